From an optimization exercise on the open Yosys and OpenROAD flow, aimed at small area, a short achievable clock period and few clock cycles; shortcuts taken in it are not production practice.
Where RTL was checked, it was by simulation tests only, not by an equivalence proof against the original.
Order is by start time. A run may have started before the one above it ended, and the first run may already hold edits.
The series may have gaps, and a smaller design here may also do less where the tests do not look.
Function not checked in runs 2 to 18, 20, 21, 24, 32 to 35, 40 to 43 and 45: the RTL went through the layout flow alone.

==> flow/design.v <==
package buffet_pkg;
    localparam int DATA_W = 32;
    localparam int ADDR_W = 4;
    localparam int DEPTH = 16;
    localparam int SB_DEPTH = 4;
    typedef logic [DATA_W-1:0] data_t;
    typedef logic [ADDR_W-1:0] idx_t;
    typedef logic [ADDR_W:0] count_t;
    typedef struct packed {
        idx_t offset;
        logic will_update;
        logic is_shrink;
    } read_req_t;
    typedef struct packed {
        logic en;
        idx_t idx;
        data_t data;
    } wr_port_t;
    typedef enum logic {
        RD_IDLE,
        RD_WAIT
    } rd_state_e;
endpackage
`timescale 1ns/1ps
module buffet_window (
    input  logic                clk,
    input  logic                nreset_i,
    input  logic                push_valid_i,
    input  buffet_pkg::data_t   push_data_i,
    input  logic                credit_req_i,
    input  logic                shrink_i,
    input  buffet_pkg::idx_t    shrink_amount_i,
    output buffet_pkg::idx_t    head_o,
    output buffet_pkg::count_t  occupancy_o,
    output logic                credit_valid_o,
    output buffet_pkg::count_t  credit_o,
    output buffet_pkg::wr_port_t push_wr_o
);
    buffet_pkg::count_t head_q;
    buffet_pkg::count_t tail_q;
    buffet_pkg::count_t occupancy;
    assign occupancy = tail_q - head_q;
    always_ff @(posedge clk or negedge nreset_i) begin
        if (!nreset_i) begin
            head_q <= '0;
            tail_q <= '0;
        end else begin
            if (push_valid_i) begin
                tail_q <= tail_q + 1'b1;
            end
            if (shrink_i) begin
                head_q <= head_q + buffet_pkg::count_t'(shrink_amount_i);
            end
        end
    end
    assign head_o = head_q[buffet_pkg::ADDR_W-1:0];
    assign occupancy_o = occupancy;
    always_ff @(posedge clk or negedge nreset_i) begin
        if (!nreset_i) begin
            credit_valid_o <= 1'b0;
        end else begin
            credit_valid_o <= credit_req_i;
        end
    end
    always_ff @(posedge clk) begin
        if (credit_req_i) begin
            credit_o <= buffet_pkg::count_t'(buffet_pkg::DEPTH) - occupancy;
        end
    end
    always_comb begin
        push_wr_o.en = push_valid_i;
        push_wr_o.idx = tail_q[buffet_pkg::ADDR_W-1:0];
        push_wr_o.data = push_data_i;
    end
endmodule
`timescale 1ns/1ps
module buffet_update_tracker (
    input  logic                 clk,
    input  logic                 nreset_i,
    input  logic                 update_valid_i,
    input  buffet_pkg::idx_t     update_offset_i,
    input  buffet_pkg::data_t    update_data_i,
    input  buffet_pkg::idx_t     head_i,
    input  logic                 alloc_i,
    input  buffet_pkg::idx_t     alloc_idx_i,
    input  buffet_pkg::idx_t     probe_idx_i,
    output logic                 match_o,
    output logic                 full_o,
    output buffet_pkg::wr_port_t update_wr_o
);
    logic [buffet_pkg::SB_DEPTH-1:0] sb_valid_q;
    buffet_pkg::idx_t sb_idx_q [buffet_pkg::SB_DEPTH];
    logic upd_valid_q;
    buffet_pkg::idx_t upd_idx_q;
    buffet_pkg::data_t upd_data_q;
    logic [buffet_pkg::SB_DEPTH-1:0] free;
    logic [buffet_pkg::SB_DEPTH-1:0] alloc_onehot;
    logic [buffet_pkg::SB_DEPTH-1:0] probe_hit;
    logic [buffet_pkg::SB_DEPTH-1:0] upd_hit;
    assign free = ~sb_valid_q;
    assign alloc_onehot = free & (~free + 1'b1);
    always_comb begin
        for (int i = 0; i < buffet_pkg::SB_DEPTH; i++) begin
            probe_hit[i] = sb_valid_q[i] && (sb_idx_q[i] == probe_idx_i);
            upd_hit[i] = sb_valid_q[i] && (sb_idx_q[i] == upd_idx_q);
        end
    end
    assign match_o = |probe_hit;
    assign full_o = &sb_valid_q;
    always_ff @(posedge clk or negedge nreset_i) begin
        if (!nreset_i) begin
            upd_valid_q <= 1'b0;
        end else begin
            upd_valid_q <= update_valid_i;
        end
    end
    always_ff @(posedge clk) begin
        if (update_valid_i) begin
            upd_idx_q <= head_i + update_offset_i;
            upd_data_q <= update_data_i;
        end
    end
    always_ff @(posedge clk or negedge nreset_i) begin
        if (!nreset_i) begin
            sb_valid_q <= '0;
        end else begin
            for (int i = 0; i < buffet_pkg::SB_DEPTH; i++) begin
                if (upd_valid_q && upd_hit[i]) begin
                    sb_valid_q[i] <= 1'b0;
                end else if (alloc_i && alloc_onehot[i]) begin
                    sb_valid_q[i] <= 1'b1;
                end
            end
        end
    end
    always_ff @(posedge clk) begin
        for (int i = 0; i < buffet_pkg::SB_DEPTH; i++) begin
            if (alloc_i && alloc_onehot[i]) begin
                sb_idx_q[i] <= alloc_idx_i;
            end
        end
    end
    always_comb begin
        update_wr_o.en = upd_valid_q;
        update_wr_o.idx = upd_idx_q;
        update_wr_o.data = upd_data_q;
    end
endmodule
`timescale 1ns/1ps
module buffet_read_ctrl (
    input  logic                  clk,
    input  logic                  nreset_i,
    input  logic                  read_valid_i,
    input  buffet_pkg::read_req_t read_req_i,
    input  logic                  read_data_ready_i,
    input  buffet_pkg::idx_t      head_i,
    input  buffet_pkg::count_t    occupancy_i,
    input  logic                  match_i,
    input  logic                  full_i,
    output logic                  read_ready_o,
    output logic                  shrink_o,
    output buffet_pkg::idx_t      shrink_amount_o,
    output logic                  alloc_o,
    output buffet_pkg::idx_t      probe_idx_o,
    output logic                  ram_rd_en_o,
    output buffet_pkg::idx_t      ram_rd_idx_o,
    output logic                  read_data_valid_o
);
    buffet_pkg::rd_state_e state_q;
    buffet_pkg::idx_t offset_q;
    buffet_pkg::idx_t abs_idx_q;
    logic will_update_q;
    logic accept;
    logic war_clear;
    logic sb_room;
    logic issue;
    assign read_ready_o = (state_q == buffet_pkg::RD_IDLE) && (occupancy_i != '0);
    assign accept = read_valid_i && read_ready_o;
    assign shrink_o = accept && read_req_i.is_shrink;
    assign shrink_amount_o = read_req_i.offset;
    assign war_clear = buffet_pkg::count_t'(offset_q) < occupancy_i;
    assign sb_room = !will_update_q || !full_i;
    assign issue = (state_q == buffet_pkg::RD_WAIT) && war_clear && !match_i &&
                   read_data_ready_i && sb_room;
    always_ff @(posedge clk or negedge nreset_i) begin
        if (!nreset_i) begin
            state_q <= buffet_pkg::RD_IDLE;
        end else begin
            case (state_q)
                buffet_pkg::RD_IDLE: begin
                    if (accept && !read_req_i.is_shrink) begin
                        state_q <= buffet_pkg::RD_WAIT;
                    end
                end
                buffet_pkg::RD_WAIT: begin
                    if (issue) begin
                        state_q <= buffet_pkg::RD_IDLE;
                    end
                end
                default: state_q <= buffet_pkg::RD_IDLE;
            endcase
        end
    end
    always_ff @(posedge clk) begin
        if (accept && !read_req_i.is_shrink) begin
            offset_q <= read_req_i.offset;
            abs_idx_q <= head_i + read_req_i.offset;
            will_update_q <= read_req_i.will_update;
        end
    end
    assign probe_idx_o = abs_idx_q;
    assign alloc_o = issue && will_update_q;
    assign ram_rd_en_o = issue;
    assign ram_rd_idx_o = abs_idx_q;
    always_ff @(posedge clk or negedge nreset_i) begin
        if (!nreset_i) begin
            read_data_valid_o <= 1'b0;
        end else begin
            read_data_valid_o <= issue;
        end
    end
endmodule
`timescale 1ns/1ps
module buffet_data_ram (
    input  logic                 clk,
    input  buffet_pkg::wr_port_t push_wr_i,
    input  buffet_pkg::wr_port_t update_wr_i,
    input  logic                 rd_en_i,
    input  buffet_pkg::idx_t     rd_idx_i,
    output buffet_pkg::data_t    rd_data_o
);
    buffet_pkg::data_t mem [buffet_pkg::DEPTH];
    always_ff @(posedge clk) begin
        if (push_wr_i.en) begin
            mem[push_wr_i.idx] <= push_wr_i.data;
        end
        if (update_wr_i.en) begin
            mem[update_wr_i.idx] <= update_wr_i.data;
        end
    end
    always_ff @(posedge clk) begin
        if (rd_en_i) begin
            rd_data_o <= mem[rd_idx_i];
        end
    end
endmodule
`timescale 1ns/1ps
module buffet_top (
    input  logic                  clk,
    input  logic                  nreset_i,
    input  logic                  push_valid_i,
    input  buffet_pkg::data_t     push_data_i,
    input  logic                  credit_req_i,
    output logic                  credit_valid_o,
    output buffet_pkg::count_t    credit_o,
    input  logic                  read_valid_i,
    input  buffet_pkg::read_req_t read_req_i,
    output logic                  read_ready_o,
    output logic                  read_data_valid_o,
    output buffet_pkg::data_t     read_data_o,
    input  logic                  read_data_ready_i,
    input  logic                  update_valid_i,
    input  buffet_pkg::idx_t      update_offset_i,
    input  buffet_pkg::data_t     update_data_i
);
    buffet_pkg::idx_t head;
    buffet_pkg::count_t occupancy;
    logic shrink;
    buffet_pkg::idx_t shrink_amount;
    logic match;
    logic sb_full;
    logic alloc;
    buffet_pkg::idx_t probe_idx;
    logic ram_rd_en;
    buffet_pkg::idx_t ram_rd_idx;
    buffet_pkg::wr_port_t push_wr;
    buffet_pkg::wr_port_t update_wr;
    buffet_window u_window (
        .clk             (clk),
        .nreset_i        (nreset_i),
        .push_valid_i    (push_valid_i),
        .push_data_i     (push_data_i),
        .credit_req_i    (credit_req_i),
        .shrink_i        (shrink),
        .shrink_amount_i (shrink_amount),
        .head_o          (head),
        .occupancy_o     (occupancy),
        .credit_valid_o  (credit_valid_o),
        .credit_o        (credit_o),
        .push_wr_o       (push_wr)
    );
    buffet_update_tracker u_tracker (
        .clk             (clk),
        .nreset_i        (nreset_i),
        .update_valid_i  (update_valid_i),
        .update_offset_i (update_offset_i),
        .update_data_i   (update_data_i),
        .head_i          (head),
        .alloc_i         (alloc),
        .alloc_idx_i     (probe_idx),
        .probe_idx_i     (probe_idx),
        .match_o         (match),
        .full_o          (sb_full),
        .update_wr_o     (update_wr)
    );
    buffet_read_ctrl u_read_ctrl (
        .clk               (clk),
        .nreset_i          (nreset_i),
        .read_valid_i      (read_valid_i),
        .read_req_i        (read_req_i),
        .read_data_ready_i (read_data_ready_i),
        .head_i            (head),
        .occupancy_i       (occupancy),
        .match_i           (match),
        .full_i            (sb_full),
        .read_ready_o      (read_ready_o),
        .shrink_o          (shrink),
        .shrink_amount_o   (shrink_amount),
        .alloc_o           (alloc),
        .probe_idx_o       (probe_idx),
        .ram_rd_en_o       (ram_rd_en),
        .ram_rd_idx_o      (ram_rd_idx),
        .read_data_valid_o (read_data_valid_o)
    );
    buffet_data_ram u_ram (
        .clk         (clk),
        .push_wr_i   (push_wr),
        .update_wr_i (update_wr),
        .rd_en_i     (ram_rd_en),
        .rd_idx_i    (ram_rd_idx),
        .rd_data_o   (read_data_o)
    );
endmodule
==> flow/run.sh <==
#!/bin/bash
# synth_recipe.tcl (not shown) runs the flow's synth.tcl, then flattens the netlist and writes it again
# the make line also repeats each setting of config.mk as NAME=value (left out here)
make -C /OpenROAD-flow-scripts/flow DESIGN_CONFIG=/design/flow/config.mk WORK_HOME=/design/flow/orfs CLKGATE_MAP_FILE= SYNTH_SCRIPT=/design/flow/synth_recipe.tcl finish
==> flow/config.mk <==
export PLATFORM = sky130hd
export DESIGN_NAME = buffet_top
export DESIGN_NICKNAME = buffet_top
export VERILOG_FILES = /design/flow/design.v
export SDC_FILE = /design/flow/constraint.sdc
export NUM_CORES = 4
export LEC_CHECK = 0
export CAP_MARGIN = 20
export CORE_MARGIN = 2
export CORE_UTILIZATION = 40
export SLEW_MARGIN = 20
==> flow/constraint.sdc <==
create_clock -name core_clock -period 4.4 [get_ports {clk}]
set_input_delay 0.8800 -clock core_clock [delete_from_list [all_inputs] [get_ports {clk}]]
set_output_delay 0.8800 -clock core_clock [all_outputs]
set_load 0.01 [all_outputs]
==> run_results.csv, run 1 <==
group,metric,value,unit
outcome,outcome,"no timing/DRC/antenna violations",
global_route,grt_usage,0.2064,
layout,n_diodes,0,
layout,mostFrequentLayoutCells,"sky130_fd_sc_hd__edfxtp_1, sky130_fd_sc_hd__mux2_2, sky130_fd_sc_hd__mux4_2",
synth,muxShareOfSynthArea,0.3099,
layout,final_common_cell,"sky130_fd_sc_hd__edfxtp_1",
clocking,path_clk_slew,0.06,ns
routing,routed_wirelength,80090,µm
sta,layout_worst_path_cycle_share,0.9228,
placed_design,place.port_buffers,120,
global_route,initial_antenna_violation_count,0,
synth,number_of_flops_mapped_to_enable_cells_by_yosys,610,
sta,finalHoldViolCount,0,
synth,post_syn_nets,1771,
worst_setup_path,setup.worst_path.start_class,"register",
clocking,ctsLongestPathBuffers,3,
clocking,tritoncts,"built",
synth,seq_area_frac_synth,0.6179,
clocking,total_clock_buffers_created_by_cts,74,
routing,drt.antenna.violating_nets,0,
synth,synth.cell_area,0.03037,mm²
routing,vias,16090,
routing,detail_route.wl_per_cell,28.68,µm
worst_setup_path,ff2ff_setup_slack,0.73,ns
synth,ys_ff_latch,628,
die,core_region_area,0.07557,mm²
synth,yosys_warnings,5,
synth,largest_family_of_logic_cells_by_synthesized_area,"multiplexers",
worst_setup_path,worstPathMaxFanout,5,
placed_design,place_congestion,0.7711,
worst_hold_path,worstHoldPathType,"primary input to asynchronous set/reset pin",
global_route,grt_first_pass_wirelength,117700,µm
layout,drive_gt1_frac,0.4294,
routing,drt-initial-drc-count,1547,
worst_setup_path,setup.worst_path.end_class,"output pin",
synth,synth-adder-area-share,0.009722,
synth,postSynthCellCount,1669,
sta,unrepaired_setup_endpoints_after_global_routing,"false",
die,die_area,0.07815,mm²
global_route,pin_count_of_the_biggest_net_entering_global_routing,72,
die,floorplan.initialDensity,0.4019,
layout,area_growth_syn_to_layout,15.62,%
sta,layout_min_cycle_time,4.060,ns
worst_setup_path,setup.worst_path.class,"register to output pin",
die,core.rowCount,101,
sta,timing.final.setup_violations,0,
clocking,cts_repair_resize_count,0,
synth,synth_top_cell_by_area,"sky130_fd_sc_hd__edfxtp_1",
sta,worst_pin_slew,1.072,ns
global_route,grt_overflow_total,0,
worst_setup_path,regToRegStartpoint,"u_window.tail_q[0]$_DFFE_PN0P_",
layout,num-nets-final,1858,
sta,slew_viol_final,0,
die,floorplan.die.width,279.6,µm
die,fp.dieH,279.6,µm
sta,timing.slew.headroom,0.2850,
global_route,vias_in_the_first_global_route,17010,
clocking,postCtsSetupRepairBufs,0,
routing,drt_first_pass_iters,5,
worst_setup_path,critPathArrivalTime,3.18,ns
sta,totalNegativeSetupSlack,0,ns
synth,synth_top_cells_by_area,"sky130_fd_sc_hd__edfxtp_1, sky130_fd_sc_hd__mux2_2, sky130_fd_sc_hd__mux4_2",
synth,dominantRegCellSynth,"sky130_fd_sc_hd__edfxtp_1",
routing,drc,0,
synth,synth.distinct_cells,48,
synth,synthXorXnorAreaFrac,0.01355,
clocking,cts.sink_count,628,
worst_setup_path,worstRegToRegCells,10,
worst_setup_path,worst-endpoint-required,3.52,ns
synth,post-synth-top-area-fraction,0.6031,
clocking,later_pin_clock_latency_in_the_skew_report,0.61,ns
die,ios,121,
worst_setup_path,worst_r2r_endpoint,"u_tracker.sb_idx_q[0][3]$_DFFE_PP_",
synth,synth-compound-area-share,0.008363,
sta,max_clock_freq,246.3,MHz
clocking,number_of_buffers_added_to_fix_hold_violations_after_cts,0,
synth,asyncSetResetFlopFracSynth,0.02866,
synth,synth.avg_cell_area,18.20,µm²
clocking,level_count_of_the_clock_h_tree,3,
sta,clock-skew-final,0.02006,ns
flow_run,drv_cap,0,
routing,average_via_count_per_standard_cell,5.764,
clocking,root_buffer_selected_by_cts,"sky130_fd_sc_hd__clkbuf_16",
placed_design,place_hpwl,46370,µm
synth,synth-simple-area-share,0.01409,
==> synthesized netlist by cell type, types with 2 or more instances <==
cell type                    n
sky130_fd_sc_hd__edfxtp_1  610
sky130_fd_sc_hd__nand4_1     4
sky130_fd_sc_hd__nor3_1      3
sky130_fd_sc_hd__nand2_1    31
sky130_fd_sc_hd__inv_1      17
sky130_fd_sc_hd__clkbuf_1   85
sky130_fd_sc_hd__or3_1       2
sky130_fd_sc_hd__nor4_1      4
sky130_fd_sc_hd__a21o_1     11
sky130_fd_sc_hd__o31ai_1     2
sky130_fd_sc_hd__o21ai_0     4
sky130_fd_sc_hd__xor2_1     26
sky130_fd_sc_hd__ha_1       18
sky130_fd_sc_hd__buf_1      12
sky130_fd_sc_hd__nor2_1     20
sky130_fd_sc_hd__fa_1        3
sky130_fd_sc_hd__mux4_2    160
sky130_fd_sc_hd__buf_2      50
sky130_fd_sc_hd__dfrtp_1    18
sky130_fd_sc_hd__xnor2_1    21
sky130_fd_sc_hd__and3_1      2
sky130_fd_sc_hd__buf_6      10
sky130_fd_sc_hd__nand2b_1    4
sky130_fd_sc_hd__nand3_1     4
sky130_fd_sc_hd__nor2b_1     2
sky130_fd_sc_hd__mux2_1     87
sky130_fd_sc_hd__o41ai_1     3
sky130_fd_sc_hd__and3b_1     2
sky130_fd_sc_hd__mux2_2    428
sky130_fd_sc_hd__nand3b_1    4
sky130_fd_sc_hd__a21oi_1     5
==> worst max-delay path by stage <==
stage	from	end	slack (ns)	depth (start not counted)
5_1_grt	u_window.tail_q[0]$_DFFE_PN0P_	read_ready_o	0.13	9
3_3_place_gp	u_window.tail_q[0]$_DFFE_PN0P_	u_tracker.sb_idx_q[0][0]$_DFFE_PP_	0.82	10
6_report	u_window.tail_q[0]$_DFFE_PN0P_	read_ready_o	0.34	9
2_1_floorplan	u_window.tail_q[0]$_DFFE_PN0P_	u_ram.rd_data_o[0]$_DFFE_PN_	0.18	10
3_5_place_dp	u_window.tail_q[0]$_DFFE_PN0P_	u_tracker.sb_idx_q[0][3]$_DFFE_PP_	0.70	10
4_1_cts	u_window.tail_q[0]$_DFFE_PN0P_	read_ready_o	0.23	9
==> stage by stage <==
| stage | hold WS, ns | cells | area, µm² | setup slack, ns | util |
|---|---|---|---|---|---|
| 6_report | 0.2513 | 2792 | 35120 | 0.3399 | 0.4647 |
| 5_1_grt | 0.2652 | 2792 | 35120 | 0.1304 | 0.4647 |
| 4_1_cts | 0.5291 | 2792 | 35120 | 0.2313 | 0.4648 |
| 3_5_place_dp | 0.5219 | 2658 | 32700 | 0.7002 | 0.4327 |
| 3_3_place_gp | 0.4992 | 2658 | 32700 | 0.8167 | 0.4327 |
| 2_1_floorplan | 0.4619 | 1669 | 30370 | 0.1771 | - |
==> worst max-delay path: stages (launching register included) <==
cell	delay, ns
sky130_fd_sc_hd__dfrtp_1	0.43
sky130_fd_sc_hd__inv_1	0.12
sky130_fd_sc_hd__ha_1	0.22
sky130_fd_sc_hd__fa_1	0.49
sky130_fd_sc_hd__ha_1	0.24
sky130_fd_sc_hd__nand2_1	0.07
sky130_fd_sc_hd__nor2_1	0.05
sky130_fd_sc_hd__ha_1	0.18
sky130_fd_sc_hd__nor2_1	0.17
sky130_fd_sc_hd__clkdlybuf4s50_1	0.60
==> metal layers <==
metal,track usage,wire [µm]
met1,0.2936,35980
met2,0.3328,38270
met3,0.03586,4283
met4,0.04566,1551
met5,0,0
==> flip-flops by register name, indices dropped and copies added, names as in the netlist, 4 cells and up <==
register / count
u_read_ctrl.abs_idx_q: 4
u_tracker.upd_data_q: 32
u_tracker.sb_valid_q: 4
u_ram.rd_data_o: 32
u_window.credit_o: 5
u_read_ctrl.offset_q: 4
u_tracker.upd_idx_q: 4
u_window.tail_q: 5
u_tracker.sb_idx_q: 16
u_window.head_q: 5
u_ram.mem: 512
==> cell families after synthesis <==
logic type | count (synthesis)
buffers and inverters | 176
multiplexers | 676
adder cells (fa/ha/maj) | 22
XOR/XNOR | 47
AND/OR/NAND/NOR | 86
flip-flops | 628
AO/OA/AOI/OAI | 34
==> layout make-up <==
cell class,count,area (µm²)
fill,6414,40450
sequential,628,18770
multi-input combinational,865,10920
clock buffer,91,1979
timing repair buffer,170,1717
tap,978,1224
clock inverter,43,445.4
inverter,17,63.81
Testbench counts, summed over its fixed seeds: cycles 15,482.
Power of run 1 is not shown: the default activity estimate is doubtful for this run.
## Run 2: large edit since run 1, in outline
flow/design.v: 333 -> 332 lines; modules unchanged: 0
  buffet_window: edited, 51 -> 42 lines, not shown
  buffet_update_tracker: edited, 72 -> 49 lines, not shown
  buffet_read_ctrl: edited, 73 -> 109 lines, shown in part
  buffet_data_ram: edited, 23 -> 18 lines
  buffet_top: edited, 86 -> 86 lines, not shown
==> module buffet_read_ctrl, changes in run 2, first 19 of 151 lines <==
@@ -1,68 +1,95 @@
-module buffet_read_ctrl (
+module buffet_read_ctrl #(
+    parameter int QD = 3,
+    parameter bit BYP = 1'b0
+) (
     input  logic                  clk,
     input  logic                  nreset_i,
     input  logic                  read_valid_i,
     input  buffet_pkg::read_req_t read_req_i,
     input  logic                  read_data_ready_i,
-    input  buffet_pkg::idx_t      head_i,
-    input  buffet_pkg::count_t    occupancy_i,
-    input  logic                  match_i,
-    input  logic                  full_i,
+    input  buffet_pkg::count_t    head_i,
+    input  buffet_pkg::count_t    tail_i,
+    input  logic                  push_valid_i,
+    input  buffet_pkg::data_t     push_data_i,
==> module buffet_data_ram as of run 2 <==
module buffet_data_ram (
    input  logic                 clk,
    input  buffet_pkg::wr_port_t push_wr_i,
    input  buffet_pkg::wr_port_t update_wr_i,
    input  buffet_pkg::idx_t     rd_idx_i,
    output buffet_pkg::data_t    rd_data_o
);
    buffet_pkg::data_t mem [buffet_pkg::DEPTH];
    always_ff @(posedge clk) begin
        if (push_wr_i.en) begin
            mem[push_wr_i.idx] <= push_wr_i.data;
        end
        if (update_wr_i.en) begin
            mem[update_wr_i.idx] <= update_wr_i.data;
        end
    end
    assign rd_data_o = mem[rd_idx_i];
endmodule
==> run 2 against run 1 <==
Net effect: still clean on timing, DRC and antenna; worst hold slack improved by 0.23 ns; sequential share of layout area is 1.5 points lower; core utilization up 0.082 points; maximum frequency increased by 20%; final cell count up 7.4%; critical path type is now register to register; largest cell class unchanged.
==> run_results.csv, run 2 <==
group,metric,value,unit
die,fp.dieH,282.4,µm
clocking,number_of_buffers_added_to_fix_hold_violations_after_cts,0,
synth,asyncSetResetFlopFracSynth,0.04859,
synth,seq_area_frac_synth,0.6013,
sta,slew_viol_final,0,
synth,synth.cell_area,0.03100,mm²
clocking,total_clock_buffers_created_by_cts,74,
sta,timing.final.setup_violations,0,
routing,drc,0,
sta,totalNegativeSetupSlack,0,ns
routing,vias,16970,
synth,ys_ff_latch,638,
sta,layout_worst_path_cycle_share,0.7675,
die,core_region_area,0.07708,mm²
clocking,ctsLongestPathBuffers,3,
routing,drt.antenna.violating_nets,0,
die,core.rowCount,102,
synth,netlist_top_cells_count,"sky130_fd_sc_hd__edfxtp_1, sky130_fd_sc_hd__mux2_2, sky130_fd_sc_hd__mux4_2",
sta,layout_min_cycle_time,3.377,ns
clocking,postCtsSetupRepairBufs,0,
synth,synth.avg_cell_area,16.98,µm²
global_route,pin_count_of_the_biggest_net_entering_global_routing,48,
worst_setup_path,timing.critical_path.slowest_stage_cell,"sky130_fd_sc_hd__edfxtp_1",
synth,post_syn_nets,1934,
layout,layoutNonFillerInstCount,3000,
global_route,grt_usage,0.2063,
clocking,cts.sink_count,638,
layout,max_flop_register,"u_ram.mem",
sta,timing.final.ws_setup,1.023,ns
worst_setup_path,path_cells,"inv_1 > ha_1 > a21oi_1 > a21oi_1 > o2bb2ai_1 > a211oi_4 > ha_1 > inv_1 > or3_1 > mux2_2 > mux2_4",
layout,n_diodes,0,
worst_setup_path,setup.worst_path.end_class,"register",
synth,synth_top_cells_by_area,"sky130_fd_sc_hd__edfxtp_1, sky130_fd_sc_hd__mux2_2, sky130_fd_sc_hd__mux4_2",
synth,postSynthCellCount,1826,
synth,synth_top_cell_by_area,"sky130_fd_sc_hd__edfxtp_1",
placed_design,place.port_buffers,120,
worst_setup_path,critPathArrivalTime,3.86,ns
synth,post-synth-top-area-fraction,0.5530,
clocking,tritoncts,"built",
worst_setup_path,worstPathMaxFanout,9,
flow_run,drv_cap,0,
sta,clock-skew-final,0.01872,ns
routing,detail_route.wl_per_cell,27.02,µm
layout,num-nets-final,2009,
global_route,grt_first_pass_wirelength,120500,µm
routing,routed_wirelength,81070,µm
synth,most_common_cell_in_the_netlist,"sky130_fd_sc_hd__edfxtp_1",
clocking,level_count_of_the_clock_h_tree,3,
outcome,outcome,"no timing/DRC/antenna violations",
layout,largest_register_ffs,512,
sta,finalHoldViolCount,0,
sta,unrepaired_setup_endpoints_after_global_routing,"false",
worst_setup_path,worst-endpoint-required,4.89,ns
layout,largest_registers,"u_ram.mem x512, u_read_ctrl.read_data_o x32, u_tracker.upd_data_q x32",
die,floorplan.initialDensity,0.4022,
placed_design,dp_worst_setup_slack,0.6575,ns
synth,synth.distinct_cells,41,
layout,drive_gt1_frac,0.4500,
layout,final_common_cell,"sky130_fd_sc_hd__edfxtp_1",
sta,max_clock_freq,296.1,MHz
global_route,vias_in_the_first_global_route,18240,
global_route,initial_antenna_violation_count,1,
worst_hold_path,worstHoldPathType,"register to register",
clocking,later_pin_clock_latency_in_the_skew_report,0.61,ns
worst_setup_path,worst_path_largest_cell_delay,0.60,ns
die,ios,121,
worst_setup_path,setup.worst_path.start_class,"register",
worst_setup_path,setup.worst_path.class,"register to register",
routing,drt_first_pass_iters,5,
clocking,path_clk_slew,0.06,ns
synth,dominantRegCellSynth,"sky130_fd_sc_hd__edfxtp_1",
die,floorplan.die.width,282.4,µm
sta,worst_hold_slack,0.4789,ns
synth,yosys_warnings,6,
sta,worst_pin_slew,1.024,ns
layout,area_growth_syn_to_layout,15.74,%
layout,mostFrequentLayoutCells,"sky130_fd_sc_hd__edfxtp_1, sky130_fd_sc_hd__mux2_2, sky130_fd_sc_hd__mux4_2",
routing,drt-initial-drc-count,1213,
synth,number_of_flops_mapped_to_enable_cells_by_yosys,571,
routing,average_via_count_per_standard_cell,5.657,
placed_design,place_hpwl,48230,µm
sta,timing.slew.headroom,0.3149,
placed_design,place_congestion,0.8030,
clocking,root_buffer_selected_by_cts,"sky130_fd_sc_hd__clkbuf_16",
die,die_area,0.07975,mm²
placed_design,place.detailed.instances,2865,
clocking,cts_repair_resize_count,0,
global_route,grt_overflow_total,0,
run 2: cell count changes after synthesis, sizes merged, moves of 7 or more:
cell	change
mux2	+8
edfxtp	-39
inv	+8
nand2	+39
xnor2	-7
o21ai	+65
mux2i	+31
dfrtp	+13
dfxtp	+36
clkbuf	+58
xor2	-19
buf	-42
run 2: final timing paths:
path                            slack [ns]                                to                                 from  cells past startpoint
worst max-delay path                  1.02                          register  u_read_ctrl.q_pos_q[0][1]$_DFFE_PP_                     11
worst min-delay path                  0.48   u_tracker.pend_q[1]$_DFFE_PN0P_      u_tracker.pend_q[1]$_DFFE_PN0P_                      2
worst max register to register        1.02                          register  u_read_ctrl.q_pos_q[0][1]$_DFFE_PP_                     11
worst min register to register        0.48   u_tracker.pend_q[1]$_DFFE_PN0P_      u_tracker.pend_q[1]$_DFFE_PN0P_                      2
max in group asynchronous             3.38  u_tracker.pend_q[11]$_DFFE_PN0P_                             nreset_i                      2
min in group asynchronous             0.69    u_window.head_q[3]$_DFFE_PN0P_                             nreset_i                      2
run 2: cell type report:
cell class / instances / area (µm²)
fill: 6664 / 41200
clock inverter: 17 / 125.1
clock buffer: 118 / 2172
sequential: 638 / 18660
tap: 1040 / 1301
timing repair buffer: 174 / 1764
multi-input combinational: 988 / 11770
inverter: 25 / 93.84
run 2: critical path, delay by kind of cell (launching register included):
kind / cells / cell delay (ns)
compound gates: 4 / 0.68
simple gates: 1 / 0.49
fa+ha+maj: 2 / 0.67
buf+inv: 2 / 0.20
flops: 1 / 0.60
mux: 2 / 0.61
run 2: cell families (layout without fill, tap and decap cells):
group | Yosys count | after routing | share of synthesized area
xor gates and xnor gates | 21 | 21 | 0.005933
muxes | 719 | 719 | 0.3200
and+or+nand+nor | 123 | 123 | 0.01792
buffers and inverters | 200 | 334 | 0.02530
AOI/OAI and AO/OA | 98 | 98 | 0.01788
adders and majority gates | 27 | 27 | 0.01162
DFF | 638 | 638 | 0.6013
run 2: per-stage QoR:
step | util | cell area [µm²]
2_1_floorplan | - | 31000
3_3_place_gp | 0.4357 | 33590
3_5_place_dp | 0.4357 | 33590
4_1_cts | 0.4655 | 35880
5_1_grt | 0.4655 | 35880
6_report | 0.4655 | 35880
run 2: per-layer routing:
| layer | up-vias | track usage | wire (µm) |
|---|---|---|---|
| met1 | 9009 | 0.2823 | 35550 |
| met2 | 467 | 0.3426 | 39730 |
| met5 | - | 0 | 0 |
| met3 | 115 | 0.03015 | 3957 |
| met4 | 0 | 0.05996 | 1830 |
| li1 | 7380 | - | - |
Power of run 2 is not shown: the default activity estimate is doubtful for this run.
==> run 3, diff against run 2 <==
--- a/flow/design.v
+++ b/flow/design.v
@@ -117,7 +117,7 @@
 `timescale 1ns/1ps
 module buffet_read_ctrl #(
     parameter int QD = 3,
-    parameter bit BYP = 1'b0
+    parameter bit BYP = 1'b1
 ) (
     input  logic                  clk,
     input  logic                  nreset_i,
==> run 3 against run 2 <==
Net effect: the layout now fails its checks (negative setup slack); non-clock buffer count is 53 higher; design area increased by 3.9%; first-iteration DRC count up 70%; global-route usage up 2.3 points; die area grew 3.2%.
==> run_results.csv, run 3 <==
group,metric,value,unit
outcome,outcome,"finished with violations",
outcome,violations,"negative setup slack",
synth,asyncSetResetFlopFracSynth,0.04890,
global_route,grt_usage,0.2297,
die,core_region_area,0.07913,mm²
clocking,level_count_of_the_clock_h_tree,3,
clocking,ctsLongestPathBuffers,3,
sta,clock-skew-final,0.01809,ns
global_route,initial_antenna_violation_count,2,
worst_setup_path,path_cells,"ha_4 > fa_2 > nand2_2 > nand2_4 > clkinv_4 > ha_4 > a21oi_2 > maj3_2 > maj3_2 > mux2i_4 > o2111ai_4 > nor2_2 > ha_1 > or4_1 > a21oi_1 > a31o_1 > buf_6 > mux2_4",
sta,finalHoldViolCount,0,
worst_setup_path,setup.worst_path.start_class,"register",
sta,timing.final.setup_violations,6,
worst_setup_path,timing.critical_path.slowest_stage_cell,"sky130_fd_sc_hd__fa_2",
die,floorplan.initialDensity,0.4047,
routing,highest-signal-layer,"met5",
synth,synth.cell_area,0.03203,mm²
sta,unrepaired_setup_endpoints_after_global_routing,"true",
synth,seq_area_frac_synth,0.5796,
clocking,cts.sink_count,634,
layout,filler_cells_inserted,7146,
layout,num-nets-final,2772,
worst_setup_path,setup.worst_path.end_class,"register",
layout,summed_area_of_non_filler_cells_in_the_final_layout,0.03729,mm²
routing,wirelength_met1,39500,µm
clocking,path_clk_slew,0.05,ns
worst_setup_path,crit_path_leading_delay_family,"adder cells",
worst_setup_path,setup.worst_path.class,"register to register",
layout,final_common_cell,"sky130_fd_sc_hd__edfxtp_1",
global_route,global_route.peak_usage_layer,"met2",
flow_run,drv_cap,0,
global_route,met3_usage,0.03540,
routing,drc,0,
routing,drt_first_pass_iters,5,
placed_design,place.port_buffers,120,
global_route,grt_first_pass_wirelength,142300,µm
global_route,grt_overflow_total,0,
die,die_area,0.08234,mm²
global_route,met1_use_gr,0.2982,
synth,ys_ff_latch,634,
clocking,cts_repair_resize_count,11,
sta,worst_pin_slew,1.104,ns
global_route,globalRouteMet2Util,0.3917,
layout,layout.core_utilization,0.4712,
global_route,vias_in_the_first_global_route,22180,
synth,synth.distinct_cells,55,
routing,drt-initial-drc-count,2057,
layout,max_flop_register,"u_ram.mem",
synth,number_of_flops_mapped_to_enable_cells_by_yosys,571,
die,fp.dieH,287.0,µm
die,core.rowCount,103,
sta,timing.slew.headroom,0.2639,
synth,dominantRegCellSynth,"sky130_fd_sc_hd__edfxtp_1",
worst_setup_path,timing.critical_path.buf_inv,2,
placed_design,place_congestion,0.8234,
synth,postSynthCellCount,2612,
routing,vias,21720,
clocking,later_pin_clock_latency_in_the_skew_report,0.63,ns
sta,layout_worst_path_cycle_share,1.003,
worst_setup_path,critPathArrivalTime,4.77,ns
layout,largest_registers,"u_ram.mem x512, u_read_ctrl.read_data_o x32, u_tracker.upd_data_q x32",
layout,mostFrequentLayoutCells,"sky130_fd_sc_hd__edfxtp_1, sky130_fd_sc_hd__nand2_1, sky130_fd_sc_hd__mux2_2",
synth,most_common_cell_in_the_netlist,"sky130_fd_sc_hd__edfxtp_1",
routing,detail_route.wl_per_cell,25.22,µm
synth,synth_top_cell_by_area,"sky130_fd_sc_hd__edfxtp_1",
die,ios,121,
global_route,pin_count_of_the_biggest_net_entering_global_routing,161,
worst_hold_path,worstHoldPathType,"register to register",
routing,met3_wirelength,5729,µm
routing,routed_wirelength,95190,µm
synth,synth_top_cells_by_area,"sky130_fd_sc_hd__edfxtp_1, sky130_fd_sc_hd__mux2_2, sky130_fd_sc_hd__nand2_1",
worst_setup_path,ff2ff_setup_slack,-0.01,ns
synth,post_syn_nets,2718,
synth,synth.avg_cell_area,12.26,µm²
worst_setup_path,worstPathMaxFanout,3,
routing,average_via_count_per_standard_cell,5.754,
synth,post-synth-top-area-fraction,0.5354,
clocking,root_buffer_selected_by_cts,"sky130_fd_sc_hd__clkbuf_16",
synth,yosys_warnings,6,
sta,layout_min_cycle_time,4.413,ns
clocking,total_clock_buffers_created_by_cts,73,
routing,met2WireLength,46860,µm
clocking,number_of_buffers_added_to_fix_hold_violations_after_cts,0,
clocking,tritoncts,"built",
worst_setup_path,worst-endpoint-required,4.76,ns
sta,timing.final.ws_setup,-0.01349,ns
layout,seqCellArea,0.01856,mm²
placed_design,placed_cell_area,0.03487,mm²
clocking,postCtsSetupRepairBufs,3,
layout,area_growth_syn_to_layout,16.43,%
routing,drt.antenna.violating_nets,0,
layout,drive_gt1_frac,0.2955,
layout,multiInputGateArea,0.01283,mm²
worst_setup_path,worst_path_largest_cell_delay,0.55,ns
sta,max_clock_freq,226.6,MHz
layout,n_diodes,0,
sta,slew_viol_final,0,
synth,netlist_top_cells_count,"sky130_fd_sc_hd__edfxtp_1, sky130_fd_sc_hd__nand2_1, sky130_fd_sc_hd__mux2_2",
placed_design,place_hpwl,51730,µm
die,floorplan.die.width,287.0,µm
layout,largest_register_ffs,512,
[run 3: changes by cell type in the layout (fill, tap and decap cells not counted), moves of 32 or more]
cell	previous run	this run
sky130_fd_sc_hd__nand2_1	64	544
sky130_fd_sc_hd__mux4_2	163	1
sky130_fd_sc_hd__a311oi_1	0	98
sky130_fd_sc_hd__and3_1	6	100
sky130_fd_sc_hd__a21oi_1	9	70
sky130_fd_sc_hd__nand3_1	8	68
sky130_fd_sc_hd__buf_4	41	93
sky130_fd_sc_hd__o21ai_0	68	24
sky130_fd_sc_hd__nor3_1	1	34
sky130_fd_sc_hd__a31oi_1	0	32
[run 3: metrics by stage]
stage	cells	worst slack, ns	setup TNS, ns	hold WS (ns)
after floorplan	2612	-1.181	-29.46	0.4492
after global placement	3636	-1.163	-31.93	0.4827
after detailed placement	3636	-1.177	-35.99	0.4926
after CTS	3772	-0.00007505	-0.00007505	0.5094
after global routing	3774	-0.1408	-2.715	0.5372
final	3774	-0.01349	-0.04398	0.5066
[run 3: worst paths after layout]
| path | endpoint | depth (start not counted) | start |
|---|---|---|---|
| worst max-delay path | u_read_ctrl.q_pos_q[1][1]$_DFFE_PP_ | 18 | u_window.head_q[0]$_DFFE_PN0P_ |
| worst min-delay path | u_tracker.pend_q[12]$_DFFE_PN0P_ | 2 | u_tracker.pend_q[12]$_DFFE_PN0P_ |
| worst max register to register | u_read_ctrl.q_pos_q[1][1]$_DFFE_PP_ | 18 | u_window.head_q[0]$_DFFE_PN0P_ |
| worst min register to register | u_tracker.pend_q[12]$_DFFE_PN0P_ | 2 | u_tracker.pend_q[12]$_DFFE_PN0P_ |
| max in group asynchronous | u_tracker.pend_q[0]$_DFFE_PN0P_ | 2 | nreset_i |
| min in group asynchronous | u_window.credit_valid_o$_DFF_PN0_ | 2 | nreset_i |
[run 3: logic make-up (layout without fill, tap and decap cells)]
kind of cell | Yosys count | in the layout | synth area share
multiplexers | 569 | 569 | 0.1996
buffers and inverters | 266 | 378 | 0.03293
AO/OA/AOI/OAI | 259 | 259 | 0.05692
AND/OR/NAND/NOR | 832 | 832 | 0.1127
XOR/XNOR | 24 | 24 | 0.006798
flip-flops | 634 | 634 | 0.5796
adder cells (fa/ha/maj) | 28 | 28 | 0.01141
[run 3: area by class of cell]
cell class / count / share of cell area
clock inverters: 25 / 0.005839
multi-input cells: 1712 / 0.3441
inverters: 18 / 0.002148
well taps: 1050 / 0.03523
flip-flops and latches: 634 / 0.4978
clock buffers: 108 / 0.05714
repair buffers: 227 / 0.05768
Power of run 3 is not shown: the default activity estimate is doubtful for this run.
==> run 4, diff against run 3 <==
--- a/flow/design.v
+++ b/flow/design.v
@@ -59,9 +59,7 @@
         end
     end
     always_ff @(posedge clk) begin
-        if (credit_req_i) begin
-            credit_o <= buffet_pkg::count_t'(buffet_pkg::DEPTH) - (tail_q - head_q);
-        end
+        credit_o <= buffet_pkg::count_t'(buffet_pkg::DEPTH) - (tail_q - head_q);
     end
 endmodule
 `timescale 1ns/1ps
@@ -78,22 +76,8 @@
     output buffet_pkg::wr_port_t update_wr_o
 );
     logic [buffet_pkg::DEPTH-1:0] pend_q;
-    logic upd_valid_q;
-    buffet_pkg::idx_t upd_idx_q;
-    buffet_pkg::data_t upd_data_q;
-    always_ff @(posedge clk or negedge nreset_i) begin
-        if (!nreset_i) begin
-            upd_valid_q <= 1'b0;
-        end else begin
-            upd_valid_q <= update_valid_i;
-        end
-    end
-    always_ff @(posedge clk) begin
-        if (update_valid_i) begin
-            upd_idx_q <= head_i + update_offset_i;
-            upd_data_q <= update_data_i;
-        end
-    end
+    buffet_pkg::idx_t upd_idx;
+    assign upd_idx = head_i + update_offset_i;
     always_ff @(posedge clk or negedge nreset_i) begin
         if (!nreset_i) begin
             pend_q <= '0;
@@ -101,7 +85,7 @@
             for (int i = 0; i < buffet_pkg::DEPTH; i++) begin
                 if (alloc_i && alloc_idx_i == buffet_pkg::idx_t'(i)) begin
                     pend_q[i] <= 1'b1;
-                end else if (upd_valid_q && upd_idx_q == buffet_pkg::idx_t'(i)) begin
+                end else if (update_valid_i && upd_idx == buffet_pkg::idx_t'(i)) begin
                     pend_q[i] <= 1'b0;
                 end
             end
@@ -109,15 +93,14 @@
     end
     assign pend_o = pend_q;
     always_comb begin
-        update_wr_o.en = upd_valid_q;
-        update_wr_o.idx = upd_idx_q;
-        update_wr_o.data = upd_data_q;
+        update_wr_o.en = update_valid_i;
+        update_wr_o.idx = upd_idx;
+        update_wr_o.data = update_data_i;
     end
 endmodule
 `timescale 1ns/1ps
 module buffet_read_ctrl #(
-    parameter int QD = 3,
-    parameter bit BYP = 1'b1
+    parameter int QD = 3
 ) (
     input  logic                  clk,
     input  logic                  nreset_i,
@@ -129,7 +112,6 @@
     input  logic                  push_valid_i,
     input  buffet_pkg::data_t     push_data_i,
     input  logic [buffet_pkg::DEPTH-1:0] pend_i,
-    input  buffet_pkg::wr_port_t  upd_wr_i,
     output logic                  read_ready_o,
     output logic                  shrink_o,
     output buffet_pkg::idx_t      shrink_amount_o,
@@ -139,69 +121,65 @@
     output logic                  read_data_valid_o,
     output buffet_pkg::data_t     read_data_o
 );
-    localparam int CW = $clog2(QD + 1);
     buffet_pkg::count_t q_pos_q [QD];
     logic [QD-1:0] q_wu_q;
-    logic [CW-1:0] q_cnt_q;
+    logic [QD-1:0] q_v_q;
+    logic [QD-1:0] q_v_d;
+    logic ready_q;
     logic accept;
-    logic rd_accept;
+    logic enq;
+    logic deq;
     buffet_pkg::count_t in_pos;
-    logic q_empty;
-    logic cand_valid;
     buffet_pkg::count_t cand_pos;
-    logic cand_wu;
     buffet_pkg::count_t fill;
     logic pushed;
     logic byp_push;
-    logic byp_upd;
     logic raw_ok;
     logic issue;
-    logic enq;
-    logic deq;
-    assign read_ready_o = (q_cnt_q != CW'(QD));
-    assign accept = read_valid_i && read_ready_o;
-    assign rd_accept = accept && !read_req_i.is_shrink;
+    assign read_ready_o = ready_q;
+    assign accept = read_valid_i && ready_q;
+    assign enq = accept && !read_req_i.is_shrink;
     assign shrink_o = accept && read_req_i.is_shrink;
     assign shrink_amount_o = read_req_i.offset;
     assign in_pos = head_i + buffet_pkg::count_t'(read_req_i.offset);
-    assign q_empty = (q_cnt_q == '0);
-    always_comb begin
-        if (BYP && q_empty) begin
-            cand_valid = rd_accept;
-            cand_pos = in_pos;
-            cand_wu = read_req_i.will_update;
-        end else begin
-            cand_valid = !q_empty;
-            cand_pos = q_pos_q[0];
-            cand_wu = q_wu_q[0];
-        end
-    end
+    assign cand_pos = q_pos_q[0];
     assign fill = tail_i - cand_pos - 1'b1;
     assign pushed = !fill[buffet_pkg::ADDR_W];
     assign byp_push = push_valid_i && (tail_i == cand_pos);
-    assign byp_upd = upd_wr_i.en && (upd_wr_i.idx == cand_pos[buffet_pkg::ADDR_W-1:0]);
-    assign raw_ok = !pend_i[cand_pos[buffet_pkg::ADDR_W-1:0]] || byp_upd;
-    assign issue = cand_valid && (pushed || byp_push) && raw_ok && read_data_ready_i;
-    assign alloc_o = issue && cand_wu;
+    assign raw_ok = !pend_i[cand_pos[buffet_pkg::ADDR_W-1:0]];
+    assign issue = q_v_q[0] && (pushed || byp_push) && raw_ok && read_data_ready_i;
+    assign deq = issue;
+    assign alloc_o = issue && q_wu_q[0];
     assign ram_rd_idx_o = cand_pos[buffet_pkg::ADDR_W-1:0];
-    assign deq = issue && !q_empty;
-    assign enq = rd_accept && !(BYP && q_empty && issue);
+    always_comb begin
+        for (int i = 0; i < QD; i++) begin
+            if (deq) begin
+                q_v_d[i] = (i + 1 < QD) ? (q_v_q[i+1] || (enq && q_v_q[i])) : 1'b0;
+            end else begin
+                q_v_d[i] = q_v_q[i] || (enq && (i == 0 || q_v_q[i-1]));
+            end
+        end
+    end
     always_ff @(posedge clk or negedge nreset_i) begin
         if (!nreset_i) begin
-            q_cnt_q <= '0;
+            q_v_q <= '0;
+            ready_q <= 1'b1;
         end else begin
-            q_cnt_q <= q_cnt_q + CW'(enq) - CW'(deq);
+            q_v_q <= q_v_d;
+            ready_q <= !q_v_d[QD-1];
         end
     end
     always_ff @(posedge clk) begin
         for (int i = 0; i < QD; i++) begin
             if (deq) begin
-                if (i + 1 < QD) begin
+                if (i + 1 < QD && q_v_q[i+1]) begin
                     q_pos_q[i] <= q_pos_q[i+1];
                     q_wu_q[i] <= q_wu_q[i+1];
+                end else if (q_v_q[i]) begin
+                    q_pos_q[i] <= in_pos;
+                    q_wu_q[i] <= read_req_i.will_update;
                 end
-            end
-            if (enq && (CW'(i) == q_cnt_q - CW'(deq))) begin
+            end else if (!q_v_q[i] && (i == 0 || q_v_q[i-1])) begin
                 q_pos_q[i] <= in_pos;
                 q_wu_q[i] <= read_req_i.will_update;
             end
@@ -217,8 +195,6 @@
     always_ff @(posedge clk) begin
         if (byp_push) begin
             read_data_o <= push_data_i;
-        end else if (byp_upd) begin
-            read_data_o <= upd_wr_i.data;
         end else begin
             read_data_o <= ram_rd_data_i;
         end
@@ -312,7 +288,6 @@
         .push_valid_i      (push_valid_i),
         .push_data_i       (push_data_i),
         .pend_i            (pend),
-        .upd_wr_i          (update_wr),
         .read_ready_o      (read_ready_o),
         .shrink_o          (shrink),
         .shrink_amount_o   (shrink_amount),
--- a/flow/config.mk
+++ b/flow/config.mk
@@ -5,6 +5,7 @@
 export SDC_FILE = /design/flow/constraint.sdc
 export NUM_CORES = 4
 export LEC_CHECK = 0
+export ABC_CLOCK_PERIOD_IN_PS = 2000
 export CAP_MARGIN = 20
 export CORE_MARGIN = 2
 export CORE_UTILIZATION = 40
==> run 4 against run 3 <==
Net effect: the run now finishes clean; sequential cell count shrank 31; via count shrank 24%; global-route usage shrank 1.7 points; clock skew rose by 0.011 ns; first-iteration DRC count fell by 30%; sequential share of layout area up 0.71 points; critical path type is now primary input to register; worst hold slack got worse by 0.0089 ns; maximum frequency up 24%.
==> run_results.csv, run 4 <==
group,metric,value,unit
synth,dominantRegCellSynth,"sky130_fd_sc_hd__edfxtp_1",
die,core_region_area,0.07407,mm²
die,ios,121,
sta,unrepaired_setup_endpoints_after_global_routing,"false",
placed_design,place_congestion,0.7604,
synth,synth.cell_area,0.02977,mm²
clocking,ctsLongestPathBuffers,3,
synth,synth_top_cells_by_area,"sky130_fd_sc_hd__edfxtp_1, sky130_fd_sc_hd__mux2_2, sky130_fd_sc_hd__mux4_2",
sta,worst_pin_slew,1.039,ns
worst_setup_path,timing.critical_path.slowest_stage_cell,"sky130_fd_sc_hd__xor2_1",
global_route,met1_use_gr,0.2956,
sta,timing.slew.headroom,0.3054,
global_route,grt_first_pass_wirelength,120800,µm
sta,timing.final.setup_violations,0,
layout,mostFrequentLayoutCells,"sky130_fd_sc_hd__mux2_2, sky130_fd_sc_hd__edfxtp_1, sky130_fd_sc_hd__mux4_2",
global_route,globalRouteMet2Util,0.3482,
worst_setup_path,worstPathMaxFanout,15,
sta,finalHoldViolCount,0,
routing,routed_wirelength,81320,µm
global_route,global_route.peak_usage_layer,"met2",
worst_setup_path,setup.worst_path.start_class,"primary input",
clocking,postCtsSetupRepairBufs,0,
routing,drt_first_pass_iters,5,
synth,synth_top_cell_by_area,"sky130_fd_sc_hd__edfxtp_1",
synth,post-synth-top-area-fraction,0.5345,
die,die_area,0.07663,mm²
die,core.rowCount,100,
outcome,outcome,"no timing/DRC/antenna violations",
global_route,met3_usage,0.03138,
routing,drc,0,
sta,layout_worst_path_cycle_share,0.8096,
clocking,root_buffer_selected_by_cts,"sky130_fd_sc_hd__clkbuf_16",
worst_setup_path,path_cells,"clkdlybuf4s50_1 > ha_1 > a21o_1 > a21oi_2 > xor2_1 > and3_2 > buf_4 > mux2_2",
synth,number_of_flops_mapped_to_enable_cells_by_yosys,530,
synth,postSynthCellCount,1699,
layout,num-nets-final,1908,
clocking,path_clk_slew,0.06,ns
routing,highest-signal-layer,"met5",
routing,vias,16490,
synth,asyncSetResetFlopFracSynth,0.05307,
die,floorplan.die.width,276.8,µm
placed_design,place_hpwl,49980,µm
worst_setup_path,worstRegToRegCells,7,
clocking,tritoncts,"built",
synth,synth.avg_cell_area,17.52,µm²
sta,clock-skew-final,0.02873,ns
routing,wirelength_met1,35650,µm
layout,layoutNonFillerInstCount,2827,
worst_setup_path,cp-endpoint,"u_ram.mem[12][15]$_DFFE_PP_",
worst_setup_path,setup.worst_path.end_class,"register",
routing,met3_wirelength,4193,µm
die,fp.dieH,276.8,µm
clocking,cts_repair_resize_count,0,
worst_setup_path,setup.worst_path.class,"primary input to register",
routing,drt.antenna.violating_nets,0,
routing,detail_route.wl_per_cell,28.76,µm
layout,layout.core_utilization,0.4693,
sta,slew_viol_final,0,
synth,yosys_warnings,10,
worst_setup_path,worst_path_largest_cell_delay,0.59,ns
layout,largest_register_ffs,512,
die,floorplan.initialDensity,0.4020,
sta,worst_hold_slack,0.4977,ns
global_route,initial_antenna_violation_count,4,
clocking,level_count_of_the_clock_h_tree,3,
routing,average_via_count_per_standard_cell,5.832,
synth,post_syn_nets,1805,
worst_hold_path,worstHoldPathType,"register to register",
sta,max_clock_freq,280.7,MHz
routing,drt-initial-drc-count,1432,
placed_design,place.port_buffers,120,
-- run 4: changes by cell type in the layout (fill, tap and decap cells not counted), sizes merged, moves of 38 or more --
| cell | change |
|---|---|
| a21oi | -64 |
| a311oi | -98 |
| and3 | -94 |
| buf | -38 |
| edfxtp | -41 |
| mux2i | -38 |
| mux4 | +161 |
| nand2 | -526 |
| nand3 | -50 |
-- run 4: worst min path at each step --
stage | start | end | slack, ns | depth (start not counted)
2_1_floorplan | u_tracker.pend_q[0]$_DFFE_PN0P_ | u_tracker.pend_q[0]$_DFFE_PN0P_ | 0.45 | 1
3_3_place_gp | u_tracker.pend_q[0]$_DFFE_PN0P_ | u_tracker.pend_q[0]$_DFFE_PN0P_ | 0.46 | 1
3_5_place_dp | u_tracker.pend_q[13]$_DFFE_PN0P_ | u_tracker.pend_q[13]$_DFFE_PN0P_ | 0.48 | 1
4_1_cts | u_tracker.pend_q[1]$_DFFE_PN0P_ | u_tracker.pend_q[1]$_DFFE_PN0P_ | 0.49 | 1
5_1_grt | u_tracker.pend_q[1]$_DFFE_PN0P_ | u_tracker.pend_q[1]$_DFFE_PN0P_ | 0.51 | 1
6_report | u_tracker.pend_q[2]$_DFFE_PN0P_ | u_tracker.pend_q[2]$_DFFE_PN0P_ | 0.50 | 1
-- run 4: critical path: cells and delay by family --
| kind | cells | cell delay (ns) |
|---|---|---|
| AOI/OAI and AO/OA | 2 | 0.42 |
| xor gates and xnor gates | 1 | 0.59 |
| adders and majority gates | 1 | 0.32 |
| buffers and inverters | 2 | 0.82 |
| muxes | 1 | 0.37 |
| and+or+nand+nor | 1 | 0.47 |
-- run 4: cell type report --
class | count | area (µm²) | area share
sequential | 603 | 17550 | 0.5049
multi-input combinational | 913 | 11620 | 0.3344
inverter | 23 | 86.33 | 0.002484
clock inverter | 33 | 320.3 | 0.009215
clock buffer | 95 | 1928 | 0.05547
timing repair buffer | 191 | 2039 | 0.05867
tap | 969 | 1212 | 0.03488
-- run 4: kinds of logic after synthesis --
family          after synthesis  share of synthesized area
mux                         726                     0.3357
xor+xnor                     17                   0.005253
buf+inv                     183                    0.02677
fa+ha+maj                    25                    0.01126
flops                       603                     0.5890
simple gates                 77                    0.01580
compound gates               68                    0.01614
-- run 4: stage by stage --
stage	setup WS (ns)	instance area, µm²
2_1_floorplan	0.1726	29770
3_5_place_dp	0.2262	32510
5_1_grt	0.7231	34760
4_1_cts	0.8721	34760
3_3_place_gp	0.2410	32400
6_report	0.8378	34760
Power of run 4 is not shown: the default activity estimate is doubtful for this run.
==> run 5, diff against run 4 <==
--- a/flow/config.mk
+++ b/flow/config.mk
@@ -9,4 +9,5 @@
 export CAP_MARGIN = 20
 export CORE_MARGIN = 2
 export CORE_UTILIZATION = 40
+export SETUP_SLACK_MARGIN = 2.3
 export SLEW_MARGIN = 20
==> run 5 against run 4 <==
Net effect: die area is the same; worst setup slack improved by 0.89 ns; critical endpoint is now u_ram.mem[10][8]$_DFFE_PP_; wire length increased by 28%; critical path type is now register to register; first-iteration DRC count grew 25%; highest routed layer unchanged.
==> run_results.csv, run 5 <==
group,metric,value,unit
layout,area_growth_syn_to_layout,40.36,%
synth,dominantRegCellSynth,"sky130_fd_sc_hd__edfxtp_1",
die,die_area,0.07663,mm²
worst_setup_path,worst_path_largest_cell_delay,0.44,ns
global_route,met3_usage,0.05391,
layout,seqCellArea,0.01756,mm²
global_route,grt_usage,0.2567,
global_route,grt_first_pass_wirelength,140600,µm
sta,layout_min_cycle_time,2.672,ns
layout,summed_area_of_non_filler_cells_in_the_final_layout,0.04179,mm²
synth,ys_ff_latch,603,
clocking,cts_repair_resize_count,465,
clocking,cts.sink_count,603,
worst_setup_path,setup.worst_path.class,"register to register",
outcome,outcome,"no timing/DRC/antenna violations",
die,floorplan.initialDensity,0.4020,
worst_setup_path,path_cells,"ha_4 > fa_2 > xnor2_4 > buf_12 > buf_4 > nand3_4 > buf_6 > o21ai_4 > buf_12",
synth,synth_top_cells_by_area,"sky130_fd_sc_hd__edfxtp_1, sky130_fd_sc_hd__mux2_2, sky130_fd_sc_hd__mux4_2",
clocking,level_count_of_the_clock_h_tree,3,
synth,number_of_flops_mapped_to_enable_cells_by_yosys,530,
routing,drc,0,
layout,final_common_cell,"sky130_fd_sc_hd__edfxtp_1",
clocking,later_pin_clock_latency_in_the_skew_report,0.63,ns
synth,yosys_warnings,10,
layout,layout.core_utilization,0.5642,
worst_hold_path,worstHoldPathType,"register to register",
die,core_region_area,0.07407,mm²
routing,vias,18840,
worst_setup_path,crit_path_leading_delay_family,"buffers and inverters",
layout,layoutNonFillerInstCount,3147,
synth,netlist_top_cells_count,"sky130_fd_sc_hd__mux2_2, sky130_fd_sc_hd__edfxtp_1, sky130_fd_sc_hd__mux4_2",
sta,totalNegativeSetupSlack,0,ns
sta,worst_hold_slack,0.4937,ns
placed_design,place_hpwl,48830,µm
die,floorplan.die.width,276.8,µm
worst_setup_path,setup.worst_path.start_class,"register",
global_route,initial_antenna_violation_count,3,
routing,drt-initial-drc-count,1797,
flow_run,drv_cap,0,
synth,synth.avg_cell_area,17.52,µm²
routing,average_via_count_per_standard_cell,5.988,
routing,drt.antenna.violating_nets,0,
sta,timing.final.setup_violations,0,
placed_design,place.port_buffers,120,
placed_design,dp_worst_setup_slack,0.5664,ns
global_route,global_route.peak_usage_layer,"met2",
worst_setup_path,timing.critical_path.mode_cell,"sky130_fd_sc_hd__buf_12",
synth,synth_top_cell_by_area,"sky130_fd_sc_hd__edfxtp_1",
layout,largest_register_ffs,512,
clocking,number_of_buffers_added_to_fix_hold_violations_after_cts,0,
placed_design,place.detailed.instances,2703,
global_route,pin_count_of_the_biggest_net_entering_global_routing,41,
worst_setup_path,worst-endpoint-required,4.71,ns
global_route,vias_in_the_first_global_route,19170,
sta,finalHoldViolCount,0,
sta,slew_viol_final,0,
clocking,path_clk_slew,0.06,ns
sta,timing.slew.headroom,0.3975,
placed_design,placed_cell_area,0.03284,mm²
layout,filler_cells_inserted,5438,
die,fp.dieH,276.8,µm
sta,max_clock_freq,374.2,MHz
global_route,met1_use_gr,0.3264,
routing,detail_route.wl_per_cell,33.06,µm
routing,drt_first_pass_iters,7,
layout,mostFrequentLayoutCells,"sky130_fd_sc_hd__edfxtp_1, sky130_fd_sc_hd__mux2_2, sky130_fd_sc_hd__mux2_4",
synth,synth.distinct_cells,51,
sta,timing.final.ws_setup,1.728,ns
synth,seq_area_frac_synth,0.5890,
synth,post_syn_nets,1805,
clocking,ctsLongestPathBuffers,3,
clocking,postCtsSetupRepairBufs,183,
clocking,tritoncts,"built",
sta,clock-skew-final,0.02384,ns
layout,largest_registers,"u_ram.mem x512, u_read_ctrl.read_data_o x32, u_tracker.pend_q x16",
layout,num-nets-final,2225,
worst_setup_path,worstPathMaxFanout,13,
sta,layout_worst_path_cycle_share,0.6074,
clocking,total_clock_buffers_created_by_cts,70,
worst_setup_path,critPathArrivalTime,2.98,ns
global_route,globalRouteMet2Util,0.4275,
global_route,grt_overflow_total,0,
sta,worst_pin_slew,0.9037,ns
routing,routed_wirelength,104100,µm
layout,drive_gt1_frac,0.6108,
synth,post-synth-top-area-fraction,0.5345,
worst_setup_path,timing.critical_path.slowest_stage_cell,"sky130_fd_sc_hd__dfrtp_2",
sta,unrepaired_setup_endpoints_after_global_routing,"true",
synth,synth.cell_area,0.02977,mm²
synth,postSynthCellCount,1699,
die,core.rowCount,100,
synth,asyncSetResetFlopFracSynth,0.05307,
layout,max_flop_register,"u_ram.mem",
die,ios,121,
placed_design,place_congestion,0.7622,
layout,multiInputGateArea,0.01294,mm²
worst_setup_path,timing.critical_path.buf_inv,4,
synth,most_common_cell_in_the_netlist,"sky130_fd_sc_hd__mux2_2",
clocking,root_buffer_selected_by_cts,"sky130_fd_sc_hd__clkbuf_16",
worst_setup_path,setup.worst_path.end_class,"register",
-- run 5: changes by cell type in the layout (fill, tap and decap cells not counted), moves of 18 or more --
cell                              previous run  this run
sky130_fd_sc_hd__buf_12                     18       121
sky130_fd_sc_hd__buf_16                      4        69
sky130_fd_sc_hd__buf_4                      49        67
sky130_fd_sc_hd__buf_6                       0       103
sky130_fd_sc_hd__clkbuf_16                  72        90
sky130_fd_sc_hd__clkdlybuf4s50_1           120        74
sky130_fd_sc_hd__dlygate4sd2_1               0        24
sky130_fd_sc_hd__mux2_2                    561       388
sky130_fd_sc_hd__mux2_4                      0       173
-- run 5: final cells by class --
class / count / area share
well taps: 969 / 0.02901
inverters: 23 / 0.002305
clock buffers: 103 / 0.04832
repair buffers: 506 / 0.1842
multi-input cells: 915 / 0.3097
flip-flops and latches: 603 / 0.4202
clock inverters: 26 / 0.006078
diodes: 2 / 0.0001198
-- run 5: layer usage --
| layer | wire length [µm] | part of all wire | up-vias |
|---|---|---|---|
| li1 | - | - | 7713 |
| met2 | 50140 | 0.48 | 870 |
| met3 | 7449 | 0.072 | 269 |
| met5 | 13 | 0.00012 | - |
| met1 | 40290 | 0.39 | 9989 |
| met4 | 6157 | 0.059 | 2 |
-- run 5: worst paths after layout --
| path | slack (ns) | startpoint | end | depth (start not counted) |
|---|---|---|---|---|
| max | 1.73 | u_window.head_q[0]$_DFFE_PN0P_ | u_ram.mem[10][8]$_DFFE_PP_ | 9 |
| min | 0.49 | u_tracker.pend_q[5]$_DFFE_PN0P_ | u_tracker.pend_q[5]$_DFFE_PN0P_ | 1 |
| max reg2reg | 1.73 | u_window.head_q[0]$_DFFE_PN0P_ | u_ram.mem[10][8]$_DFFE_PP_ | 9 |
| min reg2reg | 0.49 | u_tracker.pend_q[5]$_DFFE_PN0P_ | u_tracker.pend_q[5]$_DFFE_PN0P_ | 1 |
| max in group asynchronous | 3.37 | nreset_i | u_window.head_q[0]$_DFFE_PN0P_ | 2 |
| min in group asynchronous | 0.68 | nreset_i | u_window.credit_valid_o$_DFF_PN0_ | 2 |
-- run 5: kinds of logic after synthesis --
kind of cell,count (synthesis),synth area share
multiplexers,726,0.3357
flip-flops,603,0.5890
buffers and inverters,183,0.02677
AND/OR/NAND/NOR,77,0.01580
AO/OA/AOI/OAI,68,0.01614
adder cells (fa/ha/maj),25,0.01126
XOR/XNOR,17,0.005253
Power of run 5 is not shown: the default activity estimate is doubtful for this run.
--- run 6: outline of the changes from run 5 ---
flow/design.v: 307 -> 399 lines; modules unchanged: 1
  buffet_update_tracker: edited, 35 -> 115 lines, shown in part
  buffet_read_ctrl: edited, 101 -> 107 lines, not shown
  buffet_data_ram: edited, 18 -> 14 lines
  buffet_top: edited, 85 -> 95 lines, not shown
==> module buffet_update_tracker, changes in run 6, first 22 of 122 lines <==
@@ -1,18 +1,83 @@
-module buffet_update_tracker (
+module buffet_update_tracker #(
+    parameter int UB_SLOTS = 2
+) (
     input  logic                 clk,
     input  logic                 nreset_i,
     input  logic                 update_valid_i,
     input  buffet_pkg::idx_t     update_offset_i,
     input  buffet_pkg::data_t    update_data_i,
     input  buffet_pkg::idx_t     head_i,
+    input  buffet_pkg::wr_port_t push_wr_i,
     input  logic                 alloc_i,
     input  buffet_pkg::idx_t     alloc_idx_i,
     output logic [buffet_pkg::DEPTH-1:0] pend_o,
-    output buffet_pkg::wr_port_t update_wr_o
+    output logic                 wu_room_o,
+    input  buffet_pkg::idx_t     probe_idx_i,
+    output logic                 probe_hit_o,
+    output buffet_pkg::data_t    probe_data_o,
+    output buffet_pkg::wr_port_t ram_wr_o
 );
==> module buffet_data_ram as of run 6 <==
module buffet_data_ram (
    input  logic                 clk,
    input  buffet_pkg::wr_port_t wr_i,
    input  buffet_pkg::idx_t     rd_idx_i,
    output buffet_pkg::data_t    rd_data_o
);
    buffet_pkg::data_t mem [buffet_pkg::DEPTH];
    always_ff @(posedge clk) begin
        if (wr_i.en) begin
            mem[wr_i.idx] <= wr_i.data;
        end
    end
    assign rd_data_o = mem[rd_idx_i];
endmodule
==> run 6 against run 5 <==
Net effect: non-clock buffer count shrank 129; first-iteration DRC count shrank 1.8%; wire length shrank 24%; final cell count shrank 12%.
==> run_results.csv, run 6 <==
group,metric,value,unit
clocking,path_clk_slew,0.06,ns
outcome,outcome,"no timing/DRC/antenna violations",
clocking,tritoncts,"built",
routing,average_via_count_per_standard_cell,5.827,
clocking,later_pin_clock_latency_in_the_skew_report,0.65,ns
sta,totalNegativeSetupSlack,0,ns
layout,layoutNonFillerInstCount,2781,
synth,synth_top_cell_by_area,"sky130_fd_sc_hd__edfxtp_1",
synth,ys_ff_latch,679,
global_route,grt_overflow_total,0,
sta,layout_min_cycle_time,2.658,ns
die,ios,121,
die,fp.dieH,265.3,µm
layout,max_flop_register,"u_ram.mem",
global_route,globalRouteMet2Util,0.3556,
global_route,vias_in_the_first_global_route,16460,
worst_setup_path,cp-startpoint,"u_tracker.ub_idx_q[1][1]$_DFFE_PP_",
placed_design,place.port_buffers,120,
synth,synth.cell_area,0.02731,mm²
global_route,initial_antenna_violation_count,1,
global_route,grt_usage,0.2242,
routing,detail_route.wl_per_cell,28.59,µm
worst_setup_path,setup.worst_path.class,"register to register",
synth,post_syn_nets,1583,
synth,netlist_top_cells_count,"sky130_fd_sc_hd__edfxtp_1, sky130_fd_sc_hd__mux4_2, sky130_fd_sc_hd__nand2_1",
routing,highest-signal-layer,"met5",
placed_design,place.detailed.instances,2426,
routing,met3_wirelength,6852,µm
die,floorplan.initialDensity,0.4052,
layout,largest_register_ffs,512,
worst_setup_path,worstPathMaxFanout,6,
worst_setup_path,critPathArrivalTime,2.99,ns
synth,post-synth-top-area-fraction,0.6620,
synth,asyncSetResetFlopFracSynth,0.05302,
sta,finalHoldViolCount,0,
routing,drc,0,
die,core.rowCount,95,
flow_run,drv_cap,0,
layout,final_common_cell,"sky130_fd_sc_hd__edfxtp_1",
synth,largest_family_of_logic_cells_by_synthesized_area,"multiplexers",
synth,synthXorXnorAreaFrac,0.01058,
clocking,cts.sink_count,679,
sta,timing.final.setup_violations,0,
layout,largest_registers,"u_ram.mem x512, u_tracker.ub_data_q x64, u_read_ctrl.read_data_o x32",
sta,worst_hold_slack,0.3837,ns
sta,worst_pin_slew,0.9063,ns
sta,slew_viol_final,0,
sta,layout_worst_path_cycle_share,0.6041,
global_route,pin_count_of_the_biggest_net_entering_global_routing,41,
placed_design,place_hpwl,38730,µm
routing,met2WireLength,38060,µm
placed_design,place_congestion,0.7866,
layout,mostFrequentLayoutCells,"sky130_fd_sc_hd__edfxtp_1, sky130_fd_sc_hd__mux4_2, sky130_fd_sc_hd__clkbuf_16",
synth,synth-adder-area-share,0.01182,
global_route,grt_first_pass_wirelength,113400,µm
worst_hold_path,worstHoldPathType,"primary input to asynchronous set/reset pin",
worst_setup_path,setup.worst_path.start_class,"register",
routing,drt.antenna.violating_nets,0,
synth,synth-simple-area-share,0.03611,
synth,most_common_cell_in_the_netlist,"sky130_fd_sc_hd__edfxtp_1",
layout,num-nets-final,1952,
global_route,met1_use_gr,0.3090,
routing,vias,16210,
worst_setup_path,worstRegToRegCells,9,
synth,yosys_warnings,12,
routing,routed_wirelength,79500,µm
clocking,level_count_of_the_clock_h_tree,3,
layout,filler_cells_inserted,4931,
synth,postSynthCellCount,1478,
clocking,number_of_buffers_added_to_fix_hold_violations_after_cts,0,
synth,seq_area_frac_synth,0.7251,
routing,wirelength_met1,32020,µm
layout,area_growth_syn_to_layout,35.82,%
clocking,total_clock_buffers_created_by_cts,75,
die,core_region_area,0.06740,mm²
synth,muxShareOfSynthArea,0.1518,
global_route,met3_usage,0.04296,
layout,n_diodes,0,
sta,unrepaired_setup_endpoints_after_global_routing,"true",
global_route,global_route.peak_usage_layer,"met2",
worst_setup_path,ff2ff_setup_slack,1.74,ns
synth,synth-compound-area-share,0.04665,
clocking,ctsLongestPathBuffers,3,
die,die_area,0.07037,mm²
worst_setup_path,regToRegStartpoint,"u_tracker.ub_idx_q[1][1]$_DFFE_PP_",
worst_setup_path,worst_r2r_endpoint,"u_ram.mem[15][20]$_DFFE_PP_",
routing,drt-initial-drc-count,1764,
worst_setup_path,worst-endpoint-required,4.73,ns
routing,drt_first_pass_iters,5,
synth,synth_top_cells_by_area,"sky130_fd_sc_hd__edfxtp_1, sky130_fd_sc_hd__mux4_2, sky130_fd_sc_hd__dfrtp_1",
worst_setup_path,setup.worst_path.end_class,"register",
sta,timing.slew.headroom,0.3958,
sta,clock-skew-final,0.05473,ns
synth,dominantRegCellSynth,"sky130_fd_sc_hd__edfxtp_1",
synth,number_of_flops_mapped_to_enable_cells_by_yosys,602,
synth,synth.distinct_cells,53,
die,floorplan.die.width,265.3,µm
synth,synth.avg_cell_area,18.48,µm²
layout,drive_gt1_frac,0.3763,
sta,max_clock_freq,376.2,MHz
clocking,root_buffer_selected_by_cts,"sky130_fd_sc_hd__clkbuf_16",
==> run 6: logic make-up (layout without fill, tap and decap cells) <==
logic type                 count (synthesis)  count (layout)
buffers and inverters                    120             549
DFF                                      679             679
muxes                                    217             217
adders and majority gates                 24              24
and+or+nand+nor                          210             211
AOI/OAI and AO/OA                        195             195
xor gates and xnor gates                  33              33
==> run 6: worst max-delay path: stages (launching register included) <==
cell and delay [ns]:
sky130_fd_sc_hd__edfxtp_1 0.45, sky130_fd_sc_hd__xnor2_1 0.20, sky130_fd_sc_hd__nand4_1 0.17, sky130_fd_sc_hd__a21o_4 0.31, sky130_fd_sc_hd__buf_6 0.13, sky130_fd_sc_hd__mux2_4 0.30, sky130_fd_sc_hd__o21a_4 0.25, sky130_fd_sc_hd__nor2_4 0.22
sky130_fd_sc_hd__buf_6 0.19, sky130_fd_sc_hd__buf_12 0.15
==> run 6: final cells by class <==
| class | instances | area (µm²) | share of cell area |
|---|---|---|---|
| clock buffer | 94 | 2019 | 0.05445 |
| tap | 873 | 1092 | 0.02945 |
| timing repair buffer | 377 | 5214 | 0.1406 |
| sequential | 679 | 19820 | 0.5344 |
| clock inverter | 44 | 601.8 | 0.01623 |
| inverter | 34 | 127.6 | 0.003441 |
| multi-input combinational | 680 | 8213 | 0.2215 |
==> run 6: per-stage QoR <==
step,instance area [µm²],utilization,setup WS (ns)
2_1_floorplan,27780,-,1.571
3_3_place_gp,30110,0.4468,0.7783
3_5_place_dp,30110,0.4468,0.7048
4_1_cts,36400,0.5401,1.725
5_1_grt,37090,0.5503,1.650
6_report,37090,0.5503,1.742
==> run 6: worst max-delay path by stage <==
| stage | cells past startpoint | slack [ns] | to |
|---|---|---|---|
| 6_report | 9 | 1.74 | u_ram.mem[15][20]$_DFFE_PP_ |
| 5_1_grt | 9 | 1.65 | u_ram.mem[15][21]$_DFFE_PP_ |
| 4_1_cts | 12 | 1.72 | u_tracker.wu_cnt_q[1]$_DFF_PN0_ |
| 3_5_place_dp | 8 | 0.70 | u_ram.mem[1][27]$_DFFE_PP_ |
| 3_3_place_gp | 8 | 0.78 | u_ram.mem[1][3]$_DFFE_PP_ |
| 2_1_floorplan | 6 | 1.57 | u_ram.mem[15][0]$_DFFE_PP_ |
==> run 6: timing repair <==
| action | 4_1_cts | 5_1_grt |
|---|---|---|
| setup buffers | 136 | 28 |
| resized for setup | 328 | 97 |
| cloned | 51 | 2 |
| pin swaps | 34 | 37 |
| endpoints found under the setup margin | 1177 | 1030 |
Power of run 6 is not shown: the default activity estimate is doubtful for this run.
==> run 7, diff against run 6 <==
--- a/flow/design.v
+++ b/flow/design.v
@@ -63,9 +63,7 @@
     end
 endmodule
 `timescale 1ns/1ps
-module buffet_update_tracker #(
-    parameter int UB_SLOTS = 2
-) (
+module buffet_update_tracker (
     input  logic                 clk,
     input  logic                 nreset_i,
     input  logic                 update_valid_i,
@@ -79,9 +77,9 @@
     output logic                 wu_room_o,
     input  buffet_pkg::idx_t     probe_idx_i,
     output logic                 probe_hit_o,
-    output buffet_pkg::data_t    probe_data_o,
     output buffet_pkg::wr_port_t ram_wr_o
 );
+    localparam int UB_SLOTS = 2;
     localparam int CW = $clog2(UB_SLOTS + 1);
     logic [buffet_pkg::DEPTH-1:0] pend_q;
     logic [CW-1:0] wu_cnt_q;
@@ -89,40 +87,50 @@
     buffet_pkg::idx_t ub_idx_q [UB_SLOTS];
     buffet_pkg::data_t ub_data_q [UB_SLOTS];
     buffet_pkg::idx_t upd_idx;
-    logic [UB_SLOTS-1:0] ub_free;
-    logic [UB_SLOTS-1:0] ub_ins;
     logic [UB_SLOTS-1:0] ub_wr;
     logic [UB_SLOTS-1:0] ub_drop;
     logic retire;
     buffet_pkg::idx_t retire_idx;
-    buffet_pkg::data_t wr_data;
     assign upd_idx = head_i + update_offset_i;
     always_comb begin
-        ub_ins = '0;
-        ub_wr = '0;
-        for (int i = UB_SLOTS - 1; i >= 0; i--) begin
-            if (!ub_v_q[i]) begin
-                ub_ins = '0;
-                ub_ins[i] = update_valid_i;
-            end
-            if (ub_v_q[i]) begin
-                ub_wr = '0;
-                ub_wr[i] = !push_wr_i.en;
-            end
-        end
         for (int i = 0; i < UB_SLOTS; i++) begin
             ub_drop[i] = ub_v_q[i] && push_wr_i.en && (ub_idx_q[i] == push_wr_i.idx);
+            ub_wr[i] = (i == 0) && ub_v_q[i] && !push_wr_i.en;
+        end
+    end
+    logic [UB_SLOTS-1:0] ub_keep;
+    logic [UB_SLOTS-1:0] ub_v_d;
+    buffet_pkg::idx_t ub_idx_d [UB_SLOTS];
+    buffet_pkg::data_t ub_data_d [UB_SLOTS];
+    assign ub_keep = ub_v_q & ~ub_wr & ~ub_drop;
+    always_comb begin
+        ub_v_d[0] = ub_keep[0] || ub_keep[1] || update_valid_i;
+        ub_v_d[1] = (ub_keep[0] && ub_keep[1]) || ((ub_keep[0] || ub_keep[1]) && update_valid_i);
+        if (ub_keep[0]) begin
+            ub_idx_d[0] = ub_idx_q[0];
+            ub_data_d[0] = ub_data_q[0];
+        end else if (ub_keep[1]) begin
+            ub_idx_d[0] = ub_idx_q[1];
+            ub_data_d[0] = ub_data_q[1];
+        end else begin
+            ub_idx_d[0] = upd_idx;
+            ub_data_d[0] = update_data_i;
+        end
+        if (ub_keep[0] && ub_keep[1]) begin
+            ub_idx_d[1] = ub_idx_q[1];
+            ub_data_d[1] = ub_data_q[1];
+        end else begin
+            ub_idx_d[1] = upd_idx;
+            ub_data_d[1] = update_data_i;
         end
     end
     always_comb begin
         retire = 1'b0;
         retire_idx = ub_idx_q[0];
-        wr_data = ub_data_q[0];
         for (int i = 0; i < UB_SLOTS; i++) begin
             if (ub_wr[i] || ub_drop[i]) begin
                 retire = 1'b1;
                 retire_idx = ub_idx_q[i];
-                wr_data = ub_data_q[i];
             end
         end
     end
@@ -131,16 +139,14 @@
             ub_v_q <= '0;
             wu_cnt_q <= '0;
         end else begin
-            ub_v_q <= (ub_v_q & ~ub_wr & ~ub_drop) | ub_ins;
+            ub_v_q <= ub_v_d;
             wu_cnt_q <= wu_cnt_q + CW'(alloc_i) - CW'(retire);
         end
     end
     always_ff @(posedge clk) begin
         for (int i = 0; i < UB_SLOTS; i++) begin
-            if (ub_ins[i]) begin
-                ub_idx_q[i] <= upd_idx;
-                ub_data_q[i] <= update_data_i;
-            end
+            ub_idx_q[i] <= ub_idx_d[i];
+            ub_data_q[i] <= ub_data_d[i];
         end
     end
     always_ff @(posedge clk or negedge nreset_i) begin
@@ -157,24 +163,15 @@
         end
     end
     assign pend_o = pend_q;
-    always_comb begin
-        probe_hit_o = 1'b0;
-        probe_data_o = ub_data_q[0];
-        for (int i = 0; i < UB_SLOTS; i++) begin
-            if (ub_v_q[i] && ub_idx_q[i] == probe_idx_i) begin
-                probe_hit_o = 1'b1;
-                probe_data_o = ub_data_q[i];
-            end
-        end
-    end
+    assign probe_hit_o = ub_wr[0] && (ub_idx_q[0] == probe_idx_i);
     assign wu_room_o = (wu_cnt_q != CW'(UB_SLOTS));
     always_comb begin
         if (push_wr_i.en) begin
             ram_wr_o = push_wr_i;
         end else begin
-            ram_wr_o.en = |ub_v_q;
-            ram_wr_o.idx = retire_idx;
-            ram_wr_o.data = wr_data;
+            ram_wr_o.en = ub_v_q[0];
+            ram_wr_o.idx = ub_idx_q[0];
+            ram_wr_o.data = ub_data_q[0];
         end
     end
 endmodule
@@ -190,11 +187,10 @@
     input  buffet_pkg::count_t    head_i,
     input  buffet_pkg::count_t    tail_i,
     input  logic                  push_valid_i,
-    input  buffet_pkg::data_t     push_data_i,
     input  logic [buffet_pkg::DEPTH-1:0] pend_i,
     input  logic                  wu_room_i,
     input  logic                  ub_hit_i,
-    input  buffet_pkg::data_t     ub_data_i,
+    input  buffet_pkg::data_t     ram_wr_data_i,
     output logic                  read_ready_o,
     output logic                  shrink_o,
     output buffet_pkg::idx_t      shrink_amount_o,
@@ -229,7 +225,7 @@
     assign fill = tail_i - cand_pos - 1'b1;
     assign pushed = !fill[buffet_pkg::ADDR_W];
     assign byp_push = push_valid_i && (tail_i == cand_pos);
-    assign raw_ok = !pend_i[cand_pos[buffet_pkg::ADDR_W-1:0]] || (ub_hit_i && !q_wu_q[0]);
+    assign raw_ok = !pend_i[cand_pos[buffet_pkg::ADDR_W-1:0]] || ub_hit_i;
     assign issue = q_v_q[0] && (pushed || byp_push) && raw_ok && read_data_ready_i &&
                    (wu_room_i || !q_wu_q[0]);
     assign deq = issue;
@@ -277,10 +273,8 @@
         end
     end
     always_ff @(posedge clk) begin
-        if (byp_push) begin
-            read_data_o <= push_data_i;
-        end else if (ub_hit_i) begin
-            read_data_o <= ub_data_i;
+        if (byp_push || ub_hit_i) begin
+            read_data_o <= ram_wr_data_i;
         end else begin
             read_data_o <= ram_rd_data_i;
         end
@@ -328,7 +322,6 @@
     logic [buffet_pkg::DEPTH-1:0] pend;
     logic wu_room;
     logic ub_hit;
-    buffet_pkg::data_t ub_data;
     buffet_pkg::idx_t ram_rd_idx;
     buffet_pkg::data_t ram_rd_data;
     buffet_pkg::wr_port_t push_wr;
@@ -364,7 +357,6 @@
         .wu_room_o       (wu_room),
         .probe_idx_i     (ram_rd_idx),
         .probe_hit_o     (ub_hit),
-        .probe_data_o    (ub_data),
         .ram_wr_o        (ram_wr)
     );
     buffet_read_ctrl u_read_ctrl (
@@ -376,11 +368,10 @@
         .head_i            (head),
         .tail_i            (tail),
         .push_valid_i      (push_valid_i),
-        .push_data_i       (push_data_i),
         .pend_i            (pend),
         .wu_room_i         (wu_room),
         .ub_hit_i          (ub_hit),
-        .ub_data_i         (ub_data),
+        .ram_wr_data_i     (ram_wr.data),
         .read_ready_o      (read_ready_o),
         .shrink_o          (shrink),
         .shrink_amount_o   (shrink_amount),
==> run 7 against run 6 <==
Net effect: still clean; sequential cell count unchanged; area after synthesis decreased by 1.9%; core utilization decreased by 2.2 points; non-clock buffer count decreased by 91; critical path depth increased by 3; sequential share of layout area increased by 3.4 points; final cell count decreased by 9.8%; critical path type unchanged.
==> run_results.csv, run 7 <==
group,metric,value,unit
layout,final_common_cell,"sky130_fd_sc_hd__edfxtp_1",
die,core.rowCount,94,
die,floorplan.die.width,262.8,µm
global_route,grt_usage,0.2022,
sta,totalNegativeSetupSlack,0,ns
sta,max_clock_freq,368.5,MHz
synth,yosys_warnings,14,
synth,synth.cell_area,0.02678,mm²
worst_hold_path,worstHoldPathType,"primary input to asynchronous set/reset pin",
synth,largest_family_of_logic_cells_by_synthesized_area,"multiplexers",
layout,drive_gt1_frac,0.4142,
worst_setup_path,worst_path_largest_cell_delay,0.50,ns
routing,drt-initial-drc-count,1301,
flow_run,drv_cap,0,
layout,largest_register_ffs,512,
synth,netlist_top_cells_count,"sky130_fd_sc_hd__edfxtp_1, sky130_fd_sc_hd__mux4_2, sky130_fd_sc_hd__mux2_2",
clocking,number_of_buffers_added_to_fix_hold_violations_after_cts,0,
clocking,root_buffer_selected_by_cts,"sky130_fd_sc_hd__clkbuf_16",
sta,unrepaired_setup_endpoints_after_global_routing,"true",
synth,number_of_flops_mapped_to_enable_cells_by_yosys,602,
clocking,cts.sink_count,679,
sta,layout_worst_path_cycle_share,0.6167,
synth,most_common_cell_in_the_netlist,"sky130_fd_sc_hd__edfxtp_1",
synth,synth-simple-area-share,0.01724,
die,die_area,0.06904,mm²
placed_design,place_hpwl,36840,µm
routing,average_via_count_per_standard_cell,5.529,
worst_setup_path,setup.worst_path.start_class,"register",
synth,synth.avg_cell_area,20.87,µm²
routing,vias,13870,
layout,largest_registers,"u_ram.mem x512, u_tracker.ub_data_q x64, u_read_ctrl.read_data_o x32",
clocking,path_clk_slew,0.06,ns
worst_setup_path,critPathArrivalTime,3.20,ns
synth,synth-compound-area-share,0.01976,
outcome,outcome,"no timing/DRC/antenna violations",
global_route,grt_first_pass_wirelength,100300,µm
placed_design,place_congestion,0.7777,
sta,timing.slew.headroom,0.4078,
layout,filler_cells_inserted,5061,
layout,n_diodes,0,
synth,post_syn_nets,1388,
layout,num-nets-final,1690,
sta,timing.final.setup_violations,0,
routing,drc,0,
global_route,initial_antenna_violation_count,3,
synth,seq_area_frac_synth,0.7393,
synth,synth-adder-area-share,0.01205,
worst_setup_path,timing.critical_path.buf_inv,3,
clocking,later_pin_clock_latency_in_the_skew_report,0.60,ns
layout,area_growth_syn_to_layout,30.17,%
die,floorplan.initialDensity,0.4059,
worst_setup_path,worst-endpoint-required,4.89,ns
routing,drt.antenna.violating_nets,0,
worst_setup_path,setup.worst_path.class,"register to register",
synth,synth.distinct_cells,50,
layout,mostFrequentLayoutCells,"sky130_fd_sc_hd__edfxtp_1, sky130_fd_sc_hd__mux4_2, sky130_fd_sc_hd__clkbuf_16",
worst_setup_path,path_cells,"buf_12 > mux4_2 > a22oi_2 > nand3_2 > a211oi_4 > buf_12 > nand2_4 > ha_4 > inv_2 > ha_4 > xnor2_2 > xnor2_1",
sta,layout_min_cycle_time,2.714,ns
clocking,tritoncts,"built",
synth,asyncSetResetFlopFracSynth,0.05302,
die,ios,121,
routing,routed_wirelength,71040,µm
clocking,level_count_of_the_clock_h_tree,3,
synth,ys_ff_latch,679,
placed_design,place.port_buffers,120,
sta,worst_pin_slew,0.8883,ns
synth,postSynthCellCount,1283,
die,fp.dieH,262.8,µm
sta,finalHoldViolCount,0,
global_route,vias_in_the_first_global_route,14300,
die,core_region_area,0.06598,mm²
layout,max_flop_register,"u_ram.mem",
synth,synthXorXnorAreaFrac,0.009157,
synth,dominantRegCellSynth,"sky130_fd_sc_hd__edfxtp_1",
clocking,ctsLongestPathBuffers,3,
global_route,pin_count_of_the_biggest_net_entering_global_routing,38,
synth,post-synth-top-area-fraction,0.6750,
worst_setup_path,crit_path_leading_delay_family,"multiplexers",
clocking,total_clock_buffers_created_by_cts,73,
global_route,grt_overflow_total,0,
worst_setup_path,timing.critical_path.slowest_stage_cell,"sky130_fd_sc_hd__mux4_2",
worst_setup_path,worstPathMaxFanout,5,
sta,slew_viol_final,0,
routing,drt_first_pass_iters,7,
sta,clock-skew-final,0.01794,ns
synth,synth_top_cell_by_area,"sky130_fd_sc_hd__edfxtp_1",
synth,synth_top_cells_by_area,"sky130_fd_sc_hd__edfxtp_1, sky130_fd_sc_hd__mux4_2, sky130_fd_sc_hd__mux2_2",
synth,muxShareOfSynthArea,0.1885,
routing,detail_route.wl_per_cell,28.33,µm
worst_setup_path,setup.worst_path.end_class,"register",
-- run 7: cell count changes in the layout (fill, tap and decap cells not counted), moves of 26 or more --
cell and delta:
sky130_fd_sc_hd__mux2_4 +58, sky130_fd_sc_hd__mux2i_1 -34, sky130_fd_sc_hd__nand4_1 -26, sky130_fd_sc_hd__buf_6 -35, sky130_fd_sc_hd__mux2_2 +40, sky130_fd_sc_hd__o21ai_4 -28, sky130_fd_sc_hd__nor2_1 -32, sky130_fd_sc_hd__buf_16 -30
sky130_fd_sc_hd__nand2_1 -53
-- run 7: worst paths after layout --
check	cells after the start	endpoint	slack [ns]	from
max	12	u_tracker.wu_cnt_q[1]$_DFF_PN0_	1.69	u_read_ctrl.q_pos_q[0][0]$_DFFE_PP_
min	1	u_window.tail_q[1]$_DFFE_PN0P_	0.40	nreset_i
max reg2reg	12	u_tracker.wu_cnt_q[1]$_DFF_PN0_	1.69	u_read_ctrl.q_pos_q[0][0]$_DFFE_PP_
min reg2reg	1	u_tracker.wu_cnt_q[1]$_DFF_PN0_	0.47	u_tracker.wu_cnt_q[1]$_DFF_PN0_
max in group asynchronous	1	u_tracker.ub_v_q[1]$_DFF_PN0_	3.34	nreset_i
min in group core_clock	1	u_tracker.wu_cnt_q[1]$_DFF_PN0_	0.47	u_tracker.wu_cnt_q[1]$_DFF_PN0_
-- run 7: stage by stage --
step	util	setup WS (ns)	std cells	hold slack [ns]	instance area, µm²
3_3_place_gp	0.4523	0.7544	2232	0.4620	29840
2_1_floorplan	-	1.664	1283	0.4374	27530
3_5_place_dp	0.4523	0.6993	2232	0.4643	29840
4_1_cts	0.5152	1.682	2473	0.4110	33990
6_report	0.5284	1.686	2508	0.3979	34860
5_1_grt	0.5284	1.610	2508	0.4498	34860
-- run 7: layout make-up --
cell class,count,area (µm²),area share
Clock buffer,100,2023,0.05804
Clock inverter,34,254.0,0.007286
Inverter,28,116.4,0.003338
Multi-Input combinational cell,517,7767,0.2228
Sequential cell,679,19830,0.5688
Tap cell,864,1081,0.03101
Timing Repair Buffer,286,3789,0.1087
-- run 7: metal layers --
metal	up-vias	wire, µm	GRT usage	share of wire
met4	2	1758	0.05980	0.025
met1	7415	28640	0.2613	0.40
met2	472	36550	0.3466	0.51
met3	82	4081	0.04020	0.057
met5	-	13	0	0.00018
li1	5896	-	-	-
-- run 7: timing repair --
action,CTS,global route
gates resized for setup,171,118
setup buffers,86,29
pin swaps,20,26
cloned,21,6
endpoints found under the setup margin,755,330
Power of run 7 is not shown: the default activity estimate is doubtful for this run.
==> run 8, diff against run 7 <==
--- a/flow/config.mk
+++ b/flow/config.mk
@@ -5,9 +5,9 @@
 export SDC_FILE = /design/flow/constraint.sdc
 export NUM_CORES = 4
 export LEC_CHECK = 0
-export ABC_CLOCK_PERIOD_IN_PS = 2000
+export ABC_CLOCK_PERIOD_IN_PS = 2400
 export CAP_MARGIN = 20
 export CORE_MARGIN = 2
 export CORE_UTILIZATION = 40
-export SETUP_SLACK_MARGIN = 2.3
+export SETUP_SLACK_MARGIN = 1.9
 export SLEW_MARGIN = 20
==> run 8 against run 7 <==
Net effect: core utilization shrank 3.1 points; register-to-register slack gained 0.07 ns; first-iteration DRC count shrank 25%; count of clock-buffer cells in the layout grew 3; critical endpoint unchanged; still clean on timing, DRC and antenna; sequential cell count is the same; critical path depth grew 1; wire length shrank 16%; final cell count shrank 3.0%; worst hold slack lost 0.017 ns; area after synthesis is the same; worst setup slack gained 0.073 ns; clock skew shrank 0.00055 ns; highest routed layer is now met4.
==> run_results.csv, run 8 <==
group,metric,value,unit
outcome,outcome,"no timing/DRC/antenna violations",
worst_setup_path,setup.worst_path.class,"register to register",
synth,most_common_cell_in_the_netlist,"sky130_fd_sc_hd__edfxtp_1",
global_route,initial_antenna_violation_count,0,
layout,drive_gt1_frac,0.3525,
sta,worst_hold_slack,0.3806,ns
sta,timing.final.setup_violations,0,
routing,vias,13090,
die,floorplan.initialDensity,0.4059,
worst_hold_path,worstHoldPathType,"primary input to asynchronous set/reset pin",
synth,number_of_flops_mapped_to_enable_cells_by_yosys,602,
sta,slew_viol_final,0,
synth,synth_top_cells_by_area,"sky130_fd_sc_hd__edfxtp_1, sky130_fd_sc_hd__mux4_2, sky130_fd_sc_hd__mux2_2",
clocking,tritoncts,"built",
clocking,later_pin_clock_latency_in_the_skew_report,0.61,ns
placed_design,place.port_buffers,120,
layout,max_flop_register,"u_ram.mem",
sta,layout_worst_path_cycle_share,0.6003,
synth,post_syn_nets,1388,
layout,mostFrequentLayoutCells,"sky130_fd_sc_hd__edfxtp_1, sky130_fd_sc_hd__mux4_2, sky130_fd_sc_hd__clkdlybuf4s50_1",
die,ios,121,
synth,synth.cell_area,0.02678,mm²
worst_setup_path,setup.worst_path.start_class,"register",
layout,layoutNonFillerInstCount,2433,
synth,seq_area_frac_synth,0.7393,
routing,drt_first_pass_iters,5,
die,die_area,0.06904,mm²
clocking,ctsLongestPathBuffers,3,
routing,drt-initial-drc-count,980,
routing,drc,0,
clocking,total_clock_buffers_created_by_cts,73,
sta,clock-skew-final,0.01739,ns
synth,post-synth-top-area-fraction,0.6750,
global_route,grt_first_pass_wirelength,90230,µm
worst_setup_path,timing.critical_path.buf_inv,4,
routing,detail_route.wl_per_cell,24.60,µm
global_route,grt_usage,0.1757,
synth,synth_top_cell_by_area,"sky130_fd_sc_hd__edfxtp_1",
sta,timing.slew.headroom,0.4151,
sta,max_clock_freq,378.6,MHz
worst_setup_path,worstPathMaxFanout,5,
synth,synth.avg_cell_area,20.87,µm²
synth,yosys_warnings,14,
worst_setup_path,worst-endpoint-required,4.90,ns
synth,synth.distinct_cells,50,
synth,postSynthCellCount,1283,
global_route,vias_in_the_first_global_route,14030,
clocking,root_buffer_selected_by_cts,"sky130_fd_sc_hd__clkbuf_16",
global_route,pin_count_of_the_biggest_net_entering_global_routing,43,
routing,routed_wirelength,59850,µm
worst_setup_path,critPathArrivalTime,3.14,ns
placed_design,place_hpwl,34140,µm
sta,totalNegativeSetupSlack,0,ns
flow_run,drv_cap,0,
layout,final_common_cell,"sky130_fd_sc_hd__edfxtp_1",
die,floorplan.die.width,262.8,µm
die,core_region_area,0.06598,mm²
layout,n_diodes,0,
sta,unrepaired_setup_endpoints_after_global_routing,"true",
clocking,path_clk_slew,0.06,ns
synth,asyncSetResetFlopFracSynth,0.05302,
synth,ys_ff_latch,679,
sta,finalHoldViolCount,0,
worst_setup_path,worst_path_largest_cell_delay,0.43,ns
clocking,number_of_buffers_added_to_fix_hold_violations_after_cts,0,
placed_design,dp_worst_setup_slack,0.8050,ns
worst_setup_path,timing.critical_path.slowest_stage_cell,"sky130_fd_sc_hd__edfxtp_1",
sta,timing.final.ws_setup,1.759,ns
clocking,level_count_of_the_clock_h_tree,3,
die,fp.dieH,262.8,µm
global_route,grt_overflow_total,0,
sta,worst_pin_slew,0.8774,ns
die,core.rowCount,94,
routing,drt.antenna.violating_nets,0,
layout,area_growth_syn_to_layout,22.53,%
worst_setup_path,path_cells,"buf_12 > buf_6 > mux4_2 > a22oi_2 > nand3_2 > a211oi_4 > buf_6 > nand2_4 > ha_4 > inv_2 > ha_4 > xnor2_2 > xnor2_1",
worst_setup_path,setup.worst_path.end_class,"register",
layout,largest_register_ffs,512,
sta,layout_min_cycle_time,2.641,ns
routing,average_via_count_per_standard_cell,5.382,
synth,dominantRegCellSynth,"sky130_fd_sc_hd__edfxtp_1",
placed_design,place.detailed.instances,2236,
worst_setup_path,crit_path_leading_delay_family,"buffers and inverters",
layout,num-nets-final,1618,
layout,largest_registers,"u_ram.mem x512, u_tracker.ub_data_q x64, u_read_ctrl.read_data_o x32",
clocking,cts.sink_count,679,
placed_design,place_congestion,0.7578,
synth,netlist_top_cells_count,"sky130_fd_sc_hd__edfxtp_1, sky130_fd_sc_hd__mux4_2, sky130_fd_sc_hd__mux2_2",
-- run 8: cell counts after synthesis --
No cell type changed its count.
-- run 8: layout make-up --
| type | instances | area, µm² |
|---|---|---|
| timing repair buffer | 219 | 2416 |
| fill | 5264 | 33160 |
| inverter | 28 | 108.9 |
| multi-input combinational | 512 | 7154 |
| tap | 864 | 1081 |
| clock buffer | 103 | 2011 |
| sequential | 679 | 19820 |
| clock inverter | 28 | 221.5 |
-- run 8: layer usage --
| layer | track usage | up-vias | wire [µm] |
|---|---|---|---|
| met1 | 0.2485 | 6939 | 26690 |
| met5 | 0 | - | 0 |
| met2 | 0.2832 | 348 | 28890 |
| li1 | - | 5721 | - |
| met3 | 0.03017 | 86 | 2987 |
| met4 | 0.04644 | 0 | 1273 |
-- run 8: final timing paths --
kind                                                     startpoint                                 to  slack, ns  cells past startpoint
worst max register to register  u_read_ctrl.q_pos_q[0][0]$_DFFE_PP_    u_tracker.wu_cnt_q[1]$_DFF_PN0_       1.76                     13
max in group asynchronous                                  nreset_i     u_window.tail_q[0]$_DFFE_PN0P_       3.36                      1
worst min register to register      u_tracker.wu_cnt_q[1]$_DFF_PN0_    u_tracker.wu_cnt_q[1]$_DFF_PN0_       0.48                      1
worst min-delay path                                       nreset_i  u_window.credit_valid_o$_DFF_PN0_       0.38                      1
min in group core_clock             u_tracker.wu_cnt_q[1]$_DFF_PN0_    u_tracker.wu_cnt_q[1]$_DFF_PN0_       0.48                      1
worst max-delay path            u_read_ctrl.q_pos_q[0][0]$_DFFE_PP_    u_tracker.wu_cnt_q[1]$_DFF_PN0_       1.76                     13
-- run 8: per-stage QoR --
stage | area (µm²) | util
after global placement | 29580 | 0.4484
after detailed placement | 29590 | 0.4484
after CTS | 32520 | 0.4929
after floorplan | 27220 | -
final | 32820 | 0.4974
after global routing | 32820 | 0.4974
-- run 8: timing repair --
action                                  CTS  global route
endpoints found under the setup margin  673           194
setup buffers                            46            20
gates resized for setup                  39            26
pin swaps                                11             7
-- run 8: logic make-up (layout without fill, tap and decap cells) --
group | count (synthesis) | after routing | share of synthesized area
buf+inv | 92 | 378 | 0.01397
xor+xnor | 28 | 28 | 0.009157
mux | 285 | 285 | 0.1885
fa+ha+maj | 24 | 24 | 0.01205
compound gates | 82 | 82 | 0.01976
flops | 679 | 679 | 0.7393
simple gates | 93 | 93 | 0.01724
Power of run 8 is not shown: the default activity estimate is doubtful for this run.
==> run 9, diff against run 8 <==
--- a/flow/design.v
+++ b/flow/design.v
@@ -74,15 +74,16 @@
     input  logic                 alloc_i,
     input  buffet_pkg::idx_t     alloc_idx_i,
     output logic [buffet_pkg::DEPTH-1:0] pend_o,
+    output logic                 retire_o,
+    output buffet_pkg::idx_t     retire_idx_o,
     output logic                 wu_room_o,
     input  buffet_pkg::idx_t     probe_idx_i,
     output logic                 probe_hit_o,
     output buffet_pkg::wr_port_t ram_wr_o
 );
     localparam int UB_SLOTS = 2;
-    localparam int CW = $clog2(UB_SLOTS + 1);
     logic [buffet_pkg::DEPTH-1:0] pend_q;
-    logic [CW-1:0] wu_cnt_q;
+    logic [UB_SLOTS-1:0] wu_cnt_q;
     logic [UB_SLOTS-1:0] ub_v_q;
     buffet_pkg::idx_t ub_idx_q [UB_SLOTS];
     buffet_pkg::data_t ub_data_q [UB_SLOTS];
@@ -140,7 +141,11 @@
             wu_cnt_q <= '0;
         end else begin
             ub_v_q <= ub_v_d;
-            wu_cnt_q <= wu_cnt_q + CW'(alloc_i) - CW'(retire);
+            if (alloc_i && !retire) begin
+                wu_cnt_q <= {wu_cnt_q[UB_SLOTS-2:0], 1'b1};
+            end else if (!alloc_i && retire) begin
+                wu_cnt_q <= {1'b0, wu_cnt_q[UB_SLOTS-1:1]};
+            end
         end
     end
     always_ff @(posedge clk) begin
@@ -163,8 +168,10 @@
         end
     end
     assign pend_o = pend_q;
+    assign retire_o = retire;
+    assign retire_idx_o = retire_idx;
     assign probe_hit_o = ub_wr[0] && (ub_idx_q[0] == probe_idx_i);
-    assign wu_room_o = (wu_cnt_q != CW'(UB_SLOTS));
+    assign wu_room_o = !wu_cnt_q[UB_SLOTS-1];
     always_comb begin
         if (push_wr_i.en) begin
             ram_wr_o = push_wr_i;
@@ -188,6 +195,8 @@
     input  buffet_pkg::count_t    tail_i,
     input  logic                  push_valid_i,
     input  logic [buffet_pkg::DEPTH-1:0] pend_i,
+    input  logic                  retire_i,
+    input  buffet_pkg::idx_t      retire_idx_i,
     input  logic                  wu_room_i,
     input  logic                  ub_hit_i,
     input  buffet_pkg::data_t     ram_wr_data_i,
@@ -200,37 +209,49 @@
     output logic                  read_data_valid_o,
     output buffet_pkg::data_t     read_data_o
 );
+    localparam int AW = buffet_pkg::ADDR_W;
     buffet_pkg::count_t q_pos_q [QD];
     logic [QD-1:0] q_wu_q;
+    logic [QD-1:0] q_pd_q;
+    logic [QD-1:0] q_blk_q;
     logic [QD-1:0] q_v_q;
     logic [QD-1:0] q_v_d;
     logic ready_q;
     logic accept;
     logic enq;
     logic deq;
-    buffet_pkg::count_t in_pos;
-    buffet_pkg::count_t cand_pos;
-    buffet_pkg::count_t fill;
-    logic pushed;
-    logic byp_push;
-    logic raw_ok;
     logic issue;
+    logic byp_push;
+    logic [QD-1:0] pd_d;
+    logic [QD-1:0] blk_d;
+    buffet_pkg::count_t in_pos;
+    buffet_pkg::count_t occ;
+    logic in_pd;
+    logic in_blk;
     assign read_ready_o = ready_q;
     assign accept = read_valid_i && ready_q;
     assign enq = accept && !read_req_i.is_shrink;
     assign shrink_o = accept && read_req_i.is_shrink;
     assign shrink_amount_o = read_req_i.offset;
-    assign in_pos = head_i + buffet_pkg::count_t'(read_req_i.offset);
-    assign cand_pos = q_pos_q[0];
-    assign fill = tail_i - cand_pos - 1'b1;
-    assign pushed = !fill[buffet_pkg::ADDR_W];
-    assign byp_push = push_valid_i && (tail_i == cand_pos);
-    assign raw_ok = !pend_i[cand_pos[buffet_pkg::ADDR_W-1:0]] || ub_hit_i;
-    assign issue = q_v_q[0] && (pushed || byp_push) && raw_ok && read_data_ready_i &&
-                   (wu_room_i || !q_wu_q[0]);
+    assign byp_push = push_valid_i && (tail_i == q_pos_q[0]);
+    assign issue = q_v_q[0] && (q_pd_q[0] || byp_push) && (!q_blk_q[0] || ub_hit_i) &&
+                   read_data_ready_i && (!q_wu_q[0] || wu_room_i);
     assign deq = issue;
     assign alloc_o = issue && q_wu_q[0];
-    assign ram_rd_idx_o = cand_pos[buffet_pkg::ADDR_W-1:0];
+    assign ram_rd_idx_o = q_pos_q[0][AW-1:0];
+    always_comb begin
+        for (int i = 0; i < QD; i++) begin
+            pd_d[i] = q_pd_q[i] || (push_valid_i && (tail_i == q_pos_q[i]));
+            blk_d[i] = (q_blk_q[i] && !(retire_i && (retire_idx_i == q_pos_q[i][AW-1:0]))) ||
+                       (alloc_o && (q_pos_q[0][AW-1:0] == q_pos_q[i][AW-1:0]));
+        end
+    end
+    assign occ = tail_i - head_i;
+    assign in_pos = head_i + buffet_pkg::count_t'(read_req_i.offset);
+    assign in_pd = (buffet_pkg::count_t'(read_req_i.offset) < occ) ||
+                   (push_valid_i && (buffet_pkg::count_t'(read_req_i.offset) == occ));
+    assign in_blk = (pend_i[in_pos[AW-1:0]] && !(retire_i && (retire_idx_i == in_pos[AW-1:0]))) ||
+                    (alloc_o && (q_pos_q[0][AW-1:0] == in_pos[AW-1:0]));
     always_comb begin
         for (int i = 0; i < QD; i++) begin
             if (deq) begin
@@ -255,13 +276,22 @@
                 if (i + 1 < QD && q_v_q[i+1]) begin
                     q_pos_q[i] <= q_pos_q[i+1];
                     q_wu_q[i] <= q_wu_q[i+1];
-                end else if (q_v_q[i]) begin
+                    q_pd_q[i] <= pd_d[i+1];
+                    q_blk_q[i] <= blk_d[i+1];
+                end else begin
                     q_pos_q[i] <= in_pos;
                     q_wu_q[i] <= read_req_i.will_update;
+                    q_pd_q[i] <= in_pd;
+                    q_blk_q[i] <= in_blk;
                 end
-            end else if (!q_v_q[i] && (i == 0 || q_v_q[i-1])) begin
+            end else if (q_v_q[i]) begin
+                q_pd_q[i] <= pd_d[i];
+                q_blk_q[i] <= blk_d[i];
+            end else begin
                 q_pos_q[i] <= in_pos;
                 q_wu_q[i] <= read_req_i.will_update;
+                q_pd_q[i] <= in_pd;
+                q_blk_q[i] <= in_blk;
             end
         end
     end
@@ -321,6 +351,8 @@
     logic alloc;
     logic [buffet_pkg::DEPTH-1:0] pend;
     logic wu_room;
+    logic retire;
+    buffet_pkg::idx_t retire_idx;
     logic ub_hit;
     buffet_pkg::idx_t ram_rd_idx;
     buffet_pkg::data_t ram_rd_data;
@@ -354,6 +386,8 @@
         .alloc_i         (alloc),
         .alloc_idx_i     (ram_rd_idx),
         .pend_o          (pend),
+        .retire_o        (retire),
+        .retire_idx_o    (retire_idx),
         .wu_room_o       (wu_room),
         .probe_idx_i     (ram_rd_idx),
         .probe_hit_o     (ub_hit),
@@ -369,6 +403,8 @@
         .tail_i            (tail),
         .push_valid_i      (push_valid_i),
         .pend_i            (pend),
+        .retire_i          (retire),
+        .retire_idx_i      (retire_idx),
         .wu_room_i         (wu_room),
         .ub_hit_i          (ub_hit),
         .ram_wr_data_i     (ram_wr.data),
==> run 9 against run 8 <==
Net effect: still clean on timing, DRC and antenna; critical path depth fell by 5; area after synthesis rose by 4.0%; sequential cell count rose by 6; first-iteration DRC count rose by 22%; via count rose by 11%; core utilization rose by 0.27 points; worst hold slack got worse by 0.011 ns; register-to-register slack got worse by 0.05 ns; non-clock buffer count rose by 22; design area rose by 4.7%; count of clock-buffer cells in the layout fell by 12; final cell count rose by 11%; critical endpoint is now u_read_ctrl.q_blk_q[1]$_DFF_P_.
==> run_results.csv, run 9 <==
group,metric,value,unit
outcome,outcome,"no timing/DRC/antenna violations",
clocking,root_buffer_selected_by_cts,"sky130_fd_sc_hd__clkbuf_16",
routing,routed_wirelength,65320,µm
placed_design,placed_cell_area,0.03072,mm²
worst_setup_path,timing.critical_path.slowest_stage_cell,"sky130_fd_sc_hd__or4_4",
worst_setup_path,regToRegStartpoint,"u_window.tail_q[0]$_DFFE_PN0P_",
worst_setup_path,setup.worst_path.end_class,"register",
placed_design,place.detailed.instances,2478,
sta,timing.final.setup_violations,0,
clocking,ctsLongestPathBuffers,3,
sta,unrepaired_setup_endpoints_after_global_routing,"true",
clocking,path_clk_slew,0.06,ns
sta,finalHoldViolCount,0,
layout,final_common_cell,"sky130_fd_sc_hd__edfxtp_1",
worst_setup_path,path_cells,"xor2_4 > or4_4 > buf_6 > or4_1 > o311a_1 > a311oi_2 > a22oi_1 > o21ai_1",
synth,post-synth-top-area-fraction,0.6361,
layout,seqCellArea,0.01982,mm²
sta,clock-skew-final,0.02978,ns
synth,netlist_top_cells_count,"sky130_fd_sc_hd__edfxtp_1, sky130_fd_sc_hd__mux4_2, sky130_fd_sc_hd__mux2_2",
sta,slew_viol_final,0,
layout,summed_area_of_non_filler_cells_in_the_final_layout,0.03436,mm²
die,core_region_area,0.06871,mm²
layout,largest_registers,"u_ram.mem x512, u_tracker.ub_data_q x64, u_read_ctrl.read_data_o x32",
routing,average_via_count_per_standard_cell,5.397,
synth,seq_area_frac_synth,0.7109,
routing,drc,0,
layout,num-nets-final,1805,
clocking,cts.sink_count,685,
die,core.rowCount,96,
die,floorplan.initialDensity,0.4054,
layout,drive_gt1_frac,0.3605,
synth,dominantRegCellSynth,"sky130_fd_sc_hd__edfxtp_1",
synth,synth_top_cells_by_area,"sky130_fd_sc_hd__edfxtp_1, sky130_fd_sc_hd__mux4_2, sky130_fd_sc_hd__mux2_2",
clocking,tritoncts,"built",
sta,layout_min_cycle_time,2.695,ns
global_route,initial_antenna_violation_count,0,
routing,detail_route.wl_per_cell,24.24,µm
synth,post_syn_nets,1570,
clocking,level_count_of_the_clock_h_tree,3,
worst_setup_path,setup.worst_path.class,"register to register",
synth,most_common_cell_in_the_netlist,"sky130_fd_sc_hd__edfxtp_1",
global_route,vias_in_the_first_global_route,15390,
global_route,grt_overflow_total,0,
placed_design,place.port_buffers,120,
sta,timing.final.ws_setup,1.705,ns
placed_design,place_congestion,0.8657,
routing,drt_first_pass_iters,5,
worst_setup_path,setup.worst_path.start_class,"register",
routing,vias,14550,
synth,synth.avg_cell_area,18.97,µm²
global_route,grt_first_pass_wirelength,97960,µm
synth,yosys_warnings,15,
clocking,cts_repair_resize_count,63,
synth,synth.distinct_cells,72,
die,ios,121,
worst_setup_path,ff2ff_setup_slack,1.71,ns
synth,synth.cell_area,0.02785,mm²
global_route,grt_usage,0.1860,
synth,number_of_flops_mapped_to_enable_cells_by_yosys,590,
placed_design,dp_worst_setup_slack,0.4468,ns
synth,postSynthCellCount,1468,
routing,drt.antenna.violating_nets,0,
layout,max_flop_register,"u_ram.mem",
worst_setup_path,worst_r2r_endpoint,"u_read_ctrl.q_blk_q[1]$_DFF_P_",
worst_setup_path,worstPathMaxFanout,5,
synth,asyncSetResetFlopFracSynth,0.05255,
die,floorplan.die.width,267.9,µm
die,die_area,0.07175,mm²
clocking,later_pin_clock_latency_in_the_skew_report,0.62,ns
layout,layoutNonFillerInstCount,2695,
synth,synth_top_cell_by_area,"sky130_fd_sc_hd__edfxtp_1",
run 9: cell types whose count changed after synthesis, sizes merged, moves of 14 or more:
cell    before  now
o21ai       30   57
xor2        16   42
clkbuf      35   56
dfxtp       41   59
nand2       27   45
o31ai       16    1
nor2        28   42
run 9: stage by stage:
step,hold slack (ns),utilization
2_1_floorplan,0.4438,-
3_3_place_gp,0.4569,0.4471
3_5_place_dp,0.4632,0.4471
4_1_cts,0.3746,0.4954
5_1_grt,0.4102,0.5000
6_report,0.3695,0.5000
run 9: worst max path at each step:
stage / slack, ns / cells after the start / endpoint / start
floorplan: 1.34 / 6 / u_tracker.ub_data_q[1][0]$_DFFE_PN_ / push_valid_i
global placement: 0.51 / 9 / u_read_ctrl.q_blk_q[0]$_DFF_P_ / read_req_i[3]
detailed placement: 0.45 / 9 / u_read_ctrl.q_blk_q[0]$_DFF_P_ / read_req_i[3]
CTS: 1.66 / 8 / u_read_ctrl.q_blk_q[0]$_DFF_P_ / u_window.tail_q[2]$_DFFE_PN0P_
global route: 1.62 / 8 / u_read_ctrl.q_blk_q[1]$_DFF_P_ / u_window.tail_q[0]$_DFFE_PN0P_
finish: 1.71 / 8 / u_read_ctrl.q_blk_q[1]$_DFF_P_ / u_window.tail_q[0]$_DFFE_PN0P_
run 9: critical path: cells and delay by family, from the launching register on:
kind	cells	cell delay (ns)
AND/OR/NAND/NOR	2	1.06
buffers and inverters	1	0.17
flip-flops	1	0.49
AO/OA/AOI/OAI	4	0.68
XOR/XNOR	1	0.22
run 9: area by class of cell:
| cell class | count | share of cell area |
|---|---|---|
| flip-flops and latches | 685 | 0.5768 |
| multi-input cells | 671 | 0.2452 |
| repair buffers | 241 | 0.06741 |
| clock buffers | 91 | 0.05663 |
| well taps | 931 | 0.03391 |
| clock inverters | 46 | 0.01646 |
| inverters | 30 | 0.003533 |
run 9: cells by family (layout without fill, tap and decap cells):
family / after synthesis / after routing / synth area share
and+or+nand+nor: 165 / 165 / 0.02889
AOI/OAI and AO/OA: 137 / 137 / 0.03244
muxes: 283 / 283 / 0.1805
buffers and inverters: 112 / 408 / 0.01604
adders and majority gates: 21 / 21 / 0.01024
DFF: 685 / 685 / 0.7109
xor gates and xnor gates: 65 / 65 / 0.02098
run 9: metal layers:
metal / vias to the layer above / part of all wire / track usage
li1: 6400 / - / -
met1: 7677 / 0.42 / 0.2475
met2: 379 / 0.51 / 0.3153
met3: 90 / 0.044 / 0.03189
met4: 0 / 0.024 / 0.05360
met5: - / 0 / 0
Power of run 9 is not shown: the default activity estimate is doubtful for this run.
==> run 10, diff against run 9 <==
--- a/flow/config.mk
+++ b/flow/config.mk
@@ -9,5 +9,5 @@
 export CAP_MARGIN = 20
 export CORE_MARGIN = 2
 export CORE_UTILIZATION = 40
-export SETUP_SLACK_MARGIN = 1.9
+export SETUP_SLACK_MARGIN = 2.3
 export SLEW_MARGIN = 20
==> run 10 against run 9 <==
Net effect: area after synthesis unchanged; core utilization is 2.7 points higher; clock skew down 0.015 ns; highest routed layer unchanged; still clean; largest cell class unchanged; count of clock-buffer cells in the layout increased by 12; wire length rose by 17%; maximum frequency is 4.1% lower; first-iteration DRC count up 11%.
==> run_results.csv, run 10 <==
group,metric,value,unit
sta,layout_worst_path_cycle_share,0.6385,
routing,vias,15380,
layout,final_common_cell,"sky130_fd_sc_hd__edfxtp_1",
layout,largest_register_ffs,512,
placed_design,place_hpwl,38900,µm
worst_setup_path,timing.critical_path.slowest_stage_cell,"sky130_fd_sc_hd__o41ai_2",
sta,totalNegativeSetupSlack,0,ns
layout,mostFrequentLayoutCells,"sky130_fd_sc_hd__edfxtp_1, sky130_fd_sc_hd__mux4_2, sky130_fd_sc_hd__buf_4",
layout,drive_gt1_frac,0.4144,
worst_setup_path,worstPathMaxFanout,7,
synth,synth.cell_area,0.02785,mm²
worst_setup_path,critPathArrivalTime,3.31,ns
sta,unrepaired_setup_endpoints_after_global_routing,"true",
worst_setup_path,setup.worst_path.end_class,"register",
layout,largest_registers,"u_ram.mem x512, u_tracker.ub_data_q x64, u_read_ctrl.read_data_o x32",
synth,yosys_warnings,15,
die,ios,121,
worst_setup_path,setup.worst_path.class,"primary input to register",
worst_setup_path,setup.worst_path.start_class,"primary input",
layout,num-nets-final,1898,
synth,synth.avg_cell_area,18.97,µm²
clocking,level_count_of_the_clock_h_tree,3,
clocking,later_pin_clock_latency_in_the_skew_report,0.62,ns
clocking,total_clock_buffers_created_by_cts,75,
routing,routed_wirelength,76300,µm
die,core_region_area,0.06871,mm²
die,floorplan.initialDensity,0.4054,
worst_setup_path,timing.critical_path.buf_inv,2,
synth,most_common_cell_in_the_netlist,"sky130_fd_sc_hd__edfxtp_1",
routing,average_via_count_per_standard_cell,5.514,
placed_design,place.port_buffers,120,
worst_hold_path,worstHoldPathType,"primary input to asynchronous set/reset pin",
sta,timing.slew.headroom,0.3726,
worst_setup_path,worst-endpoint-required,4.90,ns
sta,worst_pin_slew,0.9410,ns
clocking,ctsLongestPathBuffers,3,
global_route,met1_use_gr,0.2869,
clocking,cts.sink_count,685,
sta,finalHoldViolCount,0,
global_route,globalRouteMet2Util,0.3592,
global_route,initial_antenna_violation_count,1,
synth,postSynthCellCount,1468,
routing,drt.antenna.violating_nets,0,
layout,max_flop_register,"u_ram.mem",
synth,synth_top_cells_by_area,"sky130_fd_sc_hd__edfxtp_1, sky130_fd_sc_hd__mux4_2, sky130_fd_sc_hd__mux2_2",
worst_setup_path,path_cells,"dlygate4sd2_1 > ha_1 > a211oi_4 > o21ba_4 > a2bb2oi_2 > a221oi_2 > o41ai_2 > buf_4 > nor2_1 > a311o_1",
global_route,pin_count_of_the_biggest_net_entering_global_routing,44,
synth,synth.distinct_cells,72,
placed_design,place_congestion,0.8664,
die,fp.dieH,267.9,µm
global_route,grt_overflow_total,0,
synth,synth_top_cell_by_area,"sky130_fd_sc_hd__edfxtp_1",
global_route,global_route.peak_usage_layer,"met2",
routing,drc,0,
die,core.rowCount,96,
global_route,grt_usage,0.2125,
synth,post-synth-top-area-fraction,0.6361,
die,die_area,0.07175,mm²
worst_setup_path,crit_path_leading_delay_family,"compound AO/OA/AOI/OAI gates",
global_route,vias_in_the_first_global_route,16180,
flow_run,drv_cap,0,
sta,clock-skew-final,0.01518,ns
sta,slew_viol_final,0,
sta,max_clock_freq,356.0,MHz
clocking,tritoncts,"built",
worst_setup_path,worst_path_largest_cell_delay,0.43,ns
synth,number_of_flops_mapped_to_enable_cells_by_yosys,590,
clocking,root_buffer_selected_by_cts,"sky130_fd_sc_hd__clkbuf_16",
synth,seq_area_frac_synth,0.7109,
global_route,grt_first_pass_wirelength,109200,µm
clocking,path_clk_slew,0.06,ns
clocking,number_of_buffers_added_to_fix_hold_violations_after_cts,0,
die,floorplan.die.width,267.9,µm
synth,asyncSetResetFlopFracSynth,0.05255,
outcome,outcome,"no timing/DRC/antenna violations",
routing,detail_route.wl_per_cell,27.35,µm
synth,post_syn_nets,1570,
layout,area_growth_syn_to_layout,30.01,%
routing,drt-initial-drc-count,1321,
synth,ys_ff_latch,685,
sta,timing.final.setup_violations,0,
sta,layout_min_cycle_time,2.809,ns
synth,dominantRegCellSynth,"sky130_fd_sc_hd__edfxtp_1",
synth,netlist_top_cells_count,"sky130_fd_sc_hd__edfxtp_1, sky130_fd_sc_hd__mux4_2, sky130_fd_sc_hd__mux2_2",
global_route,met3_usage,0.03482,
routing,drt_first_pass_iters,5,
[run 10: cell counts after synthesis]
No cell type changed its count.
[run 10: path summary, 6_finish.rpt]
check / start / to / slack [ns] / cells past startpoint
worst max-delay path: read_req_i[3] / u_read_ctrl.q_blk_q[0]$_DFF_P_ / 1.59 / 10
worst min-delay path: nreset_i / u_window.credit_valid_o$_DFF_PN0_ / 0.40 / 1
worst max register to register: u_window.tail_q[0]$_DFFE_PN0P_ / u_read_ctrl.q_blk_q[0]$_DFF_P_ / 1.60 / 8
worst min register to register: u_read_ctrl.q_blk_q[2]$_DFF_P_ / u_read_ctrl.q_blk_q[2]$_DFF_P_ / 0.48 / 2
max in group asynchronous: nreset_i / u_tracker.ub_v_q[0]$_DFF_PN0_ / 3.30 / 1
min in group core_clock: u_read_ctrl.q_blk_q[2]$_DFF_P_ / u_read_ctrl.q_blk_q[2]$_DFF_P_ / 0.48 / 2
[run 10: logic make-up (layout without fill, tap and decap cells)]
family          after synthesis  count (layout)  synth area share
fa+ha+maj                    21              21           0.01024
flops                       685             685            0.7109
compound gates              137             137           0.03244
simple gates                165             169           0.02889
xor+xnor                     65              65           0.02098
mux                         283             283            0.1805
buf+inv                     112             498           0.01604
other cells                   0               1                 0
[run 10: cell type report]
cell class	count	area (µm²)
fill	5427	32500
sequential	685	19830
multi-input combinational	675	8755
timing repair buffer	329	3837
clock buffer	103	2167
tap	931	1165
clock inverter	36	332.8
inverter	30	121.4
antenna	1	2.502
[run 10: layer usage]
layer | part of all wire | routed length, µm | up-vias
met4 | 0.028 | 2165 | 0
met1 | 0.42 | 31900 | 8170
met3 | 0.057 | 4385 | 105
met5 | 0 | 0 | -
met2 | 0.50 | 37850 | 518
li1 | - | - | 6590
[run 10: through the flow]
| step | hold slack [ns] | cell area [µm²] | setup WS (ns) | util | instances |
|---|---|---|---|---|---|
| after floorplan | 0.4423 | 28660 | 1.358 | - | 1468 |
| after global placement | 0.4612 | 30930 | 0.5652 | 0.4502 | 2479 |
| after detailed placement | 0.4742 | 30930 | 0.4168 | 0.4502 | 2479 |
| after CTS | 0.3999 | 35580 | 1.622 | 0.5178 | 2756 |
| after global routing | 0.4367 | 36200 | 1.503 | 0.5270 | 2789 |
| final | 0.4011 | 36210 | 1.591 | 0.5270 | 2790 |
[run 10: what timing repair did]
item,CTS,global route
cloned,23,4
setup endpoints to repair,753,415
setup buffers,115,29
resized for setup,230,80
pin swaps,38,25
Power of run 10 is not shown: the default activity estimate is doubtful for this run.
## Run 11: large edit since run 10, in outline
flow/design.v: 426 -> 420 lines; modules unchanged: 2
  buffet_update_tracker: edited, 119 -> 102 lines, not shown
  buffet_read_ctrl: edited, 127 -> 133 lines, shown in part
  buffet_top: edited, 98 -> 103 lines, not shown
==> module buffet_read_ctrl, changes in run 11, first 22 of 181 lines <==
@@ -10,104 +10,110 @@
     input  buffet_pkg::count_t    tail_i,
     input  logic                  push_valid_i,
     input  logic [buffet_pkg::DEPTH-1:0] pend_i,
-    input  logic                  retire_i,
-    input  buffet_pkg::idx_t      retire_idx_i,
     input  logic                  wu_room_i,
-    input  logic                  ub_hit_i,
+    input  logic [1:0]            ub_v_i,
+    input  buffet_pkg::idx_t      ub_idx0_i,
+    input  buffet_pkg::idx_t      ub_idx1_i,
+    input  logic [1:0]            ub_retire_i,
     input  buffet_pkg::data_t     ram_wr_data_i,
     output logic                  read_ready_o,
     output logic                  shrink_o,
     output buffet_pkg::idx_t      shrink_amount_o,
-    output logic                  alloc_o,
+    output logic                  issue_o,
+    output logic                  issue_wu_o,
     output buffet_pkg::idx_t      ram_rd_idx_o,
     input  buffet_pkg::data_t     ram_rd_data_i,
     output logic                  read_data_valid_o,
--- a/flow/config.mk
+++ b/flow/config.mk
@@ -9,5 +9,5 @@
 export CAP_MARGIN = 20
 export CORE_MARGIN = 2
 export CORE_UTILIZATION = 40
-export SETUP_SLACK_MARGIN = 2.3
+export SETUP_SLACK_MARGIN = 1.9
 export SLEW_MARGIN = 20
==> run 11 against run 10 <==
Net effect: area after synthesis decreased by 74%; count of clock-buffer cells in the layout down 85; via count down 71%; first-iteration DRC count fell by 82%; worst setup slack better by 0.40 ns; sequential cell count down 526; final cell count is 69% lower; clock skew decreased by 0.0076 ns; core utilization down 0.80 points; maximum frequency up 17%; synthesized cell count down 66%; register-to-register slack better by 0.48 ns.
==> run_results.csv, run 11 <==
group,metric,value,unit
worst_setup_path,timing.critical_path.slowest_stage_cell,"sky130_fd_sc_hd__nor2b_4",
synth,synth_top_cells_by_area,"sky130_fd_sc_hd__edfxtp_1, sky130_fd_sc_hd__dfxtp_1, sky130_fd_sc_hd__mux2_2",
worst_setup_path,worst-endpoint-required,4.51,ns
placed_design,dp_worst_setup_slack,1.389,ns
routing,average_via_count_per_standard_cell,5.180,
layout,largest_registers,"u_tracker.ub_data_q x64, u_ram.mem x32, u_read_ctrl.read_data_o x32",
synth,postSynthCellCount,497,
clocking,number_of_buffers_added_to_fix_hold_violations_after_cts,0,
global_route,vias_in_the_first_global_route,4680,
sta,timing.final.ws_setup,1.991,ns
synth,synth.cell_area,0.007307,mm²
worst_setup_path,cp-startpoint,"update_valid_i",
routing,drt.antenna.violating_nets,0,
worst_setup_path,crit_path_leading_delay_family,"buffers and inverters",
synth,yosys_warnings,66,
routing,vias,4460,
die,floorplan.die.width,139.2,µm
synth,dominantRegCellSynth,"sky130_fd_sc_hd__edfxtp_1",
die,core.rowCount,49,
routing,routed_wirelength,14790,µm
routing,drt-initial-drc-count,242,
sta,unrepaired_setup_endpoints_after_global_routing,"false",
sta,totalNegativeSetupSlack,0,ns
clocking,ctsLongestPathBuffers,2,
clocking,level_count_of_the_clock_h_tree,4,
synth,post_syn_nets,596,
placed_design,place.port_buffers,119,
layout,area_growth_syn_to_layout,27.59,%
routing,drt_first_pass_iters,4,
synth,post-synth-top-area-fraction,0.4274,
sta,worst_pin_slew,1.094,ns
sta,finalHoldViolCount,0,
worst_setup_path,critPathArrivalTime,2.52,ns
global_route,grt_overflow_total,0,
sta,layout_min_cycle_time,2.409,ns
routing,detail_route.wl_per_cell,17.18,µm
layout,max_flop_register,"u_tracker.ub_data_q",
sta,clock-skew-final,0.007568,ns
clocking,total_clock_buffers_created_by_cts,17,
clocking,path_clk_slew,0.06,ns
layout,n_diodes,0,
layout,final_common_cell,"sky130_fd_sc_hd__clkdlybuf4s50_1",
worst_setup_path,setup.worst_path.class,"primary input to register",
worst_setup_path,setup.worst_path.end_class,"register",
die,ios,121,
worst_setup_path,setup.worst_path.start_class,"primary input",
layout,filler_cells_inserted,1528,
worst_setup_path,worstPathMaxFanout,27,
global_route,initial_antenna_violation_count,1,
worst_setup_path,worst_path_largest_cell_delay,0.78,ns
clocking,tritoncts,"built",
sta,timing.slew.headroom,0.2707,
synth,synth_top_cell_by_area,"sky130_fd_sc_hd__edfxtp_1",
worst_setup_path,timing.critical_path.buf_inv,2,
synth,seq_area_frac_synth,0.5906,
sta,slew_viol_final,0,
flow_run,drv_cap,0,
worst_setup_path,regToRegStartpoint,"u_tracker.ub_v_q[0]$_DFF_PN0_",
die,fp.dieH,139.2,µm
sta,timing.final.setup_violations,0,
layout,num-nets-final,718,
global_route,grt_usage,0.1593,
synth,most_common_cell_in_the_netlist,"sky130_fd_sc_hd__edfxtp_1",
synth,ys_ff_latch,159,
synth,asyncSetResetFlopFracSynth,0.1132,
die,core_region_area,0.01796,mm²
layout,layout.core_utilization,0.5190,
worst_hold_path,worst_hold_startpoint,"u_read_ctrl.q_v_q[1]$_DFF_PN0_",
synth,netlist_top_cells_count,"sky130_fd_sc_hd__edfxtp_1, sky130_fd_sc_hd__mux2_2, sky130_fd_sc_hd__nand2_1",
outcome,outcome,"no timing/DRC/antenna violations",
clocking,cts.sink_count,159,
layout,mostFrequentLayoutCells,"sky130_fd_sc_hd__clkdlybuf4s50_1, sky130_fd_sc_hd__edfxtp_1, sky130_fd_sc_hd__mux2_2",
layout,largest_register_ffs,64,
global_route,pin_count_of_the_biggest_net_entering_global_routing,65,
synth,synth.distinct_cells,42,
sta,layout_worst_path_cycle_share,0.5475,
sta,max_clock_freq,415.1,MHz
layout,drive_gt1_frac,0.2896,
die,floorplan.initialDensity,0.4068,
clocking,root_buffer_selected_by_cts,"sky130_fd_sc_hd__clkbuf_16",
synth,number_of_flops_mapped_to_enable_cells_by_yosys,104,
worst_setup_path,path_cells,"clkdlybuf4s50_1 > nor2b_4 > buf_4",
clocking,later_pin_clock_latency_in_the_skew_report,0.42,ns
synth,synth.avg_cell_area,14.70,µm²
placed_design,place_hpwl,9459,µm
global_route,grt_first_pass_wirelength,24090,µm
routing,drc,0,
worst_hold_path,worstHoldPathType,"register to register",
placed_design,place_congestion,0.7610,
die,die_area,0.01936,mm²
-- run 11: what timing repair did --
item / in CTS / in global routing
gates resized for setup: 3 / 1
setup buffers: 0 / 9
setup endpoints to repair: 85 / 8
cloned: 1 / 0
-- run 11: logic make-up after synthesis --
kind of cell / count (synthesis) / synth area share
AO/OA/AOI/OAI: 56 / 0.08784
XOR/XNOR: 20 / 0.02397
adder cells (fa/ha/maj): 18 / 0.03390
buffers and inverters: 53 / 0.03784
flip-flops: 159 / 0.5906
multiplexers: 98 / 0.1454
AND/OR/NAND/NOR: 93 / 0.08048
-- run 11: path summary, 6_finish.rpt --
check	endpoint	slack [ns]	depth (start not counted)
max	u_tracker.ub_data_q[0][19]$_DFFE_PP_	1.99	3
min	u_read_ctrl.ready_q$_DFF_PN1_	0.48	1
max reg2reg	u_ram.mem[0][4]$_DFFE_PP_	2.08	3
min reg2reg	u_read_ctrl.ready_q$_DFF_PN1_	0.48	1
max in group asynchronous	u_tracker.ub_v_q[0]$_DFF_PN0_	2.84	1
min in group asynchronous	u_window.head_q[4]$_DFFE_PN0P_	0.94	1
-- run 11: metrics by stage --
| stage | area, µm² | cells | hold WS (ns) |
|---|---|---|---|
| 2_1_floorplan | 7322 | 497 | 0.4301 |
| 3_3_place_gp | 8655 | 819 | 0.4654 |
| 3_5_place_dp | 8655 | 819 | 0.4613 |
| 4_1_cts | 9249 | 852 | 0.4872 |
| 5_1_grt | 9323 | 861 | 0.5026 |
| 6_report | 9323 | 861 | 0.4839 |
-- run 11: final cells by class --
cell class / instances / area, µm² / area share
clock inverter: 14 / 143.9 / 0.01543
timing repair buffer: 134 / 1305 / 0.1400
inverter: 21 / 78.83 / 0.008455
multi-input combinational: 286 / 2760 / 0.2961
tap: 229 / 286.5 / 0.03073
sequential: 159 / 4319 / 0.4633
clock buffer: 18 / 429.2 / 0.04603
-- run 11: worst register-to-register path, cell delays in order, from the launching register on --
cell and delay, ns:
sky130_fd_sc_hd__dfrtp_4 0.73, sky130_fd_sc_hd__nor4b_1 0.49, sky130_fd_sc_hd__a221oi_2 0.20, sky130_fd_sc_hd__a21oi_4 0.54
-- run 11: routing by layer --
layer / wire length, µm / up-vias / track usage / part of all wire
li1: - / 2122 / - / -
met1: 6456 / 2204 / 0.1930 / 0.44
met2: 7467 / 111 / 0.2756 / 0.50
met3: 620 / 21 / 0.03971 / 0.042
met4: 233 / 2 / 0.05848 / 0.016
met5: 13 / - / 0 / 0.00088
Power of run 11 is not shown: the default activity estimate is doubtful for this run.
==> run 12, diff against run 11 <==
--- a/flow/config.mk
+++ b/flow/config.mk
@@ -5,9 +5,9 @@
 export SDC_FILE = /design/flow/constraint.sdc
 export NUM_CORES = 4
 export LEC_CHECK = 0
-export ABC_CLOCK_PERIOD_IN_PS = 2400
+export ABC_CLOCK_PERIOD_IN_PS = 2200
 export CAP_MARGIN = 20
 export CORE_MARGIN = 2
 export CORE_UTILIZATION = 40
-export SETUP_SLACK_MARGIN = 1.9
+export SETUP_SLACK_MARGIN = 2.1
 export SLEW_MARGIN = 20
==> run 12 against run 11 <==
Net effect: first-iteration DRC count decreased by 11%; final cell count decreased by 0.70%; area after synthesis unchanged; worst setup slack improved by 0.22 ns; wire length increased by 1.7%; sequential cell count unchanged; sequential share of layout area decreased by 0.083 points; synthesized cell count unchanged; critical path type unchanged; critical path depth unchanged.
==> run_results.csv, run 12 <==
group,metric,value,unit
global_route,grt_usage,0.1621,
global_route,grt_overflow_total,0,
sta,layout_min_cycle_time,2.193,ns
worst_setup_path,setup.worst_path.end_class,"register",
sta,totalNegativeSetupSlack,0,ns
sta,max_clock_freq,455.9,MHz
synth,synth.cell_area,0.007307,mm²
routing,detail_route.wl_per_cell,17.59,µm
routing,drc,0,
layout,largest_register_ffs,64,
layout,layoutNonFillerInstCount,855,
synth,dominantRegCellSynth,"sky130_fd_sc_hd__edfxtp_1",
routing,drt_first_pass_iters,4,
clocking,root_buffer_selected_by_cts,"sky130_fd_sc_hd__clkbuf_16",
worst_setup_path,worstPathMaxFanout,76,
worst_setup_path,path_cells,"buf_6 > buf_8 > mux2_2",
placed_design,dp_worst_setup_slack,1.443,ns
clocking,total_clock_buffers_created_by_cts,17,
layout,final_common_cell,"sky130_fd_sc_hd__clkdlybuf4s50_1",
worst_setup_path,critPathArrivalTime,2.37,ns
layout,drive_gt1_frac,0.2764,
clocking,number_of_buffers_added_to_fix_hold_violations_after_cts,0,
clocking,cts.sink_count,159,
worst_setup_path,timing.critical_path.buf_inv,2,
synth,synth.distinct_cells,42,
layout,seqCellArea,0.004317,mm²
sta,clock-skew-final,0.01077,ns
sta,finalHoldViolCount,0,
worst_setup_path,setup.worst_path.start_class,"primary input",
worst_hold_path,hold_path_depth,1,
placed_design,place.detailed.instances,818,
synth,ys_ff_latch,159,
layout,max_flop_register,"u_tracker.ub_data_q",
routing,drt-initial-drc-count,216,
worst_setup_path,timing.critical_path.slowest_stage_cell,"sky130_fd_sc_hd__buf_8",
worst_hold_path,hold-path-endpoint,"u_read_ctrl.ready_q$_DFF_PN1_",
sta,unrepaired_setup_endpoints_after_global_routing,"false",
synth,asyncSetResetFlopFracSynth,0.1132,
synth,seq_area_frac_synth,0.5906,
sta,layout_worst_path_cycle_share,0.4985,
clocking,path_clk_slew,0.06,ns
worst_setup_path,regToRegStartpoint,"u_tracker.ub_v_q[0]$_DFF_PN0_",
routing,vias,4404,
global_route,initial_antenna_violation_count,0,
synth,most_common_cell_in_the_netlist,"sky130_fd_sc_hd__edfxtp_1",
sta,timing.slew.headroom,0.3880,
sta,timing.final.ws_setup,2.207,ns
worst_setup_path,ff2ff_setup_slack,2.36,ns
die,ios,121,
clocking,ctsLongestPathBuffers,2,
sta,timing.final.setup_violations,0,
worst_setup_path,setup.worst_path.class,"primary input to register",
sta,slew_viol_final,0,
die,core_region_area,0.01796,mm²
layout,mostFrequentLayoutCells,"sky130_fd_sc_hd__clkdlybuf4s50_1, sky130_fd_sc_hd__edfxtp_1, sky130_fd_sc_hd__mux2_2",
layout,num-nets-final,712,
worst_hold_path,worstHoldPathType,"register to register",
synth,post-synth-top-area-fraction,0.4274,
worst_setup_path,worst_path_largest_cell_delay,0.52,ns
routing,average_via_count_per_standard_cell,5.151,
routing,drt.antenna.violating_nets,0,
worst_hold_path,worst_hold_startpoint,"u_read_ctrl.q_v_q[1]$_DFF_PN0_",
synth,postSynthCellCount,497,
global_route,pin_count_of_the_biggest_net_entering_global_routing,77,
clocking,later_pin_clock_latency_in_the_skew_report,0.42,ns
layout,area_growth_syn_to_layout,27.74,%
sta,worst_pin_slew,0.9180,ns
clocking,level_count_of_the_clock_h_tree,4,
global_route,vias_in_the_first_global_route,4695,
layout,multiInputGateArea,0.002760,mm²
die,core.rowCount,49,
layout,filler_cells_inserted,1526,
layout,layout.core_utilization,0.5196,
synth,yosys_warnings,66,
die,fp.dieH,139.2,µm
global_route,grt_first_pass_wirelength,24290,µm
synth,netlist_top_cells_count,"sky130_fd_sc_hd__edfxtp_1, sky130_fd_sc_hd__mux2_2, sky130_fd_sc_hd__nand2_1",
routing,routed_wirelength,15040,µm
placed_design,place_congestion,0.7694,
clocking,tritoncts,"built",
synth,synth.avg_cell_area,14.70,µm²
layout,n_diodes,0,
worst_setup_path,worst_r2r_endpoint,"u_read_ctrl.read_data_o[20]$_DFF_P_",
placed_design,place_hpwl,9322,µm
synth,synth_top_cell_by_area,"sky130_fd_sc_hd__edfxtp_1",
outcome,outcome,"no timing/DRC/antenna violations",
worst_setup_path,worstRegToRegCells,5,
placed_design,place.port_buffers,119,
synth,post_syn_nets,596,
synth,synth_top_cells_by_area,"sky130_fd_sc_hd__edfxtp_1, sky130_fd_sc_hd__dfxtp_1, sky130_fd_sc_hd__mux2_2",
layout,largest_registers,"u_tracker.ub_data_q x64, u_ram.mem x32, u_read_ctrl.read_data_o x32",
flow_run,drv_cap,0,
worst_setup_path,worst-endpoint-required,4.57,ns
die,floorplan.initialDensity,0.4068,
die,die_area,0.01936,mm²
die,floorplan.die.width,139.2,µm
synth,number_of_flops_mapped_to_enable_cells_by_yosys,104,
worst_setup_path,crit_path_leading_delay_family,"buffers and inverters",
[run 12: cell counts after synthesis]
Identical to the previous run, type by type.
[run 12: stage by stage]
stage	instance area, µm²	hold WS, ns
2_1_floorplan	7326	0.4301
6_report	9334	0.4856
4_1_cts	9275	0.4822
5_1_grt	9334	0.5142
3_3_place_gp	8647	0.4651
3_5_place_dp	8647	0.4683
[run 12: per-layer routing]
metal  global-route usage  routed length [µm]
met5                    0                   0
met4              0.05529                 212
met3              0.04385                 612
met2               0.2733                7384
met1               0.2022                6831
[run 12: final cells by class]
class                      instances  share of cell area
clock inverter                     4            0.005094
timing repair buffer             127              0.1387
tap                              229             0.03070
sequential                       159              0.4625
inverter                          21            0.008445
clock buffer                      28             0.05885
multi-input combinational        287              0.2957
[run 12: worst max path at each step]
stage	startpoint	end	depth (start not counted)
2_1_floorplan	push_valid_i	u_ram.mem[0][0]$_DFFE_PP_	4
3_3_place_gp	push_valid_i	u_ram.mem[0][23]$_DFFE_PP_	4
3_5_place_dp	push_valid_i	u_ram.mem[0][19]$_DFFE_PP_	4
4_1_cts	update_valid_i	u_tracker.ub_v_q[1]$_DFF_PN0_	4
5_1_grt	push_valid_i	u_ram.mem[0][11]$_DFFE_PP_	3
6_report	push_valid_i	u_ram.mem[0][16]$_DFFE_PP_	3
[run 12: cell families after synthesis]
kind of cell               synth area share
adders and majority gates           0.03390
xor gates and xnor gates            0.02397
muxes                                0.1454
and+or+nand+nor                     0.08048
DFF                                  0.5906
AOI/OAI and AO/OA                   0.08784
buffers and inverters               0.03784
[run 12: repair_timing]
action                                  in CTS  in global routing
setup buffers                                1                  0
gates resized for setup                      3                  3
gates cloned                                 2                  0
endpoints found under the setup margin      89                 29
pin swaps                                    1                  0
Power of run 12 is not shown: the default activity estimate is doubtful for this run.
==> run 13, diff against run 12 <==
--- a/flow/design.v
+++ b/flow/design.v
@@ -195,13 +195,10 @@
     output buffet_pkg::data_t     read_data_o
 );
     localparam int AW = buffet_pkg::ADDR_W;
-    typedef struct packed {
-        buffet_pkg::count_t pos;
-        logic wu;
-        logic pd;
-        logic blk;
-    } entry_t;
-    entry_t q_q [QD];
+    logic [QD-1:0][buffet_pkg::ADDR_W:0] q_pos_q;
+    logic [QD-1:0] q_wu_q;
+    logic [QD-1:0] q_pd_q;
+    logic [QD-1:0] q_blk_q;
     logic [QD-1:0] q_v_q;
     logic ready_q;
     logic accept;
@@ -209,62 +206,74 @@
     logic issue;
     logic byp_push;
     logic ub_hit;
-    entry_t held [QD+1];
-    entry_t gone [QD+1];
-    entry_t nx_a [QD];
-    entry_t nx_b [QD];
+    logic [QD:0][buffet_pkg::ADDR_W:0] e_pos;
+    logic [QD:0] e_wu;
+    logic [QD:0] e_pd;
+    logic [QD:0] e_blk_held;
+    logic [QD:0] e_blk_gone;
+    logic [QD:0] retire_hit;
+    logic [QD:0] issue_hit;
+    logic [QD:0] valid_ext;
+    logic [QD-1:0] valid_prev;
+    logic [QD-1:0][buffet_pkg::ADDR_W:0] pos_a;
+    logic [QD-1:0][buffet_pkg::ADDR_W:0] pos_b;
+    logic [QD-1:0] wu_a, wu_b, pd_a, pd_b, blk_a, blk_b;
     logic [QD-1:0] v_a;
     logic [QD-1:0] v_b;
     buffet_pkg::count_t in_pos;
     buffet_pkg::count_t occ;
-    logic [QD:0] retire_hit;
-    logic [QD:0] issue_hit;
-    logic [QD:0] valid_ext;
     assign read_ready_o = ready_q;
     assign accept = read_valid_i && ready_q;
     assign enq = accept && !read_req_i.is_shrink;
     assign shrink_o = accept && read_req_i.is_shrink;
     assign shrink_amount_o = read_req_i.offset;
-    assign byp_push = push_valid_i && (tail_i == q_q[0].pos);
+    assign byp_push = push_valid_i && (tail_i == q_pos_q[0]);
     assign ub_hit = !push_valid_i &&
-                    ((ub_v_i[0] && ub_idx0_i == q_q[0].pos[AW-1:0]) ||
-                     (!ub_v_i[0] && ub_v_i[1] && ub_idx1_i == q_q[0].pos[AW-1:0]));
-    assign issue = q_v_q[0] && (q_q[0].pd || byp_push) && (!q_q[0].blk || ub_hit) &&
-                   read_data_ready_i && (!q_q[0].wu || wu_room_i);
+                    ((ub_v_i[0] && ub_idx0_i == q_pos_q[0][AW-1:0]) ||
+                     (!ub_v_i[0] && ub_v_i[1] && ub_idx1_i == q_pos_q[0][AW-1:0]));
+    assign issue = q_v_q[0] && (q_pd_q[0] || byp_push) && (!q_blk_q[0] || ub_hit) &&
+                   read_data_ready_i && (!q_wu_q[0] || wu_room_i);
     assign issue_o = issue;
-    assign issue_wu_o = q_q[0].wu;
-    assign ram_rd_idx_o = q_q[0].pos[AW-1:0];
+    assign issue_wu_o = q_wu_q[0];
+    assign ram_rd_idx_o = q_pos_q[0][AW-1:0];
     assign occ = tail_i - head_i;
     assign in_pos = head_i + buffet_pkg::count_t'(read_req_i.offset);
     always_comb begin
-        entry_t e;
+        logic blk;
         for (int i = 0; i <= QD; i++) begin
             if (i < QD) begin
-                e = q_q[i];
-                e.pd = q_q[i].pd || (push_valid_i && (tail_i == q_q[i].pos));
+                e_pos[i] = q_pos_q[i];
+                e_wu[i] = q_wu_q[i];
+                e_pd[i] = q_pd_q[i] || (push_valid_i && (tail_i == q_pos_q[i]));
+                blk = q_blk_q[i];
             end else begin
-                e.pos = in_pos;
-                e.wu = read_req_i.will_update;
-                e.pd = (buffet_pkg::count_t'(read_req_i.offset) < occ) ||
-                       (push_valid_i && (buffet_pkg::count_t'(read_req_i.offset) == occ));
-                e.blk = pend_i[in_pos[AW-1:0]];
+                e_pos[i] = in_pos;
+                e_wu[i] = read_req_i.will_update;
+                e_pd[i] = (buffet_pkg::count_t'(read_req_i.offset) < occ) ||
+                          (push_valid_i && (buffet_pkg::count_t'(read_req_i.offset) == occ));
+                blk = pend_i[in_pos[AW-1:0]];
             end
-            retire_hit[i] = (ub_retire_i[0] && ub_idx0_i == e.pos[AW-1:0]) ||
-                            (ub_retire_i[1] && ub_idx1_i == e.pos[AW-1:0]);
-            issue_hit[i] = q_q[0].wu && (q_q[0].pos[AW-1:0] == e.pos[AW-1:0]);
-            e.blk = e.blk && !retire_hit[i];
-            held[i] = e;
-            gone[i] = e;
-            gone[i].blk = e.blk || issue_hit[i];
+            retire_hit[i] = (ub_retire_i[0] && ub_idx0_i == e_pos[i][AW-1:0]) ||
+                            (ub_retire_i[1] && ub_idx1_i == e_pos[i][AW-1:0]);
+            issue_hit[i] = q_wu_q[0] && (q_pos_q[0][AW-1:0] == e_pos[i][AW-1:0]);
+            e_blk_held[i] = blk && !retire_hit[i];
+            e_blk_gone[i] = e_blk_held[i] || issue_hit[i];
         end
     end
     assign valid_ext = {1'b0, q_v_q};
+    assign valid_prev = {q_v_q[QD-2:0], 1'b1};
     always_comb begin
         for (int i = 0; i < QD; i++) begin
-            v_b[i] = q_v_q[i] || (enq && (i == 0 || q_v_q[i-1]));
-            nx_b[i] = q_v_q[i] ? held[i] : held[QD];
+            v_b[i] = q_v_q[i] || (enq && valid_prev[i]);
+            pos_b[i] = q_v_q[i] ? e_pos[i] : e_pos[QD];
+            wu_b[i] = q_v_q[i] ? e_wu[i] : e_wu[QD];
+            pd_b[i] = q_v_q[i] ? e_pd[i] : e_pd[QD];
+            blk_b[i] = q_v_q[i] ? e_blk_held[i] : e_blk_held[QD];
             v_a[i] = valid_ext[i+1] || (enq && q_v_q[i]);
-            nx_a[i] = valid_ext[i+1] ? gone[i+1] : gone[QD];
+            pos_a[i] = valid_ext[i+1] ? e_pos[i+1] : e_pos[QD];
+            wu_a[i] = valid_ext[i+1] ? e_wu[i+1] : e_wu[QD];
+            pd_a[i] = valid_ext[i+1] ? e_pd[i+1] : e_pd[QD];
+            blk_a[i] = valid_ext[i+1] ? e_blk_gone[i+1] : e_blk_gone[QD];
         end
     end
     always_ff @(posedge clk or negedge nreset_i) begin
@@ -280,8 +289,16 @@
         end
     end
     always_ff @(posedge clk) begin
-        for (int i = 0; i < QD; i++) begin
-            q_q[i] <= issue ? nx_a[i] : nx_b[i];
+        if (issue) begin
+            q_pos_q <= pos_a;
+            q_wu_q <= wu_a;
+            q_pd_q <= pd_a;
+            q_blk_q <= blk_a;
+        end else begin
+            q_pos_q <= pos_b;
+            q_wu_q <= wu_b;
+            q_pd_q <= pd_b;
+            q_blk_q <= blk_b;
         end
     end
     always_ff @(posedge clk or negedge nreset_i) begin
--- a/flow/config.mk
+++ b/flow/config.mk
@@ -5,9 +5,9 @@
 export SDC_FILE = /design/flow/constraint.sdc
 export NUM_CORES = 4
 export LEC_CHECK = 0
-export ABC_CLOCK_PERIOD_IN_PS = 2200
+export ABC_CLOCK_PERIOD_IN_PS = 2400
 export CAP_MARGIN = 20
 export CORE_MARGIN = 2
 export CORE_UTILIZATION = 40
-export SETUP_SLACK_MARGIN = 2.1
+export SETUP_SLACK_MARGIN = 1.9
 export SLEW_MARGIN = 20
==> run 13 against run 12 <==
Net effect: still clean on timing, DRC and antenna; area after synthesis rose to 3.8 times the previous value; final cell count rose to 3.2 times the previous value; design area rose to 3.7 times the previous value; first-iteration DRC count rose to 4.7 times the previous value; maximum frequency down 20%; wire length rose to 4.4 times the previous value; global-route usage up 2.8 points; die area rose to 3.7 times the previous value; via count rose to 3.3 times the previous value; critical path depth up 6.
==> run_results.csv, run 13 <==
group,metric,value,unit
worst_hold_path,hold-path-endpoint,"u_read_ctrl.q_wu_q[2]$_DFF_P_",
global_route,grt_first_pass_wirelength,99460,µm
worst_hold_path,worstHoldPathType,"register to register",
synth,post-synth-top-area-fraction,0.6394,
routing,vias,14550,
outcome,outcome,"no timing/DRC/antenna violations",
sta,finalHoldViolCount,0,
synth,asyncSetResetFlopFracSynth,0.05255,
routing,met2WireLength,32940,µm
global_route,met3_usage,0.02915,
clocking,cts.sink_count,685,
routing,met3_wirelength,2922,µm
clocking,cts_repair_resize_count,53,
flow_run,drv_cap,0,
global_route,grt_usage,0.1898,
synth,synth.avg_cell_area,18.67,µm²
sta,max_clock_freq,364.4,MHz
layout,num-nets-final,1833,
die,core.rowCount,96,
synth,netlist_top_cells_count,"sky130_fd_sc_hd__edfxtp_1, sky130_fd_sc_hd__mux4_2, sky130_fd_sc_hd__nand2_1",
global_route,global_route.peak_usage_layer,"met2",
placed_design,place_congestion,0.8384,
routing,drt.antenna.violating_nets,0,
worst_setup_path,setup.worst_path.class,"primary input to register",
layout,final_common_cell,"sky130_fd_sc_hd__edfxtp_1",
synth,seq_area_frac_synth,0.7146,
layout,max_flop_register,"u_ram.mem",
routing,drt-initial-drc-count,1025,
synth,synth.cell_area,0.02771,mm²
routing,wirelength_met1,28610,µm
synth,most_common_cell_in_the_netlist,"sky130_fd_sc_hd__edfxtp_1",
die,ios,121,
synth,synth_top_cells_by_area,"sky130_fd_sc_hd__edfxtp_1, sky130_fd_sc_hd__mux4_2, sky130_fd_sc_hd__dfxtp_1",
die,fp.dieH,267.2,µm
clocking,total_clock_buffers_created_by_cts,74,
routing,highest-signal-layer,"met4",
sta,timing.final.setup_violations,0,
routing,drc,0,
synth,ys_ff_latch,685,
sta,clock-skew-final,0.02274,ns
sta,layout_min_cycle_time,2.745,ns
synth,postSynthCellCount,1484,
global_route,globalRouteMet2Util,0.3176,
worst_setup_path,setup.worst_path.end_class,"register",
sta,timing.slew.headroom,0.4261,
routing,drt_first_pass_iters,5,
worst_hold_path,hold_path_depth,2,
routing,routed_wirelength,66080,µm
sta,unrepaired_setup_endpoints_after_global_routing,"true",
placed_design,place.port_buffers,120,
placed_design,placed_cell_area,0.03072,mm²
die,core_region_area,0.06859,mm²
routing,average_via_count_per_standard_cell,5.346,
synth,post_syn_nets,1586,
synth,number_of_flops_mapped_to_enable_cells_by_yosys,590,
clocking,ctsLongestPathBuffers,3,
placed_design,dp_worst_setup_slack,0.2771,ns
clocking,tritoncts,"built",
synth,yosys_warnings,7,
worst_setup_path,worstRegToRegCells,8,
layout,largest_register_ffs,512,
worst_setup_path,critPathArrivalTime,3.24,ns
die,floorplan.initialDensity,0.4040,
global_route,pin_count_of_the_biggest_net_entering_global_routing,57,
layout,summed_area_of_non_filler_cells_in_the_final_layout,0.03415,mm²
layout,largest_registers,"u_ram.mem x512, u_tracker.ub_data_q x64, u_read_ctrl.read_data_o x32",
layout,drive_gt1_frac,0.3101,
routing,detail_route.wl_per_cell,24.29,µm
global_route,initial_antenna_violation_count,0,
clocking,postCtsSetupRepairBufs,53,
sta,worst_pin_slew,0.8609,ns
-- run 13: changes by cell type in the layout (fill, tap and decap cells not counted), moves of 27 or more --
cell                        delta
sky130_fd_sc_hd__edfxtp_1    +486
sky130_fd_sc_hd__mux4_2      +164
sky130_fd_sc_hd__buf_4       +110
sky130_fd_sc_hd__clkbuf_16    +57
sky130_fd_sc_hd__xor2_1       +44
sky130_fd_sc_hd__o21ai_0      +43
sky130_fd_sc_hd__nand2_1      +33
sky130_fd_sc_hd__o221ai_2     -32
sky130_fd_sc_hd__mux2_2       -27
sky130_fd_sc_hd__nand3_2      -27
-- run 13: through the flow --
stage | hold WS [ns] | std cells | utilization
2_1_floorplan | 0.4254 | 1484 | -
3_3_place_gp | 0.4369 | 2520 | 0.4479
3_5_place_dp | 0.4485 | 2520 | 0.4479
4_1_cts | 0.4615 | 2709 | 0.4940
5_1_grt | 0.5201 | 2721 | 0.4979
6_report | 0.4672 | 2721 | 0.4979
-- run 13: worst max path at each step --
stage	start	end	depth (start not counted)
finish	read_req_i[4]	u_read_ctrl.q_blk_q[2]$_DFF_P_	9
global route	read_req_i[4]	u_read_ctrl.q_blk_q[2]$_DFF_P_	9
CTS	read_req_i[4]	u_read_ctrl.q_blk_q[2]$_DFF_P_	9
detailed placement	read_req_i[2]	u_read_ctrl.q_blk_q[2]$_DFF_P_	9
global placement	read_req_i[2]	u_read_ctrl.q_blk_q[0]$_DFF_P_	9
floorplan	read_req_i[2]	u_read_ctrl.q_blk_q[0]$_DFF_P_	9
-- run 13: cells by family (layout without fill, tap and decap cells) --
logic type	count (synthesis)	in the layout	synth area share
flops	685	685	0.7146
mux	243	243	0.1636
simple gates	187	187	0.03206
compound gates	144	144	0.03513
buf+inv	120	426	0.01775
xor+xnor	83	83	0.02624
fa+ha+maj	22	22	0.01066
-- run 13: cell type report --
cell class	instances	area, µm²
Clock inverter	32	329.1
Fill cell	5619	34440
Tap cell	931	1165
Multi-Input combinational cell	679	8028
Sequential cell	685	19830
Clock buffer	103	2073
Inverter	28	117.6
Timing Repair Buffer	263	2609
-- run 13: worst max-delay path, stage by stage --
cell	delay (ns)
sky130_fd_sc_hd__clkdlybuf4s50_1	0.52
sky130_fd_sc_hd__ha_4	0.37
sky130_fd_sc_hd__xor2_4	0.26
sky130_fd_sc_hd__mux4_2	0.35
sky130_fd_sc_hd__mux2i_1	0.14
sky130_fd_sc_hd__a311oi_1	0.08
sky130_fd_sc_hd__a32oi_2	0.29
sky130_fd_sc_hd__nor2_1	0.08
sky130_fd_sc_hd__o31a_1	0.26
Power of run 13 is not shown: the default activity estimate is doubtful for this run.
==> run 14, diff against run 13 <==
--- a/flow/config.mk
+++ b/flow/config.mk
@@ -5,9 +5,9 @@
 export SDC_FILE = /design/flow/constraint.sdc
 export NUM_CORES = 4
 export LEC_CHECK = 0
-export ABC_CLOCK_PERIOD_IN_PS = 2400
+export ABC_CLOCK_PERIOD_IN_PS = 2200
 export CAP_MARGIN = 20
 export CORE_MARGIN = 2
 export CORE_UTILIZATION = 40
-export SETUP_SLACK_MARGIN = 1.9
+export SETUP_SLACK_MARGIN = 2.1
 export SLEW_MARGIN = 20
==> run 14 against run 13 <==
Net effect: still clean on timing, DRC and antenna; count of clock-buffer cells in the layout up 1; clock skew about the same; area after synthesis unchanged; sequential cell count unchanged; die area unchanged; wire length up 5.4%; maximum frequency down 3.3%; worst setup slack worse by 0.092 ns; global-route usage up 0.50 points; sequential share of layout area down 1.8 points; core utilization up 1.6 points; register-to-register slack worse by 0.09 ns; highest routed layer is now met5.
==> run_results.csv, run 14 <==
group,metric,value,unit
sta,layout_worst_path_cycle_share,0.6448,
routing,detail_route.wl_per_cell,25.13,µm
clocking,tritoncts,"built",
worst_setup_path,setup.worst_path.class,"register to register",
global_route,initial_antenna_violation_count,4,
die,floorplan.die.width,267.2,µm
layout,final_common_cell,"sky130_fd_sc_hd__edfxtp_1",
sta,timing.slew.headroom,0.2039,
sta,totalNegativeSetupSlack,0,ns
sta,max_clock_freq,352.5,MHz
sta,worst_pin_slew,1.186,ns
flow_run,drv_cap,0,
global_route,pin_count_of_the_biggest_net_entering_global_routing,45,
synth,seq_area_frac_synth,0.7146,
synth,netlist_top_cells_count,"sky130_fd_sc_hd__edfxtp_1, sky130_fd_sc_hd__mux4_2, sky130_fd_sc_hd__nand2_1",
synth,dominantRegCellSynth,"sky130_fd_sc_hd__edfxtp_1",
synth,synth_top_cell_by_area,"sky130_fd_sc_hd__edfxtp_1",
global_route,vias_in_the_first_global_route,15820,
worst_setup_path,setup.worst_path.end_class,"register",
synth,number_of_flops_mapped_to_enable_cells_by_yosys,590,
sta,clock-skew-final,0.02285,ns
layout,area_growth_syn_to_layout,27.28,%
clocking,level_count_of_the_clock_h_tree,3,
layout,filler_cells_inserted,5460,
worst_setup_path,critPathArrivalTime,3.30,ns
die,die_area,0.07139,mm²
layout,layout.core_utilization,0.5142,
worst_hold_path,worstHoldPathType,"primary input to asynchronous set/reset pin",
routing,drc,0,
routing,vias,15110,
clocking,root_buffer_selected_by_cts,"sky130_fd_sc_hd__clkbuf_16",
die,core_region_area,0.06859,mm²
synth,largest_family_of_logic_cells_by_synthesized_area,"multiplexers",
routing,drt_first_pass_iters,7,
global_route,grt_first_pass_wirelength,101200,µm
clocking,number_of_buffers_added_to_fix_hold_violations_after_cts,0,
layout,num-nets-final,1883,
synth,post_syn_nets,1586,
die,fp.dieH,267.2,µm
synth,yosys_warnings,7,
synth,synthXorXnorAreaFrac,0.02624,
sta,finalHoldViolCount,0,
routing,drt.antenna.violating_nets,0,
layout,max_flop_register,"u_ram.mem",
layout,multiInputGateArea,0.008423,mm²
clocking,cts.sink_count,685,
routing,drt-initial-drc-count,1314,
layout,seqCellArea,0.01982,mm²
placed_design,place_congestion,0.8233,
synth,most_common_cell_in_the_netlist,"sky130_fd_sc_hd__edfxtp_1",
synth,synth_top_cells_by_area,"sky130_fd_sc_hd__edfxtp_1, sky130_fd_sc_hd__mux4_2, sky130_fd_sc_hd__dfxtp_1",
layout,n_diodes,0,
global_route,grt_overflow_total,0,
synth,synth-adder-area-share,0.01066,
synth,synth.avg_cell_area,18.67,µm²
outcome,outcome,"no timing/DRC/antenna violations",
sta,slew_viol_final,0,
sta,timing.final.setup_violations,0,
synth,postSynthCellCount,1484,
synth,synth-compound-area-share,0.03513,
synth,synth.distinct_cells,68,
global_route,grt_usage,0.1947,
layout,mostFrequentLayoutCells,"sky130_fd_sc_hd__edfxtp_1, sky130_fd_sc_hd__mux4_2, sky130_fd_sc_hd__buf_4",
clocking,total_clock_buffers_created_by_cts,74,
routing,routed_wirelength,69670,µm
synth,post-synth-top-area-fraction,0.6394,
layout,largest_registers,"u_ram.mem x512, u_tracker.ub_data_q x64, u_read_ctrl.read_data_o x32",
layout,drive_gt1_frac,0.3547,
placed_design,place_hpwl,36920,µm
clocking,later_pin_clock_latency_in_the_skew_report,0.61,ns
worst_setup_path,setup.worst_path.start_class,"register",
synth,asyncSetResetFlopFracSynth,0.05255,
synth,synth-simple-area-share,0.03206,
sta,layout_min_cycle_time,2.837,ns
synth,ys_ff_latch,685,
placed_design,place.port_buffers,120,
synth,muxShareOfSynthArea,0.1636,
worst_setup_path,worst-endpoint-required,4.87,ns
synth,synth.cell_area,0.02771,mm²
layout,largest_register_ffs,512,
sta,unrepaired_setup_endpoints_after_global_routing,"true",
worst_setup_path,worstPathMaxFanout,5,
routing,average_via_count_per_standard_cell,5.450,
die,core.rowCount,96,
clocking,ctsLongestPathBuffers,3,
clocking,path_clk_slew,0.06,ns
die,floorplan.initialDensity,0.4040,
die,ios,121,
==> run 14: what timing repair did <==
| action | in CTS | in global routing |
|---|---|---|
| setup buffers | 105 | 15 |
| pin swaps | 42 | 38 |
| resized for setup | 162 | 105 |
| endpoints found under the setup margin | 1008 | 320 |
| cloned | 2 | 4 |
==> run 14: critical path, cell delays in order (launching register included) <==
cell and delay (ns):
sky130_fd_sc_hd__dfrtp_2 0.44, sky130_fd_sc_hd__buf_12 0.14, sky130_fd_sc_hd__fa_2 0.69, sky130_fd_sc_hd__mux4_2 0.54, sky130_fd_sc_hd__mux2i_2 0.19, sky130_fd_sc_hd__a311oi_2 0.06
sky130_fd_sc_hd__a32oi_2 0.22, sky130_fd_sc_hd__buf_4 0.17, sky130_fd_sc_hd__a311o_1 0.17, sky130_fd_sc_hd__o211ai_1 0.08
==> run 14: area by class of cell <==
cell class | instances | area share
clock buffers | 104 | 0.05914
clock inverters | 32 | 0.01061
inverters | 28 | 0.003406
multi-input cells | 679 | 0.2388
flip-flops and latches | 685 | 0.5621
well taps | 931 | 0.03303
repair buffers | 313 | 0.09288
==> run 14: per-layer routing <==
layer,global-route usage,up-vias,part of all wire
met5,0,-,0.00060
met4,0.06742,6,0.028
met3,0.03319,138,0.059
met2,0.3188,536,0.49
met1,0.2642,7884,0.42
li1,-,6544,-
==> run 14: stage by stage <==
stage	worst slack [ns]	cell area (µm²)	std cells	hold slack, ns
global placement	0.6022	30690	2509	0.4399
detailed placement	0.5246	30690	2509	0.4603
floorplan	1.368	28150	1484	0.4254
finish	1.563	35270	2772	0.4191
global route	1.501	35270	2772	0.4418
CTS	1.605	34610	2752	0.4030
==> run 14: worst paths after layout <==
kind	startpoint	end	slack, ns	cells past startpoint
max	u_window.head_q[1]$_DFFE_PN0P_	u_read_ctrl.q_blk_q[0]$_DFF_P_	1.56	9
min	nreset_i	u_window.credit_valid_o$_DFF_PN0_	0.42	1
max reg2reg	u_window.head_q[1]$_DFFE_PN0P_	u_read_ctrl.q_blk_q[0]$_DFF_P_	1.56	9
min reg2reg	u_read_ctrl.q_wu_q[2]$_DFF_P_	u_read_ctrl.q_wu_q[2]$_DFF_P_	0.48	2
max in group asynchronous	nreset_i	u_window.tail_q[3]$_DFFE_PN0P_	3.29	1
min in group core_clock	u_read_ctrl.q_wu_q[2]$_DFF_P_	u_read_ctrl.q_wu_q[2]$_DFF_P_	0.48	2
Power of run 14 is not shown: the default activity estimate is doubtful for this run.
==> run 15, diff against run 14 <==
==> flow/flow/run.sh (new file) <==
#!/bin/bash
# The standard layout, with sizing free to change a cell's footprint
# and buf_4 cells as the port buffers. make's output goes to make.log;
# each ORFS step keeps its own log under orfs/logs
set -euo pipefail
bash standard.sh MATCH_CELL_FOOTPRINT=0 "BUFFER_PORTS_ARGS=-buffer_cell sky130_fd_sc_hd__buf_4" finish > make.log 2>&1
==> flow/standard.sh (new file) <==
#!/bin/bash
# synth_recipe.tcl (not shown) runs the flow's synth.tcl, then flattens the netlist and writes it again
# the make line also repeats each setting of config.mk as NAME=value (left out here)
make -C /OpenROAD-flow-scripts/flow DESIGN_CONFIG=/design/flow/config.mk WORK_HOME=/design/flow/orfs CLKGATE_MAP_FILE= SYNTH_SCRIPT=/design/flow/synth_recipe.tcl "${@:-finish}"
removed: flow/run.sh
==> run 15 against run 14 <==
Net effect: worst hold slack got worse by 0.18 ns; still clean; critical path depth fell by 1; global-route usage fell by 0.25 points; register-to-register slack improved by 0.13 ns; via count fell by 1.0%; non-clock buffer count fell by 11; wire length fell by 2.0%; design area fell by 0.83%.
==> run_results.csv, run 15 <==
group,metric,value,unit
global_route,grt_first_pass_wirelength,100100,µm
synth,post_syn_nets,1586,
die,core_region_area,0.06859,mm²
clocking,level_count_of_the_clock_h_tree,3,
synth,synthXorXnorAreaFrac,0.02624,
sta,timing.final.setup_violations,0,
sta,unrepaired_setup_endpoints_after_global_routing,"true",
routing,routed_wirelength,68280,µm
layout,mostFrequentLayoutCells,"sky130_fd_sc_hd__edfxtp_1, sky130_fd_sc_hd__buf_4, sky130_fd_sc_hd__mux4_2",
global_route,initial_antenna_violation_count,0,
sta,slew_viol_final,0,
routing,drt.antenna.violating_nets,0,
synth,ys_ff_latch,685,
die,ios,121,
placed_design,place_hpwl,37520,µm
synth,synth_top_cell_by_area,"sky130_fd_sc_hd__edfxtp_1",
synth,synth.cell_area,0.02771,mm²
worst_hold_path,worstHoldPathType,"primary input to asynchronous set/reset pin",
layout,filler_cells_inserted,5514,
synth,asyncSetResetFlopFracSynth,0.05255,
die,floorplan.initialDensity,0.4040,
global_route,pin_count_of_the_biggest_net_entering_global_routing,54,
synth,synth_top_cells_by_area,"sky130_fd_sc_hd__edfxtp_1, sky130_fd_sc_hd__mux4_2, sky130_fd_sc_hd__dfxtp_1",
clocking,path_clk_slew,0.06,ns
routing,detail_route.wl_per_cell,24.69,µm
clocking,later_pin_clock_latency_in_the_skew_report,0.63,ns
worst_setup_path,ff2ff_setup_slack,1.69,ns
worst_setup_path,worstPathMaxFanout,7,
synth,synth-adder-area-share,0.01066,
synth,post-synth-top-area-fraction,0.6394,
global_route,grt_overflow_total,0,
placed_design,place.port_buffers,120,
synth,dominantRegCellSynth,"sky130_fd_sc_hd__edfxtp_1",
layout,num-nets-final,1875,
layout,area_growth_syn_to_layout,26.22,%
layout,multiInputGateArea,0.008456,mm²
routing,vias,14950,
synth,most_common_cell_in_the_netlist,"sky130_fd_sc_hd__edfxtp_1",
sta,timing.slew.headroom,0.4042,
clocking,root_buffer_selected_by_cts,"sky130_fd_sc_hd__clkbuf_16",
synth,netlist_top_cells_count,"sky130_fd_sc_hd__edfxtp_1, sky130_fd_sc_hd__mux4_2, sky130_fd_sc_hd__nand2_1",
synth,yosys_warnings,7,
layout,max_flop_register,"u_ram.mem",
synth,synth.avg_cell_area,18.67,µm²
sta,finalHoldViolCount,0,
synth,largest_family_of_logic_cells_by_synthesized_area,"multiplexers",
worst_setup_path,critPathArrivalTime,3.18,ns
layout,seqCellArea,0.01982,mm²
worst_setup_path,worst-endpoint-required,4.87,ns
die,die_area,0.07139,mm²
outcome,outcome,"no timing/DRC/antenna violations",
layout,drive_gt1_frac,0.4155,
die,core.rowCount,96,
worst_setup_path,cp-startpoint,"u_window.head_q[0]$_DFFE_PN0P_",
synth,number_of_flops_mapped_to_enable_cells_by_yosys,590,
worst_setup_path,regToRegStartpoint,"u_window.head_q[0]$_DFFE_PN0P_",
placed_design,place_congestion,0.8525,
sta,totalNegativeSetupSlack,0,ns
sta,layout_worst_path_cycle_share,0.6160,
worst_setup_path,setup.worst_path.start_class,"register",
sta,clock-skew-final,0.02622,ns
synth,postSynthCellCount,1484,
sta,worst_pin_slew,0.8937,ns
global_route,grt_usage,0.1922,
flow_run,drv_cap,0,
sta,max_clock_freq,368.9,MHz
clocking,ctsLongestPathBuffers,3,
clocking,cts.sink_count,685,
layout,largest_register_ffs,512,
sta,layout_min_cycle_time,2.711,ns
synth,muxShareOfSynthArea,0.1636,
layout,largest_registers,"u_ram.mem x512, u_tracker.ub_data_q x64, u_read_ctrl.read_data_o x32",
synth,synth-compound-area-share,0.03513,
clocking,total_clock_buffers_created_by_cts,75,
layout,final_common_cell,"sky130_fd_sc_hd__edfxtp_1",
routing,drt_first_pass_iters,5,
layout,n_diodes,0,
die,floorplan.die.width,267.2,µm
die,fp.dieH,267.2,µm
clocking,tritoncts,"built",
global_route,vias_in_the_first_global_route,15620,
synth,synth-simple-area-share,0.03206,
worst_setup_path,worstRegToRegCells,8,
synth,seq_area_frac_synth,0.7146,
worst_setup_path,setup.worst_path.class,"register to register",
synth,synth.distinct_cells,68,
routing,drc,0,
worst_setup_path,worst_r2r_endpoint,"u_read_ctrl.q_blk_q[0]$_DFF_P_",
worst_setup_path,cp-endpoint,"u_read_ctrl.q_blk_q[0]$_DFF_P_",
routing,average_via_count_per_standard_cell,5.407,
routing,drt-initial-drc-count,1277,
worst_setup_path,setup.worst_path.end_class,"register",
[run 15: cell counts after synthesis]
Identical to the previous run, type by type.
[run 15: how the worst min path moves through the flow]
stage,from,end,depth (start not counted)
after CTS,nreset_i,u_window.credit_valid_o$_DFF_PN0_,1
after detailed placement,u_read_ctrl.q_wu_q[2]$_DFF_P_,u_read_ctrl.q_wu_q[2]$_DFF_P_,2
final,nreset_i,u_window.credit_valid_o$_DFF_PN0_,1
after global placement,u_read_ctrl.q_wu_q[2]$_DFF_P_,u_read_ctrl.q_wu_q[2]$_DFF_P_,2
after floorplan,u_read_ctrl.q_wu_q[2]$_DFF_P_,u_read_ctrl.q_wu_q[2]$_DFF_P_,2
after global routing,nreset_i,u_window.credit_valid_o$_DFF_PN0_,1
[run 15: stage by stage]
stage               hold WS, ns  setup slack, ns  area [µm²]  cells    util
finish                   0.2364            1.689       34970   2765  0.5099
global route             0.2451            1.579       34970   2765  0.5099
CTS                      0.2236            1.635       34320   2734  0.5004
detailed placement       0.4643           0.7035       30390   2501  0.4430
global placement         0.4398           0.7150       30380   2501  0.4429
floorplan                0.4254            1.368       28170   1484       -
[run 15: timing repair]
item | in CTS | in global routing
setup endpoints to repair | 719 | 333
pin swaps | 49 | 32
hold buffers | 0 | 0
gates resized for setup | 113 | 74
gates cloned | 8 | 4
setup buffers | 87 | 27
[run 15: final cells by class]
class,instances,share of cell area
clock buffer,99,0.06060
clock inverter,39,0.01095
timing repair buffer,302,0.08321
multi-input combinational,681,0.2418
sequential,685,0.5668
inverter,28,0.003363
tap,931,0.03331
[run 15: metal layers]
metal | GRT usage | routed length, µm | vias up
met1 | 0.2558 | 28390 | 7850
met2 | 0.3195 | 34410 | 472
li1 | - | - | 6513
met5 | 0 | 0 | -
met4 | 0.05785 | 1543 | 0
met3 | 0.03880 | 3935 | 115
[run 15: kinds of logic after synthesis]
kind of cell | Yosys count
adders and majority gates | 22
buffers and inverters | 120
and+or+nand+nor | 187
AOI/OAI and AO/OA | 144
DFF | 685
xor gates and xnor gates | 83
muxes | 243
[run 15: critical path, stage by stage (launching register included)]
cell	delay, ns
sky130_fd_sc_hd__dfrtp_2	0.42
sky130_fd_sc_hd__ha_4	0.17
sky130_fd_sc_hd__fa_2	0.67
sky130_fd_sc_hd__mux4_2	0.54
sky130_fd_sc_hd__mux2i_1	0.15
sky130_fd_sc_hd__a311oi_1	0.08
sky130_fd_sc_hd__a32oi_2	0.26
sky130_fd_sc_hd__a311o_1	0.20
sky130_fd_sc_hd__o211ai_1	0.08
Power of run 15 is not shown: the default activity estimate is doubtful for this run.
## Run 16: large edit since run 15, in outline
flow/design.v: 437 -> 462 lines; modules unchanged: 2
  buffet_update_tracker: edited, 102 -> 101 lines, not shown
  buffet_read_ctrl: edited, 150 -> 170 lines, shown in part
  buffet_top: edited, 103 -> 109 lines, not shown
==> module buffet_read_ctrl, changes in run 16, first 22 of 165 lines <==
@@ -9,7 +9,10 @@
     input  buffet_pkg::count_t    head_i,
     input  buffet_pkg::count_t    tail_i,
     input  logic                  push_valid_i,
-    input  logic [buffet_pkg::DEPTH-1:0] pend_i,
+    input  logic [1:0]            wu_v_i,
+    input  buffet_pkg::idx_t      wu_idx0_i,
+    input  buffet_pkg::idx_t      wu_idx1_i,
+    input  logic [1:0]            wu_done_i,
     input  logic                  wu_room_i,
     input  logic [1:0]            ub_v_i,
     input  buffet_pkg::idx_t      ub_idx0_i,
@@ -19,17 +22,17 @@
     output logic                  read_ready_o,
     output logic                  shrink_o,
     output buffet_pkg::idx_t      shrink_amount_o,
-    output logic                  issue_o,
-    output logic                  issue_wu_o,
+    output logic                  alloc_o,
     output buffet_pkg::idx_t      ram_rd_idx_o,
     input  buffet_pkg::data_t     ram_rd_data_i,
     output logic                  read_data_valid_o,
removed: flow/flow/run.sh
removed: flow/standard.sh
==> flow/run.sh (new file) <==
#!/bin/bash
# synth_recipe.tcl (not shown) runs the flow's synth.tcl, then flattens the netlist and writes it again
# the make line also repeats each setting of config.mk as NAME=value (left out here)
make -C /OpenROAD-flow-scripts/flow DESIGN_CONFIG=/design/flow/config.mk WORK_HOME=/design/flow/orfs CLKGATE_MAP_FILE= SYNTH_SCRIPT=/design/flow/synth_recipe.tcl finish
==> run 16 against run 15 <==
Net effect: critical path type unchanged; via count fell by 2.1%; non-clock buffer count down 30; highest routed layer unchanged; area after synthesis increased by 0.32%; register-to-register slack got worse by 0.33 ns; synthesized cell count fell by 0.88%; wire length shrank 3.1%; sequential share of layout area is 0.48 points higher.
==> run_results.csv, run 16 <==
group,metric,value,unit
outcome,outcome,"no timing/DRC/antenna violations",
die,floorplan.die.width,267.6,µm
worst_setup_path,regToRegStartpoint,"u_window.tail_q[0]$_DFFE_PN0P_",
worst_setup_path,setup.worst_path.end_class,"register",
layout,num-nets-final,1847,
worst_setup_path,worstPathMaxFanout,4,
clocking,cts.sink_count,680,
layout,max_flop_register,"u_ram.mem",
layout,layoutNonFillerInstCount,2725,
placed_design,place.port_buffers,120,
synth,ys_ff_latch,680,
placed_design,place_hpwl,37310,µm
routing,vias,14640,
routing,drc,0,
worst_hold_path,worstHoldPathType,"register to register",
synth,post-synth-top-area-fraction,0.6471,
sta,slew_viol_final,0,
synth,dominantRegCellSynth,"sky130_fd_sc_hd__edfxtp_1",
worst_hold_path,worst_hold_startpoint,"u_read_ctrl.q_wu_q[2]$_DFF_P_",
clocking,total_clock_buffers_created_by_cts,74,
worst_setup_path,timing.critical_path.slowest_stage_cell,"sky130_fd_sc_hd__fa_2",
routing,drt.antenna.violating_nets,0,
worst_setup_path,path_cells,"buf_8 > inv_4 > ha_4 > inv_2 > fa_2 > inv_2 > ha_4 > xor2_1 > or4_1 > and4bb_2 > o32ai_2 > a22oi_1",
worst_setup_path,worst-endpoint-required,4.85,ns
global_route,initial_antenna_violation_count,0,
worst_setup_path,ff2ff_setup_slack,1.36,ns
sta,finalHoldViolCount,0,
clocking,path_clk_slew,0.06,ns
clocking,root_buffer_selected_by_cts,"sky130_fd_sc_hd__clkbuf_16",
sta,timing.slew.headroom,0.3076,
layout,filler_cells_inserted,5585,
synth,synth.cell_area,0.02780,mm²
layout,n_diodes,0,
clocking,tritoncts,"built",
global_route,grt_usage,0.1883,
flow_run,drv_cap,0,
clocking,level_count_of_the_clock_h_tree,3,
synth,seq_area_frac_synth,0.7091,
worst_setup_path,setup.worst_path.start_class,"register",
die,ios,121,
sta,worst_pin_slew,1.032,ns
die,core_region_area,0.06871,mm²
synth,number_of_flops_mapped_to_enable_cells_by_yosys,599,
layout,area_growth_syn_to_layout,24.17,%
sta,unrepaired_setup_endpoints_after_global_routing,"true",
worst_setup_path,setup.worst_path.class,"register to register",
sta,totalNegativeSetupSlack,0,ns
routing,average_via_count_per_standard_cell,5.374,
synth,synth.avg_cell_area,18.90,µm²
sta,max_clock_freq,329.0,MHz
worst_setup_path,critPathArrivalTime,3.49,ns
layout,largest_register_ffs,512,
synth,synth_top_cell_by_area,"sky130_fd_sc_hd__edfxtp_1",
sta,clock-skew-final,0.02579,ns
routing,detail_route.wl_per_cell,24.28,µm
layout,final_common_cell,"sky130_fd_sc_hd__edfxtp_1",
worst_setup_path,worstRegToRegCells,12,
placed_design,place.detailed.instances,2500,
layout,largest_registers,"u_ram.mem x512, u_tracker.ub_data_q x64, u_read_ctrl.read_data_o x32",
synth,synth.distinct_cells,64,
synth,asyncSetResetFlopFracSynth,0.02941,
placed_design,place_congestion,0.8530,
layout,seqCellArea,0.01973,mm²
worst_setup_path,cp-startpoint,"u_window.tail_q[0]$_DFFE_PN0P_",
routing,drt-initial-drc-count,1021,
synth,post_syn_nets,1585,
layout,mostFrequentLayoutCells,"sky130_fd_sc_hd__edfxtp_1, sky130_fd_sc_hd__mux4_2, sky130_fd_sc_hd__buf_4",
global_route,vias_in_the_first_global_route,15510,
global_route,pin_count_of_the_biggest_net_entering_global_routing,49,
synth,yosys_warnings,8,
sta,layout_worst_path_cycle_share,0.6907,
run 16: cell type report:
type / count / area share
sequential: 680 / 0.5716
clock buffer: 97 / 0.05913
multi-input combinational: 673 / 0.2352
tap: 931 / 0.03375
clock inverter: 40 / 0.01494
inverter: 32 / 0.004024
timing repair buffer: 272 / 0.08131
run 16: worst max-delay path by stage:
stage / endpoint / slack, ns / cells after the start
6_report: u_read_ctrl.q_nx_q[0]$_DFFE_PP_ / 1.36 / 12
5_1_grt: u_read_ctrl.q_pd_q[0]$_DFF_P_ / 1.28 / 15
4_1_cts: u_read_ctrl.q_nx_q[0]$_DFFE_PP_ / 1.37 / 12
3_5_place_dp: register / 0.96 / 9
3_3_place_gp: register / 1.09 / 9
2_1_floorplan: u_read_ctrl.q_nx_q[0]$_DFFE_PP_ / 1.51 / 12
run 16: what timing repair did:
action	4_1_cts	5_1_grt
resized for setup	101	20
pin swaps	35	18
cloned	1	2
setup buffers	79	6
endpoints found under the setup margin	696	143
run 16: cell families after synthesis:
kind of cell | share of synthesized area
AO/OA/AOI/OAI | 0.03007
multiplexers | 0.1619
buffers and inverters | 0.01990
AND/OR/NAND/NOR | 0.02521
adder cells (fa/ha/maj) | 0.01648
flip-flops | 0.7091
XOR/XNOR | 0.03732
run 16: routing by layer:
metal  up-vias  GRT usage  share of wire
li1       6387          -              -
met1      7773     0.2547           0.43
met3        99    0.03264          0.049
met5         -          0              0
met2       384     0.3153           0.50
met4         0    0.05073          0.022
run 16: stage by stage:
step | hold WS [ns] | instance area [µm²] | setup WS, ns | util
after detailed placement | 0.4848 | 30830 | 0.9609 | 0.4487
final | 0.4956 | 34510 | 1.361 | 0.5023
after global placement | 0.4764 | 30820 | 1.086 | 0.4486
after global routing | 0.5167 | 34510 | 1.282 | 0.5023
after CTS | 0.5015 | 34320 | 1.373 | 0.4995
after floorplan | 0.4463 | 28210 | 1.513 | -
run 16: worst reg2reg max path, stage by stage, from the launching register on:
cell	delay, ns
sky130_fd_sc_hd__dfrtp_1	0.39
sky130_fd_sc_hd__buf_8	0.14
sky130_fd_sc_hd__inv_4	0.05
sky130_fd_sc_hd__ha_4	0.12
sky130_fd_sc_hd__inv_2	0.04
sky130_fd_sc_hd__fa_2	0.59
sky130_fd_sc_hd__inv_2	0.07
sky130_fd_sc_hd__ha_4	0.21
sky130_fd_sc_hd__xor2_1	0.14
sky130_fd_sc_hd__or4_1	0.48
sky130_fd_sc_hd__and4bb_2	0.36
sky130_fd_sc_hd__o32ai_2	0.09
sky130_fd_sc_hd__a22oi_1	0.20
Power of run 16 is not shown: the default activity estimate is doubtful for this run.
==> run 17, diff against run 16 <==
==> flow/flow/run.sh (new file) <==
#!/bin/bash
# The standard layout, with sizing free to change a cell's footprint
# and buf_4 cells as the port buffers. make's output goes to make.log;
# each ORFS step keeps its own log under orfs/logs
set -euo pipefail
bash standard.sh MATCH_CELL_FOOTPRINT=0 "BUFFER_PORTS_ARGS=-buffer_cell sky130_fd_sc_hd__buf_4" finish > make.log 2>&1
==> flow/standard.sh (new file) <==
#!/bin/bash
# synth_recipe.tcl (not shown) runs the flow's synth.tcl, then flattens the netlist and writes it again
# the make line also repeats each setting of config.mk as NAME=value (left out here)
make -C /OpenROAD-flow-scripts/flow DESIGN_CONFIG=/design/flow/config.mk WORK_HOME=/design/flow/orfs CLKGATE_MAP_FILE= SYNTH_SCRIPT=/design/flow/synth_recipe.tcl "${@:-finish}"
removed: flow/run.sh
==> run 17 against run 16 <==
Net effect: clock skew down 0.0050 ns; synthesized cell count did not move; worst setup slack better by 0.077 ns; worst hold slack worse by 0.35 ns; via count is 0.49% lower; count of clock-buffer cells in the layout is the same; maximum frequency grew 2.6%; sequential cell count stayed put; largest cell class unchanged; highest routed layer unchanged; global-route usage shrank 0.28 points; area after synthesis unchanged.
==> run_results.csv, run 17 <==
group,metric,value,unit
synth,dominantRegCellSynth,"sky130_fd_sc_hd__edfxtp_1",
clocking,number_of_buffers_added_to_fix_hold_violations_after_cts,0,
die,die_area,0.07161,mm²
die,core_region_area,0.06871,mm²
die,floorplan.initialDensity,0.4046,
clocking,path_clk_slew,0.06,ns
flow_run,drv_cap,0,
placed_design,place.port_buffers,120,
sta,finalHoldViolCount,0,
worst_setup_path,crit_path_leading_delay_family,"adder cells",
worst_setup_path,crit_cells,11,
layout,filler_cells_inserted,5636,
worst_setup_path,timing.critical_path.buf_inv,3,
global_route,global_route.peak_usage_layer,"met2",
synth,synth_top_cells_by_area,"sky130_fd_sc_hd__edfxtp_1, sky130_fd_sc_hd__mux4_2, sky130_fd_sc_hd__dfxtp_1",
layout,area_growth_syn_to_layout,22.94,%
routing,drt.antenna.violating_nets,0,
sta,layout_worst_path_cycle_share,0.6732,
worst_setup_path,setup.worst_path.end_class,"register",
synth,number_of_flops_mapped_to_enable_cells_by_yosys,599,
placed_design,place_hpwl,37930,µm
synth,postSynthCellCount,1471,
global_route,grt_usage,0.1855,
synth,synth.distinct_cells,64,
global_route,grt_first_pass_wirelength,97080,µm
layout,largest_register_ffs,512,
layout,n_diodes,0,
clocking,root_buffer_selected_by_cts,"sky130_fd_sc_hd__clkbuf_16",
synth,most_common_cell_in_the_netlist,"sky130_fd_sc_hd__edfxtp_1",
synth,asyncSetResetFlopFracSynth,0.02941,
worst_setup_path,cp-startpoint,"u_window.tail_q[0]$_DFFE_PN0P_",
worst_setup_path,worstRegToRegCells,11,
die,floorplan.die.width,267.6,µm
synth,post-synth-top-area-fraction,0.6471,
synth,seq_area_frac_synth,0.7091,
sta,slew_viol_final,0,
clocking,ctsLongestPathBuffers,3,
sta,layout_min_cycle_time,2.962,ns
worst_setup_path,setup.worst_path.class,"register to register",
die,core.rowCount,96,
routing,highest-signal-layer,"met4",
synth,synth_top_cell_by_area,"sky130_fd_sc_hd__edfxtp_1",
clocking,level_count_of_the_clock_h_tree,3,
layout,drive_gt1_frac,0.3919,
sta,totalNegativeSetupSlack,0,ns
clocking,later_pin_clock_latency_in_the_skew_report,0.63,ns
global_route,grt_overflow_total,0,
outcome,outcome,"no timing/DRC/antenna violations",
layout,final_common_cell,"sky130_fd_sc_hd__edfxtp_1",
sta,worst_pin_slew,0.7740,ns
layout,num-nets-final,1862,
layout,largest_registers,"u_ram.mem x512, u_tracker.ub_data_q x64, u_read_ctrl.read_data_o x32",
global_route,vias_in_the_first_global_route,15100,
die,fp.dieH,267.6,µm
clocking,cts.sink_count,680,
worst_setup_path,setup.worst_path.start_class,"register",
worst_setup_path,timing.critical_path.mode_cell,"sky130_fd_sc_hd__inv_2",
worst_setup_path,worst_path_largest_cell_delay,0.58,ns
synth,post_syn_nets,1585,
sta,max_clock_freq,337.6,MHz
global_route,met1_use_gr,0.2465,
layout,max_flop_register,"u_ram.mem",
synth,netlist_top_cells_count,"sky130_fd_sc_hd__edfxtp_1, sky130_fd_sc_hd__mux4_2, sky130_fd_sc_hd__xnor2_1",
routing,drt-initial-drc-count,1025,
routing,vias,14570,
worst_setup_path,regToRegStartpoint,"u_window.tail_q[0]$_DFFE_PN0P_",
sta,timing.final.setup_violations,0,
global_route,pin_count_of_the_biggest_net_entering_global_routing,43,
global_route,met3_usage,0.03282,
synth,ys_ff_latch,680,
routing,average_via_count_per_standard_cell,5.318,
worst_setup_path,worst-endpoint-required,4.87,ns
sta,clock-skew-final,0.02083,ns
sta,unrepaired_setup_endpoints_after_global_routing,"true",
die,ios,121,
clocking,tritoncts,"built",
routing,drc,0,
routing,met3_wirelength,3601,µm
routing,wirelength_met1,27620,µm
placed_design,place_congestion,0.8050,
worst_hold_path,worstHoldPathType,"primary input to asynchronous set/reset pin",
routing,drt_first_pass_iters,6,
sta,timing.slew.headroom,0.4839,
routing,met2WireLength,33120,µm
synth,synth.cell_area,0.02780,mm²
synth,synth.avg_cell_area,18.90,µm²
global_route,globalRouteMet2Util,0.3105,
global_route,initial_antenna_violation_count,0,
worst_setup_path,critPathArrivalTime,3.43,ns
layout,mostFrequentLayoutCells,"sky130_fd_sc_hd__edfxtp_1, sky130_fd_sc_hd__buf_4, sky130_fd_sc_hd__mux4_2",
worst_setup_path,timing.critical_path.slowest_stage_cell,"sky130_fd_sc_hd__fa_2",
worst_setup_path,worstPathMaxFanout,3,
worst_setup_path,path_cells,"inv_2 > ha_4 > inv_2 > fa_2 > inv_2 > ha_4 > xor2_1 > or4_1 > and4bb_2 > o32ai_4 > a22oi_2",
synth,yosys_warnings,8,
clocking,total_clock_buffers_created_by_cts,75,
routing,detail_route.wl_per_cell,24.03,µm
routing,routed_wirelength,65840,µm
[run 17: cell counts after synthesis]
No cell type changed its count.
[run 17: cells by family (layout without fill, tap and decap cells)]
kind of cell / Yosys count / count (layout) / synth area share
DFF: 680 / 680 / 0.7091
muxes: 243 / 243 / 0.1619
and+or+nand+nor: 151 / 151 / 0.02521
AOI/OAI and AO/OA: 130 / 130 / 0.03007
buffers and inverters: 118 / 456 / 0.01990
xor gates and xnor gates: 116 / 116 / 0.03732
adders and majority gates: 33 / 33 / 0.01648
[run 17: layout make-up]
| type | instances | area (µm²) | area share |
|---|---|---|---|
| clock buffer | 97 | 1999 | 0.05851 |
| clock inverter | 41 | 486.7 | 0.01424 |
| inverter | 32 | 138.9 | 0.004064 |
| multi-input combinational | 673 | 8148 | 0.2384 |
| sequential | 680 | 19730 | 0.5774 |
| tap | 931 | 1165 | 0.03409 |
| timing repair buffer | 286 | 2505 | 0.07330 |
[run 17: timing repair]
item | in CTS | in global routing
gates cloned | 1 | 3
setup buffers | 52 | 46
pin swaps | 20 | 11
gates resized for setup | 53 | 42
setup endpoints to repair | 612 | 422
[run 17: metrics by stage]
step / instances / cell area, µm² / util / hold WS [ns] / worst slack (ns)
finish: 2740 / 34170 / 0.4974 / 0.1506 / 1.438
global route: 2740 / 34170 / 0.4974 / 0.1526 / 1.371
CTS: 2691 / 33610 / 0.4892 / 0.1288 / 1.467
detailed placement: 2500 / 30440 / 0.4430 / 0.4811 / 1.084
global placement: 2499 / 30430 / 0.4428 / 0.4752 / 1.148
floorplan: 1471 / 28260 / - / 0.4463 / 1.513
[run 17: path summary, 6_finish.rpt]
path | slack, ns | end
setup / recovery | 1.44 | u_read_ctrl.q_nx_q[0]$_DFFE_PP_
hold / removal | 0.15 | u_tracker.wu_v_q[0]$_DFF_PN0_
setup reg to reg | 1.44 | u_read_ctrl.q_nx_q[0]$_DFFE_PP_
hold reg to reg | 0.50 | u_read_ctrl.q_wu_q[2]$_DFF_P_
max in group asynchronous | 3.95 | u_read_ctrl.ready_q$_DFF_PN1_
min in group core_clock | 0.37 | u_window.credit_valid_o$_DFF_PN0_
[run 17: worst reg2reg max path, delay by kind of cell (launching register included)]
kind	cells	cell delay, ns
buf+inv	3	0.18
flops	1	0.42
xor+xnor	1	0.14
fa+ha+maj	3	0.93
compound gates	2	0.30
simple gates	2	0.84
Power of run 17 is not shown: the default activity estimate is doubtful for this run.
==> run 18, diff against run 17 <==
==> flow/flow/run.sh (replaced) <==
#!/bin/bash
# The standard layout, with three changes to how it is made: adders
# are left to ABC as plain gates (no full/half adder cells), sizing may
# change a cell's footprint, and the port buffers are buf_4 cells.
# make's output goes to make.log; each ORFS step keeps its own log under
# orfs/logs
set -euo pipefail
bash standard.sh ADDER_MAP_FILE= MATCH_CELL_FOOTPRINT=0 \
    "BUFFER_PORTS_ARGS=-buffer_cell sky130_fd_sc_hd__buf_4" finish > make.log 2>&1
==> run 18 against run 17 <==
Net effect: clock skew up 0.014 ns; maximum frequency up 21%; still clean; design area grew 1.9%; count of clock-buffer cells in the layout unchanged; global-route usage rose by 0.70 points.
==> run_results.csv, run 18 <==
group,metric,value,unit
outcome,outcome,"no timing/DRC/antenna violations",
sta,totalNegativeSetupSlack,0,ns
routing,drt.antenna.violating_nets,0,
global_route,pin_count_of_the_biggest_net_entering_global_routing,49,
synth,muxShareOfSynthArea,0.1628,
sta,layout_min_cycle_time,2.439,ns
placed_design,place.port_buffers,120,
sta,clock-skew-final,0.03473,ns
sta,timing.final.ws_setup,1.961,ns
routing,drt_first_pass_iters,5,
clocking,later_pin_clock_latency_in_the_skew_report,0.62,ns
layout,area_growth_syn_to_layout,24.19,%
clocking,level_count_of_the_clock_h_tree,3,
worst_setup_path,regToRegStartpoint,"u_window.tail_q[1]$_DFFE_PN0P_",
worst_setup_path,worst_r2r_endpoint,"u_read_ctrl.q_nx_q[0]$_DFFE_PP_",
global_route,initial_antenna_violation_count,0,
layout,largest_registers,"u_ram.mem x512, u_tracker.ub_data_q x64, u_read_ctrl.read_data_o x32",
global_route,vias_in_the_first_global_route,15660,
global_route,met1_use_gr,0.2634,
clocking,path_clk_slew,0.06,ns
routing,detail_route.wl_per_cell,24.65,µm
die,core_region_area,0.06966,mm²
worst_setup_path,setup.worst_path.start_class,"register",
worst_setup_path,setup.worst_path.end_class,"register",
placed_design,place_congestion,0.8216,
synth,synth.distinct_cells,78,
sta,layout_worst_path_cycle_share,0.5543,
synth,number_of_flops_mapped_to_enable_cells_by_yosys,599,
layout,drive_gt1_frac,0.3990,
global_route,global_route.peak_usage_layer,"met2",
synth,synth.cell_area,0.02804,mm²
placed_design,place_hpwl,37650,µm
sta,worst_pin_slew,1.103,ns
synth,dominantRegCellSynth,"sky130_fd_sc_hd__edfxtp_1",
sta,slew_viol_final,0,
global_route,globalRouteMet2Util,0.3204,
routing,drc,0,
worst_setup_path,cp-startpoint,"u_window.tail_q[1]$_DFFE_PN0P_",
die,floorplan.initialDensity,0.4025,
global_route,grt_usage,0.1924,
sta,timing.slew.headroom,0.2614,
routing,routed_wirelength,69300,µm
die,core.rowCount,97,
layout,n_diodes,0,
synth,synth_top_cell_by_area,"sky130_fd_sc_hd__edfxtp_1",
worst_setup_path,timing.critical_path.slowest_stage_cell,"sky130_fd_sc_hd__dfrtp_4",
worst_setup_path,worstPathMaxFanout,8,
clocking,root_buffer_selected_by_cts,"sky130_fd_sc_hd__clkbuf_16",
layout,num-nets-final,1893,
worst_setup_path,cp-endpoint,"u_read_ctrl.q_nx_q[0]$_DFFE_PP_",
synth,synth-compound-area-share,0.03618,
worst_hold_path,worstHoldPathType,"primary input to asynchronous set/reset pin",
clocking,cts.sink_count,680,
sta,timing.final.setup_violations,0,
synth,post-synth-top-area-fraction,0.6414,
placed_design,dp_worst_setup_slack,0.9997,ns
synth,largest_family_of_logic_cells_by_synthesized_area,"multiplexers",
worst_setup_path,setup.worst_path.class,"register to register",
clocking,number_of_buffers_added_to_fix_hold_violations_after_cts,0,
sta,worst_hold_slack,0.1500,ns
routing,average_via_count_per_standard_cell,5.452,
global_route,met3_usage,0.02959,
die,ios,121,
routing,vias,15330,
synth,synthXorXnorAreaFrac,0.03654,
synth,postSynthCellCount,1548,
worst_setup_path,worst-endpoint-required,4.77,ns
synth,post_syn_nets,1629,
clocking,ctsLongestPathBuffers,3,
synth,seq_area_frac_synth,0.7029,
routing,drt-initial-drc-count,1320,
clocking,total_clock_buffers_created_by_cts,75,
worst_setup_path,path_cells,"and2b_2 > o211ai_4 > nand3_4 > a21o_1 > a32o_2 > a2bb2oi_4 > o221ai_2 > a31o_1",
synth,ys_ff_latch,680,
sta,finalHoldViolCount,0,
synth,synth-simple-area-share,0.04029,
worst_setup_path,worst_path_largest_cell_delay,0.57,ns
worst_setup_path,critPathArrivalTime,2.81,ns
die,floorplan.die.width,268.8,µm
synth,synth_top_cells_by_area,"sky130_fd_sc_hd__edfxtp_1, sky130_fd_sc_hd__mux4_2, sky130_fd_sc_hd__dfxtp_1",
synth,synth-adder-area-share,0.003391,
synth,asyncSetResetFlopFracSynth,0.02941,
layout,max_flop_register,"u_ram.mem",
synth,most_common_cell_in_the_netlist,"sky130_fd_sc_hd__edfxtp_1",
synth,netlist_top_cells_count,"sky130_fd_sc_hd__edfxtp_1, sky130_fd_sc_hd__mux4_2, sky130_fd_sc_hd__nand2_1",
layout,largest_register_ffs,512,
flow_run,drv_cap,0,
sta,max_clock_freq,410.0,MHz
worst_setup_path,worstRegToRegCells,8,
die,die_area,0.07224,mm²
layout,final_common_cell,"sky130_fd_sc_hd__edfxtp_1",
layout,mostFrequentLayoutCells,"sky130_fd_sc_hd__edfxtp_1, sky130_fd_sc_hd__buf_4, sky130_fd_sc_hd__mux4_2",
die,fp.dieH,268.8,µm
synth,yosys_warnings,8,
sta,unrepaired_setup_endpoints_after_global_routing,"true",
clocking,tritoncts,"built",
global_route,grt_first_pass_wirelength,101200,µm
synth,synth.avg_cell_area,18.12,µm²
worst_setup_path,ff2ff_setup_slack,1.96,ns
global_route,grt_overflow_total,0,
==> run 18: what timing repair did <==
action | CTS | global route
cloned | 3 | 1
endpoints found under the setup margin | 1016 | 205
gates resized for setup | 90 | 53
setup buffers | 75 | 30
pin swaps | 19 | 20
==> run 18: metal layers <==
layer  vias to the layer above  routed length (µm)
met3                       104                3481
met1                      8107               29810
met5                         -                   0
met4                         0                1387
met2                       443               34630
li1                       6678                   -
==> run 18: cell families (layout without fill, tap and decap cells) <==
family	count (synthesis)	in the layout
xor gates and xnor gates	110	110
adders and majority gates	9	9
DFF	680	680
and+or+nand+nor	233	235
buffers and inverters	114	436
muxes	249	249
AOI/OAI and AO/OA	153	153
==> run 18: cell type report <==
cell class | count | area (µm²)
well taps | 940 | 1176
inverters | 14 | 68.82
fillers | 5673 | 34840
repair buffers | 285 | 2681
clock buffers | 97 | 2071
flip-flops and latches | 680 | 19750
multi-input cells | 756 | 8653
clock inverters | 40 | 431.7
==> run 18: how the worst min path moves through the flow <==
stage,start,end,cells past startpoint
floorplan,u_read_ctrl.q_pos_q[0]$_DFFE_PN_,u_tracker.wu_idx_q[0][0]$_DFFE_PP_,0
global placement,u_read_ctrl.q_wu_q[2]$_DFF_P_,u_read_ctrl.q_wu_q[2]$_DFF_P_,1
detailed placement,u_read_ctrl.q_wu_q[2]$_DFF_P_,u_read_ctrl.q_wu_q[2]$_DFF_P_,1
CTS,nreset_i,u_window.credit_valid_o$_DFF_PN0_,1
global route,nreset_i,u_window.tail_q[3]$_DFFE_PN0P_,1
finish,nreset_i,u_window.head_q[4]$_DFFE_PN0P_,1
==> run 18: worst max-delay path, delay by kind of cell (launching register included) <==
kind,cells,cell delay [ns]
AO/OA/AOI/OAI,6,1.21
flip-flops,1,0.57
AND/OR/NAND/NOR,2,0.41
==> run 18: per-stage QoR <==
step / utilization / instances / instance area [µm²]
after floorplan: - / 1548 / 28520
after global placement: 0.4404 / 2565 / 30680
after detailed placement: 0.4404 / 2565 / 30680
after CTS: 0.4922 / 2780 / 34290
after global routing: 0.4999 / 2812 / 34830
final: 0.4999 / 2812 / 34830
Power of run 18 is not shown: the default activity estimate is doubtful for this run.
--- run 19: outline of the changes from run 18 ---
flow/design.v: 462 -> 390 lines; modules unchanged: 2
  buffet_update_tracker: edited, 101 -> 112 lines, shown in part
  buffet_read_ctrl: edited, 170 -> 104 lines, not shown
  buffet_top: edited, 109 -> 92 lines, not shown
==> module buffet_update_tracker, changes in run 19, first 13 of 172 lines <==
@@ -8,94 +8,105 @@
     input  buffet_pkg::wr_port_t push_wr_i,
     input  logic                 alloc_i,
     input  buffet_pkg::idx_t     alloc_idx_i,
-    output logic [1:0]           wu_v_o,
-    output buffet_pkg::idx_t     wu_idx0_o,
-    output buffet_pkg::idx_t     wu_idx1_o,
-    output logic [1:0]           wu_done_o,
+    output logic [buffet_pkg::DEPTH-1:0] pend_o,
     output logic                 wu_room_o,
-    output logic [1:0]           ub_v_o,
-    output buffet_pkg::idx_t     ub_idx0_o,
-    output buffet_pkg::idx_t     ub_idx1_o,
removed: flow/flow/run.sh
removed: flow/standard.sh
==> flow/run.sh (new file) <==
#!/bin/bash
# synth_recipe.tcl (not shown) runs the flow's synth.tcl, then flattens the netlist and writes it again
# the make line also repeats each setting of config.mk as NAME=value (left out here)
make -C /OpenROAD-flow-scripts/flow DESIGN_CONFIG=/design/flow/config.mk WORK_HOME=/design/flow/orfs CLKGATE_MAP_FILE= SYNTH_SCRIPT=/design/flow/synth_recipe.tcl finish
--- a/flow/config.mk
+++ b/flow/config.mk
@@ -5,9 +5,9 @@
 export SDC_FILE = /design/flow/constraint.sdc
 export NUM_CORES = 4
 export LEC_CHECK = 0
-export ABC_CLOCK_PERIOD_IN_PS = 2200
+export ABC_CLOCK_PERIOD_IN_PS = 2400
 export CAP_MARGIN = 20
 export CORE_MARGIN = 2
 export CORE_UTILIZATION = 40
-export SETUP_SLACK_MARGIN = 2.1
+export SETUP_SLACK_MARGIN = 1.9
 export SLEW_MARGIN = 20
==> run 19 against run 18 <==
Net effect: worst setup slack got worse by 0.20 ns; maximum frequency is 7.7% lower; highest routed layer unchanged; critical path type unchanged; wire length fell by 14%; non-clock buffer count decreased by 66; sequential share of layout area increased by 3.7 points.
==> run_results.csv, run 19 <==
group,metric,value,unit
worst_setup_path,worstPathMaxFanout,5,
worst_setup_path,regToRegStartpoint,"u_read_ctrl.q_pos_q[0][0]$_DFFE_PP_",
routing,average_via_count_per_standard_cell,5.382,
global_route,grt_first_pass_wirelength,90230,µm
placed_design,place_hpwl,34140,µm
sta,timing.final.setup_violations,0,
clocking,path_clk_slew,0.06,ns
sta,layout_worst_path_cycle_share,0.6003,
sta,layout_min_cycle_time,2.641,ns
routing,highest-signal-layer,"met4",
placed_design,place_congestion,0.7578,
sta,timing.final.ws_setup,1.759,ns
layout,n_diodes,0,
worst_setup_path,critPathArrivalTime,3.14,ns
synth,most_common_cell_in_the_netlist,"sky130_fd_sc_hd__edfxtp_1",
global_route,initial_antenna_violation_count,0,
layout,drive_gt1_frac,0.3525,
synth,seq_area_frac_synth,0.7393,
layout,summed_area_of_non_filler_cells_in_the_final_layout,0.03282,mm²
synth,ys_ff_latch,679,
flow_run,drv_cap,0,
global_route,vias_in_the_first_global_route,14030,
layout,largest_registers,"u_ram.mem x512, u_tracker.ub_data_q x64, u_read_ctrl.read_data_o x32",
sta,totalNegativeSetupSlack,0,ns
synth,synth_top_cell_by_area,"sky130_fd_sc_hd__edfxtp_1",
placed_design,place.port_buffers,120,
layout,area_growth_syn_to_layout,22.53,%
worst_setup_path,worst-endpoint-required,4.90,ns
layout,max_flop_register,"u_ram.mem",
clocking,later_pin_clock_latency_in_the_skew_report,0.61,ns
synth,asyncSetResetFlopFracSynth,0.05302,
routing,detail_route.wl_per_cell,24.60,µm
synth,netlist_top_cells_count,"sky130_fd_sc_hd__edfxtp_1, sky130_fd_sc_hd__mux4_2, sky130_fd_sc_hd__mux2_2",
clocking,cts.sink_count,679,
clocking,level_count_of_the_clock_h_tree,3,
global_route,met3_usage,0.03017,
synth,dominantRegCellSynth,"sky130_fd_sc_hd__edfxtp_1",
placed_design,dp_worst_setup_slack,0.8050,ns
die,die_area,0.06904,mm²
layout,layoutNonFillerInstCount,2433,
global_route,globalRouteMet2Util,0.2832,
layout,mostFrequentLayoutCells,"sky130_fd_sc_hd__edfxtp_1, sky130_fd_sc_hd__mux4_2, sky130_fd_sc_hd__clkdlybuf4s50_1",
synth,postSynthCellCount,1283,
synth,post-synth-top-area-fraction,0.6750,
synth,synth.distinct_cells,50,
sta,slew_viol_final,0,
die,fp.dieH,262.8,µm
routing,met2WireLength,28890,µm
worst_setup_path,setup.worst_path.class,"register to register",
sta,worst_hold_slack,0.3806,ns
die,core_region_area,0.06598,mm²
routing,met3_wirelength,2987,µm
layout,final_common_cell,"sky130_fd_sc_hd__edfxtp_1",
clocking,tritoncts,"built",
sta,unrepaired_setup_endpoints_after_global_routing,"true",
sta,finalHoldViolCount,0,
routing,vias,13090,
placed_design,placed_cell_area,0.02959,mm²
die,floorplan.die.width,262.8,µm
clocking,ctsLongestPathBuffers,3,
die,core.rowCount,94,
routing,drc,0,
global_route,global_route.peak_usage_layer,"met2",
global_route,grt_overflow_total,0,
synth,synth.cell_area,0.02678,mm²
routing,wirelength_met1,26690,µm
layout,num-nets-final,1618,
worst_setup_path,cp-startpoint,"u_read_ctrl.q_pos_q[0][0]$_DFFE_PP_",
layout,layout.core_utilization,0.4974,
global_route,grt_usage,0.1757,
sta,worst_pin_slew,0.8774,ns
clocking,root_buffer_selected_by_cts,"sky130_fd_sc_hd__clkbuf_16",
clocking,total_clock_buffers_created_by_cts,73,
die,floorplan.initialDensity,0.4059,
global_route,met1_use_gr,0.2485,
synth,yosys_warnings,14,
worst_setup_path,setup.worst_path.start_class,"register",
die,ios,121,
routing,drt_first_pass_iters,5,
sta,timing.slew.headroom,0.4151,
placed_design,place.detailed.instances,2236,
layout,largest_register_ffs,512,
synth,number_of_flops_mapped_to_enable_cells_by_yosys,602,
routing,drt-initial-drc-count,980,
worst_setup_path,setup.worst_path.end_class,"register",
routing,routed_wirelength,59850,µm
routing,drt.antenna.violating_nets,0,
global_route,pin_count_of_the_biggest_net_entering_global_routing,43,
sta,clock-skew-final,0.01739,ns
outcome,outcome,"no timing/DRC/antenna violations",
worst_hold_path,worstHoldPathType,"primary input to asynchronous set/reset pin",
synth,synth_top_cells_by_area,"sky130_fd_sc_hd__edfxtp_1, sky130_fd_sc_hd__mux4_2, sky130_fd_sc_hd__mux2_2",
synth,post_syn_nets,1388,
synth,synth.avg_cell_area,20.87,µm²
sta,max_clock_freq,378.6,MHz
run 19: changes by cell type after synthesis, sizes merged, moves of 16 or more:
cell,before,now
buf,47,29
clkbuf,53,35
dfrtp,19,35
dfxtp,61,41
ha,0,21
mux2,44,115
mux2i,45,6
nand2,88,27
nor2,55,28
o21ai,61,30
xnor2,80,12
run 19: area by class of cell:
type,instances,area [µm²]
clock buffer,103,2011
clock inverter,28,221.5
fill,5264,33160
inverter,28,108.9
multi-input combinational,512,7154
sequential,679,19820
tap,864,1081
timing repair buffer,219,2416
run 19: kinds of logic (layout without fill, tap and decap cells):
logic type                 after synthesis  in the layout  share of synthesized area
adders and majority gates               24             24                    0.01205
muxes                                  285            285                     0.1885
DFF                                    679            679                     0.7393
and+or+nand+nor                         93             93                    0.01724
xor gates and xnor gates                28             28                   0.009157
AOI/OAI and AO/OA                       82             82                    0.01976
buffers and inverters                   92            378                    0.01397
run 19: worst paths after layout:
path	to	slack (ns)	cells past startpoint
max	u_tracker.wu_cnt_q[1]$_DFF_PN0_	1.76	13
min in group core_clock	u_tracker.wu_cnt_q[1]$_DFF_PN0_	0.48	1
max in group asynchronous	u_window.tail_q[0]$_DFFE_PN0P_	3.36	1
min reg2reg	u_tracker.wu_cnt_q[1]$_DFF_PN0_	0.48	1
min	u_window.credit_valid_o$_DFF_PN0_	0.38	1
max reg2reg	u_tracker.wu_cnt_q[1]$_DFF_PN0_	1.76	13
run 19: worst max-delay path, stage by stage, from the launching register on:
cell,delay [ns]
sky130_fd_sc_hd__edfxtp_1,0.43
sky130_fd_sc_hd__buf_12,0.16
sky130_fd_sc_hd__buf_6,0.11
sky130_fd_sc_hd__mux4_2,0.41
sky130_fd_sc_hd__a22oi_2,0.16
sky130_fd_sc_hd__nand3_2,0.12
sky130_fd_sc_hd__a211oi_4,0.22
sky130_fd_sc_hd__buf_6,0.16
sky130_fd_sc_hd__nand2_4,0.06
sky130_fd_sc_hd__ha_4,0.27
sky130_fd_sc_hd__inv_2,0.04
sky130_fd_sc_hd__ha_4,0.15
sky130_fd_sc_hd__xnor2_2,0.13
sky130_fd_sc_hd__xnor2_1,0.12
run 19: what timing repair did:
| item | 4_1_cts | 5_1_grt |
|---|---|---|
| resized for setup | 39 | 26 |
| hold buffers | 0 | 0 |
| setup endpoints to repair | 673 | 194 |
| pin swaps | 11 | 7 |
| setup buffers | 46 | 20 |
Testbench counts for the RTL of run 19, summed over its fixed seeds: cycles 9,666.
Power of run 19 is not shown: the default activity estimate is doubtful for this run.
--- run 20: outline of the changes from run 19 ---
flow/design.v: 390 -> 464 lines; modules unchanged: 1
  buffet_update_tracker: edited, 112 -> 101 lines, not shown
  buffet_read_ctrl: edited, 104 -> 170 lines, shown in part
  buffet_data_ram: edited, 14 -> 16 lines, not shown
  buffet_top: edited, 92 -> 109 lines, not shown
==> module buffet_read_ctrl, changes in run 20, first 19 of 196 lines <==
@@ -9,9 +9,15 @@
     input  buffet_pkg::count_t    head_i,
     input  buffet_pkg::count_t    tail_i,
     input  logic                  push_valid_i,
-    input  logic [buffet_pkg::DEPTH-1:0] pend_i,
+    input  logic [1:0]            wu_v_i,
+    input  buffet_pkg::idx_t      wu_idx0_i,
+    input  buffet_pkg::idx_t      wu_idx1_i,
+    input  logic [1:0]            wu_done_i,
     input  logic                  wu_room_i,
-    input  logic                  ub_hit_i,
+    input  logic [1:0]            ub_v_i,
+    input  buffet_pkg::idx_t      ub_idx0_i,
+    input  buffet_pkg::idx_t      ub_idx1_i,
+    input  logic [1:0]            ub_retire_i,
     input  buffet_pkg::data_t     ram_wr_data_i,
     output logic                  read_ready_o,
     output logic                  shrink_o,
@@ -22,69 +28,129 @@
--- a/flow/config.mk
+++ b/flow/config.mk
@@ -5,9 +5,9 @@
 export SDC_FILE = /design/flow/constraint.sdc
 export NUM_CORES = 4
 export LEC_CHECK = 0
-export ABC_CLOCK_PERIOD_IN_PS = 2400
+export ABC_CLOCK_PERIOD_IN_PS = 2200
 export CAP_MARGIN = 20
 export CORE_MARGIN = 2
 export CORE_UTILIZATION = 40
-export SETUP_SLACK_MARGIN = 1.9
+export SETUP_SLACK_MARGIN = 2.1
 export SLEW_MARGIN = 20
==> run 20 against run 19 <==
Net effect: core utilization is 2.6 points higher; synthesized cell count is 14% higher; via count up 17%; clock skew grew 0.0071 ns; non-clock buffer count grew 127; die area increased by 3.0%; maximum frequency is 14% lower; first-iteration DRC count grew 26%; global-route usage increased by 2.3 points; sequential share of layout area down 5.5 points.
==> run_results.csv, run 20 <==
group,metric,value,unit
outcome,outcome,"no timing/DRC/antenna violations",
synth,number_of_flops_mapped_to_enable_cells_by_yosys,599,
clocking,tritoncts,"built",
die,floorplan.initialDensity,0.4029,
clocking,ctsLongestPathBuffers,3,
global_route,initial_antenna_violation_count,2,
worst_setup_path,cp-endpoint,"u_read_ctrl.q_nx_q[0]$_DFFE_PP_",
clocking,level_count_of_the_clock_h_tree,3,
synth,post_syn_nets,1580,
layout,largest_registers,"u_ram.mem x512, u_tracker.ub_data_q x64, u_read_ctrl.read_data_o x32",
synth,seq_area_frac_synth,0.7116,
worst_setup_path,critPathArrivalTime,3.51,ns
worst_hold_path,hold_path_depth,2,
global_route,pin_count_of_the_biggest_net_entering_global_routing,40,
routing,detail_route.wl_per_cell,26.30,µm
worst_setup_path,worst_r2r_endpoint,"u_read_ctrl.q_nx_q[0]$_DFFE_PP_",
placed_design,place_congestion,0.8037,
layout,area_growth_syn_to_layout,29.77,%
sta,totalNegativeSetupSlack,0,ns
global_route,grt_usage,0.1985,
placed_design,place_hpwl,37170,µm
sta,layout_worst_path_cycle_share,0.6971,
sta,finalHoldViolCount,0,
synth,synth.distinct_cells,63,
synth,most_common_cell_in_the_netlist,"sky130_fd_sc_hd__edfxtp_1",
worst_setup_path,worst-endpoint-required,4.84,ns
sta,layout_min_cycle_time,3.067,ns
die,core_region_area,0.06847,mm²
flow_run,drv_cap,0,
clocking,total_clock_buffers_created_by_cts,73,
sta,unrepaired_setup_endpoints_after_global_routing,"true",
sta,slew_viol_final,0,
synth,postSynthCellCount,1466,
die,floorplan.die.width,266.6,µm
worst_hold_path,worst_hold_startpoint,"u_read_ctrl.q_pd_q[2]$_DFF_P_",
die,ios,121,
layout,max_flop_register,"u_ram.mem",
worst_setup_path,worstRegToRegCells,11,
routing,drc,0,
global_route,vias_in_the_first_global_route,15810,
layout,layoutNonFillerInstCount,2745,
sta,timing.final.setup_violations,0,
worst_setup_path,setup.worst_path.start_class,"register",
clocking,path_clk_slew,0.06,ns
sta,timing.slew.headroom,0.3425,
synth,synth.avg_cell_area,18.82,µm²
layout,drive_gt1_frac,0.3539,
global_route,grt_overflow_total,0,
routing,drt_first_pass_iters,5,
routing,routed_wirelength,72190,µm
die,core.rowCount,96,
worst_setup_path,worstPathMaxFanout,4,
synth,dominantRegCellSynth,"sky130_fd_sc_hd__edfxtp_1",
synth,synth_top_cell_by_area,"sky130_fd_sc_hd__edfxtp_1",
worst_hold_path,worstHoldPathType,"register to register",
die,die_area,0.07108,mm²
layout,filler_cells_inserted,5300,
routing,vias,15300,
worst_setup_path,setup.worst_path.end_class,"register",
layout,num-nets-final,1916,
worst_setup_path,ff2ff_setup_slack,1.33,ns
worst_hold_path,hold-path-endpoint,"u_read_ctrl.q_pd_q[2]$_DFF_P_",
layout,mostFrequentLayoutCells,"sky130_fd_sc_hd__edfxtp_1, sky130_fd_sc_hd__mux4_2, sky130_fd_sc_hd__buf_4",
synth,synth_top_cells_by_area,"sky130_fd_sc_hd__edfxtp_1, sky130_fd_sc_hd__mux4_2, sky130_fd_sc_hd__dfxtp_1",
synth,yosys_warnings,8,
global_route,grt_first_pass_wirelength,102600,µm
clocking,root_buffer_selected_by_cts,"sky130_fd_sc_hd__clkbuf_16",
sta,worst_pin_slew,0.9796,ns
sta,max_clock_freq,326.0,MHz
routing,drt.antenna.violating_nets,0,
routing,drt-initial-drc-count,1231,
sta,clock-skew-final,0.02448,ns
placed_design,place.detailed.instances,2443,
synth,netlist_top_cells_count,"sky130_fd_sc_hd__edfxtp_1, sky130_fd_sc_hd__mux4_2, sky130_fd_sc_hd__xnor2_1",
clocking,number_of_buffers_added_to_fix_hold_violations_after_cts,0,
routing,average_via_count_per_standard_cell,5.574,
synth,synth.cell_area,0.02759,mm²
clocking,cts.sink_count,676,
synth,ys_ff_latch,676,
clocking,later_pin_clock_latency_in_the_skew_report,0.62,ns
worst_setup_path,setup.worst_path.class,"register to register",
synth,post-synth-top-area-fraction,0.6520,
worst_setup_path,cp-startpoint,"u_window.tail_q[0]$_DFFE_PN0P_",
layout,final_common_cell,"sky130_fd_sc_hd__edfxtp_1",
layout,largest_register_ffs,512,
die,fp.dieH,266.6,µm
worst_setup_path,regToRegStartpoint,"u_window.tail_q[0]$_DFFE_PN0P_",
placed_design,place.port_buffers,120,
synth,asyncSetResetFlopFracSynth,0.02959,
## run 20: cell types whose count changed after synthesis, sizes merged, moves of 16 or more
cell / previous run / this run
mux2: 115 / 39
xnor2: 12 / 65
xor2: 16 / 47
mux2i: 6 / 40
a21oi: 12 / 28
nand2: 27 / 62
dfrtp: 35 / 19
o21ai: 30 / 53
dfxtp: 41 / 57
## run 20: final cells by class
class                   instances  area [µm²]  share of cell area
diodes                          1       2.502          0.00006990
clock buffers                  94        1937             0.05410
clock inverters                41       513.0             0.01433
inverters                      30       125.1            0.003495
multi-input cells             675        8257              0.2306
flip-flops and latches        676       19640              0.5486
well taps                     882        1104             0.03083
repair buffers                346        4222              0.1179
## run 20: layer usage
layer / share of wire / track usage / wire, µm
met1: 0.42 / 0.2722 / 30660
met2: 0.49 / 0.3242 / 35450
met3: 0.060 / 0.03663 / 4331
met4: 0.024 / 0.05937 / 1734
met5: 0.00018 / 0 / 13
## run 20: per-stage QoR
| step | util | worst slack, ns | cell area (µm²) | hold slack (ns) |
|---|---|---|---|---|
| floorplan | - | 1.280 | 27830 | 0.4393 |
| detailed placement | 0.4423 | 0.9204 | 30280 | 0.4807 |
| global placement | 0.4422 | 1.002 | 30280 | 0.4738 |
| CTS | 0.5082 | 1.208 | 34800 | 0.5073 |
| finish | 0.5229 | 1.333 | 35800 | 0.5104 |
| global route | 0.5228 | 1.205 | 35800 | 0.5321 |
## run 20: repair_timing
item / in CTS / in global routing
resized for setup: 197 / 110
hold endpoints to repair: 0 / 0
pin swaps: 25 / 13
setup buffers: 103 / 28
setup endpoints to repair: 760 / 420
gates cloned: 22 / 13
## run 20: cell families (layout without fill, tap and decap cells)
logic type      after synthesis  after routing  synth area share
xor+xnor                    112            112           0.03583
flops                       676            676            0.7116
other cells                   0              1                 0
compound gates              122            122           0.02740
mux                         239            239            0.1615
simple gates                168            169           0.02885
buf+inv                     116            511           0.01828
fa+ha+maj                    33             33           0.01660
## run 20: critical path, stage by stage (launching register included)
cell,delay [ns]
sky130_fd_sc_hd__dfrtp_1,0.43
sky130_fd_sc_hd__inv_1,0.09
sky130_fd_sc_hd__ha_2,0.18
sky130_fd_sc_hd__inv_2,0.04
sky130_fd_sc_hd__fa_2,0.55
sky130_fd_sc_hd__inv_2,0.06
sky130_fd_sc_hd__ha_4,0.21
sky130_fd_sc_hd__xor2_1,0.14
sky130_fd_sc_hd__or4_4,0.51
sky130_fd_sc_hd__a2111oi_4,0.34
sky130_fd_sc_hd__o31ai_2,0.13
sky130_fd_sc_hd__a22oi_1,0.22
Power of run 20 is not shown: the default activity estimate is doubtful for this run.
==> run 21, diff against run 20 <==
==> flow/flow/run.sh (new file) <==
#!/bin/bash
# The standard layout, with three changes to how it is made: adders
# are left to ABC as plain gates (no full/half adder cells), sizing may
# change a cell's footprint, and the port buffers are buf_4 cells.
# make's output goes to make.log; each ORFS step keeps its own log under
# orfs/logs
set -euo pipefail
bash standard.sh ADDER_MAP_FILE= MATCH_CELL_FOOTPRINT=0 \
    "BUFFER_PORTS_ARGS=-buffer_cell sky130_fd_sc_hd__buf_4" finish > make.log 2>&1
==> flow/standard.sh (new file) <==
#!/bin/bash
# synth_recipe.tcl (not shown) runs the flow's synth.tcl, then flattens the netlist and writes it again
# the make line also repeats each setting of config.mk as NAME=value (left out here)
make -C /OpenROAD-flow-scripts/flow DESIGN_CONFIG=/design/flow/config.mk WORK_HOME=/design/flow/orfs CLKGATE_MAP_FILE= SYNTH_SCRIPT=/design/flow/synth_recipe.tcl "${@:-finish}"
removed: flow/run.sh
==> run 21 against run 20 <==
Net effect: global-route usage barely moved; core utilization is 1.4 points lower; non-clock buffer count down 32; largest cell class unchanged; critical endpoint unchanged; critical path type unchanged; first-iteration DRC count grew 1.1%; worst hold slack worse by 0.33 ns; count of clock-buffer cells in the layout grew 8; still clean.
==> run_results.csv, run 21 <==
group,metric,value,unit
synth,synth_top_cells_by_area,"sky130_fd_sc_hd__edfxtp_1, sky130_fd_sc_hd__mux4_2, sky130_fd_sc_hd__dfxtp_1",
sta,layout_worst_path_cycle_share,0.5945,
synth,post-synth-top-area-fraction,0.6501,
worst_setup_path,timing.critical_path.slowest_stage_cell,"sky130_fd_sc_hd__edfxtp_1",
global_route,met1_use_gr,0.2679,
worst_setup_path,worstPathMaxFanout,5,
synth,number_of_flops_mapped_to_enable_cells_by_yosys,599,
routing,wirelength_met1,30150,µm
worst_setup_path,critPathArrivalTime,2.96,ns
layout,num-nets-final,1900,
sta,max_clock_freq,382.3,MHz
clocking,total_clock_buffers_created_by_cts,73,
routing,drc,0,
synth,most_common_cell_in_the_netlist,"sky130_fd_sc_hd__edfxtp_1",
layout,final_common_cell,"sky130_fd_sc_hd__edfxtp_1",
synth,synth.avg_cell_area,18.08,µm²
routing,met2WireLength,36510,µm
synth,post_syn_nets,1611,
sta,slew_viol_final,0,
die,ios,121,
placed_design,place_hpwl,36590,µm
synth,synth_top_cell_by_area,"sky130_fd_sc_hd__edfxtp_1",
global_route,grt_overflow_total,0,
die,core_region_area,0.06859,mm²
die,floorplan.die.width,267.0,µm
sta,worst_pin_slew,0.9287,ns
sta,layout_min_cycle_time,2.616,ns
layout,layoutNonFillerInstCount,2807,
worst_setup_path,timing.critical_path.buf_inv,1,
placed_design,place.detailed.instances,2544,
worst_setup_path,worst-endpoint-required,4.74,ns
worst_setup_path,ff2ff_setup_slack,1.78,ns
die,die_area,0.07129,mm²
clocking,number_of_buffers_added_to_fix_hold_violations_after_cts,0,
synth,ys_ff_latch,676,
worst_setup_path,worst_path_largest_cell_delay,0.43,ns
die,fp.dieH,267.0,µm
global_route,initial_antenna_violation_count,1,
sta,finalHoldViolCount,0,
flow_run,drv_cap,0,
clocking,level_count_of_the_clock_h_tree,3,
synth,synth.cell_area,0.02767,mm²
routing,drt_first_pass_iters,7,
die,core.rowCount,96,
global_route,vias_in_the_first_global_route,15660,
global_route,grt_usage,0.1986,
outcome,outcome,"no timing/DRC/antenna violations",
placed_design,place.port_buffers,120,
worst_setup_path,crit_cells,9,
global_route,globalRouteMet2Util,0.3382,
die,floorplan.initialDensity,0.4034,
layout,layout.core_utilization,0.5090,
sta,unrepaired_setup_endpoints_after_global_routing,"true",
synth,postSynthCellCount,1530,
routing,drt-initial-drc-count,1245,
layout,max_flop_register,"u_ram.mem",
synth,asyncSetResetFlopFracSynth,0.02959,
synth,netlist_top_cells_count,"sky130_fd_sc_hd__edfxtp_1, sky130_fd_sc_hd__mux4_2, sky130_fd_sc_hd__nand2_1",
worst_setup_path,setup.worst_path.start_class,"register",
synth,dominantRegCellSynth,"sky130_fd_sc_hd__edfxtp_1",
synth,seq_area_frac_synth,0.7095,
routing,routed_wirelength,71980,µm
worst_setup_path,worstRegToRegCells,9,
clocking,ctsLongestPathBuffers,3,
global_route,grt_first_pass_wirelength,102900,µm
worst_setup_path,setup.worst_path.class,"register to register",
clocking,cts.sink_count,676,
worst_setup_path,setup.worst_path.end_class,"register",
sta,totalNegativeSetupSlack,0,ns
worst_hold_path,worstHoldPathType,"primary input to asynchronous set/reset pin",
placed_design,place_congestion,0.8035,
[run 21: worst max-delay path by stage]
stage / startpoint / endpoint
finish: u_read_ctrl.q_pos_q[3]$_DFFE_PP_ / u_read_ctrl.q_nx_q[0]$_DFFE_PP_
CTS: u_window.tail_q[0]$_DFFE_PN0P_ / u_read_ctrl.q_nx_q[0]$_DFFE_PP_
global placement: push_valid_i / u_read_ctrl.q_blk_q[0]$_DFF_P_
global route: u_window.tail_q[0]$_DFFE_PN0P_ / u_read_ctrl.q_nx_q[0]$_DFFE_PP_
detailed placement: push_valid_i / u_read_ctrl.q_blk_q[0]$_DFF_P_
floorplan: push_valid_i / u_ram.mem[100]$_DFFE_PP_
[run 21: worst register-to-register path: stages, from the launching register on]
cell and delay [ns]:
sky130_fd_sc_hd__edfxtp_1 0.43, sky130_fd_sc_hd__buf_12 0.16, sky130_fd_sc_hd__xor2_2 0.17, sky130_fd_sc_hd__nor4_2 0.33, sky130_fd_sc_hd__a22o_1 0.27, sky130_fd_sc_hd__nand2b_1 0.13, sky130_fd_sc_hd__a21o_4 0.30, sky130_fd_sc_hd__or3_1 0.38
sky130_fd_sc_hd__o22ai_2 0.14, sky130_fd_sc_hd__a211oi_2 0.06
[run 21: kinds of logic (layout without fill, tap and decap cells)]
family	count (synthesis)	in the layout	share of synthesized area
AND/OR/NAND/NOR	227	228	0.03925
adder cells (fa/ha/maj)	8	8	0.003030
flip-flops	676	676	0.7095
AO/OA/AOI/OAI	154	155	0.03396
other	0	1	0
XOR/XNOR	106	106	0.03640
multiplexers	243	243	0.1619
buffers and inverters	116	459	0.01601
[run 21: repair_timing]
item | 4_1_cts | 5_1_grt
cloned | 16 | 14
setup endpoints to repair | 907 | 425
gates resized for setup | 127 | 120
pin swaps | 42 | 27
setup buffers | 82 | 19
[run 21: final cells by class]
| type | count | area [µm²] | area share |
|---|---|---|---|
| repair buffers | 314 | 3373 | 0.09662 |
| inverters | 14 | 60.06 | 0.001720 |
| well taps | 931 | 1165 | 0.03337 |
| clock buffers | 102 | 2027 | 0.05806 |
| clock inverters | 29 | 279.0 | 0.007992 |
| flip-flops and latches | 676 | 19640 | 0.5626 |
| diodes | 1 | 2.502 | 0.00007168 |
| multi-input cells | 740 | 8363 | 0.2395 |
[run 21: metrics by stage]
stage	hold WS [ns]	instance area [µm²]
4_1_cts	0.1574	33980
3_3_place_gp	0.4833	30230
6_report	0.1797	34910
2_1_floorplan	0.4430	27880
5_1_grt	0.1775	34910
3_5_place_dp	0.4811	30230
Power of run 21 is not shown: the default activity estimate is doubtful for this run.
## Run 22: large edit since run 21, in outline
flow/design.v: 464 -> 479 lines; modules unchanged: 1
  buffet_window: edited, 40 -> 60 lines, not shown
  buffet_update_tracker: edited, 101 -> 93 lines, not shown
  buffet_read_ctrl: edited, 170 -> 171 lines, shown in part
  buffet_top: edited, 109 -> 111 lines, not shown
==> module buffet_read_ctrl, changes in run 22, first 21 of 178 lines <==
@@ -7,17 +7,17 @@
     input  buffet_pkg::read_req_t read_req_i,
     input  logic                  read_data_ready_i,
     input  buffet_pkg::count_t    head_i,
-    input  buffet_pkg::count_t    tail_i,
+    input  buffet_pkg::count_t    tail1_i,
+    input  buffet_pkg::count_t    occ_i,
+    input  buffet_pkg::count_t    occ1_i,
     input  logic                  push_valid_i,
     input  logic [1:0]            wu_v_i,
     input  buffet_pkg::idx_t      wu_idx0_i,
     input  buffet_pkg::idx_t      wu_idx1_i,
-    input  logic [1:0]            wu_done_i,
+    input  logic [1:0]            wu_next_i,
+    input  logic [1:0]            wu_sel_i,
+    input  logic [1:0]            wu_retire_i,
     input  logic                  wu_room_i,
-    input  logic [1:0]            ub_v_i,
-    input  buffet_pkg::idx_t      ub_idx0_i,
-    input  buffet_pkg::idx_t      ub_idx1_i,
-    input  logic [1:0]            ub_retire_i,
removed: flow/flow/run.sh
removed: flow/standard.sh
==> flow/run.sh (new file) <==
#!/bin/bash
# synth_recipe.tcl (not shown) runs the flow's synth.tcl, then flattens the netlist and writes it again
# the make line also repeats each setting of config.mk as NAME=value (left out here)
make -C /OpenROAD-flow-scripts/flow DESIGN_CONFIG=/design/flow/config.mk WORK_HOME=/design/flow/orfs CLKGATE_MAP_FILE= SYNTH_SCRIPT=/design/flow/synth_recipe.tcl finish
==> run 22 against run 21 <==
Net effect: critical endpoint is now u_read_ctrl.read_data_o[27]$_DFF_P_; sequential share of layout area grew 0.36 points; design area grew 0.34%; sequential cell count increased by 10; final cell count shrank 1.8%; critical path depth is 1 lower; via count fell by 2.7%; maximum frequency up 4.2%; worst setup slack improved by 0.11 ns; synthesized cell count down 1.5%.
==> run_results.csv, run 22 <==
group,metric,value,unit
routing,detail_route.wl_per_cell,24.74,µm
layout,final_common_cell,"sky130_fd_sc_hd__edfxtp_1",
synth,dominantRegCellSynth,"sky130_fd_sc_hd__edfxtp_1",
global_route,grt_usage,0.1916,
die,floorplan.initialDensity,0.4057,
global_route,grt_first_pass_wirelength,100000,µm
sta,timing.final.setup_violations,0,
global_route,vias_in_the_first_global_route,15520,
routing,drt_first_pass_iters,5,
layout,drive_gt1_frac,0.3054,
synth,seq_area_frac_synth,0.7100,
synth,synth.distinct_cells,58,
worst_hold_path,worstHoldPathType,"primary input to asynchronous set/reset pin",
synth,synth.avg_cell_area,18.53,µm²
clocking,later_pin_clock_latency_in_the_skew_report,0.61,ns
layout,mostFrequentLayoutCells,"sky130_fd_sc_hd__edfxtp_1, sky130_fd_sc_hd__mux4_2, sky130_fd_sc_hd__clkbuf_16",
synth,netlist_top_cells_count,"sky130_fd_sc_hd__edfxtp_1, sky130_fd_sc_hd__mux4_2, sky130_fd_sc_hd__nand2_1",
worst_setup_path,ff2ff_setup_slack,1.89,ns
synth,synth_top_cell_by_area,"sky130_fd_sc_hd__edfxtp_1",
clocking,root_buffer_selected_by_cts,"sky130_fd_sc_hd__clkbuf_16",
routing,routed_wirelength,68200,µm
worst_setup_path,path_cells,"buf_6 > buf_12 > buf_12 > buf_12 > buf_16 > mux4_2 > mux4_2 > mux2_4",
clocking,path_clk_slew,0.06,ns
layout,seqCellArea,0.01984,mm²
synth,postSynthCellCount,1507,
die,floorplan.die.width,268.2,µm
synth,synth.cell_area,0.02793,mm²
placed_design,place.port_buffers,120,
worst_setup_path,crit_path_leading_delay_family,"multiplexers",
worst_setup_path,timing.critical_path.mode_cell,"sky130_fd_sc_hd__buf_12",
sta,layout_worst_path_cycle_share,0.5704,
synth,post_syn_nets,1632,
layout,summed_area_of_non_filler_cells_in_the_final_layout,0.03503,mm²
clocking,number_of_buffers_added_to_fix_hold_violations_after_cts,0,
synth,synth_top_cells_by_area,"sky130_fd_sc_hd__edfxtp_1, sky130_fd_sc_hd__mux4_2, sky130_fd_sc_hd__dfxtp_1",
layout,multiInputGateArea,0.008297,mm²
die,fp.dieH,268.2,µm
die,die_area,0.07194,mm²
worst_setup_path,setup.worst_path.class,"register to register",
sta,finalHoldViolCount,0,
clocking,tritoncts,"built",
sta,layout_min_cycle_time,2.510,ns
synth,yosys_warnings,7,
outcome,outcome,"no timing/DRC/antenna violations",
clocking,ctsLongestPathBuffers,3,
synth,most_common_cell_in_the_netlist,"sky130_fd_sc_hd__edfxtp_1",
clocking,total_clock_buffers_created_by_cts,75,
routing,drc,0,
placed_design,place_hpwl,37590,µm
worst_setup_path,worst_path_largest_cell_delay,0.48,ns
worst_setup_path,setup.worst_path.end_class,"register",
layout,area_growth_syn_to_layout,25.45,%
synth,ys_ff_latch,686,
placed_design,placed_cell_area,0.03082,mm²
routing,average_via_count_per_standard_cell,5.392,
die,core.rowCount,96,
layout,largest_register_ffs,512,
synth,number_of_flops_mapped_to_enable_cells_by_yosys,591,
clocking,level_count_of_the_clock_h_tree,3,
routing,drt-initial-drc-count,1172,
sta,clock-skew-final,0.03286,ns
routing,drt.antenna.violating_nets,0,
synth,asyncSetResetFlopFracSynth,0.05102,
global_route,pin_count_of_the_biggest_net_entering_global_routing,53,
layout,largest_registers,"u_ram.mem x512, u_tracker.data_q x64, u_read_ctrl.read_data_o x32",
die,core_region_area,0.06883,mm²
sta,max_clock_freq,398.4,MHz
sta,unrepaired_setup_endpoints_after_global_routing,"true",
sta,timing.slew.headroom,0.3322,
worst_setup_path,worstPathMaxFanout,5,
flow_run,drv_cap,0,
layout,num-nets-final,1888,
sta,worst_pin_slew,0.9950,ns
die,ios,121,
layout,max_flop_register,"u_ram.mem",
placed_design,place_congestion,0.8067,
clocking,cts.sink_count,686,
sta,totalNegativeSetupSlack,0,ns
synth,post-synth-top-area-fraction,0.6355,
worst_setup_path,setup.worst_path.start_class,"register",
sta,slew_viol_final,0,
routing,vias,14860,
layout,filler_cells_inserted,5538,
worst_setup_path,critPathArrivalTime,3.00,ns
worst_setup_path,worst-endpoint-required,4.89,ns
worst_setup_path,timing.critical_path.slowest_stage_cell,"sky130_fd_sc_hd__mux4_2",
worst_setup_path,timing.critical_path.buf_inv,5,
global_route,initial_antenna_violation_count,3,
global_route,grt_overflow_total,0,
[run 22: worst paths after layout]
kind / from / depth (start not counted) / endpoint
max: u_read_ctrl.q_pos_q[0]$_DFFE_PP_ / 8 / u_read_ctrl.read_data_o[27]$_DFF_P_
min: nreset_i / 1 / u_window.occ_q[3]$_DFF_PN0_
max reg2reg: u_read_ctrl.q_pos_q[0]$_DFFE_PP_ / 8 / u_read_ctrl.read_data_o[27]$_DFF_P_
min reg2reg: u_read_ctrl.q_wu_q[2]$_DFF_P_ / 1 / u_read_ctrl.q_wu_q[2]$_DFF_P_
max in group asynchronous: nreset_i / 1 / u_tracker.arr_q[0]$_DFF_PN0_
min in group core_clock: u_read_ctrl.q_wu_q[2]$_DFF_P_ / 1 / u_read_ctrl.q_wu_q[2]$_DFF_P_
[run 22: cell type report]
class                      count  area share
timing repair buffer         254     0.08561
multi-input combinational    701      0.2368
timing repair inverter         1   0.0001429
tap                          931     0.03325
clock buffer                 108     0.06125
inverter                      44    0.005429
antenna                        1  0.00007143
sequential                   686      0.5662
clock inverter                30     0.01121
[run 22: through the flow]
stage | hold WS, ns | cells | utilization | setup WS [ns]
5_1_grt | 0.4516 | 2755 | 0.5090 | 1.834
3_3_place_gp | 0.4495 | 2527 | 0.4478 | 0.9981
4_1_cts | 0.4081 | 2738 | 0.5051 | 1.921
6_report | 0.3972 | 2756 | 0.5090 | 1.890
3_5_place_dp | 0.4612 | 2527 | 0.4478 | 0.9640
2_1_floorplan | 0.3920 | 1507 | - | 1.829
[run 22: cells by family (layout without fill, tap and decap cells)]
| kind of cell | after synthesis | after routing | synth area share |
|---|---|---|---|
| xor gates and xnor gates | 74 | 74 | 0.02321 |
| buffers and inverters | 121 | 437 | 0.01944 |
| and+or+nand+nor | 174 | 175 | 0.02769 |
| DFF | 686 | 686 | 0.7100 |
| adders and majority gates | 44 | 44 | 0.02213 |
| muxes | 249 | 249 | 0.1632 |
| AOI/OAI and AO/OA | 159 | 159 | 0.03432 |
| other | 0 | 1 | 0 |
[run 22: per-layer routing]
metal	GRT usage	up-vias	share of wire
met5	0	-	0.00037
met4	0.05768	4	0.021
met3	0.03885	100	0.063
met2	0.3124	480	0.49
met1	0.2608	7766	0.43
li1	-	6511	-
[run 22: what timing repair did]
item / in CTS / in global routing
setup buffers: 50 / 15
gates resized for setup: 137 / 30
endpoints found under the setup margin: 1148 / 189
pin swaps: 19 / 9
cloned: 23 / 1
Testbench counts for the RTL of run 22, summed over its fixed seeds: cycles 9,660.
Power of run 22 is not shown: the default activity estimate is doubtful for this run.
==> run 23, diff against run 22 <==
==> flow/flow/run.sh (new file) <==
#!/bin/bash
# The standard layout, with three changes to how it is made: adders
# are left to ABC as plain gates (no full/half adder cells), sizing may
# change a cell's footprint, and the port buffers are buf_4 cells.
# make's output goes to make.log; each ORFS step keeps its own log under
# orfs/logs
set -euo pipefail
bash standard.sh ADDER_MAP_FILE= MATCH_CELL_FOOTPRINT=0 \
    "BUFFER_PORTS_ARGS=-buffer_cell sky130_fd_sc_hd__buf_4" finish > make.log 2>&1
==> flow/standard.sh (new file) <==
#!/bin/bash
# synth_recipe.tcl (not shown) runs the flow's synth.tcl, then flattens the netlist and writes it again
# the make line also repeats each setting of config.mk as NAME=value (left out here)
make -C /OpenROAD-flow-scripts/flow DESIGN_CONFIG=/design/flow/config.mk WORK_HOME=/design/flow/orfs CLKGATE_MAP_FILE= SYNTH_SCRIPT=/design/flow/synth_recipe.tcl "${@:-finish}"
--- a/flow/config.mk
+++ b/flow/config.mk
@@ -5,9 +5,9 @@
 export SDC_FILE = /design/flow/constraint.sdc
 export NUM_CORES = 4
 export LEC_CHECK = 0
-export ABC_CLOCK_PERIOD_IN_PS = 2200
+export ABC_CLOCK_PERIOD_IN_PS = 2000
 export CAP_MARGIN = 20
 export CORE_MARGIN = 2
 export CORE_UTILIZATION = 40
-export SETUP_SLACK_MARGIN = 2.1
+export SETUP_SLACK_MARGIN = 2.4
 export SLEW_MARGIN = 20
removed: flow/run.sh
==> run 23 against run 22 <==
Net effect: still clean; clock skew grew 0.00069 ns; synthesized cell count grew 3.6%; worst setup slack improved by 0.20 ns; via count up 9.0%; count of clock-buffer cells in the layout fell by 12; core utilization grew 1.9 points; wire length is 18% higher; sequential share of layout area shrank 2.7 points; largest cell class unchanged; highest routed layer unchanged.
==> run_results.csv, run 23 <==
group,metric,value,unit
outcome,outcome,"no timing/DRC/antenna violations",
synth,synth-adder-area-share,0.004367,
synth,asyncSetResetFlopFracSynth,0.05102,
worst_setup_path,path_cells,"buf_12 > buf_12 > buf_16 > mux4_2 > mux4_2 > mux2_4",
placed_design,place.port_buffers,120,
routing,drc,0,
synth,synth.cell_area,0.02808,mm²
global_route,grt_overflow_total,0,
layout,area_growth_syn_to_layout,31.18,%
worst_setup_path,setup.worst_path.end_class,"register",
synth,synth_top_cells_by_area,"sky130_fd_sc_hd__edfxtp_1, sky130_fd_sc_hd__mux4_2, sky130_fd_sc_hd__dfxtp_1",
synth,netlist_top_cells_count,"sky130_fd_sc_hd__edfxtp_1, sky130_fd_sc_hd__mux4_2, sky130_fd_sc_hd__nand2_1",
sta,unrepaired_setup_endpoints_after_global_routing,"true",
die,die_area,0.07234,mm²
worst_setup_path,timing.critical_path.slowest_stage_cell,"sky130_fd_sc_hd__mux4_2",
die,core_region_area,0.06979,mm²
sta,timing.slew.headroom,0.3524,
clocking,tritoncts,"built",
layout,mostFrequentLayoutCells,"sky130_fd_sc_hd__edfxtp_1, sky130_fd_sc_hd__mux4_2, sky130_fd_sc_hd__buf_4",
sta,totalNegativeSetupSlack,0,ns
synth,synthXorXnorAreaFrac,0.03083,
clocking,ctsLongestPathBuffers,3,
layout,final_common_cell,"sky130_fd_sc_hd__edfxtp_1",
clocking,path_clk_slew,0.06,ns
routing,drt.antenna.violating_nets,0,
worst_setup_path,setup.worst_path.class,"register to register",
worst_setup_path,crit_path_leading_delay_family,"multiplexers",
synth,number_of_flops_mapped_to_enable_cells_by_yosys,591,
worst_setup_path,worstPathMaxFanout,9,
synth,post-synth-top-area-fraction,0.6320,
worst_setup_path,worstRegToRegCells,6,
layout,layout.core_utilization,0.5279,
worst_setup_path,worst_r2r_endpoint,"u_read_ctrl.read_data_o[16]$_DFF_P_",
synth,synth.avg_cell_area,17.98,µm²
worst_setup_path,cp-endpoint,"u_read_ctrl.read_data_o[16]$_DFF_P_",
routing,drt-initial-drc-count,1885,
layout,num-nets-final,1953,
sta,finalHoldViolCount,0,
die,core.rowCount,97,
global_route,pin_count_of_the_biggest_net_entering_global_routing,47,
die,ios,121,
global_route,grt_usage,0.2034,
worst_setup_path,setup.worst_path.start_class,"register",
clocking,cts.sink_count,686,
sta,timing.final.setup_violations,0,
routing,routed_wirelength,80660,µm
worst_setup_path,worst_path_largest_cell_delay,0.54,ns
synth,postSynthCellCount,1562,
clocking,later_pin_clock_latency_in_the_skew_report,0.62,ns
worst_setup_path,timing.critical_path.buf_inv,3,
layout,filler_cells_inserted,5448,
worst_setup_path,critPathArrivalTime,2.82,ns
placed_design,place_congestion,0.8057,
clocking,root_buffer_selected_by_cts,"sky130_fd_sc_hd__clkbuf_16",
synth,dominantRegCellSynth,"sky130_fd_sc_hd__edfxtp_1",
layout,largest_registers,"u_ram.mem x512, u_tracker.data_q x64, u_read_ctrl.read_data_o x32",
layout,largest_register_ffs,512,
synth,synth.distinct_cells,68,
sta,slew_viol_final,0,
synth,seq_area_frac_synth,0.7061,
sta,worst_pin_slew,0.9714,ns
routing,vias,16210,
sta,layout_min_cycle_time,2.313,ns
routing,drt_first_pass_iters,5,
clocking,number_of_buffers_added_to_fix_hold_violations_after_cts,0,
worst_setup_path,crit_cells,6,
routing,detail_route.wl_per_cell,28.10,µm
synth,synth_top_cell_by_area,"sky130_fd_sc_hd__edfxtp_1",
synth,synth-simple-area-share,0.03805,
die,fp.dieH,269.0,µm
sta,clock-skew-final,0.03354,ns
==> run 23: repair_timing <==
| action | CTS | global route |
|---|---|---|
| pin swaps | 25 | 32 |
| resized for setup | 174 | 129 |
| setup buffers | 68 | 42 |
| cloned | 31 | 31 |
| endpoints found under the setup margin | 949 | 1011 |
==> run 23: final cells by class <==
cell class / count / area (µm²) / area share
flip-flops and latches: 686 / 19860 / 0.5392
well taps: 940 / 1176 / 0.03193
repair buffers: 324 / 4363 / 0.1184
clock buffers: 96 / 1987 / 0.05394
repair inverters: 2 / 13.76 / 0.0003736
clock inverters: 38 / 391.6 / 0.01063
multi-input cells: 762 / 8937 / 0.2426
inverters: 22 / 106.4 / 0.002887
==> run 23: worst reg2reg max path, delay by kind of cell (launching register included) <==
kind / cells / cell delay (ns)
multiplexers: 3 / 1.36
buffers and inverters: 3 / 0.49
flip-flops: 1 / 0.38
==> run 23: cell families after synthesis <==
kind of cell | Yosys count
multiplexers | 251
AND/OR/NAND/NOR | 237
adder cells (fa/ha/maj) | 12
AO/OA/AOI/OAI | 166
flip-flops | 686
buffers and inverters | 116
XOR/XNOR | 94
==> run 23: per-stage QoR <==
stage                     std cells  worst slack (ns)  area (µm²)  hold WS, ns
after floorplan                1562             1.630       28730       0.3454
after detailed placement       2564             1.114       30670       0.4811
final                          2870             2.087       36840       0.2340
after global routing           2870             2.055       36840       0.2531
after global placement         2564             1.149       30670       0.4721
after CTS                      2797             2.135       35010       0.2322
==> run 23: per-layer routing <==
layer | global-route usage | up-vias | wire [µm]
met5 | 0 | - | 27
met4 | 0.07132 | 4 | 2674
met2 | 0.3222 | 810 | 38020
met3 | 0.03963 | 147 | 6807
li1 | - | 6815 | -
met1 | 0.2821 | 8429 | 33130
==> run 23: worst min-delay path by stage <==
stage / cells past startpoint / slack [ns] / start / end
after floorplan: 0 / 0.35 / u_window.occ_q[0]$_DFF_PN0_ / u_window.credit_o[0]$_DFF_P_
after global placement: 2 / 0.47 / u_read_ctrl.q_wu_q[1]$_DFF_P_ / u_read_ctrl.q_wu_q[1]$_DFF_P_
after detailed placement: 2 / 0.48 / u_read_ctrl.q_wu_q[1]$_DFF_P_ / u_read_ctrl.q_wu_q[1]$_DFF_P_
after CTS: 1 / 0.23 / nreset_i / u_read_ctrl.read_data_valid_o$_DFF_PN0_
after global routing: 1 / 0.25 / nreset_i / u_read_ctrl.read_data_valid_o$_DFF_PN0_
final: 1 / 0.23 / nreset_i / u_read_ctrl.read_data_valid_o$_DFF_PN0_
Power of run 23 is not shown: the default activity estimate is doubtful for this run.
==> run 24, diff against run 23 <==
--- a/flow/design.v
+++ b/flow/design.v
@@ -363,7 +363,14 @@
             end
         end
     end
-    assign rd_data_o = mem[rd_idx_i];
+    logic [buffet_pkg::DEPTH-1:0] rd_sel;
+    always_comb begin
+        rd_data_o = '0;
+        for (int r = 0; r < buffet_pkg::DEPTH; r++) begin
+            rd_sel[r] = (rd_idx_i == buffet_pkg::idx_t'(r));
+            rd_data_o = rd_data_o | (mem[r] & {buffet_pkg::DATA_W{rd_sel[r]}});
+        end
+    end
 endmodule
 `timescale 1ns/1ps
 module buffet_top (
--- a/flow/config.mk
+++ b/flow/config.mk
@@ -5,9 +5,9 @@
 export SDC_FILE = /design/flow/constraint.sdc
 export NUM_CORES = 4
 export LEC_CHECK = 0
-export ABC_CLOCK_PERIOD_IN_PS = 2000
+export ABC_CLOCK_PERIOD_IN_PS = 2200
 export CAP_MARGIN = 20
 export CORE_MARGIN = 2
 export CORE_UTILIZATION = 40
-export SETUP_SLACK_MARGIN = 2.4
+export SETUP_SLACK_MARGIN = 2.1
 export SLEW_MARGIN = 20
==> run 24 against run 23 <==
Net effect: synthesized cell count up 20%; count of clock-buffer cells in the layout fell by 6; non-clock buffer count is 30 lower; wire length rose by 8.8%; first-iteration DRC count grew 26%; worst hold slack about the same; core utilization shrank 3.0 points; design area decreased by 7.5%; clock skew is 0.013 ns lower; critical path type unchanged; highest routed layer is now met4.
==> run_results.csv, run 24 <==
group,metric,value,unit
worst_setup_path,setup.worst_path.start_class,"register",
routing,drc,0,
die,core_region_area,0.06847,mm²
sta,timing.final.setup_violations,0,
die,core.rowCount,96,
worst_setup_path,timing.critical_path.slowest_stage_cell,"sky130_fd_sc_hd__edfxtp_1",
worst_setup_path,timing.critical_path.buf_inv,3,
synth,asyncSetResetFlopFracSynth,0.05102,
sta,totalNegativeSetupSlack,0,ns
routing,vias,18530,
die,floorplan.initialDensity,0.4027,
synth,postSynthCellCount,1872,
worst_setup_path,setup.worst_path.end_class,"register",
synth,synth.distinct_cells,84,
flow_run,drv_cap,0,
worst_setup_path,setup.worst_path.class,"register to register",
clocking,later_pin_clock_latency_in_the_skew_report,0.62,ns
clocking,cts_repair_resize_count,111,
global_route,pin_count_of_the_biggest_net_entering_global_routing,61,
global_route,grt_first_pass_wirelength,124900,µm
placed_design,place_hpwl,49610,µm
routing,routed_wirelength,87790,µm
layout,max_flop_register,"u_ram.mem",
die,ios,121,
synth,post_syn_nets,1953,
layout,num-nets-final,2211,
worst_setup_path,critPathArrivalTime,2.91,ns
sta,layout_min_cycle_time,2.417,ns
synth,synth_top_cells_by_area,"sky130_fd_sc_hd__edfxtp_1, sky130_fd_sc_hd__dfxtp_1, sky130_fd_sc_hd__dfrtp_1",
layout,largest_register_ffs,512,
clocking,root_buffer_selected_by_cts,"sky130_fd_sc_hd__clkbuf_16",
die,floorplan.die.width,266.6,µm
clocking,tritoncts,"built",
sta,layout_worst_path_cycle_share,0.5492,
global_route,grt_overflow_total,0,
placed_design,place.port_buffers,120,
clocking,number_of_buffers_added_to_fix_hold_violations_after_cts,0,
synth,seq_area_frac_synth,0.7191,
synth,synth.avg_cell_area,14.73,µm²
synth,netlist_top_cells_count,"sky130_fd_sc_hd__edfxtp_1, sky130_fd_sc_hd__nand2_1, sky130_fd_sc_hd__nor2_1",
routing,drt_first_pass_iters,6,
routing,met2WireLength,40060,µm
die,die_area,0.07105,mm²
synth,dominantRegCellSynth,"sky130_fd_sc_hd__edfxtp_1",
clocking,ctsLongestPathBuffers,3,
outcome,outcome,"no timing/DRC/antenna violations",
clocking,level_count_of_the_clock_h_tree,3,
routing,drt.antenna.violating_nets,0,
worst_setup_path,path_cells,"buf_4 > buf_12 > nand2b_4 > nor2_2 > buf_8 > a22o_1 > a221oi_2 > nand3_2 > a2111oi_4 > nor2_1",
synth,most_common_cell_in_the_netlist,"sky130_fd_sc_hd__edfxtp_1",
layout,layout.core_utilization,0.4975,
routing,highest-signal-layer,"met4",
sta,worst_hold_slack,0.2335,ns
clocking,total_clock_buffers_created_by_cts,73,
worst_setup_path,worst_path_largest_cell_delay,0.40,ns
worst_setup_path,crit_path_leading_delay_family,"compound AO/OA/AOI/OAI gates",
sta,clock-skew-final,0.02046,ns
die,fp.dieH,266.6,µm
sta,slew_viol_final,0,
routing,detail_route.wl_per_cell,28.58,µm
layout,area_growth_syn_to_layout,23.54,%
worst_setup_path,worstPathMaxFanout,13,
clocking,cts.sink_count,686,
routing,drt-initial-drc-count,2381,
synth,post-synth-top-area-fraction,0.6436,
sta,unrepaired_setup_endpoints_after_global_routing,"true",
placed_design,place_congestion,0.8301,
worst_hold_path,worstHoldPathType,"primary input to asynchronous set/reset pin",
synth,yosys_warnings,7,
synth,synth_top_cell_by_area,"sky130_fd_sc_hd__edfxtp_1",
layout,mostFrequentLayoutCells,"sky130_fd_sc_hd__edfxtp_1, sky130_fd_sc_hd__buf_4, sky130_fd_sc_hd__nand2_1",
layout,largest_registers,"u_ram.mem x512, u_tracker.data_q x64, u_read_ctrl.read_data_o x32",
routing,met3_wirelength,8737,µm
layout,drive_gt1_frac,0.2678,
global_route,vias_in_the_first_global_route,17810,
sta,timing.slew.headroom,0.2662,
routing,average_via_count_per_standard_cell,6.031,
synth,synth.cell_area,0.02757,mm²
synth,number_of_flops_mapped_to_enable_cells_by_yosys,591,
layout,final_common_cell,"sky130_fd_sc_hd__edfxtp_1",
clocking,postCtsSetupRepairBufs,59,
sta,finalHoldViolCount,0,
clocking,path_clk_slew,0.06,ns
layout,filler_cells_inserted,5761,
synth,ys_ff_latch,686,
global_route,grt_usage,0.2434,
sta,worst_pin_slew,1.093,ns
routing,wirelength_met1,36350,µm
worst_setup_path,worst-endpoint-required,4.89,ns
sta,max_clock_freq,413.8,MHz
global_route,initial_antenna_violation_count,1,
## run 24: cells by family after synthesis
family                     Yosys count  synth area share
and+or+nand+nor                    403           0.06975
xor gates and xnor gates            85           0.02872
DFF                                686            0.7191
buffers and inverters              135           0.02323
adders and majority gates            8          0.003040
muxes                               89           0.03340
AOI/OAI and AO/OA                  466            0.1227
## run 24: worst reg2reg max path, stage by stage, from the launching register on
cell and delay [ns]:
sky130_fd_sc_hd__edfxtp_1 0.40, sky130_fd_sc_hd__buf_4 0.17, sky130_fd_sc_hd__buf_12 0.15, sky130_fd_sc_hd__nand2b_4 0.13, sky130_fd_sc_hd__nor2_2 0.06, sky130_fd_sc_hd__buf_8 0.19, sky130_fd_sc_hd__a22o_1 0.28, sky130_fd_sc_hd__a221oi_2 0.26
sky130_fd_sc_hd__nand3_2 0.16, sky130_fd_sc_hd__a2111oi_4 0.39, sky130_fd_sc_hd__nor2_1 0.11
## run 24: final timing paths
kind | start | endpoint | slack (ns) | cells after the start
worst min register to register | u_read_ctrl.q_wu_q[2]$_DFF_P_ | u_read_ctrl.q_wu_q[1]$_DFF_P_ | 0.48 | 2
min in group core_clock | credit_req_i | u_window.credit_valid_o$_DFF_PN0_ | 0.37 | 1
worst max-delay path | u_read_ctrl.q_pos_q[0]$_DFFE_PP_ | u_read_ctrl.read_data_o[6]$_DFF_P_ | 1.98 | 10
worst min-delay path | nreset_i | u_window.head_q[3]$_DFFE_PN0P_ | 0.23 | 1
worst max register to register | u_read_ctrl.q_pos_q[0]$_DFFE_PP_ | u_read_ctrl.read_data_o[6]$_DFF_P_ | 1.98 | 10
max in group asynchronous | nreset_i | u_tracker.arr_q[0]$_DFF_PN0_ | 3.80 | 1
## run 24: metal layers
metal,vias to the layer above,GRT usage
li1,7884,-
met3,153,0.04779
met5,-,0
met4,0,0.07759
met1,9438,0.3471
met2,1051,0.3758
## run 24: layout make-up
cell class,count,area [µm²],area share
sequential,686,19840,0.5823
timing repair inverter,1,8.758,0.0002571
timing repair buffer,294,2748,0.08066
tap,882,1104,0.03240
inverter,21,95.09,0.002792
clock inverter,43,498.0,0.01462
multi-input combinational,1053,7829,0.2298
antenna,2,5.005,0.0001469
clock buffer,90,1941,0.05697
## run 24: per-stage QoR
step / std cells / cell area (µm²) / setup slack [ns]
after floorplan: 1872 / 27790 / 1.628
after global placement: 2835 / 29940 / 1.007
after detailed placement: 2838 / 30020 / 1.014
after CTS: 3037 / 33440 / 2.021
after global routing: 3072 / 34060 / 1.964
final: 3072 / 34060 / 1.983
Power of run 24 is not shown: the default activity estimate is doubtful for this run.
==> run 25, diff against run 24 <==
--- a/flow/design.v
+++ b/flow/design.v
@@ -363,14 +363,7 @@
             end
         end
     end
-    logic [buffet_pkg::DEPTH-1:0] rd_sel;
-    always_comb begin
-        rd_data_o = '0;
-        for (int r = 0; r < buffet_pkg::DEPTH; r++) begin
-            rd_sel[r] = (rd_idx_i == buffet_pkg::idx_t'(r));
-            rd_data_o = rd_data_o | (mem[r] & {buffet_pkg::DATA_W{rd_sel[r]}});
-        end
-    end
+    assign rd_data_o = mem[rd_idx_i];
 endmodule
 `timescale 1ns/1ps
 module buffet_top (
==> run 25 against run 24 <==
Net effect: still clean on timing, DRC and antenna; via count fell by 19%; synthesized cell count down 17%; die area increased by 1.8%; core utilization down 0.96 points; critical endpoint is now u_read_ctrl.read_data_o[29]$_DFF_P_; largest cell class unchanged; highest routed layer is now met5.
==> run_results.csv, run 25 <==
group,metric,value,unit
layout,largest_register_ffs,512,
synth,synth_top_cell_by_area,"sky130_fd_sc_hd__edfxtp_1",
die,floorplan.initialDensity,0.4024,
sta,timing.final.setup_violations,0,
synth,netlist_top_cells_count,"sky130_fd_sc_hd__edfxtp_1, sky130_fd_sc_hd__mux4_2, sky130_fd_sc_hd__nand2_1",
outcome,outcome,"no timing/DRC/antenna violations",
worst_setup_path,regToRegStartpoint,"u_read_ctrl.q_pos_q[0]$_DFFE_PP_",
layout,drive_gt1_frac,0.3393,
synth,synth.cell_area,0.02808,mm²
clocking,path_clk_slew,0.06,ns
synth,synth.distinct_cells,68,
synth,synth.avg_cell_area,17.98,µm²
synth,dominantRegCellSynth,"sky130_fd_sc_hd__edfxtp_1",
clocking,tritoncts,"built",
global_route,grt_overflow_total,0,
worst_setup_path,setup.worst_path.start_class,"register",
flow_run,drv_cap,0,
die,floorplan.die.width,269.0,µm
sta,timing.slew.headroom,0.4146,
worst_setup_path,worst_r2r_endpoint,"u_read_ctrl.read_data_o[29]$_DFF_P_",
synth,post-synth-top-area-fraction,0.6320,
worst_setup_path,setup.worst_path.class,"register to register",
sta,clock-skew-final,0.01481,ns
sta,slew_viol_final,0,
clocking,number_of_buffers_added_to_fix_hold_violations_after_cts,0,
routing,drt.antenna.violating_nets,0,
clocking,total_clock_buffers_created_by_cts,76,
worst_setup_path,worst-endpoint-required,4.90,ns
clocking,ctsLongestPathBuffers,3,
sta,unrepaired_setup_endpoints_after_global_routing,"true",
routing,vias,15060,
routing,detail_route.wl_per_cell,24.27,µm
worst_setup_path,worstRegToRegCells,6,
global_route,grt_first_pass_wirelength,100300,µm
synth,post_syn_nets,1643,
placed_design,place_hpwl,37690,µm
layout,filler_cells_inserted,5774,
synth,seq_area_frac_synth,0.7061,
worst_setup_path,critPathArrivalTime,2.82,ns
placed_design,placed_cell_area,0.03063,mm²
layout,area_growth_syn_to_layout,21.26,%
layout,summed_area_of_non_filler_cells_in_the_final_layout,0.03405,mm²
sta,layout_worst_path_cycle_share,0.5266,
global_route,vias_in_the_first_global_route,15640,
synth,yosys_warnings,7,
sta,finalHoldViolCount,0,
layout,largest_registers,"u_ram.mem x512, u_tracker.data_q x64, u_read_ctrl.read_data_o x32",
synth,most_common_cell_in_the_netlist,"sky130_fd_sc_hd__edfxtp_1",
synth,synth_top_cells_by_area,"sky130_fd_sc_hd__edfxtp_1, sky130_fd_sc_hd__mux4_2, sky130_fd_sc_hd__dfxtp_1",
layout,num-nets-final,1878,
clocking,later_pin_clock_latency_in_the_skew_report,0.62,ns
clocking,root_buffer_selected_by_cts,"sky130_fd_sc_hd__clkbuf_16",
sta,max_clock_freq,431.6,MHz
worst_setup_path,setup.worst_path.end_class,"register",
die,die_area,0.07234,mm²
routing,drt-initial-drc-count,1241,
clocking,level_count_of_the_clock_h_tree,3,
global_route,grt_usage,0.1899,
routing,drc,0,
layout,mostFrequentLayoutCells,"sky130_fd_sc_hd__edfxtp_1, sky130_fd_sc_hd__buf_4, sky130_fd_sc_hd__mux4_2",
die,fp.dieH,269.0,µm
die,core.rowCount,97,
clocking,cts.sink_count,686,
placed_design,place_congestion,0.8151,
worst_setup_path,worstPathMaxFanout,8,
die,core_region_area,0.06979,mm²
sta,layout_min_cycle_time,2.317,ns
layout,final_common_cell,"sky130_fd_sc_hd__edfxtp_1",
placed_design,place.port_buffers,120,
worst_hold_path,worstHoldPathType,"primary input to asynchronous set/reset pin",
routing,routed_wirelength,67880,µm
synth,ys_ff_latch,686,
sta,worst_pin_slew,0.8781,ns
sta,totalNegativeSetupSlack,0,ns
synth,asyncSetResetFlopFracSynth,0.05102,
routing,drt_first_pass_iters,5,
global_route,pin_count_of_the_biggest_net_entering_global_routing,61,
global_route,initial_antenna_violation_count,2,
worst_setup_path,ff2ff_setup_slack,2.08,ns
layout,max_flop_register,"u_ram.mem",
synth,number_of_flops_mapped_to_enable_cells_by_yosys,591,
layout,n_diodes,0,
die,ios,121,
routing,average_via_count_per_standard_cell,5.383,
synth,postSynthCellCount,1562,
## run 25: critical path, cell delays in order, from the launching register on
cell                        delay (ns)
sky130_fd_sc_hd__edfxtp_1         0.37
sky130_fd_sc_hd__buf_12           0.17
sky130_fd_sc_hd__buf_8            0.19
sky130_fd_sc_hd__clkbuf_16        0.20
sky130_fd_sc_hd__mux4_2           0.51
sky130_fd_sc_hd__mux4_2           0.48
sky130_fd_sc_hd__mux2_2           0.27
## run 25: stage by stage
stage	instances	hold slack [ns]	setup WS, ns	util
final	2797	0.2312	2.083	0.4879
after floorplan	1562	0.3454	1.630	-
after global routing	2797	0.2560	2.041	0.4879
after global placement	2593	0.4612	1.146	0.4384
after detailed placement	2595	0.4685	1.059	0.4389
after CTS	2781	0.2214	1.965	0.4840
## run 25: metal layers
layer | GRT usage | wire length, µm
met2 | 0.3109 | 33490
met4 | 0.05511 | 1134
met1 | 0.2654 | 29800
met3 | 0.02776 | 3433
met5 | 0 | 25
## run 25: logic make-up after synthesis
group           synth area share
xor+xnor                 0.03083
mux                       0.1663
buf+inv                  0.01907
simple gates             0.03805
flops                     0.7061
compound gates           0.03529
fa+ha+maj               0.004367
## run 25: what timing repair did
item,in CTS,in global routing
setup buffers,35,14
pin swaps,13,4
gates resized for setup,59,28
setup endpoints to repair,911,392
gates cloned,13,2
## run 25: layout make-up
class | count | area (µm²) | share of cell area
Sequential cell | 686 | 19840 | 0.5825
Clock inverter | 33 | 244.0 | 0.007165
Clock buffer | 105 | 2136 | 0.06273
Timing Repair Buffer | 251 | 2507 | 0.07364
Tap cell | 940 | 1176 | 0.03454
Multi-Input combinational cell | 760 | 8064 | 0.2368
Inverter | 22 | 87.58 | 0.002572
## run 25: worst max-delay path by stage
stage | from | endpoint | slack [ns] | cells after the start
2_1_floorplan | push_valid_i | u_ram.mem[32]$_DFFE_PP_ | 1.63 | 6
3_3_place_gp | push_valid_i | u_ram.mem[48]$_DFFE_PP_ | 1.15 | 6
3_5_place_dp | push_valid_i | u_ram.mem[247]$_DFFE_PP_ | 1.06 | 6
4_1_cts | u_tracker.v_q[1]$_DFF_PN0_ | u_tracker.data_q[1][17]$_DFFE_PP_ | 1.97 | 3
5_1_grt | u_read_ctrl.q_pos_q[0]$_DFFE_PP_ | u_read_ctrl.read_data_o[27]$_DFF_P_ | 2.04 | 6
6_report | u_read_ctrl.q_pos_q[0]$_DFFE_PP_ | u_read_ctrl.read_data_o[29]$_DFF_P_ | 2.08 | 6
Testbench counts for the RTL of run 25, summed over its fixed seeds: cycles 9,660.
Power of run 25 is not shown: the default activity estimate is doubtful for this run.
==> run 26, diff against run 25 <==
--- a/flow/design.v
+++ b/flow/design.v
@@ -203,6 +203,7 @@
     output buffet_pkg::idx_t      shrink_amount_o,
     output logic                  alloc_o,
     output buffet_pkg::idx_t      ram_rd_idx_o,
+    output logic [buffet_pkg::DEPTH-1:0] ram_rd_sel_o,
     input  buffet_pkg::data_t     ram_rd_data_i,
     output logic                  read_data_valid_o,
     output buffet_pkg::data_t     read_data_o
@@ -216,6 +217,9 @@
     logic [QD-1:0] q_b1_q;
     logic [QD-1:0] q_v_q;
     logic ready_q;
+    logic [buffet_pkg::DEPTH-1:0] rd_oh_q;
+    logic [AW:0] pos0_d;
+    logic byp;
     logic accept;
     logic enq;
     logic issue;
@@ -316,6 +320,12 @@
             ready_q <= !v_b[QD-1];
         end
     end
+    assign pos0_d = issue ? pos_a[0] : pos_b[0];
+    always_ff @(posedge clk) begin
+        for (int r = 0; r < buffet_pkg::DEPTH; r++) begin
+            rd_oh_q[r] <= (pos0_d[AW-1:0] == buffet_pkg::idx_t'(r));
+        end
+    end
     always_ff @(posedge clk) begin
         if (issue) begin
             q_pos_q <= pos_a;
@@ -340,19 +350,17 @@
             read_data_valid_o <= issue;
         end
     end
+    assign byp = byp_push || byp_upd;
+    assign ram_rd_sel_o = byp ? '0 : rd_oh_q;
     always_ff @(posedge clk) begin
-        if (byp_push || byp_upd) begin
-            read_data_o <= ram_wr_data_i;
-        end else begin
-            read_data_o <= ram_rd_data_i;
-        end
+        read_data_o <= ram_rd_data_i | (ram_wr_data_i & {buffet_pkg::DATA_W{byp}});
     end
 endmodule
 `timescale 1ns/1ps
 module buffet_data_ram (
     input  logic                 clk,
     input  buffet_pkg::wr_port_t wr_i,
-    input  buffet_pkg::idx_t     rd_idx_i,
+    input  logic [buffet_pkg::DEPTH-1:0] rd_sel_i,
     output buffet_pkg::data_t    rd_data_o
 );
     logic [buffet_pkg::DEPTH-1:0][buffet_pkg::DATA_W-1:0] mem;
@@ -363,7 +371,12 @@
             end
         end
     end
-    assign rd_data_o = mem[rd_idx_i];
+    always_comb begin
+        rd_data_o = '0;
+        for (int r = 0; r < buffet_pkg::DEPTH; r++) begin
+            rd_data_o = rd_data_o | (mem[r] & {buffet_pkg::DATA_W{rd_sel_i[r]}});
+        end
+    end
 endmodule
 `timescale 1ns/1ps
 module buffet_top (
@@ -400,6 +413,7 @@
     logic [1:0] wu_retire;
     logic wu_room;
     buffet_pkg::idx_t ram_rd_idx;
+    logic [buffet_pkg::DEPTH-1:0] ram_rd_sel;
     buffet_pkg::data_t ram_rd_data;
     buffet_pkg::wr_port_t push_wr;
     buffet_pkg::wr_port_t ram_wr;
@@ -466,6 +480,7 @@
         .shrink_amount_o   (shrink_amount),
         .alloc_o           (alloc),
         .ram_rd_idx_o      (ram_rd_idx),
+        .ram_rd_sel_o      (ram_rd_sel),
         .ram_rd_data_i     (ram_rd_data),
         .read_data_valid_o (read_data_valid_o),
         .read_data_o       (read_data_o)
@@ -473,7 +488,7 @@
     buffet_data_ram u_ram (
         .clk         (clk),
         .wr_i        (ram_wr),
-        .rd_idx_i    (ram_rd_idx),
+        .rd_sel_i    (ram_rd_sel),
         .rd_data_o   (ram_rd_data)
     );
 endmodule
==> run 26 against run 25 <==
Net effect: worst hold slack improved by 0.0097 ns; final cell count grew 5.8%; worst setup slack worse by 0.0012 ns; register-to-register slack hardly changed.
==> run_results.csv, run 26 <==
group,metric,value,unit
die,core_region_area,0.06740,mm²
worst_setup_path,worst_r2r_endpoint,"u_ram.mem[60]$_DFFE_PP_",
layout,n_diodes,0,
clocking,later_pin_clock_latency_in_the_skew_report,0.62,ns
worst_setup_path,setup.worst_path.start_class,"register",
layout,drive_gt1_frac,0.2254,
global_route,initial_antenna_violation_count,1,
worst_setup_path,worst-endpoint-required,4.71,ns
worst_setup_path,timing.critical_path.slowest_stage_cell,"sky130_fd_sc_hd__dfrtp_4",
sta,timing.slew.headroom,0.4075,
routing,drt.antenna.violating_nets,0,
layout,mostFrequentLayoutCells,"sky130_fd_sc_hd__edfxtp_1, sky130_fd_sc_hd__buf_4, sky130_fd_sc_hd__a22oi_1",
layout,summed_area_of_non_filler_cells_in_the_final_layout,0.03290,mm²
synth,number_of_flops_mapped_to_enable_cells_by_yosys,587,
routing,routed_wirelength,78560,µm
worst_setup_path,worstPathMaxFanout,8,
worst_setup_path,timing.critical_path.buf_inv,4,
synth,postSynthCellCount,1827,
worst_setup_path,critPathArrivalTime,2.62,ns
worst_setup_path,setup.worst_path.class,"register to register",
global_route,grt_usage,0.2174,
worst_setup_path,worstRegToRegCells,8,
synth,post-synth-top-area-fraction,0.6461,
layout,largest_register_ffs,512,
synth,synth_top_cells_by_area,"sky130_fd_sc_hd__edfxtp_1, sky130_fd_sc_hd__dfxtp_1, sky130_fd_sc_hd__a22oi_1",
die,core.rowCount,95,
synth,dominantRegCellSynth,"sky130_fd_sc_hd__edfxtp_1",
worst_setup_path,worst_path_largest_cell_delay,0.51,ns
die,die_area,0.07030,mm²
worst_setup_path,regToRegStartpoint,"u_tracker.arr_q[0]$_DFF_PN0_",
clocking,tritoncts,"built",
worst_hold_path,worstHoldPathType,"primary input to asynchronous set/reset pin",
global_route,grt_overflow_total,0,
synth,synth.cell_area,0.02728,mm²
sta,unrepaired_setup_endpoints_after_global_routing,"true",
synth,most_common_cell_in_the_netlist,"sky130_fd_sc_hd__edfxtp_1",
layout,seqCellArea,0.02014,mm²
worst_setup_path,path_cells,"buf_12 > buf_4 > mux2i_4 > o21a_1 > nand3_4 > nor3_4 > buf_4 > clkbuf_16",
synth,synth_top_cell_by_area,"sky130_fd_sc_hd__edfxtp_1",
synth,netlist_top_cells_count,"sky130_fd_sc_hd__edfxtp_1, sky130_fd_sc_hd__a22oi_1, sky130_fd_sc_hd__nand2_1",
synth,ys_ff_latch,702,
layout,filler_cells_inserted,5598,
routing,drt-initial-drc-count,1832,
die,floorplan.die.width,265.2,µm
placed_design,placed_cell_area,0.02953,mm²
global_route,vias_in_the_first_global_route,17060,
layout,largest_registers,"u_ram.mem x512, u_tracker.data_q x64, u_read_ctrl.read_data_o x32",
worst_setup_path,timing.critical_path.mode_cell,"sky130_fd_sc_hd__buf_4",
worst_setup_path,setup.worst_path.end_class,"register",
placed_design,place_hpwl,45870,µm
layout,max_flop_register,"u_ram.mem",
global_route,grt_first_pass_wirelength,112800,µm
routing,detail_route.wl_per_cell,26.56,µm
layout,layout.core_utilization,0.4882,
clocking,total_clock_buffers_created_by_cts,72,
layout,area_growth_syn_to_layout,20.61,%
sta,worst_pin_slew,0.8888,ns
layout,layoutNonFillerInstCount,2958,
global_route,pin_count_of_the_biggest_net_entering_global_routing,55,
sta,slew_viol_final,0,
layout,final_common_cell,"sky130_fd_sc_hd__edfxtp_1",
synth,synth.avg_cell_area,14.93,µm²
clocking,root_buffer_selected_by_cts,"sky130_fd_sc_hd__clkbuf_16",
layout,multiInputGateArea,0.007128,mm²
routing,drc,0,
outcome,outcome,"no timing/DRC/antenna violations",
sta,timing.final.setup_violations,0,
synth,seq_area_frac_synth,0.7371,
die,fp.dieH,265.2,µm
clocking,level_count_of_the_clock_h_tree,3,
layout,num-nets-final,2106,
worst_setup_path,crit_path_leading_delay_family,"buffers and inverters",
placed_design,place.port_buffers,120,
die,ios,121,
routing,vias,17350,
sta,max_clock_freq,431.4,MHz
sta,layout_worst_path_cycle_share,0.5268,
synth,synth.distinct_cells,68,
synth,asyncSetResetFlopFracSynth,0.04986,
placed_design,place_congestion,0.8649,
sta,clock-skew-final,0.02301,ns
flow_run,drv_cap,0,
routing,drt_first_pass_iters,5,
routing,average_via_count_per_standard_cell,5.865,
clocking,path_clk_slew,0.06,ns
worst_setup_path,ff2ff_setup_slack,2.08,ns
placed_design,place.detailed.instances,2772,
clocking,cts.sink_count,702,
sta,layout_min_cycle_time,2.318,ns
synth,post_syn_nets,1908,
sta,totalNegativeSetupSlack,0,ns
clocking,ctsLongestPathBuffers,3,
synth,yosys_warnings,7,
sta,finalHoldViolCount,0,
die,floorplan.initialDensity,0.4048,
[run 26: layer usage]
| layer | track usage | wire [µm] | share of wire |
|---|---|---|---|
| met4 | 0.06413 | 1897 | 0.024 |
| met5 | 0 | 12 | 0.00015 |
| met1 | 0.3038 | 32970 | 0.42 |
| met3 | 0.03851 | 6787 | 0.086 |
| met2 | 0.3491 | 36890 | 0.47 |
[run 26: cell families after synthesis]
| kind of cell | share of synthesized area |
|---|---|
| xor+xnor | 0.03036 |
| fa+ha+maj | 0.002614 |
| simple gates | 0.06779 |
| buf+inv | 0.02041 |
| mux | 0.02110 |
| compound gates | 0.1206 |
| flops | 0.7371 |
[run 26: final cells by class]
type	instances	share of cell area
Tap cell	873	0.03320
Sequential cell	702	0.6120
Timing Repair Buffer	233	0.06279
Clock buffer	102	0.06324
Clock inverter	32	0.008252
Timing Repair inverter	1	0.0003423
Inverter	24	0.003537
Multi-Input combinational cell	991	0.2166
[run 26: worst max-delay path by stage]
stage,startpoint,end,slack (ns),depth (start not counted)
4_1_cts,u_read_ctrl.q_v_q[0]$_DFF_PN0_,u_read_ctrl.rd_oh_q[10]$_DFF_P_,2.04,10
3_3_place_gp,push_valid_i,u_read_ctrl.rd_oh_q[11]$_DFF_P_,0.98,11
6_report,u_tracker.arr_q[0]$_DFF_PN0_,u_ram.mem[60]$_DFFE_PP_,2.08,8
5_1_grt,u_window.head_q[2]$_DFFE_PN0P_,u_read_ctrl.rd_oh_q[0]$_DFF_P_,2.00,6
2_1_floorplan,push_valid_i,u_ram.mem[0]$_DFFE_PP_,1.60,6
3_5_place_dp,push_valid_i,u_read_ctrl.rd_oh_q[10]$_DFF_P_,0.88,11
[run 26: through the flow]
stage	hold WS [ns]	setup slack, ns
2_1_floorplan	0.4254	1.604
4_1_cts	0.2421	2.043
3_5_place_dp	0.4513	0.8789
5_1_grt	0.2744	2.003
6_report	0.2409	2.082
3_3_place_gp	0.4425	0.9795
[run 26: repair_timing]
item	in CTS	in global routing
hold buffers	0	0
setup endpoints to repair	880	441
pin swaps	11	16
gates cloned	1	6
resized for setup	49	71
setup buffers	27	18
Testbench counts for the RTL of run 26, summed over its fixed seeds: cycles 9,660.
Power of run 26 is not shown: the default activity estimate is doubtful for this run.
==> run 27, diff against run 26 <==
--- a/flow/config.mk
+++ b/flow/config.mk
@@ -9,5 +9,7 @@
 export CAP_MARGIN = 20
 export CORE_MARGIN = 2
 export CORE_UTILIZATION = 40
-export SETUP_SLACK_MARGIN = 2.1
+export CTS_CLUSTER_DIAMETER = 100
+export CTS_CLUSTER_SIZE = 30
+export SETUP_SLACK_MARGIN = 2.2
 export SLEW_MARGIN = 20
==> run 27 against run 26 <==
Net effect: synthesized cell count is the same; final cell count is 1.8% lower; wire length is 0.65% higher; area after synthesis is the same; critical path depth did not move; largest cell class unchanged; critical endpoint is now u_ram.mem[117]$_DFFE_PP_; design area down 2.6%; via count down 0.69%; highest routed layer unchanged; worst hold slack got worse by 0.023 ns; first-iteration DRC count grew 5.7%; die area did not move; register-to-register slack barely moved.
==> run_results.csv, run 27 <==
group,metric,value,unit
worst_setup_path,cp-startpoint,"u_tracker.arr_q[0]$_DFF_PN0_",
synth,netlist_top_cells_count,"sky130_fd_sc_hd__edfxtp_1, sky130_fd_sc_hd__a22oi_1, sky130_fd_sc_hd__nand2_1",
layout,summed_area_of_non_filler_cells_in_the_final_layout,0.03205,mm²
placed_design,place.port_buffers,120,
die,core.rowCount,95,
routing,drc,0,
worst_setup_path,worst-endpoint-required,4.75,ns
clocking,cts.sink_count,702,
sta,finalHoldViolCount,0,
layout,final_common_cell,"sky130_fd_sc_hd__edfxtp_1",
global_route,pin_count_of_the_biggest_net_entering_global_routing,55,
layout,drive_gt1_frac,0.2202,
layout,multiInputGateArea,0.007261,mm²
worst_setup_path,regToRegStartpoint,"u_tracker.arr_q[0]$_DFF_PN0_",
global_route,grt_usage,0.2143,
routing,drt.antenna.violating_nets,0,
sta,layout_worst_path_cycle_share,0.5283,
routing,detail_route.wl_per_cell,27.23,µm
clocking,path_clk_slew,0.12,ns
worst_setup_path,setup.worst_path.end_class,"register",
synth,yosys_warnings,7,
synth,synth.avg_cell_area,14.93,µm²
worst_setup_path,setup.worst_path.class,"register to register",
sta,totalNegativeSetupSlack,0,ns
sta,timing.final.setup_violations,0,
sta,slew_viol_final,0,
worst_setup_path,worstRegToRegCells,8,
layout,largest_registers,"u_ram.mem x512, u_tracker.data_q x64, u_read_ctrl.read_data_o x32",
routing,average_via_count_per_standard_cell,5.934,
placed_design,placed_cell_area,0.02953,mm²
clocking,total_clock_buffers_created_by_cts,28,
die,fp.dieH,265.2,µm
die,ios,121,
sta,unrepaired_setup_endpoints_after_global_routing,"true",
synth,most_common_cell_in_the_netlist,"sky130_fd_sc_hd__edfxtp_1",
worst_setup_path,crit_cells,8,
layout,area_growth_syn_to_layout,17.50,%
global_route,vias_in_the_first_global_route,16680,
sta,worst_pin_slew,0.8803,ns
layout,max_flop_register,"u_ram.mem",
synth,postSynthCellCount,1827,
synth,seq_area_frac_synth,0.7371,
routing,routed_wirelength,79070,µm
worst_setup_path,timing.critical_path.mode_cell,"sky130_fd_sc_hd__buf_4",
synth,number_of_flops_mapped_to_enable_cells_by_yosys,587,
clocking,number_of_buffers_added_to_fix_hold_violations_after_cts,0,
die,floorplan.die.width,265.2,µm
sta,timing.slew.headroom,0.4123,
die,floorplan.initialDensity,0.4048,
routing,drt-initial-drc-count,1937,
synth,post_syn_nets,1908,
worst_setup_path,crit_path_leading_delay_family,"buffers and inverters",
placed_design,place_congestion,0.8649,
synth,synth.distinct_cells,68,
clocking,later_pin_clock_latency_in_the_skew_report,0.63,ns
worst_setup_path,worst_path_largest_cell_delay,0.52,ns
synth,ys_ff_latch,702,
worst_setup_path,timing.critical_path.buf_inv,4,
synth,post-synth-top-area-fraction,0.6461,
global_route,grt_overflow_total,0,
routing,vias,17230,
layout,filler_cells_inserted,5657,
worst_setup_path,timing.critical_path.slowest_stage_cell,"sky130_fd_sc_hd__dfrtp_4",
layout,layoutNonFillerInstCount,2904,
sta,clock-skew-final,0.02681,ns
die,core_region_area,0.06740,mm²
outcome,outcome,"no timing/DRC/antenna violations",
synth,synth_top_cells_by_area,"sky130_fd_sc_hd__edfxtp_1, sky130_fd_sc_hd__dfxtp_1, sky130_fd_sc_hd__a22oi_1",
synth,dominantRegCellSynth,"sky130_fd_sc_hd__edfxtp_1",
synth,synth.cell_area,0.02728,mm²
worst_hold_path,worstHoldPathType,"primary input to asynchronous set/reset pin",
flow_run,drv_cap,0,
routing,drt_first_pass_iters,5,
die,die_area,0.07030,mm²
synth,synth_top_cell_by_area,"sky130_fd_sc_hd__edfxtp_1",
layout,mostFrequentLayoutCells,"sky130_fd_sc_hd__edfxtp_1, sky130_fd_sc_hd__buf_4, sky130_fd_sc_hd__a22oi_1",
global_route,grt_first_pass_wirelength,111900,µm
clocking,level_count_of_the_clock_h_tree,1,
synth,asyncSetResetFlopFracSynth,0.04986,
sta,max_clock_freq,430.2,MHz
clocking,tritoncts,"built",
layout,seqCellArea,0.02014,mm²
layout,largest_register_ffs,512,
sta,layout_min_cycle_time,2.325,ns
placed_design,place_hpwl,45870,µm
worst_setup_path,critPathArrivalTime,2.67,ns
clocking,ctsLongestPathBuffers,3,
global_route,initial_antenna_violation_count,1,
layout,num-nets-final,2089,
worst_setup_path,setup.worst_path.start_class,"register",
placed_design,place.detailed.instances,2772,
worst_setup_path,path_cells,"buf_12 > buf_4 > mux2i_4 > o21a_1 > nand3_4 > nor3_4 > buf_4 > clkbuf_16",
worst_setup_path,worstPathMaxFanout,6,
clocking,root_buffer_selected_by_cts,"sky130_fd_sc_hd__clkbuf_16",
-- run 27: area by class of cell --
cell class | instances | area share
clock buffers | 47 | 0.02475
well taps | 873 | 0.03408
clock inverters | 5 | 0.001718
inverters | 24 | 0.003630
repair inverters | 1 | 0.0003513
flip-flops and latches | 702 | 0.6282
diodes | 1 | 0.00007807
multi-input cells | 991 | 0.2265
repair buffers | 260 | 0.08069
-- run 27: metrics by stage --
stage	util	setup slack, ns	hold WS [ns]
3_5_place_dp	0.4382	0.8789	0.4513
4_1_cts	0.4619	2.072	0.2250
2_1_floorplan	-	1.604	0.4254
5_1_grt	0.4756	2.017	0.2408
3_3_place_gp	0.4380	0.9795	0.4425
6_report	0.4756	2.075	0.2182
-- run 27: final timing paths --
path	to	slack, ns
worst max-delay path	u_ram.mem[117]$_DFFE_PP_	2.08
worst min-delay path	u_read_ctrl.q_v_q[2]$_DFF_PN0_	0.22
worst max register to register	u_ram.mem[117]$_DFFE_PP_	2.08
worst min register to register	u_read_ctrl.q_wu_q[2]$_DFF_P_	0.48
max in group asynchronous	u_tracker.arr_q[0]$_DFF_PN0_	3.77
min in group core_clock	u_window.credit_valid_o$_DFF_PN0_	0.36
-- run 27: logic make-up (layout without fill, tap and decap cells) --
kind of cell               count (synthesis)  in the layout  share of synthesized area
muxes                                     55             55                    0.02110
buffers and inverters                    134            337                    0.02041
DFF                                      702            702                     0.7371
xor gates and xnor gates                  89             89                    0.03036
other                                      0              1                          0
AOI/OAI and AO/OA                        453            453                     0.1206
adders and majority gates                  7              7                   0.002614
and+or+nand+nor                          387            387                    0.06779
-- run 27: timing repair --
item / in CTS / in global routing
setup buffers: 40 / 21
resized for setup: 78 / 105
endpoints found under the hold margin: 0 / 0
pin swaps: 13 / 24
setup endpoints to repair: 902 / 719
gates cloned: 5 / 13
-- run 27: routing by layer --
metal	global-route usage	vias up	wire (µm)
li1	-	7470	-
met1	0.3053	8797	32800
met2	0.3514	877	37640
met3	0.03259	85	7221
met4	0.04184	2	1391
met5	0	-	12
Power of run 27 is not shown: the default activity estimate is doubtful for this run.
==> run 28, diff against run 27 <==
==> flow/config.mk (replaced) <==
export PLATFORM = sky130hd
export DESIGN_NAME = buffet_top
export DESIGN_NICKNAME = buffet_top
export VERILOG_FILES = /design/flow/design.v
export SDC_FILE = /design/flow/constraint.sdc
export NUM_CORES = 4
export LEC_CHECK = 0
export ABC_CLOCK_PERIOD_IN_PS = 2100
export CAP_MARGIN = 20
export CORE_MARGIN = 2
export CORE_UTILIZATION = 40
export SETUP_SLACK_MARGIN = 2.3
export SLEW_MARGIN = 20
==> run 28 against run 27 <==
Net effect: worst hold slack better by 0.018 ns; die area is the same; first-iteration DRC count increased by 15%; maximum frequency shrank 0.61%; area after synthesis unchanged; register-to-register slack about the same; sequential share of layout area shrank 6.2 points; final cell count up 6.1%; sequential cell count stayed put; count of clock-buffer cells in the layout is 55 higher; core utilization grew 5.2 points; highest routed layer unchanged.
==> run_results.csv, run 28 <==
group,metric,value,unit
synth,most_common_cell_in_the_netlist,"sky130_fd_sc_hd__edfxtp_1",
global_route,grt_first_pass_wirelength,118300,µm
clocking,tritoncts,"built",
layout,final_common_cell,"sky130_fd_sc_hd__edfxtp_1",
synth,number_of_flops_mapped_to_enable_cells_by_yosys,587,
layout,largest_register_ffs,512,
worst_setup_path,worst_r2r_endpoint,"u_ram.mem[463]$_DFFE_PP_",
worst_setup_path,ff2ff_setup_slack,2.06,ns
synth,dominantRegCellSynth,"sky130_fd_sc_hd__edfxtp_1",
synth,netlist_top_cells_count,"sky130_fd_sc_hd__edfxtp_1, sky130_fd_sc_hd__a22oi_1, sky130_fd_sc_hd__nand2_1",
worst_setup_path,regToRegStartpoint,"u_tracker.arr_q[0]$_DFF_PN0_",
synth,ys_ff_latch,702,
worst_setup_path,setup.worst_path.class,"register to register",
die,floorplan.die.width,265.2,µm
routing,detail_route.wl_per_cell,28.40,µm
sta,totalNegativeSetupSlack,0,ns
worst_setup_path,worstRegToRegCells,8,
worst_setup_path,timing.critical_path.mode_cell,"sky130_fd_sc_hd__buf_12",
synth,asyncSetResetFlopFracSynth,0.04986,
sta,timing.final.setup_violations,0,
synth,post_syn_nets,1908,
placed_design,place_hpwl,45870,µm
die,floorplan.initialDensity,0.4048,
global_route,vias_in_the_first_global_route,17590,
synth,synth_top_cell_by_area,"sky130_fd_sc_hd__edfxtp_1",
clocking,root_buffer_selected_by_cts,"sky130_fd_sc_hd__clkbuf_16",
layout,mostFrequentLayoutCells,"sky130_fd_sc_hd__edfxtp_1, sky130_fd_sc_hd__buf_4, sky130_fd_sc_hd__a22oi_1",
synth,yosys_warnings,7,
routing,vias,18370,
routing,drt-initial-drc-count,2220,
layout,max_flop_register,"u_ram.mem",
synth,synth_top_cells_by_area,"sky130_fd_sc_hd__edfxtp_1, sky130_fd_sc_hd__dfxtp_1, sky130_fd_sc_hd__a22oi_1",
worst_setup_path,setup.worst_path.start_class,"register",
sta,finalHoldViolCount,0,
flow_run,drv_cap,0,
worst_setup_path,timing.critical_path.buf_inv,4,
worst_setup_path,crit_path_leading_delay_family,"buffers and inverters",
outcome,outcome,"no timing/DRC/antenna violations",
die,core_region_area,0.06740,mm²
clocking,ctsLongestPathBuffers,3,
placed_design,place.port_buffers,120,
layout,area_growth_syn_to_layout,30.31,%
sta,timing.slew.headroom,0.3931,
synth,seq_area_frac_synth,0.7371,
worst_hold_path,worstHoldPathType,"primary input to asynchronous set/reset pin",
global_route,initial_antenna_violation_count,2,
die,core.rowCount,95,
die,die_area,0.07030,mm²
clocking,number_of_buffers_added_to_fix_hold_violations_after_cts,0,
synth,post-synth-top-area-fraction,0.6461,
layout,drive_gt1_frac,0.2954,
sta,layout_worst_path_cycle_share,0.5316,
global_route,grt_overflow_total,0,
worst_setup_path,worstPathMaxFanout,8,
worst_setup_path,timing.critical_path.slowest_stage_cell,"sky130_fd_sc_hd__dfrtp_4",
layout,largest_registers,"u_ram.mem x512, u_tracker.data_q x64, u_read_ctrl.read_data_o x32",
layout,filler_cells_inserted,5257,
global_route,grt_usage,0.2296,
routing,routed_wirelength,87500,µm
routing,average_via_count_per_standard_cell,5.962,
worst_setup_path,critPathArrivalTime,2.65,ns
worst_setup_path,path_cells,"buf_6 > buf_12 > mux2i_4 > o21ai_4 > nand3_4 > nor2_4 > buf_12 > clkbuf_16",
sta,slew_viol_final,0,
sta,clock-skew-final,0.02822,ns
worst_setup_path,setup.worst_path.end_class,"register",
routing,drt.antenna.violating_nets,0,
synth,synth.avg_cell_area,14.93,µm²
sta,worst_pin_slew,0.9091,ns
clocking,cts.sink_count,702,
worst_setup_path,worst_path_largest_cell_delay,0.54,ns
die,fp.dieH,265.2,µm
synth,synth.cell_area,0.02728,mm²
placed_design,place_congestion,0.8649,
worst_setup_path,worst-endpoint-required,4.71,ns
sta,worst_hold_slack,0.2364,ns
routing,drc,0,
clocking,later_pin_clock_latency_in_the_skew_report,0.63,ns
sta,layout_min_cycle_time,2.339,ns
synth,synth.distinct_cells,68,
sta,max_clock_freq,427.5,MHz
routing,drt_first_pass_iters,5,
clocking,level_count_of_the_clock_h_tree,3,
clocking,path_clk_slew,0.06,ns
synth,postSynthCellCount,1827,
clocking,total_clock_buffers_created_by_cts,72,
layout,num-nets-final,2228,
global_route,pin_count_of_the_biggest_net_entering_global_routing,55,
sta,unrepaired_setup_endpoints_after_global_routing,"true",
die,ios,121,
## run 28: kinds of logic after synthesis
kind of cell               after synthesis  share of synthesized area
buffers and inverters                  134                    0.02041
xor gates and xnor gates                89                    0.03036
and+or+nand+nor                        387                    0.06779
muxes                                   55                    0.02110
DFF                                    702                     0.7371
adders and majority gates                7                   0.002614
AOI/OAI and AO/OA                      453                     0.1206
## run 28: what timing repair did
action	in CTS	in global routing
gates resized for setup	172	167
gates cloned	17	32
endpoints found under the setup margin	949	743
pin swaps	27	36
setup buffers	62	63
## run 28: layout make-up
class,count,area [µm²],share of cell area
inverters,24,128.9,0.003625
repair buffers,354,4295,0.1208
multi-input cells,992,7527,0.2117
diodes,1,2.502,0.00007040
clock buffers,102,2081,0.05853
well taps,873,1092,0.03073
flip-flops and latches,702,20140,0.5665
clock inverters,32,271.5,0.007638
repair inverters,1,11.26,0.0003168
## run 28: worst max path at each step
stage	startpoint	to	slack (ns)	cells after the start
finish	u_tracker.arr_q[0]$_DFF_PN0_	u_ram.mem[463]$_DFFE_PP_	2.06	8
global route	u_tracker.arr_q[0]$_DFF_PN0_	u_read_ctrl.rd_oh_q[2]$_DFF_P_	2.00	9
CTS	u_tracker.arr_q[0]$_DFF_PN0_	u_ram.mem[406]$_DFFE_PP_	2.16	6
detailed placement	push_valid_i	u_read_ctrl.rd_oh_q[10]$_DFF_P_	0.88	11
global placement	push_valid_i	u_read_ctrl.rd_oh_q[11]$_DFF_P_	0.98	11
floorplan	push_valid_i	u_ram.mem[0]$_DFFE_PP_	1.60	6
## run 28: stage by stage
| stage | utilization | std cells | setup WS [ns] | instance area, µm² |
|---|---|---|---|---|
| finish | 0.5274 | 3081 | 2.061 | 35550 |
| global route | 0.5274 | 3080 | 1.997 | 35550 |
| CTS | 0.4969 | 2985 | 2.163 | 33490 |
| detailed placement | 0.4382 | 2772 | 0.8789 | 29530 |
| global placement | 0.4380 | 2772 | 0.9795 | 29520 |
| floorplan | - | 1827 | 1.604 | 27490 |
## run 28: worst reg2reg max path: cells and delay by family, from the launching register on
family,cells,cell delay [ns]
and+or+nand+nor,2,0.37
buffers and inverters,4,0.63
AOI/OAI and AO/OA,1,0.29
muxes,1,0.20
DFF,1,0.54
## run 28: metal layers
metal  wire length [µm]  track usage  part of all wire
met2              41290       0.3688              0.47
met4               2805      0.07787             0.032
met5                 12     0.002079           0.00014
met3               9007      0.05036              0.10
met1              34380       0.3100              0.39
Power of run 28 is not shown: the default activity estimate is doubtful for this run.
==> run 29, diff against run 28 <==
==> flow/config.mk (replaced) <==
export PLATFORM = sky130hd
export DESIGN_NAME = buffet_top
export DESIGN_NICKNAME = buffet_top
export VERILOG_FILES = /design/flow/design.v
export SDC_FILE = /design/flow/constraint.sdc
export NUM_CORES = 4
export LEC_CHECK = 0
export ABC_CLOCK_PERIOD_IN_PS = 2200
export CAP_MARGIN = 20
export CORE_MARGIN = 2
export CORE_UTILIZATION = 40
export CTS_CLUSTER_DIAMETER = 100
export CTS_CLUSTER_SIZE = 20
export SETUP_SLACK_MARGIN = 2.2
export SLEW_MARGIN = 20
==> run 29 against run 28 <==
Net effect: first-iteration DRC count fell by 10%; synthesized cell count unchanged; register-to-register slack improved by 0.07 ns; clock skew about the same; sequential share of layout area increased by 5.6 points; core utilization fell by 4.8 points; maximum frequency up 3.1%; highest routed layer unchanged.
==> run_results.csv, run 29 <==
group,metric,value,unit
layout,summed_area_of_non_filler_cells_in_the_final_layout,0.03234,mm²
synth,seq_area_frac_synth,0.7371,
layout,filler_cells_inserted,5653,
sta,max_clock_freq,440.8,MHz
synth,ys_ff_latch,702,
clocking,total_clock_buffers_created_by_cts,41,
sta,unrepaired_setup_endpoints_after_global_routing,"true",
global_route,grt_first_pass_wirelength,113300,µm
routing,drt-initial-drc-count,1999,
layout,seqCellArea,0.02014,mm²
worst_setup_path,crit_path_leading_delay_family,"flip-flops",
layout,final_common_cell,"sky130_fd_sc_hd__edfxtp_1",
sta,timing.slew.headroom,0.4205,
worst_setup_path,timing.critical_path.buf_inv,1,
sta,worst_hold_slack,0.2480,ns
synth,asyncSetResetFlopFracSynth,0.04986,
layout,max_flop_register,"u_ram.mem",
routing,vias,17220,
die,floorplan.die.width,265.2,µm
die,core_region_area,0.06740,mm²
sta,layout_worst_path_cycle_share,0.5155,
worst_setup_path,worst_path_largest_cell_delay,0.54,ns
sta,timing.final.setup_violations,0,
synth,synth.avg_cell_area,14.93,µm²
placed_design,place_congestion,0.8649,
layout,mostFrequentLayoutCells,"sky130_fd_sc_hd__edfxtp_1, sky130_fd_sc_hd__buf_4, sky130_fd_sc_hd__a22oi_1",
layout,layout.core_utilization,0.4799,
placed_design,place_hpwl,45870,µm
clocking,tritoncts,"built",
global_route,vias_in_the_first_global_route,16890,
placed_design,dp_worst_setup_slack,0.8789,ns
worst_setup_path,path_cells,"mux2i_1 > o21a_2 > nand3_2 > nor2_4 > buf_8",
sta,finalHoldViolCount,0,
global_route,initial_antenna_violation_count,1,
layout,layoutNonFillerInstCount,2931,
sta,timing.final.ws_setup,2.132,ns
layout,area_growth_syn_to_layout,18.57,%
layout,largest_registers,"u_ram.mem x512, u_tracker.data_q x64, u_read_ctrl.read_data_o x32",
synth,synth.distinct_cells,68,
worst_setup_path,worst-endpoint-required,4.67,ns
worst_setup_path,setup.worst_path.start_class,"register",
routing,average_via_count_per_standard_cell,5.874,
clocking,path_clk_slew,0.09,ns
die,fp.dieH,265.2,µm
layout,drive_gt1_frac,0.2257,
outcome,outcome,"no timing/DRC/antenna violations",
sta,slew_viol_final,0,
sta,layout_min_cycle_time,2.268,ns
die,die_area,0.07030,mm²
worst_setup_path,critPathArrivalTime,2.53,ns
die,floorplan.initialDensity,0.4048,
synth,post-synth-top-area-fraction,0.6461,
synth,post_syn_nets,1908,
global_route,grt_overflow_total,0,
sta,totalNegativeSetupSlack,0,ns
synth,dominantRegCellSynth,"sky130_fd_sc_hd__edfxtp_1",
sta,clock-skew-final,0.02781,ns
die,ios,121,
flow_run,drv_cap,0,
clocking,cts.sink_count,702,
die,core.rowCount,95,
worst_setup_path,timing.critical_path.slowest_stage_cell,"sky130_fd_sc_hd__dfrtp_4",
layout,largest_register_ffs,512,
clocking,ctsLongestPathBuffers,3,
global_route,grt_usage,0.2185,
clocking,number_of_buffers_added_to_fix_hold_violations_after_cts,0,
sta,worst_pin_slew,0.8681,ns
synth,synth.cell_area,0.02728,mm²
worst_hold_path,worstHoldPathType,"primary input to asynchronous set/reset pin",
routing,drt_first_pass_iters,5,
clocking,root_buffer_selected_by_cts,"sky130_fd_sc_hd__clkbuf_16",
synth,synth_top_cells_by_area,"sky130_fd_sc_hd__edfxtp_1, sky130_fd_sc_hd__dfxtp_1, sky130_fd_sc_hd__a22oi_1",
routing,routed_wirelength,78800,µm
routing,drc,0,
placed_design,placed_cell_area,0.02953,mm²
clocking,level_count_of_the_clock_h_tree,2,
placed_design,place.detailed.instances,2772,
routing,detail_route.wl_per_cell,26.89,µm
placed_design,place.port_buffers,120,
layout,multiInputGateArea,0.007278,mm²
layout,num-nets-final,2106,
worst_setup_path,setup.worst_path.class,"register to register",
worst_setup_path,setup.worst_path.end_class,"register",
clocking,later_pin_clock_latency_in_the_skew_report,0.61,ns
synth,postSynthCellCount,1827,
routing,drt.antenna.violating_nets,0,
synth,yosys_warnings,7,
synth,number_of_flops_mapped_to_enable_cells_by_yosys,587,
synth,netlist_top_cells_count,"sky130_fd_sc_hd__edfxtp_1, sky130_fd_sc_hd__a22oi_1, sky130_fd_sc_hd__nand2_1",
synth,most_common_cell_in_the_netlist,"sky130_fd_sc_hd__edfxtp_1",
global_route,pin_count_of_the_biggest_net_entering_global_routing,55,
synth,synth_top_cell_by_area,"sky130_fd_sc_hd__edfxtp_1",
worst_setup_path,worstPathMaxFanout,20,
==> run 29: cells by family after synthesis <==
kind of cell	Yosys count	share of synthesized area
AND/OR/NAND/NOR	387	0.06779
XOR/XNOR	89	0.03036
adder cells (fa/ha/maj)	7	0.002614
AO/OA/AOI/OAI	453	0.1206
multiplexers	55	0.02110
flip-flops	702	0.7371
buffers and inverters	134	0.02041
==> run 29: final timing paths <==
check	endpoint	from	slack [ns]	cells after the start
worst min register to register	u_read_ctrl.q_wu_q[2]$_DFF_P_	u_read_ctrl.q_wu_q[2]$_DFF_P_	0.47	2
worst max register to register	u_ram.mem[393]$_DFFE_PP_	u_tracker.arr_q[0]$_DFF_PN0_	2.13	5
min in group core_clock	u_window.credit_valid_o$_DFF_PN0_	credit_req_i	0.38	1
max in group asynchronous	u_tracker.arr_q[0]$_DFF_PN0_	nreset_i	3.73	1
worst min-delay path	u_window.credit_valid_o$_DFF_PN0_	nreset_i	0.25	1
worst max-delay path	u_ram.mem[393]$_DFFE_PP_	u_tracker.arr_q[0]$_DFF_PN0_	2.13	5
==> run 29: layout make-up <==
class,count,area share
antenna,2,0.0001547
clock buffer,70,0.03509
clock inverter,4,0.001238
inverter,24,0.003752
multi-input combinational,991,0.2250
sequential,702,0.6226
tap,873,0.03377
timing repair buffer,264,0.07799
timing repair inverter,1,0.0003481
==> run 29: per-layer routing <==
metal / up-vias / wire length [µm] / GRT usage
met4: 2 / 1923 / 0.06093
met5: - / 16 / 0
met1: 8758 / 33160 / 0.3064
met3: 124 / 6406 / 0.03703
met2: 833 / 37300 / 0.3526
li1: 7500 / - / -
==> run 29: worst reg2reg max path: cells and delay by family (launching register included) <==
| family | cells | cell delay, ns |
|---|---|---|
| DFF | 1 | 0.54 |
| muxes | 1 | 0.39 |
| and+or+nand+nor | 2 | 0.40 |
| buffers and inverters | 1 | 0.28 |
| AOI/OAI and AO/OA | 1 | 0.31 |
==> run 29: timing repair <==
| item | 4_1_cts | 5_1_grt |
|---|---|---|
| endpoints found under the setup margin | 917 | 562 |
| setup buffers | 38 | 35 |
| gates resized for setup | 113 | 80 |
| pin swaps | 18 | 18 |
| gates cloned | 6 | 4 |
Power of run 29 is not shown: the default activity estimate is doubtful for this run.
==> run 30, diff against run 29 <==
--- a/flow/config.mk
+++ b/flow/config.mk
@@ -9,7 +9,7 @@
 export CAP_MARGIN = 20
 export CORE_MARGIN = 2
 export CORE_UTILIZATION = 40
-export CTS_CLUSTER_DIAMETER = 100
-export CTS_CLUSTER_SIZE = 20
+export CTS_CLUSTER_DIAMETER = 80
+export CTS_CLUSTER_SIZE = 24
 export SETUP_SLACK_MARGIN = 2.2
 export SLEW_MARGIN = 20
==> run 30 against run 29 <==
Net effect: non-clock buffer count fell by 15; global-route usage fell by 0.12 points; area after synthesis did not move; register-to-register slack barely moved; via count fell by 0.34%; synthesized cell count did not move; critical endpoint is now u_ram.mem[268]$_DFFE_PP_; die area did not move; wire length fell by 1.5%; critical path depth did not move; worst setup slack got worse by 0.010 ns; count of clock-buffer cells in the layout fell by 11; sequential share of layout area rose by 0.86 points.
==> run_results.csv, run 30 <==
group,metric,value,unit
placed_design,place_congestion,0.8649,
clocking,later_pin_clock_latency_in_the_skew_report,0.60,ns
worst_setup_path,setup.worst_path.start_class,"register",
global_route,grt_overflow_total,0,
clocking,level_count_of_the_clock_h_tree,2,
synth,postSynthCellCount,1827,
die,ios,121,
layout,num-nets-final,2087,
synth,seq_area_frac_synth,0.7371,
layout,final_common_cell,"sky130_fd_sc_hd__edfxtp_1",
placed_design,place_hpwl,45870,µm
synth,ys_ff_latch,702,
sta,timing.slew.headroom,0.4188,
sta,totalNegativeSetupSlack,0,ns
routing,drt-initial-drc-count,1886,
routing,met3_wirelength,6511,µm
die,core_region_area,0.06740,mm²
routing,drc,0,
clocking,root_buffer_selected_by_cts,"sky130_fd_sc_hd__clkbuf_16",
synth,synth_top_cell_by_area,"sky130_fd_sc_hd__edfxtp_1",
layout,area_growth_syn_to_layout,16.91,%
worst_hold_path,worstHoldPathType,"primary input to asynchronous set/reset pin",
routing,drt.antenna.violating_nets,0,
routing,highest-signal-layer,"met5",
die,core.rowCount,95,
routing,average_via_count_per_standard_cell,5.901,
placed_design,place.detailed.instances,2772,
synth,dominantRegCellSynth,"sky130_fd_sc_hd__edfxtp_1",
clocking,cts.sink_count,702,
synth,post-synth-top-area-fraction,0.6461,
synth,post_syn_nets,1908,
routing,vias,17160,
global_route,pin_count_of_the_biggest_net_entering_global_routing,55,
clocking,path_clk_slew,0.09,ns
sta,clock-skew-final,0.02064,ns
layout,drive_gt1_frac,0.2153,
layout,max_flop_register,"u_ram.mem",
sta,unrepaired_setup_endpoints_after_global_routing,"true",
synth,synth.distinct_cells,68,
synth,synth_top_cells_by_area,"sky130_fd_sc_hd__edfxtp_1, sky130_fd_sc_hd__dfxtp_1, sky130_fd_sc_hd__a22oi_1",
sta,timing.final.ws_setup,2.121,ns
die,die_area,0.07030,mm²
worst_setup_path,worstPathMaxFanout,6,
worst_setup_path,worstRegToRegCells,5,
worst_setup_path,worst-endpoint-required,4.70,ns
clocking,number_of_buffers_added_to_fix_hold_violations_after_cts,0,
placed_design,dp_worst_setup_slack,0.8789,ns
layout,largest_register_ffs,512,
layout,filler_cells_inserted,5686,
sta,finalHoldViolCount,0,
routing,met2WireLength,36530,µm
sta,layout_min_cycle_time,2.279,ns
placed_design,place.port_buffers,120,
routing,wirelength_met1,32630,µm
outcome,outcome,"no timing/DRC/antenna violations",
synth,yosys_warnings,7,
clocking,ctsLongestPathBuffers,3,
die,fp.dieH,265.2,µm
placed_design,placed_cell_area,0.02953,mm²
routing,detail_route.wl_per_cell,26.71,µm
synth,most_common_cell_in_the_netlist,"sky130_fd_sc_hd__edfxtp_1",
clocking,tritoncts,"built",
die,floorplan.initialDensity,0.4048,
synth,netlist_top_cells_count,"sky130_fd_sc_hd__edfxtp_1, sky130_fd_sc_hd__a22oi_1, sky130_fd_sc_hd__nand2_1",
global_route,initial_antenna_violation_count,2,
layout,layout.core_utilization,0.4732,
layout,layoutNonFillerInstCount,2908,
sta,max_clock_freq,438.9,MHz
synth,synth.cell_area,0.02728,mm²
synth,synth.avg_cell_area,14.93,µm²
die,floorplan.die.width,265.2,µm
layout,mostFrequentLayoutCells,"sky130_fd_sc_hd__edfxtp_1, sky130_fd_sc_hd__buf_4, sky130_fd_sc_hd__a22oi_1",
routing,routed_wirelength,77660,µm
global_route,grt_first_pass_wirelength,112800,µm
sta,timing.final.setup_violations,0,
layout,largest_registers,"u_ram.mem x512, u_tracker.data_q x64, u_read_ctrl.read_data_o x32",
global_route,grt_usage,0.2173,
synth,number_of_flops_mapped_to_enable_cells_by_yosys,587,
layout,summed_area_of_non_filler_cells_in_the_final_layout,0.03189,mm²
worst_setup_path,setup.worst_path.end_class,"register",
sta,slew_viol_final,0,
worst_setup_path,critPathArrivalTime,2.57,ns
sta,layout_worst_path_cycle_share,0.5179,
global_route,vias_in_the_first_global_route,16880,
clocking,total_clock_buffers_created_by_cts,37,
synth,asyncSetResetFlopFracSynth,0.04986,
sta,worst_pin_slew,0.8706,ns
routing,drt_first_pass_iters,5,
worst_setup_path,setup.worst_path.class,"register to register",
flow_run,drv_cap,0,
sta,worst_hold_slack,0.2530,ns
[run 30: path summary, 6_finish.rpt]
path,startpoint,end,slack (ns)
worst max-delay path,u_tracker.arr_q[0]$_DFF_PN0_,u_ram.mem[268]$_DFFE_PP_,2.12
worst min-delay path,nreset_i,u_window.credit_valid_o$_DFF_PN0_,0.25
worst max register to register,u_tracker.arr_q[0]$_DFF_PN0_,u_ram.mem[268]$_DFFE_PP_,2.12
worst min register to register,u_read_ctrl.q_wu_q[2]$_DFF_P_,u_read_ctrl.q_wu_q[2]$_DFF_P_,0.48
max in group asynchronous,nreset_i,u_tracker.arr_q[0]$_DFF_PN0_,3.72
min in group core_clock,credit_req_i,u_window.credit_valid_o$_DFF_PN0_,0.38
[run 30: logic make-up after synthesis]
kind of cell / share of synthesized area
AOI/OAI and AO/OA: 0.1206
xor gates and xnor gates: 0.03036
adders and majority gates: 0.002614
buffers and inverters: 0.02041
DFF: 0.7371
muxes: 0.02110
and+or+nand+nor: 0.06779
[run 30: layout make-up]
| type | instances | area [µm²] | share of cell area |
|---|---|---|---|
| diodes | 1 | 2.502 | 0.00007847 |
| clock buffers | 59 | 1051 | 0.03296 |
| clock inverters | 8 | 87.58 | 0.002746 |
| inverters | 24 | 116.4 | 0.003649 |
| multi-input cells | 991 | 7132 | 0.2236 |
| flip-flops and latches | 702 | 20130 | 0.6313 |
| well taps | 873 | 1092 | 0.03425 |
| repair buffers | 249 | 2266 | 0.07105 |
| repair inverters | 1 | 11.26 | 0.0003531 |
[run 30: worst max-delay path: stages, from the launching register on]
cell and delay (ns):
sky130_fd_sc_hd__dfrtp_4 0.54, sky130_fd_sc_hd__mux2i_1 0.37, sky130_fd_sc_hd__o21a_2 0.30, sky130_fd_sc_hd__nand3_2 0.21, sky130_fd_sc_hd__nor2_4 0.31, sky130_fd_sc_hd__buf_4 0.24
[run 30: what timing repair did]
item | CTS | global route
pin swaps | 20 | 14
setup buffers | 38 | 22
endpoints found under the hold margin | 0 | 0
endpoints found under the setup margin | 901 | 548
gates resized for setup | 92 | 43
cloned | 6 | 2
[run 30: metal layers]
| layer | track usage | vias up |
|---|---|---|
| met2 | 0.3513 | 844 |
| li1 | - | 7459 |
| met3 | 0.04129 | 113 |
| met5 | 0 | - |
| met1 | 0.3018 | 8741 |
| met4 | 0.05925 | 2 |
Power of run 30 is not shown: the default activity estimate is doubtful for this run.
==> run 31, diff against run 30 <==
--- a/flow/config.mk
+++ b/flow/config.mk
@@ -8,7 +8,7 @@
 export ABC_CLOCK_PERIOD_IN_PS = 2200
 export CAP_MARGIN = 20
 export CORE_MARGIN = 2
-export CORE_UTILIZATION = 40
+export CORE_UTILIZATION = 75
 export CTS_CLUSTER_DIAMETER = 80
 export CTS_CLUSTER_SIZE = 24
 export SETUP_SLACK_MARGIN = 2.2
==> run 31 against run 30 <==
Net effect: synthesized cell count unchanged; highest routed layer is now met4; largest cell class unchanged; clock skew is 0.0031 ns higher; global-route usage grew 18 points; critical path depth increased by 2; design area down 1.8%; area after synthesis stayed put; core utilization grew 40 points; worst hold slack gained 0.021 ns; still clean on timing, DRC and antenna; non-clock buffer count is 12 higher.
==> run_results.csv, run 31 <==
group,metric,value,unit
die,core_region_area,0.03566,mm²
synth,synth-compound-area-share,0.1206,
sta,timing.final.setup_violations,0,
synth,ys_ff_latch,702,
layout,area_growth_syn_to_layout,14.75,%
clocking,total_clock_buffers_created_by_cts,35,
layout,drive_gt1_frac,0.2156,
synth,synthXorXnorAreaFrac,0.03036,
worst_setup_path,worst_path_largest_cell_delay,0.55,ns
worst_hold_path,worstHoldPathType,"primary input to asynchronous set/reset pin",
placed_design,place.port_buffers,120,
worst_setup_path,critPathArrivalTime,2.56,ns
routing,drt.antenna.violating_nets,0,
synth,largest_family_of_logic_cells_by_synthesized_area,"compound AO/OA/AOI/OAI gates",
global_route,pin_count_of_the_biggest_net_entering_global_routing,50,
synth,synth.cell_area,0.02728,mm²
synth,dominantRegCellSynth,"sky130_fd_sc_hd__edfxtp_1",
synth,asyncSetResetFlopFracSynth,0.04986,
sta,finalHoldViolCount,0,
routing,detail_route.wl_per_cell,31.40,µm
clocking,tritoncts,"built",
worst_setup_path,ff2ff_setup_slack,2.11,ns
routing,routed_wirelength,78730,µm
sta,clock-skew-final,0.02378,ns
worst_setup_path,timing.critical_path.buf_inv,3,
outcome,outcome,"no timing/DRC/antenna violations",
worst_setup_path,setup.worst_path.class,"register to register",
worst_setup_path,timing.critical_path.slowest_stage_cell,"sky130_fd_sc_hd__dfrtp_4",
synth,synth_top_cell_by_area,"sky130_fd_sc_hd__edfxtp_1",
global_route,grt_first_pass_wirelength,109800,µm
placed_design,place.detailed.instances,2369,
die,floorplan.die.width,194.7,µm
layout,layoutNonFillerInstCount,2507,
clocking,number_of_buffers_added_to_fix_hold_violations_after_cts,0,
synth,netlist_top_cells_count,"sky130_fd_sc_hd__edfxtp_1, sky130_fd_sc_hd__a22oi_1, sky130_fd_sc_hd__nand2_1",
layout,largest_register_ffs,512,
routing,vias,18590,
placed_design,place_congestion,0.9185,
layout,layout.core_utilization,0.8780,
sta,layout_worst_path_cycle_share,0.5203,
sta,layout_min_cycle_time,2.289,ns
synth,yosys_warnings,7,
worst_setup_path,crit_path_leading_delay_family,"flip-flops",
clocking,cts.sink_count,702,
clocking,level_count_of_the_clock_h_tree,2,
die,floorplan.initialDensity,0.7651,
synth,post_syn_nets,1908,
layout,final_common_cell,"sky130_fd_sc_hd__edfxtp_1",
worst_setup_path,worst-endpoint-required,4.67,ns
die,core.rowCount,69,
sta,timing.slew.headroom,0.3065,
layout,largest_registers,"u_ram.mem x512, u_tracker.data_q x64, u_read_ctrl.read_data_o x32",
clocking,root_buffer_selected_by_cts,"sky130_fd_sc_hd__clkbuf_16",
synth,seq_area_frac_synth,0.7371,
routing,drt-initial-drc-count,3056,
global_route,grt_overflow_total,0,
flow_run,drv_cap,0,
routing,drc,0,
die,fp.dieH,194.7,µm
worst_setup_path,worstPathMaxFanout,6,
global_route,initial_antenna_violation_count,1,
synth,most_common_cell_in_the_netlist,"sky130_fd_sc_hd__edfxtp_1",
layout,filler_cells_inserted,1488,
layout,max_flop_register,"u_ram.mem",
sta,max_clock_freq,436.8,MHz
sta,unrepaired_setup_endpoints_after_global_routing,"true",
layout,num-nets-final,2100,
synth,post-synth-top-area-fraction,0.6461,
worst_setup_path,setup.worst_path.start_class,"register",
synth,postSynthCellCount,1827,
routing,drt_first_pass_iters,8,
worst_setup_path,setup.worst_path.end_class,"register",
sta,slew_viol_final,0,
layout,mostFrequentLayoutCells,"sky130_fd_sc_hd__edfxtp_1, sky130_fd_sc_hd__buf_4, sky130_fd_sc_hd__a22oi_1",
clocking,path_clk_slew,0.11,ns
worst_setup_path,path_cells,"buf_4 > mux2i_2 > o21a_4 > nand3_4 > nor2_4 > buf_4 > buf_4",
global_route,grt_usage,0.3939,
clocking,ctsLongestPathBuffers,3,
die,die_area,0.03791,mm²
sta,worst_pin_slew,1.039,ns
die,ios,121,
routing,average_via_count_per_standard_cell,7.414,
synth,synth.distinct_cells,68,
sta,totalNegativeSetupSlack,0,ns
synth,synth-simple-area-share,0.06779,
global_route,vias_in_the_first_global_route,17890,
placed_design,place_hpwl,43630,µm
synth,synth.avg_cell_area,14.93,µm²
synth,synth-adder-area-share,0.002614,
clocking,later_pin_clock_latency_in_the_skew_report,0.57,ns
synth,number_of_flops_mapped_to_enable_cells_by_yosys,587,
synth,muxShareOfSynthArea,0.02110,
synth,synth_top_cells_by_area,"sky130_fd_sc_hd__edfxtp_1, sky130_fd_sc_hd__dfxtp_1, sky130_fd_sc_hd__a22oi_1",
worst_setup_path,timing.critical_path.mode_cell,"sky130_fd_sc_hd__buf_4",
[run 31: cells by family after synthesis]
kind of cell,count (synthesis)
mux,55
fa+ha+maj,7
buf+inv,134
simple gates,387
compound gates,453
flops,702
xor+xnor,89
[run 31: area by class of cell]
type	count	area, µm²	area share
diodes	1	2.502	0.00007994
flip-flops and latches	702	20130	0.6430
repair inverters	1	5.005	0.0001599
inverters	24	98.84	0.003158
clock inverters	5	71.32	0.002278
well taps	461	576.8	0.01843
repair buffers	261	2227	0.07115
multi-input cells	994	7211	0.2303
clock buffers	58	983.4	0.03142
[run 31: path summary, 6_finish.rpt]
kind	start	to	depth (start not counted)
max	u_tracker.arr_q[0]$_DFF_PN0_	u_ram.mem[411]$_DFFE_PP_	7
min	nreset_i	u_window.occ_q[1]$_DFF_PN0_	1
min reg2reg	u_read_ctrl.q_wu_q[2]$_DFF_P_	u_read_ctrl.q_wu_q[2]$_DFF_P_	2
min in group core_clock	credit_req_i	u_window.credit_valid_o$_DFF_PN0_	1
max in group asynchronous	nreset_i	u_read_ctrl.q_v_q[1]$_DFF_PN0_	1
max reg2reg	u_tracker.arr_q[0]$_DFF_PN0_	u_ram.mem[411]$_DFFE_PP_	7
[run 31: per-layer routing]
layer / part of all wire / GRT usage / vias up
li1: - / - / 7485
met1: 0.33 / 0.5430 / 8939
met2: 0.47 / 0.6231 / 1831
met3: 0.14 / 0.08173 / 332
met4: 0.052 / 0.1698 / 0
met5: 0 / 0 / -
[run 31: repair_timing]
item,in CTS,in global routing
gates resized for setup,59,89
setup buffers,37,28
cloned,4,5
pin swaps,20,13
endpoints found under the setup margin,806,743
[run 31: through the flow]
| step | hold slack [ns] | instance area (µm²) | setup slack [ns] |
|---|---|---|---|
| 2_1_floorplan | 0.4254 | 27490 | 1.604 |
| 3_3_place_gp | 0.4356 | 29030 | 1.178 |
| 3_5_place_dp | 0.4663 | 29030 | 1.069 |
| 4_1_cts | 0.2875 | 30650 | 2.112 |
| 5_1_grt | 0.3007 | 31300 | 2.082 |
| 6_report | 0.2736 | 31300 | 2.111 |
Power of run 31 is not shown: the default activity estimate is doubtful for this run.
==> run 32, diff against run 31 <==
--- a/flow/design.v
+++ b/flow/design.v
@@ -100,7 +100,8 @@
     output logic [1:0]           wu_sel_o,
     output logic [1:0]           wu_retire_o,
     output logic                 wu_room_o,
-    output buffet_pkg::wr_port_t ram_wr_o
+    output logic [buffet_pkg::DEPTH-1:0] ram_wr_row_o,
+    output buffet_pkg::data_t    ram_wr_data_o
 );
     logic [1:0] v_q;
     logic [1:0] arr_q;
@@ -116,6 +117,11 @@
     logic [1:0] drop;
     logic [1:0] retire;
     logic [1:0] take;
+    logic [1:0] arr_d;
+    buffet_pkg::idx_t idx_d [2];
+    logic [buffet_pkg::DEPTH-1:0] wrow_q;
+    logic [buffet_pkg::DEPTH-1:0] wrow_d;
+    logic [buffet_pkg::DEPTH-1:0] push_row;
     assign upd_idx = head_i + update_offset_i;
     assign nxt[0] = !v_q[0];
     assign nxt[1] = v_q[0] && !v_q[1];
@@ -139,7 +145,7 @@
             old_q <= 1'b0;
         end else begin
             v_q <= (v_q & ~retire) | take;
-            arr_q <= (arr_q & ~retire) | arrive;
+            arr_q <= arr_d;
             if (take[0]) begin
                 old_q <= v_q[1] && !retire[1];
             end else if (take[1]) begin
@@ -147,18 +153,39 @@
             end
         end
     end
-    always_ff @(posedge clk) begin
+    always_comb begin
         for (int k = 0; k < 2; k++) begin
             if (!v_q[k]) begin
-                idx_q[k] <= alloc_idx_i;
+                idx_d[k] = alloc_idx_i;
             end else if (arrive[k]) begin
-                idx_q[k] <= upd_idx;
+                idx_d[k] = upd_idx;
+            end else begin
+                idx_d[k] = idx_q[k];
             end
+        end
+    end
+    assign arr_d = (arr_q & ~retire) | arrive;
+    always_comb begin
+        for (int r = 0; r < buffet_pkg::DEPTH; r++) begin
+            wrow_d[r] = arr_d[0] ? (idx_d[0] == buffet_pkg::idx_t'(r)) :
+                        (arr_d[1] && idx_d[1] == buffet_pkg::idx_t'(r));
+        end
+    end
+    always_ff @(posedge clk) begin
+        for (int k = 0; k < 2; k++) begin
+            idx_q[k] <= idx_d[k];
             if (arrive[k]) begin
                 data_q[k] <= update_data_i;
             end
         end
     end
+    always_ff @(posedge clk or negedge nreset_i) begin
+        if (!nreset_i) begin
+            wrow_q <= '0;
+        end else begin
+            wrow_q <= wrow_d;
+        end
+    end
     assign wu_v_o = v_q;
     assign wu_idx0_o = idx_q[0];
     assign wu_idx1_o = idx_q[1];
@@ -167,14 +194,12 @@
     assign wu_retire_o = retire;
     assign wu_room_o = !(v_q[0] && v_q[1]);
     always_comb begin
-        if (push_wr_i.en) begin
-            ram_wr_o = push_wr_i;
-        end else begin
-            ram_wr_o.en = |arr_q;
-            ram_wr_o.idx = arr_q[0] ? idx_q[0] : idx_q[1];
-            ram_wr_o.data = arr_q[0] ? data_q[0] : data_q[1];
+        for (int r = 0; r < buffet_pkg::DEPTH; r++) begin
+            push_row[r] = (push_wr_i.idx == buffet_pkg::idx_t'(r));
         end
     end
+    assign ram_wr_row_o = push_wr_i.en ? push_row : wrow_q;
+    assign ram_wr_data_o = push_wr_i.en ? push_wr_i.data : (arr_q[0] ? data_q[0] : data_q[1]);
 endmodule
 `timescale 1ns/1ps
 module buffet_read_ctrl #(
@@ -218,7 +243,8 @@
     logic [QD-1:0] q_v_q;
     logic ready_q;
     logic [buffet_pkg::DEPTH-1:0] rd_oh_q;
-    logic [AW:0] pos0_d;
+    logic [buffet_pkg::DEPTH-1:0] oh_new;
+    logic [buffet_pkg::DEPTH-1:0] oh_next;
     logic byp;
     logic accept;
     logic enq;
@@ -320,10 +346,17 @@
             ready_q <= !v_b[QD-1];
         end
     end
-    assign pos0_d = issue ? pos_a[0] : pos_b[0];
-    always_ff @(posedge clk) begin
+    always_comb begin
         for (int r = 0; r < buffet_pkg::DEPTH; r++) begin
-            rd_oh_q[r] <= (pos0_d[AW-1:0] == buffet_pkg::idx_t'(r));
+            oh_new[r] = (e_pos[QD][AW-1:0] == buffet_pkg::idx_t'(r));
+            oh_next[r] = (q_pos_q[1][AW-1:0] == buffet_pkg::idx_t'(r));
+        end
+    end
+    always_ff @(posedge clk) begin
+        if (issue) begin
+            rd_oh_q <= q_v_q[1] ? oh_next : oh_new;
+        end else begin
+            rd_oh_q <= q_v_q[0] ? rd_oh_q : oh_new;
         end
     end
     always_ff @(posedge clk) begin
@@ -359,15 +392,16 @@
 `timescale 1ns/1ps
 module buffet_data_ram (
     input  logic                 clk,
-    input  buffet_pkg::wr_port_t wr_i,
+    input  logic [buffet_pkg::DEPTH-1:0] wr_row_i,
+    input  buffet_pkg::data_t    wr_data_i,
     input  logic [buffet_pkg::DEPTH-1:0] rd_sel_i,
     output buffet_pkg::data_t    rd_data_o
 );
     logic [buffet_pkg::DEPTH-1:0][buffet_pkg::DATA_W-1:0] mem;
     always_ff @(posedge clk) begin
         for (int r = 0; r < buffet_pkg::DEPTH; r++) begin
-            if (wr_i.en && wr_i.idx == buffet_pkg::idx_t'(r)) begin
-                mem[r] <= wr_i.data;
+            if (wr_row_i[r]) begin
+                mem[r] <= wr_data_i;
             end
         end
     end
@@ -416,7 +450,8 @@
     logic [buffet_pkg::DEPTH-1:0] ram_rd_sel;
     buffet_pkg::data_t ram_rd_data;
     buffet_pkg::wr_port_t push_wr;
-    buffet_pkg::wr_port_t ram_wr;
+    logic [buffet_pkg::DEPTH-1:0] ram_wr_row;
+    buffet_pkg::data_t ram_wr_data;
     buffet_window u_window (
         .clk             (clk),
         .nreset_i        (nreset_i),
@@ -454,7 +489,8 @@
         .wu_sel_o        (wu_sel),
         .wu_retire_o     (wu_retire),
         .wu_room_o       (wu_room),
-        .ram_wr_o        (ram_wr)
+        .ram_wr_row_o    (ram_wr_row),
+        .ram_wr_data_o   (ram_wr_data)
     );
     buffet_read_ctrl u_read_ctrl (
         .clk               (clk),
@@ -474,7 +510,7 @@
         .wu_sel_i          (wu_sel),
         .wu_retire_i       (wu_retire),
         .wu_room_i         (wu_room),
-        .ram_wr_data_i     (ram_wr.data),
+        .ram_wr_data_i     (ram_wr_data),
         .read_ready_o      (read_ready_o),
         .shrink_o          (shrink),
         .shrink_amount_o   (shrink_amount),
@@ -487,7 +523,8 @@
     );
     buffet_data_ram u_ram (
         .clk         (clk),
-        .wr_i        (ram_wr),
+        .wr_row_i    (ram_wr_row),
+        .wr_data_i   (ram_wr_data),
         .rd_sel_i    (ram_rd_sel),
         .rd_data_o   (ram_rd_data)
     );
--- a/flow/config.mk
+++ b/flow/config.mk
@@ -8,7 +8,7 @@
 export ABC_CLOCK_PERIOD_IN_PS = 2200
 export CAP_MARGIN = 20
 export CORE_MARGIN = 2
-export CORE_UTILIZATION = 75
+export CORE_UTILIZATION = 60
 export CTS_CLUSTER_DIAMETER = 80
 export CTS_CLUSTER_SIZE = 24
 export SETUP_SLACK_MARGIN = 2.2
==> run 32 against run 31 <==
Net effect: critical endpoint is now u_read_ctrl.q_b1_q[1]$_DFF_P_; via count shrank 1.3%; count of clock-buffer cells in the layout is the same; synthesized cell count grew 4.9%; critical path depth grew 1; design area grew 4.1%; worst setup slack gained 0.038 ns; area after synthesis grew 3.8%; maximum frequency grew 1.7%; wire length grew 2.7%; sequential cell count grew 16; sequential share of layout area shrank 0.95 points.
==> run_results.csv, run 32 <==
group,metric,value,unit
outcome,outcome,"no timing/DRC/antenna violations",
synth,post_syn_nets,1998,
worst_hold_path,worstHoldPathType,"primary input to asynchronous set/reset pin",
routing,average_via_count_per_standard_cell,6.713,
die,fp.dieH,221.2,µm
synth,dominantRegCellSynth,"sky130_fd_sc_hd__edfxtp_1",
clocking,path_clk_slew,0.09,ns
synth,seq_area_frac_synth,0.7285,
global_route,grt_overflow_total,0,
layout,area_share_nonclk_buffers,0.06538,
synth,synth.cell_area,0.02832,mm²
die,core.rowCount,79,
synth,most_common_cell_in_the_netlist,"sky130_fd_sc_hd__edfxtp_1",
clocking,level_count_of_the_clock_h_tree,2,
worst_setup_path,setup.worst_path.class,"register to register",
clocking,root_buffer_selected_by_cts,"sky130_fd_sc_hd__clkbuf_16",
worst_setup_path,setup.worst_path.end_class,"register",
worst_setup_path,setup.worst_path.start_class,"register",
layout,multiInputGateArea,0.007771,mm²
clocking,tritoncts,"built",
worst_setup_path,worst-endpoint-required,4.92,ns
die,tap-cell-count,607,
sta,slew_viol_final,0,
layout,largest_register_ffs,512,
layout,largest_registers,"u_ram.mem x512, u_tracker.data_q x64, u_read_ctrl.read_data_o x32",
flow_run,drv_cap,0,
synth,synth_top_cells_by_area,"sky130_fd_sc_hd__edfxtp_1, sky130_fd_sc_hd__dfxtp_1, sky130_fd_sc_hd__a22oi_1",
sta,worst_pin_slew,1.128,ns
layout,fraction_of_standard_cell_area_in_multi_input_logic,0.2385,
die,core_region_area,0.04656,mm²
layout,final.clkbuf_count,58,
routing,detail_route.wl_per_cell,29.58,µm
global_route,grt_first_pass_wirelength,117400,µm
layout,numSequentialCells,718,
worst_setup_path,critPathArrivalTime,2.77,ns
layout,final_common_cell,"sky130_fd_sc_hd__edfxtp_1",
sta,max_clock_freq,444.2,MHz
routing,vias,18350,
layout,final.signal_buffer_count,256,
layout,max_flop_register,"u_ram.mem",
synth,yosys_warnings,8,
synth,netlist_top_cells_count,"sky130_fd_sc_hd__edfxtp_1, sky130_fd_sc_hd__a22oi_1, sky130_fd_sc_hd__nand2_1",
die,die_area,0.04895,mm²
global_route,pin_count_of_the_biggest_net_entering_global_routing,52,
synth,synth_top_cell_by_area,"sky130_fd_sc_hd__edfxtp_1",
placed_design,place_hpwl,46060,µm
synth,post-synth-top-area-fraction,0.6352,
global_route,vias_in_the_first_global_route,17640,
layout,clock_area_frac,0.03394,
global_route,initial_antenna_violation_count,1,
routing,drc,0,
die,floorplan.initialDensity,0.6082,
layout,mostFrequentLayoutCells,"sky130_fd_sc_hd__edfxtp_1, sky130_fd_sc_hd__buf_4, sky130_fd_sc_hd__a22oi_1",
clocking,total_clock_buffers_created_by_cts,37,
routing,drt.antenna.violating_nets,0,
sta,layout_min_cycle_time,2.251,ns
sta,totalNegativeSetupSlack,0,ns
clocking,ctsLongestPathBuffers,3,
layout,final.signal_inverter_count,44,
clocking,later_pin_clock_latency_in_the_skew_report,0.60,ns
layout,seqCellArea,0.02065,mm²
worst_setup_path,worstPathMaxFanout,4,
synth,number_of_flops_mapped_to_enable_cells_by_yosys,599,
sta,unrepaired_setup_endpoints_after_global_routing,"true",
layout,filler_cells_inserted,3120,
synth,postSynthCellCount,1917,
die,floorplan.die.width,221.2,µm
layout,multi_input_comb_cells,1041,
placed_design,place_congestion,0.8777,
clocking,number_of_buffers_added_to_fix_hold_violations_after_cts,0,
sta,finalHoldViolCount,0,
sta,timing.final.setup_violations,0,
global_route,grt_usage,0.3250,
layout,area_growth_syn_to_layout,15.08,%
die,ios,121,
placed_design,place.port_buffers,120,
layout,largest_class,"sequential cells",
worst_setup_path,ff2ff_setup_slack,2.15,ns
routing,drt_first_pass_iters,7,
layout,n_diodes,1,
sta,layout_worst_path_cycle_share,0.5116,
sta,clock-skew-final,0.03388,ns
routing,routed_wirelength,80830,µm
synth,synth.avg_cell_area,14.77,µm²
layout,drive_gt1_frac,0.2061,
clocking,cts.sink_count,718,
routing,drt-initial-drc-count,2651,
synth,asyncSetResetFlopFracSynth,0.07103,
synth,ys_ff_latch,718,
layout,num-nets-final,2179,
synth,synth.distinct_cells,77,
sta,timing.slew.headroom,0.2478,
layout,flip_flop_and_latch_share_of_the_layout_cell_area,0.6335,
run 32: cell count changes after synthesis, sizes merged, moves of 12 or more:
cell / before / now
dfrtp: 32 / 48
dfxtp: 80 / 68
edfxtp: 587 / 599
inv: 23 / 44
nand2: 132 / 116
nand2b: 29 / 44
nand4: 25 / 40
nor2: 64 / 42
nor3: 36 / 18
o22ai: 5 / 27
run 32: per-layer routing:
layer	vias up	share of wire	global-route usage
met5	-	0	0
met3	136	0.10	0.05471
met2	1046	0.47	0.5086
li1	7834	-	-
met4	0	0.028	0.08920
met1	9330	0.40	0.4782
run 32: what timing repair did:
item	in CTS	in global routing
setup buffers	41	32
resized for setup	66	54
hold endpoints to repair	0	0
cloned	6	0
setup endpoints to repair	582	215
pin swaps	22	21
run 32: cells by family after synthesis:
group | count (synthesis) | share of synthesized area
flops | 718 | 0.7285
compound gates | 494 | 0.1257
simple gates | 389 | 0.06950
buf+inv | 163 | 0.02293
xor+xnor | 92 | 0.03084
mux | 53 | 0.01962
fa+ha+maj | 8 | 0.002916
run 32: metrics by stage:
step                      hold slack (ns)  utilization  instances  area [µm²]  worst slack, ns
after detailed placement           0.4807       0.6505       2587       30290           0.9584
after global placement             0.4806       0.6483       2584       30180            1.019
after CTS                          0.3482       0.6888       2700       32070            2.137
after floorplan                    0.4583            -       1917       28660            1.841
after global routing               0.3802       0.6999       2732       32590            2.054
final                              0.3508       0.7000       2733       32590            2.149
run 32: worst paths after layout:
check,from,to,cells past startpoint
worst max-delay path,u_window.head_q[3]$_DFFE_PN0P_,u_read_ctrl.q_b1_q[1]$_DFF_P_,8
worst min-delay path,nreset_i,u_window.occ_q[4]$_DFF_PN0_,1
worst max register to register,u_window.head_q[3]$_DFFE_PN0P_,u_read_ctrl.q_b1_q[1]$_DFF_P_,8
worst min register to register,u_read_ctrl.q_wu_q[2]$_DFF_P_,u_read_ctrl.q_wu_q[2]$_DFF_P_,1
max in group asynchronous,nreset_i,u_tracker.arr_q[0]$_DFF_PN0_,1
min in group core_clock,credit_req_i,u_window.credit_valid_o$_DFF_PN0_,1
run 32: worst max-delay path: stages (launching register included):
cell	delay, ns
sky130_fd_sc_hd__dfrtp_2	0.48
sky130_fd_sc_hd__xnor2_4	0.27
sky130_fd_sc_hd__buf_6	0.15
sky130_fd_sc_hd__xnor2_2	0.10
sky130_fd_sc_hd__or4b_4	0.54
sky130_fd_sc_hd__o211ai_2	0.11
sky130_fd_sc_hd__nand3_2	0.14
sky130_fd_sc_hd__o211ai_1	0.21
sky130_fd_sc_hd__a31o_1	0.19
Power of run 32 is not shown: the default activity estimate is doubtful for this run.
==> run 33, diff against run 32 <==
==> flow/config.mk (replaced) <==
export PLATFORM = sky130hd
export DESIGN_NAME = buffet_top
export DESIGN_NICKNAME = buffet_top
export VERILOG_FILES = /design/flow/design.v
export SDC_FILE = /design/flow/constraint.sdc
export NUM_CORES = 4
export LEC_CHECK = 0
export ABC_CLOCK_PERIOD_IN_PS = 2100
export CAP_MARGIN = 20
export CORE_MARGIN = 2
export CORE_UTILIZATION = 60
export CTS_CLUSTER_DIAMETER = 80
export CTS_CLUSTER_SIZE = 24
export SETUP_SLACK_MARGIN = 2.3
export SLEW_MARGIN = 20
==> run 33 against run 32 <==
Net effect: count of clock-buffer cells in the layout grew 1; worst hold slack got worse by 0.017 ns; maximum frequency rose by 2.9%; final cell count is 1.1% lower.
==> run_results.csv, run 33 <==
group,metric,value,unit
die,core_region_area,0.04656,mm²
routing,vias,18060,
layout,drive_gt1_frac,0.2213,
worst_hold_path,worstHoldPathType,"primary input to asynchronous set/reset pin",
synth,netlist_top_cells_count,"sky130_fd_sc_hd__edfxtp_1, sky130_fd_sc_hd__a22oi_1, sky130_fd_sc_hd__nand2_1",
worst_setup_path,timing.critical_path.buf_inv,1,
die,fp.dieH,221.2,µm
worst_setup_path,setup.worst_path.end_class,"register",
routing,average_via_count_per_standard_cell,6.677,
synth,postSynthCellCount,1917,
synth,dominantRegCellSynth,"sky130_fd_sc_hd__edfxtp_1",
clocking,root_buffer_selected_by_cts,"sky130_fd_sc_hd__clkbuf_16",
die,core.rowCount,79,
worst_setup_path,worst_path_largest_cell_delay,0.48,ns
routing,drt-initial-drc-count,2408,
global_route,pin_count_of_the_biggest_net_entering_global_routing,52,
routing,met2WireLength,39110,µm
layout,final_common_cell,"sky130_fd_sc_hd__edfxtp_1",
layout,layoutNonFillerInstCount,2704,
sta,clock-skew-final,0.02472,ns
layout,summed_area_of_non_filler_cells_in_the_final_layout,0.03272,mm²
routing,routed_wirelength,80170,µm
outcome,outcome,"no timing/DRC/antenna violations",
global_route,globalRouteMet2Util,0.5249,
sta,worst_hold_slack,0.3338,ns
sta,unrepaired_setup_endpoints_after_global_routing,"true",
synth,asyncSetResetFlopFracSynth,0.07103,
worst_setup_path,worst_r2r_endpoint,"u_read_ctrl.q_b1_q[0]$_DFF_P_",
sta,worst_pin_slew,0.9493,ns
synth,post_syn_nets,1998,
sta,totalNegativeSetupSlack,0,ns
sta,finalHoldViolCount,0,
global_route,met3_usage,0.04833,
synth,yosys_warnings,8,
routing,detail_route.wl_per_cell,29.65,µm
synth,post-synth-top-area-fraction,0.6352,
sta,timing.final.ws_setup,2.213,ns
worst_setup_path,worst-endpoint-required,4.90,ns
global_route,grt_usage,0.3239,
clocking,level_count_of_the_clock_h_tree,2,
layout,largest_register_ffs,512,
placed_design,place_congestion,0.8719,
routing,met3_wirelength,7398,µm
clocking,number_of_buffers_added_to_fix_hold_violations_after_cts,0,
die,die_area,0.04895,mm²
synth,synth.avg_cell_area,14.77,µm²
clocking,tritoncts,"built",
global_route,global_route.peak_usage_layer,"met2",
global_route,grt_overflow_total,0,
clocking,ctsLongestPathBuffers,3,
synth,synth.distinct_cells,77,
placed_design,dp_worst_setup_slack,1.072,ns
synth,number_of_flops_mapped_to_enable_cells_by_yosys,599,
layout,layout.core_utilization,0.7028,
die,ios,121,
synth,synth.cell_area,0.02832,mm²
routing,drt.antenna.violating_nets,0,
placed_design,place_hpwl,45470,µm
routing,drc,0,
global_route,grt_first_pass_wirelength,117000,µm
sta,layout_worst_path_cycle_share,0.4972,
layout,largest_registers,"u_ram.mem x512, u_tracker.data_q x64, u_read_ctrl.read_data_o x32",
worst_setup_path,timing.critical_path.mode_cell,"sky130_fd_sc_hd__nor2_2",
worst_setup_path,critPathArrivalTime,2.68,ns
layout,mostFrequentLayoutCells,"sky130_fd_sc_hd__edfxtp_1, sky130_fd_sc_hd__buf_4, sky130_fd_sc_hd__a22oi_1",
flow_run,drv_cap,0,
clocking,total_clock_buffers_created_by_cts,39,
sta,slew_viol_final,0,
placed_design,placed_cell_area,0.03026,mm²
synth,synth_top_cells_by_area,"sky130_fd_sc_hd__edfxtp_1, sky130_fd_sc_hd__dfxtp_1, sky130_fd_sc_hd__a22oi_1",
worst_setup_path,crit_path_leading_delay_family,"simple AND/OR/NAND/NOR gates",
## run 33: cell count changes in the layout (fill, tap and decap cells not counted), moves of 5 or more
| cell | change |
|---|---|
| sky130_fd_sc_hd__buf_6 | +5 |
| sky130_fd_sc_hd__nand3_2 | +5 |
| sky130_fd_sc_hd__nand2_1 | -10 |
| sky130_fd_sc_hd__nand3_1 | -10 |
| sky130_fd_sc_hd__clkbuf_1 | -5 |
| sky130_fd_sc_hd__o21ai_1 | -17 |
| sky130_fd_sc_hd__nand3_4 | +5 |
| sky130_fd_sc_hd__o21ai_0 | +7 |
| sky130_fd_sc_hd__buf_4 | -32 |
| sky130_fd_sc_hd__nand2_2 | +9 |
| sky130_fd_sc_hd__o21ai_2 | +7 |
| sky130_fd_sc_hd__clkbuf_16 | +7 |
## run 33: worst max-delay path by stage
| stage | startpoint | end | slack [ns] | cells after the start |
|---|---|---|---|---|
| 4_1_cts | u_read_ctrl.ready_q$_DFF_PN1_ | u_window.occ1_q[4]$_DFF_PN0_ | 2.22 | 7 |
| 3_5_place_dp | push_valid_i | u_ram.mem[267]$_DFFE_PP_ | 1.07 | 5 |
| 2_1_floorplan | read_req_i[5] | u_read_ctrl.q_b0_q[1]$_DFF_P_ | 1.84 | 8 |
| 5_1_grt | u_read_ctrl.ready_q$_DFF_PN1_ | u_window.occ1_q[4]$_DFF_PN0_ | 2.15 | 7 |
| 6_report | read_req_i[5] | u_read_ctrl.q_b0_q[0]$_DFF_P_ | 2.21 | 8 |
| 3_3_place_gp | push_valid_i | u_ram.mem[267]$_DFFE_PP_ | 1.13 | 5 |
## run 33: final cells by class
| class | count | area, µm² |
|---|---|---|
| flip-flops and latches | 718 | 20640 |
| multi-input cells | 1036 | 7919 |
| clock buffers | 59 | 1125 |
| clock inverters | 9 | 126.4 |
| inverters | 44 | 178.9 |
| repair buffers | 231 | 1967 |
| well taps | 607 | 759.5 |
| fillers | 3109 | 13840 |
## run 33: logic make-up (layout without fill, tap and decap cells)
| family | after synthesis | count (layout) | synth area share |
|---|---|---|---|
| fa+ha+maj | 8 | 8 | 0.002916 |
| mux | 53 | 53 | 0.01962 |
| xor+xnor | 92 | 92 | 0.03084 |
| compound gates | 494 | 494 | 0.1257 |
| simple gates | 389 | 389 | 0.06950 |
| buf+inv | 163 | 343 | 0.02293 |
| flops | 718 | 718 | 0.7285 |
## run 33: timing repair
item | CTS | global route
gates resized for setup | 94 | 68
cloned | 3 | 0
endpoints found under the setup margin | 861 | 284
pin swaps | 15 | 15
setup buffers | 41 | 17
endpoints found under the hold margin | 0 | 0
Power of run 33 is not shown: the default activity estimate is doubtful for this run.
## Run 34: large edit since run 33, in outline
flow/design.v: 531 -> 520 lines; modules unchanged: 1
  buffet_update_tracker: edited, 118 -> 93 lines, not shown
  buffet_read_ctrl: edited, 187 -> 205 lines, shown in part
  buffet_data_ram: edited, 22 -> 21 lines, not shown
  buffet_top: edited, 116 -> 113 lines, not shown
==> module buffet_read_ctrl, changes in run 34, first 27 of 107 lines <==
@@ -44,7 +44,17 @@
     logic byp;
     logic accept;
     logic enq;
-    logic issue;
+    logic cand_avail;
+    logic issue_ok;
+    logic issue_all;
+    logic deq;
+    logic enq_q;
+    logic cand_q;
+    logic cand_wu;
+    logic cand_b0;
+    logic cand_b1;
+    logic in_blk0;
+    logic in_blk1;
     logic byp_push;
     logic byp_upd;
     logic unblocked;
@@ -73,14 +83,22 @@
     assign enq = accept && !read_req_i.is_shrink;
     assign shrink_o = accept && read_req_i.is_shrink;
     assign shrink_amount_o = read_req_i.offset;
-    assign byp_push = push_valid_i && q_nx_q[0];
-    assign byp_upd = !push_valid_i &&
-                     ((q_b0_q[0] && wu_sel_i[0]) || (q_b1_q[0] && wu_sel_i[1]));
-    assign unblocked = !(q_b0_q[0] || q_b1_q[0]) || byp_upd;
==> flow/config.mk (replaced) <==
export PLATFORM = sky130hd
export DESIGN_NAME = buffet_top
export DESIGN_NICKNAME = buffet_top
export VERILOG_FILES = /design/flow/design.v
export SDC_FILE = /design/flow/constraint.sdc
export NUM_CORES = 4
export LEC_CHECK = 0
export ABC_CLOCK_PERIOD_IN_PS = 2200
export CAP_MARGIN = 20
export CORE_MARGIN = 2
export CORE_UTILIZATION = 60
export CTS_CLUSTER_DIAMETER = 80
export CTS_CLUSTER_SIZE = 24
export SETUP_SLACK_MARGIN = 2.2
export SLEW_MARGIN = 20
==> run 34 against run 33 <==
Net effect: register-to-register slack lost 0.83 ns; synthesized cell count grew 21%; critical path type is now register to register; via count grew 37%; final cell count grew 23%; area after synthesis grew 8.2%; first-iteration DRC count grew 140%; sequential cell count shrank 16; still clean; wire length grew 50%; highest routed layer is now met5; clock skew grew 0.011 ns; die area grew 8.1%.
==> run_results.csv, run 34 <==
group,metric,value,unit
outcome,outcome,"no timing/DRC/antenna violations",
flow_run,drv_cap,0,
global_route,grt_usage,0.4125,
layout,layout.core_utilization,0.7667,
layout,drive_gt1_frac,0.2850,
synth,yosys_warnings,7,
synth,seq_area_frac_synth,0.6572,
synth,asyncSetResetFlopFracSynth,0.04986,
layout,num-nets-final,2706,
placed_design,place_hpwl,62710,µm
clocking,level_count_of_the_clock_h_tree,2,
sta,slew_viol_final,0,
worst_setup_path,setup.worst_path.class,"register to register",
layout,mostFrequentLayoutCells,"sky130_fd_sc_hd__edfxtp_1, sky130_fd_sc_hd__buf_4, sky130_fd_sc_hd__a22oi_1",
placed_design,place.port_buffers,120,
sta,clock-skew-final,0.03589,ns
sta,unrepaired_setup_endpoints_after_global_routing,"true",
synth,synth_top_cell_by_area,"sky130_fd_sc_hd__edfxtp_1",
global_route,initial_antenna_violation_count,5,
clocking,cts.sink_count,702,
sta,max_clock_freq,333.1,MHz
clocking,root_buffer_selected_by_cts,"sky130_fd_sc_hd__clkbuf_16",
routing,drc,0,
die,fp.dieH,230.0,µm
layout,filler_cells_inserted,3055,
global_route,grt_overflow_total,0,
synth,dominantRegCellSynth,"sky130_fd_sc_hd__edfxtp_1",
global_route,grt_first_pass_wirelength,157300,µm
sta,totalNegativeSetupSlack,0,ns
synth,synth.avg_cell_area,13.20,µm²
worst_setup_path,ff2ff_setup_slack,1.40,ns
worst_setup_path,regToRegStartpoint,"u_window.head_q[1]$_DFFE_PN0P_",
synth,post_syn_nets,2402,
layout,summed_area_of_non_filler_cells_in_the_final_layout,0.03855,mm²
clocking,total_clock_buffers_created_by_cts,37,
synth,synth.cell_area,0.03064,mm²
worst_setup_path,setup.worst_path.start_class,"register",
sta,layout_min_cycle_time,3.002,ns
worst_setup_path,cp-endpoint,"u_read_ctrl.q_pos_q[3]$_DFFE_PP_",
worst_setup_path,worstRegToRegCells,9,
clocking,path_clk_slew,0.10,ns
layout,layoutNonFillerInstCount,3326,
synth,post-synth-top-area-fraction,0.5782,
worst_setup_path,timing.critical_path.slowest_stage_cell,"sky130_fd_sc_hd__a2111oi_4",
die,core.rowCount,82,
sta,layout_worst_path_cycle_share,0.6824,
sta,timing.slew.headroom,0.1234,
worst_setup_path,worst_path_largest_cell_delay,0.53,ns
die,die_area,0.05290,mm²
routing,detail_route.wl_per_cell,36.07,µm
layout,area_growth_syn_to_layout,25.79,%
worst_setup_path,worstPathMaxFanout,7,
worst_setup_path,cp-startpoint,"u_window.head_q[1]$_DFFE_PN0P_",
routing,drt.antenna.violating_nets,0,
die,floorplan.initialDensity,0.6095,
global_route,pin_count_of_the_biggest_net_entering_global_routing,65,
worst_setup_path,setup.worst_path.end_class,"register",
worst_setup_path,critPathArrivalTime,3.36,ns
die,ios,121,
worst_hold_path,worstHoldPathType,"primary input to asynchronous set/reset pin",
routing,routed_wirelength,120000,µm
layout,largest_register_ffs,512,
sta,finalHoldViolCount,0,
placed_design,place.detailed.instances,3054,
die,floorplan.die.width,230.0,µm
layout,largest_registers,"u_ram.mem x512, u_tracker.data_q x64, u_read_ctrl.read_data_o x32",
synth,synth.distinct_cells,94,
layout,final_common_cell,"sky130_fd_sc_hd__edfxtp_1",
synth,netlist_top_cells_count,"sky130_fd_sc_hd__edfxtp_1, sky130_fd_sc_hd__a22oi_1, sky130_fd_sc_hd__nand2_1",
synth,number_of_flops_mapped_to_enable_cells_by_yosys,590,
routing,drt_first_pass_iters,12,
synth,most_common_cell_in_the_netlist,"sky130_fd_sc_hd__edfxtp_1",
worst_setup_path,worst_r2r_endpoint,"u_read_ctrl.q_pos_q[3]$_DFFE_PP_",
clocking,tritoncts,"built",
placed_design,placed_cell_area,0.03320,mm²
synth,ys_ff_latch,702,
clocking,ctsLongestPathBuffers,3,
worst_setup_path,worst-endpoint-required,4.76,ns
sta,worst_pin_slew,1.313,ns
synth,postSynthCellCount,2321,
routing,average_via_count_per_standard_cell,7.456,
die,core_region_area,0.05027,mm²
routing,drt-initial-drc-count,5743,
synth,synth_top_cells_by_area,"sky130_fd_sc_hd__edfxtp_1, sky130_fd_sc_hd__dfxtp_1, sky130_fd_sc_hd__a22oi_1",
sta,timing.final.setup_violations,0,
placed_design,place_congestion,0.9305,
worst_setup_path,path_cells,"buf_6 > xor3_2 > nor4b_2 > a311oi_2 > buf_4 > a2111oi_4 > o31ai_4 > or2_4 > mux2_4",
clocking,later_pin_clock_latency_in_the_skew_report,0.62,ns
layout,max_flop_register,"u_ram.mem",
routing,vias,24800,
global_route,vias_in_the_first_global_route,23320,
run 34: worst min-delay path by stage:
stage                                          end  slack (ns)  depth (start not counted)
2_1_floorplan         u_window.credit_o[0]$_DFF_P_        0.35                          0
3_3_place_gp   u_read_ctrl.read_data_o[24]$_DFF_P_        0.44                          1
3_5_place_dp    u_read_ctrl.read_data_o[8]$_DFF_P_        0.46                          1
4_1_cts                u_window.occ_q[3]$_DFF_PN0_        0.24                          1
5_1_grt                u_window.occ_q[3]$_DFF_PN0_        0.28                          1
6_report               u_window.occ_q[3]$_DFF_PN0_        0.23                          1
run 34: cell type report:
type,count,area (µm²),area share
Antenna cell,1,2.502,0.00006492
Timing Repair Buffer,436,4912,0.1274
Clock buffer,60,1055,0.02736
Inverter,28,108.9,0.002824
Tap cell,672,840.8,0.02181
Clock inverter,7,101.3,0.002629
Multi-Input combinational cell,1420,11370,0.2949
Sequential cell,702,20160,0.5230
run 34: metrics by stage:
stage               hold slack (ns)  setup slack (ns)
floorplan                    0.3454             1.088
global placement             0.4426            0.4041
detailed placement           0.4572            0.3820
CTS                          0.2364             1.416
global route                 0.2755             1.318
finish                       0.2344             1.398
run 34: cells by family (layout without fill, tap and decap cells):
kind of cell,after synthesis,after routing,synth area share
AOI/OAI and AO/OA,709,711,0.1743
xor gates and xnor gates,98,98,0.03079
adders and majority gates,7,7,0.002287
buffers and inverters,202,531,0.02674
DFF,702,702,0.6572
muxes,72,72,0.02483
other,0,1,0
and+or+nand+nor,531,532,0.08387
run 34: repair_timing:
| action | in CTS | in global routing |
|---|---|---|
| gates cloned | 17 | 36 |
| setup buffers | 93 | 58 |
| pin swaps | 48 | 72 |
| hold buffers | 0 | 0 |
| gates resized for setup | 253 | 177 |
| endpoints found under the setup margin | 1165 | 699 |
run 34: critical path, delay by kind of cell (launching register included):
| family | cells | cell delay [ns] |
|---|---|---|
| AOI/OAI and AO/OA | 3 | 0.79 |
| and+or+nand+nor | 2 | 0.58 |
| DFF | 1 | 0.48 |
| buffers and inverters | 2 | 0.32 |
| muxes | 1 | 0.32 |
| xor gates and xnor gates | 1 | 0.25 |
run 34: per-layer routing:
metal / vias up / wire length (µm) / GRT usage
met1: 11830 / 40760 / 0.5669
met4: 6 / 8754 / 0.2181
li1: 9857 / - / -
met5: - / 38 / 0
met3: 611 / 20640 / 0.1163
met2: 2494 / 49760 / 0.6010
Power of run 34 is not shown: the default activity estimate is doubtful for this run.
==> run 35, diff against run 34 <==
--- a/flow/design.v
+++ b/flow/design.v
@@ -100,7 +100,8 @@
     output logic [1:0]           wu_sel_o,
     output logic [1:0]           wu_retire_o,
     output logic                 wu_room_o,
-    output buffet_pkg::wr_port_t ram_wr_o
+    output logic [buffet_pkg::DEPTH-1:0] ram_wr_row_o,
+    output buffet_pkg::data_t    ram_wr_data_o
 );
     logic [1:0] v_q;
     logic [1:0] arr_q;
@@ -116,6 +117,11 @@
     logic [1:0] drop;
     logic [1:0] retire;
     logic [1:0] take;
+    logic [1:0] arr_d;
+    buffet_pkg::idx_t idx_d [2];
+    logic [buffet_pkg::DEPTH-1:0] wrow_q;
+    logic [buffet_pkg::DEPTH-1:0] wrow_d;
+    logic [buffet_pkg::DEPTH-1:0] push_row;
     assign upd_idx = head_i + update_offset_i;
     assign nxt[0] = !v_q[0];
     assign nxt[1] = v_q[0] && !v_q[1];
@@ -139,7 +145,7 @@
             old_q <= 1'b0;
         end else begin
             v_q <= (v_q & ~retire) | take;
-            arr_q <= (arr_q & ~retire) | arrive;
+            arr_q <= arr_d;
             if (take[0]) begin
                 old_q <= v_q[1] && !retire[1];
             end else if (take[1]) begin
@@ -147,18 +153,39 @@
             end
         end
     end
-    always_ff @(posedge clk) begin
+    always_comb begin
         for (int k = 0; k < 2; k++) begin
             if (!v_q[k]) begin
-                idx_q[k] <= alloc_idx_i;
+                idx_d[k] = alloc_idx_i;
             end else if (arrive[k]) begin
-                idx_q[k] <= upd_idx;
+                idx_d[k] = upd_idx;
+            end else begin
+                idx_d[k] = idx_q[k];
             end
+        end
+    end
+    assign arr_d = (arr_q & ~retire) | arrive;
+    always_comb begin
+        for (int r = 0; r < buffet_pkg::DEPTH; r++) begin
+            wrow_d[r] = arr_d[0] ? (idx_d[0] == buffet_pkg::idx_t'(r)) :
+                        (arr_d[1] && idx_d[1] == buffet_pkg::idx_t'(r));
+        end
+    end
+    always_ff @(posedge clk) begin
+        for (int k = 0; k < 2; k++) begin
+            idx_q[k] <= idx_d[k];
             if (arrive[k]) begin
                 data_q[k] <= update_data_i;
             end
         end
     end
+    always_ff @(posedge clk or negedge nreset_i) begin
+        if (!nreset_i) begin
+            wrow_q <= '0;
+        end else begin
+            wrow_q <= wrow_d;
+        end
+    end
     assign wu_v_o = v_q;
     assign wu_idx0_o = idx_q[0];
     assign wu_idx1_o = idx_q[1];
@@ -167,14 +194,12 @@
     assign wu_retire_o = retire;
     assign wu_room_o = !(v_q[0] && v_q[1]);
     always_comb begin
-        if (push_wr_i.en) begin
-            ram_wr_o = push_wr_i;
-        end else begin
-            ram_wr_o.en = |arr_q;
-            ram_wr_o.idx = arr_q[0] ? idx_q[0] : idx_q[1];
-            ram_wr_o.data = arr_q[0] ? data_q[0] : data_q[1];
+        for (int r = 0; r < buffet_pkg::DEPTH; r++) begin
+            push_row[r] = (push_wr_i.idx == buffet_pkg::idx_t'(r));
         end
     end
+    assign ram_wr_row_o = push_wr_i.en ? push_row : wrow_q;
+    assign ram_wr_data_o = push_wr_i.en ? push_wr_i.data : (arr_q[0] ? data_q[0] : data_q[1]);
 endmodule
 `timescale 1ns/1ps
 module buffet_read_ctrl #(
@@ -385,15 +410,16 @@
 `timescale 1ns/1ps
 module buffet_data_ram (
     input  logic                 clk,
-    input  buffet_pkg::wr_port_t wr_i,
+    input  logic [buffet_pkg::DEPTH-1:0] wr_row_i,
+    input  buffet_pkg::data_t    wr_data_i,
     input  logic [buffet_pkg::DEPTH-1:0] rd_sel_i,
     output buffet_pkg::data_t    rd_data_o
 );
     logic [buffet_pkg::DEPTH-1:0][buffet_pkg::DATA_W-1:0] mem;
     always_ff @(posedge clk) begin
         for (int r = 0; r < buffet_pkg::DEPTH; r++) begin
-            if (wr_i.en && wr_i.idx == buffet_pkg::idx_t'(r)) begin
-                mem[r] <= wr_i.data;
+            if (wr_row_i[r]) begin
+                mem[r] <= wr_data_i;
             end
         end
     end
@@ -442,7 +468,8 @@
     logic [buffet_pkg::DEPTH-1:0] ram_rd_sel;
     buffet_pkg::data_t ram_rd_data;
     buffet_pkg::wr_port_t push_wr;
-    buffet_pkg::wr_port_t ram_wr;
+    logic [buffet_pkg::DEPTH-1:0] ram_wr_row;
+    buffet_pkg::data_t ram_wr_data;
     buffet_window u_window (
         .clk             (clk),
         .nreset_i        (nreset_i),
@@ -480,7 +507,8 @@
         .wu_sel_o        (wu_sel),
         .wu_retire_o     (wu_retire),
         .wu_room_o       (wu_room),
-        .ram_wr_o        (ram_wr)
+        .ram_wr_row_o    (ram_wr_row),
+        .ram_wr_data_o   (ram_wr_data)
     );
     buffet_read_ctrl u_read_ctrl (
         .clk               (clk),
@@ -500,7 +528,7 @@
         .wu_sel_i          (wu_sel),
         .wu_retire_i       (wu_retire),
         .wu_room_i         (wu_room),
-        .ram_wr_data_i     (ram_wr.data),
+        .ram_wr_data_i     (ram_wr_data),
         .read_ready_o      (read_ready_o),
         .shrink_o          (shrink),
         .shrink_amount_o   (shrink_amount),
@@ -513,7 +541,8 @@
     );
     buffet_data_ram u_ram (
         .clk         (clk),
-        .wr_i        (ram_wr),
+        .wr_row_i    (ram_wr_row),
+        .wr_data_i   (ram_wr_data),
         .rd_sel_i    (ram_rd_sel),
         .rd_data_o   (ram_rd_data)
     );
==> run 35 against run 34 <==
Net effect: still clean on timing, DRC and antenna; register-to-register slack better by 0.02 ns; first-iteration DRC count down 31%; synthesized cell count down 1.3%; design area up 2.0%; final cell count about the same; critical path type unchanged; highest routed layer is now met4.
==> run_results.csv, run 35 <==
group,metric,value,unit
layout,max_flop_register,"u_ram.mem",
layout,filler_cells_inserted,2945,
layout,final_common_cell,"sky130_fd_sc_hd__edfxtp_1",
synth,most_common_cell_in_the_netlist,"sky130_fd_sc_hd__edfxtp_1",
die,core_region_area,0.05027,mm²
worst_setup_path,setup.worst_path.start_class,"register",
worst_setup_path,critPathArrivalTime,3.50,ns
clocking,cts_repair_resize_count,303,
die,core.rowCount,82,
layout,largest_registers,"u_ram.mem x512, u_tracker.data_q x64, u_read_ctrl.read_data_o x32",
placed_design,place.detailed.instances,3027,
worst_setup_path,worst_r2r_endpoint,"u_read_ctrl.read_data_o[23]$_DFF_P_",
synth,dominantRegCellSynth,"sky130_fd_sc_hd__edfxtp_1",
placed_design,place_hpwl,63310,µm
synth,synth.avg_cell_area,13.38,µm²
worst_setup_path,timing.critical_path.buf_inv,1,
sta,layout_worst_path_cycle_share,0.6784,
sta,finalHoldViolCount,0,
clocking,level_count_of_the_clock_h_tree,2,
synth,synth_top_cell_by_area,"sky130_fd_sc_hd__edfxtp_1",
placed_design,placed_cell_area,0.03345,mm²
worst_setup_path,path_cells,"buf_6 > nand2_1 > and4_1 > a211oi_1 > a32o_1 > a221oi_2 > nand3_1 > nor3_2 > o21ai_2",
synth,postSynthCellCount,2290,
worst_setup_path,timing.critical_path.slowest_stage_cell,"sky130_fd_sc_hd__dfrtp_4",
sta,unrepaired_setup_endpoints_after_global_routing,"true",
clocking,total_clock_buffers_created_by_cts,37,
clocking,ctsLongestPathBuffers,3,
placed_design,place_congestion,0.9322,
die,fp.dieH,230.0,µm
worst_setup_path,worst_path_largest_cell_delay,0.67,ns
global_route,initial_antenna_violation_count,0,
clocking,path_clk_slew,0.09,ns
worst_setup_path,setup.worst_path.class,"register to register",
die,floorplan.die.width,230.0,µm
die,die_area,0.05288,mm²
synth,seq_area_frac_synth,0.6678,
synth,synth.cell_area,0.03063,mm²
sta,timing.slew.headroom,0.1142,
worst_setup_path,crit_path_leading_delay_family,"compound AO/OA/AOI/OAI gates",
synth,yosys_warnings,8,
synth,netlist_top_cells_count,"sky130_fd_sc_hd__edfxtp_1, sky130_fd_sc_hd__nand2_1, sky130_fd_sc_hd__a22oi_1",
clocking,root_buffer_selected_by_cts,"sky130_fd_sc_hd__clkbuf_16",
die,floorplan.initialDensity,0.6094,
layout,layoutNonFillerInstCount,3328,
synth,asyncSetResetFlopFracSynth,0.07103,
worst_setup_path,setup.worst_path.end_class,"register",
routing,routed_wirelength,109200,µm
sta,clock-skew-final,0.02927,ns
worst_setup_path,ff2ff_setup_slack,1.41,ns
global_route,grt_usage,0.4001,
worst_setup_path,worstRegToRegCells,9,
worst_hold_path,worstHoldPathType,"primary input to asynchronous set/reset pin",
sta,worst_pin_slew,1.327,ns
routing,drt-initial-drc-count,3984,
clocking,postCtsSetupRepairBufs,118,
synth,post-synth-top-area-fraction,0.5705,
routing,average_via_count_per_standard_cell,7.206,
clocking,tritoncts,"built",
die,ios,121,
layout,area_growth_syn_to_layout,28.35,%
routing,drt_first_pass_iters,9,
layout,summed_area_of_non_filler_cells_in_the_final_layout,0.03932,mm²
routing,drc,0,
global_route,grt_first_pass_wirelength,152200,µm
routing,detail_route.wl_per_cell,32.81,µm
synth,number_of_flops_mapped_to_enable_cells_by_yosys,582,
global_route,vias_in_the_first_global_route,22370,
global_route,grt_overflow_total,0,
clocking,cts.sink_count,718,
synth,post_syn_nets,2371,
sta,timing.final.ws_setup,1.415,ns
sta,slew_viol_final,0,
sta,timing.final.setup_violations,0,
global_route,pin_count_of_the_biggest_net_entering_global_routing,60,
sta,totalNegativeSetupSlack,0,ns
routing,drt.antenna.violating_nets,0,
layout,mostFrequentLayoutCells,"sky130_fd_sc_hd__edfxtp_1, sky130_fd_sc_hd__buf_4, sky130_fd_sc_hd__a22oi_1",
clocking,later_pin_clock_latency_in_the_skew_report,0.62,ns
synth,synth.distinct_cells,89,
worst_setup_path,worstPathMaxFanout,34,
clocking,number_of_buffers_added_to_fix_hold_violations_after_cts,0,
worst_setup_path,worst-endpoint-required,4.92,ns
synth,synth_top_cells_by_area,"sky130_fd_sc_hd__edfxtp_1, sky130_fd_sc_hd__dfxtp_1, sky130_fd_sc_hd__a22oi_1",
layout,drive_gt1_frac,0.3255,
sta,max_clock_freq,335.0,MHz
placed_design,dp_worst_setup_slack,0.2784,ns
sta,layout_min_cycle_time,2.985,ns
layout,largest_register_ffs,512,
outcome,outcome,"no timing/DRC/antenna violations",
flow_run,drv_cap,0,
layout,num-nets-final,2707,
synth,ys_ff_latch,718,
routing,vias,23980,
placed_design,place.port_buffers,120,
worst_setup_path,regToRegStartpoint,"u_read_ctrl.q_v_q[0]$_DFF_PN0_",
## run 35: cell count changes after synthesis, sizes merged, moves of 17 or more
cell / before / now
clkbuf: 116 / 93
nand2: 163 / 183
nand3: 91 / 61
inv: 27 / 47
o22a: 17 / 0
a221oi: 67 / 45
o21ai: 87 / 115
a21o: 19 / 2
a21oi: 106 / 57
## run 35: worst max-delay path by stage
| stage | start | endpoint | slack, ns | cells after the start |
|---|---|---|---|---|
| floorplan | read_req_i[5] | u_read_ctrl.read_data_o[8]$_DFF_P_ | 1.38 | 10 |
| global placement | read_req_i[2] | u_read_ctrl.read_data_o[23]$_DFF_P_ | 0.30 | 12 |
| detailed placement | read_req_i[2] | u_read_ctrl.read_data_o[23]$_DFF_P_ | 0.28 | 12 |
| CTS | u_window.head_q[0]$_DFFE_PN0P_ | u_read_ctrl.read_data_o[6]$_DFF_P_ | 1.56 | 12 |
| global route | u_window.head_q[0]$_DFFE_PN0P_ | u_read_ctrl.read_data_o[6]$_DFF_P_ | 1.40 | 12 |
| finish | u_read_ctrl.q_v_q[0]$_DFF_PN0_ | u_read_ctrl.read_data_o[23]$_DFF_P_ | 1.41 | 9 |
## run 35: area by class of cell
type	instances	area (µm²)	area share
inverters	49	196.4	0.004996
clock buffers	60	1033	0.02629
well taps	672	840.8	0.02138
clock inverters	7	80.08	0.002037
multi-input cells	1372	12060	0.3067
flip-flops and latches	718	20480	0.5210
repair buffers	448	4619	0.1175
diodes	2	5.005	0.0001273
## run 35: stage by stage
stage,utilization,hold slack (ns)
6_report,0.7821,0.3160
5_1_grt,0.7820,0.3629
4_1_cts,0.7471,0.3543
3_5_place_dp,0.6654,0.4363
3_3_place_gp,0.6652,0.4375
2_1_floorplan,-,0.4238
## run 35: worst reg2reg max path, delay by kind of cell (launching register included)
family / cells / cell delay, ns
and+or+nand+nor: 4 / 0.81
AOI/OAI and AO/OA: 4 / 0.98
buffers and inverters: 1 / 0.45
DFF: 1 / 0.67
## run 35: cell families (layout without fill, tap and decap cells)
kind of cell	Yosys count	after routing	synth area share
adders and majority gates	10	10	0.003268
DFF	718	718	0.6678
muxes	70	70	0.02369
other	0	2	0
and+or+nand+nor	523	524	0.08189
xor gates and xnor gates	101	101	0.03182
AOI/OAI and AO/OA	665	667	0.1639
buffers and inverters	203	564	0.02761
## run 35: metal layers
metal  routed length (µm)  vias to the layer above  track usage
li1                     -                     9751            -
met1                39390                    11740       0.5606
met2                46800                     2020       0.5863
met3                16250                      475       0.1231
met4                 6740                        0       0.1635
met5                    0                        -            0
Power of run 35 is not shown: the default activity estimate is doubtful for this run.
==> run 36, diff against run 35 <==
==> flow/design.v: back to that of run 26 <==
--- a/flow/config.mk
+++ b/flow/config.mk
@@ -13,3 +13,4 @@
 export CTS_CLUSTER_SIZE = 24
 export SETUP_SLACK_MARGIN = 2.2
 export SLEW_MARGIN = 20
+export TNS_END_PERCENT = 5
==> run 36 against run 35 <==
Net effect: maximum frequency is 24% higher; final cell count is 22% lower; first-iteration DRC count is 51% lower; count of clock-buffer cells in the layout is 1 lower; largest cell class unchanged; non-clock buffer count is 225 lower; critical endpoint is now u_tracker.data_q[0][29]$_DFFE_PP_; worst hold slack worse by 0.057 ns; critical path type unchanged; synthesized cell count is 20% lower; wire length is 33% lower; design area is 21% lower.
==> run_results.csv, run 36 <==
group,metric,value,unit
clocking,path_clk_slew,0.10,ns
die,ios,121,
layout,final_common_cell,"sky130_fd_sc_hd__edfxtp_1",
worst_setup_path,worst-endpoint-required,4.66,ns
sta,timing.slew.headroom,0.2232,
sta,clock-skew-final,0.01656,ns
layout,area_growth_syn_to_layout,14.08,%
synth,number_of_flops_mapped_to_enable_cells_by_yosys,587,
placed_design,dp_worst_setup_slack,1.035,ns
worst_hold_path,worstHoldPathType,"primary input to asynchronous set/reset pin",
global_route,pin_count_of_the_biggest_net_entering_global_routing,53,
clocking,root_buffer_selected_by_cts,"sky130_fd_sc_hd__clkbuf_16",
sta,unrepaired_setup_endpoints_after_global_routing,"true",
placed_design,place_congestion,0.8939,
placed_design,place_hpwl,42150,µm
layout,largest_registers,"u_ram.mem x512, u_tracker.data_q x64, u_read_ctrl.read_data_o x32",
layout,layout.core_utilization,0.6902,
die,floorplan.die.width,217.2,µm
routing,drc,0,
worst_setup_path,setup.worst_path.class,"register to register",
worst_setup_path,worst_path_largest_cell_delay,0.55,ns
clocking,cts.sink_count,702,
routing,routed_wirelength,72900,µm
global_route,grt_usage,0.3069,
worst_setup_path,crit_path_leading_delay_family,"buffers and inverters",
placed_design,place.port_buffers,120,
global_route,grt_first_pass_wirelength,105300,µm
global_route,vias_in_the_first_global_route,16090,
layout,max_flop_register,"u_ram.mem",
synth,synth_top_cells_by_area,"sky130_fd_sc_hd__edfxtp_1, sky130_fd_sc_hd__dfxtp_1, sky130_fd_sc_hd__a22oi_1",
synth,synth.avg_cell_area,14.93,µm²
layout,n_diodes,0,
clocking,tritoncts,"built",
layout,drive_gt1_frac,0.1996,
die,core.rowCount,78,
sta,slew_viol_final,0,
synth,synth.cell_area,0.02728,mm²
sta,worst_pin_slew,1.165,ns
outcome,outcome,"no timing/DRC/antenna violations",
worst_setup_path,timing.critical_path.slowest_stage_cell,"sky130_fd_sc_hd__dfrtp_4",
synth,yosys_warnings,7,
clocking,total_clock_buffers_created_by_cts,37,
layout,num-nets-final,2063,
sta,timing.final.ws_setup,1.997,ns
clocking,level_count_of_the_clock_h_tree,2,
worst_setup_path,path_cells,"buf_6 > buf_4 > inv_1 > nand4_1 > inv_1 > buf_4",
worst_setup_path,setup.worst_path.start_class,"register",
die,core_region_area,0.04509,mm²
flow_run,drv_cap,0,
layout,mostFrequentLayoutCells,"sky130_fd_sc_hd__edfxtp_1, sky130_fd_sc_hd__buf_4, sky130_fd_sc_hd__a22oi_1",
clocking,ctsLongestPathBuffers,3,
layout,summed_area_of_non_filler_cells_in_the_final_layout,0.03112,mm²
synth,post-synth-top-area-fraction,0.6461,
worst_setup_path,worstPathMaxFanout,24,
worst_setup_path,critPathArrivalTime,2.66,ns
layout,layoutNonFillerInstCount,2609,
synth,asyncSetResetFlopFracSynth,0.04986,
routing,detail_route.wl_per_cell,27.94,µm
die,floorplan.initialDensity,0.6050,
global_route,grt_overflow_total,0,
layout,largest_register_ffs,512,
placed_design,place.detailed.instances,2493,
die,fp.dieH,217.2,µm
synth,most_common_cell_in_the_netlist,"sky130_fd_sc_hd__edfxtp_1",
routing,drt_first_pass_iters,5,
synth,post_syn_nets,1908,
global_route,initial_antenna_violation_count,1,
synth,synth_top_cell_by_area,"sky130_fd_sc_hd__edfxtp_1",
synth,synth.distinct_cells,68,
worst_setup_path,timing.critical_path.buf_inv,5,
sta,timing.final.setup_violations,0,
sta,totalNegativeSetupSlack,0,ns
clocking,later_pin_clock_latency_in_the_skew_report,0.59,ns
routing,vias,16910,
routing,average_via_count_per_standard_cell,6.479,
synth,postSynthCellCount,1827,
synth,ys_ff_latch,702,
synth,seq_area_frac_synth,0.7371,
routing,drt.antenna.violating_nets,0,
die,die_area,0.04719,mm²
synth,netlist_top_cells_count,"sky130_fd_sc_hd__edfxtp_1, sky130_fd_sc_hd__a22oi_1, sky130_fd_sc_hd__nand2_1",
synth,dominantRegCellSynth,"sky130_fd_sc_hd__edfxtp_1",
worst_setup_path,setup.worst_path.end_class,"register",
sta,max_clock_freq,416.2,MHz
sta,layout_min_cycle_time,2.403,ns
placed_design,placed_cell_area,0.02919,mm²
sta,layout_worst_path_cycle_share,0.5461,
sta,worst_hold_slack,0.2593,ns
sta,finalHoldViolCount,0,
routing,drt-initial-drc-count,1972,
==> run 36: cell types whose count changed in the layout (fill, tap and decap cells not counted), moves of 25 or more <==
cell	delta
sky130_fd_sc_hd__nor2_1	-25
sky130_fd_sc_hd__nand2_1	-44
sky130_fd_sc_hd__buf_6	-71
sky130_fd_sc_hd__o21ai_4	-49
sky130_fd_sc_hd__a221oi_1	+25
sky130_fd_sc_hd__buf_4	-92
sky130_fd_sc_hd__a222oi_1	-48
sky130_fd_sc_hd__o21ai_0	+35
sky130_fd_sc_hd__buf_12	-41
==> run 36: final cells by class <==
type / instances / area, µm²
repair buffers: 223 / 1874
clock inverters: 7 / 82.58
flip-flops and latches: 702 / 20130
multi-input cells: 993 / 7089
well taps: 600 / 750.7
clock buffers: 59 / 1072
fillers: 3117 / 13970
inverters: 24 / 111.4
repair inverters: 1 / 5.005
==> run 36: path summary, 6_finish.rpt <==
kind | start | end | slack [ns] | cells after the start
setup / recovery | u_tracker.arr_q[0]$_DFF_PN0_ | u_tracker.data_q[0][29]$_DFFE_PP_ | 2.00 | 6
hold / removal | nreset_i | u_window.occ1_q[2]$_DFF_PN0_ | 0.26 | 1
setup reg to reg | u_tracker.arr_q[0]$_DFF_PN0_ | u_tracker.data_q[0][29]$_DFFE_PP_ | 2.00 | 6
hold reg to reg | u_read_ctrl.q_wu_q[2]$_DFF_P_ | u_read_ctrl.q_wu_q[2]$_DFF_P_ | 0.48 | 2
max in group asynchronous | nreset_i | u_read_ctrl.q_v_q[1]$_DFF_PN0_ | 3.72 | 1
min in group core_clock | credit_req_i | u_window.credit_valid_o$_DFF_PN0_ | 0.40 | 1
==> run 36: logic make-up after synthesis <==
family / count (synthesis) / share of synthesized area
compound gates: 453 / 0.1206
mux: 55 / 0.02110
xor+xnor: 89 / 0.03036
simple gates: 387 / 0.06779
buf+inv: 134 / 0.02041
flops: 702 / 0.7371
fa+ha+maj: 7 / 0.002614
==> run 36: layer usage <==
layer | up-vias | part of all wire | wire length, µm | global-route usage
met5 | - | 0.00018 | 13 | 0
li1 | 7420 | - | - | -
met1 | 8567 | 0.41 | 30060 | 0.4467
met4 | 2 | 0.021 | 1502 | 0.06416
met3 | 98 | 0.081 | 5884 | 0.04361
met2 | 818 | 0.49 | 35440 | 0.5006
==> run 36: timing repair <==
item                                    4_1_cts  5_1_grt
pin swaps                                    10        9
hold buffers                                  0        0
hold endpoints to repair                      0        0
cloned                                        1        2
setup buffers                                16       31
resized for setup                            21       60
endpoints found under the setup margin      873      604
Testbench counts for the RTL of run 36, summed over its fixed seeds: cycles 9,660.
Power of run 36 is not shown: the default activity estimate is doubtful for this run.
==> run 37, diff against run 36 <==
--- a/flow/config.mk
+++ b/flow/config.mk
@@ -13,4 +13,3 @@
 export CTS_CLUSTER_SIZE = 24
 export SETUP_SLACK_MARGIN = 2.2
 export SLEW_MARGIN = 20
-export TNS_END_PERCENT = 5
==> run 37 against run 36 <==
Net effect: clock skew rose by 0.012 ns; first-iteration DRC count is 5.0% higher; count of clock-buffer cells in the layout up 1; core utilization grew 0.44 points; synthesized cell count unchanged; die area stayed put; worst setup slack improved by 0.17 ns; design area is 0.63% higher; area after synthesis stayed put; global-route usage increased by 0.70 points; critical path type unchanged; critical endpoint is now u_read_ctrl.rd_oh_q[10]$_DFF_P_.
==> run_results.csv, run 37 <==
group,metric,value,unit
synth,synth_top_cell_by_area,"sky130_fd_sc_hd__edfxtp_1",
sta,timing.final.setup_violations,0,
layout,largest_registers,"u_ram.mem x512, u_tracker.data_q x64, u_read_ctrl.read_data_o x32",
outcome,outcome,"no timing/DRC/antenna violations",
placed_design,place_congestion,0.8675,
worst_setup_path,crit_path_leading_delay_family,"compound AO/OA/AOI/OAI gates",
die,core_region_area,0.04509,mm²
synth,synth_top_cells_by_area,"sky130_fd_sc_hd__edfxtp_1, sky130_fd_sc_hd__dfxtp_1, sky130_fd_sc_hd__a22oi_1",
global_route,grt_overflow_total,0,
layout,layoutNonFillerInstCount,2612,
die,fp.dieH,217.2,µm
placed_design,place.detailed.instances,2495,
layout,mostFrequentLayoutCells,"sky130_fd_sc_hd__edfxtp_1, sky130_fd_sc_hd__buf_4, sky130_fd_sc_hd__a22oi_1",
routing,drt_first_pass_iters,7,
clocking,path_clk_slew,0.10,ns
sta,finalHoldViolCount,0,
clocking,level_count_of_the_clock_h_tree,2,
die,ios,121,
layout,area_growth_syn_to_layout,14.80,%
global_route,grt_usage,0.3139,
routing,average_via_count_per_standard_cell,6.506,
routing,vias,16990,
synth,number_of_flops_mapped_to_enable_cells_by_yosys,587,
layout,largest_register_ffs,512,
synth,muxShareOfSynthArea,0.02110,
clocking,later_pin_clock_latency_in_the_skew_report,0.59,ns
synth,asyncSetResetFlopFracSynth,0.04986,
global_route,pin_count_of_the_biggest_net_entering_global_routing,49,
worst_setup_path,ff2ff_setup_slack,2.17,ns
layout,summed_area_of_non_filler_cells_in_the_final_layout,0.03132,mm²
sta,clock-skew-final,0.02864,ns
sta,worst_pin_slew,1.256,ns
placed_design,dp_worst_setup_slack,1.176,ns
routing,drc,0,
die,floorplan.die.width,217.2,µm
flow_run,drv_cap,0,
sta,worst_hold_slack,0.2630,ns
synth,netlist_top_cells_count,"sky130_fd_sc_hd__edfxtp_1, sky130_fd_sc_hd__a22oi_1, sky130_fd_sc_hd__nand2_1",
synth,synthXorXnorAreaFrac,0.03036,
clocking,ctsLongestPathBuffers,3,
clocking,number_of_buffers_added_to_fix_hold_violations_after_cts,0,
worst_setup_path,setup.worst_path.class,"register to register",
sta,timing.slew.headroom,0.1626,
global_route,grt_first_pass_wirelength,107700,µm
sta,unrepaired_setup_endpoints_after_global_routing,"true",
worst_hold_path,worstHoldPathType,"primary input to asynchronous set/reset pin",
synth,ys_ff_latch,702,
placed_design,placed_cell_area,0.02929,mm²
die,core.rowCount,78,
routing,routed_wirelength,73810,µm
layout,n_diodes,0,
sta,max_clock_freq,448.4,MHz
global_route,vias_in_the_first_global_route,16800,
clocking,total_clock_buffers_created_by_cts,36,
synth,synth-compound-area-share,0.1206,
layout,max_flop_register,"u_ram.mem",
layout,drive_gt1_frac,0.2092,
clocking,root_buffer_selected_by_cts,"sky130_fd_sc_hd__clkbuf_16",
layout,final_common_cell,"sky130_fd_sc_hd__edfxtp_1",
synth,synth.cell_area,0.02728,mm²
synth,seq_area_frac_synth,0.7371,
sta,timing.final.ws_setup,2.170,ns
synth,most_common_cell_in_the_netlist,"sky130_fd_sc_hd__edfxtp_1",
sta,layout_min_cycle_time,2.230,ns
sta,layout_worst_path_cycle_share,0.5069,
synth,largest_family_of_logic_cells_by_synthesized_area,"compound AO/OA/AOI/OAI gates",
routing,drt-initial-drc-count,2071,
placed_design,place.port_buffers,120,
worst_setup_path,path_cells,"nand3b_1 > a21oi_2 > o2111ai_4 > clkinv_4 > nor2_4 > a221oi_4 > inv_1 > nand2b_1 > nor3_1",
synth,post_syn_nets,1908,
die,floorplan.initialDensity,0.6050,
==> run 37: cell types whose count changed in the layout (fill, tap and decap cells not counted), sizes merged <==
cell	delta
clkinvlp	-1
clkinv	+1
nor2	-1
o21a	-1
buf	+3
clkbuf	+3
bufinv	-1
==> run 37: kinds of logic after synthesis <==
logic type | count (synthesis)
flops | 702
mux | 55
buf+inv | 134
compound gates | 453
fa+ha+maj | 7
simple gates | 387
xor+xnor | 89
==> run 37: cell type report <==
| class | count | area [µm²] |
|---|---|---|
| clock inverter | 6 | 62.56 |
| inverter | 24 | 98.84 |
| sequential | 702 | 20130 |
| clock buffer | 60 | 1032 |
| timing repair buffer | 228 | 2049 |
| tap | 600 | 750.7 |
| fill | 3100 | 13770 |
| timing repair inverter | 1 | 5.005 |
| multi-input combinational | 991 | 7187 |
==> run 37: worst register-to-register path, stage by stage, from the launching register on <==
cell,delay (ns)
sky130_fd_sc_hd__dfrtp_4,0.56
sky130_fd_sc_hd__nand3b_1,0.24
sky130_fd_sc_hd__a21oi_2,0.23
sky130_fd_sc_hd__o2111ai_4,0.19
sky130_fd_sc_hd__clkinv_4,0.12
sky130_fd_sc_hd__nor2_4,0.05
sky130_fd_sc_hd__a221oi_4,0.40
sky130_fd_sc_hd__inv_1,0.13
sky130_fd_sc_hd__nand2b_1,0.15
sky130_fd_sc_hd__nor3_1,0.06
==> run 37: timing repair <==
item | in CTS | in global routing
gates cloned | 2 | 1
setup buffers | 38 | 10
gates resized for setup | 49 | 68
pin swaps | 21 | 18
endpoints found under the setup margin | 839 | 348
==> run 37: metal layers <==
metal	vias up	global-route usage	wire length [µm]
met5	-	0	16
met4	2	0.07511	1512
met3	108	0.05451	6350
met2	859	0.5076	35460
met1	8598	0.4501	30480
li1	7427	-	-
==> run 37: final timing paths <==
path | cells after the start | end | startpoint
hold reg to reg | 2 | u_read_ctrl.q_wu_q[2]$_DFF_P_ | u_read_ctrl.q_wu_q[2]$_DFF_P_
min in group core_clock | 1 | u_window.credit_valid_o$_DFF_PN0_ | credit_req_i
setup reg to reg | 9 | u_read_ctrl.rd_oh_q[10]$_DFF_P_ | u_tracker.arr_q[0]$_DFF_PN0_
max in group asynchronous | 1 | u_tracker.arr_q[0]$_DFF_PN0_ | nreset_i
setup / recovery | 9 | u_read_ctrl.rd_oh_q[10]$_DFF_P_ | u_tracker.arr_q[0]$_DFF_PN0_
hold / removal | 1 | u_window.occ1_q[4]$_DFF_PN0_ | nreset_i
Power of run 37 is not shown: the default activity estimate is doubtful for this run.
==> run 38, diff against run 37 <==
--- a/flow/config.mk
+++ b/flow/config.mk
@@ -6,10 +6,10 @@
 export NUM_CORES = 4
 export LEC_CHECK = 0
 export ABC_CLOCK_PERIOD_IN_PS = 2200
-export CAP_MARGIN = 20
+export CAP_MARGIN = 10
 export CORE_MARGIN = 2
 export CORE_UTILIZATION = 60
 export CTS_CLUSTER_DIAMETER = 80
 export CTS_CLUSTER_SIZE = 24
 export SETUP_SLACK_MARGIN = 2.2
-export SLEW_MARGIN = 20
+export SLEW_MARGIN = 10
==> run 38 against run 37 <==
Net effect: maximum frequency down 3.4%; sequential share of layout area decreased by 0.22 points; first-iteration DRC count is 10% lower; synthesized cell count did not move; core utilization is 0.24 points higher; worst setup slack worse by 0.078 ns; critical endpoint is now u_ram.mem[446]$_DFFE_PP_; largest cell class unchanged.
==> run_results.csv, run 38 <==
group,metric,value,unit
clocking,level_count_of_the_clock_h_tree,2,
sta,clock-skew-final,0.01912,ns
global_route,initial_antenna_violation_count,0,
synth,asyncSetResetFlopFracSynth,0.04986,
sta,max_clock_freq,433.3,MHz
layout,area_growth_syn_to_layout,15.19,%
routing,vias,17090,
synth,most_common_cell_in_the_netlist,"sky130_fd_sc_hd__edfxtp_1",
synth,synth.avg_cell_area,14.93,µm²
sta,finalHoldViolCount,0,
layout,largest_register_ffs,512,
worst_setup_path,setup.worst_path.start_class,"register",
worst_setup_path,critPathArrivalTime,2.55,ns
worst_setup_path,timing.critical_path.slowest_stage_cell,"sky130_fd_sc_hd__dfrtp_4",
routing,met3_wirelength,6427,µm
synth,post_syn_nets,1908,
routing,routed_wirelength,74820,µm
synth,synth_top_cell_by_area,"sky130_fd_sc_hd__edfxtp_1",
global_route,grt_overflow_total,0,
clocking,tritoncts,"built",
clocking,cts.sink_count,702,
global_route,grt_usage,0.3155,
flow_run,drv_cap,0,
routing,drt-initial-drc-count,1858,
layout,n_diodes,0,
synth,ys_ff_latch,702,
clocking,later_pin_clock_latency_in_the_skew_report,0.58,ns
layout,max_flop_register,"u_ram.mem",
sta,timing.final.ws_setup,2.092,ns
outcome,outcome,"no timing/DRC/antenna violations",
routing,average_via_count_per_standard_cell,6.509,
synth,synth.distinct_cells,68,
placed_design,placed_cell_area,0.02927,mm²
sta,layout_min_cycle_time,2.308,ns
worst_setup_path,worst_path_largest_cell_delay,0.53,ns
global_route,grt_first_pass_wirelength,108800,µm
layout,drive_gt1_frac,0.2089,
routing,drt.antenna.violating_nets,0,
layout,final_common_cell,"sky130_fd_sc_hd__edfxtp_1",
die,fp.dieH,217.2,µm
synth,seq_area_frac_synth,0.7371,
clocking,root_buffer_selected_by_cts,"sky130_fd_sc_hd__clkbuf_16",
layout,largest_registers,"u_ram.mem x512, u_tracker.data_q x64, u_read_ctrl.read_data_o x32",
routing,highest-signal-layer,"met4",
placed_design,dp_worst_setup_slack,1.208,ns
worst_setup_path,setup.worst_path.class,"register to register",
layout,layoutNonFillerInstCount,2625,
synth,postSynthCellCount,1827,
sta,slew_viol_final,0,
sta,worst_pin_slew,1.233,ns
worst_hold_path,worstHoldPathType,"primary input to asynchronous set/reset pin",
clocking,ctsLongestPathBuffers,3,
routing,detail_route.wl_per_cell,28.50,µm
routing,drc,0,
placed_design,place.port_buffers,120,
placed_design,place.detailed.instances,2494,
sta,unrepaired_setup_endpoints_after_global_routing,"true",
worst_setup_path,crit_path_leading_delay_family,"flip-flops",
die,floorplan.die.width,217.2,µm
sta,totalNegativeSetupSlack,0,ns
layout,num-nets-final,2080,
die,core_region_area,0.04509,mm²
layout,filler_cells_inserted,3103,
synth,dominantRegCellSynth,"sky130_fd_sc_hd__edfxtp_1",
global_route,vias_in_the_first_global_route,16780,
worst_setup_path,worstPathMaxFanout,32,
die,die_area,0.04719,mm²
placed_design,place_hpwl,42800,µm
layout,mostFrequentLayoutCells,"sky130_fd_sc_hd__edfxtp_1, sky130_fd_sc_hd__buf_4, sky130_fd_sc_hd__a22oi_1",
clocking,path_clk_slew,0.09,ns
die,floorplan.initialDensity,0.6050,
worst_setup_path,path_cells,"buf_12 > mux2i_4 > o21ai_0 > nand2_1 > nor2_4 > buf_12",
synth,yosys_warnings,7,
sta,timing.slew.headroom,0.1777,
die,ios,121,
die,core.rowCount,78,
layout,summed_area_of_non_filler_cells_in_the_final_layout,0.03142,mm²
global_route,pin_count_of_the_biggest_net_entering_global_routing,49,
worst_setup_path,timing.critical_path.mode_cell,"sky130_fd_sc_hd__buf_12",
synth,synth_top_cells_by_area,"sky130_fd_sc_hd__edfxtp_1, sky130_fd_sc_hd__dfxtp_1, sky130_fd_sc_hd__a22oi_1",
worst_setup_path,worst-endpoint-required,4.65,ns
worst_setup_path,setup.worst_path.end_class,"register",
sta,timing.final.setup_violations,0,
clocking,total_clock_buffers_created_by_cts,36,
routing,wirelength_met1,30650,µm
worst_setup_path,timing.critical_path.buf_inv,2,
synth,synth.cell_area,0.02728,mm²
synth,post-synth-top-area-fraction,0.6461,
placed_design,place_congestion,0.8675,
sta,layout_worst_path_cycle_share,0.5246,
synth,number_of_flops_mapped_to_enable_cells_by_yosys,587,
synth,netlist_top_cells_count,"sky130_fd_sc_hd__edfxtp_1, sky130_fd_sc_hd__a22oi_1, sky130_fd_sc_hd__nand2_1",
routing,met2WireLength,35880,µm
routing,drt_first_pass_iters,6,
==> run 38: cell counts after synthesis <==
Identical to the previous run, type by type.
==> run 38: metrics by stage <==
| stage | util | hold WS [ns] |
|---|---|---|
| 6_report | 0.6969 | 0.2837 |
| 5_1_grt | 0.6969 | 0.3084 |
| 4_1_cts | 0.6863 | 0.2798 |
| 3_5_place_dp | 0.6491 | 0.4513 |
| 3_3_place_gp | 0.6478 | 0.4403 |
| 2_1_floorplan | - | 0.4254 |
==> run 38: final timing paths <==
path | cells past startpoint | slack, ns | start | end
min in group core_clock | 1 | 0.42 | credit_req_i | u_window.credit_valid_o$_DFF_PN0_
setup / recovery | 6 | 2.09 | u_tracker.arr_q[0]$_DFF_PN0_ | u_ram.mem[446]$_DFFE_PP_
setup reg to reg | 6 | 2.09 | u_tracker.arr_q[0]$_DFF_PN0_ | u_ram.mem[446]$_DFFE_PP_
max in group asynchronous | 1 | 3.68 | nreset_i | u_tracker.arr_q[0]$_DFF_PN0_
hold / removal | 1 | 0.28 | nreset_i | u_window.credit_valid_o$_DFF_PN0_
hold reg to reg | 2 | 0.48 | u_read_ctrl.q_wu_q[2]$_DFF_P_ | u_read_ctrl.q_wu_q[2]$_DFF_P_
==> run 38: area by class of cell <==
| type | instances | area (µm²) | share of cell area |
|---|---|---|---|
| clock buffer | 59 | 1008 | 0.03209 |
| tap | 600 | 750.7 | 0.02389 |
| timing repair buffer | 243 | 2236 | 0.07116 |
| timing repair inverter | 1 | 5.005 | 0.0001593 |
| clock inverter | 5 | 50.05 | 0.001593 |
| sequential | 702 | 20130 | 0.6406 |
| inverter | 24 | 103.9 | 0.003305 |
| multi-input combinational | 991 | 7138 | 0.2272 |
==> run 38: logic make-up after synthesis <==
kind of cell	after synthesis	synth area share
XOR/XNOR	89	0.03036
flip-flops	702	0.7371
AND/OR/NAND/NOR	387	0.06779
multiplexers	55	0.02110
buffers and inverters	134	0.02041
adder cells (fa/ha/maj)	7	0.002614
AO/OA/AOI/OAI	453	0.1206
==> run 38: layer usage <==
| metal | vias to the layer above | global-route usage |
|---|---|---|
| li1 | 7460 | - |
| met1 | 8654 | 0.4569 |
| met2 | 856 | 0.5133 |
| met3 | 115 | 0.04193 |
| met4 | 0 | 0.07968 |
| met5 | - | 0 |
==> run 38: what timing repair did <==
action / 4_1_cts / 5_1_grt
gates resized for setup: 61 / 53
pin swaps: 21 / 10
setup buffers: 40 / 20
hold buffers: 0 / 0
gates cloned: 2 / 5
setup endpoints to repair: 888 / 671
Power of run 38 is not shown: the default activity estimate is doubtful for this run.
==> run 39, diff against run 38 <==
--- a/flow/design.v
+++ b/flow/design.v
@@ -100,7 +100,8 @@
     output logic [1:0]           wu_sel_o,
     output logic [1:0]           wu_retire_o,
     output logic                 wu_room_o,
-    output buffet_pkg::wr_port_t ram_wr_o
+    output logic [buffet_pkg::DEPTH-1:0] ram_wr_row_o,
+    output buffet_pkg::data_t    ram_wr_data_o
 );
     logic [1:0] v_q;
     logic [1:0] arr_q;
@@ -166,15 +167,24 @@
     assign wu_sel_o = sel;
     assign wu_retire_o = retire;
     assign wu_room_o = !(v_q[0] && v_q[1]);
+    logic [buffet_pkg::DEPTH-1:0] push_row;
+    logic [buffet_pkg::DEPTH-1:0] row0;
+    logic [buffet_pkg::DEPTH-1:0] row1;
     always_comb begin
-        if (push_wr_i.en) begin
-            ram_wr_o = push_wr_i;
-        end else begin
-            ram_wr_o.en = |arr_q;
-            ram_wr_o.idx = arr_q[0] ? idx_q[0] : idx_q[1];
-            ram_wr_o.data = arr_q[0] ? data_q[0] : data_q[1];
+        for (int r = 0; r < buffet_pkg::DEPTH; r++) begin
+            push_row[r] = (push_wr_i.idx == buffet_pkg::idx_t'(r));
+            row0[r] = (idx_q[0] == buffet_pkg::idx_t'(r));
+            row1[r] = (idx_q[1] == buffet_pkg::idx_t'(r));
+            if (push_wr_i.en) begin
+                ram_wr_row_o[r] = push_row[r];
+            end else if (arr_q[0]) begin
+                ram_wr_row_o[r] = row0[r];
+            end else begin
+                ram_wr_row_o[r] = arr_q[1] && row1[r];
+            end
         end
     end
+    assign ram_wr_data_o = push_wr_i.en ? push_wr_i.data : (arr_q[0] ? data_q[0] : data_q[1]);
 endmodule
 `timescale 1ns/1ps
 module buffet_read_ctrl #(
@@ -359,15 +369,16 @@
 `timescale 1ns/1ps
 module buffet_data_ram (
     input  logic                 clk,
-    input  buffet_pkg::wr_port_t wr_i,
+    input  logic [buffet_pkg::DEPTH-1:0] wr_row_i,
+    input  buffet_pkg::data_t    wr_data_i,
     input  logic [buffet_pkg::DEPTH-1:0] rd_sel_i,
     output buffet_pkg::data_t    rd_data_o
 );
     logic [buffet_pkg::DEPTH-1:0][buffet_pkg::DATA_W-1:0] mem;
     always_ff @(posedge clk) begin
         for (int r = 0; r < buffet_pkg::DEPTH; r++) begin
-            if (wr_i.en && wr_i.idx == buffet_pkg::idx_t'(r)) begin
-                mem[r] <= wr_i.data;
+            if (wr_row_i[r]) begin
+                mem[r] <= wr_data_i;
             end
         end
     end
@@ -416,7 +427,8 @@
     logic [buffet_pkg::DEPTH-1:0] ram_rd_sel;
     buffet_pkg::data_t ram_rd_data;
     buffet_pkg::wr_port_t push_wr;
-    buffet_pkg::wr_port_t ram_wr;
+    logic [buffet_pkg::DEPTH-1:0] ram_wr_row;
+    buffet_pkg::data_t ram_wr_data;
     buffet_window u_window (
         .clk             (clk),
         .nreset_i        (nreset_i),
@@ -454,7 +466,8 @@
         .wu_sel_o        (wu_sel),
         .wu_retire_o     (wu_retire),
         .wu_room_o       (wu_room),
-        .ram_wr_o        (ram_wr)
+        .ram_wr_row_o    (ram_wr_row),
+        .ram_wr_data_o   (ram_wr_data)
     );
     buffet_read_ctrl u_read_ctrl (
         .clk               (clk),
@@ -474,7 +487,7 @@
         .wu_sel_i          (wu_sel),
         .wu_retire_i       (wu_retire),
         .wu_room_i         (wu_room),
-        .ram_wr_data_i     (ram_wr.data),
+        .ram_wr_data_i     (ram_wr_data),
         .read_ready_o      (read_ready_o),
         .shrink_o          (shrink),
         .shrink_amount_o   (shrink_amount),
@@ -487,7 +500,8 @@
     );
     buffet_data_ram u_ram (
         .clk         (clk),
-        .wr_i        (ram_wr),
+        .wr_row_i    (ram_wr_row),
+        .wr_data_i   (ram_wr_data),
         .rd_sel_i    (ram_rd_sel),
         .rd_data_o   (ram_rd_data)
     );
--- a/flow/config.mk
+++ b/flow/config.mk
@@ -6,10 +6,10 @@
 export NUM_CORES = 4
 export LEC_CHECK = 0
 export ABC_CLOCK_PERIOD_IN_PS = 2200
-export CAP_MARGIN = 10
+export CAP_MARGIN = 20
 export CORE_MARGIN = 2
 export CORE_UTILIZATION = 60
 export CTS_CLUSTER_DIAMETER = 80
 export CTS_CLUSTER_SIZE = 24
 export SETUP_SLACK_MARGIN = 2.2
-export SLEW_MARGIN = 10
+export SLEW_MARGIN = 20
==> run 39 against run 38 <==
Net effect: critical endpoint is now u_ram.mem[456]$_DFFE_PP_; die area is 1.6% higher; synthesized cell count grew 2.2%; worst setup slack better by 0.12 ns; final cell count is 0.88% higher; count of clock-buffer cells in the layout did not move; sequential cell count is the same; area after synthesis is 1.6% higher; design area is 1.6% higher; global-route usage up 0.59 points; critical path type unchanged; maximum frequency up 5.5%.
==> run_results.csv, run 39 <==
group,metric,value,unit
outcome,outcome,"no timing/DRC/antenna violations",
clocking,root_buffer_selected_by_cts,"sky130_fd_sc_hd__clkbuf_16",
synth,seq_area_frac_synth,0.7254,
layout,largest_register_ffs,512,
flow_run,drv_cap,0,
layout,summed_area_of_non_filler_cells_in_the_final_layout,0.03193,mm²
routing,drc,0,
sta,timing.final.ws_setup,2.213,ns
global_route,globalRouteMet2Util,0.5101,
global_route,grt_overflow_total,0,
clocking,level_count_of_the_clock_h_tree,2,
synth,ys_ff_latch,702,
placed_design,place_hpwl,43730,µm
routing,drt_first_pass_iters,8,
die,core_region_area,0.04548,mm²
global_route,vias_in_the_first_global_route,16750,
global_route,grt_first_pass_wirelength,110200,µm
layout,n_diodes,0,
global_route,met3_usage,0.05308,
routing,routed_wirelength,77040,µm
synth,most_common_cell_in_the_netlist,"sky130_fd_sc_hd__edfxtp_1",
global_route,pin_count_of_the_biggest_net_entering_global_routing,65,
worst_setup_path,timing.critical_path.buf_inv,1,
sta,timing.final.setup_violations,0,
die,ios,121,
sta,clock-skew-final,0.02531,ns
die,floorplan.initialDensity,0.6096,
synth,synth_top_cell_by_area,"sky130_fd_sc_hd__edfxtp_1",
die,fp.dieH,219.0,µm
sta,timing.slew.headroom,0.3485,
synth,synth.cell_area,0.02772,mm²
synth,netlist_top_cells_count,"sky130_fd_sc_hd__edfxtp_1, sky130_fd_sc_hd__a22oi_1, sky130_fd_sc_hd__nand2_1",
worst_setup_path,ff2ff_setup_slack,2.21,ns
synth,post-synth-top-area-fraction,0.6359,
placed_design,place_congestion,0.8936,
sta,max_clock_freq,457.2,MHz
synth,synth.avg_cell_area,14.84,µm²
worst_setup_path,worst_r2r_endpoint,"u_ram.mem[456]$_DFFE_PP_",
clocking,total_clock_buffers_created_by_cts,38,
sta,worst_pin_slew,0.9772,ns
layout,area_growth_syn_to_layout,15.18,%
clocking,number_of_buffers_added_to_fix_hold_violations_after_cts,0,
clocking,later_pin_clock_latency_in_the_skew_report,0.59,ns
layout,num-nets-final,2103,
sta,layout_worst_path_cycle_share,0.4971,
global_route,met1_use_gr,0.4652,
synth,synth_top_cells_by_area,"sky130_fd_sc_hd__edfxtp_1, sky130_fd_sc_hd__dfxtp_1, sky130_fd_sc_hd__a22oi_1",
worst_setup_path,timing.critical_path.slowest_stage_cell,"sky130_fd_sc_hd__dfrtp_4",
die,floorplan.die.width,219.0,µm
worst_setup_path,worst-endpoint-required,4.66,ns
global_route,initial_antenna_violation_count,3,
synth,asyncSetResetFlopFracSynth,0.04986,
worst_setup_path,path_cells,"nand2b_1 > nor2_1 > a32oi_1 > a21oi_4 > buf_4",
routing,average_via_count_per_standard_cell,6.694,
layout,drive_gt1_frac,0.2158,
layout,max_flop_register,"u_ram.mem",
sta,unrepaired_setup_endpoints_after_global_routing,"true",
synth,yosys_warnings,7,
routing,drt.antenna.violating_nets,0,
placed_design,dp_worst_setup_slack,1.348,ns
placed_design,place.port_buffers,120,
clocking,ctsLongestPathBuffers,3,
clocking,tritoncts,"built",
worst_setup_path,regToRegStartpoint,"u_tracker.arr_q[0]$_DFF_PN0_",
worst_setup_path,worstPathMaxFanout,13,
sta,layout_min_cycle_time,2.187,ns
worst_setup_path,setup.worst_path.end_class,"register",
die,die_area,0.04794,mm²
sta,totalNegativeSetupSlack,0,ns
worst_hold_path,worstHoldPathType,"primary input to asynchronous set/reset pin",
layout,final_common_cell,"sky130_fd_sc_hd__edfxtp_1",
sta,finalHoldViolCount,0,
global_route,global_route.peak_usage_layer,"met2",
die,core.rowCount,78,
routing,detail_route.wl_per_cell,29.09,µm
routing,drt-initial-drc-count,2300,
synth,number_of_flops_mapped_to_enable_cells_by_yosys,587,
synth,postSynthCellCount,1868,
worst_setup_path,crit_path_leading_delay_family,"simple AND/OR/NAND/NOR gates",
synth,dominantRegCellSynth,"sky130_fd_sc_hd__edfxtp_1",
synth,post_syn_nets,1949,
worst_setup_path,setup.worst_path.start_class,"register",
placed_design,placed_cell_area,0.02993,mm²
global_route,grt_usage,0.3214,
worst_setup_path,worst_path_largest_cell_delay,0.52,ns
layout,mostFrequentLayoutCells,"sky130_fd_sc_hd__edfxtp_1, sky130_fd_sc_hd__buf_4, sky130_fd_sc_hd__a22oi_1",
layout,largest_registers,"u_ram.mem x512, u_tracker.data_q x64, u_read_ctrl.read_data_o x32",
sta,slew_viol_final,0,
synth,synth.distinct_cells,70,
worst_setup_path,critPathArrivalTime,2.45,ns
routing,vias,17730,
worst_setup_path,setup.worst_path.class,"register to register",
worst_setup_path,worstRegToRegCells,5,
clocking,path_clk_slew,0.09,ns
clocking,cts.sink_count,702,
==> run 39: cell types whose count changed in the layout (fill, tap and decap cells not counted), sizes merged, moves of 6 or more <==
cell | previous run | this run
nand2b | 29 | 42
nand2 | 132 | 104
nor2b | 12 | 22
a211oi | 1 | 12
a32oi | 2 | 8
o21ai | 76 | 63
a22o | 46 | 40
a21oi | 34 | 27
xnor2 | 53 | 34
a22oi | 174 | 180
a31oi | 15 | 27
nand3 | 64 | 55
xor2 | 33 | 49
==> run 39: cells by family (layout without fill, tap and decap cells) <==
kind of cell	count (synthesis)	after routing	synth area share
AOI/OAI and AO/OA	490	490	0.1310
buffers and inverters	147	327	0.02130
DFF	702	702	0.7254
and+or+nand+nor	377	377	0.06793
adders and majority gates	6	6	0.002167
muxes	58	58	0.02185
xor gates and xnor gates	88	88	0.03038
==> run 39: layout make-up <==
type                       instances  area (µm²)
timing repair buffer             240        2087
inverter                          21       95.09
tap                              600       750.7
sequential                       702       20150
clock inverter                     7       83.83
clock buffer                      59        1065
multi-input combinational       1019        7699
fill                            3153       13550
==> run 39: worst max path at each step <==
stage / cells past startpoint / slack, ns / from / to
after floorplan: 3 / 1.71 / update_valid_i / u_tracker.idx_q[0][0]$_DFFE_PP_
after global placement: 3 / 1.13 / push_valid_i / u_ram.mem[105]$_DFFE_PP_
after detailed placement: 5 / 1.35 / push_valid_i / u_ram.mem[19]$_DFFE_PP_
after CTS: 6 / 2.16 / u_window.tail_q[3]$_DFFE_PN0P_ / u_read_ctrl.q_b0_q[1]$_DFF_P_
after global routing: 5 / 2.14 / u_tracker.arr_q[0]$_DFF_PN0_ / u_ram.mem[188]$_DFFE_PP_
final: 5 / 2.21 / u_tracker.arr_q[0]$_DFF_PN0_ / u_ram.mem[456]$_DFFE_PP_
==> run 39: through the flow <==
step           hold slack, ns    util  instances
6_report               0.2663  0.7021       2648
5_1_grt                0.2836  0.7021       2648
4_1_cts                0.2608  0.6913       2605
3_5_place_dp           0.4797  0.6582       2514
3_3_place_gp           0.4703  0.6545       2507
2_1_floorplan          0.3454       -       1868
==> run 39: what timing repair did <==
item	in CTS	in global routing
cloned	1	1
setup buffers	24	42
gates resized for setup	42	33
setup endpoints to repair	824	172
pin swaps	7	13
==> run 39: routing by layer <==
metal	up-vias	wire, µm
met5	-	0
met4	0	2224
met3	128	7353
met2	954	36260
met1	8998	31190
li1	7647	-
Testbench counts for the RTL of run 39, summed over its fixed seeds: cycles 9,660.
Power of run 39 is not shown: the default activity estimate is doubtful for this run.
==> run 40, diff against run 39 <==
--- a/flow/design.v
+++ b/flow/design.v
@@ -321,7 +321,7 @@
     always_ff @(posedge clk or negedge nreset_i) begin
         if (!nreset_i) begin
             q_v_q <= '0;
-            ready_q <= 1'b1;
+            ready_q <= 1'b0;
         end else if (issue) begin
             q_v_q <= v_a;
             ready_q <= !v_a[QD-1];
==> run 40 against run 39 <==
Net effect: sequential cell count stayed put; register-to-register slack got worse by 0.11 ns; via count shrank 0.37%; critical endpoint is now u_ram.mem[444]$_DFFE_PP_; final cell count decreased by 0.11%; core utilization shrank 0.094 points; count of clock-buffer cells in the layout decreased by 1; highest routed layer unchanged.
==> run_results.csv, run 40 <==
group,metric,value,unit
routing,drc,0,
die,floorplan.die.width,218.9,µm
outcome,outcome,"no timing/DRC/antenna violations",
sta,max_clock_freq,435.7,MHz
layout,num-nets-final,2100,
synth,post_syn_nets,1949,
worst_setup_path,setup.worst_path.class,"register to register",
sta,unrepaired_setup_endpoints_after_global_routing,"true",
layout,mostFrequentLayoutCells,"sky130_fd_sc_hd__edfxtp_1, sky130_fd_sc_hd__buf_4, sky130_fd_sc_hd__a22oi_1",
worst_setup_path,ff2ff_setup_slack,2.11,ns
global_route,grt_overflow_total,0,
layout,layout.core_utilization,0.7011,
synth,post-synth-top-area-fraction,0.6359,
worst_setup_path,critPathArrivalTime,2.52,ns
clocking,total_clock_buffers_created_by_cts,38,
synth,synth_top_cells_by_area,"sky130_fd_sc_hd__edfxtp_1, sky130_fd_sc_hd__dfxtp_1, sky130_fd_sc_hd__a22oi_1",
worst_setup_path,setup.worst_path.end_class,"register",
sta,finalHoldViolCount,0,
die,core_region_area,0.04548,mm²
worst_hold_path,worstHoldPathType,"primary input to asynchronous set/reset pin",
die,core.rowCount,78,
global_route,vias_in_the_first_global_route,16800,
sta,layout_worst_path_cycle_share,0.5216,
clocking,number_of_buffers_added_to_fix_hold_violations_after_cts,0,
synth,dominantRegCellSynth,"sky130_fd_sc_hd__edfxtp_1",
sta,totalNegativeSetupSlack,0,ns
layout,largest_register_ffs,512,
sta,worst_pin_slew,1.142,ns
placed_design,place_hpwl,42210,µm
synth,asyncSetResetFlopFracSynth,0.04986,
clocking,cts.sink_count,702,
layout,final_common_cell,"sky130_fd_sc_hd__edfxtp_1",
routing,drt_first_pass_iters,6,
global_route,initial_antenna_violation_count,3,
layout,drive_gt1_frac,0.2137,
layout,filler_cells_inserted,3130,
routing,vias,17660,
sta,layout_min_cycle_time,2.295,ns
clocking,later_pin_clock_latency_in_the_skew_report,0.59,ns
synth,synth.avg_cell_area,14.84,µm²
clocking,level_count_of_the_clock_h_tree,2,
layout,max_flop_register,"u_ram.mem",
synth,number_of_flops_mapped_to_enable_cells_by_yosys,587,
synth,seq_area_frac_synth,0.7253,
sta,clock-skew-final,0.04291,ns
die,die_area,0.04794,mm²
flow_run,drv_cap,0,
synth,ys_ff_latch,702,
synth,synth_top_cell_by_area,"sky130_fd_sc_hd__edfxtp_1",
routing,routed_wirelength,75650,µm
global_route,grt_first_pass_wirelength,109800,µm
clocking,root_buffer_selected_by_cts,"sky130_fd_sc_hd__clkbuf_16",
layout,area_growth_syn_to_layout,15.03,%
sta,timing.final.setup_violations,0,
routing,average_via_count_per_standard_cell,6.678,
synth,netlist_top_cells_count,"sky130_fd_sc_hd__edfxtp_1, sky130_fd_sc_hd__a22oi_1, sky130_fd_sc_hd__nand2_1",
clocking,path_clk_slew,0.09,ns
synth,synth.distinct_cells,70,
worst_setup_path,worstPathMaxFanout,32,
layout,n_diodes,0,
sta,slew_viol_final,0,
layout,largest_registers,"u_ram.mem x512, u_tracker.data_q x64, u_read_ctrl.read_data_o x32",
synth,yosys_warnings,7,
worst_setup_path,worst-endpoint-required,4.63,ns
die,floorplan.initialDensity,0.6095,
sta,timing.slew.headroom,0.2389,
global_route,pin_count_of_the_biggest_net_entering_global_routing,100,
sta,timing.final.ws_setup,2.105,ns
clocking,ctsLongestPathBuffers,3,
worst_setup_path,setup.worst_path.start_class,"register",
synth,postSynthCellCount,1868,
global_route,grt_usage,0.3169,
placed_design,place_congestion,0.8989,
die,fp.dieH,218.9,µm
placed_design,place.port_buffers,120,
die,ios,121,
synth,most_common_cell_in_the_netlist,"sky130_fd_sc_hd__edfxtp_1",
routing,drt-initial-drc-count,2226,
routing,detail_route.wl_per_cell,28.60,µm
synth,synth.cell_area,0.02772,mm²
placed_design,dp_worst_setup_slack,1.309,ns
clocking,tritoncts,"built",
routing,drt.antenna.violating_nets,0,
run 40: critical path, cell delays in order, from the launching register on:
cell and delay, ns:
sky130_fd_sc_hd__dfrtp_2 0.42, sky130_fd_sc_hd__nand2b_1 0.30, sky130_fd_sc_hd__nor2_1 0.34, sky130_fd_sc_hd__a32oi_1 0.25
sky130_fd_sc_hd__a21oi_4 0.20, sky130_fd_sc_hd__buf_6 0.44
run 40: timing repair:
item                       4_1_cts  5_1_grt
gates cloned                     4        0
pin swaps                       15       18
setup endpoints to repair      716      393
gates resized for setup         54       46
setup buffers                   32       29
run 40: per-stage QoR:
stage / hold WS [ns] / instances / instance area (µm²)
2_1_floorplan: 0.3454 / 1868 / 28330
3_3_place_gp: 0.4724 / 2513 / 29770
3_5_place_dp: 0.4739 / 2513 / 29780
4_1_cts: 0.2612 / 2615 / 31420
5_1_grt: 0.2956 / 2645 / 31890
6_report: 0.2854 / 2645 / 31890
run 40: cell type report:
type	instances	area [µm²]	area share
multi-input combinational	1020	7745	0.2429
sequential	702	20150	0.6318
clock inverter	8	91.34	0.002864
inverter	21	97.59	0.003061
tap	600	750.7	0.02354
timing repair buffer	236	2019	0.06333
clock buffer	58	1036	0.03249
run 40: cells by family (layout without fill, tap and decap cells):
kind of cell	Yosys count	count (layout)	share of synthesized area
flip-flops	702	702	0.7253
XOR/XNOR	88	88	0.03038
AND/OR/NAND/NOR	377	377	0.06793
AO/OA/AOI/OAI	490	491	0.1310
multiplexers	58	58	0.02185
adder cells (fa/ha/maj)	6	6	0.002167
buffers and inverters	147	323	0.02130
run 40: final timing paths:
kind                                                from                           endpoint  cells after the start
min reg2reg                u_read_ctrl.q_wu_q[2]$_DFF_P_      u_read_ctrl.q_wu_q[2]$_DFF_P_                      1
min in group core_clock                     credit_req_i  u_window.credit_valid_o$_DFF_PN0_                      1
max in group asynchronous                       nreset_i     u_window.head_q[0]$_DFFE_PN0P_                      1
max                         u_tracker.arr_q[0]$_DFF_PN0_           u_ram.mem[444]$_DFFE_PP_                      5
min                                             nreset_i    u_window.tail1_q[2]$_DFFE_PN0P_                      1
max reg2reg                 u_tracker.arr_q[0]$_DFF_PN0_           u_ram.mem[444]$_DFFE_PP_                      5
run 40: per-layer routing:
metal | track usage | routed length (µm) | vias up
met2 | 0.5021 | 35730 | 985
met3 | 0.05572 | 7058 | 142
met5 | 0 | 0 | -
met4 | 0.08423 | 1934 | 0
li1 | - | - | 7649
met1 | 0.4595 | 30930 | 8886
Power of run 40 is not shown: the default activity estimate is doubtful for this run.
==> run 41, diff against run 40 <==
--- a/flow/design.v
+++ b/flow/design.v
@@ -100,8 +100,7 @@
     output logic [1:0]           wu_sel_o,
     output logic [1:0]           wu_retire_o,
     output logic                 wu_room_o,
-    output logic [buffet_pkg::DEPTH-1:0] ram_wr_row_o,
-    output buffet_pkg::data_t    ram_wr_data_o
+    output buffet_pkg::wr_port_t ram_wr_o
 );
     logic [1:0] v_q;
     logic [1:0] arr_q;
@@ -167,24 +166,15 @@
     assign wu_sel_o = sel;
     assign wu_retire_o = retire;
     assign wu_room_o = !(v_q[0] && v_q[1]);
-    logic [buffet_pkg::DEPTH-1:0] push_row;
-    logic [buffet_pkg::DEPTH-1:0] row0;
-    logic [buffet_pkg::DEPTH-1:0] row1;
     always_comb begin
-        for (int r = 0; r < buffet_pkg::DEPTH; r++) begin
-            push_row[r] = (push_wr_i.idx == buffet_pkg::idx_t'(r));
-            row0[r] = (idx_q[0] == buffet_pkg::idx_t'(r));
-            row1[r] = (idx_q[1] == buffet_pkg::idx_t'(r));
-            if (push_wr_i.en) begin
-                ram_wr_row_o[r] = push_row[r];
-            end else if (arr_q[0]) begin
-                ram_wr_row_o[r] = row0[r];
-            end else begin
-                ram_wr_row_o[r] = arr_q[1] && row1[r];
-            end
+        if (push_wr_i.en) begin
+            ram_wr_o = push_wr_i;
+        end else begin
+            ram_wr_o.en = |arr_q;
+            ram_wr_o.idx = arr_q[0] ? idx_q[0] : idx_q[1];
+            ram_wr_o.data = arr_q[0] ? data_q[0] : data_q[1];
         end
     end
-    assign ram_wr_data_o = push_wr_i.en ? push_wr_i.data : (arr_q[0] ? data_q[0] : data_q[1]);
 endmodule
 `timescale 1ns/1ps
 module buffet_read_ctrl #(
@@ -369,16 +359,15 @@
 `timescale 1ns/1ps
 module buffet_data_ram (
     input  logic                 clk,
-    input  logic [buffet_pkg::DEPTH-1:0] wr_row_i,
-    input  buffet_pkg::data_t    wr_data_i,
+    input  buffet_pkg::wr_port_t wr_i,
     input  logic [buffet_pkg::DEPTH-1:0] rd_sel_i,
     output buffet_pkg::data_t    rd_data_o
 );
     logic [buffet_pkg::DEPTH-1:0][buffet_pkg::DATA_W-1:0] mem;
     always_ff @(posedge clk) begin
         for (int r = 0; r < buffet_pkg::DEPTH; r++) begin
-            if (wr_row_i[r]) begin
-                mem[r] <= wr_data_i;
+            if (wr_i.en && wr_i.idx == buffet_pkg::idx_t'(r)) begin
+                mem[r] <= wr_i.data;
             end
         end
     end
@@ -427,8 +416,7 @@
     logic [buffet_pkg::DEPTH-1:0] ram_rd_sel;
     buffet_pkg::data_t ram_rd_data;
     buffet_pkg::wr_port_t push_wr;
-    logic [buffet_pkg::DEPTH-1:0] ram_wr_row;
-    buffet_pkg::data_t ram_wr_data;
+    buffet_pkg::wr_port_t ram_wr;
     buffet_window u_window (
         .clk             (clk),
         .nreset_i        (nreset_i),
@@ -466,8 +454,7 @@
         .wu_sel_o        (wu_sel),
         .wu_retire_o     (wu_retire),
         .wu_room_o       (wu_room),
-        .ram_wr_row_o    (ram_wr_row),
-        .ram_wr_data_o   (ram_wr_data)
+        .ram_wr_o        (ram_wr)
     );
     buffet_read_ctrl u_read_ctrl (
         .clk               (clk),
@@ -487,7 +474,7 @@
         .wu_sel_i          (wu_sel),
         .wu_retire_i       (wu_retire),
         .wu_room_i         (wu_room),
-        .ram_wr_data_i     (ram_wr_data),
+        .ram_wr_data_i     (ram_wr.data),
         .read_ready_o      (read_ready_o),
         .shrink_o          (shrink),
         .shrink_amount_o   (shrink_amount),
@@ -500,8 +487,7 @@
     );
     buffet_data_ram u_ram (
         .clk         (clk),
-        .wr_row_i    (ram_wr_row),
-        .wr_data_i   (ram_wr_data),
+        .wr_i        (ram_wr),
         .rd_sel_i    (ram_rd_sel),
         .rd_data_o   (ram_rd_data)
     );
==> run 41 against run 40 <==
Net effect: largest cell class unchanged; worst hold slack lost 0.027 ns; sequential cell count is the same; wire length shrank 2.1%; still clean; critical path type unchanged; via count shrank 3.5%; sequential share of layout area grew 0.53 points.
==> run_results.csv, run 41 <==
group,metric,value,unit
global_route,met1_use_gr,0.4378,
synth,dominantRegCellSynth,"sky130_fd_sc_hd__edfxtp_1",
worst_hold_path,worstHoldPathType,"primary input to asynchronous set/reset pin",
sta,finalHoldViolCount,0,
die,core_region_area,0.04509,mm²
synth,synth.cell_area,0.02728,mm²
global_route,met3_usage,0.05451,
synth,post-synth-top-area-fraction,0.6462,
worst_setup_path,cp-endpoint,"u_read_ctrl.rd_oh_q[13]$_DFF_P_",
synth,synth_top_cells_by_area,"sky130_fd_sc_hd__edfxtp_1, sky130_fd_sc_hd__dfxtp_1, sky130_fd_sc_hd__a22oi_1",
sta,max_clock_freq,427.6,MHz
layout,area_growth_syn_to_layout,15.86,%
die,core.rowCount,78,
global_route,grt_usage,0.3128,
die,die_area,0.04719,mm²
sta,timing.slew.headroom,0.3014,
layout,layout.core_utilization,0.7009,
placed_design,place_hpwl,42120,µm
global_route,global_route.peak_usage_layer,"met2",
synth,synth_top_cell_by_area,"sky130_fd_sc_hd__edfxtp_1",
placed_design,place.port_buffers,120,
sta,slew_viol_final,0,
routing,drt_first_pass_iters,5,
worst_setup_path,regToRegStartpoint,"u_tracker.arr_q[0]$_DFF_PN0_",
routing,met2WireLength,35690,µm
global_route,grt_first_pass_wirelength,107300,µm
layout,mostFrequentLayoutCells,"sky130_fd_sc_hd__edfxtp_1, sky130_fd_sc_hd__buf_4, sky130_fd_sc_hd__a22oi_1",
die,floorplan.initialDensity,0.6050,
synth,synth.avg_cell_area,14.93,µm²
clocking,level_count_of_the_clock_h_tree,2,
routing,drt.antenna.violating_nets,0,
synth,most_common_cell_in_the_netlist,"sky130_fd_sc_hd__edfxtp_1",
die,fp.dieH,217.2,µm
sta,totalNegativeSetupSlack,0,ns
routing,met3_wirelength,6427,µm
clocking,number_of_buffers_added_to_fix_hold_violations_after_cts,0,
synth,ys_ff_latch,702,
sta,layout_min_cycle_time,2.339,ns
routing,detail_route.wl_per_cell,28.17,µm
clocking,total_clock_buffers_created_by_cts,37,
worst_setup_path,worstPathMaxFanout,6,
routing,wirelength_met1,29710,µm
sta,worst_pin_slew,1.048,ns
worst_setup_path,setup.worst_path.start_class,"register",
routing,drt-initial-drc-count,2094,
layout,num-nets-final,2080,
synth,postSynthCellCount,1827,
synth,netlist_top_cells_count,"sky130_fd_sc_hd__edfxtp_1, sky130_fd_sc_hd__a22oi_1, sky130_fd_sc_hd__nand2_1",
clocking,cts.sink_count,702,
worst_setup_path,setup.worst_path.class,"register to register",
layout,largest_registers,"u_ram.mem x512, u_tracker.data_q x64, u_read_ctrl.read_data_o x32",
clocking,path_clk_slew,0.09,ns
synth,synth.distinct_cells,68,
outcome,outcome,"no timing/DRC/antenna violations",
synth,post_syn_nets,1908,
synth,number_of_flops_mapped_to_enable_cells_by_yosys,587,
clocking,postCtsSetupRepairBufs,34,
sta,unrepaired_setup_endpoints_after_global_routing,"true",
global_route,globalRouteMet2Util,0.5056,
clocking,ctsLongestPathBuffers,3,
flow_run,drv_cap,0,
clocking,later_pin_clock_latency_in_the_skew_report,0.59,ns
layout,drive_gt1_frac,0.2184,
layout,largest_register_ffs,512,
synth,asyncSetResetFlopFracSynth,0.04986,
global_route,grt_overflow_total,0,
layout,final_common_cell,"sky130_fd_sc_hd__edfxtp_1",
sta,clock-skew-final,0.02064,ns
worst_setup_path,ff2ff_setup_slack,2.06,ns
global_route,pin_count_of_the_biggest_net_entering_global_routing,53,
sta,timing.final.setup_violations,0,
clocking,cts_repair_resize_count,79,
clocking,root_buffer_selected_by_cts,"sky130_fd_sc_hd__clkbuf_16",
sta,layout_worst_path_cycle_share,0.5316,
routing,highest-signal-layer,"met4",
routing,vias,17040,
worst_setup_path,critPathArrivalTime,2.82,ns
die,ios,121,
sta,worst_hold_slack,0.2580,ns
synth,seq_area_frac_synth,0.7371,
die,floorplan.die.width,217.2,µm
worst_setup_path,setup.worst_path.end_class,"register",
layout,max_flop_register,"u_ram.mem",
global_route,vias_in_the_first_global_route,16590,
routing,average_via_count_per_standard_cell,6.482,
worst_setup_path,worst_r2r_endpoint,"u_read_ctrl.rd_oh_q[13]$_DFF_P_",
worst_setup_path,worst-endpoint-required,4.88,ns
synth,yosys_warnings,7,
worst_setup_path,worstRegToRegCells,12,
routing,drc,0,
worst_setup_path,cp-startpoint,"u_tracker.arr_q[0]$_DFF_PN0_",
routing,routed_wirelength,74060,µm
global_route,initial_antenna_violation_count,2,
placed_design,place_congestion,0.8797,
clocking,tritoncts,"built",
==> run 41: cell families (layout without fill, tap and decap cells) <==
group                      count (synthesis)  count (layout)  share of synthesized area
AOI/OAI and AO/OA                        453             455                     0.1206
xor gates and xnor gates                  89              89                    0.03036
adders and majority gates                  7               7                   0.002614
buffers and inverters                    134             331                    0.02041
DFF                                      702             702                     0.7371
muxes                                     55              55                    0.02110
other                                      0               1                          0
and+or+nand+nor                          387             389                    0.06779
==> run 41: metrics by stage <==
stage          cell area [µm²]  cells  worst slack (ns)
2_1_floorplan            27490   1827             1.604
3_3_place_gp             29170   2493             1.164
3_5_place_dp             29190   2493             1.101
4_1_cts                  31090   2599             2.074
5_1_grt                  31600   2628             1.924
6_report                 31600   2629             2.061
==> run 41: worst min-delay path by stage <==
stage	start	to	slack (ns)	cells past startpoint
global route	nreset_i	u_window.occ_q[3]$_DFF_PN0_	0.28	1
global placement	u_read_ctrl.q_wu_q[2]$_DFF_P_	u_read_ctrl.q_wu_q[2]$_DFF_P_	0.45	2
CTS	nreset_i	u_read_ctrl.q_v_q[0]$_DFF_PN0_	0.28	1
finish	nreset_i	u_window.occ_q[1]$_DFF_PN0_	0.26	1
detailed placement	u_read_ctrl.q_wu_q[2]$_DFF_P_	u_read_ctrl.q_wu_q[2]$_DFF_P_	0.46	2
floorplan	u_read_ctrl.q_wu_q[2]$_DFF_P_	u_read_ctrl.q_wu_q[2]$_DFF_P_	0.43	2
==> run 41: layout make-up <==
class                           count  area (µm²)
Sequential cell                   702       20140
Fill cell                        3041       13480
Multi-Input combinational cell    995        7231
Timing Repair Buffer              238        2156
Clock buffer                       60        1076
Tap cell                          600       750.7
Inverter                           24       128.9
Clock inverter                      8       112.6
Timing Repair inverter              1       11.26
Antenna cell                        1       2.502
==> run 41: worst max-delay path, cell delays in order, from the launching register on <==
cell and delay, ns:
sky130_fd_sc_hd__dfrtp_4 0.52, sky130_fd_sc_hd__buf_6 0.13, sky130_fd_sc_hd__nand3b_1 0.18, sky130_fd_sc_hd__a21oi_2 0.22, sky130_fd_sc_hd__o2111ai_4 0.17, sky130_fd_sc_hd__buf_12 0.18
sky130_fd_sc_hd__clkinv_16 0.05, sky130_fd_sc_hd__nor2_4 0.04, sky130_fd_sc_hd__a221oi_4 0.35, sky130_fd_sc_hd__buf_4 0.18, sky130_fd_sc_hd__inv_4 0.04, sky130_fd_sc_hd__nand2_2 0.09
sky130_fd_sc_hd__nor2_1 0.06
Power of run 41 is not shown: the default activity estimate is doubtful for this run.
==> run 42, diff against run 41 <==
--- a/flow/design.v
+++ b/flow/design.v
@@ -100,7 +100,8 @@
     output logic [1:0]           wu_sel_o,
     output logic [1:0]           wu_retire_o,
     output logic                 wu_room_o,
-    output buffet_pkg::wr_port_t ram_wr_o
+    output logic [buffet_pkg::DEPTH-1:0] ram_wr_row_o,
+    output buffet_pkg::data_t    ram_wr_data_o
 );
     logic [1:0] v_q;
     logic [1:0] arr_q;
@@ -116,6 +117,8 @@
     logic [1:0] drop;
     logic [1:0] retire;
     logic [1:0] take;
+    logic sel1_q;
+    logic [1:0] arr_d;
     assign upd_idx = head_i + update_offset_i;
     assign nxt[0] = !v_q[0];
     assign nxt[1] = v_q[0] && !v_q[1];
@@ -124,7 +127,7 @@
     assign arrive[0] = update_valid_i && wait_upd[0] && !(wait_upd[1] && old_q);
     assign arrive[1] = update_valid_i && wait_upd[1] && !(wait_upd[0] && !old_q);
     assign sel[0] = arr_q[0];
-    assign sel[1] = arr_q[1] && !arr_q[0];
+    assign sel[1] = sel1_q;
     assign wr = push_wr_i.en ? 2'b00 : sel;
     always_comb begin
         for (int k = 0; k < 2; k++) begin
@@ -132,14 +135,17 @@
         end
     end
     assign retire = wr | drop;
+    assign arr_d = (arr_q & ~retire) | arrive;
     always_ff @(posedge clk or negedge nreset_i) begin
         if (!nreset_i) begin
             v_q <= '0;
             arr_q <= '0;
+            sel1_q <= 1'b0;
             old_q <= 1'b0;
         end else begin
             v_q <= (v_q & ~retire) | take;
-            arr_q <= (arr_q & ~retire) | arrive;
+            arr_q <= arr_d;
+            sel1_q <= arr_d[1] && !arr_d[0];
             if (take[0]) begin
                 old_q <= v_q[1] && !retire[1];
             end else if (take[1]) begin
@@ -166,15 +172,22 @@
     assign wu_sel_o = sel;
     assign wu_retire_o = retire;
     assign wu_room_o = !(v_q[0] && v_q[1]);
+    logic [buffet_pkg::DEPTH-1:0] push_row;
+    logic [buffet_pkg::DEPTH-1:0] row0;
+    logic [buffet_pkg::DEPTH-1:0] row1;
     always_comb begin
-        if (push_wr_i.en) begin
-            ram_wr_o = push_wr_i;
-        end else begin
-            ram_wr_o.en = |arr_q;
-            ram_wr_o.idx = arr_q[0] ? idx_q[0] : idx_q[1];
-            ram_wr_o.data = arr_q[0] ? data_q[0] : data_q[1];
+        for (int r = 0; r < buffet_pkg::DEPTH; r++) begin
+            push_row[r] = (push_wr_i.idx == buffet_pkg::idx_t'(r));
+            row0[r] = (idx_q[0] == buffet_pkg::idx_t'(r));
+            row1[r] = (idx_q[1] == buffet_pkg::idx_t'(r));
+            if (push_wr_i.en) begin
+                ram_wr_row_o[r] = push_row[r];
+            end else begin
+                ram_wr_row_o[r] = (arr_q[0] && row0[r]) || (sel1_q && row1[r]);
+            end
         end
     end
+    assign ram_wr_data_o = push_wr_i.en ? push_wr_i.data : (sel1_q ? data_q[1] : data_q[0]);
 endmodule
 `timescale 1ns/1ps
 module buffet_read_ctrl #(
@@ -359,15 +372,16 @@
 `timescale 1ns/1ps
 module buffet_data_ram (
     input  logic                 clk,
-    input  buffet_pkg::wr_port_t wr_i,
+    input  logic [buffet_pkg::DEPTH-1:0] wr_row_i,
+    input  buffet_pkg::data_t    wr_data_i,
     input  logic [buffet_pkg::DEPTH-1:0] rd_sel_i,
     output buffet_pkg::data_t    rd_data_o
 );
     logic [buffet_pkg::DEPTH-1:0][buffet_pkg::DATA_W-1:0] mem;
     always_ff @(posedge clk) begin
         for (int r = 0; r < buffet_pkg::DEPTH; r++) begin
-            if (wr_i.en && wr_i.idx == buffet_pkg::idx_t'(r)) begin
-                mem[r] <= wr_i.data;
+            if (wr_row_i[r]) begin
+                mem[r] <= wr_data_i;
             end
         end
     end
@@ -416,7 +430,8 @@
     logic [buffet_pkg::DEPTH-1:0] ram_rd_sel;
     buffet_pkg::data_t ram_rd_data;
     buffet_pkg::wr_port_t push_wr;
-    buffet_pkg::wr_port_t ram_wr;
+    logic [buffet_pkg::DEPTH-1:0] ram_wr_row;
+    buffet_pkg::data_t ram_wr_data;
     buffet_window u_window (
         .clk             (clk),
         .nreset_i        (nreset_i),
@@ -454,7 +469,8 @@
         .wu_sel_o        (wu_sel),
         .wu_retire_o     (wu_retire),
         .wu_room_o       (wu_room),
-        .ram_wr_o        (ram_wr)
+        .ram_wr_row_o    (ram_wr_row),
+        .ram_wr_data_o   (ram_wr_data)
     );
     buffet_read_ctrl u_read_ctrl (
         .clk               (clk),
@@ -474,7 +490,7 @@
         .wu_sel_i          (wu_sel),
         .wu_retire_i       (wu_retire),
         .wu_room_i         (wu_room),
-        .ram_wr_data_i     (ram_wr.data),
+        .ram_wr_data_i     (ram_wr_data),
         .read_ready_o      (read_ready_o),
         .shrink_o          (shrink),
         .shrink_amount_o   (shrink_amount),
@@ -487,7 +503,8 @@
     );
     buffet_data_ram u_ram (
         .clk         (clk),
-        .wr_i        (ram_wr),
+        .wr_row_i    (ram_wr_row),
+        .wr_data_i   (ram_wr_data),
         .rd_sel_i    (ram_rd_sel),
         .rd_data_o   (ram_rd_data)
     );
==> run 42 against run 41 <==
Net effect: sequential share of layout area shrank 0.17 points; synthesized cell count grew 2.9%; clock skew shrank 0.00058 ns; maximum frequency shrank 0.17%; critical path type unchanged; wire length grew 0.47%; worst hold slack gained 0.017 ns; non-clock buffer count shrank 12; die area grew 1.4%; count of clock-buffer cells in the layout shrank 2; critical endpoint is now u_read_ctrl.q_b0_q[2]$_DFF_P_; highest routed layer unchanged; first-iteration DRC count shrank 9.9%.
==> run_results.csv, run 42 <==
group,metric,value,unit
synth,synth_top_cell_by_area,"sky130_fd_sc_hd__edfxtp_1",
layout,largest_registers,"u_ram.mem x512, u_tracker.data_q x64, u_read_ctrl.read_data_o x32",
sta,max_clock_freq,426.8,MHz
sta,totalNegativeSetupSlack,0,ns
placed_design,place_hpwl,42200,µm
routing,routed_wirelength,74410,µm
clocking,total_clock_buffers_created_by_cts,36,
sta,unrepaired_setup_endpoints_after_global_routing,"true",
layout,final_common_cell,"sky130_fd_sc_hd__edfxtp_1",
worst_setup_path,critPathArrivalTime,2.87,ns
synth,postSynthCellCount,1880,
synth,synth_top_cells_by_area,"sky130_fd_sc_hd__edfxtp_1, sky130_fd_sc_hd__dfxtp_1, sky130_fd_sc_hd__a22oi_1",
synth,seq_area_frac_synth,0.7280,
layout,drive_gt1_frac,0.2087,
sta,timing.slew.headroom,0.2242,
routing,detail_route.wl_per_cell,28.07,µm
worst_setup_path,cp-startpoint,"u_tracker.idx_q[0][0]$_DFFE_PP_",
clocking,cts.sink_count,703,
routing,average_via_count_per_standard_cell,6.644,
placed_design,place.port_buffers,120,
flow_run,drv_cap,0,
synth,asyncSetResetFlopFracSynth,0.05121,
worst_setup_path,worst-endpoint-required,4.92,ns
layout,n_diodes,0,
global_route,vias_in_the_first_global_route,17150,
die,ios,121,
clocking,root_buffer_selected_by_cts,"sky130_fd_sc_hd__clkbuf_16",
die,core_region_area,0.04548,mm²
layout,mostFrequentLayoutCells,"sky130_fd_sc_hd__edfxtp_1, sky130_fd_sc_hd__buf_4, sky130_fd_sc_hd__a22oi_1",
worst_hold_path,worstHoldPathType,"primary input to asynchronous set/reset pin",
worst_setup_path,worstRegToRegCells,8,
sta,timing.final.setup_violations,0,
layout,seqCellArea,0.02017,mm²
placed_design,place_congestion,0.9029,
layout,num-nets-final,2106,
clocking,tritoncts,"built",
global_route,grt_overflow_total,0,
synth,most_common_cell_in_the_netlist,"sky130_fd_sc_hd__edfxtp_1",
global_route,grt_usage,0.3128,
die,die_area,0.04783,mm²
synth,dominantRegCellSynth,"sky130_fd_sc_hd__edfxtp_1",
sta,layout_worst_path_cycle_share,0.5325,
worst_setup_path,worst_r2r_endpoint,"u_read_ctrl.q_b0_q[2]$_DFF_P_",
die,floorplan.die.width,218.7,µm
die,core.rowCount,78,
synth,ys_ff_latch,703,
synth,synth.distinct_cells,76,
global_route,pin_count_of_the_biggest_net_entering_global_routing,65,
routing,drt.antenna.violating_nets,0,
layout,max_flop_register,"u_ram.mem",
routing,vias,17610,
worst_setup_path,setup.worst_path.start_class,"register",
worst_setup_path,setup.worst_path.class,"register to register",
synth,synth.cell_area,0.02766,mm²
routing,drc,0,
synth,post-synth-top-area-fraction,0.6374,
die,floorplan.initialDensity,0.6081,
synth,yosys_warnings,7,
global_route,initial_antenna_violation_count,0,
worst_setup_path,regToRegStartpoint,"u_tracker.idx_q[0][0]$_DFFE_PP_",
sta,layout_min_cycle_time,2.343,ns
sta,finalHoldViolCount,0,
routing,drt_first_pass_iters,5,
clocking,number_of_buffers_added_to_fix_hold_violations_after_cts,0,
routing,drt-initial-drc-count,1887,
clocking,level_count_of_the_clock_h_tree,2,
synth,synth.avg_cell_area,14.71,µm²
outcome,outcome,"no timing/DRC/antenna violations",
synth,number_of_flops_mapped_to_enable_cells_by_yosys,587,
synth,netlist_top_cells_count,"sky130_fd_sc_hd__edfxtp_1, sky130_fd_sc_hd__a22oi_1, sky130_fd_sc_hd__nand2_1",
clocking,ctsLongestPathBuffers,3,
global_route,grt_first_pass_wirelength,109100,µm
sta,clock-skew-final,0.02005,ns
clocking,later_pin_clock_latency_in_the_skew_report,0.58,ns
worst_setup_path,worstPathMaxFanout,5,
layout,largest_register_ffs,512,
worst_setup_path,setup.worst_path.end_class,"register",
clocking,path_clk_slew,0.09,ns
sta,slew_viol_final,0,
layout,filler_cells_inserted,3095,
layout,area_growth_syn_to_layout,14.78,%
worst_setup_path,ff2ff_setup_slack,2.06,ns
sta,worst_pin_slew,1.164,ns
die,fp.dieH,218.7,µm
synth,post_syn_nets,1961,
layout,multiInputGateArea,0.007682,mm²
==> run 42: area by class of cell <==
cell class / count / area share
Tap cell: 600 / 0.02365
Inverter: 23 / 0.003351
Clock inverter: 6 / 0.002641
Clock buffer: 58 / 0.03165
Timing Repair Buffer: 226 / 0.06122
Multi-Input combinational cell: 1035 / 0.2420
Sequential cell: 703 / 0.6355
==> run 42: cell families (layout without fill, tap and decap cells) <==
kind of cell,Yosys count,in the layout,synth area share
simple gates,406,406,0.07040
mux,50,50,0.01918
compound gates,478,478,0.1282
fa+ha+maj,11,11,0.004072
buf+inv,142,313,0.02036
xor+xnor,90,90,0.02981
flops,703,703,0.7280
==> run 42: through the flow <==
step	cells	util	hold WS [ns]	setup WS (ns)	cell area [µm²]
floorplan	1880	-	0.4161	2.009	28140
global placement	2534	0.6526	0.4435	1.208	29680
detailed placement	2534	0.6526	0.4483	1.183	29680
CTS	2635	0.6882	0.2712	2.024	31300
global route	2651	0.6979	0.2849	1.969	31740
finish	2651	0.6979	0.2751	2.057	31740
==> run 42: per-layer routing <==
layer	vias up	routed length, µm	GRT usage
li1	7633	-	-
met1	9057	30850	0.4447
met2	809	36210	0.5105
met3	115	5422	0.04621
met4	0	1927	0.08559
met5	-	0	0
==> run 42: timing repair <==
action / CTS / global route
setup buffers: 36 / 15
resized for setup: 52 / 60
cloned: 1 / 1
setup endpoints to repair: 894 / 460
pin swaps: 12 / 21
==> run 42: critical path, cell delays in order (launching register included) <==
cell and delay (ns):
sky130_fd_sc_hd__edfxtp_1 0.44, sky130_fd_sc_hd__buf_6 0.15, sky130_fd_sc_hd__nand2b_4 0.12, sky130_fd_sc_hd__maj3_2 0.32, sky130_fd_sc_hd__or4_1 0.48, sky130_fd_sc_hd__o211ai_1 0.15
sky130_fd_sc_hd__nand4_1 0.24, sky130_fd_sc_hd__o21ai_1 0.25, sky130_fd_sc_hd__o21ba_2 0.15
==> run 42: how the worst max path moves through the flow <==
| stage | depth (start not counted) | endpoint | slack [ns] |
|---|---|---|---|
| 2_1_floorplan | 5 | u_ram.mem[128]$_DFFE_PP_ | 2.01 |
| 3_3_place_gp | 5 | u_ram.mem[32]$_DFFE_PP_ | 1.21 |
| 3_5_place_dp | 5 | u_ram.mem[44]$_DFFE_PP_ | 1.18 |
| 4_1_cts | 8 | u_read_ctrl.q_b0_q[2]$_DFF_P_ | 2.02 |
| 5_1_grt | 8 | u_read_ctrl.q_b0_q[1]$_DFF_P_ | 1.97 |
| 6_report | 8 | u_read_ctrl.q_b0_q[2]$_DFF_P_ | 2.06 |
Power of run 42 is not shown: the default activity estimate is doubtful for this run.
==> run 43, diff against run 42 <==
==> flow/config.mk (replaced) <==
export PLATFORM = sky130hd
export DESIGN_NAME = buffet_top
export DESIGN_NICKNAME = buffet_top
export VERILOG_FILES = /design/flow/design.v
export SDC_FILE = /design/flow/constraint.sdc
export NUM_CORES = 4
export LEC_CHECK = 0
export ABC_CLOCK_PERIOD_IN_PS = 2100
export CAP_MARGIN = 20
export CORE_MARGIN = 2
export CORE_UTILIZATION = 60
export CTS_CLUSTER_DIAMETER = 80
export CTS_CLUSTER_SIZE = 24
export SETUP_SLACK_MARGIN = 2.35
export SLEW_MARGIN = 20
==> run 43 against run 42 <==
Net effect: critical path depth stayed put; non-clock buffer count grew 30; wire length up 0.95%; still clean; highest routed layer unchanged; largest cell class unchanged.
==> run_results.csv, run 43 <==
group,metric,value,unit
clocking,ctsLongestPathBuffers,3,
layout,largest_register_ffs,512,
sta,timing.final.setup_violations,0,
synth,post_syn_nets,1961,
worst_setup_path,regToRegStartpoint,"u_window.head_q[0]$_DFFE_PN0P_",
synth,synthXorXnorAreaFrac,0.02981,
placed_design,place_hpwl,40890,µm
synth,synth-simple-area-share,0.07040,
layout,num-nets-final,2140,
routing,routed_wirelength,75120,µm
layout,final_common_cell,"sky130_fd_sc_hd__edfxtp_1",
global_route,grt_usage,0.3101,
sta,max_clock_freq,443.3,MHz
die,core_region_area,0.04548,mm²
worst_setup_path,worst_path_largest_cell_delay,0.48,ns
worst_setup_path,worst-endpoint-required,4.93,ns
die,core.rowCount,78,
sta,layout_min_cycle_time,2.256,ns
worst_setup_path,setup.worst_path.class,"register to register",
sta,clock-skew-final,0.03443,ns
synth,synth.avg_cell_area,14.71,µm²
worst_setup_path,cp-startpoint,"u_window.head_q[0]$_DFFE_PN0P_",
worst_setup_path,timing.critical_path.slowest_stage_cell,"sky130_fd_sc_hd__dfrtp_2",
synth,netlist_top_cells_count,"sky130_fd_sc_hd__edfxtp_1, sky130_fd_sc_hd__a22oi_1, sky130_fd_sc_hd__nand2_1",
sta,slew_viol_final,0,
sta,finalHoldViolCount,0,
layout,mostFrequentLayoutCells,"sky130_fd_sc_hd__edfxtp_1, sky130_fd_sc_hd__buf_4, sky130_fd_sc_hd__a22oi_1",
layout,max_flop_register,"u_ram.mem",
sta,timing.final.ws_setup,2.144,ns
layout,drive_gt1_frac,0.2458,
global_route,pin_count_of_the_biggest_net_entering_global_routing,48,
synth,asyncSetResetFlopFracSynth,0.05121,
synth,yosys_warnings,7,
sta,unrepaired_setup_endpoints_after_global_routing,"true",
routing,drc,0,
clocking,tritoncts,"built",
routing,detail_route.wl_per_cell,27.96,µm
worst_hold_path,worstHoldPathType,"primary input to asynchronous set/reset pin",
synth,synth-compound-area-share,0.1282,
synth,postSynthCellCount,1880,
clocking,level_count_of_the_clock_h_tree,2,
synth,muxShareOfSynthArea,0.01918,
clocking,root_buffer_selected_by_cts,"sky130_fd_sc_hd__clkbuf_16",
worst_setup_path,path_cells,"buf_6 > a22oi_4 > o31ai_4 > xor2_4 > o21ai_2 > a221o_1 > or2_4 > nor2_1",
synth,ys_ff_latch,703,
die,fp.dieH,218.7,µm
die,ios,121,
placed_design,dp_worst_setup_slack,0.9237,ns
worst_setup_path,setup.worst_path.end_class,"register",
clocking,later_pin_clock_latency_in_the_skew_report,0.60,ns
synth,synth.distinct_cells,76,
clocking,total_clock_buffers_created_by_cts,37,
flow_run,drv_cap,0,
global_route,grt_overflow_total,0,
clocking,path_clk_slew,0.09,ns
placed_design,place.port_buffers,120,
layout,largest_registers,"u_ram.mem x512, u_tracker.data_q x64, u_read_ctrl.read_data_o x32",
synth,post-synth-top-area-fraction,0.6374,
synth,largest_family_of_logic_cells_by_synthesized_area,"compound AO/OA/AOI/OAI gates",
synth,dominantRegCellSynth,"sky130_fd_sc_hd__edfxtp_1",
synth,number_of_flops_mapped_to_enable_cells_by_yosys,587,
global_route,vias_in_the_first_global_route,17040,
synth,seq_area_frac_synth,0.7280,
worst_setup_path,timing.critical_path.buf_inv,1,
routing,drt_first_pass_iters,6,
routing,drt.antenna.violating_nets,0,
worst_setup_path,worstPathMaxFanout,7,
synth,synth.cell_area,0.02766,mm²
layout,area_growth_syn_to_layout,17.39,%
die,floorplan.die.width,218.7,µm
synth,most_common_cell_in_the_netlist,"sky130_fd_sc_hd__edfxtp_1",
sta,layout_worst_path_cycle_share,0.5127,
global_route,grt_first_pass_wirelength,108300,µm
sta,timing.slew.headroom,0.2160,
synth,synth_top_cell_by_area,"sky130_fd_sc_hd__edfxtp_1",
die,die_area,0.04783,mm²
routing,vias,17660,
routing,average_via_count_per_standard_cell,6.571,
die,floorplan.initialDensity,0.6081,
synth,synth-adder-area-share,0.004072,
sta,totalNegativeSetupSlack,0,ns
worst_setup_path,critPathArrivalTime,2.79,ns
synth,synth_top_cells_by_area,"sky130_fd_sc_hd__edfxtp_1, sky130_fd_sc_hd__dfxtp_1, sky130_fd_sc_hd__a22oi_1",
sta,worst_pin_slew,1.176,ns
placed_design,place_congestion,0.8604,
outcome,outcome,"no timing/DRC/antenna violations",
worst_setup_path,setup.worst_path.start_class,"register",
clocking,cts.sink_count,703,
routing,drt-initial-drc-count,2038,
global_route,initial_antenna_violation_count,0,
layout,n_diodes,0,
worst_setup_path,crit_path_leading_delay_family,"compound AO/OA/AOI/OAI gates",
run 43: routing by layer:
metal | vias to the layer above | global-route usage | wire length [µm]
met5 | - | 0 | 0
met4 | 0 | 0.08288 | 2028
met3 | 135 | 0.04955 | 6620
met2 | 866 | 0.4989 | 36020
met1 | 8956 | 0.4454 | 30440
li1 | 7699 | - | -
run 43: per-stage QoR:
| step | cells | utilization | hold WS, ns | instance area (µm²) |
|---|---|---|---|---|
| 3_3_place_gp | 2525 | 0.6538 | 0.4528 | 29730 |
| 5_1_grt | 2687 | 0.7138 | 0.2863 | 32460 |
| 6_report | 2687 | 0.7138 | 0.2691 | 32460 |
| 4_1_cts | 2647 | 0.6989 | 0.2639 | 31780 |
| 3_5_place_dp | 2526 | 0.6543 | 0.4561 | 29750 |
| 2_1_floorplan | 1880 | - | 0.4161 | 28250 |
run 43: final timing paths:
| path | end | slack (ns) | cells after the start |
|---|---|---|---|
| max | u_read_ctrl.rd_oh_q[2]$_DFF_P_ | 2.14 | 8 |
| min | u_window.occ_q[2]$_DFF_PN0_ | 0.27 | 1 |
| max reg2reg | u_read_ctrl.rd_oh_q[2]$_DFF_P_ | 2.14 | 8 |
| min reg2reg | u_read_ctrl.q_wu_q[2]$_DFF_P_ | 0.47 | 2 |
| max in group asynchronous | u_tracker.sel1_q$_DFF_PN0_ | 3.70 | 1 |
| min in group core_clock | u_window.credit_valid_o$_DFF_PN0_ | 0.40 | 1 |
run 43: layout make-up:
| type | count | area, µm² |
|---|---|---|
| Clock buffer | 60 | 1075 |
| Clock inverter | 7 | 100.1 |
| Fill cell | 3083 | 13010 |
| Inverter | 23 | 121.4 |
| Multi-Input combinational cell | 1036 | 7904 |
| Sequential cell | 703 | 20180 |
| Tap cell | 600 | 750.7 |
| Timing Repair Buffer | 256 | 2318 |
| Timing Repair inverter | 2 | 18.77 |
run 43: what timing repair did:
| action | in CTS | in global routing |
|---|---|---|
| setup buffers | 52 | 35 |
| endpoints found under the hold margin | 0 | 0 |
| endpoints found under the setup margin | 964 | 530 |
| gates cloned | 2 | 5 |
| pin swaps | 21 | 33 |
| gates resized for setup | 93 | 71 |
| hold buffers | 0 | 0 |
run 43: kinds of logic after synthesis:
family,count (synthesis)
adders and majority gates,11
buffers and inverters,142
muxes,50
and+or+nand+nor,406
xor gates and xnor gates,90
DFF,703
AOI/OAI and AO/OA,478
Power of run 43 is not shown: the default activity estimate is doubtful for this run.
==> run 44, diff against run 43 <==
==> flow/design.v: back to that of run 26 <==
==> flow/config.mk (replaced) <==
export PLATFORM = sky130hd
export DESIGN_NAME = buffet_top
export DESIGN_NICKNAME = buffet_top
export VERILOG_FILES = /design/flow/design.v
export SDC_FILE = /design/flow/constraint.sdc
export NUM_CORES = 4
export LEC_CHECK = 0
export ABC_CLOCK_PERIOD_IN_PS = 2200
export CAP_MARGIN = 20
export CORE_MARGIN = 2
export CORE_UTILIZATION = 65
export CTS_CLUSTER_DIAMETER = 80
export CTS_CLUSTER_SIZE = 24
export SETUP_SLACK_MARGIN = 2.25
export SLEW_MARGIN = 20
==> run 44 against run 43 <==
Net effect: still clean on timing, DRC and antenna; maximum frequency decreased by 0.99%; via count fell by 1.1%; design area decreased by 2.5%; count of clock-buffer cells in the layout decreased by 1.
==> run_results.csv, run 44 <==
group,metric,value,unit
synth,seq_area_frac_synth,0.7371,
synth,netlist_top_cells_count,"sky130_fd_sc_hd__edfxtp_1, sky130_fd_sc_hd__a22oi_1, sky130_fd_sc_hd__nand2_1",
placed_design,place_congestion,0.8970,
sta,layout_min_cycle_time,2.278,ns
layout,area_growth_syn_to_layout,16.00,%
synth,post-synth-top-area-fraction,0.6461,
synth,post_syn_nets,1908,
worst_setup_path,critPathArrivalTime,2.74,ns
global_route,global_route.peak_usage_layer,"met2",
sta,totalNegativeSetupSlack,0,ns
worst_setup_path,setup.worst_path.start_class,"register",
global_route,vias_in_the_first_global_route,16920,
synth,synth-simple-area-share,0.06779,
die,fp.dieH,208.9,µm
placed_design,place_hpwl,43230,µm
routing,average_via_count_per_standard_cell,6.745,
placed_design,place.detailed.instances,2441,
clocking,later_pin_clock_latency_in_the_skew_report,0.59,ns
layout,final_common_cell,"sky130_fd_sc_hd__edfxtp_1",
synth,postSynthCellCount,1827,
die,ios,121,
worst_setup_path,setup.worst_path.class,"register to register",
sta,finalHoldViolCount,0,
layout,n_diodes,0,
sta,timing.slew.headroom,0.2524,
global_route,met1_use_gr,0.4872,
routing,drt.antenna.violating_nets,0,
synth,largest_family_of_logic_cells_by_synthesized_area,"compound AO/OA/AOI/OAI gates",
sta,worst_pin_slew,1.120,ns
synth,yosys_warnings,7,
outcome,outcome,"no timing/DRC/antenna violations",
clocking,ctsLongestPathBuffers,3,
die,floorplan.die.width,208.9,µm
sta,timing.final.setup_violations,0,
layout,num-nets-final,2103,
global_route,met3_usage,0.05425,
sta,slew_viol_final,0,
clocking,root_buffer_selected_by_cts,"sky130_fd_sc_hd__clkbuf_16",
placed_design,dp_worst_setup_slack,0.9923,ns
synth,synth-adder-area-share,0.002614,
worst_hold_path,worstHoldPathType,"primary input to asynchronous set/reset pin",
synth,asyncSetResetFlopFracSynth,0.04986,
global_route,grt_usage,0.3391,
synth,number_of_flops_mapped_to_enable_cells_by_yosys,587,
synth,synth.distinct_cells,68,
routing,drt-initial-drc-count,2383,
routing,drc,0,
global_route,pin_count_of_the_biggest_net_entering_global_routing,52,
flow_run,drv_cap,0,
layout,drive_gt1_frac,0.2269,
layout,largest_registers,"u_ram.mem x512, u_tracker.data_q x64, u_read_ctrl.read_data_o x32",
synth,most_common_cell_in_the_netlist,"sky130_fd_sc_hd__edfxtp_1",
layout,mostFrequentLayoutCells,"sky130_fd_sc_hd__edfxtp_1, sky130_fd_sc_hd__buf_4, sky130_fd_sc_hd__a22oi_1",
clocking,level_count_of_the_clock_h_tree,2,
placed_design,place.port_buffers,120,
sta,worst_hold_slack,0.2458,ns
layout,layout.core_utilization,0.7595,
sta,layout_worst_path_cycle_share,0.5178,
die,floorplan.initialDensity,0.6547,
clocking,number_of_buffers_added_to_fix_hold_violations_after_cts,0,
global_route,initial_antenna_violation_count,0,
worst_setup_path,worstPathMaxFanout,6,
worst_setup_path,worst-endpoint-required,4.86,ns
synth,synth_top_cell_by_area,"sky130_fd_sc_hd__edfxtp_1",
layout,largest_register_ffs,512,
clocking,total_clock_buffers_created_by_cts,36,
sta,max_clock_freq,438.9,MHz
global_route,grt_overflow_total,0,
synth,ys_ff_latch,702,
sta,unrepaired_setup_endpoints_after_global_routing,"true",
layout,summed_area_of_non_filler_cells_in_the_final_layout,0.03165,mm²
sta,timing.final.ws_setup,2.122,ns
global_route,globalRouteMet2Util,0.5448,
synth,muxShareOfSynthArea,0.02110,
sta,clock-skew-final,0.02670,ns
placed_design,placed_cell_area,0.02914,mm²
routing,detail_route.wl_per_cell,28.80,µm
synth,synthXorXnorAreaFrac,0.03036,
routing,routed_wirelength,74530,µm
routing,vias,17460,
worst_setup_path,setup.worst_path.end_class,"register",
die,core_region_area,0.04167,mm²
synth,dominantRegCellSynth,"sky130_fd_sc_hd__edfxtp_1",
routing,drt_first_pass_iters,5,
layout,layoutNonFillerInstCount,2588,
clocking,path_clk_slew,0.09,ns
synth,synth.cell_area,0.02728,mm²
die,die_area,0.04362,mm²
layout,max_flop_register,"u_ram.mem",
synth,synth_top_cells_by_area,"sky130_fd_sc_hd__edfxtp_1, sky130_fd_sc_hd__dfxtp_1, sky130_fd_sc_hd__a22oi_1",
global_route,grt_first_pass_wirelength,108200,µm
clocking,cts_repair_resize_count,98,
clocking,postCtsSetupRepairBufs,50,
clocking,tritoncts,"built",
synth,synth-compound-area-share,0.1206,
clocking,cts.sink_count,702,
synth,synth.avg_cell_area,14.93,µm²
die,core.rowCount,75,
[run 44: cell count changes after synthesis, moves of 6 or more]
cell	before	now
sky130_fd_sc_hd__a31oi_1	25	15
sky130_fd_sc_hd__a21oi_1	41	34
sky130_fd_sc_hd__a211oi_1	7	1
sky130_fd_sc_hd__o21ai_0	55	70
sky130_fd_sc_hd__mux2i_1	26	35
sky130_fd_sc_hd__o21a_1	0	6
sky130_fd_sc_hd__nor2b_1	18	11
sky130_fd_sc_hd__a221oi_1	62	44
sky130_fd_sc_hd__buf_1	18	9
sky130_fd_sc_hd__nor3_1	27	36
[run 44: worst paths after layout]
kind,from,endpoint,slack [ns],cells past startpoint
hold / removal,nreset_i,u_window.credit_valid_o$_DFF_PN0_,0.25,1
hold reg to reg,u_window.head_q[4]$_DFFE_PN0P_,u_window.head_q[4]$_DFFE_PN0P_,0.50,1
min in group core_clock,credit_req_i,u_window.credit_valid_o$_DFF_PN0_,0.40,1
max in group asynchronous,nreset_i,u_window.head_q[3]$_DFFE_PN0P_,3.70,1
setup / recovery,u_tracker.arr_q[0]$_DFF_PN0_,u_read_ctrl.rd_oh_q[10]$_DFF_P_,2.12,12
setup reg to reg,u_tracker.arr_q[0]$_DFF_PN0_,u_read_ctrl.rd_oh_q[10]$_DFF_P_,2.12,12
[run 44: layout make-up]
type,count,area (µm²)
multi-input cells,995,7281
clock inverters,6,91.34
fillers,2513,10020
repair inverters,1,5.005
well taps,539,674.4
inverters,24,110.1
repair buffers,262,2308
clock buffers,59,1040
flip-flops and latches,702,20140
[run 44: metal layers]
layer  share of wire  wire (µm)  up-vias
met2            0.48      35940     1103
met4           0.031       2329        0
met3            0.10       7487      155
met5               0          0        -
li1                -          -     7503
met1            0.39      28770     8695
[run 44: worst max-delay path: stages (launching register included)]
cell and delay, ns:
sky130_fd_sc_hd__dfrtp_4 0.53, sky130_fd_sc_hd__buf_6 0.15, sky130_fd_sc_hd__nand3b_1 0.22, sky130_fd_sc_hd__a21oi_2 0.17
sky130_fd_sc_hd__o2111ai_2 0.18, sky130_fd_sc_hd__buf_6 0.17, sky130_fd_sc_hd__inv_8 0.06, sky130_fd_sc_hd__nor2_4 0.05
sky130_fd_sc_hd__a221oi_2 0.27, sky130_fd_sc_hd__buf_4 0.20, sky130_fd_sc_hd__inv_4 0.06, sky130_fd_sc_hd__nand2b_4 0.07
sky130_fd_sc_hd__nor3_1 0.04
Testbench counts for the RTL of run 44, summed over its fixed seeds: cycles 9,660.
Power of run 44 is not shown: the default activity estimate is doubtful for this run.
==> run 45, diff against run 44 <==
==> flow/design.v: back to that of run 42 <==
==> run 45 against run 44 <==
Net effect: still clean on timing, DRC and antenna; global-route usage fell by 0.29 points; worst setup slack improved by 0.018 ns; critical path depth fell by 5; synthesized cell count rose by 2.9%; count of clock-buffer cells in the layout fell by 3; core utilization rose by 0.21 points; wire length fell by 1.2%; design area rose by 0.96%; final cell count rose by 1.4%; via count rose by 1.7%; worst hold slack improved by 0.025 ns; sequential cell count rose by 1; largest cell class unchanged.
==> run_results.csv, run 45 <==
group,metric,value,unit
clocking,root_buffer_selected_by_cts,"sky130_fd_sc_hd__clkbuf_16",
routing,vias,17750,
worst_setup_path,worstPathMaxFanout,8,
clocking,cts.sink_count,703,
global_route,vias_in_the_first_global_route,17170,
synth,seq_area_frac_synth,0.7280,
layout,n_diodes,0,
layout,max_flop_register,"u_ram.mem",
routing,drt-initial-drc-count,2237,
layout,mostFrequentLayoutCells,"sky130_fd_sc_hd__edfxtp_1, sky130_fd_sc_hd__buf_4, sky130_fd_sc_hd__a22oi_1",
die,core_region_area,0.04195,mm²
sta,timing.final.ws_setup,2.139,ns
sta,totalNegativeSetupSlack,0,ns
sta,unrepaired_setup_endpoints_after_global_routing,"true",
sta,layout_worst_path_cycle_share,0.5138,
placed_design,dp_worst_setup_slack,1.292,ns
layout,largest_register_ffs,512,
synth,synth.cell_area,0.02766,mm²
layout,summed_area_of_non_filler_cells_in_the_final_layout,0.03195,mm²
global_route,grt_usage,0.3362,
sta,timing.final.setup_violations,0,
placed_design,place_congestion,0.9051,
worst_setup_path,worst-endpoint-required,4.87,ns
sta,finalHoldViolCount,0,
synth,asyncSetResetFlopFracSynth,0.05121,
layout,area_growth_syn_to_layout,15.52,%
worst_setup_path,setup.worst_path.end_class,"register",
synth,dominantRegCellSynth,"sky130_fd_sc_hd__edfxtp_1",
synth,post_syn_nets,1961,
routing,average_via_count_per_standard_cell,6.766,
worst_setup_path,worst_path_largest_cell_delay,0.57,ns
clocking,total_clock_buffers_created_by_cts,37,
worst_setup_path,setup.worst_path.class,"register to register",
layout,filler_cells_inserted,2543,
die,fp.dieH,210.3,µm
clocking,number_of_buffers_added_to_fix_hold_violations_after_cts,0,
worst_setup_path,timing.critical_path.slowest_stage_cell,"sky130_fd_sc_hd__edfxtp_1",
die,ios,121,
die,core.rowCount,75,
global_route,initial_antenna_violation_count,1,
synth,most_common_cell_in_the_netlist,"sky130_fd_sc_hd__edfxtp_1",
placed_design,placed_cell_area,0.02971,mm²
routing,detail_route.wl_per_cell,28.06,µm
worst_setup_path,critPathArrivalTime,2.73,ns
layout,drive_gt1_frac,0.2294,
worst_setup_path,cp-startpoint,"u_tracker.idx_q[1][0]$_DFFE_PP_",
synth,netlist_top_cells_count,"sky130_fd_sc_hd__edfxtp_1, sky130_fd_sc_hd__a22oi_1, sky130_fd_sc_hd__nand2_1",
layout,largest_registers,"u_ram.mem x512, u_tracker.data_q x64, u_read_ctrl.read_data_o x32",
synth,postSynthCellCount,1880,
sta,slew_viol_final,0,
routing,drc,0,
sta,timing.slew.headroom,0.2116,
placed_design,place.port_buffers,120,
global_route,pin_count_of_the_biggest_net_entering_global_routing,65,
die,floorplan.die.width,210.3,µm
synth,synth_top_cells_by_area,"sky130_fd_sc_hd__edfxtp_1, sky130_fd_sc_hd__dfxtp_1, sky130_fd_sc_hd__a22oi_1",
routing,routed_wirelength,73610,µm
synth,number_of_flops_mapped_to_enable_cells_by_yosys,587,
layout,num-nets-final,2139,
synth,ys_ff_latch,703,
sta,clock-skew-final,0.02582,ns
worst_setup_path,ff2ff_setup_slack,2.14,ns
sta,worst_pin_slew,1.181,ns
clocking,level_count_of_the_clock_h_tree,2,
clocking,later_pin_clock_latency_in_the_skew_report,0.59,ns
clocking,tritoncts,"built",
clocking,ctsLongestPathBuffers,3,
synth,synth_top_cell_by_area,"sky130_fd_sc_hd__edfxtp_1",
synth,synth.avg_cell_area,14.71,µm²
sta,max_clock_freq,442.3,MHz
flow_run,drv_cap,0,
synth,post-synth-top-area-fraction,0.6374,
clocking,path_clk_slew,0.09,ns
sta,layout_min_cycle_time,2.261,ns
worst_setup_path,setup.worst_path.start_class,"register",
synth,yosys_warnings,7,
layout,final_common_cell,"sky130_fd_sc_hd__edfxtp_1",
die,floorplan.initialDensity,0.6593,
routing,drt_first_pass_iters,6,
placed_design,place_hpwl,43640,µm
worst_hold_path,worstHoldPathType,"primary input to asynchronous set/reset pin",
worst_setup_path,path_cells,"nor2b_1 > maj3_2 > xnor2_2 > a211oi_2 > or2_4 > nor2_1 > o31a_1",
outcome,outcome,"no timing/DRC/antenna violations",
global_route,grt_first_pass_wirelength,108400,µm
worst_setup_path,regToRegStartpoint,"u_tracker.idx_q[1][0]$_DFFE_PP_",
synth,synth.distinct_cells,76,
routing,drt.antenna.violating_nets,0,
die,die_area,0.04421,mm²
global_route,grt_overflow_total,0,
-- run 45: path summary, 6_finish.rpt --
path                                                endpoint  depth (start not counted)
min in group core_clock    u_window.credit_valid_o$_DFF_PN0_                          1
max in group asynchronous         u_tracker.sel1_q$_DFF_PN0_                          1
hold reg to reg                u_read_ctrl.q_wu_q[2]$_DFF_P_                          2
setup / recovery               u_read_ctrl.q_b1_q[2]$_DFF_P_                          7
hold / removal                   u_window.occ_q[2]$_DFF_PN0_                          1
setup reg to reg               u_read_ctrl.q_b1_q[2]$_DFF_P_                          7
-- run 45: kinds of logic (layout without fill, tap and decap cells) --
group	Yosys count	after routing	synth area share
AOI/OAI and AO/OA	478	479	0.1282
xor gates and xnor gates	90	90	0.02981
adders and majority gates	11	11	0.004072
buffers and inverters	142	344	0.02036
DFF	703	703	0.7280
muxes	50	50	0.01918
and+or+nand+nor	406	407	0.07040
-- run 45: layout make-up --
type	count	area, µm²	area share
repair buffers	256	2140	0.06697
clock buffers	56	1051	0.03290
well taps	539	674.4	0.02111
inverters	23	116.4	0.003642
flip-flops and latches	703	20160	0.6312
clock inverters	9	91.34	0.002859
multi-input cells	1037	7711	0.2414
-- run 45: what timing repair did --
| action | in CTS | in global routing |
|---|---|---|
| gates resized for setup | 56 | 56 |
| gates cloned | 2 | 0 |
| pin swaps | 16 | 6 |
| endpoints found under the setup margin | 858 | 309 |
| setup buffers | 49 | 26 |
-- run 45: worst max-delay path, delay by kind of cell (launching register included) --
family	cells	cell delay [ns]
adder cells (fa/ha/maj)	1	0.36
AND/OR/NAND/NOR	3	0.38
flip-flops	1	0.57
AO/OA/AOI/OAI	2	0.70
XOR/XNOR	1	0.15
-- run 45: metal layers --
metal  global-route usage  share of wire  vias up
li1                     -              -     7698
met1               0.4812           0.39     8886
met2               0.5422           0.48     1015
met3              0.05289           0.10      147
met4               0.1025          0.032        0
met5                    0              0        -
-- run 45: stage by stage --
step	hold WS, ns	cells	util
3_5_place_dp	0.4458	2481	0.7082
6_report	0.2709	2623	0.7616
3_3_place_gp	0.4414	2481	0.7079
2_1_floorplan	0.4161	1880	-
4_1_cts	0.2792	2597	0.7517
5_1_grt	0.2871	2623	0.7616
Power of run 45 is not shown: the default activity estimate is doubtful for this run.
==> run 46, diff against run 45 <==
--- a/flow/design.v
+++ b/flow/design.v
@@ -117,8 +117,6 @@
     logic [1:0] drop;
     logic [1:0] retire;
     logic [1:0] take;
-    logic sel1_q;
-    logic [1:0] arr_d;
     assign upd_idx = head_i + update_offset_i;
     assign nxt[0] = !v_q[0];
     assign nxt[1] = v_q[0] && !v_q[1];
@@ -127,7 +125,7 @@
     assign arrive[0] = update_valid_i && wait_upd[0] && !(wait_upd[1] && old_q);
     assign arrive[1] = update_valid_i && wait_upd[1] && !(wait_upd[0] && !old_q);
     assign sel[0] = arr_q[0];
-    assign sel[1] = sel1_q;
+    assign sel[1] = arr_q[1] && !arr_q[0];
     assign wr = push_wr_i.en ? 2'b00 : sel;
     always_comb begin
         for (int k = 0; k < 2; k++) begin
@@ -135,17 +133,14 @@
         end
     end
     assign retire = wr | drop;
-    assign arr_d = (arr_q & ~retire) | arrive;
     always_ff @(posedge clk or negedge nreset_i) begin
         if (!nreset_i) begin
             v_q <= '0;
             arr_q <= '0;
-            sel1_q <= 1'b0;
             old_q <= 1'b0;
         end else begin
             v_q <= (v_q & ~retire) | take;
-            arr_q <= arr_d;
-            sel1_q <= arr_d[1] && !arr_d[0];
+            arr_q <= (arr_q & ~retire) | arrive;
             if (take[0]) begin
                 old_q <= v_q[1] && !retire[1];
             end else if (take[1]) begin
@@ -182,12 +177,14 @@
             row1[r] = (idx_q[1] == buffet_pkg::idx_t'(r));
             if (push_wr_i.en) begin
                 ram_wr_row_o[r] = push_row[r];
+            end else if (arr_q[0]) begin
+                ram_wr_row_o[r] = row0[r];
             end else begin
-                ram_wr_row_o[r] = (arr_q[0] && row0[r]) || (sel1_q && row1[r]);
+                ram_wr_row_o[r] = arr_q[1] && row1[r];
             end
         end
     end
-    assign ram_wr_data_o = push_wr_i.en ? push_wr_i.data : (sel1_q ? data_q[1] : data_q[0]);
+    assign ram_wr_data_o = push_wr_i.en ? push_wr_i.data : (arr_q[0] ? data_q[0] : data_q[1]);
 endmodule
 `timescale 1ns/1ps
 module buffet_read_ctrl #(
@@ -324,7 +321,7 @@
     always_ff @(posedge clk or negedge nreset_i) begin
         if (!nreset_i) begin
             q_v_q <= '0;
-            ready_q <= 1'b0;
+            ready_q <= 1'b1;
         end else if (issue) begin
             q_v_q <= v_a;
             ready_q <= !v_a[QD-1];
==> run 46 against run 45 <==
Net effect: sequential share of layout area shrank 0.12 points; die area grew 0.23%; wire length grew 2.9%; critical endpoint is now read_ready_o; sequential cell count shrank 1; maximum frequency grew 3.6%.
==> run_results.csv, run 46 <==
group,metric,value,unit
outcome,outcome,"no timing/DRC/antenna violations",
worst_setup_path,setup.worst_path.class,"register to output pin",
worst_setup_path,setup.worst_path.end_class,"output pin",
routing,average_via_count_per_standard_cell,6.923,
die,floorplan.die.width,210.5,µm
global_route,pin_count_of_the_biggest_net_entering_global_routing,65,
routing,routed_wirelength,75770,µm
sta,clock-skew-final,0.02032,ns
die,ios,121,
placed_design,placed_cell_area,0.02982,mm²
worst_setup_path,regToRegStartpoint,"u_tracker.arr_q[0]$_DFF_PN0_",
clocking,root_buffer_selected_by_cts,"sky130_fd_sc_hd__clkbuf_16",
global_route,grt_overflow_total,0,
synth,asyncSetResetFlopFracSynth,0.04986,
clocking,total_clock_buffers_created_by_cts,37,
layout,area_growth_syn_to_layout,15.32,%
worst_setup_path,worst_path_largest_cell_delay,0.61,ns
synth,yosys_warnings,7,
clocking,tritoncts,"built",
routing,drt.antenna.violating_nets,0,
layout,summed_area_of_non_filler_cells_in_the_final_layout,0.03197,mm²
worst_setup_path,setup.worst_path.start_class,"register",
synth,number_of_flops_mapped_to_enable_cells_by_yosys,587,
worst_setup_path,crit_path_leading_delay_family,"flip-flops",
layout,max_flop_register,"u_ram.mem",
layout,mostFrequentLayoutCells,"sky130_fd_sc_hd__edfxtp_1, sky130_fd_sc_hd__buf_4, sky130_fd_sc_hd__a22oi_1",
global_route,initial_antenna_violation_count,1,
placed_design,place_hpwl,43450,µm
synth,synth.cell_area,0.02772,mm²
die,floorplan.initialDensity,0.6594,
layout,largest_register_ffs,512,
global_route,vias_in_the_first_global_route,17360,
synth,post-synth-top-area-fraction,0.6359,
synth,synth.distinct_cells,70,
placed_design,place_congestion,0.8846,
worst_hold_path,worstHoldPathType,"primary input to asynchronous set/reset pin",
worst_setup_path,cp-startpoint,"u_read_ctrl.ready_q$_DFF_PN1_",
synth,synth.avg_cell_area,14.84,µm²
placed_design,place.port_buffers,120,
sta,max_clock_freq,458.0,MHz
layout,largest_registers,"u_ram.mem x512, u_tracker.data_q x64, u_read_ctrl.read_data_o x32",
worst_setup_path,timing.critical_path.buf_inv,1,
worst_setup_path,worst-endpoint-required,3.52,ns
worst_setup_path,timing.critical_path.slowest_stage_cell,"sky130_fd_sc_hd__dfstp_2",
global_route,grt_usage,0.3430,
routing,vias,17900,
routing,detail_route.wl_per_cell,29.30,µm
die,core_region_area,0.04204,mm²
layout,n_diodes,0,
sta,worst_pin_slew,1.014,ns
die,die_area,0.04432,mm²
placed_design,dp_worst_setup_slack,1.231,ns
global_route,grt_first_pass_wirelength,110200,µm
worst_setup_path,path_cells,"buf_6",
routing,drc,0,
sta,unrepaired_setup_endpoints_after_global_routing,"true",
layout,drive_gt1_frac,0.2218,
routing,drt-initial-drc-count,2366,
synth,seq_area_frac_synth,0.7254,
clocking,level_count_of_the_clock_h_tree,2,
die,fp.dieH,210.5,µm
layout,filler_cells_inserted,2519,
routing,drt_first_pass_iters,8,
sta,totalNegativeSetupSlack,0,ns
clocking,ctsLongestPathBuffers,3,
layout,num-nets-final,2103,
layout,final_common_cell,"sky130_fd_sc_hd__edfxtp_1",
synth,ys_ff_latch,702,
synth,post_syn_nets,1949,
clocking,path_clk_slew,0.09,ns
synth,netlist_top_cells_count,"sky130_fd_sc_hd__edfxtp_1, sky130_fd_sc_hd__a22oi_1, sky130_fd_sc_hd__nand2_1",
synth,synth_top_cell_by_area,"sky130_fd_sc_hd__edfxtp_1",
synth,most_common_cell_in_the_netlist,"sky130_fd_sc_hd__edfxtp_1",
sta,layout_min_cycle_time,2.183,ns
clocking,later_pin_clock_latency_in_the_skew_report,0.59,ns
sta,slew_viol_final,0,
clocking,cts.sink_count,702,
synth,postSynthCellCount,1868,
synth,synth_top_cells_by_area,"sky130_fd_sc_hd__edfxtp_1, sky130_fd_sc_hd__dfxtp_1, sky130_fd_sc_hd__a22oi_1",
sta,layout_worst_path_cycle_share,0.4962,
flow_run,drv_cap,0,
sta,finalHoldViolCount,0,
synth,dominantRegCellSynth,"sky130_fd_sc_hd__edfxtp_1",
die,core.rowCount,75,
sta,timing.final.ws_setup,2.217,ns
sta,timing.slew.headroom,0.3237,
sta,timing.final.setup_violations,0,
worst_setup_path,worstPathMaxFanout,4,
worst_setup_path,critPathArrivalTime,1.30,ns
run 46: kinds of logic after synthesis:
| logic type | Yosys count | synth area share |
|---|---|---|
| compound gates | 490 | 0.1310 |
| xor+xnor | 88 | 0.03038 |
| fa+ha+maj | 6 | 0.002167 |
| buf+inv | 147 | 0.02130 |
| flops | 702 | 0.7254 |
| mux | 58 | 0.02185 |
| simple gates | 377 | 0.06793 |
run 46: per-layer routing:
metal | GRT usage | part of all wire | vias to the layer above
li1 | - | - | 7648
met1 | 0.4925 | 0.38 | 8953
met2 | 0.5420 | 0.47 | 1144
met3 | 0.06272 | 0.11 | 159
met4 | 0.1107 | 0.034 | 0
met5 | 0 | 0 | -
run 46: timing repair:
action / in CTS / in global routing
hold buffers: 0 / 0
setup buffers: 34 / 34
pin swaps: 17 / 18
resized for setup: 72 / 47
setup endpoints to repair: 983 / 374
cloned: 1 / 0
run 46: worst paths after layout:
kind	end	slack (ns)	depth (start not counted)
setup / recovery	read_ready_o	2.22	1
hold / removal	u_window.tail1_q[3]$_DFFE_PN0P_	0.28	1
setup reg to reg	u_read_ctrl.read_data_o[12]$_DFF_P_	2.26	6
hold reg to reg	u_read_ctrl.q_wu_q[2]$_DFF_P_	0.50	1
max in group asynchronous	u_tracker.arr_q[0]$_DFF_PN0_	3.72	1
min in group core_clock	u_window.credit_valid_o$_DFF_PN0_	0.41	1
run 46: stage by stage:
step,hold slack [ns],utilization,cells
4_1_cts,0.2682,0.7493,2552
5_1_grt,0.2972,0.7604,2586
2_1_floorplan,0.3454,-,1868
6_report,0.2753,0.7604,2586
3_5_place_dp,0.4748,0.7093,2453
3_3_place_gp,0.4738,0.7052,2445
run 46: cell type report:
type,instances,area [µm²],share of cell area
repair buffers,240,2086,0.06524
multi-input cells,1020,7830,0.2449
clock buffers,58,1057,0.03307
inverters,21,97.59,0.003053
clock inverters,6,85.08,0.002661
flip-flops and latches,702,20140,0.6299
well taps,539,674.4,0.02110
Testbench counts for the RTL of run 46, summed over its fixed seeds: cycles 9,660.
Power of run 46 is not shown: the default activity estimate is doubtful for this run.
==> run 47, diff against run 46 <==
--- a/flow/config.mk
+++ b/flow/config.mk
@@ -5,7 +5,7 @@
 export SDC_FILE = /design/flow/constraint.sdc
 export NUM_CORES = 4
 export LEC_CHECK = 0
-export ABC_CLOCK_PERIOD_IN_PS = 2200
+export ABC_CLOCK_PERIOD_IN_PS = 2500
 export CAP_MARGIN = 20
 export CORE_MARGIN = 2
 export CORE_UTILIZATION = 65
==> run 47 against run 46 <==
Net effect: non-clock buffer count unchanged; highest routed layer unchanged; die area unchanged; clock skew unchanged; first-iteration DRC count unchanged; sequential cell count unchanged.
==> run_results.csv, run 47 <==
group,metric,value,unit
layout,final_common_cell,"sky130_fd_sc_hd__edfxtp_1",
die,ios,121,
die,core.rowCount,75,
routing,routed_wirelength,75770,µm
synth,post_syn_nets,1949,
global_route,pin_count_of_the_biggest_net_entering_global_routing,65,
die,fp.dieH,210.5,µm
sta,finalHoldViolCount,0,
routing,average_via_count_per_standard_cell,6.923,
synth,postSynthCellCount,1868,
global_route,grt_first_pass_wirelength,110200,µm
routing,wirelength_met1,28960,µm
synth,seq_area_frac_synth,0.7254,
layout,area_growth_syn_to_layout,15.32,%
layout,multiInputGateArea,0.007830,mm²
global_route,grt_usage,0.3430,
synth,most_common_cell_in_the_netlist,"sky130_fd_sc_hd__edfxtp_1",
layout,n_diodes,0,
layout,max_flop_register,"u_ram.mem",
worst_setup_path,setup.worst_path.end_class,"output pin",
synth,netlist_top_cells_count,"sky130_fd_sc_hd__edfxtp_1, sky130_fd_sc_hd__a22oi_1, sky130_fd_sc_hd__nand2_1",
sta,unrepaired_setup_endpoints_after_global_routing,"true",
clocking,number_of_buffers_added_to_fix_hold_violations_after_cts,0,
sta,max_clock_freq,458.0,MHz
routing,drc,0,
sta,timing.slew.headroom,0.3237,
synth,number_of_flops_mapped_to_enable_cells_by_yosys,587,
sta,layout_worst_path_cycle_share,0.4962,
layout,largest_registers,"u_ram.mem x512, u_tracker.data_q x64, u_read_ctrl.read_data_o x32",
layout,filler_cells_inserted,2519,
worst_setup_path,setup.worst_path.class,"register to output pin",
layout,mostFrequentLayoutCells,"sky130_fd_sc_hd__edfxtp_1, sky130_fd_sc_hd__buf_4, sky130_fd_sc_hd__a22oi_1",
worst_setup_path,timing.critical_path.buf_inv,1,
sta,slew_viol_final,0,
synth,ys_ff_latch,702,
routing,met3_wirelength,8667,µm
synth,post-synth-top-area-fraction,0.6359,
routing,drt.antenna.violating_nets,0,
routing,met2WireLength,35540,µm
worst_setup_path,worst_path_largest_cell_delay,0.61,ns
worst_hold_path,worstHoldPathType,"primary input to asynchronous set/reset pin",
routing,detail_route.wl_per_cell,29.30,µm
clocking,path_clk_slew,0.09,ns
worst_setup_path,setup.worst_path.start_class,"register",
synth,synth.cell_area,0.02772,mm²
routing,highest-signal-layer,"met4",
placed_design,place_hpwl,43450,µm
worst_setup_path,timing.critical_path.slowest_stage_cell,"sky130_fd_sc_hd__dfstp_2",
layout,largest_register_ffs,512,
clocking,level_count_of_the_clock_h_tree,2,
flow_run,drv_cap,0,
synth,synth.avg_cell_area,14.84,µm²
worst_setup_path,crit_path_leading_delay_family,"flip-flops",
placed_design,place.port_buffers,120,
worst_setup_path,worst-endpoint-required,3.52,ns
global_route,initial_antenna_violation_count,1,
die,core_region_area,0.04204,mm²
sta,totalNegativeSetupSlack,0,ns
routing,drt-initial-drc-count,2366,
placed_design,place_congestion,0.8846,
clocking,tritoncts,"built",
synth,synth_top_cells_by_area,"sky130_fd_sc_hd__edfxtp_1, sky130_fd_sc_hd__dfxtp_1, sky130_fd_sc_hd__a22oi_1",
die,floorplan.die.width,210.5,µm
synth,asyncSetResetFlopFracSynth,0.04986,
worst_setup_path,path_cells,"buf_6",
clocking,ctsLongestPathBuffers,3,
worst_setup_path,critPathArrivalTime,1.30,ns
routing,drt_first_pass_iters,8,
sta,worst_pin_slew,1.014,ns
clocking,root_buffer_selected_by_cts,"sky130_fd_sc_hd__clkbuf_16",
layout,num-nets-final,2103,
outcome,outcome,"no timing/DRC/antenna violations",
layout,seqCellArea,0.02014,mm²
global_route,vias_in_the_first_global_route,17360,
clocking,later_pin_clock_latency_in_the_skew_report,0.59,ns
sta,clock-skew-final,0.02032,ns
layout,drive_gt1_frac,0.2218,
synth,dominantRegCellSynth,"sky130_fd_sc_hd__edfxtp_1",
routing,vias,17900,
synth,synth.distinct_cells,70,
clocking,cts.sink_count,702,
clocking,total_clock_buffers_created_by_cts,37,
global_route,grt_overflow_total,0,
worst_setup_path,worstPathMaxFanout,4,
synth,synth_top_cell_by_area,"sky130_fd_sc_hd__edfxtp_1",
sta,timing.final.setup_violations,0,
synth,yosys_warnings,7,
sta,layout_min_cycle_time,2.183,ns
die,die_area,0.04432,mm²
die,floorplan.initialDensity,0.6594,
run 47: cell counts in the layout (fill, tap and decap cells not counted):
Identical to the previous run, type by type.
run 47: final timing paths:
check / slack (ns) / start / to / cells after the start
hold reg to reg: 0.50 / u_read_ctrl.q_wu_q[2]$_DFF_P_ / u_read_ctrl.q_wu_q[2]$_DFF_P_ / 1
min in group core_clock: 0.41 / credit_req_i / u_window.credit_valid_o$_DFF_PN0_ / 1
setup reg to reg: 2.26 / u_tracker.arr_q[0]$_DFF_PN0_ / u_read_ctrl.read_data_o[12]$_DFF_P_ / 6
hold / removal: 0.28 / nreset_i / u_window.tail1_q[3]$_DFFE_PN0P_ / 1
max in group asynchronous: 3.72 / nreset_i / u_tracker.arr_q[0]$_DFF_PN0_ / 1
setup / recovery: 2.22 / u_read_ctrl.ready_q$_DFF_PN1_ / read_ready_o / 1
run 47: layout make-up:
cell class	count	area share
Clock buffer	58	0.03307
Tap cell	539	0.02110
Inverter	21	0.003053
Multi-Input combinational cell	1020	0.2449
Sequential cell	702	0.6299
Timing Repair Buffer	240	0.06524
Clock inverter	6	0.002661
run 47: what timing repair did:
action	in CTS	in global routing
endpoints found under the setup margin	983	374
gates cloned	1	0
pin swaps	17	18
setup buffers	34	34
resized for setup	72	47
run 47: cells by family (layout without fill, tap and decap cells):
| group | after synthesis | in the layout | synth area share |
|---|---|---|---|
| DFF | 702 | 702 | 0.7254 |
| xor gates and xnor gates | 88 | 88 | 0.03038 |
| buffers and inverters | 147 | 325 | 0.02130 |
| adders and majority gates | 6 | 6 | 0.002167 |
| muxes | 58 | 58 | 0.02185 |
| AOI/OAI and AO/OA | 490 | 491 | 0.1310 |
| and+or+nand+nor | 377 | 377 | 0.06793 |
run 47: per-layer routing:
| metal | up-vias | track usage |
|---|---|---|
| met2 | 1144 | 0.5420 |
| met4 | 0 | 0.1107 |
| met3 | 159 | 0.06272 |
| met5 | - | 0 |
| met1 | 8953 | 0.4925 |
| li1 | 7648 | - |
run 47: metrics by stage:
step,setup WS [ns],instance area [µm²],util,cells,hold WS [ns]
floorplan,1.712,28410,-,1868,0.3454
global placement,1.066,29650,0.7052,2445,0.4738
detailed placement,1.231,29820,0.7093,2453,0.4748
CTS,2.192,31500,0.7493,2552,0.2682
global route,2.182,31970,0.7604,2586,0.2972
finish,2.217,31970,0.7604,2586,0.2753
Power of run 47 is not shown: the default activity estimate is doubtful for this run.
==> run 48, diff against run 47 <==
--- a/flow/config.mk
+++ b/flow/config.mk
@@ -5,10 +5,10 @@
 export SDC_FILE = /design/flow/constraint.sdc
 export NUM_CORES = 4
 export LEC_CHECK = 0
-export ABC_CLOCK_PERIOD_IN_PS = 2500
+export ABC_CLOCK_PERIOD_IN_PS = 2200
 export CAP_MARGIN = 20
 export CORE_MARGIN = 2
-export CORE_UTILIZATION = 65
+export CORE_UTILIZATION = 70
 export CTS_CLUSTER_DIAMETER = 80
 export CTS_CLUSTER_SIZE = 24
 export SETUP_SLACK_MARGIN = 2.25
==> run 48 against run 47 <==
Net effect: synthesized cell count is the same; critical endpoint unchanged; sequential cell count is the same; maximum frequency fell by 0.51%; sequential share of layout area decreased by 0.42 points; critical path type unchanged; count of clock-buffer cells in the layout increased by 3; highest routed layer unchanged; wire length up 3.0%; via count is 3.2% higher; global-route usage increased by 2.6 points; critical path depth unchanged.
==> run_results.csv, run 48 <==
group,metric,value,unit
routing,drt-initial-drc-count,2732,
routing,routed_wirelength,78020,µm
layout,area_growth_syn_to_layout,16.11,%
sta,layout_worst_path_cycle_share,0.4988,
layout,max_flop_register,"u_ram.mem",
clocking,later_pin_clock_latency_in_the_skew_report,0.59,ns
synth,synth.distinct_cells,70,
layout,largest_register_ffs,512,
worst_setup_path,timing.critical_path.slowest_stage_cell,"sky130_fd_sc_hd__dfstp_2",
placed_design,place.port_buffers,120,
routing,drt_first_pass_iters,6,
routing,average_via_count_per_standard_cell,7.119,
clocking,tritoncts,"built",
worst_hold_path,worstHoldPathType,"primary input to asynchronous set/reset pin",
sta,timing.slew.headroom,0.3302,
worst_setup_path,critPathArrivalTime,1.31,ns
synth,yosys_warnings,7,
layout,final_common_cell,"sky130_fd_sc_hd__edfxtp_1",
global_route,grt_usage,0.3687,
global_route,pin_count_of_the_biggest_net_entering_global_routing,90,
sta,totalNegativeSetupSlack,0,ns
global_route,initial_antenna_violation_count,5,
clocking,root_buffer_selected_by_cts,"sky130_fd_sc_hd__clkbuf_16",
sta,layout_min_cycle_time,2.195,ns
synth,synth_top_cell_by_area,"sky130_fd_sc_hd__edfxtp_1",
synth,post-synth-top-area-fraction,0.6359,
clocking,total_clock_buffers_created_by_cts,36,
worst_setup_path,worst_path_largest_cell_delay,0.60,ns
placed_design,place.detailed.instances,2436,
routing,vias,18470,
die,floorplan.die.width,203.0,µm
synth,netlist_top_cells_count,"sky130_fd_sc_hd__edfxtp_1, sky130_fd_sc_hd__a22oi_1, sky130_fd_sc_hd__nand2_1",
routing,drc,0,
die,die_area,0.04121,mm²
sta,finalHoldViolCount,0,
global_route,grt_overflow_total,0,
sta,unrepaired_setup_endpoints_after_global_routing,"true",
die,core_region_area,0.03883,mm²
routing,detail_route.wl_per_cell,30.06,µm
worst_setup_path,regToRegStartpoint,"u_tracker.idx_q[0][3]$_DFFE_PP_",
worst_setup_path,worst-endpoint-required,3.52,ns
die,fp.dieH,203.0,µm
synth,ys_ff_latch,702,
flow_run,drv_cap,0,
clocking,path_clk_slew,0.10,ns
die,core.rowCount,72,
layout,drive_gt1_frac,0.2297,
synth,seq_area_frac_synth,0.7254,
synth,postSynthCellCount,1868,
placed_design,place_hpwl,43450,µm
sta,worst_pin_slew,1.003,ns
layout,num-nets-final,2131,
layout,layoutNonFillerInstCount,2595,
synth,post_syn_nets,1949,
synth,synth.avg_cell_area,14.84,µm²
routing,drt.antenna.violating_nets,0,
layout,filler_cells_inserted,1915,
sta,max_clock_freq,455.7,MHz
clocking,level_count_of_the_clock_h_tree,2,
synth,number_of_flops_mapped_to_enable_cells_by_yosys,587,
layout,mostFrequentLayoutCells,"sky130_fd_sc_hd__edfxtp_1, sky130_fd_sc_hd__buf_4, sky130_fd_sc_hd__a22oi_1",
clocking,cts.sink_count,702,
clocking,ctsLongestPathBuffers,3,
worst_setup_path,setup.worst_path.end_class,"output pin",
synth,dominantRegCellSynth,"sky130_fd_sc_hd__edfxtp_1",
global_route,vias_in_the_first_global_route,17530,
synth,synth_top_cells_by_area,"sky130_fd_sc_hd__edfxtp_1, sky130_fd_sc_hd__dfxtp_1, sky130_fd_sc_hd__a22oi_1",
sta,timing.final.setup_violations,0,
layout,largest_registers,"u_ram.mem x512, u_tracker.data_q x64, u_read_ctrl.read_data_o x32",
die,ios,121,
worst_setup_path,setup.worst_path.class,"register to output pin",
worst_setup_path,cp-startpoint,"u_read_ctrl.ready_q$_DFF_PN1_",
global_route,grt_first_pass_wirelength,109800,µm
worst_setup_path,timing.critical_path.buf_inv,1,
worst_setup_path,setup.worst_path.start_class,"register",
sta,slew_viol_final,0,
worst_setup_path,crit_path_leading_delay_family,"flip-flops",
worst_setup_path,worstPathMaxFanout,2,
sta,clock-skew-final,0.02617,ns
layout,n_diodes,0,
synth,synth.cell_area,0.02772,mm²
placed_design,place_congestion,0.9406,
synth,asyncSetResetFlopFracSynth,0.04986,
worst_setup_path,path_cells,"buf_6",
synth,most_common_cell_in_the_netlist,"sky130_fd_sc_hd__edfxtp_1",
outcome,outcome,"no timing/DRC/antenna violations",
die,floorplan.initialDensity,0.7140,
## run 48: final timing paths
check | to | slack [ns] | depth (start not counted)
worst max-delay path | read_ready_o | 2.21 | 1
worst min-delay path | u_read_ctrl.q_v_q[1]$_DFF_PN0_ | 0.25 | 1
worst max register to register | u_ram.mem[147]$_DFFE_PP_ | 2.21 | 5
worst min register to register | u_read_ctrl.q_wu_q[2]$_DFF_P_ | 0.49 | 1
max in group asynchronous | u_tracker.v_q[0]$_DFF_PN0_ | 3.74 | 1
min in group core_clock | u_window.credit_valid_o$_DFF_PN0_ | 0.42 | 1
## run 48: kinds of logic after synthesis
family,share of synthesized area
XOR/XNOR,0.03038
AND/OR/NAND/NOR,0.06793
flip-flops,0.7254
adder cells (fa/ha/maj),0.002167
AO/OA/AOI/OAI,0.1310
multiplexers,0.02185
buffers and inverters,0.02130
## run 48: timing repair
item,4_1_cts,5_1_grt
gates resized for setup,80,61
pin swaps,8,25
setup buffers,19,70
setup endpoints to repair,790,458
gates cloned,1,4
hold buffers,0,0
endpoints found under the hold margin,0,0
## run 48: area by class of cell
cell class                 instances  area [µm²]  share of cell area
sequential                       702       20140              0.6257
multi-input combinational       1021        7879              0.2448
timing repair buffer             267        2278             0.07079
clock buffer                      61        1069             0.03320
tap                              518       648.1             0.02014
inverter                          21       107.6            0.003343
clock inverter                     4       56.30            0.001749
timing repair inverter             1       8.758           0.0002721
## run 48: per-stage QoR
| stage | hold WS, ns | setup WS, ns | utilization | instance area, µm² |
|---|---|---|---|---|
| 6_report | 0.2503 | 2.205 | 0.8290 | 32190 |
| 5_1_grt | 0.2656 | 2.099 | 0.8290 | 32190 |
| 4_1_cts | 0.2537 | 2.178 | 0.8061 | 31300 |
| 3_5_place_dp | 0.4754 | 1.049 | 0.7652 | 29710 |
| 3_3_place_gp | 0.4671 | 1.136 | 0.7647 | 29690 |
| 2_1_floorplan | 0.3454 | 1.712 | - | 28410 |
## run 48: per-layer routing
layer,global-route usage,routed length [µm],vias to the layer above,part of all wire
li1,-,-,7688,-
met4,0.1413,3422,0,0.044
met5,0,0,-,0
met2,0.5705,36390,1471,0.47
met1,0.5114,27270,9078,0.35
met3,0.09599,10930,236,0.14
Power of run 48 is not shown: the default activity estimate is doubtful for this run.
==> run 49, diff against run 48 <==
==> flow/flow/run.sh (replaced) <==
#!/bin/bash
# The standard layout, with three changes to how it is made: adders
# are left to ABC as plain gates (no full/half adder cells), sizing may
# change a cell's footprint, and the port buffers are buf_2 cells.
# make's output goes to make.log; each ORFS step keeps its own log under
# orfs/logs
set -euo pipefail
bash standard.sh ADDER_MAP_FILE= MATCH_CELL_FOOTPRINT=0 \
    "BUFFER_PORTS_ARGS=-buffer_cell sky130_fd_sc_hd__buf_2" finish > make.log 2>&1
--- a/flow/config.mk
+++ b/flow/config.mk
@@ -8,7 +8,7 @@
 export ABC_CLOCK_PERIOD_IN_PS = 2200
 export CAP_MARGIN = 20
 export CORE_MARGIN = 2
-export CORE_UTILIZATION = 70
+export CORE_UTILIZATION = 65
 export CTS_CLUSTER_DIAMETER = 80
 export CTS_CLUSTER_SIZE = 24
 export SETUP_SLACK_MARGIN = 2.25
==> run 49 against run 48 <==
Net effect: still clean; global-route usage shrank 2.2 points; core utilization shrank 6.0 points; critical path depth increased by 10; first-iteration DRC count fell by 11%; count of clock-buffer cells in the layout fell by 1; sequential cell count unchanged; register-to-register slack got worse by 0.26 ns; worst hold slack better by 0.15 ns; critical path type is now register to register; largest cell class unchanged.
==> run_results.csv, run 49 <==
group,metric,value,unit
sta,timing.slew.headroom,0.2806,
outcome,outcome,"no timing/DRC/antenna violations",
sta,timing.final.setup_violations,0,
synth,number_of_flops_mapped_to_enable_cells_by_yosys,587,
clocking,cts.sink_count,702,
synth,synth.avg_cell_area,14.84,µm²
clocking,root_buffer_selected_by_cts,"sky130_fd_sc_hd__clkbuf_16",
worst_setup_path,timing.critical_path.mode_cell,"sky130_fd_sc_hd__buf_6",
worst_setup_path,worst-endpoint-required,4.94,ns
worst_setup_path,worst_path_largest_cell_delay,0.42,ns
worst_setup_path,worstPathMaxFanout,5,
synth,yosys_warnings,7,
layout,largest_register_ffs,512,
synth,synth.cell_area,0.02772,mm²
layout,final_common_cell,"sky130_fd_sc_hd__edfxtp_1",
die,die_area,0.04432,mm²
worst_setup_path,setup.worst_path.class,"register to register",
sta,timing.final.ws_setup,1.948,ns
clocking,ctsLongestPathBuffers,3,
synth,postSynthCellCount,1868,
die,fp.dieH,210.5,µm
placed_design,place_congestion,0.8933,
sta,unrepaired_setup_endpoints_after_global_routing,"true",
sta,max_clock_freq,407.9,MHz
routing,vias,18140,
worst_setup_path,setup.worst_path.end_class,"register",
clocking,total_clock_buffers_created_by_cts,37,
die,floorplan.initialDensity,0.6594,
placed_design,place.port_buffers,120,
routing,drt.antenna.violating_nets,0,
synth,synth_top_cells_by_area,"sky130_fd_sc_hd__edfxtp_1, sky130_fd_sc_hd__dfxtp_1, sky130_fd_sc_hd__a22oi_1",
flow_run,drv_cap,0,
layout,largest_registers,"u_ram.mem x512, u_tracker.data_q x64, u_read_ctrl.read_data_o x32",
routing,average_via_count_per_standard_cell,6.983,
worst_setup_path,timing.critical_path.buf_inv,5,
die,ios,121,
layout,num-nets-final,2112,
routing,drc,0,
synth,seq_area_frac_synth,0.7254,
synth,post-synth-top-area-fraction,0.6359,
layout,area_growth_syn_to_layout,16.58,%
routing,detail_route.wl_per_cell,30.28,µm
routing,drt_first_pass_iters,6,
sta,layout_min_cycle_time,2.452,ns
global_route,grt_first_pass_wirelength,111600,µm
layout,n_diodes,0,
layout,mostFrequentLayoutCells,"sky130_fd_sc_hd__edfxtp_1, sky130_fd_sc_hd__a22oi_1, sky130_fd_sc_hd__buf_2",
synth,post_syn_nets,1949,
synth,most_common_cell_in_the_netlist,"sky130_fd_sc_hd__edfxtp_1",
sta,slew_viol_final,0,
clocking,tritoncts,"built",
placed_design,place_hpwl,44830,µm
worst_hold_path,worstHoldPathType,"primary input to asynchronous set/reset pin",
clocking,number_of_buffers_added_to_fix_hold_violations_after_cts,0,
clocking,later_pin_clock_latency_in_the_skew_report,0.60,ns
global_route,initial_antenna_violation_count,1,
die,core_region_area,0.04204,mm²
worst_setup_path,path_cells,"buf_6 > buf_6 > buf_6 > and4bb_2 > nor3_4 > or2_1 > buf_6 > buf_6 > a311o_1 > nand3b_1 > nor2_1",
die,core.rowCount,75,
layout,max_flop_register,"u_ram.mem",
layout,summed_area_of_non_filler_cells_in_the_final_layout,0.03232,mm²
synth,netlist_top_cells_count,"sky130_fd_sc_hd__edfxtp_1, sky130_fd_sc_hd__a22oi_1, sky130_fd_sc_hd__nand2_1",
die,floorplan.die.width,210.5,µm
sta,totalNegativeSetupSlack,0,ns
synth,asyncSetResetFlopFracSynth,0.04986,
clocking,level_count_of_the_clock_h_tree,2,
worst_setup_path,crit_path_leading_delay_family,"simple AND/OR/NAND/NOR gates",
synth,synth.distinct_cells,70,
placed_design,dp_worst_setup_slack,1.127,ns
synth,ys_ff_latch,702,
worst_setup_path,critPathArrivalTime,2.99,ns
worst_setup_path,timing.critical_path.slowest_stage_cell,"sky130_fd_sc_hd__dfrtp_2",
layout,drive_gt1_frac,0.2380,
synth,dominantRegCellSynth,"sky130_fd_sc_hd__edfxtp_1",
global_route,pin_count_of_the_biggest_net_entering_global_routing,49,
sta,layout_worst_path_cycle_share,0.5572,
worst_setup_path,setup.worst_path.start_class,"register",
global_route,grt_overflow_total,0,
placed_design,placed_cell_area,0.02955,mm²
routing,routed_wirelength,78670,µm
global_route,grt_usage,0.3467,
sta,finalHoldViolCount,0,
synth,synth_top_cell_by_area,"sky130_fd_sc_hd__edfxtp_1",
routing,drt-initial-drc-count,2420,
sta,worst_hold_slack,0.4041,ns
sta,worst_pin_slew,1.079,ns
clocking,path_clk_slew,0.09,ns
global_route,vias_in_the_first_global_route,17590,
sta,clock-skew-final,0.03084,ns
==> run 49: cell counts after synthesis <==
Identical to the previous run, type by type.
==> run 49: path summary, 6_finish.rpt <==
| kind | startpoint | endpoint | slack [ns] | cells after the start |
|---|---|---|---|---|
| worst max-delay path | u_tracker.arr_q[0]$_DFF_PN0_ | u_read_ctrl.rd_oh_q[2]$_DFF_P_ | 1.95 | 11 |
| worst min-delay path | nreset_i | u_window.head_q[1]$_DFFE_PN0P_ | 0.40 | 1 |
| worst max register to register | u_tracker.arr_q[0]$_DFF_PN0_ | u_read_ctrl.rd_oh_q[2]$_DFF_P_ | 1.95 | 11 |
| worst min register to register | u_read_ctrl.q_wu_q[2]$_DFF_P_ | u_read_ctrl.q_wu_q[1]$_DFF_P_ | 0.51 | 2 |
| max in group asynchronous | nreset_i | u_window.head_q[0]$_DFFE_PN0P_ | 3.31 | 1 |
| min in group core_clock | credit_req_i | u_window.credit_valid_o$_DFF_PN0_ | 0.41 | 1 |
==> run 49: logic make-up after synthesis <==
group	Yosys count	share of synthesized area
compound gates	490	0.1310
xor+xnor	88	0.03038
buf+inv	147	0.02130
flops	702	0.7254
mux	58	0.02185
simple gates	377	0.06793
fa+ha+maj	6	0.002167
==> run 49: per-layer routing <==
| metal | vias to the layer above | wire length, µm | track usage |
|---|---|---|---|
| li1 | 7669 | - | - |
| met1 | 9154 | 30140 | 0.4889 |
| met2 | 1161 | 37970 | 0.5669 |
| met3 | 158 | 8274 | 0.05289 |
| met4 | 0 | 2282 | 0.1076 |
| met5 | - | 0 | 0 |
==> run 49: worst reg2reg max path: cells and delay by family, from the launching register on <==
family / cells / cell delay [ns]
DFF: 1 / 0.42
AOI/OAI and AO/OA: 1 / 0.35
buffers and inverters: 5 / 0.58
and+or+nand+nor: 5 / 1.06
==> run 49: timing repair <==
item / in CTS / in global routing
pin swaps: 18 / 27
setup endpoints to repair: 963 / 701
gates cloned: 3 / 7
setup buffers: 37 / 32
resized for setup: 109 / 101
==> run 49: cell type report <==
cell class | instances | area [µm²]
fillers | 2515 | 9723
repair buffers | 246 | 2091
inverters | 21 | 115.1
well taps | 539 | 674.4
multi-input cells | 1021 | 8149
clock inverters | 7 | 93.84
repair inverters | 2 | 25.02
clock buffers | 60 | 1033
flip-flops and latches | 702 | 20140
==> run 49: metrics by stage <==
stage / std cells / util
global route: 2598 / 0.7687
finish: 2598 / 0.7687
global placement: 2446 / 0.6987
floorplan: 1868 / -
CTS: 2559 / 0.7481
detailed placement: 2452 / 0.7029
Power of run 49 is not shown: the default activity estimate is doubtful for this run.
==> run 50, diff against run 49 <==
==> flow/flow/run.sh (replaced) <==
#!/bin/bash
# The standard layout, with three changes to how it is made: adders
# are left to ABC as plain gates (no full/half adder cells), sizing may
# change a cell's footprint, and the port buffers are buf_4 cells.
# make's output goes to make.log; each ORFS step keeps its own log under
# orfs/logs
set -euo pipefail
bash standard.sh ADDER_MAP_FILE= MATCH_CELL_FOOTPRINT=0 \
    "BUFFER_PORTS_ARGS=-buffer_cell sky130_fd_sc_hd__buf_4" finish > make.log 2>&1
--- a/flow/config.mk
+++ b/flow/config.mk
@@ -11,5 +11,5 @@
 export CORE_UTILIZATION = 65
 export CTS_CLUSTER_DIAMETER = 80
 export CTS_CLUSTER_SIZE = 24
-export SETUP_SLACK_MARGIN = 2.25
+export SETUP_SLACK_MARGIN = 2.3
 export SLEW_MARGIN = 20
==> run 50 against run 49 <==
Net effect: non-clock buffer count increased by 15; die area unchanged; final cell count is 0.31% higher; worst hold slack lost 0.14 ns; sequential share of layout area down 0.24 points; maximum frequency up 12%; first-iteration DRC count shrank 2.1%; area after synthesis stayed put; critical path type is now primary input to register.
==> run_results.csv, run 50 <==
group,metric,value,unit
outcome,outcome,"no timing/DRC/antenna violations",
sta,timing.slew.headroom,0.2040,
die,die_area,0.04432,mm²
worst_hold_path,worstHoldPathType,"primary input to asynchronous set/reset pin",
die,floorplan.die.width,210.5,µm
synth,postSynthCellCount,1868,
layout,drive_gt1_frac,0.2424,
synth,post_syn_nets,1949,
routing,drt_first_pass_iters,6,
worst_setup_path,worstRegToRegCells,7,
layout,n_diodes,0,
synth,netlist_top_cells_count,"sky130_fd_sc_hd__edfxtp_1, sky130_fd_sc_hd__a22oi_1, sky130_fd_sc_hd__nand2_1",
clocking,later_pin_clock_latency_in_the_skew_report,0.59,ns
synth,synth.distinct_cells,70,
placed_design,place_congestion,0.8732,
synth,post-synth-top-area-fraction,0.6359,
routing,drt.antenna.violating_nets,0,
sta,finalHoldViolCount,0,
clocking,tritoncts,"built",
routing,drt-initial-drc-count,2369,
layout,num-nets-final,2124,
synth,synth.avg_cell_area,14.84,µm²
routing,detail_route.wl_per_cell,29.53,µm
worst_setup_path,critPathArrivalTime,2.71,ns
layout,largest_register_ffs,512,
synth,synth.cell_area,0.02772,mm²
sta,layout_min_cycle_time,2.188,ns
clocking,root_buffer_selected_by_cts,"sky130_fd_sc_hd__clkbuf_16",
sta,timing.final.setup_violations,0,
sta,totalNegativeSetupSlack,0,ns
sta,clock-skew-final,0.01610,ns
clocking,total_clock_buffers_created_by_cts,37,
worst_setup_path,worst-endpoint-required,4.92,ns
layout,max_flop_register,"u_ram.mem",
worst_setup_path,ff2ff_setup_slack,2.22,ns
synth,dominantRegCellSynth,"sky130_fd_sc_hd__edfxtp_1",
synth,synth_top_cell_by_area,"sky130_fd_sc_hd__edfxtp_1",
worst_setup_path,timing.critical_path.slowest_stage_cell,"sky130_fd_sc_hd__a221o_1",
sta,layout_worst_path_cycle_share,0.4972,
clocking,path_clk_slew,0.09,ns
global_route,grt_overflow_total,0,
synth,synth_top_cells_by_area,"sky130_fd_sc_hd__edfxtp_1, sky130_fd_sc_hd__dfxtp_1, sky130_fd_sc_hd__a22oi_1",
synth,ys_ff_latch,702,
global_route,pin_count_of_the_biggest_net_entering_global_routing,66,
die,core.rowCount,75,
layout,final_common_cell,"sky130_fd_sc_hd__edfxtp_1",
routing,routed_wirelength,76960,µm
clocking,cts.sink_count,702,
clocking,ctsLongestPathBuffers,3,
synth,asyncSetResetFlopFracSynth,0.04986,
clocking,level_count_of_the_clock_h_tree,2,
global_route,grt_usage,0.3440,
routing,drc,0,
synth,seq_area_frac_synth,0.7254,
sta,max_clock_freq,457.1,MHz
worst_setup_path,worst_path_largest_cell_delay,0.45,ns
layout,area_growth_syn_to_layout,17.12,%
global_route,vias_in_the_first_global_route,17450,
layout,mostFrequentLayoutCells,"sky130_fd_sc_hd__edfxtp_1, sky130_fd_sc_hd__buf_4, sky130_fd_sc_hd__a22oi_1",
routing,vias,18030,
placed_design,place_hpwl,43010,µm
worst_setup_path,setup.worst_path.start_class,"primary input",
flow_run,drv_cap,0,
worst_setup_path,regToRegStartpoint,"u_window.tail_q[3]$_DFFE_PN0P_",
worst_setup_path,path_cells,"buf_4 > a22oi_2 > nor3_2 > o31ai_4 > a221o_1 > or2_4 > nor2_1",
sta,worst_pin_slew,1.194,ns
die,floorplan.initialDensity,0.6594,
clocking,number_of_buffers_added_to_fix_hold_violations_after_cts,0,
global_route,initial_antenna_violation_count,2,
synth,number_of_flops_mapped_to_enable_cells_by_yosys,587,
sta,worst_hold_slack,0.2597,ns
worst_setup_path,worst_r2r_endpoint,"u_read_ctrl.q_b1_q[1]$_DFF_P_",
global_route,grt_first_pass_wirelength,110400,µm
die,core_region_area,0.04204,mm²
worst_setup_path,worstPathMaxFanout,22,
die,ios,121,
die,fp.dieH,210.5,µm
sta,slew_viol_final,0,
layout,largest_registers,"u_ram.mem x512, u_tracker.data_q x64, u_read_ctrl.read_data_o x32",
routing,average_via_count_per_standard_cell,6.918,
placed_design,place.port_buffers,120,
synth,yosys_warnings,7,
worst_setup_path,setup.worst_path.class,"primary input to register",
worst_setup_path,setup.worst_path.end_class,"register",
synth,most_common_cell_in_the_netlist,"sky130_fd_sc_hd__edfxtp_1",
sta,unrepaired_setup_endpoints_after_global_routing,"true",
## run 50: how the worst max path moves through the flow
| stage | slack (ns) | cells after the start | from | end |
|---|---|---|---|---|
| finish | 2.21 | 7 | read_req_i[2] | u_read_ctrl.rd_oh_q[8]$_DFF_P_ |
| global route | 2.13 | 7 | u_window.tail_q[3]$_DFFE_PN0P_ | u_read_ctrl.q_b1_q[1]$_DFF_P_ |
| CTS | 2.21 | 1 | u_read_ctrl.ready_q$_DFF_PN1_ | read_ready_o |
| detailed placement | 1.04 | 8 | push_valid_i | u_read_ctrl.rd_oh_q[8]$_DFF_P_ |
| global placement | 1.14 | 7 | push_valid_i | u_ram.mem[365]$_DFFE_PP_ |
| floorplan | 1.71 | 3 | update_valid_i | u_tracker.idx_q[0][0]$_DFFE_PP_ |
## run 50: area by class of cell
type,instances,area [µm²]
clock buffer,55,1036
clock inverter,8,96.34
fill,2498,9572
inverter,21,107.6
multi-input combinational,1019,8029
sequential,702,20150
tap,539,674.4
timing repair buffer,261,2364
timing repair inverter,1,8.758
## run 50: critical path, delay by kind of cell
kind                   cells  cell delay, ns
AO/OA/AOI/OAI              3            0.74
buffers and inverters      1            0.27
AND/OR/NAND/NOR            3            0.80
## run 50: cells by family (layout without fill, tap and decap cells)
family / after synthesis / in the layout / synth area share
mux: 58 / 58 / 0.02185
fa+ha+maj: 6 / 6 / 0.002167
compound gates: 490 / 490 / 0.1310
simple gates: 377 / 377 / 0.06793
buf+inv: 147 / 346 / 0.02130
flops: 702 / 702 / 0.7254
xor+xnor: 88 / 88 / 0.03038
## run 50: what timing repair did
item                       4_1_cts  5_1_grt
gates resized for setup        110       82
setup buffers                   61       24
gates cloned                     2        4
setup endpoints to repair     1059      590
pin swaps                       26       28
## run 50: per-layer routing
layer | wire (µm) | vias up | part of all wire | global-route usage
li1 | - | 7701 | - | -
met1 | 29000 | 9067 | 0.38 | 0.4847
met2 | 37270 | 1088 | 0.48 | 0.5567
met3 | 7959 | 172 | 0.10 | 0.06034
met4 | 2731 | 0 | 0.035 | 0.1076
met5 | 0 | - | 0 | 0
## run 50: per-stage QoR
step	util	cell area, µm²	setup WS (ns)	instances
final	0.7723	32470	2.212	2606
after global routing	0.7723	32470	2.126	2606
after CTS	0.7575	31840	2.211	2578
after detailed placement	0.7084	29780	1.040	2452
after global placement	0.7075	29740	1.143	2452
after floorplan	-	28430	1.712	1868
Power of run 50 is not shown: the default activity estimate is doubtful for this run.
==> run 51, diff against run 50 <==
--- a/flow/config.mk
+++ b/flow/config.mk
@@ -8,8 +8,8 @@
 export ABC_CLOCK_PERIOD_IN_PS = 2200
 export CAP_MARGIN = 20
 export CORE_MARGIN = 2
-export CORE_UTILIZATION = 65
+export CORE_UTILIZATION = 62
 export CTS_CLUSTER_DIAMETER = 80
-export CTS_CLUSTER_SIZE = 24
-export SETUP_SLACK_MARGIN = 2.3
+export CTS_CLUSTER_SIZE = 20
+export SETUP_SLACK_MARGIN = 2.25
 export SLEW_MARGIN = 20
==> run 51 against run 50 <==
Net effect: design area decreased by 0.47%; first-iteration DRC count decreased by 18%; wire length increased by 0.55%; synthesized cell count unchanged; critical path depth increased by 3; worst setup slack got worse by 0.088 ns; clock skew about the same; worst hold slack got worse by 0.0023 ns; global-route usage decreased by 1.6 points; count of clock-buffer cells in the layout increased by 14; critical path type is now register to register; critical endpoint is now u_read_ctrl.rd_oh_q[1]$_DFF_P_.
==> run_results.csv, run 51 <==
group,metric,value,unit
clocking,tritoncts,"built",
worst_setup_path,timing.critical_path.slowest_stage_cell,"sky130_fd_sc_hd__dfrtp_2",
sta,layout_min_cycle_time,2.276,ns
worst_hold_path,worstHoldPathType,"primary input to asynchronous set/reset pin",
layout,layoutNonFillerInstCount,2653,
clocking,root_buffer_selected_by_cts,"sky130_fd_sc_hd__clkbuf_16",
layout,largest_registers,"u_ram.mem x512, u_tracker.data_q x64, u_read_ctrl.read_data_o x32",
synth,synth.distinct_cells,70,
routing,wirelength_met1,31380,µm
synth,synth.avg_cell_area,14.84,µm²
global_route,grt_overflow_total,0,
global_route,globalRouteMet2Util,0.5201,
sta,worst_pin_slew,1.122,ns
layout,n_diodes,0,
die,core_region_area,0.04422,mm²
sta,timing.final.setup_violations,0,
synth,post-synth-top-area-fraction,0.6359,
clocking,path_clk_slew,0.09,ns
routing,routed_wirelength,77380,µm
global_route,global_route.peak_usage_layer,"met2",
clocking,later_pin_clock_latency_in_the_skew_report,0.60,ns
worst_setup_path,worst-endpoint-required,4.93,ns
sta,timing.slew.headroom,0.2508,
layout,area_growth_syn_to_layout,16.58,%
outcome,outcome,"no timing/DRC/antenna violations",
die,fp.dieH,215.5,µm
layout,layout.core_utilization,0.7308,
sta,timing.final.ws_setup,2.124,ns
sta,clock-skew-final,0.01639,ns
worst_setup_path,crit_path_leading_delay_family,"simple AND/OR/NAND/NOR gates",
die,ios,121,
routing,drt_first_pass_iters,8,
synth,ys_ff_latch,702,
global_route,met1_use_gr,0.4845,
layout,drive_gt1_frac,0.2232,
routing,drt.antenna.violating_nets,0,
die,floorplan.initialDensity,0.6269,
placed_design,place.detailed.instances,2517,
clocking,total_clock_buffers_created_by_cts,42,
synth,number_of_flops_mapped_to_enable_cells_by_yosys,587,
clocking,cts.sink_count,702,
placed_design,dp_worst_setup_slack,1.322,ns
routing,met2WireLength,36810,µm
layout,num-nets-final,2112,
worst_setup_path,setup.worst_path.class,"register to register",
worst_setup_path,timing.critical_path.buf_inv,4,
global_route,met3_usage,0.04792,
routing,detail_route.wl_per_cell,29.17,µm
worst_setup_path,setup.worst_path.end_class,"register",
sta,layout_worst_path_cycle_share,0.5173,
worst_setup_path,worst_path_largest_cell_delay,0.42,ns
placed_design,place.port_buffers,120,
layout,largest_register_ffs,512,
global_route,vias_in_the_first_global_route,17200,
routing,drt-initial-drc-count,1942,
global_route,pin_count_of_the_biggest_net_entering_global_routing,99,
sta,slew_viol_final,0,
sta,totalNegativeSetupSlack,0,ns
worst_setup_path,regToRegStartpoint,"u_tracker.arr_q[0]$_DFF_PN0_",
routing,highest-signal-layer,"met4",
synth,dominantRegCellSynth,"sky130_fd_sc_hd__edfxtp_1",
placed_design,place_congestion,0.8876,
layout,filler_cells_inserted,2811,
worst_setup_path,setup.worst_path.start_class,"register",
global_route,grt_usage,0.3280,
synth,postSynthCellCount,1868,
placed_design,place_hpwl,43690,µm
routing,met3_wirelength,7329,µm
global_route,grt_first_pass_wirelength,111600,µm
synth,seq_area_frac_synth,0.7254,
clocking,number_of_buffers_added_to_fix_hold_violations_after_cts,0,
synth,most_common_cell_in_the_netlist,"sky130_fd_sc_hd__edfxtp_1",
synth,post_syn_nets,1949,
worst_setup_path,cp-startpoint,"u_tracker.arr_q[0]$_DFF_PN0_",
synth,asyncSetResetFlopFracSynth,0.04986,
synth,netlist_top_cells_count,"sky130_fd_sc_hd__edfxtp_1, sky130_fd_sc_hd__a22oi_1, sky130_fd_sc_hd__nand2_1",
synth,synth_top_cell_by_area,"sky130_fd_sc_hd__edfxtp_1",
layout,final_common_cell,"sky130_fd_sc_hd__edfxtp_1",
worst_setup_path,critPathArrivalTime,2.80,ns
routing,average_via_count_per_standard_cell,6.718,
clocking,ctsLongestPathBuffers,3,
flow_run,drv_cap,0,
synth,synth_top_cells_by_area,"sky130_fd_sc_hd__edfxtp_1, sky130_fd_sc_hd__dfxtp_1, sky130_fd_sc_hd__a22oi_1",
layout,mostFrequentLayoutCells,"sky130_fd_sc_hd__edfxtp_1, sky130_fd_sc_hd__buf_4, sky130_fd_sc_hd__a22oi_1",
clocking,level_count_of_the_clock_h_tree,2,
die,die_area,0.04642,mm²
sta,finalHoldViolCount,0,
sta,max_clock_freq,439.4,MHz
routing,vias,17820,
global_route,initial_antenna_violation_count,0,
die,core.rowCount,77,
worst_setup_path,worstPathMaxFanout,5,
layout,max_flop_register,"u_ram.mem",
die,floorplan.die.width,215.5,µm
worst_setup_path,path_cells,"buf_6 > buf_12 > and3b_2 > nor3_4 > or2_4 > buf_12 > clkinv_16 > a221o_1 > or2_4 > nor2_1",
synth,synth.cell_area,0.02772,mm²
routing,drc,0,
sta,unrepaired_setup_endpoints_after_global_routing,"true",
synth,yosys_warnings,7,
-- run 51: cell types whose count changed in the layout (fill, tap and decap cells not counted), moves of 6 or more --
cell	previous run	this run
sky130_fd_sc_hd__buf_4	221	207
sky130_fd_sc_hd__clkbuf_1	16	27
sky130_fd_sc_hd__o21ai_2	18	7
sky130_fd_sc_hd__o21ai_1	10	19
sky130_fd_sc_hd__dfxtp_1	70	78
sky130_fd_sc_hd__dfxtp_2	8	2
-- run 51: metrics by stage --
stage	hold slack, ns	area, µm²
6_report	0.2575	32320
5_1_grt	0.2863	32320
4_1_cts	0.2525	31640
3_5_place_dp	0.4834	29890
3_3_place_gp	0.4757	29870
2_1_floorplan	0.3454	28410
-- run 51: repair_timing --
item / CTS / global route
setup buffers: 25 / 29
pin swaps: 14 / 23
gates resized for setup: 71 / 78
gates cloned: 4 / 4
setup endpoints to repair: 747 / 485
-- run 51: kinds of logic (layout without fill, tap and decap cells) --
| logic type | Yosys count | in the layout | share of synthesized area |
|---|---|---|---|
| AO/OA/AOI/OAI | 490 | 491 | 0.1310 |
| XOR/XNOR | 88 | 88 | 0.03038 |
| multiplexers | 58 | 58 | 0.02185 |
| AND/OR/NAND/NOR | 377 | 377 | 0.06793 |
| buffers and inverters | 147 | 339 | 0.02130 |
| adder cells (fa/ha/maj) | 6 | 6 | 0.002167 |
| flip-flops | 702 | 702 | 0.7254 |
-- run 51: final timing paths --
kind | slack [ns] | end | cells after the start
setup / recovery | 2.12 | u_read_ctrl.rd_oh_q[1]$_DFF_P_ | 10
hold / removal | 0.26 | u_window.credit_valid_o$_DFF_PN0_ | 1
setup reg to reg | 2.12 | u_read_ctrl.rd_oh_q[1]$_DFF_P_ | 10
hold reg to reg | 0.50 | u_read_ctrl.q_wu_q[2]$_DFF_P_ | 1
max in group asynchronous | 3.76 | u_tracker.v_q[0]$_DFF_PN0_ | 1
min in group core_clock | 0.40 | u_window.credit_valid_o$_DFF_PN0_ | 1
-- run 51: cell type report --
type / count / area [µm²] / share of cell area
clock buffers: 69 / 1152 / 0.03566
repair buffers: 243 / 2196 / 0.06795
inverters: 21 / 123.9 / 0.003833
flip-flops and latches: 702 / 20130 / 0.6230
repair inverters: 1 / 11.26 / 0.0003484
clock inverters: 5 / 62.56 / 0.001936
well taps: 592 / 740.7 / 0.02292
multi-input cells: 1020 / 7896 / 0.2443
Power of run 51 is not shown: the default activity estimate is doubtful for this run.

-- what the ideal ports hide --
In the flow no input, the clock included, has a driving cell. The finished layouts below were timed again as built, in two steps. Step 1: set_driving_cell puts a clkbuf_16 on clk and a buf_2 on each other input, an assumption about the parent block. Step 2 times the ports against the registers' clock, not the clock port: input delays grow and output delays shrink by t, the midpoint of the rising clock arrivals with the driver on. Three values: ideal ports, drivers, drivers and shift; two values: the first two.
run | shift t [ns] | slack for setup (ns) | slew at the worst register clock pin (ns)
run 1 | 0.662 | 0.340 / 0.275 / 0.730 | 0.06 / 0.06
run 2 | 0.668 | 1.023 / 1.023 / 0.672 | 0.06 / 0.06
run 3 | 0.678 | -0.013 / -0.013 / -0.624 | 0.06 / 0.06
run 4 | 0.661 | 0.838 / 0.874 / 0.214 | 0.06 / 0.06
run 5 | 0.681 | 1.728 / 1.728 / 1.141 | 0.07 / 0.07
run 6 | 0.686 | 1.742 / 1.742 / 1.312 | 0.07 / 0.07
run 7 | 0.653 | 1.686 / 1.686 / 1.336 | 0.06 / 0.06
run 8 | 0.664 | 1.759 / 1.759 / 1.313 | 0.06 / 0.06
run 9 | 0.674 | 1.705 / 1.705 / 1.084 | 0.06 / 0.06
run 10 | 0.678 | 1.591 / 1.603 / 0.958 | 0.06 / 0.06
run 11 | 0.459 | 1.991 / 1.980 / 1.549 | 0.06 / 0.06
run 12 | 0.456 | 2.207 / 2.177 / 1.744 | 0.06 / 0.06
run 13 | 0.661 | 1.655 / 1.661 / 1.034 | 0.06 / 0.06
run 14 | 0.663 | 1.563 / 1.563 / 0.982 | 0.06 / 0.06
run 15 | 0.681 | 1.689 / 1.689 / 1.076 | 0.06 / 0.06
run 16 | 0.678 | 1.361 / 1.361 / 1.229 | 0.06 / 0.06
run 17 | 0.681 | 1.438 / 1.438 / 1.266 | 0.06 / 0.06
run 18 | 0.667 | 1.961 / 1.961 / 1.418 | 0.06 / 0.06
run 19 | 0.664 | 1.759 / 1.759 / 1.313 | 0.06 / 0.06
run 20 | 0.660 | 1.333 / 1.333 / 1.197 | 0.06 / 0.06
run 21 | 0.657 | 1.784 / 1.784 / 1.474 | 0.06 / 0.06
run 22 | 0.655 | 1.890 / 1.890 / 1.463 | 0.06 / 0.06
run 23 | 0.665 | 2.087 / 2.087 / 1.657 | 0.07 / 0.07
run 24 | 0.675 | 1.983 / 1.983 / 1.470 | 0.07 / 0.07
run 25 | 0.667 | 2.083 / 2.083 / 1.517 | 0.06 / 0.06
run 26 | 0.664 | 2.082 / 2.082 / 1.514 | 0.06 / 0.06
run 27 | 0.675 | 2.075 / 2.075 / 1.574 | 0.12 / 0.12
run 28 | 0.671 | 2.061 / 2.061 / 1.570 | 0.07 / 0.07
run 29 | 0.650 | 2.132 / 2.132 / 1.588 | 0.09 / 0.09
run 30 | 0.650 | 2.121 / 2.121 / 1.537 | 0.10 / 0.10
run 31 | 0.613 | 2.111 / 2.111 / 1.579 | 0.11 / 0.11
run 32 | 0.643 | 2.149 / 2.094 / 1.451 | 0.10 / 0.10
run 33 | 0.637 | 2.213 / 2.178 / 1.541 | 0.10 / 0.10
run 34 | 0.661 | 1.398 / 1.398 / 0.767 | 0.10 / 0.10
run 35 | 0.671 | 1.415 / 1.415 / 0.886 | 0.11 / 0.11
run 36 | 0.645 | 1.997 / 1.997 / 1.468 | 0.10 / 0.10
run 37 | 0.640 | 2.170 / 2.170 / 1.579 | 0.10 / 0.10
run 38 | 0.629 | 2.092 / 2.092 / 1.615 | 0.10 / 0.10
run 39 | 0.640 | 2.213 / 2.156 / 1.649 | 0.10 / 0.10
run 40 | 0.625 | 2.105 / 2.105 / 1.574 | 0.10 / 0.10
run 41 | 0.643 | 2.061 / 2.061 / 1.487 | 0.10 / 0.10
run 42 | 0.627 | 2.057 / 2.032 / 1.405 | 0.10 / 0.10
run 43 | 0.645 | 2.144 / 2.144 / 1.534 | 0.10 / 0.10
run 44 | 0.635 | 2.122 / 2.122 / 1.633 | 0.10 / 0.10
run 45 | 0.636 | 2.139 / 2.139 / 1.593 | 0.09 / 0.09
run 46 | 0.639 | 2.217 / 2.159 / 1.663 | 0.10 / 0.10
run 47 | 0.639 | 2.217 / 2.159 / 1.663 | 0.10 / 0.10
run 48 | 0.633 | 2.205 / 2.148 / 1.609 | 0.10 / 0.10
run 49 | 0.649 | 1.948 / 1.948 / 1.463 | 0.10 / 0.10
run 50 | 0.642 | 2.212 / 2.078 / 1.436 | 0.10 / 0.10
run 51 | 0.649 | 2.124 / 2.124 / 1.536 | 0.09 / 0.09
For run 50, which loses most, drivers alone change the setup slack by -0.134 ns; drivers and shift together by -0.776 ns.
